What follows belongs to an exercise in optimizing a design on an open flow for small area, a short achievable clock period and few clock cycles per item; a production flow would make more cautious choices. At most, simulation tests tie the RTL to the original design; equivalence was not proved. Runs are listed by start time; runs that overlapped did not see each other's results, and the first one shown may already differ from the original design. Some runs may be left out. An edit can pass the tests and still lose a function that they never use. No functional check of the RTL was part of runs 5 to 9, 13 to 15, 19, 20, 36, 37 and 45.

`design.v`:
```
`timescale 1ns/1ps
`default_nettype none
module step_pe #(
    parameter int POS_LIMIT = 1000  
) (
    input  wire         i_clk,
    input  wire         i_rstn,
    input  wire         i_launch,
    input  wire  [31:0] i_state,
    input  wire         i_act,
    output logic [34:0] o_res,
    output logic        o_valid
);
    logic               valid1;
    logic signed [15:0] pos1;     
    logic signed [15:0] vel1;     
    logic signed [15:0] pos_new;
    logic               done_new;
    logic signed [15:0] in_pos;
    logic signed [15:0] in_vel;
    assign in_pos = i_state[31:16];
    assign in_vel = i_state[15:0];
    always_ff @(posedge i_clk) begin
        if (i_launch) begin
            pos1 <= in_pos;
            vel1 <= i_act ? (in_vel + 16'sd1) : (in_vel - 16'sd1);
        end
    end
    assign pos_new  = pos1 + vel1;
    assign done_new = (pos_new > POS_LIMIT) || (pos_new < -POS_LIMIT);
    always_ff @(posedge i_clk) begin
        if (valid1) begin
            o_res[34:19] <= pos_new;
            o_res[18:3]  <= vel1;
            o_res[2:1]   <= done_new ? 2'd0 : 2'd1;
            o_res[0]     <= done_new;
        end
    end
    always_ff @(posedge i_clk or negedge i_rstn) begin
        if (!i_rstn) begin
            valid1  <= 1'b0;
            o_valid <= 1'b0;
        end else begin
            valid1  <= i_launch;
            o_valid <= valid1;
        end
    end
endmodule
`default_nettype wire
`timescale 1ns/1ps
`default_nettype none
module state_buffer #(
    parameter int N_ENV  = 16,
    parameter int PE_NUM = 4
) (
    input  wire                       i_clk,
    input  wire                       i_rstn,
    input  wire                       i_load_sta,      
    input  wire                       i_load_act,      
    input  wire                       i_commit_batch,  
    input  wire                       i_emit_one,      
    input  wire  [31:0]               i_mem_rdata,
    input  wire  [PE_NUM*35-1:0]      i_res,           
    output logic [PE_NUM*32-1:0]      o_pe_state,
    output logic [PE_NUM-1:0]         o_pe_act,
    output logic [31:0]               o_head_state
);
    logic [31:0]      sta [N_ENV];  
    logic [N_ENV-1:0] act;          
    always_ff @(posedge i_clk) begin
        for (int i = 0; i < N_ENV; i++) begin
            if (i_load_sta) begin
                sta[i] <= (i == N_ENV - 1) ? i_mem_rdata : sta[(i + 1) % N_ENV];
            end else if (i_commit_batch) begin
                sta[i] <= (i < N_ENV - PE_NUM) ? sta[(i + PE_NUM) % N_ENV]
                                               : i_res[(i % PE_NUM)*35 + 3 +: 32];
            end else if (i_emit_one) begin
                sta[i] <= sta[(i + 1) % N_ENV];  
            end
        end
    end
    always_ff @(posedge i_clk or negedge i_rstn) begin
        if (!i_rstn) begin
            act <= '0;
        end else if (i_load_act) begin
            act <= i_mem_rdata[N_ENV-1:0];
        end else if (i_commit_batch) begin
            for (int i = 0; i < N_ENV; i++) begin
                act[i] <= act[(i + PE_NUM) % N_ENV];  
            end
        end
    end
    always_comb begin
        for (int j = 0; j < PE_NUM; j++) begin
            o_pe_state[j*32 +: 32] = sta[j];
        end
    end
    assign o_pe_act     = act[PE_NUM-1:0];
    assign o_head_state = sta[0];
endmodule
`default_nettype wire
`timescale 1ns/1ps
`default_nettype none
module result_packer #(
    parameter int N_ENV  = 16,
    parameter int PE_NUM = 4
) (
    input  wire                  i_clk,
    input  wire                  i_rstn,
    input  wire                  i_valid,
    input  wire  [PE_NUM*35-1:0] i_res,    
    output logic [31:0]          o_rwd_word,
    output logic [31:0]          o_done_word
);
    logic [1:0]       rwd_q [N_ENV];
    logic [N_ENV-1:0] done_q;
    always_ff @(posedge i_clk or negedge i_rstn) begin
        if (!i_rstn) begin
            for (int i = 0; i < N_ENV; i++) begin
                rwd_q[i] <= '0;
            end
            done_q <= '0;
        end else if (i_valid) begin
            for (int i = 0; i < N_ENV; i++) begin
                rwd_q[i]  <= (i < N_ENV - PE_NUM) ? rwd_q[(i + PE_NUM) % N_ENV]
                                                  : i_res[(i % PE_NUM)*35 + 1 +: 2];
                done_q[i] <= (i < N_ENV - PE_NUM) ? done_q[(i + PE_NUM) % N_ENV]
                                                  : i_res[(i % PE_NUM)*35];
            end
        end
    end
    always_comb begin
        o_rwd_word = '0;  
        for (int i = 0; i < N_ENV; i++) begin
            o_rwd_word[i*2 +: 2] = rwd_q[i];
        end
    end
    assign o_done_word = 32'(done_q);
endmodule
`default_nettype wire
`timescale 1ns/1ps
`default_nettype none
module step_sequencer #(
    parameter int N_ENV  = 16,
    parameter int PE_NUM = 4
) (
    input  wire         i_clk,
    input  wire         i_rstn,
    input  wire  [31:0] i_mem_rdata,
    input  wire  [31:0] i_head_state,
    input  wire         i_pe_valid,
    input  wire  [31:0] i_rwd_word,
    input  wire  [31:0] i_done_word,
    output logic [5:0]  o_mem_addr,
    output logic [31:0] o_mem_wdata,
    output logic        o_mem_we,
    output logic        o_load_sta,
    output logic        o_load_act,
    output logic        o_commit_batch,
    output logic        o_emit_one,
    output logic        o_launch
);
    localparam int CLR_FLAG = 2;  
    localparam int ACT_ADDR  = N_ENV;
    localparam int FLAG_ADDR = N_ENV + 1;
    localparam int OBS_ADDR  = N_ENV + 2;
    localparam int RWD_ADDR  = OBS_ADDR + N_ENV;
    localparam int DONE_ADDR = RWD_ADDR + 1;
    localparam int N_BATCH   = N_ENV / PE_NUM;
    localparam logic [2:0] IDLE       = 3'd0;
    localparam logic [2:0] LOAD_STA   = 3'd1;
    localparam logic [2:0] LOAD_ACT   = 3'd2;
    localparam logic [2:0] STEP       = 3'd3;
    localparam logic [2:0] STORE_OBS  = 3'd4;
    localparam logic [2:0] STORE_RWD  = 3'd5;
    localparam logic [2:0] STORE_DONE = 3'd6;
    localparam logic [2:0] CLEAR      = 3'd7;
    logic [2:0] state, state_n;
    logic       idle_q;    
    logic       loaded;    
    logic       rd_sta_q;  
    logic       rd_act_q;  
    logic       busy;      
    logic [5:0] env_cnt;
    logic [5:0] bat_cnt;
    always_comb begin
        state_n = state;
        case (state)
            IDLE: begin
                if (idle_q && i_mem_rdata != '0) begin
                    if (i_mem_rdata == 32'(CLR_FLAG) || !loaded) begin
                        state_n = LOAD_STA;
                    end else begin
                        state_n = LOAD_ACT;
                    end
                end
            end
            LOAD_STA:   if (env_cnt == 6'(N_ENV - 1)) state_n = LOAD_ACT;
            LOAD_ACT:   if (rd_act_q) state_n = STEP;
            STEP:       if (i_pe_valid && bat_cnt == 6'(N_BATCH - 1)) state_n = STORE_OBS;
            STORE_OBS:  if (env_cnt == 6'(N_ENV - 1)) state_n = STORE_RWD;
            STORE_RWD:  state_n = STORE_DONE;
            STORE_DONE: state_n = CLEAR;
            CLEAR:      state_n = IDLE;
            default:    state_n = IDLE;
        endcase
    end
    always_ff @(posedge i_clk or negedge i_rstn) begin
        if (!i_rstn) begin
            state    <= IDLE;
            idle_q   <= 1'b0;
            loaded   <= 1'b0;
            rd_sta_q <= 1'b0;
            rd_act_q <= 1'b0;
            busy     <= 1'b0;
            env_cnt  <= '0;
            bat_cnt  <= '0;
        end else begin
            state    <= state_n;
            idle_q   <= (state == IDLE);
            rd_sta_q <= (state == LOAD_STA);
            rd_act_q <= (state == LOAD_ACT) && !rd_act_q;  
            if (state == LOAD_STA && state_n != LOAD_STA) begin
                loaded <= 1'b1;
            end
            if (state != state_n) begin
                env_cnt <= '0;
            end else if (state == LOAD_STA || state == STORE_OBS) begin
                env_cnt <= env_cnt + 1'b1;
            end
            if (o_launch) begin
                busy <= 1'b1;
            end else if (i_pe_valid) begin
                busy <= 1'b0;
            end
            if (state != STEP) begin
                bat_cnt <= '0;
            end else if (i_pe_valid) begin
                bat_cnt <= bat_cnt + 1'b1;
            end
        end
    end
    assign o_launch = (state == STEP) && !busy;
    assign o_load_sta     = rd_sta_q;
    assign o_load_act     = rd_act_q;
    assign o_commit_batch = (state == STEP) && i_pe_valid;
    assign o_emit_one     = (state == STORE_OBS);
    always_comb begin
        o_mem_wdata = '0;
        o_mem_we    = 1'b0;
        case (state)
            LOAD_STA:   o_mem_addr = env_cnt;
            LOAD_ACT:   o_mem_addr = 6'(ACT_ADDR);
            STORE_OBS: begin
                o_mem_addr  = 6'(OBS_ADDR) + env_cnt;
                o_mem_wdata = i_head_state;
                o_mem_we    = 1'b1;
            end
            STORE_RWD: begin
                o_mem_addr  = 6'(RWD_ADDR);
                o_mem_wdata = i_rwd_word;
                o_mem_we    = 1'b1;
            end
            STORE_DONE: begin
                o_mem_addr  = 6'(DONE_ADDR);
                o_mem_wdata = i_done_word;
                o_mem_we    = 1'b1;
            end
            CLEAR: begin
                o_mem_addr = 6'(FLAG_ADDR);  
                o_mem_we   = 1'b1;
            end
            default:    o_mem_addr = 6'(FLAG_ADDR);  
        endcase
    end
endmodule
`default_nettype wire
`timescale 1ns/1ps
`default_nettype none
module env_step_top #(
    parameter int N_ENV  = 16,
    parameter int PE_NUM = 4
) (
    input  wire         i_clk,
    input  wire         i_rstn,
    input  wire  [31:0] i_mem_rdata,
    output logic [5:0]  o_mem_addr,
    output logic [31:0] o_mem_wdata,
    output logic        o_mem_we
);
    logic                   load_sta;
    logic                   load_act;
    logic                   commit_batch;
    logic                   emit_one;
    logic [31:0]            head_state;
    logic [PE_NUM*32-1:0]   pe_state;
    logic [PE_NUM-1:0]      pe_act;
    logic [PE_NUM*35-1:0]   pe_res;
    logic [PE_NUM-1:0]      pe_valid;     
    logic                   launch;
    logic [31:0]            rwd_word;
    logic [31:0]            done_word;
    step_sequencer #(.N_ENV(N_ENV), .PE_NUM(PE_NUM)) u_seq (
        .i_clk          (i_clk),
        .i_rstn         (i_rstn),
        .i_mem_rdata    (i_mem_rdata),
        .i_head_state   (head_state),
        .i_pe_valid     (&pe_valid),
        .i_rwd_word     (rwd_word),
        .i_done_word    (done_word),
        .o_mem_addr     (o_mem_addr),
        .o_mem_wdata    (o_mem_wdata),
        .o_mem_we       (o_mem_we),
        .o_load_sta     (load_sta),
        .o_load_act     (load_act),
        .o_commit_batch (commit_batch),
        .o_emit_one     (emit_one),
        .o_launch       (launch)
    );
    state_buffer #(.N_ENV(N_ENV), .PE_NUM(PE_NUM)) u_buf (
        .i_clk          (i_clk),
        .i_rstn         (i_rstn),
        .i_load_sta     (load_sta),
        .i_load_act     (load_act),
        .i_commit_batch (commit_batch),
        .i_emit_one     (emit_one),
        .i_mem_rdata    (i_mem_rdata),
        .i_res          (pe_res),
        .o_pe_state     (pe_state),
        .o_pe_act       (pe_act),
        .o_head_state   (head_state)
    );
    for (genvar g = 0; g < PE_NUM; g++) begin : g_pe
        step_pe u_pe (
            .i_clk    (i_clk),
            .i_rstn   (i_rstn),
            .i_launch (launch),
            .i_state  (pe_state[g*32 +: 32]),
            .i_act    (pe_act[g]),
            .o_res    (pe_res[g*35 +: 35]),
            .o_valid  (pe_valid[g])
        );
    end
    result_packer #(.N_ENV(N_ENV), .PE_NUM(PE_NUM)) u_pack (
        .i_clk       (i_clk),
        .i_rstn      (i_rstn),
        .i_valid     (&pe_valid),
        .i_res       (pe_res),
        .o_rwd_word  (rwd_word),
        .o_done_word (done_word)
    );
endmodule
`default_nettype wire
```
`constraint.sdc`:
```
create_clock -name core_clock -period 4.5 [get_ports {i_clk}]
set_input_delay 0.9000 -clock core_clock [delete_from_list [all_inputs] [get_ports {i_clk}]]
set_output_delay 0.9000 -clock core_clock [all_outputs]
set_load 0.01 [all_outputs]
```
`run.sh`:
```
#!/bin/bash
# synth_recipe.tcl (not shown) runs the flow's synth.tcl, then flattens the netlist and writes it again
# the make line also repeats each setting of config.mk as NAME=value (left out here)
make -C /OpenROAD-flow-scripts/flow DESIGN_CONFIG=/design/flow/config.mk WORK_HOME=/design/flow/orfs CLKGATE_MAP_FILE= SYNTH_SCRIPT=/design/flow/synth_recipe.tcl finish
```
`config.mk`:
```
export PLATFORM = sky130hd
export DESIGN_NAME = env_step_top
export DESIGN_NICKNAME = env_step_top
export VERILOG_FILES = /design/flow/design.v
export SDC_FILE = /design/flow/constraint.sdc
export NUM_CORES = 4
export LEC_CHECK = 0
export CAP_MARGIN = 20
export CORE_MARGIN = 2
export CORE_UTILIZATION = 40
export SLEW_MARGIN = 20
```
==> results of run 1 <==
## kinds of logic after synthesis
| logic type | after synthesis | synth area share [%] |
|---|---|---|
| buffers and inverters | 141 | 1.37 |
| xor gates and xnor gates | 117 | 2.66 |
| adders and majority gates | 128 | 4.28 |
| muxes | 590 | 16.9 |
| AOI/OAI and AO/OA | 342 | 5.67 |
| and+or+nand+nor | 356 | 4.47 |
| DFF | 846 | 64.7 |
## path summary, 6_finish.rpt
kind                                       from                    end  slack [ps]
setup / recovery                 u_seq.state[2]        o_mem_wdata[27]         350
hold / removal                           i_rstn       u_seq.env_cnt[4]         370
setup reg to reg           g_pe[0].u_pe.vel1[0]  g_pe[0].u_pe.o_res[0]         840
hold reg to reg                u_buf.sta[1][24]   g_pe[1].u_pe.pos1[8]         430
max in group asynchronous                i_rstn    g_pe[1].u_pe.valid1        3310
min in group core_clock        u_buf.sta[1][24]   g_pe[1].u_pe.pos1[8]         430
## synthesized netlist by cell type (38+ instances only)
library cell | number | area (sq um)
mux2_2 | 515 | 5800
a21oi_1 | 92 | 460
dfrtp_1 | 70 | 1750
edfxtp_1 | 776 | 23300
ha_1 | 119 | 1490
mux2i_1 | 75 | 751
xor2_1 | 38 | 333
xnor2_1 | 78 | 683
inv_1 | 49 | 184
o21ai_0 | 97 | 485
nor2_1 | 102 | 383
nand2_1 | 86 | 323
clkbuf_1 | 82 | 308
## worst max-delay path: cells and delay by family (launching register included)
family,cells,cell delay [ps]
buffers and inverters,2,770
flip-flops,1,590
AND/OR/NAND/NOR,3,1230
## sequential cells by signal, summed over array words and instances, names as in the netlist
| signal | flops |
|---|---|
| u_seq.busy | 1 |
| u_seq.env_cnt | 6 |
| u_seq.idle_q | 1 |
| u_seq.loaded | 1 |
| u_buf.sta | 512 |
| u_seq.rd_act_q | 1 |
| u_seq.rd_sta_q | 1 |
| u_pack.rwd_q | 16 |
| g_pe.u_pe.valid1 | 1 |
| g_pe.u_pe.pos1 | 64 |
| g_pe.u_pe.o_res | 136 |
| u_buf.act | 16 |
| u_pack.done_q | 16 |
| u_seq.state | 3 |
| g_pe.u_pe.vel1 | 64 |
| u_seq.bat_cnt | 6 |
| g_pe.u_pe.o_valid | 1 |
## area by class of cell
cell class                      instances  area (sq um)  share of cell area, %
Inverter                               49           184                  0.413
Multi-Input combinational cell       1533         13200                   29.6
Tap cell                             1276          1600                   3.58
Timing Repair Buffer                  135          1450                   3.26
Sequential cell                       846         25100                   56.3
Clock inverter                         50           572                   1.28
Antenna cell                            1          2.50                0.00562
Clock buffer                          116          2480                   5.56
## per-layer routing
metal / vias to the layer above / GRT usage [%]
li1: 9991 / -
met1: 11200 / 28.0
met2: 613 / 29.7
met3: 137 / 2.50
met4: 0 / 5.28
met5: - / 0
## through the flow
| step | util (%) | hold slack [ps] | instances |
|---|---|---|---|
| after floorplan | - | 420 | 2520 |
| after global placement | 43.1 | 428 | 3839 |
| after detailed placement | 43.1 | 432 | 3839 |
| after CTS | 46.3 | 429 | 4005 |
| after global routing | 46.3 | 448 | 4005 |
| final | 46.3 | 370 | 4006 |
==> qor.yml, run 1 <==
finalHoldViolations: 0
tritoncts: "built"
via_per_inst: 5.48
synth_warnings: 6
cts.root.buffer_cell: "clkbuf_16"
synth.distinct_cells: 65
path_cells: "nand2b_1, nor2_1, buf_12, and2_1, clkdlybuf4s50_1"
syn_area_sq_um: 38800
hpwl_mm: 67.5
worstSetupPathType: "reg2out"
status: "timing/DRC/antenna clean"
grt_overflow_total: 0
die_h_um: 315
syn2layout_area_growth_pct: 15.0
fin_nets: 2819
slew_viol_final: 0
cts.clk_slew.worst_paths_ps: 60
place_congestion: 0.912
r2r_cells: 10
seq_area_frac_synth_pct: 64.7
top_layer: "met4"
cts_setup_buffers: 0
timing.final.crit_share_pct: 92.3
synthesis.nets: 2681
vias: 22000
ant_nets: 0
cts-resized-gates: 0
htree_levels: 3
drcViolationCount: 0
place_ws_ps: 850
worst_pin_slew_ps: 1080
insertion_delay_ps: 670
cts_hold_buf: 0
fin_crit_ps: 4150
crit_required_ps: 3600
ys_ff_latch: 846
final-setup-viol-count: 0
rows: 114
final_cell_mix: "776 x edfxtp_1, 515 x mux2_2, 119 x ha_1, 101 x nor2_1, 97 x o21ai_0"
wl_per_cell_um: 23.7
grt.total_usage_pct: 19.1
die_x_um: 315
min_path_type: "in2async"
cp.arrival_ps: 3250
fmax_ghz: 0.241
async_reset_ff_share_pct: 8.27
synth_edf_count: 776
ys.flop_type: "edfxtp_1"
worst_setup_path_end_kind: "output port"
cp-start-kind: "flop"
cts-buffers-inserted: 93
layout_setup_ws_ps: 347
grt_max_degree: 73
coreArea_sq_um: 96300
cts.sinks: 846
finalSetupTns_ps: 0
final_common_cell: "edfxtp_1"
max-slew-margin-rel_pct: 27.7
drive_gt1_share_pct: 27.4
met1Wirelength_mm: 44.3
worstPathMaxFanout: 14
dr.pass1.iters: 5
avgSynthCellArea_sq_um: 15.4
critPathSlowestCell: "nor2_1"
fillCellCount: 8312
design_area_sq_um: 44600
grt_pass1_vias: 22000
drtIter0Drc: 2341
dieArea_sq_um: 99400
rsz0062_at_grt: "no"
portBuffers: 72
dpl_cell_area_sq_um: 41500
ios: 73
wirelength_mm: 94.7
clock-skew-final_ps: 29.8
dr_wl_met2_mm: 43.4
wl_met3_mm: 4.85
clock_path_buffers: 3
synth_cells: 2520
cpPeakStageDelay_ps: 710
grt_pass1_wl_mm: 141
maxCapViolCount: 0
antenna_found_initial: 5
initial_core_util_pct: 40.2
Testbench counts, summed over its fixed seeds: cycles 59,088, steps 1,600.
Power of run 1 is not shown: the default activity estimate is doubtful for this run.
==> run 2, diff against run 1 <==
==> design.v (replaced) <==
`timescale 1ns/1ps
`default_nettype none
module env_step_top (
    input  wire         i_clk,
    input  wire         i_rstn,
    input  wire  [31:0] i_mem_rdata,
    output logic [5:0]  o_mem_addr,
    output logic [31:0] o_mem_wdata,
    output logic        o_mem_we
);
    localparam logic [5:0] ACT_ADDR  = 6'd16;
    localparam logic [5:0] FLAG_ADDR = 6'd17;
    localparam logic [5:0] OBS_ADDR  = 6'd18;
    localparam logic [5:0] RWD_ADDR  = 6'd34;
    localparam logic [5:0] DONE_ADDR = 6'd35;
    localparam logic [2:0] S_POLLF = 3'd0;  
    localparam logic [2:0] S_POLLA = 3'd1;  
    localparam logic [2:0] S_FIRST = 3'd2;  
    localparam logic [2:0] S_LOAD  = 3'd3;  
    localparam logic [2:0] S_WRITE = 3'd4;  
    localparam logic [2:0] S_RWD   = 3'd5;
    localparam logic [2:0] S_DONE  = 3'd6;
    localparam logic [2:0] S_CLEAR = 3'd7;
    logic [31:0] ring [16];
    logic [15:0] pv;       
    logic [31:0] w;        
    logic [15:0] ad;       
    logic [3:0]  ph;
    logic [2:0]  st;
    logic [3:0]  cnt;
    logic        loaded;   
    logic        ins;      
    logic [5:0]  addr_q;
    logic        we_q;
    assign o_mem_addr  = addr_q;
    assign o_mem_wdata = w;
    assign o_mem_we    = we_q;
    logic               act;
    logic [15:0]        vel_n;
    logic [15:0]        pos_n;
    logic signed [15:0] wpos;
    logic               wdone;
    logic [3:0]         wenv;
    logic [15:0]        ad_n;
    logic [31:0]        rwd_word;
    assign act   = (st == S_FIRST) ? i_mem_rdata[ph] : ad[ph];
    assign vel_n = act ? (ring[0][15:0] + 16'd1) : (ring[0][15:0] - 16'd1);
    assign pos_n = act ? (pv + 16'd1) : (pv - 16'd1);
    assign wpos  = w[31:16];
    assign wdone = (wpos > 16'sd1000) || (wpos < -16'sd1000);
    assign wenv  = ph - 4'd1;  
    always_comb begin
        ad_n = ad;
        if (st == S_WRITE) ad_n[wenv] = wdone;
    end
    always_comb begin
        rwd_word = '0;
        for (int i = 0; i < 16; i++) rwd_word[2*i] = ~ad_n[i];
    end
    always_ff @(posedge i_clk) begin
        for (int j = 0; j < 16; j++) ring[j] <= ring[(j + 1) % 16];
        if (ins) ring[1] <= i_mem_rdata;
        if (st == S_WRITE) ring[14] <= w;
        pv <= ring[1][31:16] + ring[1][15:0];
        if (st == S_FIRST || (st == S_LOAD && cnt == 4'd0)) ad <= i_mem_rdata[15:0];
        else ad <= ad_n;
        case (st)
            S_WRITE: w <= (cnt == 4'd15) ? rwd_word : {pos_n, vel_n};
            S_RWD:   w <= {16'd0, ad};
            S_DONE:  w <= '0;
            default: w <= {pos_n, vel_n};
        endcase
    end
    always_ff @(posedge i_clk or negedge i_rstn) begin
        if (!i_rstn) begin
            st     <= S_POLLF;
            ph     <= '0;
            cnt    <= '0;
            loaded <= 1'b0;
            ins    <= 1'b0;
            addr_q <= FLAG_ADDR;
            we_q   <= 1'b0;
        end else begin
            ph  <= ph + 4'd1;
            ins <= (st == S_LOAD);
            case (st)
                S_POLLF: begin
                    st     <= S_POLLA;
                    addr_q <= ACT_ADDR;
                end
                S_POLLA: begin
                    if (i_mem_rdata != '0) begin
                        if (i_mem_rdata == 32'd2 || !loaded) begin
                            st     <= S_LOAD;
                            cnt    <= '0;
                            addr_q <= {2'b00, ph + 4'd4};
                        end else begin
                            st <= S_FIRST;
                        end
                    end else begin
                        st     <= S_POLLF;
                        addr_q <= FLAG_ADDR;
                    end
                end
                S_FIRST: begin
                    st     <= S_WRITE;
                    cnt    <= '0;
                    addr_q <= OBS_ADDR + {2'b00, ph};
                    we_q   <= 1'b1;
                end
                S_LOAD: begin
                    cnt    <= cnt + 4'd1;
                    addr_q <= {2'b00, ph + 4'd4};
                    if (cnt == 4'd15) begin
                        st     <= S_WRITE;
                        loaded <= 1'b1;
                        addr_q <= OBS_ADDR + {2'b00, ph};
                        we_q   <= 1'b1;
                    end
                end
                S_WRITE: begin
                    cnt    <= cnt + 4'd1;
                    addr_q <= OBS_ADDR + {2'b00, ph};
                    if (cnt == 4'd15) begin
                        st     <= S_RWD;
                        addr_q <= RWD_ADDR;
                    end
                end
                S_RWD: begin
                    st     <= S_DONE;
                    addr_q <= DONE_ADDR;
                end
                S_DONE: begin
                    st     <= S_CLEAR;
                    addr_q <= FLAG_ADDR;
                end
                default: begin  
                    st     <= S_POLLF;
                    addr_q <= FLAG_ADDR;
                    we_q   <= 1'b0;
                end
            endcase
        end
    end
endmodule
`default_nettype wire
==> run 2 against run 1 <==
Net effect: still clean; maximum frequency up 9.8%; sequential cell count fell by 250; first-iteration DRC count down 72%; final cell count decreased by 47%; synthesized area down 56%; synthesized cell count shrank 45%; clock skew fell by 3.2 ps; critical path depth rose by 10; via count down 52%; largest cell class unchanged.
==> qor.yml, run 2 <==
multi_input_area_sq_um: 4770
seq_area_frac_synth_pct: 70.3
cts_setup_buffers: 0
htree_levels: 2
worst_pin_slew_ps: 1100
met3_usage_pct: 3.55
fin_crit_ps: 3780
insertion_delay_ps: 610
synthTopCellsByCount: "576 x dfxtp_1, 176 x nand2_1, 61 x nor2_1"
antenna_found_initial: 0
cpPeakStageDelay_ps: 570
via_per_inst: 4.94
initial_core_util_pct: 40.7
die_x_um: 211
cts-buffers-inserted: 55
worst-path-buf-inv: 1
crit_required_ps: 5020
ant_nets: 0
reg_top3: "ring: 512 flops, w: 32 flops"
grt_use_met2_pct: 27.4
drive_gt1_share_pct: 13.8
cp.arrival_ps: 4310
hpwl_mm: 27.4
ys_ff_latch: 596
synthesis.nets: 1457
top_register: "ring"
rsz0062_at_grt: "no"
async_reset_ff_share_pct: 3.36
final_cell_mix: "576 x dfxtp_1, 176 x nand2_1, 72 x clkdlybuf4s50_1, 60 x nor2_1, 59 x buf_4"
final-seq-area_sq_um: 12000
ys.flop_type: "dfxtp_1"
portBuffers: 72
avgSynthCellArea_sq_um: 12.3
grt.total_usage_pct: 18.1
synth_warnings: 2
synth.area.top_cells: "dfxtp_1 67%, nand2_1 3.9%, dfrtp_1 2.6%"
slew_viol_final: 0
cts.sinks: 596
dp.cells: 2008
gr-usage-met1_pct: 25.3
final_common_cell: "dfxtp_1"
grt_max_degree: 49
cts.root.buffer_cell: "clkbuf_16"
r2r-start: "st[0]"
yosysTopAreaCell: "dfxtp_1"
final-setup-viol-count: 0
drcViolationCount: 0
grt_overflow_total: 0
grt_pass1_vias: 10400
syn_area_sq_um: 17100
path_depth: 15
design_area_sq_um: 20600
r2r_cells: 15
fillCellCount: 3801
cp-start-kind: "primary input"
hold_depth: 0
timing.final.crit_share_pct: 84.0
wl_per_cell_um: 18.6
grt_pass1_wl_mm: 60.8
tritoncts: "built"
worst_setup_path_end_kind: "flop"
wirelength_mm: 39.3
max-slew-margin-rel_pct: 26.4
maxCapViolCount: 0
dieArea_sq_um: 44400
largest_reg_flops: 512
synth_cells: 1387
coreArea_sq_um: 42000
min_path_type: "reg2reg"
ios: 73
cts.clk_slew.worst_paths_ps: 60
final_cells: 2110
busiest_layer: "met2"
die_h_um: 211
critPathSlowestCell: "clkdlybuf4s50_1"
finalHoldViolations: 0
rows: 75
path_cells: "clkdlybuf4s50_1, mux2i_1, mux4_2, mux2i_4, nor2_2, nor2_4, xnor2_1, ha_1, nand3_1, or4_1, o21bai_1, a31oi_1, a221o_1, a21oi_1, nand4b_1"
min_from: "ring[4][30]"
cts-resized-gates: 0
dr.pass1.iters: 5
clock-skew-final_ps: 26.6
synth.distinct_cells: 81
fin_nets: 1596
critical_path.startpoint: "i_mem_rdata[13]"
place_congestion: 0.912
synth_top_area_share_pct: 67.4
syn2layout_area_growth_pct: 20.4
dpl_cell_area_sq_um: 18700
hold_ws_ps: 320
worstPathMaxFanout: 4
finalSetupTns_ps: 0
status: "timing/DRC/antenna clean"
clock_path_buffers: 3
vias: 10400
fmax_ghz: 0.264
path_delay_family: "simple AND/OR/NAND/NOR gates"
post-synth-top-count-cell: "dfxtp_1"
drtIter0Drc: 654
worstSetupPathType: "in2reg"
synth_edf_count: 0
cts_hold_buf: 0
## run 2: cell types whose count changed in the layout (fill, tap and decap cells not counted), sizes merged, moves of 61 or more
cell / previous run / this run
edfxtp: 776 / 0
dfxtp: 0 / 576
mux2: 515 / 37
nand2: 86 / 176
ha: 119 / 35
a21oi: 92 / 31
## run 2: path summary, 6_finish.rpt
kind                               end  slack (ps)
max                              w[14]         720
min                        ring[3][30]         320
max reg2reg                      w[14]         810
min reg2reg                ring[3][30]         320
max in group asynchronous        ph[1]        3100
min in group asynchronous        st[1]         820
## run 2: final cells by class
cell class | instances | area share, %
sequential | 596 | 58.4
multi-input combinational | 718 | 23.2
clock buffer | 71 | 7.51
timing repair buffer | 131 | 5.65
tap | 539 | 3.27
clock inverter | 30 | 1.51
inverter | 24 | 0.437
antenna | 1 | 0.0122
## run 2: worst register-to-register path, stage by stage (launching register included)
cell	delay (ps)
dfrtp_1	400
nor3b_4	210
buf_4	240
mux4_2	350
a22o_1	320
nor3_2	240
nor2_4	90
xnor2_1	150
ha_1	220
nand3_1	120
or4_1	490
o21bai_1	170
a31oi_1	90
a221o_1	300
a21oi_1	100
nand4b_1	110
## run 2: metal layers
layer  part of all wire (%)  routed length [um]
met5                      0                   0
met1                     48               18900
met3                    5.7                2230
met4                    3.2                1270
met2                     43               16900
## run 2: logic make-up after synthesis
logic type / after synthesis / share of synthesized area [%]
buffers and inverters: 73 / 1.84
adders and majority gates: 36 / 2.68
DFF: 596 / 70.3
and+or+nand+nor: 377 / 10.3
xor gates and xnor gates: 45 / 2.30
AOI/OAI and AO/OA: 198 / 8.10
muxes: 62 / 4.41
## run 2: stage by stage
stage | utilization, % | worst slack [ps]
4_1_cts | 49.0 | 732
3_3_place_gp | 44.6 | 139
5_1_grt | 49.0 | 475
6_report | 49.0 | 719
2_1_floorplan | - | 622
3_5_place_dp | 44.6 | 134
Testbench counts for the RTL of run 2, summed over its fixed seeds: cycles 38,095, steps 1,600.
Power of run 2 is not shown: the default activity estimate is doubtful for this run.
==> run 3, diff against run 2 <==
--- a/config.mk
+++ b/config.mk
@@ -5,7 +5,9 @@
 export SDC_FILE = /design/flow/constraint.sdc
 export NUM_CORES = 4
 export LEC_CHECK = 0
+export ABC_CLOCK_PERIOD_IN_PS = 2200
 export CAP_MARGIN = 20
 export CORE_MARGIN = 2
 export CORE_UTILIZATION = 40
+export SETUP_SLACK_MARGIN = 2.0
 export SLEW_MARGIN = 20
==> run 3 against run 2 <==
Net effect: sequential cell count stayed put; hold slack worse by 4.4 ps; register-to-register slack better by 130 ps; count of clock-buffer cells in the layout is 1 higher; sequential share of layout area is 4.1 points lower; critical path type is now reg2reg.
==> qor.yml, run 3 <==
status: "timing/DRC/antenna clean"
drcViolationCount: 0
synthTopCellsByCount: "576 x dfxtp_1, 176 x nand2_1, 61 x nor2_1"
cp-start-kind: "flop"
ys.flop_type: "dfxtp_1"
wl_met3_mm: 2.02
ant_nets: 0
fillCellCount: 3580
async_reset_ff_share_pct: 3.36
die_h_um: 211
min_path_type: "reg2reg"
avgSynthCellArea_sq_um: 12.3
via_per_inst: 4.97
r2r_cells: 14
insertion_delay_ps: 610
vias: 10700
yosysTopAreaCell: "dfxtp_1"
grt_max_degree: 47
worstSetupPathType: "reg2reg"
maxCapViolCount: 0
ios: 73
final_cell_mix: "568 x dfxtp_1, 164 x nand2_1, 64 x buf_4, 58 x nor2_1, 56 x clkbuf_16"
slew_viol_final: 0
final_cells: 2158
cts-buffers-inserted: 56
place_congestion: 0.892
crit_required_ps: 5040
worst_setup_path_end_kind: "flop"
post-synth-top-count-cell: "dfxtp_1"
final_common_cell: "dfxtp_1"
cts.clk_slew.worst_paths_ps: 70
largest_reg_flops: 512
finalSetupTns_ps: 0
grt_pass1_vias: 10600
wirelength_mm: 40.2
top_layer: "met4"
grt_pass1_wl_mm: 61.1
cts.root.buffer_cell: "clkbuf_16"
syn_area_sq_um: 17100
htree_levels: 2
dpl_cell_area_sq_um: 18800
antenna_found_initial: 1
reg_top3: "ring: 512 flops, w: 32 flops"
finalHoldViolations: 0
dp.cells: 1987
design_area_sq_um: 22200
die_x_um: 211
rows: 75
hpwl_mm: 26.7
initial_core_util_pct: 40.7
synth_top_area_share_pct: 67.4
dr_wl_met2_mm: 18.1
coreArea_sq_um: 42000
syn2layout_area_growth_pct: 29.7
top_register: "ring"
synth.area.top_cells: "dfxtp_1 67%, nand2_1 3.9%, dfrtp_1 2.6%"
fin_nets: 1641
grt_overflow_total: 0
synth_cells: 1387
rsz0062_at_grt: "yes"
synth_edf_count: 0
worstPathMaxFanout: 13
worst_pin_slew_ps: 946
fmax_ghz: 0.281
diodes: 0
clock-skew-final_ps: 26.4
met1Wirelength_mm: 18.4
max-slew-margin-rel_pct: 36.7
cts_hold_buf: 0
dieArea_sq_um: 44400
cp.arrival_ps: 4100
dr.pass1.iters: 5
grt.total_usage_pct: 18.2
fin_util_pct: 52.8
fin_crit_ps: 3560
seq_area_frac_synth_pct: 70.3
ys_ff_latch: 596
portBuffers: 72
synth.distinct_cells: 81
drive_gt1_share_pct: 25.2
cts.sinks: 596
timing.final.crit_share_pct: 79.1
drtIter0Drc: 663
wl_per_cell_um: 18.6
tritoncts: "built"
final-setup-viol-count: 0
synthesis.nets: 1457
final-seq-area_sq_um: 12100
synth_warnings: 2
hold_depth: 0
multi_input_area_sq_um: 5770
clock_path_buffers: 3
==> run 3: cell counts after synthesis <==
No cell type changed its count.
==> run 3: worst paths after layout <==
| check | startpoint | to | slack, ps |
|---|---|---|---|
| worst max register to register | ph[1] | w[14] | 940 |
| min in group asynchronous | i_rstn | ph[0] | 830 |
| worst min-delay path | ring[11][22] | ring[10][22] | 320 |
| max in group asynchronous | i_rstn | ph[2] | 2990 |
| worst min register to register | ring[11][22] | ring[10][22] | 320 |
| worst max-delay path | ph[1] | w[14] | 940 |
==> run 3: through the flow <==
step | hold WS (ps) | setup WS, ps
finish | 315 | 940
global route | 323 | 864
CTS | 314 | 989
detailed placement | 312 | 160
global placement | 310 | 187
floorplan | 310 | 836
==> run 3: layer usage <==
layer	vias up	GRT usage, %
met3	89	3.73
met1	5169	24.2
met5	-	0
li1	5172	-
met4	0	7.82
met2	289	28.7
==> run 3: cells by family after synthesis <==
kind of cell	Yosys count	share of synthesized area, %
AOI/OAI and AO/OA	198	8.10
adders and majority gates	36	2.68
xor gates and xnor gates	45	2.30
DFF	596	70.3
and+or+nand+nor	377	10.3
muxes	62	4.41
buffers and inverters	73	1.84
==> run 3: worst max-delay path: stages (launching register included) <==
cell and delay, ps:
dfrtp_1 430, buf_12 200, mux4_2 580, a22o_4 260
nor3_4 220, nor2_4 90, xnor2_2 190, ha_4 170
nand3_2 80, or4_4 450, o21bai_1 160, a31oi_1 110
a221o_1 320, a21oi_1 110, nand4b_1 110
==> run 3: timing repair <==
action / CTS / global route
endpoints found under the setup margin: 80 / 61
cloned: 1 / 0
setup buffers: 43 / 21
resized for setup: 154 / 107
pin swaps: 48 / 70
hold endpoints to repair: 0 / 0
==> run 3: final cells by class <==
cell class | instances | area share [%]
flip-flops and latches | 596 | 54.3
multi-input cells | 718 | 26.0
repair buffers | 175 | 7.50
clock buffers | 72 | 7.04
well taps | 539 | 3.04
clock inverters | 34 | 1.60
inverters | 24 | 0.507
Power of run 3 is not shown: the default activity estimate is doubtful for this run.
==> run 4, diff against run 3 <==
--- a/config.mk
+++ b/config.mk
@@ -5,9 +5,9 @@
 export SDC_FILE = /design/flow/constraint.sdc
 export NUM_CORES = 4
 export LEC_CHECK = 0
-export ABC_CLOCK_PERIOD_IN_PS = 2200
+export ABC_CLOCK_PERIOD_IN_PS = 2000
 export CAP_MARGIN = 20
 export CORE_MARGIN = 2
 export CORE_UTILIZATION = 40
-export SETUP_SLACK_MARGIN = 2.0
+export SETUP_SLACK_MARGIN = 2.5
 export SLEW_MARGIN = 20
==> run 4 against run 3 <==
Net effect: sequential share of layout area shrank 0.13 points; via count grew 1.8%; hold slack lost 58 ps; register-to-register slack gained 30 ps; global-route usage grew 1.2 points; sequential cell count is the same; core utilization grew 0.45 points; clock skew shrank 13 ps; final cell count grew 0.83%; first-iteration DRC count grew 3.6%.
==> qor.yml, run 4 <==
synth.area.top_cells: "dfxtp_1 67%, nand2_1 3.9%, dfrtp_1 2.6%"
cts-buffers-inserted: 56
worstPathMaxFanout: 14
clock_path_buffers: 3
final_cells: 2176
yosys.area_share.simple_pct: 10.3
avgSynthCellArea_sq_um: 12.3
synth_cells: 1387
tritoncts: "built"
portBuffers: 72
worst_setup_path_end_kind: "flop"
via_per_inst: 5.02
place_congestion: 0.885
ys.flop_type: "dfxtp_1"
place_ws_ps: 127
design_area_sq_um: 22400
grt_max_degree: 49
min_path_type: "in2async"
layout_setup_ws_ps: 967
vias: 10900
synth_comb_area_leader: "simple AND/OR/NAND/NOR gates"
clock-skew-final_ps: 13.1
finalHoldViolations: 0
synthMuxAreaShare_pct: 4.41
max-slew-margin-rel_pct: 28.7
top_register: "ring"
fin_nets: 1661
die_x_um: 211
synth-xor-area-share_pct: 2.30
antenna_found_initial: 1
async_reset_ff_share_pct: 3.36
synth.distinct_cells: 81
cp.arrival_ps: 4020
fillCellCount: 3604
drcViolationCount: 0
htree_levels: 2
synthAdderAreaFrac_pct: 2.68
fin_util_pct: 53.2
grt_pass1_vias: 10900
dpl_cell_area_sq_um: 19000
diodes: 0
synthesis.nets: 1457
rsz0062_at_grt: "yes"
dieArea_sq_um: 44400
synthTopCellsByCount: "576 x dfxtp_1, 176 x nand2_1, 61 x nor2_1"
cts.sinks: 596
seq_area_frac_synth_pct: 70.3
status: "timing/DRC/antenna clean"
insertion_delay_ps: 600
hpwl_mm: 28.5
yosysTopAreaCell: "dfxtp_1"
syn_area_sq_um: 17100
syn2layout_area_growth_pct: 30.8
path_cells: "buf_12, mux4_2, a22o_4, nor3_4, nor2_4, buf_6, xnor2_1, ha_2, o41ai_2, nand2b_1, or3_1, a221oi_2, xor2_1, o21ai_1"
largest_reg_flops: 512
final_common_cell: "dfxtp_1"
final-setup-viol-count: 0
critPathSlowestCell: "mux4_2"
rows: 75
initial_core_util_pct: 40.7
fmax_ghz: 0.283
worstSetupPathType: "reg2reg"
wl_per_cell_um: 19.5
die_h_um: 211
grt_overflow_total: 0
synth_warnings: 2
ant_nets: 0
drtIter0Drc: 687
grt_pass1_wl_mm: 64.8
synth_edf_count: 0
cp-start-kind: "flop"
grt.total_usage_pct: 19.4
timing.final.crit_share_pct: 78.5
drive_gt1_share_pct: 29.2
post-synth-top-count-cell: "dfxtp_1"
finalSetupTns_ps: 0
coreArea_sq_um: 42000
cts.root.buffer_cell: "clkbuf_16"
dp.cells: 1990
reg_top3: "ring: 512 flops, w: 32 flops"
maxCapViolCount: 0
slew_viol_final: 0
synth_top_area_share_pct: 67.4
hold_ws_ps: 257
ys_ff_latch: 596
final_cell_mix: "541 x dfxtp_1, 170 x nand2_1, 83 x buf_4, 63 x buf_6, 58 x clkbuf_16"
crit_required_ps: 4990
dr.pass1.iters: 5
wirelength_mm: 42.4
synth_compound_area_share_pct: 8.10
fin_crit_ps: 3530
worst_pin_slew_ps: 1050
cpPeakStageDelay_ps: 560
ios: 73
cts.clk_slew.worst_paths_ps: 70
## run 4: changes by cell type in the layout (fill, tap and decap cells not counted), sizes merged, moves of 4 or more
| cell | before | now |
|---|---|---|
| dlygate4sd2 | 29 | 21 |
| buf | 104 | 164 |
| clkinv | 22 | 14 |
| clkbuf | 76 | 84 |
| clkdlybuf4s15 | 2 | 7 |
| clkdlybuf4s50 | 27 | 0 |
| clkinvlp | 7 | 3 |
| dlymetal6s2s | 9 | 0 |
## run 4: area by class of cell
cell class                 count  area [sq um]  share of cell area [%]
inverter                      24           110                   0.492
sequential                   596         12100                    54.2
multi-input combinational    719          5780                    25.8
tap                          539           674                    3.01
clock inverter                22           239                    1.07
clock buffer                  82          1630                    7.29
timing repair buffer         194          1820                    8.14
## run 4: what timing repair did
action                     in CTS  in global routing
gates resized for setup       395                 65
pin swaps                      48                 32
setup buffers                  62                 18
hold buffers                    0                  0
setup endpoints to repair     117                108
gates cloned                    1                  1
## run 4: logic make-up after synthesis
family | count (synthesis)
xor+xnor | 45
buf+inv | 73
flops | 596
mux | 62
compound gates | 198
fa+ha+maj | 36
simple gates | 377
## run 4: metal layers
layer / vias up / track usage [%] / wire [um]
li1: 5194 / - / -
met1: 5312 / 26.7 / 19400
met2: 312 / 29.8 / 18700
met3: 98 / 3.78 / 2490
met4: 0 / 8.45 / 1810
met5: - / 0 / 0
## run 4: path summary, 6_finish.rpt
path | startpoint | endpoint | slack, ps | cells past startpoint
max in group asynchronous | i_rstn | ins | 3890 | 1
min | i_rstn | ph[1] | 260 | 1
min in group core_clock | ring[12][20] | ring[11][20] | 320 | 0
max reg2reg | ph[1] | w[30] | 970 | 14
min reg2reg | ring[12][20] | ring[11][20] | 320 | 0
max | ph[1] | w[30] | 970 | 14
## run 4: worst max-delay path, delay by kind of cell (launching register included)
| family | cells | cell delay (ps) |
|---|---|---|
| xor+xnor | 2 | 290 |
| buf+inv | 2 | 310 |
| simple gates | 4 | 800 |
| fa+ha+maj | 1 | 200 |
| flops | 1 | 370 |
| compound gates | 4 | 840 |
| mux | 1 | 560 |
Power of run 4 is not shown: the default activity estimate is doubtful for this run.
==> run 5, diff against run 4 <==
--- a/design.v
+++ b/design.v
@@ -43,9 +43,18 @@
     logic [3:0]         wenv;
     logic [15:0]        ad_n;
     logic [31:0]        rwd_word;
-    assign act   = (st == S_FIRST) ? i_mem_rdata[ph] : ad[ph];
-    assign vel_n = act ? (ring[0][15:0] + 16'd1) : (ring[0][15:0] - 16'd1);
-    assign pos_n = act ? (pv + 16'd1) : (pv - 16'd1);
+    logic [15:0] oh;       
+    logic [15:0] vel_p, vel_m, pos_p, pos_m;
+    always_comb begin
+        for (int i = 0; i < 16; i++) oh[i] = (ph == 4'(i));
+    end
+    assign act   = (st == S_FIRST) ? |(oh & i_mem_rdata[15:0]) : |(oh & ad);
+    assign vel_p = ring[0][15:0] + 16'd1;
+    assign vel_m = ring[0][15:0] - 16'd1;
+    assign pos_p = pv + 16'd1;
+    assign pos_m = pv - 16'd1;
+    assign vel_n = act ? vel_p : vel_m;
+    assign pos_n = act ? pos_p : pos_m;
     assign wpos  = w[31:16];
     assign wdone = (wpos > 16'sd1000) || (wpos < -16'sd1000);
     assign wenv  = ph - 4'd1;  
@@ -57,6 +66,14 @@
         rwd_word = '0;
         for (int i = 0; i < 16; i++) rwd_word[2*i] = ~ad_n[i];
     end
+    logic        w_step;
+    logic [31:0] w_other;
+    assign w_step = !((st == S_WRITE && cnt == 4'd15) || st == S_RWD || st == S_DONE);
+    always_comb begin
+        if (st == S_WRITE)    w_other = rwd_word;
+        else if (st == S_RWD) w_other = {16'd0, ad};
+        else                  w_other = '0;
+    end
     always_ff @(posedge i_clk) begin
         for (int j = 0; j < 16; j++) ring[j] <= ring[(j + 1) % 16];
         if (ins) ring[1] <= i_mem_rdata;
@@ -64,12 +81,8 @@
         pv <= ring[1][31:16] + ring[1][15:0];
         if (st == S_FIRST || (st == S_LOAD && cnt == 4'd0)) ad <= i_mem_rdata[15:0];
         else ad <= ad_n;
-        case (st)
-            S_WRITE: w <= (cnt == 4'd15) ? rwd_word : {pos_n, vel_n};
-            S_RWD:   w <= {16'd0, ad};
-            S_DONE:  w <= '0;
-            default: w <= {pos_n, vel_n};
-        endcase
+        if (w_step) w <= {pos_n, vel_n};
+        else        w <= w_other;
     end
     always_ff @(posedge i_clk or negedge i_rstn) begin
         if (!i_rstn) begin
--- a/config.mk
+++ b/config.mk
@@ -9,5 +9,5 @@
 export CAP_MARGIN = 20
 export CORE_MARGIN = 2
 export CORE_UTILIZATION = 40
-export SETUP_SLACK_MARGIN = 2.5
+export SETUP_SLACK_MARGIN = 2.4
 export SLEW_MARGIN = 20
==> run 5 against run 4 <==
Net effect: routed wire length decreased by 7.4%; still clean on timing, DRC and antenna; die area fell by 0.19%; via count shrank 4.6%; clock skew increased by 17 ps; register-to-register slack lost 220 ps; core utilization down 0.57 points; count of clock-buffer cells in the layout down 1; largest cell class unchanged.
==> qor.yml, run 5 <==
status: "timing/DRC/antenna clean"
yosysTopAreaCell: "dfxtp_1"
ys.flop_type: "dfxtp_1"
grt.total_usage_pct: 17.6
dr.pass1.iters: 8
grt_pass1_vias: 10300
die_h_um: 211
hpwl_mm: 25.8
fin_crit_ps: 3750
tritoncts: "built"
insertion_delay_ps: 620
drive_gt1_share_pct: 29.0
finalHoldViolations: 0
grt_use_met2_pct: 28.0
rows: 75
synth.area.top_cells: "dfxtp_1 67%, ha_1 4.5%, nand2_1 3.3%"
maxCapViolCount: 0
portBuffers: 72
cts.clk_slew.worst_paths_ps: 60
wirelength_mm: 39.3
gr-usage-met1_pct: 23.1
ant_nets: 0
dpl_cell_area_sq_um: 18800
final_cells: 2136
synthesis.nets: 1440
met3_usage_pct: 3.91
worstSetupPathType: "reg2reg"
wl_per_cell_um: 18.4
fin_util_pct: 52.7
clock-skew-final_ps: 29.8
drcViolationCount: 0
worst_pin_slew_ps: 973
synthTopCellsByCount: "568 x dfxtp_1, 150 x nand2_1, 61 x ha_1"
timing.final.crit_share_pct: 83.4
synth_cells: 1342
synth_warnings: 2
vias: 10400
via_per_inst: 4.88
synth_edf_count: 8
ios: 73
grt_max_degree: 28
max-slew-margin-rel_pct: 34.9
crit_required_ps: 5000
worstPathMaxFanout: 6
synth_top_area_share_pct: 66.6
synth.distinct_cells: 79
cts.sinks: 596
seq_area_frac_synth_pct: 70.9
path_cells: "buf_12, ha_4, a22o_1, a222oi_1, nand4_1, o21ai_4, buf_12, buf_6, buf_6, ha_1, a21oi_1, a211oi_2, o221a_2, o21a_1, o21a_1, o31ai_1"
cts.root.buffer_cell: "clkbuf_16"
slew_viol_final: 0
dp.cells: 1952
drtIter0Drc: 664
async_reset_ff_share_pct: 3.36
top_register: "ring"
fin_nets: 1648
fmax_ghz: 0.267
worst_setup_path_end_kind: "flop"
final-setup-viol-count: 0
design_area_sq_um: 22100
cts-buffers-inserted: 55
rsz0062_at_grt: "yes"
busiest_layer: "met2"
cpPeakStageDelay_ps: 450
cp-start-kind: "flop"
grt_overflow_total: 0
die_x_um: 211
min_path_type: "reg2reg"
final_common_cell: "dfxtp_1"
place_congestion: 0.865
htree_levels: 2
syn_area_sq_um: 17100
critPathSlowestCell: "dfrtp_2"
avgSynthCellArea_sq_um: 12.7
reg_top3: "ring: 512 flops, w: 32 flops, pv: 16 flops"
syn2layout_area_growth_pct: 29.7
final_cell_mix: "538 x dfxtp_1, 146 x nand2_1, 80 x buf_4, 56 x clkbuf_16, 44 x nor2_1"
dieArea_sq_um: 44400
coreArea_sq_um: 42000
antenna_found_initial: 2
grt_pass1_wl_mm: 59.0
ys_ff_latch: 596
cp.arrival_ps: 4250
clock_path_buffers: 3
initial_core_util_pct: 40.6
largest_reg_flops: 512
post-synth-top-count-cell: "dfxtp_1"
-- run 5: changes by cell type after synthesis, sizes merged, moves of 12 or more --
cell   before  now
a21oi      31   43
and2       14    1
ha         35   61
mux2i      19    5
nand2     176  150
nor2       63   50
-- run 5: worst max-delay path: cells and delay by family (launching register included) --
kind / cells / cell delay, ps
compound gates: 9 / 2010
buf+inv: 4 / 490
fa+ha+maj: 2 / 470
flops: 1 / 450
simple gates: 1 / 210
-- run 5: worst paths after layout --
| path | end | slack [ps] | from | cells past startpoint |
|---|---|---|---|---|
| worst min register to register | ring[9][14] | 310 | ring[10][14] | 0 |
| min in group asynchronous | cnt[1] | 820 | i_rstn | 1 |
| worst max-delay path | w[13] | 750 | ph[3] | 16 |
| max in group asynchronous | ph[3] | 3010 | i_rstn | 1 |
| worst max register to register | w[13] | 750 | ph[3] | 16 |
| worst min-delay path | ring[9][14] | 310 | ring[10][14] | 0 |
-- run 5: cell type report --
type / instances / area [sq um]
fillers: 3592 / 19900
repair buffers: 182 / 1540
clock buffers: 81 / 1640
inverters: 32 / 126
clock inverters: 22 / 328
multi-input cells: 683 / 5640
diodes: 1 / 2.50
well taps: 539 / 674
flip-flops and latches: 596 / 12200
-- run 5: metal layers --
layer | up-vias | part of all wire (%)
met4 | 0 | 3.7
met2 | 284 | 45
met1 | 5000 | 45
li1 | 5044 | -
met5 | - | 0
met3 | 91 | 5.7
-- run 5: kinds of logic after synthesis --
| kind of cell | count (synthesis) | synth area share, % |
|---|---|---|
| AO/OA/AOI/OAI | 237 | 9.68 |
| XOR/XNOR | 41 | 2.34 |
| adder cells (fa/ha/maj) | 64 | 4.82 |
| buffers and inverters | 66 | 1.45 |
| flip-flops | 596 | 70.9 |
| multiplexers | 40 | 2.67 |
| AND/OR/NAND/NOR | 298 | 8.10 |
-- run 5: timing repair --
action	CTS	global route
pin swaps	52	38
setup buffers	55	21
setup endpoints to repair	137	99
gates resized for setup	397	62
cloned	2	2
hold buffers	0	0
-- run 5: per-stage QoR --
step                setup TNS [ps]  setup slack (ps)  hold slack (ps)
floorplan                        0               590              310
global placement                 0              42.0              310
detailed placement            -501              -135              312
CTS                              0               857              309
global route                     0               676              303
finish                           0               748              312
Power of run 5 is not shown: the default activity estimate is doubtful for this run.
==> run 6, diff against run 5 <==
--- a/design.v
+++ b/design.v
@@ -40,7 +40,6 @@
     logic [15:0]        pos_n;
     logic signed [15:0] wpos;
     logic               wdone;
-    logic [3:0]         wenv;
     logic [15:0]        ad_n;
     logic [31:0]        rwd_word;
     logic [15:0] oh;       
@@ -49,18 +48,35 @@
         for (int i = 0; i < 16; i++) oh[i] = (ph == 4'(i));
     end
     assign act   = (st == S_FIRST) ? |(oh & i_mem_rdata[15:0]) : |(oh & ad);
-    assign vel_p = ring[0][15:0] + 16'd1;
-    assign vel_m = ring[0][15:0] - 16'd1;
-    assign pos_p = pv + 16'd1;
-    assign pos_m = pv - 16'd1;
+    function automatic logic [15:0] inc16(input logic [15:0] x);
+        logic c;
+        c = 1'b1;
+        for (int i = 0; i < 16; i++) begin
+            inc16[i] = x[i] ^ c;
+            c        = c & x[i];
+        end
+    endfunction
+    function automatic logic [15:0] dec16(input logic [15:0] x);
+        logic c;
+        c = 1'b1;
+        for (int i = 0; i < 16; i++) begin
+            dec16[i] = x[i] ^ c;
+            c        = c & ~x[i];
+        end
+    endfunction
+    assign vel_p = inc16(ring[0][15:0]);
+    assign vel_m = dec16(ring[0][15:0]);
+    assign pos_p = inc16(pv);
+    assign pos_m = dec16(pv);
     assign vel_n = act ? vel_p : vel_m;
     assign pos_n = act ? pos_p : pos_m;
     assign wpos  = w[31:16];
     assign wdone = (wpos > 16'sd1000) || (wpos < -16'sd1000);
-    assign wenv  = ph - 4'd1;  
     always_comb begin
         ad_n = ad;
-        if (st == S_WRITE) ad_n[wenv] = wdone;
+        for (int i = 0; i < 16; i++) begin
+            if (st == S_WRITE && oh[(i + 1) % 16]) ad_n[i] = wdone;  
+        end
     end
     always_comb begin
         rwd_word = '0;
--- a/config.mk
+++ b/config.mk
@@ -9,5 +9,6 @@
 export CAP_MARGIN = 20
 export CORE_MARGIN = 2
 export CORE_UTILIZATION = 40
+export CTS_BUF_LIST = sky130_fd_sc_hd__clkbuf_8
 export SETUP_SLACK_MARGIN = 2.4
 export SLEW_MARGIN = 20
==> run 6 against run 5 <==
Net effect: register-to-register slack better by 1000 ps; largest cell class unchanged; sequential cell count stayed put; global-route usage is 0.091 points higher; routed wire length is 5.3% lower; maximum frequency is 39% higher; via count is 3.1% lower; final cell count is 1.3% lower; hold slack worse by 130 ps; still clean on timing, DRC and antenna; synthesized cell count is 2.7% lower.
==> qor.yml, run 6 <==
largest_reg_flops: 512
initial_core_util_pct: 40.4
status: "timing/DRC/antenna clean"
max-slew-margin-rel_pct: 47.8
cp.arrival_ps: 3230
fmax_ghz: 0.370
ant_nets: 0
grt.total_usage_pct: 17.7
worstPathMaxFanout: 12
timing.final.crit_share_pct: 60.1
finalSetupTns_ps: 0
top_register: "ring"
cp-start-kind: "flop"
seq_area_frac_synth_pct: 73.2
grt_pass1_vias: 9935
cts-buffers-inserted: 89
maxCapViolCount: 0
synthTopCellsByCount: "576 x dfxtp_1, 158 x nand2_1, 50 x nor2_1"
post-synth-top-count-cell: "dfxtp_1"
final_cell_mix: "532 x dfxtp_1, 156 x nand2_1, 109 x clkbuf_8, 83 x buf_4, 47 x nor2_1"
rows: 74
worst_setup_path_end_kind: "flop"
tritoncts: "built"
synthesis.nets: 1369
portBuffers: 72
synth_cells: 1306
coreArea_sq_um: 40700
r2r-end: "w[11]"
grt_pass1_wl_mm: 56.8
async_reset_ff_share_pct: 3.36
drive_gt1_share_pct: 29.6
min_path_type: "in2async"
syn2layout_area_growth_pct: 26.0
reg_top3: "ring: 512 flops, w: 32 flops"
final_cells: 2108
die_h_um: 207
slew_viol_final: 0
fin_nets: 1575
synth_warnings: 2
avgSynthCellArea_sq_um: 12.6
drtIter0Drc: 661
htree_levels: 3
synth_top_area_share_pct: 70.1
final_common_cell: "dfxtp_1"
finalHoldViolations: 0
cts.clk_slew.worst_paths_ps: 80
cts.sinks: 596
ios: 73
dr.pass1.iters: 5
place_congestion: 0.833
wirelength_mm: 37.2
r2r_setup_slack_ps: 1800
grt_max_degree: 38
synth_edf_count: 0
ys_ff_latch: 596
wl_per_cell_um: 17.7
antenna_found_initial: 1
diodes: 0
r2r-start: "ph[0]"
die_x_um: 207
insertion_delay_ps: 660
final-setup-viol-count: 0
dieArea_sq_um: 42800
cts.root.buffer_cell: "clkbuf_8"
crit_required_ps: 5030
clock_path_buffers: 3
syn_area_sq_um: 16400
clock-skew-final_ps: 39.0
drcViolationCount: 0
r2r_cells: 9
synth.area.top_cells: "dfxtp_1 70%, nand2_1 3.6%, dfrtp_1 2.7%"
via_per_inst: 4.79
dp.cells: 1877
ys.flop_type: "dfxtp_1"
grt_overflow_total: 0
yosysTopAreaCell: "dfxtp_1"
worst_pin_slew_ps: 784
synth.distinct_cells: 64
rsz0062_at_grt: "yes"
hpwl_mm: 23.6
fin_crit_ps: 2700
vias: 10100
worstSetupPathType: "reg2reg"
-- run 6: changes by cell type in the layout (fill, tap and decap cells not counted), sizes merged, moves of 11 or more --
cell,previous run,this run
mux2i,5,27
clkbuf,83,119
buf,157,141
nand3,19,32
nor2b,13,2
inv,34,51
ha,61,28
-- run 6: cell type report --
cell class	instances	area, sq um
clock buffer	109	1500
clock inverter	46	295
fill	3597	20000
inverter	23	88.8
multi-input combinational	641	4790
sequential	596	12100
tap	532	666
timing repair buffer	161	1240
-- run 6: worst max-delay path by stage --
stage	startpoint	endpoint	slack [ps]	cells past startpoint
after CTS	ph[1]	w[11]	1870	8
after global routing	ph[0]	w[7]	1730	10
after detailed placement	i_mem_rdata[13]	w[8]	570	9
final	ph[0]	w[11]	1800	9
after global placement	i_mem_rdata[13]	w[24]	630	9
after floorplan	i_mem_rdata[13]	w[11]	1750	7
-- run 6: kinds of logic after synthesis --
group / synth area share [%]
buf+inv: 1.70
simple gates: 9.86
xor+xnor: 1.76
flops: 73.2
compound gates: 7.01
mux: 4.25
fa+ha+maj: 2.25
-- run 6: what timing repair did --
action / 4_1_cts / 5_1_grt
pin swaps: 37 / 32
cloned: 1 / 0
hold buffers: 0 / 0
setup endpoints to repair: 114 / 62
gates resized for setup: 384 / 92
setup buffers: 56 / 19
-- run 6: stage by stage --
stage | setup slack (ps) | cell area, sq um | util (%) | hold slack [ps]
2_1_floorplan | 1750 | 16600 | - | 310
3_3_place_gp | 633 | 17900 | 44.0 | 310
3_5_place_dp | 568 | 17900 | 44.0 | 312
4_1_cts | 1870 | 20400 | 50.1 | 311
5_1_grt | 1730 | 20700 | 50.9 | 206
6_report | 1800 | 20700 | 50.9 | 184
-- run 6: worst max-delay path: stages, from the launching register on --
cell and delay (ps):
dfrtp_2 450, inv_2 110, ha_4 230, a22o_1 200, a222oi_1 260, nand4_2 250, o21a_4 230, or4_4 420
o2111a_1 160, a221o_1 270
-- run 6: routing by layer --
metal / share of wire (%) / vias to the layer above / wire, um / GRT usage, %
met4: 3.5 / 2 / 1290 / 8.56
met5: 0.035 / - / 13 / 0
met2: 43 / 287 / 16000 / 25.8
li1: - / 4877 / - / -
met1: 48 / 4849 / 17700 / 24.8
met3: 5.9 / 86 / 2210 / 4.05
Power of run 6 is not shown: the default activity estimate is doubtful for this run.
==> run 7, diff against run 6 <==
--- a/config.mk
+++ b/config.mk
@@ -9,6 +9,5 @@
 export CAP_MARGIN = 20
 export CORE_MARGIN = 2
 export CORE_UTILIZATION = 40
-export CTS_BUF_LIST = sky130_fd_sc_hd__clkbuf_8
 export SETUP_SLACK_MARGIN = 2.4
 export SLEW_MARGIN = 20
==> run 7 against run 6 <==
Net effect: setup slack got worse by 2.0 ps; die area stayed put; sequential share of layout area fell by 0.21 points; hold slack improved by 130 ps; core utilization rose by 0.16 points; first-iteration DRC count down 3.8%; synthesized cell count stayed put; final cell count is 3.0% lower; critical endpoint unchanged; largest cell class unchanged.
==> qor.yml, run 7 <==
insertion_delay_ps: 610
crit_required_ps: 4980
synth.area.top_cells: "dfxtp_1 70%, nand2_1 3.6%, dfrtp_1 2.7%"
worst-path-buf-inv: 0
timing.final.crit_share_pct: 60.1
grt_pass1_vias: 9616
max-slew-margin-rel_pct: 37.1
fillCellCount: 3571
drcViolationCount: 0
hold_ws_ps: 313
portBuffers: 72
r2r_setup_slack_ps: 1790
seq_area_frac_synth_pct: 73.2
ys_ff_latch: 596
largest_reg_flops: 512
ant_nets: 0
worstPathMaxFanout: 8
top_register: "ring"
synthesis.nets: 1369
ys.flop_type: "dfxtp_1"
finalHoldViolations: 0
rsz0062_at_grt: "yes"
finalSetupTns_ps: 0
path_delay_family: "compound AO/OA/AOI/OAI gates"
cpPeakStageDelay_ps: 470
dr.pass1.iters: 5
syn_area_sq_um: 16400
synthTopCellsByCount: "576 x dfxtp_1, 158 x nand2_1, 50 x nor2_1"
syn2layout_area_growth_pct: 26.4
vias: 9860
path_cells: "ha_4, a22o_1, a222oi_1, nand4_2, o21a_4, or4_4, o2111a_1, a221o_1"
min_path_type: "reg2reg"
drive_gt1_share_pct: 27.8
dp.cells: 1877
place_congestion: 0.833
dieArea_sq_um: 42800
drtIter0Drc: 636
die_h_um: 207
ios: 73
grt.total_usage_pct: 17.4
rows: 74
worst_pin_slew_ps: 941
critPathSlowestCell: "dfrtp_2"
maxCapViolCount: 0
slew_viol_final: 0
clock-skew-final_ps: 20.9
via_per_inst: 4.82
reg_top3: "ring: 512 flops, w: 32 flops"
yosysTopAreaCell: "dfxtp_1"
synth_edf_count: 0
cts-buffers-inserted: 55
final-setup-viol-count: 0
final_cells: 2045
htree_levels: 2
fin_crit_ps: 2710
die_x_um: 207
final_common_cell: "dfxtp_1"
worstSetupPathType: "reg2reg"
initial_core_util_pct: 40.4
async_reset_ff_share_pct: 3.36
avgSynthCellArea_sq_um: 12.6
cp.arrival_ps: 3190
synth.distinct_cells: 64
cts.sinks: 596
fmax_ghz: 0.370
diodes: 0
final_cell_mix: "533 x dfxtp_1, 155 x nand2_1, 66 x buf_4, 56 x clkbuf_16, 50 x buf_2"
hpwl_mm: 23.6
status: "timing/DRC/antenna clean"
wirelength_mm: 36.8
cts.root.buffer_cell: "clkbuf_16"
fin_nets: 1530
synth_warnings: 2
grt_max_degree: 38
post-synth-top-count-cell: "dfxtp_1"
place_ws_ps: 568
grt_overflow_total: 0
tritoncts: "built"
clock_path_buffers: 3
antenna_found_initial: 2
coreArea_sq_um: 40700
synth_cells: 1306
cp-start-kind: "flop"
grt_pass1_wl_mm: 55.9
synth_top_area_share_pct: 70.1
wl_per_cell_um: 18.0
cts.clk_slew.worst_paths_ps: 70
worst_setup_path_end_kind: "flop"
layout_setup_ws_ps: 1790
-- run 7: cell counts after synthesis --
Identical to the previous run, type by type.
-- run 7: through the flow --
step	util, %	area, sq um
4_1_cts	50.3	20500
5_1_grt	51.0	20800
3_3_place_gp	44.0	17900
2_1_floorplan	-	16600
6_report	51.0	20800
3_5_place_dp	44.0	17900
-- run 7: worst register-to-register path, stage by stage, from the launching register on --
cell,delay (ps)
dfrtp_2,470
ha_4,230
a22o_1,250
a222oi_1,310
nand4_2,270
o21a_4,230
or4_4,420
o2111a_1,160
a221o_1,270
-- run 7: worst paths after layout --
check / startpoint / endpoint / depth (start not counted)
max in group asynchronous: i_rstn / ph[0] / 1
setup reg to reg: ph[0] / w[11] / 8
hold reg to reg: ring[12][16] / ring[11][16] / 0
hold / removal: ring[12][16] / ring[11][16] / 0
min in group asynchronous: i_rstn / cnt[2] / 1
setup / recovery: ph[0] / w[11] / 8
-- run 7: cell type report --
cell class              instances  area [sq um]  share of cell area, %
clock buffers                  75          1590                   7.66
clock inverters                28           379                   1.82
inverters                      23          86.3                  0.415
multi-input cells             641          4800                   23.1
flip-flops and latches        596         12100                   58.4
well taps                     532           666                   3.20
repair buffers                150          1120                   5.40
-- run 7: kinds of logic (layout without fill, tap and decap cells) --
| kind of cell | Yosys count | in the layout | synth area share [%] |
|---|---|---|---|
| flip-flops | 596 | 596 | 73.2 |
| AND/OR/NAND/NOR | 348 | 348 | 9.86 |
| AO/OA/AOI/OAI | 165 | 166 | 7.01 |
| buffers and inverters | 70 | 276 | 1.70 |
| multiplexers | 65 | 65 | 4.25 |
| XOR/XNOR | 33 | 33 | 1.76 |
| adder cells (fa/ha/maj) | 29 | 29 | 2.25 |
-- run 7: metal layers --
layer  up-vias  wire (um)  global-route usage [%]
met5         -         21                       0
met4         4       1160                    5.88
met3        78       2270                    4.18
met2       245      15700                    26.2
met1      4756      17700                    24.4
li1       4777          -                       -
-- run 7: repair_timing --
action	CTS	global route
setup endpoints to repair	109	56
cloned	1	0
setup buffers	50	14
hold buffers	0	0
gates resized for setup	404	68
pin swaps	38	28
Power of run 7 is not shown: the default activity estimate is doubtful for this run.
==> run 8, diff against run 7 <==
--- a/design.v
+++ b/design.v
@@ -42,12 +42,16 @@
     logic               wdone;
     logic [15:0]        ad_n;
     logic [31:0]        rwd_word;
-    logic [15:0] oh;       
+    logic [15:0] oh_q;     
+    logic [15:0] oh_nxt;   
+    logic        act_q;    
+    logic        first_q;  
+    logic        w_step_q;
     logic [15:0] vel_p, vel_m, pos_p, pos_m;
     always_comb begin
-        for (int i = 0; i < 16; i++) oh[i] = (ph == 4'(i));
+        for (int i = 0; i < 16; i++) oh_nxt[i] = (ph == 4'((i + 15) % 16));
     end
-    assign act   = (st == S_FIRST) ? |(oh & i_mem_rdata[15:0]) : |(oh & ad);
+    assign act = first_q ? |(oh_q & i_mem_rdata[15:0]) : act_q;
     function automatic logic [15:0] inc16(input logic [15:0] x);
         logic c;
         c = 1'b1;
@@ -75,16 +79,16 @@
     always_comb begin
         ad_n = ad;
         for (int i = 0; i < 16; i++) begin
-            if (st == S_WRITE && oh[(i + 1) % 16]) ad_n[i] = wdone;  
+            if (st == S_WRITE && oh_q[(i + 1) % 16]) ad_n[i] = wdone;  
         end
     end
     always_comb begin
         rwd_word = '0;
         for (int i = 0; i < 16; i++) rwd_word[2*i] = ~ad_n[i];
     end
-    logic        w_step;
+    logic        load_ad;
     logic [31:0] w_other;
-    assign w_step = !((st == S_WRITE && cnt == 4'd15) || st == S_RWD || st == S_DONE);
+    assign load_ad = (st == S_FIRST) || (st == S_LOAD && cnt == 4'd0);
     always_comb begin
         if (st == S_WRITE)    w_other = rwd_word;
         else if (st == S_RWD) w_other = {16'd0, ad};
@@ -95,9 +99,11 @@
         if (ins) ring[1] <= i_mem_rdata;
         if (st == S_WRITE) ring[14] <= w;
         pv <= ring[1][31:16] + ring[1][15:0];
-        if (st == S_FIRST || (st == S_LOAD && cnt == 4'd0)) ad <= i_mem_rdata[15:0];
-        else ad <= ad_n;
-        if (w_step) w <= {pos_n, vel_n};
+        if (load_ad) ad <= i_mem_rdata[15:0];
+        else         ad <= ad_n;
+        oh_q  <= oh_nxt;
+        act_q <= |(oh_nxt & (load_ad ? i_mem_rdata[15:0] : ad));
+        if (w_step_q) w <= {pos_n, vel_n};
         else        w <= w_other;
     end
     always_ff @(posedge i_clk or negedge i_rstn) begin
@@ -107,11 +113,15 @@
             cnt    <= '0;
             loaded <= 1'b0;
             ins    <= 1'b0;
+            first_q  <= 1'b0;
+            w_step_q <= 1'b1;
             addr_q <= FLAG_ADDR;
             we_q   <= 1'b0;
         end else begin
             ph  <= ph + 4'd1;
             ins <= (st == S_LOAD);
+            first_q  <= (st == S_POLLA) && (i_mem_rdata != '0) && !(i_mem_rdata == 32'd2 || !loaded);
+            w_step_q <= !((st == S_WRITE && cnt >= 4'd14) || st == S_RWD);
             case (st)
                 S_POLLF: begin
                     st     <= S_POLLA;
--- a/config.mk
+++ b/config.mk
@@ -9,5 +9,5 @@
 export CAP_MARGIN = 20
 export CORE_MARGIN = 2
 export CORE_UTILIZATION = 40
-export SETUP_SLACK_MARGIN = 2.4
+export SETUP_SLACK_MARGIN = 2.5
 export SLEW_MARGIN = 20
==> run 8 against run 7 <==
Net effect: sequential cell count up 19; cell area is 5.5% higher; sequential share of layout area decreased by 1.2 points; synthesized cell count rose by 3.4%; critical endpoint is now w[30]; still clean on timing, DRC and antenna; setup slack better by 270 ps; via count increased by 4.1%; routed wire length increased by 1.7%; final cell count grew 3.9%; maximum frequency grew 11%.
==> qor.yml, run 8 <==
critPathSlowestCell: "or4_4"
cp.arrival_ps: 2910
ys_ff_latch: 615
rsz0062_at_grt: "yes"
clock_path_buffers: 3
wirelength_mm: 37.5
dpl_cell_area_sq_um: 18400
synth_warnings: 2
fin_nets: 1604
worst_pin_slew_ps: 726
cts_hold_buf: 0
avgSynthCellArea_sq_um: 12.6
path_cells: "or4_4, or4_4, or4_4, o211ai_2, mux2i_1, or3_1"
hpwl_mm: 23.1
worstPathMaxFanout: 2
synth_top_area_share_pct: 69.8
via_per_inst: 4.83
drive_gt1_share_pct: 30.1
drcViolationCount: 0
synthTopCellsByCount: "593 x dfxtp_1, 184 x nand2_1, 51 x o21ai_0"
initial_core_util_pct: 40.5
finalSetupTns_ps: 0
dr.pass1.iters: 5
ant_nets: 0
coreArea_sq_um: 41900
worstSetupPathType: "reg2reg"
largest_reg_flops: 512
synthesis.nets: 1414
fillCellCount: 3569
grt_max_degree: 40
top_register: "ring"
final_cell_mix: "542 x dfxtp_1, 178 x nand2_1, 73 x buf_4, 57 x buf_6, 56 x clkbuf_16"
worst_setup_path_end_kind: "flop"
max-slew-margin-rel_pct: 51.4
syn2layout_area_growth_pct: 29.0
post-synth-top-count-cell: "dfxtp_1"
die_x_um: 210
ys.flop_type: "dfxtp_1"
async_reset_ff_share_pct: 3.58
wl_per_cell_um: 17.6
grt_pass1_wl_mm: 56.8
reg_top3: "ring: 512 flops, w: 32 flops"
synth_edf_count: 0
final_common_cell: "dfxtp_1"
htree_levels: 2
portBuffers: 72
synth_cells: 1350
rows: 75
cp_common_cell: "or4_4"
final_cells: 2125
cts-buffers-inserted: 56
crit_required_ps: 4980
grt_pass1_vias: 10100
antenna_found_initial: 1
cts.root.buffer_cell: "clkbuf_16"
clock-skew-final_ps: 12.4
design_area_sq_um: 21900
dieArea_sq_um: 44200
cpPeakStageDelay_ps: 540
die_h_um: 210
fmax_ghz: 0.410
synth.distinct_cells: 65
drtIter0Drc: 630
cp-start-kind: "flop"
fin_crit_ps: 2440
grt.total_usage_pct: 16.8
path_delay_family: "simple AND/OR/NAND/NOR gates"
worst-path-buf-inv: 0
maxCapViolCount: 0
seq_area_frac_synth_pct: 73.1
vias: 10300
min_path_type: "in2async"
diodes: 0
finalHoldViolations: 0
syn_area_sq_um: 17000
yosysTopAreaCell: "dfxtp_1"
insertion_delay_ps: 590
ios: 73
tritoncts: "built"
synth.area.top_cells: "dfxtp_1 70%, nand2_1 4.1%, dfrtp_1 2.8%"
grt_overflow_total: 0
place_congestion: 0.888
final-setup-viol-count: 0
dp.cells: 1930
timing.final.crit_share_pct: 54.2
slew_viol_final: 0
cts.sinks: 615
cts.clk_slew.worst_paths_ps: 60
status: "timing/DRC/antenna clean"
run 8: changes by cell type in the layout (fill, tap and decap cells not counted), sizes merged, moves of 15 or more:
cell,previous run,this run
a22o,17,1
dfxtp,576,593
and2,7,22
nand3,32,10
nor2,50,33
nand2,158,184
buf,137,156
run 8: cells by family after synthesis:
logic type | share of synthesized area (%)
AOI/OAI and AO/OA | 6.73
xor gates and xnor gates | 2.01
adders and majority gates | 2.25
buffers and inverters | 1.42
DFF | 73.1
muxes | 4.93
and+or+nand+nor | 9.58
run 8: worst paths after layout:
check	startpoint	end	slack, ps	depth (start not counted)
worst max register to register	pv[3]	w[30]	2060	6
max in group asynchronous	i_rstn	st[2]	3830	1
worst min-delay path	i_rstn	addr_q[1]	280	1
worst max-delay path	pv[3]	w[30]	2060	6
worst min register to register	ring[10][13]	ring[9][13]	310	0
min in group core_clock	ring[10][13]	ring[9][13]	310	0
run 8: layout make-up:
type | instances | area (sq um) | share of cell area (%)
Clock buffer | 75 | 1580 | 7.22
Clock inverter | 29 | 357 | 1.63
Inverter | 27 | 114 | 0.519
Multi-Input combinational cell | 673 | 5150 | 23.5
Sequential cell | 615 | 12500 | 57.2
Tap cell | 539 | 674 | 3.07
Timing Repair Buffer | 166 | 1500 | 6.85
Timing Repair inverter | 1 | 5.00 | 0.0228
run 8: layer usage:
layer  GRT usage, %  vias up  wire length [um]
li1               -     4981                 -
met1           22.5     4935             17300
met2           26.7      271             16900
met3           3.69       75              2230
met4           6.24        2              1090
met5              0        -                13
run 8: what timing repair did:
action / in CTS / in global routing
pin swaps: 63 / 38
setup endpoints to repair: 124 / 89
setup buffers: 59 / 28
hold endpoints to repair: 0 / 0
resized for setup: 482 / 117
cloned: 3 / 1
run 8: per-stage QoR:
stage	hold WS [ps]	setup WS, ps	util [%]
floorplan	310	1970	-
global placement	310	899	43.9
detailed placement	312	852	43.9
CTS	320	2060	50.7
global route	303	2000	52.3
finish	281	2060	52.3
Power of run 8 is not shown: the default activity estimate is doubtful for this run.
==> run 9, diff against run 8 <==
--- a/config.mk
+++ b/config.mk
@@ -5,9 +5,9 @@
 export SDC_FILE = /design/flow/constraint.sdc
 export NUM_CORES = 4
 export LEC_CHECK = 0
-export ABC_CLOCK_PERIOD_IN_PS = 2000
+export ABC_CLOCK_PERIOD_IN_PS = 1700
 export CAP_MARGIN = 20
 export CORE_MARGIN = 2
 export CORE_UTILIZATION = 40
-export SETUP_SLACK_MARGIN = 2.5
+export SETUP_SLACK_MARGIN = 2.8
 export SLEW_MARGIN = 20
==> run 9 against run 8 <==
Net effect: synthesized area stayed put; via count is 0.61% higher; global-route usage is 0.31 points higher; final cell count is 0.24% higher; hold slack worse by 0.81 ps; routed wire length is 1.0% higher; cell area is 1.6% higher; die area stayed put; non-clock buffer count is 5 higher; critical endpoint unchanged; highest routed layer unchanged.
==> qor.yml, run 9 <==
cp.arrival_ps: 2940
wirelength_mm: 37.9
place_congestion: 0.878
crit_required_ps: 4960
grt.total_usage_pct: 17.1
antenna_found_initial: 2
r2r-start: "pv[3]"
max-slew-margin-rel_pct: 61.0
finalSetupTns_ps: 0
min_path_type: "in2async"
die_x_um: 210
timing.final.crit_share_pct: 55.0
drtIter0Drc: 639
fin_crit_ps: 2480
clock-skew-final_ps: 13.1
worst-path-buf-inv: 0
fmax_ghz: 0.404
worstSetupPathType: "reg2reg"
drcViolationCount: 0
cts-buffers-inserted: 55
diodes: 0
synthesis.nets: 1414
status: "timing/DRC/antenna clean"
fin_nets: 1611
dieArea_sq_um: 44200
ant_nets: 0
rsz0062_at_grt: "yes"
seq_area_frac_synth_pct: 73.1
die_h_um: 210
grt_max_degree: 34
synth_cells: 1350
coreArea_sq_um: 41900
synth_edf_count: 0
synth.distinct_cells: 65
initial_core_util_pct: 40.5
yosysTopAreaCell: "dfxtp_1"
cts.sinks: 615
syn2layout_area_growth_pct: 31.1
dr.pass1.iters: 6
syn_area_sq_um: 17000
cpPeakStageDelay_ps: 540
path_depth: 6
path_cells: "or4_4, or4_4, or4_4, o211ai_2, mux2i_1, or3_1"
r2r_setup_slack_ps: 2020
via_per_inst: 4.85
ys.flop_type: "dfxtp_1"
synthTopCellsByCount: "593 x dfxtp_1, 184 x nand2_1, 51 x o21ai_0"
fin_util_pct: 53.1
path_delay_family: "simple AND/OR/NAND/NOR gates"
cts.root.buffer_cell: "clkbuf_16"
cp-start-kind: "flop"
post-synth-top-count-cell: "dfxtp_1"
top_register: "ring"
grt_pass1_wl_mm: 57.5
tritoncts: "built"
crit_end: "w[30]"
clock_path_buffers: 3
final-setup-viol-count: 0
final_common_cell: "dfxtp_1"
synth.area.top_cells: "dfxtp_1 70%, nand2_1 4.1%, dfrtp_1 2.8%"
critical_path.startpoint: "pv[3]"
place_ws_ps: 905
largest_reg_flops: 512
ys_ff_latch: 615
wl_per_cell_um: 17.8
portBuffers: 72
synth_warnings: 2
async_reset_ff_share_pct: 3.58
reg_top3: "ring: 512 flops, w: 32 flops"
insertion_delay_ps: 590
vias: 10300
finalHoldViolations: 0
ios: 73
cp_common_cell: "or4_4"
drive_gt1_share_pct: 30.7
worst_setup_path_end_kind: "flop"
worst_pin_slew_ps: 580
r2r-end: "w[30]"
cts.clk_slew.worst_paths_ps: 70
layout_setup_ws_ps: 2020
hpwl_mm: 23.0
avgSynthCellArea_sq_um: 12.6
r2r_cells: 6
worstPathMaxFanout: 2
critPathSlowestCell: "or4_4"
htree_levels: 2
maxCapViolCount: 0
slew_viol_final: 0
grt_pass1_vias: 10500
synth_top_area_share_pct: 69.8
final_cell_mix: "544 x dfxtp_1, 183 x nand2_1, 68 x buf_6, 68 x buf_4, 58 x clkbuf_16"
grt_overflow_total: 0
rows: 75
==> run 9: area by class of cell <==
type,instances,area (sq um)
Tap cell,539,674
Clock inverter,35,517
Fill cell,3504,19700
Timing Repair Buffer,171,1630
Multi-Input combinational cell,676,5270
Clock buffer,66,1540
Inverter,27,111
Sequential cell,615,12600
Timing Repair inverter,1,7.51
==> run 9: worst min path at each step <==
stage                             from  slack, ps  depth (start not counted)      endpoint
final                           i_rstn        280                          1     addr_q[5]
after CTS                  ring[5][30]        320                          0   ring[4][30]
after floorplan            ring[11][0]        310                          0   ring[10][0]
after detailed placement  ring[12][10]        310                          0  ring[11][10]
after global placement    ring[12][29]        310                          0  ring[11][29]
after global routing            i_rstn        300                          1     addr_q[5]
==> run 9: logic make-up (layout without fill, tap and decap cells) <==
| family | count (synthesis) | count (layout) | share of synthesized area, % |
|---|---|---|---|
| AO/OA/AOI/OAI | 176 | 180 | 6.73 |
| XOR/XNOR | 39 | 39 | 2.01 |
| adder cells (fa/ha/maj) | 30 | 30 | 2.25 |
| buffers and inverters | 64 | 300 | 1.42 |
| flip-flops | 615 | 615 | 73.1 |
| multiplexers | 79 | 79 | 4.93 |
| AND/OR/NAND/NOR | 347 | 348 | 9.58 |
==> run 9: repair_timing <==
| item | 4_1_cts | 5_1_grt |
|---|---|---|
| pin swaps | 52 | 61 |
| gates resized for setup | 525 | 104 |
| endpoints found under the hold margin | 0 | 0 |
| cloned | 7 | 0 |
| hold buffers | 0 | 0 |
| endpoints found under the setup margin | 143 | 117 |
| setup buffers | 70 | 20 |
==> run 9: per-stage QoR <==
stage	hold WS [ps]	instances	area (sq um)
floorplan	310	1350	17200
global placement	310	1932	18500
detailed placement	312	1932	18500
CTS	325	2110	21800
global route	297	2130	22300
finish	281	2130	22300
==> run 9: worst reg2reg max path, stage by stage, from the launching register on <==
cell	delay, ps
dfxtp_2	320
or4_4	540
or4_4	430
or4_4	450
o211ai_2	150
mux2i_1	90
or3_1	360
==> run 9: per-layer routing <==
layer  up-vias  wire [um]  track usage, %
li1       4987          -               -
met1      5001      17200            22.3
met2       258      17300            27.6
met3        77       2330            3.93
met4         4        979            6.55
met5         -         21               0
Power of run 9 is not shown: the default activity estimate is doubtful for this run.
==> run 10, diff against run 9 <==
--- a/design.v
+++ b/design.v
@@ -53,20 +53,10 @@
     end
     assign act = first_q ? |(oh_q & i_mem_rdata[15:0]) : act_q;
     function automatic logic [15:0] inc16(input logic [15:0] x);
-        logic c;
-        c = 1'b1;
-        for (int i = 0; i < 16; i++) begin
-            inc16[i] = x[i] ^ c;
-            c        = c & x[i];
-        end
+        for (int i = 0; i < 16; i++) inc16[i] = x[i] ^ (&(x | ~((16'd1 << i) - 16'd1)));
     endfunction
     function automatic logic [15:0] dec16(input logic [15:0] x);
-        logic c;
-        c = 1'b1;
-        for (int i = 0; i < 16; i++) begin
-            dec16[i] = x[i] ^ c;
-            c        = c & ~x[i];
-        end
+        for (int i = 0; i < 16; i++) dec16[i] = x[i] ^ (&(~x | ~((16'd1 << i) - 16'd1)));
     endfunction
     assign vel_p = inc16(ring[0][15:0]);
     assign vel_m = dec16(ring[0][15:0]);
--- a/config.mk
+++ b/config.mk
@@ -5,9 +5,9 @@
 export SDC_FILE = /design/flow/constraint.sdc
 export NUM_CORES = 4
 export LEC_CHECK = 0
-export ABC_CLOCK_PERIOD_IN_PS = 1700
+export ABC_CLOCK_PERIOD_IN_PS = 2000
 export CAP_MARGIN = 20
 export CORE_MARGIN = 2
 export CORE_UTILIZATION = 40
-export SETUP_SLACK_MARGIN = 2.8
+export SETUP_SLACK_MARGIN = 2.5
 export SLEW_MARGIN = 20
==> run 10 against run 9 <==
Net effect: maximum frequency is 11% higher; critical endpoint is now w[3]; final cell count decreased by 0.47%; global-route usage up 0.78 points; routed wire length rose by 6.0%; setup slack improved by 240 ps; clock skew rose by 8.8 ps; still clean; register-to-register slack better by 270 ps; count of clock-buffer cells in the layout rose by 13; die area up 0.56%.
==> qor.yml, run 10 <==
path_delay_family: "simple AND/OR/NAND/NOR gates"
die_h_um: 211
worst_pin_slew_ps: 793
syn_area_sq_um: 17100
final_common_cell: "dfxtp_1"
tritoncts: "built"
cp.arrival_ps: 2760
rsz0062_at_grt: "yes"
insertion_delay_ps: 610
synth_comb_area_leader: "simple AND/OR/NAND/NOR gates"
largest_reg_flops: 512
worst-path-buf-inv: 2
place_ws_ps: 829
ys.flop_type: "dfxtp_1"
cts.root.buffer_cell: "clkbuf_16"
place_congestion: 0.893
fmax_ghz: 0.447
max-slew-margin-rel_pct: 47.1
synth_compound_area_share_pct: 8.36
r2r_cells: 11
grt_pass1_wl_mm: 59.6
fin_crit_ps: 2240
wl_per_cell_um: 18.9
worst_setup_path_end_kind: "flop"
synth_edf_count: 8
rows: 75
avgSynthCellArea_sq_um: 12.7
yosysTopAreaCell: "dfxtp_1"
finalHoldViolations: 0
layout_setup_ws_ps: 2260
critPathSlowestCell: "or4_4"
synth.area.top_cells: "dfxtp_1 68%, nand2_1 3.9%, mux2_2 3.3%"
ios: 73
coreArea_sq_um: 42000
path_depth: 9
dieArea_sq_um: 44400
async_reset_ff_share_pct: 3.58
synth.distinct_cells: 72
worstSetupPathType: "in2reg"
cts-buffers-inserted: 57
wirelength_mm: 40.1
finalSetupTns_ps: 0
cts.clk_slew.worst_paths_ps: 60
synth-xor-area-share_pct: 2.15
dr.pass1.iters: 4
path_cells: "buf_6, a22oi_2, nand2_2, or4_4, buf_4, o21ai_4, mux2i_1, xor2_1, o21ai_2"
ant_nets: 0
r2r-end: "act_q"
grt_max_degree: 33
cts.sinks: 615
synthTopCellsByCount: "585 x dfxtp_1, 176 x nand2_1, 54 x o21ai_0"
crit_required_ps: 5020
syn2layout_area_growth_pct: 30.1
synthAdderAreaFrac_pct: 2.24
min_path_type: "in2async"
cp-start-kind: "primary input"
worstPathMaxFanout: 6
via_per_inst: 4.90
die_x_um: 211
design_area_sq_um: 22300
slew_viol_final: 0
critical_path.startpoint: "i_mem_rdata[3]"
grt.total_usage_pct: 17.9
synth_cells: 1349
diodes: 0
grt_overflow_total: 0
final_cell_mix: "535 x dfxtp_1, 160 x nand2_1, 62 x buf_6, 62 x buf_4, 61 x clkbuf_16"
seq_area_frac_synth_pct: 73.1
crit_end: "w[3]"
timing.final.crit_share_pct: 49.7
grt_pass1_vias: 10200
drtIter0Drc: 528
ys_ff_latch: 615
hpwl_mm: 24.9
vias: 10400
portBuffers: 72
synthesis.nets: 1413
cpPeakStageDelay_ps: 630
synthMuxAreaShare_pct: 3.88
post-synth-top-count-cell: "dfxtp_1"
final-setup-viol-count: 0
reg_top3: "ring: 512 flops, w: 32 flops"
fin_nets: 1598
dpl_cell_area_sq_um: 18600
synth_top_area_share_pct: 68.5
synth_warnings: 2
initial_core_util_pct: 40.7
clock_path_buffers: 3
r2r-start: "cnt[1]"
top_register: "ring"
htree_levels: 2
yosys.area_share.simple_pct: 8.85
antenna_found_initial: 1
cts_hold_buf: 0
drcViolationCount: 0
status: "timing/DRC/antenna clean"
maxCapViolCount: 0
clock-skew-final_ps: 21.9
r2r_setup_slack_ps: 2290
drive_gt1_share_pct: 32.7
run 10: changes by cell type after synthesis, sizes merged, moves of 10 or more:
cell / change
nor3: -10
a22o: +15
mux2: +12
a21boi: -15
mux2i: -31
a21oi: +10
nor2: +19
a21o: +10
run 10: worst min-delay path by stage:
stage | from | endpoint | slack, ps | depth (start not counted)
after CTS | ring[13][0] | ring[12][0] | 320 | 0
after global routing | i_rstn | ph[3] | 280 | 1
after floorplan | ring[11][0] | ring[10][0] | 310 | 0
after global placement | ring[7][18] | ring[6][18] | 310 | 0
after detailed placement | ring[10][30] | ring[9][30] | 310 | 0
final | i_rstn | addr_q[3] | 260 | 1
run 10: routing by layer:
layer	GRT usage (%)	wire length, um	up-vias
li1	-	-	4973
met1	23.3	18000	5045
met2	28.2	18400	274
met3	4.22	2130	86
met4	8.11	1550	0
met5	0	0	-
run 10: what timing repair did:
| action | 4_1_cts | 5_1_grt |
|---|---|---|
| gates resized for setup | 488 | 136 |
| pin swaps | 67 | 71 |
| cloned | 4 | 0 |
| endpoints found under the setup margin | 139 | 111 |
| setup buffers | 53 | 30 |
| hold endpoints to repair | 0 | 0 |
run 10: stage by stage:
step	util, %	cells	hold slack [ps]
global route	52.9	2120	276
floorplan	-	1349	310
CTS	51.4	2090	322
detailed placement	44.3	1927	312
finish	52.9	2120	264
global placement	44.3	1927	310
run 10: logic make-up (layout without fill, tap and decap cells):
group | after synthesis | count (layout)
compound gates | 207 | 209
xor+xnor | 42 | 42
fa+ha+maj | 30 | 30
buf+inv | 62 | 292
flops | 615 | 615
mux | 60 | 60
simple gates | 333 | 333
run 10: cell type report:
type,count,area [sq um]
fillers,3585,19800
clock inverters,27,347
flip-flops and latches,615,12600
clock buffers,79,1680
multi-input cells,674,5200
repair buffers,166,1630
inverters,20,76.3
well taps,539,674
Testbench counts for the RTL of run 10, summed over its fixed seeds: cycles 38,095, steps 1,600.
Power of run 10 is not shown: the default activity estimate is doubtful for this run.
==> run 11, diff against run 10 <==
--- a/config.mk
+++ b/config.mk
@@ -8,6 +8,9 @@
 export ABC_CLOCK_PERIOD_IN_PS = 2000
 export CAP_MARGIN = 20
 export CORE_MARGIN = 2
-export CORE_UTILIZATION = 40
+export CORE_UTILIZATION = 65
+export CTS_CLUSTER_DIAMETER = 80
+export CTS_CLUSTER_SIZE = 30
+export PLACE_DENSITY = 0.8
 export SETUP_SLACK_MARGIN = 2.5
 export SLEW_MARGIN = 20
==> run 11 against run 10 <==
Net effect: via count grew 3.0%; register-to-register slack lost 110 ps; first-iteration DRC count grew 95%; final cell count shrank 12%; still clean; die area shrank 38%; critical path depth is the same; sequential cell count is the same; count of clock-buffer cells in the layout shrank 47; setup slack lost 100 ps; synthesized cell count is the same; cell area shrank 7.2%.
==> qor.yml, run 11 <==
yosysTopAreaCell: "dfxtp_1"
wirelength_mm: 39.1
crit_required_ps: 4990
fmax_ghz: 0.427
drtIter0Drc: 1028
slew_viol_final: 0
ys.flop_type: "dfxtp_1"
worstSetupPathType: "in2reg"
synth_warnings: 2
grt_max_degree: 32
via_per_inst: 5.76
ant_nets: 0
async_reset_ff_share_pct: 3.58
synth_edf_count: 8
dr.pass1.iters: 5
seq_area_frac_synth_pct: 73.1
initial_core_util_pct: 66.0
cts.root.buffer_cell: "clkbuf_16"
coreArea_sq_um: 25900
portBuffers: 72
synth_cells: 1349
hpwl_mm: 23.0
die_h_um: 166
cp-start-kind: "primary input"
rows: 59
finalHoldViolations: 0
finalSetupTns_ps: 0
grt.total_usage_pct: 26.4
synth.area.top_cells: "dfxtp_1 68%, nand2_1 3.9%, mux2_2 3.3%"
synth_top_area_share_pct: 68.5
drive_gt1_share_pct: 29.8
grt_pass1_vias: 10000
status: "timing/DRC/antenna clean"
maxCapViolCount: 0
grt_pass1_wl_mm: 56.7
wl_per_cell_um: 21.1
layout_setup_ws_ps: 2160
clock-skew-final_ps: 28.8
final_cell_mix: "539 x dfxtp_1, 166 x nand2_1, 80 x buf_4, 43 x mux2_2, 41 x buf_6"
ios: 73
htree_levels: 1
cts.sinks: 615
worstPathMaxFanout: 5
final-setup-viol-count: 0
synthTopCellsByCount: "585 x dfxtp_1, 176 x nand2_1, 54 x o21ai_0"
rsz0062_at_grt: "yes"
reg_top3: "ring: 512 flops, w: 32 flops"
avgSynthCellArea_sq_um: 12.7
syn2layout_area_growth_pct: 20.7
cts.clk_slew.worst_paths_ps: 120
insertion_delay_ps: 580
syn_area_sq_um: 17100
place_ws_ps: 877
antenna_found_initial: 1
ys_ff_latch: 615
post-synth-top-count-cell: "dfxtp_1"
drcViolationCount: 0
place_congestion: 0.940
grt_overflow_total: 0
largest_reg_flops: 512
cp.arrival_ps: 2840
cts_hold_buf: 0
fin_nets: 1577
max-slew-margin-rel_pct: 50.3
fin_crit_ps: 2340
final_common_cell: "dfxtp_1"
top_register: "ring"
timing.final.crit_share_pct: 52.1
synthesis.nets: 1413
cts-buffers-inserted: 24
die_x_um: 166
worst_setup_path_end_kind: "flop"
dieArea_sq_um: 27600
worst_pin_slew_ps: 745
min_path_type: "in2async"
synth.distinct_cells: 72
clock_path_buffers: 3
vias: 10700
tritoncts: "built"
run 11: cell counts after synthesis:
No cell type changed its count.
run 11: area by class of cell:
class	count	area, sq um
fill	1418	5270
clock buffer	32	672
multi-input combinational	677	5290
sequential	615	12600
clock inverter	1	16.3
tap	335	419
timing repair buffer	175	1540
inverter	20	76.3
antenna	1	2.50
run 11: timing repair:
| action | CTS | global route |
|---|---|---|
| gates cloned | 6 | 3 |
| setup endpoints to repair | 140 | 89 |
| setup buffers | 54 | 38 |
| resized for setup | 453 | 130 |
| pin swaps | 75 | 60 |
run 11: worst paths after layout:
check,slack [ps],endpoint,from,cells after the start
max in group asynchronous,3840,first_q,i_rstn,1
min in group core_clock,320,ring[3][3],ring[4][3],0
hold reg to reg,320,ring[3][3],ring[4][3],0
hold / removal,270,addr_q[5],i_rstn,1
setup / recovery,2160,w[3],i_mem_rdata[13],9
setup reg to reg,2180,w[3],oh_q[8],8
run 11: cells by family after synthesis:
logic type | count (synthesis) | share of synthesized area, %
flops | 615 | 73.1
simple gates | 333 | 8.85
compound gates | 207 | 8.36
buf+inv | 62 | 1.38
mux | 60 | 3.88
xor+xnor | 42 | 2.15
fa+ha+maj | 30 | 2.24
run 11: routing by layer:
metal	up-vias	wire, um	track usage [%]
li1	4880	-	-
met1	5126	16500	36.5
met2	537	17800	42.0
met3	148	2910	3.88
met4	0	1940	10.7
met5	-	0	0
run 11: worst max-delay path, cell delays in order:
cell	delay, ps
buf_12	110
a22oi_2	200
nand2_2	90
or4_4	620
buf_12	170
o21ai_4	210
mux2i_2	140
xor2_1	190
o21ai_1	200
run 11: stage by stage:
stage / cell area, sq um / utilization (%) / hold slack (ps) / std cells
2_1_floorplan: 17300 / - / 310 / 1349
3_3_place_gp: 18300 / 70.8 / 310 / 1721
3_5_place_dp: 18300 / 70.8 / 312 / 1721
4_1_cts: 19900 / 76.7 / 323 / 1814
5_1_grt: 20600 / 79.7 / 308 / 1855
6_report: 20600 / 79.7 / 274 / 1856
Power of run 11 is not shown: the default activity estimate is doubtful for this run.
==> run 12, diff against run 11 <==
--- a/config.mk
+++ b/config.mk
@@ -8,9 +8,8 @@
 export ABC_CLOCK_PERIOD_IN_PS = 2000
 export CAP_MARGIN = 20
 export CORE_MARGIN = 2
-export CORE_UTILIZATION = 65
+export CORE_UTILIZATION = 40
 export CTS_CLUSTER_DIAMETER = 80
 export CTS_CLUSTER_SIZE = 30
-export PLACE_DENSITY = 0.8
 export SETUP_SLACK_MARGIN = 2.5
 export SLEW_MARGIN = 20
==> run 12 against run 11 <==
Net effect: register-to-register slack improved by 120 ps; cell area is 1.8% higher; core utilization fell by 30 points; setup slack improved by 120 ps.
==> qor.yml, run 12 <==
ys_ff_latch: 615
synth_cells: 1349
ant_nets: 0
initial_core_util_pct: 40.7
portBuffers: 72
fin_crit_ps: 2220
place_congestion: 0.893
synth_warnings: 2
synth.area.top_cells: "dfxtp_1 68%, nand2_1 3.9%, mux2_2 3.3%"
dieArea_sq_um: 44400
grt_overflow_total: 0
worst_setup_path_end_kind: "flop"
insertion_delay_ps: 610
drcViolationCount: 0
crit_required_ps: 4990
synthTopCellsByCount: "585 x dfxtp_1, 176 x nand2_1, 54 x o21ai_0"
grt_use_met2_pct: 27.7
wl_per_cell_um: 18.8
synth_edf_count: 8
cts_hold_buf: 0
dr.pass1.iters: 5
gr-usage-met1_pct: 23.1
top_register: "ring"
grt_pass1_vias: 9889
timing.final.crit_share_pct: 49.4
seq_area_frac_synth_pct: 73.1
tritoncts: "built"
die_h_um: 211
grt.total_usage_pct: 17.2
clock_path_buffers: 3
synth_top_area_share_pct: 68.5
synth.distinct_cells: 72
final_common_cell: "dfxtp_1"
worst_pin_slew_ps: 752
die_x_um: 211
via_per_inst: 4.89
r2r-end: "w[30]"
status: "timing/DRC/antenna clean"
cts.sinks: 615
synthesis.nets: 1413
max-slew-margin-rel_pct: 49.9
vias: 10000
worstPathMaxFanout: 5
ys.flop_type: "dfxtp_1"
clock-skew-final_ps: 33.1
syn2layout_area_growth_pct: 22.9
busiest_layer: "met2"
reg_top3: "ring: 512 flops, w: 32 flops"
cts.root.buffer_cell: "clkbuf_16"
async_reset_ff_share_pct: 3.58
ios: 73
largest_reg_flops: 512
rows: 75
coreArea_sq_um: 42000
post-synth-top-count-cell: "dfxtp_1"
drive_gt1_share_pct: 29.0
r2r-start: "oh_q[8]"
grt_pass1_wl_mm: 57.8
r2r_setup_slack_ps: 2300
grt_max_degree: 33
cp.arrival_ps: 2710
rsz0062_at_grt: "yes"
r2r_cells: 9
met3_usage_pct: 2.93
drtIter0Drc: 613
fmax_ghz: 0.450
diodes: 0
avgSynthCellArea_sq_um: 12.7
fin_nets: 1562
yosysTopAreaCell: "dfxtp_1"
htree_levels: 1
antenna_found_initial: 1
syn_area_sq_um: 17100
finalHoldViolations: 0
finalSetupTns_ps: 0
wirelength_mm: 38.5
worstSetupPathType: "in2reg"
maxCapViolCount: 0
min_path_type: "in2async"
final-setup-viol-count: 0
final_cell_mix: "539 x dfxtp_1, 166 x nand2_1, 61 x buf_6, 59 x buf_4, 48 x mux2_2"
cp-start-kind: "primary input"
cts.clk_slew.worst_paths_ps: 100
cts-buffers-inserted: 28
slew_viol_final: 0
hpwl_mm: 24.9
run 12: cell counts after synthesis:
No cell type changed its count.
run 12: repair_timing:
action	4_1_cts	5_1_grt
gates cloned	4	0
pin swaps	72	72
gates resized for setup	491	116
setup buffers	56	20
endpoints found under the setup margin	139	105
run 12: how the worst max path moves through the flow:
stage | startpoint | to | slack (ps) | cells past startpoint
3_3_place_gp | i_mem_rdata[4] | w[30] | 830 | 8
3_5_place_dp | i_mem_rdata[4] | w[30] | 830 | 8
4_1_cts | i_mem_rdata[9] | w[15] | 2320 | 9
2_1_floorplan | i_mem_rdata[13] | w[30] | 1870 | 7
6_report | i_mem_rdata[3] | w[30] | 2280 | 10
5_1_grt | pv[3] | w[30] | 2250 | 7
run 12: critical path, stage by stage:
cell	delay [ps]
buf_12	110
a22oi_2	200
nand2_2	90
buf_6	130
nor4_4	260
buf_4	190
a211oi_4	70
and4_4	180
or3_1	310
a32o_1	260
run 12: area by class of cell:
class,count,area [sq um]
multi-input combinational,674,5140
tap,539,674
fill,3692,21000
clock inverter,10,153
inverter,20,78.8
sequential,615,12600
clock buffer,33,741
timing repair buffer,159,1580
run 12: cell families (layout without fill, tap and decap cells):
| logic type | after synthesis | in the layout | synth area share, % |
|---|---|---|---|
| compound gates | 207 | 209 | 8.36 |
| xor+xnor | 42 | 42 | 2.15 |
| fa+ha+maj | 30 | 30 | 2.24 |
| buf+inv | 62 | 222 | 1.38 |
| flops | 615 | 615 | 73.1 |
| mux | 60 | 60 | 3.88 |
| simple gates | 333 | 333 | 8.85 |
run 12: per-layer routing:
| layer | part of all wire (%) | routed length, um | vias up |
|---|---|---|---|
| met3 | 5.1 | 1960 | 85 |
| met1 | 45 | 17400 | 4829 |
| met4 | 4.0 | 1540 | 0 |
| met2 | 46 | 17600 | 249 |
| li1 | - | - | 4860 |
| met5 | 0 | 0 | - |
run 12: per-stage QoR:
stage	hold WS (ps)	utilization (%)	cell area, sq um	cells	setup slack [ps]
after floorplan	310	-	17300	1349	1870
after global placement	310	44.3	18600	1927	829
after detailed placement	312	44.3	18600	1927	829
after CTS	324	48.7	20500	2030	2320
after global routing	289	50.0	21000	2050	2250
final	271	50.0	21000	2050	2280
Power of run 12 is not shown: the default activity estimate is doubtful for this run.
==> run 13, diff against run 12 <==
==> design.v (replaced) <==
`timescale 1ns/1ps
`default_nettype none
module env_step_top (
    input  wire         i_clk,
    input  wire         i_rstn,
    input  wire  [31:0] i_mem_rdata,
    output logic [5:0]  o_mem_addr,
    output logic [31:0] o_mem_wdata,
    output logic        o_mem_we
);
    localparam logic [5:0] ACT_ADDR  = 6'd16;
    localparam logic [5:0] FLAG_ADDR = 6'd17;
    localparam logic [5:0] OBS_ADDR  = 6'd18;
    localparam logic [5:0] RWD_ADDR  = 6'd34;
    localparam logic [5:0] DONE_ADDR = 6'd35;
    localparam logic [3:0] S_POLLA0  = 4'd0;  
    localparam logic [3:0] S_POLLF   = 4'd1;  
    localparam logic [3:0] S_POLLA   = 4'd2;  
    localparam logic [3:0] S_LOAD    = 4'd3;  
    localparam logic [3:0] S_WRITE   = 4'd4;  
    localparam logic [3:0] S_RWD     = 4'd5;
    localparam logic [3:0] S_DONE    = 4'd6;
    localparam logic [3:0] S_CLEAR   = 4'd7;
    localparam logic [3:0] S_RA      = 4'd8;   
    localparam logic [3:0] S_RB      = 4'd9;   
    localparam logic [3:0] S_RESTART = 4'd10;  
    logic [31:0] ring [16];
    logic [15:0] pv;        
    logic [31:0] w;         
    logic [15:0] ad;        
    logic [15:0] oh_q;      
    logic [15:0] oh_nxt;    
    logic        act_q;     
    logic        w_step_q;  
    logic        verify_q;  
    logic [3:0]  ph;
    logic [3:0]  st;
    logic [3:0]  cnt;
    logic        loaded;    
    logic        ins;       
    logic [5:0]  addr_q;
    logic        we_q;
    assign o_mem_addr  = addr_q;
    assign o_mem_wdata = w;
    assign o_mem_we    = we_q;
    function automatic logic [15:0] inc16(input logic [15:0] x);
        for (int i = 0; i < 16; i++) inc16[i] = x[i] ^ (&(x | ~((16'd1 << i) - 16'd1)));
    endfunction
    function automatic logic [15:0] dec16(input logic [15:0] x);
        for (int i = 0; i < 16; i++) dec16[i] = x[i] ^ (&(~x | ~((16'd1 << i) - 16'd1)));
    endfunction
    logic [15:0]        vel_n, pos_n;
    logic signed [15:0] wpos;
    logic               wdone;
    logic               flag_set, reload, mismatch, keep, load_ad;
    logic [15:0]        ad_n;
    logic [31:0]        rwd_word, w_other;
    always_comb begin
        for (int i = 0; i < 16; i++) oh_nxt[i] = (ph == 4'((i + 15) % 16));
    end
    assign vel_n = act_q ? inc16(ring[0][15:0]) : dec16(ring[0][15:0]);
    assign pos_n = act_q ? inc16(pv) : dec16(pv);
    assign wpos  = w[31:16];
    assign wdone = (wpos > 16'sd1000) || (wpos < -16'sd1000);
    assign flag_set = (i_mem_rdata != '0);
    assign reload   = (i_mem_rdata == 32'd2) || !loaded;
    assign mismatch = verify_q && (i_mem_rdata[15:0] != ad);
    assign keep     = (st == S_WRITE) && !mismatch;  
    assign load_ad  = (st == S_POLLF) || (st == S_LOAD && cnt == 4'd0) || (st == S_RB);
    always_comb begin
        ad_n = ad;
        for (int i = 0; i < 16; i++) begin
            if (keep && oh_q[(i + 1) % 16]) ad_n[i] = wdone;  
        end
    end
    always_comb begin
        rwd_word = '0;
        for (int i = 0; i < 16; i++) rwd_word[2*i] = ~ad_n[i];
    end
    always_comb begin
        if (st == S_WRITE)    w_other = rwd_word;
        else if (st == S_RWD) w_other = {16'd0, ad};
        else                  w_other = '0;
    end
    always_ff @(posedge i_clk) begin
        for (int j = 0; j < 16; j++) ring[j] <= ring[(j + 1) % 16];
        if (ins)  ring[1]  <= i_mem_rdata;
        if (keep) ring[14] <= w;
        pv <= ring[1][31:16] + ring[1][15:0];
        if (load_ad) ad <= i_mem_rdata[15:0];
        else         ad <= ad_n;
        oh_q  <= oh_nxt;
        act_q <= |(oh_nxt & (load_ad ? i_mem_rdata[15:0] : ad));
        if (w_step_q) w <= {pos_n, vel_n};
        else          w <= w_other;
    end
    logic [3:0] st_n;
    logic [3:0] cnt_n;
    logic [5:0] addr_n;
    logic       we_n;
    always_comb begin
        st_n   = st;
        cnt_n  = cnt + 4'd1;
        addr_n = ACT_ADDR;
        we_n   = 1'b0;
        case (st)
            S_POLLA0: begin
                st_n   = S_POLLF;
                addr_n = FLAG_ADDR;
            end
            S_POLLF: begin
                st_n   = S_POLLA;
                addr_n = ACT_ADDR;
            end
            S_POLLA: begin
                if (!flag_set) begin
                    st_n   = S_POLLF;
                    addr_n = FLAG_ADDR;
                end else if (reload) begin
                    st_n   = S_LOAD;
                    cnt_n  = '0;
                    addr_n = {2'b00, ph + 4'd4};
                end else begin
                    st_n   = S_WRITE;
                    cnt_n  = '0;
                    addr_n = OBS_ADDR + {2'b00, ph};
                    we_n   = 1'b1;
                end
            end
            S_LOAD: begin
                addr_n = {2'b00, ph + 4'd4};
                if (cnt == 4'd15) begin
                    st_n   = S_WRITE;
                    addr_n = OBS_ADDR + {2'b00, ph};
                    we_n   = 1'b1;
                end
            end
            S_RA: begin
                st_n = S_RB;
            end
            S_RB: begin
                st_n = S_RESTART;
            end
            S_RESTART: begin
                st_n   = S_WRITE;
                cnt_n  = '0;
                addr_n = OBS_ADDR + {2'b00, ph};
                we_n   = 1'b1;
            end
            S_WRITE: begin
                addr_n = OBS_ADDR + {2'b00, ph};
                we_n   = 1'b1;
                if (mismatch) begin
                    st_n   = S_RA;
                    addr_n = ACT_ADDR;
                    we_n   = 1'b0;
                end else if (cnt == 4'd15) begin
                    st_n   = S_RWD;
                    addr_n = RWD_ADDR;
                end
            end
            S_RWD: begin
                st_n   = S_DONE;
                addr_n = DONE_ADDR;
                we_n   = 1'b1;
            end
            S_DONE: begin
                st_n   = S_CLEAR;
                addr_n = FLAG_ADDR;
                we_n   = 1'b1;
            end
            default: begin  
                st_n   = S_POLLA0;
                addr_n = ACT_ADDR;
            end
        endcase
    end
    always_ff @(posedge i_clk) begin
        cnt      <= cnt_n;
        addr_q   <= addr_n;
        ins      <= (st == S_LOAD);
        verify_q <= (st == S_POLLA) && flag_set && !reload;
        w_step_q <= !((st == S_WRITE && cnt >= 4'd14) || st == S_RWD);
    end
    always_ff @(posedge i_clk or negedge i_rstn) begin
        if (!i_rstn) begin
            st     <= S_CLEAR;
            ph     <= '0;
            loaded <= 1'b0;
            we_q   <= 1'b0;
        end else begin
            st   <= st_n;
            ph   <= ph + 4'd1;
            we_q <= we_n;
            if (st == S_LOAD && cnt == 4'd15) loaded <= 1'b1;
        end
    end
endmodule
`default_nettype wire
==> run 13 against run 12 <==
Net effect: still clean on timing, DRC and antenna; count of clock-buffer cells in the layout shrank 5; cell area grew 3.2%; synthesized cell count grew 0.89%; first-iteration DRC count shrank 5.4%; non-clock buffer count grew 43; sequential cell count grew 1; register-to-register slack lost 160 ps; final cell count grew 2.6%; maximum frequency shrank 6.0%; routed wire length grew 0.50%; sequential share of layout area shrank 2.2 points; critical path type is now reg2reg; highest routed layer is now met5.
==> qor.yml, run 13 <==
status: "timing/DRC/antenna clean"
vias: 10300
yosysTopAreaCell: "dfxtp_1"
grt_pass1_wl_mm: 56.1
rsz0062_at_grt: "yes"
yosys.area_share.simple_pct: 10.5
hpwl_mm: 23.4
final_cell_mix: "551 x dfxtp_1, 127 x nand2_1, 88 x buf_4, 53 x nand2_2, 51 x buf_6"
reg_top3: "ring: 512 flops, w: 32 flops"
ant_nets: 0
max-slew-margin-rel_pct: 47.6
synth_compound_area_share_pct: 6.43
drcViolationCount: 0
initial_core_util_pct: 40.5
cts_hold_buf: 0
fmax_ghz: 0.423
coreArea_sq_um: 41900
drive_gt1_share_pct: 32.9
ys.flop_type: "dfxtp_1"
portBuffers: 72
grt_pass1_vias: 9938
final-seq-area_sq_um: 12600
avgSynthCellArea_sq_um: 12.5
synth_warnings: 2
final_cells: 2104
busiest_layer: "met2"
timing.final.crit_share_pct: 52.5
die_x_um: 210
fin_crit_ps: 2360
dr.pass1.iters: 4
top_register: "ring"
synth.distinct_cells: 70
htree_levels: 1
finalSetupTns_ps: 0
min_path_type: "reg2reg"
final_common_cell: "dfxtp_1"
dp.cells: 1943
worst_setup_path_end_kind: "flop"
worst_pin_slew_ps: 779
crit_required_ps: 4980
worstPathMaxFanout: 2
ys_ff_latch: 616
post-synth-top-count-cell: "dfxtp_1"
final-setup-viol-count: 0
cts.root.buffer_cell: "clkbuf_16"
cp_common_cell: "or4_4"
dieArea_sq_um: 44200
synth_cells: 1361
dpl_cell_area_sq_um: 18600
fillCellCount: 3561
synth_comb_area_leader: "simple AND/OR/NAND/NOR gates"
synth_edf_count: 8
cp.arrival_ps: 2850
clock_path_buffers: 3
gr-usage-met1_pct: 23.0
design_area_sq_um: 21700
rows: 75
place_congestion: 0.848
grt_max_degree: 48
tritoncts: "built"
synthMuxAreaShare_pct: 2.83
synthTopCellsByCount: "598 x dfxtp_1, 210 x nand2_1, 45 x xnor2_1"
met3_usage_pct: 2.77
clock-skew-final_ps: 39.3
via_per_inst: 4.88
cp-start-kind: "flop"
grt_use_met2_pct: 26.4
syn_area_sq_um: 17000
wl_per_cell_um: 18.4
cpPeakStageDelay_ps: 550
drtIter0Drc: 580
largest_reg_flops: 512
critPathSlowestCell: "or4_4"
worstSetupPathType: "reg2reg"
die_h_um: 210
cts.clk_slew.worst_paths_ps: 110
finalHoldViolations: 0
slew_viol_final: 0
multi_input_area_sq_um: 5580
synth_top_area_share_pct: 70.4
seq_area_frac_synth_pct: 73.3
synthesis.nets: 1425
maxCapViolCount: 0
fin_nets: 1620
antenna_found_initial: 3
cts-buffers-inserted: 26
cts.sinks: 616
grt.total_usage_pct: 16.6
grt_overflow_total: 0
synth-xor-area-share_pct: 3.19
path_cells: "or4_4, or4_4, or4b_4, o41ai_4, xor2_1, a22o_1"
ios: 73
synth.area.top_cells: "dfxtp_1 70%, nand2_1 4.6%, xnor2_1 2.3%"
synthAdderAreaFrac_pct: 2.25
insertion_delay_ps: 610
async_reset_ff_share_pct: 1.62
syn2layout_area_growth_pct: 27.6
wirelength_mm: 38.7
[run 13: critical path, delay by kind of cell (launching register included)]
kind | cells | cell delay [ps]
flip-flops | 1 | 340
AO/OA/AOI/OAI | 2 | 280
AND/OR/NAND/NOR | 3 | 1530
XOR/XNOR | 1 | 110
[run 13: logic make-up (layout without fill, tap and decap cells)]
family,after synthesis,count (layout)
AOI/OAI and AO/OA,158,161
xor gates and xnor gates,62,62
adders and majority gates,30,30
buffers and inverters,64,262
DFF,616,616
muxes,44,44
other,0,2
and+or+nand+nor,387,388
[run 13: layer usage]
metal	vias up	wire length, um
met2	277	17500
li1	4949	-
met5	-	23
met4	4	1390
met3	84	2000
met1	4955	17800
[run 13: layout make-up]
cell class / count / share of cell area [%]
sequential: 616 / 58.0
multi-input combinational: 685 / 25.7
timing repair buffer: 202 / 9.28
tap: 539 / 3.11
clock buffer: 28 / 3.03
clock inverter: 7 / 0.444
inverter: 25 / 0.433
antenna: 2 / 0.0231
[run 13: path summary, 6_finish.rpt]
path                        startpoint     endpoint  slack, ps  cells after the start
max                              pv[0]        w[30]       2140                      6
min                        ring[8][13]  ring[7][13]        320                      0
max reg2reg                      pv[0]        w[30]       2140                      6
min reg2reg                ring[8][13]  ring[7][13]        320                      0
max in group asynchronous       i_rstn        st[3]       3460                      1
min in group asynchronous       i_rstn         we_q        630                      1
[run 13: metrics by stage]
step / worst slack, ps / util (%) / hold WS, ps
final: 2140 / 51.7 / 321
after global routing: 2090 / 51.7 / 335
after CTS: 2070 / 48.7 / 334
after detailed placement: 617 / 44.3 / 312
after global placement: 675 / 44.3 / 310
after floorplan: 2010 / - / 310
[run 13: what timing repair did]
action	4_1_cts	5_1_grt
hold endpoints to repair	0	0
cloned	5	9
resized for setup	434	220
pin swaps	53	126
setup endpoints to repair	146	137
setup buffers	70	40
Power of run 13 is not shown: the default activity estimate is doubtful for this run.
==> run 14, diff against run 13 <==
--- a/design.v
+++ b/design.v
@@ -13,14 +13,14 @@
     localparam logic [5:0] OBS_ADDR  = 6'd18;
     localparam logic [5:0] RWD_ADDR  = 6'd34;
     localparam logic [5:0] DONE_ADDR = 6'd35;
-    localparam logic [3:0] S_POLLA0  = 4'd0;  
+    localparam logic [3:0] S_POLLA0  = 4'd7;  
     localparam logic [3:0] S_POLLF   = 4'd1;  
     localparam logic [3:0] S_POLLA   = 4'd2;  
     localparam logic [3:0] S_LOAD    = 4'd3;  
     localparam logic [3:0] S_WRITE   = 4'd4;  
     localparam logic [3:0] S_RWD     = 4'd5;
     localparam logic [3:0] S_DONE    = 4'd6;
-    localparam logic [3:0] S_CLEAR   = 4'd7;
+    localparam logic [3:0] S_CLEAR   = 4'd0;
     localparam logic [3:0] S_RA      = 4'd8;   
     localparam logic [3:0] S_RB      = 4'd9;   
     localparam logic [3:0] S_RESTART = 4'd10;  
@@ -28,7 +28,7 @@
     logic [15:0] pv;        
     logic [31:0] w;         
     logic [15:0] ad;        
-    logic [15:0] oh_q;      
+    logic [15:0] oh;        
     logic [15:0] oh_nxt;    
     logic        act_q;     
     logic        w_step_q;  
@@ -43,11 +43,10 @@
     assign o_mem_addr  = addr_q;
     assign o_mem_wdata = w;
     assign o_mem_we    = we_q;
-    function automatic logic [15:0] inc16(input logic [15:0] x);
-        for (int i = 0; i < 16; i++) inc16[i] = x[i] ^ (&(x | ~((16'd1 << i) - 16'd1)));
-    endfunction
-    function automatic logic [15:0] dec16(input logic [15:0] x);
-        for (int i = 0; i < 16; i++) dec16[i] = x[i] ^ (&(~x | ~((16'd1 << i) - 16'd1)));
+    function automatic logic [15:0] step16(input logic [15:0] x, input logic a);
+        logic [15:0] y;
+        y = x ^ {16{~a}};
+        for (int i = 0; i < 16; i++) step16[i] = y[i] ^ (&(y | ~((16'd1 << i) - 16'd1))) ^ ~a;
     endfunction
     logic [15:0]        vel_n, pos_n;
     logic signed [15:0] wpos;
@@ -56,10 +55,11 @@
     logic [15:0]        ad_n;
     logic [31:0]        rwd_word, w_other;
     always_comb begin
+        for (int i = 0; i < 16; i++) oh[i]     = (ph == 4'(i));
         for (int i = 0; i < 16; i++) oh_nxt[i] = (ph == 4'((i + 15) % 16));
     end
-    assign vel_n = act_q ? inc16(ring[0][15:0]) : dec16(ring[0][15:0]);
-    assign pos_n = act_q ? inc16(pv) : dec16(pv);
+    assign vel_n = step16(ring[0][15:0], act_q);
+    assign pos_n = step16(pv, act_q);
     assign wpos  = w[31:16];
     assign wdone = (wpos > 16'sd1000) || (wpos < -16'sd1000);
     assign flag_set = (i_mem_rdata != '0);
@@ -70,7 +70,7 @@
     always_comb begin
         ad_n = ad;
         for (int i = 0; i < 16; i++) begin
-            if (keep && oh_q[(i + 1) % 16]) ad_n[i] = wdone;  
+            if (keep && oh[(i + 1) % 16]) ad_n[i] = wdone;  
         end
     end
     always_comb begin
@@ -89,7 +89,6 @@
         pv <= ring[1][31:16] + ring[1][15:0];
         if (load_ad) ad <= i_mem_rdata[15:0];
         else         ad <= ad_n;
-        oh_q  <= oh_nxt;
         act_q <= |(oh_nxt & (load_ad ? i_mem_rdata[15:0] : ad));
         if (w_step_q) w <= {pos_n, vel_n};
         else          w <= w_other;
--- a/config.mk
+++ b/config.mk
@@ -5,11 +5,10 @@
 export SDC_FILE = /design/flow/constraint.sdc
 export NUM_CORES = 4
 export LEC_CHECK = 0
-export ABC_CLOCK_PERIOD_IN_PS = 2000
 export CAP_MARGIN = 20
 export CORE_MARGIN = 2
 export CORE_UTILIZATION = 40
 export CTS_CLUSTER_DIAMETER = 80
 export CTS_CLUSTER_SIZE = 30
-export SETUP_SLACK_MARGIN = 2.5
+export SETUP_SLACK_MARGIN = 2.8
 export SLEW_MARGIN = 20
==> run 14 against run 13 <==
Net effect: still clean; maximum frequency rose by 4.3%; cell area fell by 2.3%; critical endpoint is now w[16]; core utilization down 0.051 points; global-route usage is 0.81 points higher; critical path depth rose by 2; sequential cell count decreased by 16; synthesized area shrank 1.6%; hold slack worse by 9.6 ps.
==> qor.yml, run 14 <==
cts.root.buffer_cell: "clkbuf_16"
fin_nets: 1531
place_congestion: 0.870
post-synth-top-count-cell: "dfxtp_1"
cp.arrival_ps: 2790
rows: 74
slew_viol_final: 0
place_ws_ps: 758
synth.distinct_cells: 79
worst_pin_slew_ps: 711
cp_common_cell: "nand4_1"
finalSetupTns_ps: 0
synth_top_area_share_pct: 69.7
synth_warnings: 2
layout_setup_ws_ps: 2230
synthesis.nets: 1346
cts-buffers-inserted: 28
seq_area_frac_synth_pct: 72.6
wl_per_cell_um: 18.9
grt.total_usage_pct: 17.4
final_common_cell: "dfxtp_1"
final_cell_mix: "525 x dfxtp_1, 88 x nand2_1, 81 x buf_4, 70 x buf_6, 46 x mux2_2"
critPathSlowestCell: "edfxtp_1"
hpwl_mm: 24.3
worst_setup_path_end_kind: "flop"
initial_core_util_pct: 40.8
ys.flop_type: "dfxtp_1"
die_x_um: 208
syn2layout_area_growth_pct: 26.7
drtIter0Drc: 649
antenna_found_initial: 1
clock-skew-final_ps: 25.1
worst-path-buf-inv: 2
min_path_type: "reg2reg"
yosysTopAreaCell: "dfxtp_1"
synth_edf_count: 8
dr.pass1.iters: 5
maxCapViolCount: 0
cts.sinks: 600
wirelength_mm: 38.0
cpPeakStageDelay_ps: 460
via_per_inst: 4.82
coreArea_sq_um: 41000
die_h_um: 208
top_register: "ring"
ant_nets: 0
insertion_delay_ps: 610
final-setup-viol-count: 0
fmax_ghz: 0.441
grt_max_degree: 32
fillCellCount: 3495
grt_pass1_vias: 9483
ios: 73
vias: 9681
drcViolationCount: 0
synth.area.top_cells: "dfxtp_1 70%, mux2_2 3.1%, xnor2_1 2.7%"
rsz0062_at_grt: "yes"
drive_gt1_share_pct: 34.2
reg_top3: "ring: 512 flops, w: 32 flops, pv: 16 flops"
ys_ff_latch: 600
syn_area_sq_um: 16700
async_reset_ff_share_pct: 1.67
portBuffers: 72
fin_crit_ps: 2270
path_cells: "xnor2_2, nand4_1, o41ai_4, buf_4, buf_6, nand4_1, mux2i_2, o2bb2ai_1"
finalHoldViolations: 0
dieArea_sq_um: 43500
tritoncts: "built"
crit_required_ps: 5020
largest_reg_flops: 512
worstPathMaxFanout: 7
timing.final.crit_share_pct: 50.4
max-slew-margin-rel_pct: 52.5
synth_cells: 1276
grt_overflow_total: 0
grt_pass1_wl_mm: 57.5
synthTopCellsByCount: "582 x dfxtp_1, 116 x nand2_1, 51 x xnor2_1"
avgSynthCellArea_sq_um: 13.1
path_delay_family: "compound AO/OA/AOI/OAI gates"
cts.clk_slew.worst_paths_ps: 100
htree_levels: 1
cp-start-kind: "flop"
worstSetupPathType: "reg2reg"
status: "timing/DRC/antenna clean"
clock_path_buffers: 3
[run 14: final cells by class]
class | instances | area, sq um | area share, %
Antenna cell | 1 | 2.50 | 0.0118
Clock buffer | 32 | 716 | 3.38
Clock inverter | 13 | 234 | 1.10
Inverter | 20 | 82.6 | 0.390
Multi-Input combinational cell | 621 | 5350 | 25.3
Sequential cell | 600 | 12300 | 58.0
Tap cell | 532 | 666 | 3.14
Timing Repair Buffer | 190 | 1850 | 8.75
[run 14: what timing repair did]
item                                    4_1_cts  5_1_grt
endpoints found under the hold margin         0        0
pin swaps                                    81       57
setup buffers                                72       29
hold buffers                                  0        0
resized for setup                           540      114
cloned                                        9        1
endpoints found under the setup margin      177      152
[run 14: path summary, 6_finish.rpt]
path | startpoint | end | slack [ps] | cells past startpoint
worst max register to register | flop | w[16] | 2230 | 8
max in group asynchronous | i_rstn | st[3] | 3360 | 1
worst max-delay path | flop | w[16] | 2230 | 8
worst min-delay path | ring[9][30] | ring[8][30] | 310 | 0
min in group asynchronous | i_rstn | we_q | 680 | 1
worst min register to register | ring[9][30] | ring[8][30] | 310 | 0
[run 14: kinds of logic (layout without fill, tap and decap cells)]
group	Yosys count	in the layout	synth area share (%)
DFF	600	600	72.6
other	0	1	0
xor gates and xnor gates	73	73	3.82
adders and majority gates	36	36	2.74
and+or+nand+nor	278	279	8.13
buffers and inverters	59	255	1.63
muxes	69	69	4.49
AOI/OAI and AO/OA	161	164	6.58
[run 14: through the flow]
step / util [%] / instances / hold WS (ps) / instance area, sq um
2_1_floorplan: - / 1276 / 310 / 17100
3_3_place_gp: 44.5 / 1852 / 310 / 18300
3_5_place_dp: 44.5 / 1852 / 312 / 18300
4_1_cts: 50.2 / 1978 / 310 / 20600
5_1_grt: 51.7 / 2008 / 312 / 21200
6_report: 51.7 / 2009 / 312 / 21200
[run 14: layer usage]
layer / share of wire, % / track usage, % / vias up
met4: 3.9 / 7.05 / 0
li1: - / - / 4704
met1: 48 / 24.8 / 4670
met2: 43 / 26.0 / 237
met5: 0 / 0 / -
met3: 5.7 / 3.18 / 70
Power of run 14 is not shown: the default activity estimate is doubtful for this run.
==> run 15, diff against run 14 <==
--- a/config.mk
+++ b/config.mk
@@ -5,10 +5,11 @@
 export SDC_FILE = /design/flow/constraint.sdc
 export NUM_CORES = 4
 export LEC_CHECK = 0
+export ABC_CLOCK_PERIOD_IN_PS = 2000
 export CAP_MARGIN = 20
 export CORE_MARGIN = 2
 export CORE_UTILIZATION = 40
 export CTS_CLUSTER_DIAMETER = 80
 export CTS_CLUSTER_SIZE = 30
-export SETUP_SLACK_MARGIN = 2.8
+export SETUP_SLACK_MARGIN = 2.5
 export SLEW_MARGIN = 20
==> run 15 against run 14 <==
Net effect: critical endpoint is now ring[14][18]; sequential cell count stayed put; hold slack better by 5.3 ps; global-route usage grew 0.17 points; die area stayed put; largest cell class unchanged; synthesized cell count is the same; maximum frequency fell by 5.7%; count of clock-buffer cells in the layout down 3; critical path type is now in2reg; critical path depth up 1.
==> qor.yml, run 15 <==
synth_cells: 1276
hold_depth: 0
synthesis.nets: 1346
worst_setup_path_end_kind: "flop"
final_cell_mix: "532 x dfxtp_1, 99 x nand2_1, 65 x buf_4, 49 x buf_6, 46 x mux2_2"
vias: 9679
hpwl_mm: 24.7
cts_hold_buf: 0
slew_viol_final: 0
finalHoldViolations: 0
via_per_inst: 4.88
whs_endpoint: "ring[8][10]"
path_cells: "clkdlybuf4s15_1, xnor2_2, nand4_1, o41ai_4, buf_4, nand2_8, buf_12, buf_16, mux2_2"
cp.arrival_ps: 2870
die_h_um: 208
clock-skew-final_ps: 23.2
avgSynthCellArea_sq_um: 13.1
grt_pass1_vias: 9519
r2r_cells: 8
async_reset_ff_share_pct: 1.67
tritoncts: "built"
wl_per_cell_um: 19.4
reg_top3: "ring: 512 flops, w: 32 flops, pv: 16 flops"
synth_warnings: 2
insertion_delay_ps: 580
worst_pin_slew_ps: 774
rsz0062_at_grt: "yes"
worstSetupPathType: "in2reg"
portBuffers: 72
finalSetupTns_ps: 0
top_register: "ring"
cts.clk_slew.worst_paths_ps: 100
cts-buffers-inserted: 26
drcViolationCount: 0
timing.final.crit_share_pct: 53.4
worst-path-buf-inv: 4
grt.total_usage_pct: 17.6
cts.sinks: 600
synth_top_area_share_pct: 69.7
met3_usage_pct: 2.42
fin_nets: 1513
cp-start-kind: "primary input"
grt_max_degree: 31
diodes: 0
seq_area_frac_synth_pct: 72.6
grt_use_met2_pct: 27.4
cpPeakStageDelay_ps: 350
synth_edf_count: 8
grt_overflow_total: 0
syn2layout_area_growth_pct: 23.4
ios: 73
post-synth-top-count-cell: "dfxtp_1"
critPathSlowestCell: "o41ai_4"
grt_pass1_wl_mm: 58.0
coreArea_sq_um: 41000
yosysTopAreaCell: "dfxtp_1"
synth.area.top_cells: "dfxtp_1 70%, mux2_2 3.1%, xnor2_1 2.7%"
synthTopCellsByCount: "582 x dfxtp_1, 116 x nand2_1, 51 x xnor2_1"
r2r_setup_slack_ps: 2160
drive_gt1_share_pct: 30.0
dr.pass1.iters: 5
cts.root.buffer_cell: "clkbuf_16"
place_congestion: 0.870
final_common_cell: "dfxtp_1"
final-setup-viol-count: 0
wirelength_mm: 38.4
ys.flop_type: "dfxtp_1"
largest_reg_flops: 512
rows: 74
ys_ff_latch: 600
fmax_ghz: 0.416
htree_levels: 1
r2r-end: "ring[14][18]"
antenna_found_initial: 0
syn_area_sq_um: 16700
status: "timing/DRC/antenna clean"
ant_nets: 0
gr-usage-met1_pct: 24.6
min_from: "ring[9][10]"
dieArea_sq_um: 43500
initial_core_util_pct: 40.8
crit_required_ps: 4970
clock_path_buffers: 3
min_path_type: "reg2reg"
path_delay_family: "buffers and inverters"
busiest_layer: "met2"
drtIter0Drc: 570
synth.distinct_cells: 79
max-slew-margin-rel_pct: 48.4
fin_crit_ps: 2400
worstPathMaxFanout: 8
maxCapViolCount: 0
die_x_um: 208
==> run 15: stage by stage <==
step           instances  area (sq um)  util [%]  worst slack, ps  hold WS [ps]
2_1_floorplan       1276         16900         -             2100           310
3_3_place_gp        1852         18200      44.4              696           310
6_report            1985         20600      50.3             2100           317
3_5_place_dp        1852         18200      44.4              665           312
4_1_cts             1978         20400      49.6             2170           320
5_1_grt             1985         20600      50.3             2070           311
==> run 15: final cells by class <==
cell class / count / area, sq um
Clock inverter: 9 / 110
Tap cell: 532 / 666
Clock buffer: 29 / 693
Fill cell: 3533 / 20400
Timing Repair Buffer: 175 / 1760
Inverter: 20 / 80.1
Multi-Input combinational cell: 620 / 5060
Sequential cell: 600 / 12300
==> run 15: logic make-up after synthesis <==
group           count (synthesis)  share of synthesized area (%)
compound gates                161                           6.58
xor+xnor                       73                           3.82
fa+ha+maj                      36                           2.74
buf+inv                        59                           1.63
flops                         600                           72.6
mux                            69                           4.49
simple gates                  278                           8.13
==> run 15: repair_timing <==
action / 4_1_cts / 5_1_grt
gates cloned: 9 / 0
setup endpoints to repair: 154 / 135
endpoints found under the hold margin: 0 / 0
setup buffers: 79 / 7
pin swaps: 63 / 28
resized for setup: 478 / 76
==> run 15: worst max-delay path by stage <==
stage                         start      endpoint  slack (ps)  cells past startpoint
floorplan            i_mem_rdata[4]     addr_q[4]        2100                      7
global placement    i_mem_rdata[16]     addr_q[2]         700                      7
detailed placement  i_mem_rdata[16]     addr_q[3]         660                      7
CTS                 i_mem_rdata[13]     addr_q[3]        2170                      8
global route                   flop         w[26]        2070                      8
finish               i_mem_rdata[1]  ring[14][18]        2100                      9
==> run 15: metal layers <==
layer,share of wire (%),vias up
li1,-,4672
met3,4.0,94
met4,4.8,0
met2,44,236
met5,0,-
met1,47,4677
Power of run 15 is not shown: the default activity estimate is doubtful for this run.
==> run 16, diff against run 15 <==
--- a/design.v
+++ b/design.v
@@ -70,7 +70,7 @@
     always_comb begin
         ad_n = ad;
         for (int i = 0; i < 16; i++) begin
-            if (keep && oh[(i + 1) % 16]) ad_n[i] = wdone;  
+            if (st == S_WRITE && oh[(i + 1) % 16]) ad_n[i] = wdone;
         end
     end
     always_comb begin
--- a/config.mk
+++ b/config.mk
@@ -5,11 +5,10 @@
 export SDC_FILE = /design/flow/constraint.sdc
 export NUM_CORES = 4
 export LEC_CHECK = 0
-export ABC_CLOCK_PERIOD_IN_PS = 2000
 export CAP_MARGIN = 20
 export CORE_MARGIN = 2
 export CORE_UTILIZATION = 40
 export CTS_CLUSTER_DIAMETER = 80
 export CTS_CLUSTER_SIZE = 30
-export SETUP_SLACK_MARGIN = 2.5
+export SETUP_SLACK_MARGIN = 2.8
 export SLEW_MARGIN = 20
==> run 16 against run 15 <==
Net effect: still clean; non-clock buffer count up 10; final cell count up 0.30%; hold slack better by 6.4 ps; via count is essentially flat; global-route usage is 0.73 points lower; synthesized area up 0.79%; largest cell class unchanged.
==> qor.yml, run 16 <==
status: "timing/DRC/antenna clean"
met1Wirelength_mm: 17.1
finalHoldViolations: 0
grt_overflow_total: 0
yosysTopAreaCell: "dfxtp_1"
ys_ff_latch: 600
rows: 75
rsz0062_at_grt: "yes"
finalSetupTns_ps: 0
worst-path-buf-inv: 3
drive_gt1_share_pct: 35.3
cp_common_cell: "buf_12"
cts.clk_slew.worst_paths_ps: 110
top_layer: "met5"
ys.flop_type: "dfxtp_1"
hold_depth: 0
portBuffers: 72
drcViolationCount: 0
max-slew-margin-rel_pct: 48.6
fmax_ghz: 0.452
synth.area.top_cells: "dfxtp_1 69%, mux2_2 3.4%, ha_1 2.6%"
dr_wl_met2_mm: 17.3
fillCellCount: 3566
wl_met3_mm: 1.95
worst_setup_path_end_kind: "flop"
path_cells: "buf_4, xnor2_2, nand4_1, o41ai_4, nand2_4, buf_12, buf_12, mux2_4"
cpPeakStageDelay_ps: 520
dr.pass1.iters: 5
grt.total_usage_pct: 16.8
dpl_cell_area_sq_um: 18300
async_reset_ff_share_pct: 1.67
r2r_cells: 7
fin_crit_ps: 2210
seq_area_frac_synth_pct: 72.0
slew_viol_final: 0
reg_top3: "ring: 512 flops, w: 32 flops, pv: 16 flops"
worstPathMaxFanout: 6
fin_nets: 1513
cp-start-kind: "primary input"
place_ws_ps: 742
die_x_um: 209
synth_edf_count: 8
synth_cells: 1273
die_h_um: 209
tritoncts: "built"
via_per_inst: 4.87
top_register: "ring"
min_path_type: "reg2reg"
crit_required_ps: 4970
wirelength_mm: 37.4
cts.sinks: 600
post-synth-top-count-cell: "dfxtp_1"
avgSynthCellArea_sq_um: 13.2
wl_per_cell_um: 18.8
worstSetupPathType: "in2reg"
ios: 73
path_depth: 8
layout_setup_ws_ps: 2290
worst_pin_slew_ps: 770
htree_levels: 1
grt_pass1_vias: 9446
final_common_cell: "dfxtp_1"
synth_top_area_share_pct: 69.1
timing.final.crit_share_pct: 49.2
syn2layout_area_growth_pct: 26.8
diodes: 0
clock_path_buffers: 3
coreArea_sq_um: 41800
synthTopCellsByCount: "582 x dfxtp_1, 100 x nand2_1, 51 x mux2_2"
ant_nets: 0
hpwl_mm: 23.8
insertion_delay_ps: 590
grt_max_degree: 32
grt_pass1_wl_mm: 56.4
maxCapViolCount: 0
design_area_sq_um: 21400
cp.arrival_ps: 2680
final_cell_mix: "528 x dfxtp_1, 83 x nand2_1, 74 x buf_6, 66 x buf_4, 50 x mux2_2"
path_delay_family: "compound AO/OA/AOI/OAI gates"
largest_reg_flops: 512
synthesis.nets: 1343
syn_area_sq_um: 16900
antenna_found_initial: 2
synth.distinct_cells: 69
synth_warnings: 2
place_congestion: 0.898
dieArea_sq_um: 43800
critPathSlowestCell: "o41ai_4"
vias: 9688
clock-skew-final_ps: 24.3
final-setup-viol-count: 0
cts.root.buffer_cell: "clkbuf_16"
initial_core_util_pct: 40.4
fin_util_pct: 51.2
drtIter0Drc: 586
cts-buffers-inserted: 26
run 16: cells by family after synthesis:
family,after synthesis,share of synthesized area (%)
XOR/XNOR,72,3.74
multiplexers,86,5.93
flip-flops,600,72.0
AO/OA/AOI/OAI,172,6.87
buffers and inverters,58,1.54
AND/OR/NAND/NOR,249,7.16
adder cells (fa/ha/maj),36,2.72
run 16: path summary, 6_finish.rpt:
check,from,to,slack [ps]
worst max-delay path,i_mem_rdata[14],ring[14][20],2290
worst min-delay path,ring[7][3],ring[6][3],320
worst max register to register,flop,ring[14][20],2300
worst min register to register,ring[7][3],ring[6][3],320
max in group asynchronous,i_rstn,st[3],3480
min in group asynchronous,i_rstn,st[2],640
run 16: worst reg2reg max path, stage by stage, from the launching register on:
cell	delay (ps)
edfxtp_1	480
xnor2_2	240
nand4_1	170
o41ai_4	460
nand2_4	120
buf_12	160
buf_12	150
mux2_4	300
run 16: area by class of cell:
class	instances	area [sq um]	share of cell area, %
clock buffer	29	683	3.20
clock inverter	8	161	0.755
inverter	14	62.6	0.293
multi-input combinational	616	5660	26.5
sequential	600	12300	57.4
tap	539	674	3.16
timing repair buffer	185	1870	8.75
run 16: timing repair:
action,in CTS,in global routing
hold buffers,0,0
setup endpoints to repair,151,173
setup buffers,58,41
pin swaps,49,63
gates cloned,5,1
endpoints found under the hold margin,0,0
gates resized for setup,509,177
run 16: metal layers:
layer  vias up  GRT usage, %
li1       4664             -
met1      4717          23.6
met2       241          27.2
met3        62          2.84
met4         4          4.06
met5         -             0
run 16: through the flow:
stage	hold slack, ps	std cells
final	324	1991
after global routing	333	1991
after CTS	331	1949
after detailed placement	312	1849
after global placement	310	1849
after floorplan	310	1273
Testbench counts for the RTL of run 16, summed over its fixed seeds: cycles 38,280, steps 1,600.
Power of run 16 is not shown: the default activity estimate is doubtful for this run.
==> run 17, diff against run 16 <==
--- a/config.mk
+++ b/config.mk
@@ -8,7 +8,7 @@
 export CAP_MARGIN = 20
 export CORE_MARGIN = 2
 export CORE_UTILIZATION = 40
-export CTS_CLUSTER_DIAMETER = 80
-export CTS_CLUSTER_SIZE = 30
-export SETUP_SLACK_MARGIN = 2.8
+export CTS_CLUSTER_DIAMETER = 60
+export CTS_CLUSTER_SIZE = 24
+export SETUP_SLACK_MARGIN = 3.2
 export SLEW_MARGIN = 20
==> run 17 against run 16 <==
Net effect: register-to-register slack improved by 100 ps; sequential share of layout area decreased by 1.0 points; setup slack improved by 87 ps; synthesized cell count unchanged.
==> qor.yml, run 17 <==
synth_edf_count: 8
grt.total_usage_pct: 16.8
path_delay_family: "compound AO/OA/AOI/OAI gates"
worstPathMaxFanout: 7
status: "timing/DRC/antenna clean"
clock-skew-final_ps: 21.7
finalSetupTns_ps: 0
die_x_um: 209
layout_setup_ws_ps: 2370
place_congestion: 0.878
yosys.area_share.simple_pct: 7.16
dr.pass1.iters: 5
cpPeakStageDelay_ps: 480
cp.arrival_ps: 2550
worst-path-buf-inv: 3
slew_viol_final: 0
ios: 73
drive_gt1_share_pct: 37.0
async_reset_ff_share_pct: 1.67
final_cell_mix: "527 x dfxtp_1, 86 x buf_6, 77 x nand2_1, 69 x buf_4, 49 x mux2_2"
grt_overflow_total: 0
hpwl_mm: 23.6
final_cells: 2021
die_h_um: 209
fmax_ghz: 0.470
cts.sinks: 600
cts.root.buffer_cell: "clkbuf_16"
finalHoldViolations: 0
ys.flop_type: "dfxtp_1"
via_per_inst: 4.86
tritoncts: "built"
top_register: "ring"
insertion_delay_ps: 550
max-slew-margin-rel_pct: 59.3
initial_core_util_pct: 40.4
vias: 9828
dieArea_sq_um: 43800
synth.area.top_cells: "dfxtp_1 69%, mux2_2 3.4%, ha_1 2.6%"
synth_warnings: 2
synth-xor-area-share_pct: 3.74
timing.final.crit_share_pct: 47.3
synthTopCellsByCount: "582 x dfxtp_1, 100 x nand2_1, 51 x mux2_2"
drtIter0Drc: 619
coreArea_sq_um: 41800
fillCellCount: 3444
syn2layout_area_growth_pct: 29.1
synthMuxAreaShare_pct: 5.93
fin_crit_ps: 2130
cp-start-kind: "primary input"
final_common_cell: "dfxtp_1"
htree_levels: 2
final-seq-area_sq_um: 12300
rsz0062_at_grt: "yes"
grt_pass1_vias: 9596
grt_pass1_wl_mm: 55.9
synth_compound_area_share_pct: 6.87
min_path_type: "reg2reg"
final-setup-viol-count: 0
synth_cells: 1273
grt_max_degree: 33
rows: 75
cts-buffers-inserted: 36
synth_comb_area_leader: "simple AND/OR/NAND/NOR gates"
drcViolationCount: 0
ys_ff_latch: 600
ant_nets: 0
fin_nets: 1533
wirelength_mm: 37.1
synthesis.nets: 1343
worstSetupPathType: "in2reg"
diodes: 0
yosysTopAreaCell: "dfxtp_1"
crit_required_ps: 4920
synth.distinct_cells: 69
cts.clk_slew.worst_paths_ps: 90
multi_input_area_sq_um: 5640
path_cells: "buf_8, xnor2_2, nand4_1, o41ai_4, nand2_4, buf_6, buf_12, mux2_4"
cts_hold_buf: 0
antenna_found_initial: 3
post-synth-top-count-cell: "dfxtp_1"
seq_area_frac_synth_pct: 72.0
portBuffers: 72
clock_path_buffers: 3
avgSynthCellArea_sq_um: 13.2
maxCapViolCount: 0
synth_top_area_share_pct: 69.1
worst_setup_path_end_kind: "flop"
largest_reg_flops: 512
worst_pin_slew_ps: 609
reg_top3: "ring: 512 flops, w: 32 flops, pv: 16 flops"
synthAdderAreaFrac_pct: 2.72
syn_area_sq_um: 16900
dp.cells: 1850
place_ws_ps: 817
critPathSlowestCell: "o41ai_4"
wl_per_cell_um: 18.3
[run 17: cell counts after synthesis]
Identical to the previous run, type by type.
[run 17: cells by family (layout without fill, tap and decap cells)]
kind of cell             after synthesis  count (layout)
multiplexers                          86              86
adder cells (fa/ha/maj)               36              36
AND/OR/NAND/NOR                      249             250
buffers and inverters                 58             266
AO/OA/AOI/OAI                        172             172
flip-flops                           600             600
XOR/XNOR                              72              72
[run 17: what timing repair did]
item / CTS / global route
gates resized for setup: 556 / 97
endpoints found under the hold margin: 0 / 0
endpoints found under the setup margin: 186 / 157
setup buffers: 78 / 31
cloned: 5 / 0
pin swaps: 64 / 49
[run 17: worst paths after layout]
path                                 to  cells past startpoint           start  slack, ps
max                        ring[14][26]                      8  i_mem_rdata[1]       2370
min in group asynchronous        loaded                      1          i_rstn        700
max in group asynchronous         st[1]                      1          i_rstn       3380
min reg2reg                ring[15][25]                      0     ring[0][25]        320
min                        ring[15][25]                      0     ring[0][25]        320
max reg2reg                ring[14][26]                      7            flop       2400
[run 17: per-stage QoR]
step / utilization, % / hold WS, ps / area, sq um
floorplan: - / 310 / 17300
global placement: 44.3 / 310 / 18500
detailed placement: 44.3 / 312 / 18500
CTS: 50.7 / 326 / 21200
global route: 52.1 / 331 / 21800
finish: 52.1 / 318 / 21800
[run 17: worst reg2reg max path: stages, from the launching register on]
cell and delay (ps):
edfxtp_1 440, xnor2_2 180, nand4_1 170, o41ai_4 480, nand2_4 130, buf_6 150, buf_12 140, mux2_4 310
[run 17: final cells by class]
type                       instances  area share (%)
sequential                       600            56.4
inverter                          14           0.241
clock inverter                    15           0.856
tap                              539            3.10
multi-input combinational        616            25.9
clock buffer                      42            4.48
timing repair buffer             195            9.03
[run 17: per-layer routing]
| metal | track usage, % | wire length, um | vias to the layer above |
|---|---|---|---|
| li1 | - | - | 4720 |
| met4 | 5.69 | 1150 | 4 |
| met3 | 3.58 | 2060 | 80 |
| met5 | 0 | 28 | - |
| met1 | 23.0 | 17100 | 4760 |
| met2 | 26.4 | 16700 | 264 |
Power of run 17 is not shown: the default activity estimate is doubtful for this run.
==> run 18, diff against run 17 <==
--- a/config.mk
+++ b/config.mk
@@ -7,8 +7,9 @@
 export LEC_CHECK = 0
 export CAP_MARGIN = 20
 export CORE_MARGIN = 2
-export CORE_UTILIZATION = 40
-export CTS_CLUSTER_DIAMETER = 60
-export CTS_CLUSTER_SIZE = 24
-export SETUP_SLACK_MARGIN = 3.2
+export CORE_UTILIZATION = 50
+export CTS_CLUSTER_DIAMETER = 80
+export CTS_CLUSTER_SIZE = 30
+export PLACE_DENSITY = 0.65
+export SETUP_SLACK_MARGIN = 3.0
 export SLEW_MARGIN = 20
==> run 18 against run 17 <==
Net effect: via count is 0.19% lower; critical path type is now reg2reg; synthesized cell count stayed put; register-to-register slack worse by 180 ps; routed wire length about the same; maximum frequency down 6.6%.
==> qor.yml, run 18 <==
grt_pass1_vias: 9630
avgSynthCellArea_sq_um: 13.2
htree_levels: 1
fin_crit_ps: 2280
worstPathMaxFanout: 6
dr.pass1.iters: 5
tritoncts: "built"
rows: 67
cts.clk_slew.worst_paths_ps: 110
cts.root.buffer_cell: "clkbuf_16"
syn_area_sq_um: 16900
timing.final.crit_share_pct: 50.6
seq_area_frac_synth_pct: 72.0
grt_overflow_total: 0
place_congestion: 0.913
initial_core_util_pct: 50.5
synth_cells: 1273
via_per_inst: 5.11
clock-skew-final_ps: 13.7
synthTopCellsByCount: "582 x dfxtp_1, 100 x nand2_1, 51 x mux2_2"
r2r-end: "act_q"
synthesis.nets: 1343
diodes: 0
vias: 9809
syn2layout_area_growth_pct: 27.8
coreArea_sq_um: 33400
drcViolationCount: 0
largest_reg_flops: 512
maxCapViolCount: 0
antenna_found_initial: 1
cp.arrival_ps: 2710
whs_endpoint: "ring[3][19]"
r2r_setup_slack_ps: 2220
r2r-start: "st[0]"
final-setup-viol-count: 0
synth_warnings: 2
async_reset_ff_share_pct: 1.67
fillCellCount: 2524
drtIter0Drc: 485
slew_viol_final: 0
finalSetupTns_ps: 0
grt_pass1_wl_mm: 55.0
die_h_um: 188
rsz0062_at_grt: "yes"
hold_depth: 0
worst_setup_path_end_kind: "flop"
ios: 73
dieArea_sq_um: 35200
top_layer: "met5"
insertion_delay_ps: 570
synth_edf_count: 8
hpwl_mm: 22.7
status: "timing/DRC/antenna clean"
synth_top_area_share_pct: 69.1
critical_path.startpoint: "st[0]"
portBuffers: 72
cts.sinks: 600
finalHoldViolations: 0
r2r_cells: 7
grt.total_usage_pct: 20.3
met1Wirelength_mm: 16.4
drive_gt1_share_pct: 37.1
crit_required_ps: 4930
yosysTopAreaCell: "dfxtp_1"
ant_nets: 0
synth.distinct_cells: 69
cts-buffers-inserted: 24
cts_hold_buf: 0
final_common_cell: "dfxtp_1"
wl_per_cell_um: 19.3
fin_nets: 1537
cp-start-kind: "flop"
synth.area.top_cells: "dfxtp_1 69%, mux2_2 3.4%, ha_1 2.6%"
final_cell_mix: "532 x dfxtp_1, 91 x buf_6, 76 x nand2_1, 67 x buf_4, 50 x mux2_2"
max-slew-margin-rel_pct: 64.3
min_from: "ring[4][19]"
min_path_type: "reg2reg"
fmax_ghz: 0.439
clock_path_buffers: 3
grt_max_degree: 32
reg_top3: "ring: 512 flops, w: 32 flops, pv: 16 flops"
wl_met3_mm: 1.75
worstSetupPathType: "reg2reg"
die_x_um: 188
crit_end: "act_q"
post-synth-top-count-cell: "dfxtp_1"
dr_wl_met2_mm: 17.4
ys.flop_type: "dfxtp_1"
top_register: "ring"
ys_ff_latch: 600
worst_pin_slew_ps: 535
wirelength_mm: 37.1
run 18: cell types whose count changed in the layout (fill, tap and decap cells not counted), sizes merged:
cell           delta
and2              -1
buf              +10
bufbuf            -1
clkbuf           -10
clkdlybuf4s15     +3
clkinv            -3
clkinvlp          -1
dlygate4sd2       -1
inv               -6
nor3              +1
run 18: cells by family (layout without fill, tap and decap cells):
kind of cell / after synthesis / in the layout / synth area share [%]
compound gates: 172 / 172 / 6.87
xor+xnor: 72 / 72 / 3.74
fa+ha+maj: 36 / 36 / 2.72
buf+inv: 58 / 257 / 1.54
flops: 600 / 600 / 72.0
mux: 86 / 86 / 5.93
simple gates: 249 / 250 / 7.16
run 18: final cells by class:
type	count	area, sq um	share of cell area [%]
Timing Repair inverter	1	7.51	0.0349
Timing Repair Buffer	210	2190	10.2
Sequential cell	600	12300	56.9
Multi-Input combinational cell	616	5800	26.9
Clock buffer	28	616	2.86
Clock inverter	4	57.6	0.267
Inverter	14	56.3	0.261
Tap cell	448	561	2.60
run 18: layer usage:
layer | up-vias | track usage [%]
met5 | - | 0
met2 | 272 | 34.4
li1 | 4708 | -
met3 | 71 | 3.35
met1 | 4756 | 26.6
met4 | 2 | 6.81
run 18: timing repair:
item,in CTS,in global routing
pin swaps,79,73
cloned,8,3
setup buffers,91,31
setup endpoints to repair,155,155
endpoints found under the hold margin,0,0
resized for setup,546,146
run 18: metrics by stage:
stage / hold WS, ps / worst slack [ps] / util [%] / instances / instance area, sq um
5_1_grt: 335 / 2100 / 64.5 / 1921 / 21500
3_5_place_dp: 312 / 973 / 54.8 / 1756 / 18300
3_3_place_gp: 310 / 980 / 54.8 / 1756 / 18300
4_1_cts: 329 / 2320 / 61.9 / 1887 / 20600
6_report: 326 / 2220 / 64.5 / 1921 / 21500
2_1_floorplan: 310 / 2090 / - / 1273 / 17300
run 18: critical path: stages (launching register included):
cell and delay [ps]:
dfrtp_4 520, and4bb_4 230, a31oi_4 270, buf_8 200, mux2i_2 240, o22ai_1 120
nor4_1 370, nand4_1 170
Power of run 18 is not shown: the default activity estimate is doubtful for this run.
==> run 19, diff against run 18 <==
--- a/design.v
+++ b/design.v
@@ -25,12 +25,11 @@
     localparam logic [3:0] S_RB      = 4'd9;   
     localparam logic [3:0] S_RESTART = 4'd10;  
     logic [31:0] ring [16];
-    logic [15:0] pv;        
+    logic [15:0] v1;        
     logic [31:0] w;         
     logic [15:0] ad;        
     logic [15:0] oh;        
     logic [15:0] oh_nxt;    
-    logic        act_q;     
     logic        w_step_q;  
     logic        verify_q;  
     logic [3:0]  ph;
@@ -43,30 +42,32 @@
     assign o_mem_addr  = addr_q;
     assign o_mem_wdata = w;
     assign o_mem_we    = we_q;
-    function automatic logic [15:0] step16(input logic [15:0] x, input logic a);
-        logic [15:0] y;
-        y = x ^ {16{~a}};
-        for (int i = 0; i < 16; i++) step16[i] = y[i] ^ (&(y | ~((16'd1 << i) - 16'd1))) ^ ~a;
+    function automatic logic [15:0] inc16(input logic [15:0] x);
+        for (int i = 0; i < 16; i++) inc16[i] = x[i] ^ (&(x | ~((16'd1 << i) - 16'd1)));
     endfunction
-    logic [15:0]        vel_n, pos_n;
+    function automatic logic [15:0] dec16(input logic [15:0] x);
+        for (int i = 0; i < 16; i++) dec16[i] = x[i] ^ (&(~x | ~((16'd1 << i) - 16'd1)));
+    endfunction
+    logic               act;   
+    logic [15:0]        pos_n;
     logic signed [15:0] wpos;
     logic               wdone;
-    logic               flag_set, reload, mismatch, keep, load_ad;
+    logic               flag_set, reload, mismatch, keep;
+    logic               load_ad;   
     logic [15:0]        ad_n;
     logic [31:0]        rwd_word, w_other;
     always_comb begin
         for (int i = 0; i < 16; i++) oh[i]     = (ph == 4'(i));
         for (int i = 0; i < 16; i++) oh_nxt[i] = (ph == 4'((i + 15) % 16));
     end
-    assign vel_n = step16(ring[0][15:0], act_q);
-    assign pos_n = step16(pv, act_q);
+    assign act   = load_ad ? |(oh_nxt & i_mem_rdata[15:0]) : |(oh_nxt & ad);
+    assign pos_n = ring[0][31:16] + v1;
     assign wpos  = w[31:16];
     assign wdone = (wpos > 16'sd1000) || (wpos < -16'sd1000);
     assign flag_set = (i_mem_rdata != '0);
     assign reload   = (i_mem_rdata == 32'd2) || !loaded;
     assign mismatch = verify_q && (i_mem_rdata[15:0] != ad);
     assign keep     = (st == S_WRITE) && !mismatch;  
-    assign load_ad  = (st == S_POLLF) || (st == S_LOAD && cnt == 4'd0) || (st == S_RB);
     always_comb begin
         ad_n = ad;
         for (int i = 0; i < 16; i++) begin
@@ -86,11 +87,10 @@
         for (int j = 0; j < 16; j++) ring[j] <= ring[(j + 1) % 16];
         if (ins)  ring[1]  <= i_mem_rdata;
         if (keep) ring[14] <= w;
-        pv <= ring[1][31:16] + ring[1][15:0];
+        v1 <= act ? inc16(ring[1][15:0]) : dec16(ring[1][15:0]);
         if (load_ad) ad <= i_mem_rdata[15:0];
         else         ad <= ad_n;
-        act_q <= |(oh_nxt & (load_ad ? i_mem_rdata[15:0] : ad));
-        if (w_step_q) w <= {pos_n, vel_n};
+        if (w_step_q) w <= {pos_n, v1};
         else          w <= w_other;
     end
     logic [3:0] st_n;
@@ -178,6 +178,7 @@
         cnt      <= cnt_n;
         addr_q   <= addr_n;
         ins      <= (st == S_LOAD);
+        load_ad  <= (st_n == S_POLLF) || (st_n == S_LOAD && cnt_n == 4'd0) || (st_n == S_RB);
         verify_q <= (st == S_POLLA) && flag_set && !reload;
         w_step_q <= !((st == S_WRITE && cnt >= 4'd14) || st == S_RWD);
     end
--- a/config.mk
+++ b/config.mk
@@ -7,9 +7,8 @@
 export LEC_CHECK = 0
 export CAP_MARGIN = 20
 export CORE_MARGIN = 2
-export CORE_UTILIZATION = 50
+export CORE_UTILIZATION = 40
 export CTS_CLUSTER_DIAMETER = 80
 export CTS_CLUSTER_SIZE = 30
-export PLACE_DENSITY = 0.65
 export SETUP_SLACK_MARGIN = 3.0
 export SLEW_MARGIN = 20
==> run 19 against run 18 <==
Net effect: die area rose by 19%; clock skew rose by 20 ps; final cell count fell by 1.2%; first-iteration DRC count rose by 8.2%; maximum frequency fell by 13%; synthesized area fell by 4.1%; largest cell class unchanged; hold slack got worse by 9.3 ps; still clean on timing, DRC and antenna; core utilization fell by 13 points; global-route usage fell by 3.8 points; sequential share of layout area rose by 2.3 points; critical path depth rose by 2; sequential cell count did not move.
==> qor.yml, run 19 <==
status: "timing/DRC/antenna clean"
rows: 73
vias: 9065
path_delay_family: "compound AO/OA/AOI/OAI gates"
final-setup-viol-count: 0
synth_warnings: 2
cts.root.buffer_cell: "clkbuf_16"
seq_area_frac_synth_pct: 74.6
cts.clk_slew.worst_paths_ps: 100
ys_ff_latch: 600
avgSynthCellArea_sq_um: 13.6
fillCellCount: 3426
design_area_sq_um: 20600
final_cell_mix: "516 x dfxtp_1, 75 x nand2_1, 73 x buf_6, 71 x buf_4, 67 x mux2_2"
cts-buffers-inserted: 26
top_register: "ring"
maxCapViolCount: 0
worst-path-buf-inv: 1
grt_overflow_total: 0
fin_nets: 1425
tritoncts: "built"
async_reset_ff_share_pct: 1.67
cp-start-kind: "flop"
synth_comb_area_leader: "simple AND/OR/NAND/NOR gates"
wirelength_mm: 35.2
timing.final.crit_share_pct: 57.8
crit_required_ps: 5010
slew_viol_final: 0
rsz0062_at_grt: "yes"
syn_area_sq_um: 16200
synth_edf_count: 0
post-synth-top-count-cell: "dfxtp_1"
coreArea_sq_um: 39800
dpl_cell_area_sq_um: 17800
portBuffers: 72
yosysTopAreaCell: "dfxtp_1"
grt_pass1_vias: 8874
max-slew-margin-rel_pct: 63.9
largest_reg_flops: 512
synth.area.top_cells: "dfxtp_1 73%, mux2_2 4.7%, ha_1 2.2%"
grt_max_degree: 35
finalSetupTns_ps: 0
syn2layout_area_growth_pct: 27.6
fmax_ghz: 0.384
synth_top_area_share_pct: 73.1
ys.flop_type: "dfxtp_1"
worst_setup_path_end_kind: "flop"
antenna_found_initial: 0
diodes: 0
via_per_inst: 4.78
min_path_type: "reg2reg"
ant_nets: 0
worstSetupPathType: "reg2reg"
synthMuxAreaShare_pct: 6.60
hpwl_mm: 21.3
clock-skew-final_ps: 33.4
fin_crit_ps: 2600
grt_pass1_wl_mm: 52.9
cts.sinks: 600
worst_pin_slew_ps: 537
critPathSlowestCell: "or4_4"
drtIter0Drc: 525
htree_levels: 1
initial_core_util_pct: 40.6
yosys.area_share.simple_pct: 6.71
synth_cells: 1191
path_cells: "buf_6, ha_4, a222oi_1, o22ai_1, or4_4, a21oi_4, nand2_2, o41ai_4, xor2_1"
cpPeakStageDelay_ps: 550
dieArea_sq_um: 42000
insertion_delay_ps: 590
place_congestion: 0.872
dr.pass1.iters: 5
die_h_um: 205
synthAdderAreaFrac_pct: 2.29
drcViolationCount: 0
reg_top3: "ring: 512 flops, w: 32 flops"
cp.arrival_ps: 3120
synthesis.nets: 1254
synthTopCellsByCount: "590 x dfxtp_1, 86 x nand2_1, 68 x mux2_2"
ios: 73
synth_compound_area_share_pct: 5.97
final_common_cell: "dfxtp_1"
drive_gt1_share_pct: 36.8
synth.distinct_cells: 61
finalHoldViolations: 0
wl_per_cell_um: 18.5
die_x_um: 205
grt.total_usage_pct: 16.5
synth-xor-area-share_pct: 2.49
worstPathMaxFanout: 8
clock_path_buffers: 3
==> run 19: changes by cell type after synthesis, moves of 9 or more <==
cell / change
mux2_2: +17
xor2_1: -12
nand3_1: -12
a21oi_1: -19
buf_2: -9
mux2i_1: +10
nand2_1: -14
xnor2_1: -14
mux2_4: -15
==> run 19: logic make-up (layout without fill, tap and decap cells) <==
logic type,Yosys count,count (layout)
buf+inv,55,235
mux,98,98
compound gates,140,140
xor+xnor,46,46
flops,600,600
fa+ha+maj,29,29
simple gates,223,224
==> run 19: per-layer routing <==
layer	share of wire, %	vias up	global-route usage, %
met5	0	-	0
met4	3.4	0	5.50
met3	4.4	70	2.45
met2	44	212	25.7
met1	48	4400	23.6
li1	-	4383	-
==> run 19: worst paths after layout <==
check | start | to | slack, ps | cells after the start
hold reg to reg | ring[13][1] | ring[12][1] | 320 | 0
max in group asynchronous | i_rstn | st[1] | 3450 | 1
min in group asynchronous | i_rstn | ph[3] | 650 | 1
setup reg to reg | ph[2] | v1[12] | 1900 | 9
hold / removal | ring[13][1] | ring[12][1] | 320 | 0
setup / recovery | ph[2] | v1[12] | 1900 | 9
==> run 19: stage by stage <==
stage | hold slack [ps] | util, % | setup slack, ps | instances
floorplan | 310 | - | 1910 | 1191
global placement | 310 | 44.7 | 836 | 1755
detailed placement | 312 | 44.7 | 854 | 1755
CTS | 318 | 50.6 | 1920 | 1877
global route | 319 | 51.8 | 1820 | 1897
finish | 317 | 51.8 | 1900 | 1897
==> run 19: cell type report <==
| cell class | count | area [sq um] | area share [%] |
|---|---|---|---|
| Tap cell | 525 | 657 | 3.18 |
| Timing Repair Buffer | 179 | 1910 | 9.24 |
| Multi-Input combinational cell | 537 | 4940 | 24.0 |
| Inverter | 18 | 73.8 | 0.358 |
| Sequential cell | 600 | 12200 | 59.2 |
| Clock inverter | 9 | 124 | 0.600 |
| Clock buffer | 29 | 703 | 3.41 |
==> run 19: timing repair <==
item	CTS	global route
pin swaps	61	52
gates resized for setup	572	75
hold buffers	0	0
endpoints found under the hold margin	0	0
setup buffers	79	18
cloned	5	2
setup endpoints to repair	184	154
Power of run 19 is not shown: the default activity estimate is doubtful for this run.
==> run 20, diff against run 19 <==
--- a/design.v
+++ b/design.v
@@ -30,6 +30,8 @@
     logic [15:0] ad;        
     logic [15:0] oh;        
     logic [15:0] oh_nxt;    
+    logic [15:0] oh_nxt2;   
+    logic        act_q;     
     logic        w_step_q;  
     logic        verify_q;  
     logic [3:0]  ph;
@@ -59,8 +61,9 @@
     always_comb begin
         for (int i = 0; i < 16; i++) oh[i]     = (ph == 4'(i));
         for (int i = 0; i < 16; i++) oh_nxt[i] = (ph == 4'((i + 15) % 16));
-    end
-    assign act   = load_ad ? |(oh_nxt & i_mem_rdata[15:0]) : |(oh_nxt & ad);
+        for (int i = 0; i < 16; i++) oh_nxt2[i] = (ph == 4'((i + 14) % 16));
+    end
+    assign act   = load_ad ? |(oh_nxt & i_mem_rdata[15:0]) : act_q;
     assign pos_n = ring[0][31:16] + v1;
     assign wpos  = w[31:16];
     assign wdone = (wpos > 16'sd1000) || (wpos < -16'sd1000);
@@ -88,6 +91,7 @@
         if (ins)  ring[1]  <= i_mem_rdata;
         if (keep) ring[14] <= w;
         v1 <= act ? inc16(ring[1][15:0]) : dec16(ring[1][15:0]);
+        act_q <= |(oh_nxt2 & (load_ad ? i_mem_rdata[15:0] : ad));
         if (load_ad) ad <= i_mem_rdata[15:0];
         else         ad <= ad_n;
         if (w_step_q) w <= {pos_n, v1};
==> run 20 against run 19 <==
Net effect: setup slack got worse by 73 ps; highest routed layer unchanged; first-iteration DRC count rose by 30%; critical path depth unchanged; hold slack improved by 2.4 ps.
==> qor.yml, run 20 <==
portBuffers: 72
dpl_cell_area_sq_um: 18000
die_x_um: 206
largest_reg_flops: 512
vias: 9206
htree_levels: 1
synthAdderAreaFrac_pct: 2.26
path_delay_family: "compound AO/OA/AOI/OAI gates"
tritoncts: "built"
ios: 73
clock_path_buffers: 3
finalHoldViolations: 0
rows: 74
final_common_cell: "dfxtp_1"
yosysTopAreaCell: "dfxtp_1"
synth_top_area_share_pct: 72.3
finalSetupTns_ps: 0
grt_pass1_wl_mm: 51.5
yosys.area_share.simple_pct: 7.35
async_reset_ff_share_pct: 1.66
grt_max_degree: 46
cts.root.buffer_cell: "clkbuf_16"
r2r-start: "ph[0]"
cts.clk_slew.worst_paths_ps: 110
place_congestion: 0.861
wirelength_mm: 35.1
clock-skew-final_ps: 32.3
wl_per_cell_um: 18.1
grt.total_usage_pct: 16.1
cts_hold_buf: 0
max-slew-margin-rel_pct: 55.8
seq_area_frac_synth_pct: 73.9
slew_viol_final: 0
antenna_found_initial: 0
cts.sinks: 601
ant_nets: 0
dieArea_sq_um: 42500
fin_crit_ps: 2680
cpPeakStageDelay_ps: 550
critical_path.startpoint: "ph[0]"
syn_area_sq_um: 16400
synth_compound_area_share_pct: 5.81
insertion_delay_ps: 600
min_from: "ring[11][11]"
path_cells: "buf_6, ha_4, a222oi_1, o21ai_1, o41ai_4, nand4_4, nand2b_4, mux2i_2, xor2_1"
synth.distinct_cells: 71
worstPathMaxFanout: 6
synthTopCellsByCount: "591 x dfxtp_1, 74 x nand2_1, 68 x mux2_2"
synth.area.top_cells: "dfxtp_1 72%, mux2_2 4.7%, ha_1 2.1%"
top_register: "ring"
worst_setup_path_end_kind: "flop"
avgSynthCellArea_sq_um: 13.4
fmax_ghz: 0.374
hpwl_mm: 21.1
reg_top3: "ring: 512 flops, w: 32 flops"
dr.pass1.iters: 5
cts-buffers-inserted: 26
synth_warnings: 2
worstSetupPathType: "reg2reg"
cp.arrival_ps: 3190
synth_comb_area_leader: "simple AND/OR/NAND/NOR gates"
fin_nets: 1462
post-synth-top-count-cell: "dfxtp_1"
drtIter0Drc: 681
worst-path-buf-inv: 1
final_cell_mix: "532 x dfxtp_1, 69 x nand2_1, 68 x buf_6, 66 x mux2_2, 65 x buf_4"
synth-xor-area-share_pct: 2.62
diodes: 0
initial_core_util_pct: 40.3
grt_pass1_vias: 8698
layout_setup_ws_ps: 1820
drive_gt1_share_pct: 34.4
via_per_inst: 4.74
coreArea_sq_um: 40600
min_path_type: "reg2reg"
worst_pin_slew_ps: 658
rsz0062_at_grt: "yes"
design_area_sq_um: 20800
crit_required_ps: 5020
synth_cells: 1216
ys_ff_latch: 601
synthMuxAreaShare_pct: 6.52
place_ws_ps: 657
syn2layout_area_growth_pct: 26.9
cp-start-kind: "flop"
maxCapViolCount: 0
ys.flop_type: "dfxtp_1"
synth_edf_count: 0
timing.final.crit_share_pct: 59.5
status: "timing/DRC/antenna clean"
critPathSlowestCell: "o41ai_4"
die_h_um: 206
synthesis.nets: 1279
final-setup-viol-count: 0
grt_overflow_total: 0
drcViolationCount: 0
==> run 20: cell count changes in the layout (fill, tap and decap cells not counted), moves of 7 or more <==
| cell | previous run | this run |
|---|---|---|
| nor2_1 | 23 | 34 |
| dfxtp_2 | 54 | 42 |
| and3_1 | 12 | 2 |
| o21ai_0 | 11 | 18 |
| o21ai_2 | 13 | 6 |
| a21oi_1 | 10 | 17 |
| inv_1 | 12 | 22 |
| a221o_1 | 8 | 0 |
| clkbuf_4 | 0 | 9 |
| dfxtp_1 | 516 | 532 |
| nand3_2 | 3 | 14 |
| nand3_1 | 12 | 22 |
==> run 20: layout make-up <==
type,instances,area (sq um)
tap,532,666
inverter,26,97.6
timing repair buffer,189,1930
clock inverter,9,159
fill,3416,19800
multi-input combinational,555,5010
sequential,601,12200
clock buffer,29,683
==> run 20: path summary, 6_finish.rpt <==
kind,end,slack [ps],depth (start not counted)
worst min-delay path,ring[10][11],320,0
worst max register to register,v1[13],1820,9
worst max-delay path,v1[13],1820,9
min in group asynchronous,loaded,670,1
worst min register to register,ring[10][11],320,0
max in group asynchronous,st[1],3390,1
==> run 20: what timing repair did <==
action	CTS	global route
gates cloned	6	3
setup endpoints to repair	151	146
pin swaps	63	54
endpoints found under the hold margin	0	0
setup buffers	68	36
gates resized for setup	449	102
==> run 20: kinds of logic (layout without fill, tap and decap cells) <==
| group | after synthesis | count (layout) |
|---|---|---|
| AO/OA/AOI/OAI | 141 | 141 |
| XOR/XNOR | 49 | 49 |
| adder cells (fa/ha/maj) | 29 | 29 |
| buffers and inverters | 64 | 253 |
| flip-flops | 601 | 601 |
| multiplexers | 98 | 98 |
| AND/OR/NAND/NOR | 234 | 238 |
==> run 20: metal layers <==
layer	wire (um)	share of wire (%)	track usage [%]	up-vias
met5	0	0	0	-
met4	1310	3.7	5.20	0
met3	1590	4.5	2.68	65
met2	16000	46	25.9	245
met1	16200	46	22.2	4421
li1	-	-	-	4475
==> run 20: through the flow <==
stage / hold WS [ps] / instances / util, %
global placement: 310 / 1790 / 44.5
detailed placement: 312 / 1790 / 44.5
CTS: 316 / 1902 / 49.5
finish: 319 / 1941 / 51.2
global route: 328 / 1941 / 51.2
floorplan: 310 / 1216 / -
Power of run 20 is not shown: the default activity estimate is doubtful for this run.
==> run 21, diff against run 20 <==
==> design.v: back to that of run 16 <==
==> flow/run.sh (new file) <==
#!/bin/bash
# Standard synthesis, then the standard layout steps with resizing not tied to cell footprints.
set -euo pipefail
bash standard.sh synth > synth.log 2>&1
bash standard.sh MATCH_CELL_FOOTPRINT=0 finish > layout.log 2>&1
==> standard.sh (new file) <==
#!/bin/bash
# synth_recipe.tcl (not shown) runs the flow's synth.tcl, then flattens the netlist and writes it again
# the make line also repeats each setting of config.mk as NAME=value (left out here)
make -C /OpenROAD-flow-scripts/flow DESIGN_CONFIG=/design/flow/config.mk WORK_HOME=/design/flow/orfs CLKGATE_MAP_FILE= SYNTH_SCRIPT=/design/flow/synth_recipe.tcl "${@:-finish}"
removed: run.sh
==> run 21 against run 20 <==
Net effect: maximum frequency grew 23%; sequential share of layout area is 2.0 points lower; via count is 6.5% higher; setup slack better by 490 ps; critical endpoint is now act_q.
==> qor.yml, run 21 <==
status: "timing/DRC/antenna clean"
cts-buffers-inserted: 25
worstSetupPathType: "reg2reg"
cts.sinks: 600
vias: 9807
yosysTopAreaCell: "dfxtp_1"
drive_gt1_share_pct: 37.0
worst_pin_slew_ps: 768
dieArea_sq_um: 43800
wirelength_mm: 37.2
ys.flop_type: "dfxtp_1"
min_from: "ring[12][0]"
synth_cells: 1273
final_cell_mix: "528 x dfxtp_1, 80 x buf_6, 79 x nand2_1, 78 x buf_4, 50 x mux2_2"
r2r-end: "act_q"
wl_per_cell_um: 18.4
synth_edf_count: 8
synth_comb_area_leader: "simple AND/OR/NAND/NOR gates"
timing.final.crit_share_pct: 48.5
rows: 75
portBuffers: 72
synth_top_area_share_pct: 69.1
cts.clk_slew.worst_paths_ps: 120
ant_nets: 0
htree_levels: 1
ys_ff_latch: 600
synth-xor-area-share_pct: 3.74
hold_depth: 0
clock-skew-final_ps: 46.7
fillCellCount: 3507
die_x_um: 209
grt_pass1_wl_mm: 56.5
synth_warnings: 2
fin_crit_ps: 2180
crit_required_ps: 4950
worst_setup_path_end_kind: "flop"
ios: 73
place_congestion: 0.884
r2r_cells: 8
hpwl_mm: 23.5
seq_area_frac_synth_pct: 72.0
worstPathMaxFanout: 8
via_per_inst: 4.87
drcViolationCount: 0
avgSynthCellArea_sq_um: 13.2
r2r_setup_slack_ps: 2320
max-slew-margin-rel_pct: 48.7
insertion_delay_ps: 600
grt.total_usage_pct: 16.8
coreArea_sq_um: 41800
r2r-start: "st[0]"
final-setup-viol-count: 0
largest_reg_flops: 512
grt_max_degree: 32
reg_top3: "ring: 512 flops, w: 32 flops, pv: 16 flops"
maxCapViolCount: 0
tritoncts: "built"
whs_endpoint: "ring[11][0]"
top_register: "ring"
synthesis.nets: 1343
fmax_ghz: 0.458
synth.distinct_cells: 69
yosys.area_share.simple_pct: 7.16
clock_path_buffers: 3
finalSetupTns_ps: 0
min_path_type: "reg2reg"
cp.arrival_ps: 2630
rsz0062_at_grt: "yes"
dr.pass1.iters: 5
synth_compound_area_share_pct: 6.87
syn2layout_area_growth_pct: 28.1
slew_viol_final: 0
synthAdderAreaFrac_pct: 2.72
synthTopCellsByCount: "582 x dfxtp_1, 100 x nand2_1, 51 x mux2_2"
synth.area.top_cells: "dfxtp_1 69%, mux2_2 3.4%, ha_1 2.6%"
initial_core_util_pct: 40.4
final_common_cell: "dfxtp_1"
antenna_found_initial: 2
post-synth-top-count-cell: "dfxtp_1"
fin_nets: 1539
syn_area_sq_um: 16900
drtIter0Drc: 583
diodes: 0
cp-start-kind: "flop"
cts.root.buffer_cell: "clkbuf_16"
cts_hold_buf: 0
die_h_um: 209
grt_pass1_vias: 9665
async_reset_ff_share_pct: 1.67
grt_overflow_total: 0
synthMuxAreaShare_pct: 5.93
fin_util_pct: 51.7
finalHoldViolations: 0
## run 21: cells by family (layout without fill, tap and decap cells)
logic type      Yosys count  count (layout)
buf+inv                  58             259
mux                      86              86
xor+xnor                 72              72
compound gates          172             172
simple gates            249             251
fa+ha+maj                36              36
flops                   600             600
## run 21: worst max-delay path, cell delays in order, from the launching register on
cell and delay, ps:
dfrtp_4 520, and4bb_4 230, a31oi_4 250, buf_12 190
buf_6 110, mux2i_2 220, o22ai_2 130, nor4_2 210
nand4_1 150
## run 21: through the flow
stage          setup slack, ps  std cells  cell area [sq um]  hold WS (ps)
2_1_floorplan             2090       1273              17300           310
3_3_place_gp               651       1854              18500           310
3_5_place_dp               606       1854              18500           312
4_1_cts                   2260       1987              21000           326
5_1_grt                   2230       2015              21600           329
6_report                  2320       2015              21600           318
## run 21: cell type report
cell class	count	area (sq um)	share of cell area [%]
Clock buffer	28	637	2.95
Timing Repair Buffer	211	2120	9.82
Inverter	14	56.3	0.261
Clock inverter	6	78.8	0.365
Tap cell	539	674	3.12
Sequential cell	600	12300	56.8
Multi-Input combinational cell	617	5760	26.7
## run 21: what timing repair did
item	4_1_cts	5_1_grt
gates cloned	6	1
setup endpoints to repair	166	155
gates resized for setup	479	99
pin swaps	81	41
hold endpoints to repair	0	0
setup buffers	93	27
## run 21: how the worst max path moves through the flow
stage	slack, ps	start	to	cells past startpoint
floorplan	2090	i_mem_rdata[6]	ring[14][16]	7
global route	2230	act_q	w[24]	10
global placement	650	i_mem_rdata[15]	ring[14][27]	7
CTS	2260	st[0]	act_q	7
finish	2320	st[0]	act_q	8
detailed placement	610	i_mem_rdata[15]	ring[14][22]	7
## run 21: per-layer routing
metal	up-vias	part of all wire [%]	global-route usage, %
met5	-	0.075	0
met4	4	2.9	5.34
met2	239	46	27.2
met1	4770	46	23.1
met3	75	4.7	2.95
li1	4719	-	-
Testbench counts for the RTL of run 21, summed over its fixed seeds: cycles 38,280, steps 1,600.
Power of run 21 is not shown: the default activity estimate is doubtful for this run.
==> run 22, diff against run 21 <==
--- a/design.v
+++ b/design.v
@@ -25,11 +25,12 @@
     localparam logic [3:0] S_RB      = 4'd9;   
     localparam logic [3:0] S_RESTART = 4'd10;  
     logic [31:0] ring [16];
-    logic [15:0] pv;        
+    logic [15:0] v1;        
     logic [31:0] w;         
     logic [15:0] ad;        
     logic [15:0] oh;        
     logic [15:0] oh_nxt;    
+    logic [15:0] oh_nxt2;   
     logic        act_q;     
     logic        w_step_q;  
     logic        verify_q;  
@@ -43,30 +44,34 @@
     assign o_mem_addr  = addr_q;
     assign o_mem_wdata = w;
     assign o_mem_we    = we_q;
-    function automatic logic [15:0] step16(input logic [15:0] x, input logic a);
-        logic [15:0] y;
-        y = x ^ {16{~a}};
-        for (int i = 0; i < 16; i++) step16[i] = y[i] ^ (&(y | ~((16'd1 << i) - 16'd1))) ^ ~a;
+    function automatic logic [15:0] inc16(input logic [15:0] x);
+        for (int i = 0; i < 16; i++) inc16[i] = x[i] ^ (&(x | ~((16'd1 << i) - 16'd1)));
     endfunction
-    logic [15:0]        vel_n, pos_n;
+    function automatic logic [15:0] dec16(input logic [15:0] x);
+        for (int i = 0; i < 16; i++) dec16[i] = x[i] ^ (&(~x | ~((16'd1 << i) - 16'd1)));
+    endfunction
+    logic               act;   
+    logic [15:0]        pos_n;
     logic signed [15:0] wpos;
     logic               wdone;
-    logic               flag_set, reload, mismatch, keep, load_ad;
+    logic               flag_set, reload, mismatch, keep;
+    logic               load_ad;   
     logic [15:0]        ad_n;
     logic [31:0]        rwd_word, w_other;
     always_comb begin
-        for (int i = 0; i < 16; i++) oh[i]     = (ph == 4'(i));
-        for (int i = 0; i < 16; i++) oh_nxt[i] = (ph == 4'((i + 15) % 16));
-    end
-    assign vel_n = step16(ring[0][15:0], act_q);
-    assign pos_n = step16(pv, act_q);
+        for (int i = 0; i < 16; i++) begin
+            oh[i]      = oh_nxt[(i + 1) % 16];
+            oh_nxt2[i] = oh_nxt[(i + 15) % 16];
+        end
+    end
+    assign act   = load_ad ? |(oh_nxt & i_mem_rdata[15:0]) : act_q;
+    assign pos_n = ring[0][31:16] + v1;
     assign wpos  = w[31:16];
     assign wdone = (wpos > 16'sd1000) || (wpos < -16'sd1000);
     assign flag_set = (i_mem_rdata != '0);
     assign reload   = (i_mem_rdata == 32'd2) || !loaded;
     assign mismatch = verify_q && (i_mem_rdata[15:0] != ad);
     assign keep     = (st == S_WRITE) && !mismatch;  
-    assign load_ad  = (st == S_POLLF) || (st == S_LOAD && cnt == 4'd0) || (st == S_RB);
     always_comb begin
         ad_n = ad;
         for (int i = 0; i < 16; i++) begin
@@ -86,11 +91,12 @@
         for (int j = 0; j < 16; j++) ring[j] <= ring[(j + 1) % 16];
         if (ins)  ring[1]  <= i_mem_rdata;
         if (keep) ring[14] <= w;
-        pv <= ring[1][31:16] + ring[1][15:0];
+        v1 <= act ? inc16(ring[1][15:0]) : dec16(ring[1][15:0]);
+        act_q <= |(oh_nxt2 & (load_ad ? i_mem_rdata[15:0] : ad));
+        for (int i = 0; i < 16; i++) oh_nxt[i] <= (ph == 4'((i + 14) % 16));
         if (load_ad) ad <= i_mem_rdata[15:0];
         else         ad <= ad_n;
-        act_q <= |(oh_nxt & (load_ad ? i_mem_rdata[15:0] : ad));
-        if (w_step_q) w <= {pos_n, vel_n};
+        if (w_step_q) w <= {pos_n, v1};
         else          w <= w_other;
     end
     logic [3:0] st_n;
@@ -178,6 +184,7 @@
         cnt      <= cnt_n;
         addr_q   <= addr_n;
         ins      <= (st == S_LOAD);
+        load_ad  <= (st_n == S_POLLF) || (st_n == S_LOAD && cnt_n == 4'd0) || (st_n == S_RB);
         verify_q <= (st == S_POLLA) && flag_set && !reload;
         w_step_q <= !((st == S_WRITE && cnt >= 4'd14) || st == S_RWD);
     end
==> run.sh (new file) <==
#!/bin/bash
# synth_recipe.tcl (not shown) runs the flow's synth.tcl, then flattens the netlist and writes it again
# the make line also repeats each setting of config.mk as NAME=value (left out here)
make -C /OpenROAD-flow-scripts/flow DESIGN_CONFIG=/design/flow/config.mk WORK_HOME=/design/flow/orfs CLKGATE_MAP_FILE= SYNTH_SCRIPT=/design/flow/synth_recipe.tcl finish
removed: flow/run.sh
removed: standard.sh
==> run 22 against run 21 <==
Net effect: still clean; sequential share of layout area increased by 1.5 points; final cell count is 3.0% lower; critical path depth rose by 2; cell area decreased by 0.24%; hold slack better by 3.4 ps; maximum frequency shrank 7.8%; global-route usage up 0.43 points; setup slack worse by 180 ps; critical path type unchanged; critical endpoint is now w[28]; highest routed layer is now met4.
==> qor.yml, run 22 <==
status: "timing/DRC/antenna clean"
slew_viol_final: 0
fin_nets: 1475
coreArea_sq_um: 41100
dr.pass1.iters: 5
path_cells: "ha_4, inv_2, fa_2, nand2b_4, a21o_1, a211oi_2, o221ai_2, o21ba_2, xnor2_1, a22o_1"
die_h_um: 209
fin_crit_ps: 2370
drcViolationCount: 0
via_per_inst: 4.85
worst_pin_slew_ps: 600
grt_max_degree: 52
largest_reg_flops: 512
portBuffers: 72
grt_pass1_wl_mm: 56.9
dr_wl_met2_mm: 17.1
clock_path_buffers: 3
place_congestion: 0.885
rows: 74
final_cell_mix: "531 x dfxtp_1, 75 x buf_6, 57 x buf_4, 52 x dfxtp_2, 51 x nand2_1"
hpwl_mm: 24.0
die_x_um: 209
antenna_found_initial: 0
ios: 73
cts-buffers-inserted: 28
dieArea_sq_um: 43600
ys_ff_latch: 617
grt.total_usage_pct: 17.3
diodes: 0
wl_met3_mm: 1.80
rsz0062_at_grt: "yes"
top_register: "ring"
worstSetupPathType: "reg2reg"
synth.area.top_cells: "dfxtp_1 72%, mux2_2 2.5%, mux2_4 2.4%"
initial_core_util_pct: 40.8
min_path_type: "reg2reg"
crit_required_ps: 4970
synth_warnings: 2
cpPeakStageDelay_ps: 410
reg_top3: "ring: 512 flops, w: 32 flops"
synthTopCellsByCount: "607 x dfxtp_1, 69 x nand2_1, 69 x o21ai_0"
drive_gt1_share_pct: 36.5
worst-path-buf-inv: 1
tritoncts: "built"
cp.arrival_ps: 2840
post-synth-top-count-cell: "dfxtp_1"
yosysTopAreaCell: "dfxtp_1"
htree_levels: 1
syn_area_sq_um: 16800
synth_top_area_share_pct: 72.5
timing.final.crit_share_pct: 52.6
finalSetupTns_ps: 0
synth.distinct_cells: 64
wirelength_mm: 38.3
max-slew-margin-rel_pct: 60.0
ant_nets: 0
worst_setup_path_end_kind: "flop"
insertion_delay_ps: 600
seq_area_frac_synth_pct: 74.0
cts.clk_slew.worst_paths_ps: 100
synth_edf_count: 0
clock-skew-final_ps: 37.0
cts.sinks: 617
critPathSlowestCell: "dfxtp_4"
fmax_ghz: 0.422
wl_per_cell_um: 19.6
synthesis.nets: 1298
vias: 9475
final-setup-viol-count: 0
finalHoldViolations: 0
grt_overflow_total: 0
cp-start-kind: "flop"
cts.root.buffer_cell: "clkbuf_16"
syn2layout_area_growth_pct: 28.5
drtIter0Drc: 504
top_layer: "met4"
avgSynthCellArea_sq_um: 13.6
grt_pass1_vias: 9352
final_common_cell: "dfxtp_1"
maxCapViolCount: 0
worstPathMaxFanout: 2
path_delay_family: "compound AO/OA/AOI/OAI gates"
async_reset_ff_share_pct: 1.62
cts_hold_buf: 0
ys.flop_type: "dfxtp_1"
synth_cells: 1235
met1Wirelength_mm: 17.6
## run 22: cell types whose count changed after synthesis, sizes merged, moves of 10 or more
cell	previous run	this run
and2	9	24
o21ai	51	69
inv	14	35
dfxtp	582	607
xor2	24	9
nand2	101	70
nand3	28	15
xnor2	48	38
o31ai	3	13
a21oi	36	25
nor2	40	30
a22o	2	14
## run 22: layer usage
metal,GRT usage [%],up-vias
met5,0,-
met4,7.88,0
met3,2.71,87
met2,27.3,233
met1,23.4,4601
li1,-,4554
## run 22: what timing repair did
| action | in CTS | in global routing |
|---|---|---|
| setup endpoints to repair | 185 | 151 |
| setup buffers | 60 | 29 |
| resized for setup | 556 | 118 |
| pin swaps | 68 | 68 |
| gates cloned | 10 | 0 |
## run 22: kinds of logic (layout without fill, tap and decap cells)
family / after synthesis / in the layout / synth area share [%]
AOI/OAI and AO/OA: 190 / 191 / 7.77
DFF: 617 / 617 / 74.0
buffers and inverters: 67 / 248 / 1.69
and+or+nand+nor: 209 / 215 / 6.28
adders and majority gates: 29 / 29 / 2.21
muxes: 76 / 76 / 5.62
xor gates and xnor gates: 47 / 47 / 2.46
## run 22: worst paths after layout
check                                   from      endpoint  slack (ps)  cells after the start
worst max-delay path                   v1[0]         w[28]        2130                     10
worst min-delay path            ring[13][24]  ring[12][24]         320                      0
worst max register to register         v1[0]         w[28]        2130                     10
worst min register to register  ring[13][24]  ring[12][24]         320                      0
max in group asynchronous             i_rstn         st[3]        3470                      1
min in group asynchronous             i_rstn          we_q         650                      1
## run 22: final cells by class
| class | count | area [sq um] |
|---|---|---|
| Fill cell | 3499 | 19600 |
| Multi-Input combinational cell | 558 | 5380 |
| Timing Repair Buffer | 172 | 1860 |
| Clock buffer | 32 | 768 |
| Tap cell | 532 | 666 |
| Clock inverter | 9 | 165 |
| Inverter | 35 | 139 |
| Sequential cell | 617 | 12600 |
## run 22: stage by stage
stage / area [sq um] / setup slack, ps / instances / utilization [%] / hold slack [ps]
floorplan: 17200 / 2150 / 1235 / - / 310
global placement: 18500 / 868 / 1815 / 44.9 / 310
detailed placement: 18500 / 842 / 1815 / 44.9 / 312
CTS: 20800 / 2150 / 1926 / 50.7 / 325
global route: 21500 / 2070 / 1955 / 52.4 / 328
finish: 21500 / 2130 / 1955 / 52.4 / 322
Testbench counts for the RTL of run 22, summed over its fixed seeds: cycles 38,280, steps 1,600.
Power of run 22 is not shown: the default activity estimate is doubtful for this run.
==> run 23, diff against run 22 <==
==> design.v: back to that of run 16 <==
==> run 23 against run 22 <==
Net effect: setup slack gained 210 ps; cell area down 0.70%; synthesized area is 0.54% higher; non-clock buffer count increased by 17; critical endpoint is now ring[14][21].
==> qor.yml, run 23 <==
grt_max_degree: 32
synth_edf_count: 8
syn_area_sq_um: 16900
synth_warnings: 2
slew_viol_final: 0
synth.area.top_cells: "dfxtp_1 69%, mux2_2 3.4%, ha_1 2.6%"
final_common_cell: "dfxtp_1"
hold_depth: 0
cts.clk_slew.worst_paths_ps: 100
rsz0062_at_grt: "yes"
antenna_found_initial: 2
final-setup-viol-count: 0
drtIter0Drc: 510
synthTopCellsByCount: "582 x dfxtp_1, 100 x nand2_1, 51 x mux2_2"
reg_top3: "ring: 512 flops, w: 32 flops, pv: 16 flops"
drcViolationCount: 0
post-synth-top-count-cell: "dfxtp_1"
tritoncts: "built"
vias: 9614
finalSetupTns_ps: 0
fin_util_pct: 51.2
htree_levels: 1
grt_pass1_wl_mm: 56.6
yosysTopAreaCell: "dfxtp_1"
synth_cells: 1273
ys.flop_type: "dfxtp_1"
grt_overflow_total: 0
synth.distinct_cells: 69
worst_pin_slew_ps: 527
seq_area_frac_synth_pct: 72.0
fin_crit_ps: 2160
worstPathMaxFanout: 7
initial_core_util_pct: 40.4
largest_reg_flops: 512
synth_compound_area_share_pct: 6.87
wl_per_cell_um: 18.8
r2r-end: "ring[14][21]"
synth-xor-area-share_pct: 3.74
clock_path_buffers: 3
hpwl_mm: 23.7
avgSynthCellArea_sq_um: 13.2
ios: 73
dpl_cell_area_sq_um: 18400
final-seq-area_sq_um: 12300
fillCellCount: 3550
status: "timing/DRC/antenna clean"
finalHoldViolations: 0
cts-buffers-inserted: 25
ant_nets: 0
worstSetupPathType: "in2reg"
synthMuxAreaShare_pct: 5.93
crit_required_ps: 4950
cts.sinks: 600
critical_path.startpoint: "i_mem_rdata[8]"
die_h_um: 209
whs_endpoint: "ring[3][5]"
cts.root.buffer_cell: "clkbuf_16"
synth_comb_area_leader: "simple AND/OR/NAND/NOR gates"
cp-start-kind: "primary input"
timing.final.crit_share_pct: 48.0
fmax_ghz: 0.463
top_register: "ring"
r2r_cells: 7
via_per_inst: 4.82
syn2layout_area_growth_pct: 26.9
synthAdderAreaFrac_pct: 2.72
r2r_setup_slack_ps: 2360
die_x_um: 209
ys_ff_latch: 600
maxCapViolCount: 0
dr.pass1.iters: 5
cp.arrival_ps: 2620
min_path_type: "reg2reg"
min_from: "ring[4][5]"
coreArea_sq_um: 41800
fin_nets: 1517
design_area_sq_um: 21400
worst_setup_path_end_kind: "flop"
place_congestion: 0.868
multi_input_area_sq_um: 5620
portBuffers: 72
yosys.area_share.simple_pct: 7.16
rows: 75
dieArea_sq_um: 43800
synth_top_area_share_pct: 69.1
max-slew-margin-rel_pct: 64.8
grt_pass1_vias: 9621
drive_gt1_share_pct: 35.5
insertion_delay_ps: 570
final_cell_mix: "531 x dfxtp_1, 78 x nand2_1, 71 x buf_6, 63 x buf_4, 50 x mux2_2"
synthesis.nets: 1343
grt.total_usage_pct: 17.0
async_reset_ff_share_pct: 1.67
wirelength_mm: 37.5
clock-skew-final_ps: 19.3
==> run 23: cell count changes in the layout (fill, tap and decap cells not counted), moves of 12 or more <==
cell	previous run	this run
nand2_1	51	78
dfxtp_2	52	28
inv_1	31	12
and2_1	22	4
xor2_1	9	23
mux2_2	37	50
nand3_1	8	21
o21ai_1	31	19
xnor2_1	23	35
==> run 23: timing repair <==
item,CTS,global route
resized for setup,526,114
cloned,10,2
endpoints found under the setup margin,174,154
setup buffers,75,22
pin swaps,66,49
hold buffers,0,0
==> run 23: cells by family (layout without fill, tap and decap cells) <==
group,Yosys count,after routing
buf+inv,58,239
mux,86,86
flops,600,600
simple gates,249,250
other cells,0,1
xor+xnor,72,72
fa+ha+maj,36,36
compound gates,172,173
==> run 23: worst max-delay path by stage <==
stage,depth (start not counted),slack (ps),end
global placement,8,860,addr_q[3]
detailed placement,8,730,addr_q[2]
floorplan,7,2090,ring[14][16]
global route,7,2240,pv[12]
CTS,1,2320,o_mem_wdata[31]
finish,8,2340,ring[14][21]
==> run 23: final cells by class <==
cell class	count	share of cell area, %
Timing Repair Buffer	189	9.58
Clock buffer	27	2.96
Multi-Input combinational cell	617	26.3
Inverter	14	0.263
Antenna cell	1	0.0117
Tap cell	539	3.15
Sequential cell	600	57.4
Clock inverter	9	0.392
==> run 23: critical path: stages <==
cell             delay, ps
clkdlybuf4s15_2        270
xnor2_2                130
nand4_1                150
o41ai_4                450
nand2_4                120
buf_6                  150
buf_16                 150
mux2_4                 290
==> run 23: routing by layer <==
layer / global-route usage [%] / up-vias / share of wire, %
li1: - / 4674 / -
met3: 3.68 / 72 / 5.3
met2: 27.8 / 215 / 46
met1: 22.6 / 4651 / 46
met4: 5.02 / 2 / 3.2
met5: 0 / - / 0.029
==> run 23: stage by stage <==
| stage | hold WS, ps | setup slack [ps] | cells |
|---|---|---|---|
| final | 330 | 2340 | 1996 |
| after global routing | 338 | 2240 | 1996 |
| after CTS | 332 | 2320 | 1971 |
| after detailed placement | 312 | 728 | 1850 |
| after global placement | 310 | 860 | 1850 |
| after floorplan | 310 | 2090 | 1273 |
Testbench counts for the RTL of run 23, summed over its fixed seeds: cycles 38,280, steps 1,600.
Power of run 23 is not shown: the default activity estimate is doubtful for this run.
==> run 24, diff against run 23 <==
--- a/config.mk
+++ b/config.mk
@@ -10,5 +10,6 @@
 export CORE_UTILIZATION = 40
 export CTS_CLUSTER_DIAMETER = 80
 export CTS_CLUSTER_SIZE = 30
+export PLACE_DENSITY = 0.75
 export SETUP_SLACK_MARGIN = 3.0
 export SLEW_MARGIN = 20
==> run 24 against run 23 <==
Net effect: sequential cell count stayed put; largest cell class unchanged; core utilization rose by 0.82 points; critical path depth increased by 2; global-route usage up 0.16 points; clock skew increased by 5.5 ps; still clean on timing, DRC and antenna.
==> qor.yml, run 24 <==
status: "timing/DRC/antenna clean"
drtIter0Drc: 638
synth_comb_area_leader: "simple AND/OR/NAND/NOR gates"
ys_ff_latch: 600
diodes: 0
seq_area_frac_synth_pct: 72.0
drcViolationCount: 0
rsz0062_at_grt: "yes"
place_congestion: 0.878
wirelength_mm: 38.0
grt.total_usage_pct: 17.1
synthAdderAreaFrac_pct: 2.72
fin_nets: 1542
grt_max_degree: 33
portBuffers: 72
grt_overflow_total: 0
initial_core_util_pct: 40.4
dr.pass1.iters: 7
max-slew-margin-rel_pct: 56.2
clock_path_buffers: 3
cts.root.buffer_cell: "clkbuf_16"
htree_levels: 1
ant_nets: 0
drive_gt1_share_pct: 37.0
slew_viol_final: 0
cp.arrival_ps: 2710
cts-buffers-inserted: 26
worstPathMaxFanout: 6
cts.clk_slew.worst_paths_ps: 110
ys.flop_type: "dfxtp_1"
final-seq-area_sq_um: 12300
synthTopCellsByCount: "582 x dfxtp_1, 100 x nand2_1, 51 x mux2_2"
synth.distinct_cells: 69
syn2layout_area_growth_pct: 28.9
cts.sinks: 600
multi_input_area_sq_um: 5750
dieArea_sq_um: 43800
final_cell_mix: "531 x dfxtp_1, 85 x buf_6, 79 x nand2_1, 75 x buf_4, 50 x mux2_2"
yosys.area_share.simple_pct: 7.16
final-setup-viol-count: 0
worst_setup_path_end_kind: "flop"
synthesis.nets: 1343
fillCellCount: 3381
synth_top_area_share_pct: 69.1
crit_required_ps: 5020
min_path_type: "reg2reg"
maxCapViolCount: 0
wl_per_cell_um: 18.8
timing.final.crit_share_pct: 48.7
worst_pin_slew_ps: 656
rows: 75
coreArea_sq_um: 41800
synth-xor-area-share_pct: 3.74
fmax_ghz: 0.457
insertion_delay_ps: 590
clock-skew-final_ps: 24.8
fin_crit_ps: 2190
worstSetupPathType: "in2reg"
die_x_um: 209
cp-start-kind: "primary input"
hpwl_mm: 23.8
synth_edf_count: 8
post-synth-top-count-cell: "dfxtp_1"
cts_hold_buf: 0
vias: 9881
die_h_um: 209
final_common_cell: "dfxtp_1"
finalHoldViolations: 0
synth_compound_area_share_pct: 6.87
via_per_inst: 4.89
top_register: "ring"
largest_reg_flops: 512
ios: 73
reg_top3: "ring: 512 flops, w: 32 flops, pv: 16 flops"
grt_pass1_wl_mm: 57.2
synthMuxAreaShare_pct: 5.93
finalSetupTns_ps: 0
avgSynthCellArea_sq_um: 13.2
antenna_found_initial: 0
yosysTopAreaCell: "dfxtp_1"
grt_pass1_vias: 9916
synth_cells: 1273
synth_warnings: 2
async_reset_ff_share_pct: 1.67
syn_area_sq_um: 16900
synth.area.top_cells: "dfxtp_1 69%, mux2_2 3.4%, ha_1 2.6%"
tritoncts: "built"
run 24: cell families after synthesis:
kind of cell               after synthesis
buffers and inverters                   58
xor gates and xnor gates                72
AOI/OAI and AO/OA                      172
and+or+nand+nor                        249
muxes                                   86
adders and majority gates               36
DFF                                    600
run 24: through the flow:
stage                     instances  cell area [sq um]  hold slack [ps]  setup WS, ps  utilization, %
after floorplan                1273              17300              310          2090               -
after global placement         1849              18400              310           803            44.2
after detailed placement       1849              18400              312           629            44.2
after CTS                      1986              21000              321          2360            50.3
after global routing           2020              21700              316          2260            52.0
final                          2020              21700              314          2310            52.0
run 24: layout make-up:
class | count | share of cell area [%]
Tap cell | 539 | 3.10
Sequential cell | 600 | 56.4
Clock inverter | 7 | 0.570
Multi-Input combinational cell | 616 | 26.4
Timing Repair Buffer | 214 | 10.1
Inverter | 14 | 0.253
Clock buffer | 30 | 3.16
run 24: routing by layer:
metal  part of all wire [%]  GRT usage, %
met1                     45          22.8
met2                     47          28.4
met3                    5.6          3.29
met4                    2.8          5.25
met5                      0             0
run 24: timing repair:
| item | CTS | global route |
|---|---|---|
| resized for setup | 554 | 106 |
| endpoints found under the hold margin | 0 | 0 |
| endpoints found under the setup margin | 155 | 155 |
| pin swaps | 83 | 61 |
| setup buffers | 95 | 34 |
| gates cloned | 5 | 0 |
run 24: worst paths after layout:
kind,slack (ps),from,endpoint,cells after the start
min reg2reg,310,ring[13][1],ring[12][1],0
min in group asynchronous,660,i_rstn,we_q,1
max,2310,i_mem_rdata[9],addr_q[2],10
max reg2reg,2340,st[0],act_q,7
max in group asynchronous,3420,i_rstn,st[0],1
min,310,ring[13][1],ring[12][1],0
run 24: critical path, cell delays in order:
cell and delay, ps:
clkdlybuf4s15_2 310, xnor2_2 130, nand4_1 150, o41ai_4 450
nand2_4 110, buf_6 150, buf_12 120, buf_16 130
o21ai_4 130, o2bb2ai_1 120
Power of run 24 is not shown: the default activity estimate is doubtful for this run.
==> run 25, diff against run 24 <==
--- a/config.mk
+++ b/config.mk
@@ -8,8 +8,7 @@
 export CAP_MARGIN = 20
 export CORE_MARGIN = 2
 export CORE_UTILIZATION = 40
-export CTS_CLUSTER_DIAMETER = 80
-export CTS_CLUSTER_SIZE = 30
-export PLACE_DENSITY = 0.75
+export CTS_CLUSTER_DIAMETER = 70
+export CTS_CLUSTER_SIZE = 40
 export SETUP_SLACK_MARGIN = 3.0
 export SLEW_MARGIN = 20
==> run 25 against run 24 <==
Net effect: clock skew rose by 23 ps; critical endpoint is now ring[14][26]; die area did not move; register-to-register slack got worse by 30 ps; largest cell class unchanged; maximum frequency fell by 0.56%.
==> qor.yml, run 25 <==
status: "timing/DRC/antenna clean"
ios: 73
via_per_inst: 4.84
wirelength_mm: 38.2
top_register: "ring"
maxCapViolCount: 0
busiest_layer: "met2"
cts.root.buffer_cell: "clkbuf_16"
dp.cells: 1850
worst_pin_slew_ps: 515
grt_overflow_total: 0
cts-buffers-inserted: 26
synth.distinct_cells: 69
ys.flop_type: "dfxtp_1"
ys_ff_latch: 600
worstPathMaxFanout: 5
synthesis.nets: 1343
coreArea_sq_um: 41800
synth_edf_count: 8
r2r_cells: 7
htree_levels: 1
finalHoldViolations: 0
cp.arrival_ps: 2680
wl_per_cell_um: 19.0
syn2layout_area_growth_pct: 29.6
worstSetupPathType: "in2reg"
hold_ws_ps: 321
grt_use_met2_pct: 28.2
initial_core_util_pct: 40.4
async_reset_ff_share_pct: 1.67
reg_top3: "ring: 512 flops, w: 32 flops, pv: 16 flops"
rsz0062_at_grt: "yes"
finalSetupTns_ps: 0
dpl_cell_area_sq_um: 18400
crit_required_ps: 4980
final-setup-viol-count: 0
drcViolationCount: 0
whs_endpoint: "ring[4][3]"
min_path_type: "reg2reg"
grt_pass1_wl_mm: 57.3
met3_usage_pct: 3.08
r2r_setup_slack_ps: 2310
fin_util_pct: 52.3
final_cell_mix: "532 x dfxtp_1, 80 x nand2_1, 73 x buf_6, 66 x buf_4, 49 x mux2_2"
hpwl_mm: 23.7
max-slew-margin-rel_pct: 65.6
worst_setup_path_end_kind: "flop"
grt_pass1_vias: 9655
synth_cells: 1273
die_x_um: 209
fmax_ghz: 0.454
rows: 75
cts.clk_slew.worst_paths_ps: 130
final_common_cell: "dfxtp_1"
synth_top_area_share_pct: 69.1
post-synth-top-count-cell: "dfxtp_1"
hold_depth: 0
ant_nets: 0
fin_nets: 1523
grt.total_usage_pct: 17.3
min_from: "ring[5][3]"
final_cells: 2012
cp-start-kind: "primary input"
drtIter0Drc: 512
syn_area_sq_um: 16900
tritoncts: "built"
timing.final.crit_share_pct: 48.9
seq_area_frac_synth_pct: 72.0
dieArea_sq_um: 43800
slew_viol_final: 0
synth_warnings: 2
synth.area.top_cells: "dfxtp_1 69%, mux2_2 3.4%, ha_1 2.6%"
avgSynthCellArea_sq_um: 13.2
die_h_um: 209
r2r-end: "ring[14][26]"
cts.sinks: 600
place_congestion: 0.868
portBuffers: 72
vias: 9737
dr.pass1.iters: 5
design_area_sq_um: 21800
drive_gt1_share_pct: 36.1
layout_setup_ws_ps: 2300
clock_path_buffers: 3
place_ws_ps: 728
fillCellCount: 3508
antenna_found_initial: 3
fin_crit_ps: 2200
insertion_delay_ps: 610
synthTopCellsByCount: "582 x dfxtp_1, 100 x nand2_1, 51 x mux2_2"
grt_max_degree: 41
yosysTopAreaCell: "dfxtp_1"
gr-usage-met1_pct: 23.4
clock-skew-final_ps: 47.3
largest_reg_flops: 512
run 25: cells by family (layout without fill, tap and decap cells):
| family | Yosys count | after routing | share of synthesized area [%] |
|---|---|---|---|
| adders and majority gates | 36 | 36 | 2.72 |
| xor gates and xnor gates | 72 | 72 | 3.74 |
| other | 0 | 1 | 0 |
| buffers and inverters | 58 | 255 | 1.54 |
| DFF | 600 | 600 | 72.0 |
| AOI/OAI and AO/OA | 172 | 173 | 6.87 |
| and+or+nand+nor | 249 | 250 | 7.16 |
| muxes | 86 | 86 | 5.93 |
run 25: final cells by class:
| type | instances | area, sq um | share of cell area [%] |
|---|---|---|---|
| Antenna cell | 1 | 2.50 | 0.0115 |
| Clock buffer | 27 | 676 | 3.09 |
| Clock inverter | 20 | 389 | 1.78 |
| Inverter | 14 | 56.3 | 0.258 |
| Multi-Input combinational cell | 617 | 5700 | 26.1 |
| Sequential cell | 600 | 12300 | 56.2 |
| Tap cell | 539 | 674 | 3.09 |
| Timing Repair Buffer | 194 | 2080 | 9.51 |
run 25: worst max-delay path, cell delays in order:
cell	delay [ps]
clkdlybuf4s15_2	230
xnor2_1	170
nand4_1	180
o41ai_4	450
nand2_4	150
buf_4	180
buf_12	130
mux2_4	280
run 25: worst max-delay path by stage:
stage | startpoint | endpoint | depth (start not counted) | slack, ps
final | i_mem_rdata[11] | ring[14][26] | 8 | 2300
after global routing | ring[1][0] | pv[12] | 8 | 2210
after CTS | flop | ring[14][10] | 7 | 2330
after detailed placement | i_mem_rdata[3] | addr_q[2] | 8 | 730
after global placement | i_mem_rdata[3] | addr_q[3] | 8 | 860
after floorplan | i_mem_rdata[6] | ring[14][16] | 7 | 2090
run 25: routing by layer:
metal,part of all wire (%),vias up
li1,-,4703
met1,46,4728
met2,46,229
met3,5.2,75
met4,3.6,2
met5,0.031,-
run 25: what timing repair did:
action,4_1_cts,5_1_grt
hold buffers,0,0
resized for setup,546,98
setup buffers,81,22
pin swaps,61,51
endpoints found under the setup margin,173,154
cloned,11,0
hold endpoints to repair,0,0
Power of run 25 is not shown: the default activity estimate is doubtful for this run.
==> run 26, diff against run 25 <==
==> flow/run.sh (new file) <==
#!/bin/bash
# Standard ORFS synthesis and layout; only ABC's mapping script differs: a
# delay-targeted mapping (flow/abc_delay.script) instead of ORFS's speed script.
# Registers, their names and cell types are those of the standard synthesis.
set -euo pipefail
here=$PWD
{
  head -1 synth_recipe.tcl
  cat <<'TCL'
proc abc {args} {
  set i [lsearch -exact $args -script]
  if { $i >= 0 } { lset args [expr {$i + 1}] $::env(FLOW_ABC_SCRIPT) }
  yosys abc {*}$args
}
TCL
  tail -n +2 synth_recipe.tcl
} > my_synth.tcl
bash standard.sh SYNTH_SCRIPT=$here/my_synth.tcl FLOW_ABC_SCRIPT=$here/flow/abc_delay.script synth > synth.log 2>&1
bash standard.sh finish > layout.log 2>&1
==> flow/abc_delay.script (new file) <==
&get -n
&st
&dch
&nf -D 1500
&put
buffer -c
topo
stime -c
upsize -c -D 1500
dnsize -c -D 1500
==> standard.sh (new file) <==
#!/bin/bash
# synth_recipe.tcl (not shown) runs the flow's synth.tcl, then flattens the netlist and writes it again
# the make line also repeats each setting of config.mk as NAME=value (left out here)
make -C /OpenROAD-flow-scripts/flow DESIGN_CONFIG=/design/flow/config.mk WORK_HOME=/design/flow/orfs CLKGATE_MAP_FILE= SYNTH_SCRIPT=/design/flow/synth_recipe.tcl "${@:-finish}"
--- a/config.mk
+++ b/config.mk
@@ -8,7 +8,7 @@
 export CAP_MARGIN = 20
 export CORE_MARGIN = 2
 export CORE_UTILIZATION = 40
-export CTS_CLUSTER_DIAMETER = 70
-export CTS_CLUSTER_SIZE = 40
+export CTS_CLUSTER_DIAMETER = 80
+export CTS_CLUSTER_SIZE = 30
 export SETUP_SLACK_MARGIN = 3.0
 export SLEW_MARGIN = 20
removed: run.sh
==> run 26 against run 25 <==
Net effect: non-clock buffer count is 19 higher; sequential cell count unchanged; core utilization is 0.46 points higher; sequential share of layout area up 0.64 points; critical endpoint is now addr_q[1]; via count shrank 3.0%; final cell count down 1.9%; critical path type unchanged; critical path depth unchanged; maximum frequency up 2.6%; global-route usage shrank 0.59 points; count of clock-buffer cells in the layout is 3 higher; synthesized cell count shrank 4.0%; synthesized area fell by 1.3%.
==> qor.yml, run 26 <==
worstSetupPathType: "in2reg"
dieArea_sq_um: 43200
rsz0062_at_grt: "yes"
gr-usage-met1_pct: 23.3
ant_nets: 0
cts.sinks: 600
grt.total_usage_pct: 16.7
synth.area.top_cells: "dfxtp_1 70%, ha_1 2.6%, mux2_2 2.5%"
clock-skew-final_ps: 17.1
largest_reg_flops: 512
slew_viol_final: 0
final_cell_mix: "527 x dfxtp_1, 84 x buf_6, 76 x buf_4, 73 x nand2_1, 37 x mux2_2"
post-synth-top-count-cell: "dfxtp_1"
finalSetupTns_ps: 0
diodes: 0
htree_levels: 1
grt_pass1_vias: 9201
cts_hold_buf: 0
maxCapViolCount: 0
status: "timing/DRC/antenna clean"
synth_edf_count: 8
fmax_ghz: 0.466
portBuffers: 72
grt_pass1_wl_mm: 55.6
grt_use_met2_pct: 26.9
crit_required_ps: 4960
place_congestion: 0.856
drtIter0Drc: 524
synth_warnings: 2
die_h_um: 208
top_register: "ring"
wirelength_mm: 36.8
vias: 9448
worst_pin_slew_ps: 611
rows: 74
busiest_layer: "met2"
synthTopCellsByCount: "582 x dfxtp_1, 90 x nand2_1, 43 x a21oi_1"
reg_top3: "ring: 512 flops, w: 32 flops, pv: 16 flops"
wl_per_cell_um: 18.6
cts-buffers-inserted: 26
fillCellCount: 3431
avgSynthCellArea_sq_um: 13.6
cts.root.buffer_cell: "clkbuf_16"
fin_nets: 1504
ys.flop_type: "dfxtp_1"
clock_path_buffers: 3
hpwl_mm: 22.9
grt_max_degree: 33
synth_top_area_share_pct: 70.1
cp-start-kind: "primary input"
syn2layout_area_growth_pct: 29.9
max-slew-margin-rel_pct: 59.3
seq_area_frac_synth_pct: 73.0
drive_gt1_share_pct: 38.4
finalHoldViolations: 0
insertion_delay_ps: 580
synthesis.nets: 1292
timing.final.crit_share_pct: 47.7
ios: 73
grt_overflow_total: 0
antenna_found_initial: 3
worst_setup_path_end_kind: "flop"
initial_core_util_pct: 40.6
ys_ff_latch: 600
cts.clk_slew.worst_paths_ps: 110
async_reset_ff_share_pct: 1.67
tritoncts: "built"
min_path_type: "reg2reg"
final_common_cell: "dfxtp_1"
fin_crit_ps: 2150
dr.pass1.iters: 5
synth_cells: 1222
yosysTopAreaCell: "dfxtp_1"
die_x_um: 208
syn_area_sq_um: 16600
worstPathMaxFanout: 3
cp.arrival_ps: 2610
met3_usage_pct: 2.43
final-setup-viol-count: 0
drcViolationCount: 0
coreArea_sq_um: 40900
synth.distinct_cells: 68
via_per_inst: 4.79
run 26: per-stage QoR:
stage          std cells  worst slack [ps]  hold slack (ps)  util (%)  instance area [sq um]
3_5_place_dp        1796               868              312      44.5                  18200
6_report            1974              2350              321      52.8                  21600
3_3_place_gp        1796               896              310      44.5                  18200
2_1_floorplan       1222              2180              310         -                  17100
4_1_cts             1942              2390              324      50.9                  20800
5_1_grt             1974              2280              320      52.8                  21600
run 26: repair_timing:
action | in CTS | in global routing
pin swaps | 87 | 63
gates cloned | 7 | 0
gates resized for setup | 537 | 130
setup buffers | 103 | 32
setup endpoints to repair | 188 | 154
run 26: worst paths after layout:
check / from / end / slack, ps / depth (start not counted)
setup reg to reg: w[19] / w[12] / 2410 / 8
setup / recovery: i_mem_rdata[16] / addr_q[1] / 2350 / 8
hold reg to reg: ring[14][12] / ring[13][12] / 320 / 0
hold / removal: ring[14][12] / ring[13][12] / 320 / 0
max in group asynchronous: i_rstn / st[3] / 3390 / 1
min in group asynchronous: i_rstn / we_q / 690 / 1
run 26: cell families (layout without fill, tap and decap cells):
family	Yosys count	in the layout	synth area share, %
XOR/XNOR	66	66	3.48
AO/OA/AOI/OAI	156	158	6.18
AND/OR/NAND/NOR	236	237	7.16
flip-flops	600	600	73.0
buffers and inverters	48	265	1.51
adder cells (fa/ha/maj)	36	36	2.75
multiplexers	80	80	5.91
run 26: worst max-delay path: stages:
cell	delay, ps
clkdlybuf4s15_2	210
nor4_4	360
nand4_1	170
buf_6	190
o21a_4	210
nand2_4	70
nor2_1	40
or4b_1	450
run 26: final cells by class:
| type | count | area, sq um | share of cell area [%] |
|---|---|---|---|
| timing repair buffer | 213 | 2150 | 9.95 |
| tap | 532 | 666 | 3.08 |
| clock buffer | 30 | 718 | 3.33 |
| multi-input combinational | 577 | 5630 | 26.1 |
| sequential | 600 | 12300 | 56.8 |
| clock inverter | 6 | 105 | 0.487 |
| inverter | 16 | 65.1 | 0.301 |
run 26: routing by layer:
metal / vias to the layer above / part of all wire (%) / wire length (um)
met5: - / 0.076 / 28
met4: 6 / 3.0 / 1100
met3: 57 / 4.6 / 1700
met2: 202 / 46 / 16900
met1: 4602 / 47 / 17100
li1: 4581 / - / -
Power of run 26 is not shown: the default activity estimate is doubtful for this run.
==> run 27, diff against run 26 <==
==> flow/abc_delay.script (replaced) <==
&get -n
&st
&dch
&nf -D 1500
&put
topo
==> run 27 against run 26 <==
Net effect: global-route usage is 1.2 points higher; cell area is 0.89% higher; sequential cell count stayed put; still clean; highest routed layer unchanged; critical path depth stayed put; largest cell class unchanged; count of clock-buffer cells in the layout is 1 lower; hold slack hardly changed; via count is 3.8% higher.
==> qor.yml, run 27 <==
status: "timing/DRC/antenna clean"
synth_cells: 1190
maxCapViolCount: 0
reg_top3: "ring: 512 flops, w: 32 flops, pv: 16 flops"
final_cell_mix: "528 x dfxtp_1, 99 x buf_4, 76 x buf_6, 75 x nand2_1, 40 x a21oi_1"
fmax_ghz: 0.455
cts.root.buffer_cell: "clkbuf_16"
seq_area_frac_synth_pct: 74.8
cts-buffers-inserted: 27
final-seq-area_sq_um: 12300
synth.area.top_cells: "dfxtp_1 72%, mux2_1 4.4%, ha_1 2.7%"
synth.distinct_cells: 46
cp.arrival_ps: 2670
place_congestion: 0.883
post-synth-top-count-cell: "dfxtp_1"
synth_edf_count: 8
ys.flop_type: "dfxtp_1"
ios: 73
r2r_cells: 8
syn2layout_area_growth_pct: 34.2
finalSetupTns_ps: 0
insertion_delay_ps: 590
whs_endpoint: "ring[7][7]"
die_x_um: 205
portBuffers: 72
rsz0062_at_grt: "yes"
fillCellCount: 3231
initial_core_util_pct: 40.7
top_register: "ring"
dieArea_sq_um: 42200
htree_levels: 1
clock-skew-final_ps: 23.2
worst_pin_slew_ps: 640
ant_nets: 0
antenna_found_initial: 1
syn_area_sq_um: 16200
drcViolationCount: 0
cpPeakStageDelay_ps: 500
r2r-end: "ring[14][18]"
async_reset_ff_share_pct: 1.67
avgSynthCellArea_sq_um: 13.6
synth_top_area_share_pct: 71.8
vias: 9805
hpwl_mm: 22.5
critPathSlowestCell: "edfxtp_1"
path_delay_family: "simple AND/OR/NAND/NOR gates"
grt.total_usage_pct: 17.9
rows: 73
cts.clk_slew.worst_paths_ps: 100
die_h_um: 205
cts.sinks: 600
final-setup-viol-count: 0
cp-start-kind: "flop"
worst-path-buf-inv: 2
yosysTopAreaCell: "dfxtp_1"
worst_setup_path_end_kind: "flop"
coreArea_sq_um: 39900
path_cells: "xnor2_1, nand4_1, nor3_2, a21boi_2, buf_4, nand2b_4, buf_12, mux2_4"
slew_viol_final: 0
multi_input_area_sq_um: 5610
cts_hold_buf: 0
grt_pass1_vias: 9393
finalHoldViolations: 0
r2r_setup_slack_ps: 2300
final_common_cell: "dfxtp_1"
min_path_type: "reg2reg"
grt_max_degree: 33
grt_overflow_total: 0
drive_gt1_share_pct: 36.2
dr.pass1.iters: 6
synthesis.nets: 1260
synth_warnings: 2
fin_crit_ps: 2200
max-slew-margin-rel_pct: 57.2
worstSetupPathType: "reg2reg"
ys_ff_latch: 600
timing.final.crit_share_pct: 48.8
worstPathMaxFanout: 8
via_per_inst: 4.93
largest_reg_flops: 512
tritoncts: "built"
wl_per_cell_um: 19.5
grt_pass1_wl_mm: 56.5
crit_required_ps: 4970
wirelength_mm: 38.8
fin_nets: 1522
drtIter0Drc: 755
synthTopCellsByCount: "582 x dfxtp_1, 91 x nand2_1, 64 x mux2_1"
min_from: "ring[8][7]"
clock_path_buffers: 3
hold_depth: 0
[run 27: stage by stage]
| step | area [sq um] | worst slack (ps) | hold slack (ps) | std cells | util (%) |
|---|---|---|---|---|---|
| finish | 21800 | 2300 | 321 | 1988 | 54.6 |
| floorplan | 16700 | 2170 | 310 | 1190 | - |
| global route | 21800 | 2280 | 326 | 1987 | 54.6 |
| CTS | 20900 | 2400 | 322 | 1931 | 52.3 |
| global placement | 18100 | 871 | 310 | 1788 | 45.4 |
| detailed placement | 18100 | 796 | 312 | 1788 | 45.4 |
[run 27: worst max-delay path by stage]
stage                   end             from  depth (start not counted)  slack, ps
2_1_floorplan   ring[14][0]  i_mem_rdata[15]                          5       2170
3_3_place_gp   ring[14][30]  i_mem_rdata[15]                          6        870
3_5_place_dp   ring[14][20]  i_mem_rdata[15]                          6        800
4_1_cts           addr_q[1]  i_mem_rdata[27]                          8       2400
5_1_grt        ring[14][26]             flop                          8       2280
6_report       ring[14][18]             flop                          8       2300
[run 27: worst reg2reg max path: stages (launching register included)]
cell and delay, ps:
edfxtp_1 500, xnor2_1 210, nand4_1 230, nor3_2 250, a21boi_2 100, buf_4 170, nand2b_4 170, buf_12 160
mux2_4 300
[run 27: cell families (layout without fill, tap and decap cells)]
group	Yosys count	after routing	share of synthesized area, %
muxes	80	80	5.43
buffers and inverters	16	283	0.370
other	0	1	0
DFF	600	600	74.8
AOI/OAI and AO/OA	156	159	6.04
adders and majority gates	36	36	2.82
and+or+nand+nor	236	238	6.98
xor gates and xnor gates	66	66	3.56
[run 27: area by class of cell]
type                       count  area share, %
timing repair buffer         228           10.5
clock inverter                10          0.741
multi-input combinational    579           25.7
inverter                      16          0.316
clock buffer                  29           3.33
sequential                   600           56.3
tap                          525           3.01
antenna                        1         0.0115
[run 27: layer usage]
metal  vias up  GRT usage, %  routed length (um)
met4         2          7.27                1830
li1       4626             -                   -
met5         -             0                  13
met3       102          3.34                2150
met1      4760          24.2               17500
met2       315          28.3               17400
[run 27: what timing repair did]
action,CTS,global route
gates cloned,6,2
pin swaps,81,84
endpoints found under the setup margin,187,153
setup buffers,98,54
endpoints found under the hold margin,0,0
resized for setup,569,129
Power of run 27 is not shown: the default activity estimate is doubtful for this run.
==> run 28, diff against run 27 <==
==> run.sh (new file) <==
#!/bin/bash
# synth_recipe.tcl (not shown) runs the flow's synth.tcl, then flattens the netlist and writes it again
# the make line also repeats each setting of config.mk as NAME=value (left out here)
make -C /OpenROAD-flow-scripts/flow DESIGN_CONFIG=/design/flow/config.mk WORK_HOME=/design/flow/orfs CLKGATE_MAP_FILE= SYNTH_SCRIPT=/design/flow/synth_recipe.tcl finish
--- a/config.mk
+++ b/config.mk
@@ -5,6 +5,7 @@
 export SDC_FILE = /design/flow/constraint.sdc
 export NUM_CORES = 4
 export LEC_CHECK = 0
+export ABC_AREA = 1
 export CAP_MARGIN = 20
 export CORE_MARGIN = 2
 export CORE_UTILIZATION = 40
removed: flow/run.sh
removed: flow/abc_delay.script
removed: standard.sh
==> run 28 against run 27 <==
Net effect: via count up 15%; critical path depth down 7; core utilization down 0.78 points; final cell count up 18%; setup slack better by 170 ps; global-route usage up 0.27 points.
==> qor.yml, run 28 <==
status: "timing/DRC/antenna clean"
timing.final.crit_share_pct: 44.9
path_delay_family: "flip-flops"
crit_required_ps: 3600
synthTopCellsByCount: "582 x dfxtp_1, 347 x nand2_1, 126 x inv_1"
cpPeakStageDelay_ps: 400
path_depth: 1
via_per_inst: 4.77
rsz0062_at_grt: "yes"
clock-skew-final_ps: 24.5
cts.root.buffer_cell: "clkbuf_16"
insertion_delay_ps: 580
min_path_type: "reg2reg"
synth_cells: 1587
grt_pass1_wl_mm: 61.6
r2r-end: "w[26]"
cts.clk_slew.worst_paths_ps: 100
final_common_cell: "dfxtp_1"
drtIter0Drc: 688
critical_path.startpoint: "we_q"
syn_area_sq_um: 17000
grt_max_degree: 34
fillCellCount: 3477
initial_core_util_pct: 40.5
fmax_ghz: 0.495
die_x_um: 210
fin_nets: 1876
cp.arrival_ps: 1120
top_register: "ring"
hpwl_mm: 24.1
dr.pass1.iters: 5
worst-path-buf-inv: 1
portBuffers: 72
worst_pin_slew_ps: 603
reg_top3: "ring: 512 flops, w: 32 flops, pv: 16 flops"
worstSetupPathType: "reg2out"
cts.sinks: 600
seq_area_frac_synth_pct: 71.6
fin_crit_ps: 2020
r2r_cells: 13
wl_per_cell_um: 17.2
cts-buffers-inserted: 26
r2r_setup_slack_ps: 2580
tritoncts: "built"
final-setup-viol-count: 0
synth_edf_count: 8
syn2layout_area_growth_pct: 33.0
worst_setup_path_end_kind: "output port"
crit_end: "o_mem_we"
slew_viol_final: 0
drcViolationCount: 0
ios: 73
path_cells: "buf_2"
critPathSlowestCell: "dfrtp_1"
grt.total_usage_pct: 18.1
r2r-start: "act_q"
synth_warnings: 2
die_h_um: 210
cp-start-kind: "flop"
antenna_found_initial: 1
synth.distinct_cells: 45
finalSetupTns_ps: 0
vias: 11200
wirelength_mm: 40.6
htree_levels: 1
rows: 75
max-slew-margin-rel_pct: 59.6
ant_nets: 0
synth_top_area_share_pct: 68.7
ys.flop_type: "dfxtp_1"
synthesis.nets: 1657
coreArea_sq_um: 41900
yosysTopAreaCell: "dfxtp_1"
dieArea_sq_um: 44100
ys_ff_latch: 600
finalHoldViolations: 0
synth.area.top_cells: "dfxtp_1 69%, nand2_1 7.7%, inv_1 2.8%"
drive_gt1_share_pct: 37.9
grt_overflow_total: 0
grt_pass1_vias: 11200
largest_reg_flops: 512
clock_path_buffers: 3
async_reset_ff_share_pct: 1.67
min_from: "ring[12][1]"
final_cell_mix: "520 x dfxtp_1, 246 x nand2_1, 89 x inv_1, 82 x buf_6, 78 x buf_4"
avgSynthCellArea_sq_um: 10.7
place_congestion: 0.849
worstPathMaxFanout: 1
post-synth-top-count-cell: "dfxtp_1"
maxCapViolCount: 0
## run 28: cell count changes after synthesis, sizes merged, moves of 18 or more
cell   delta
a21oi    +19
inv     +132
mux2     -52
nand2   +260
nand3    +56
nor2     +94
nor4     -18
o21ai    +28
xor2     -25
## run 28: worst register-to-register path, stage by stage (launching register included)
cell	delay, ps
dfxtp_4	450
buf_8	150
buf_6	120
nand3_2	70
o21ai_2	70
nand2_2	100
nor2_4	120
nand2_2	80
nor2_4	170
buf_12	170
buf_6	110
nand3_2	60
nand3_2	90
o21ai_2	60
## run 28: logic make-up after synthesis
group           count (synthesis)  share of synthesized area (%)
buf+inv                       164                           3.87
flops                         600                           71.6
simple gates                  585                           14.3
xor+xnor                       33                           1.70
fa+ha+maj                      36                           2.70
mux                            12                          0.796
compound gates                157                           5.04
## run 28: how the worst min path moves through the flow
stage / to / slack, ps / depth (start not counted)
floorplan: ring[10][0] / 310 / 0
global placement: ring[8][9] / 310 / 0
detailed placement: ring[10][13] / 310 / 0
CTS: ring[11][1] / 330 / 0
global route: ring[11][1] / 340 / 0
finish: ring[11][1] / 320 / 0
## run 28: cell type report
type	count	area, sq um	share of cell area [%]
Antenna cell	1	2.50	0.0111
Clock buffer	30	697	3.09
Clock inverter	7	98.8	0.438
Inverter	132	561	2.48
Multi-Input combinational cell	826	5940	26.3
Sequential cell	600	12300	54.4
Tap cell	539	674	2.99
Timing Repair Buffer	218	2310	10.2
Timing Repair inverter	2	15.0	0.0665
## run 28: what timing repair did
action                                  4_1_cts  5_1_grt
resized for setup                           718      206
endpoints found under the setup margin      164      155
cloned                                       14        0
setup buffers                               109       23
pin swaps                                   110       97
hold buffers                                  0        0
## run 28: routing by layer
metal | up-vias | share of wire (%) | track usage [%]
li1 | 5456 | - | -
met2 | 338 | 46 | 30.3
met4 | 0 | 3.8 | 6.43
met1 | 5352 | 44 | 24.0
met5 | - | 0 | 0
met3 | 99 | 5.9 | 2.92
## run 28: through the flow
stage	area (sq um)	utilization (%)	cells	worst slack (ps)	hold WS [ps]
after floorplan	17200	-	1587	2600	310
after global placement	18400	43.9	2171	1230	310
after detailed placement	18400	43.9	2171	1170	312
after CTS	21600	51.6	2331	2440	328
after global routing	22600	53.8	2354	2440	336
final	22600	53.8	2355	2480	321
Power of run 28 is not shown: the default activity estimate is doubtful for this run.
==> run 29, diff against run 28 <==
--- a/config.mk
+++ b/config.mk
@@ -5,11 +5,10 @@
 export SDC_FILE = /design/flow/constraint.sdc
 export NUM_CORES = 4
 export LEC_CHECK = 0
-export ABC_AREA = 1
 export CAP_MARGIN = 20
 export CORE_MARGIN = 2
 export CORE_UTILIZATION = 40
 export CTS_CLUSTER_DIAMETER = 80
 export CTS_CLUSTER_SIZE = 30
-export SETUP_SLACK_MARGIN = 3.0
+export SETUP_SLACK_MARGIN = 2.9
 export SLEW_MARGIN = 20
==> run 29 against run 28 <==
Net effect: first-iteration DRC count is 20% lower; routed wire length is 6.8% lower; cell area decreased by 4.4%.
==> qor.yml, run 29 <==
dieArea_sq_um: 43800
coreArea_sq_um: 41800
max-slew-margin-rel_pct: 43.7
cp.arrival_ps: 2700
worst_pin_slew_ps: 843
tritoncts: "built"
cp_common_cell: "buf_12"
cp-start-kind: "primary input"
reg_top3: "ring: 512 flops, w: 32 flops, pv: 16 flops"
fin_nets: 1525
fin_util_pct: 51.7
dr.pass1.iters: 5
synth_top_area_share_pct: 69.1
min_path_type: "reg2reg"
fin_crit_ps: 2220
critical_path.startpoint: "i_mem_rdata[3]"
final-setup-viol-count: 0
worstPathMaxFanout: 7
wl_per_cell_um: 18.9
cts.root.buffer_cell: "clkbuf_16"
yosysTopAreaCell: "dfxtp_1"
insertion_delay_ps: 590
synth_edf_count: 8
drcViolationCount: 0
final_common_cell: "dfxtp_1"
rsz0062_at_grt: "yes"
syn_area_sq_um: 16900
ios: 73
clock-skew-final_ps: 25.3
die_x_um: 209
final_cell_mix: "526 x dfxtp_1, 80 x nand2_1, 77 x buf_6, 70 x buf_4, 50 x mux2_2"
cts.sinks: 600
synthesis.nets: 1343
async_reset_ff_share_pct: 1.67
portBuffers: 72
cts-buffers-inserted: 26
synthTopCellsByCount: "582 x dfxtp_1, 100 x nand2_1, 51 x mux2_2"
post-synth-top-count-cell: "dfxtp_1"
place_congestion: 0.898
path_cells: "clkdlybuf4s15_2, xnor2_1, nand4_1, o41ai_4, nand2_4, buf_12, buf_12, mux2_4"
timing.final.crit_share_pct: 49.3
finalHoldViolations: 0
synth.distinct_cells: 69
maxCapViolCount: 0
grt_overflow_total: 0
htree_levels: 1
clock_path_buffers: 3
grt_pass1_vias: 9357
diodes: 0
ys.flop_type: "dfxtp_1"
via_per_inst: 4.84
cpPeakStageDelay_ps: 440
synth_cells: 1273
cts_hold_buf: 0
vias: 9698
hpwl_mm: 24.3
rows: 75
finalSetupTns_ps: 0
syn2layout_area_growth_pct: 28.0
avgSynthCellArea_sq_um: 13.2
critPathSlowestCell: "o41ai_4"
synth_warnings: 2
grt.total_usage_pct: 16.8
drtIter0Drc: 551
top_register: "ring"
drive_gt1_share_pct: 36.9
synth.area.top_cells: "dfxtp_1 69%, mux2_2 3.4%, ha_1 2.6%"
status: "timing/DRC/antenna clean"
slew_viol_final: 0
wirelength_mm: 37.8
die_h_um: 209
crit_required_ps: 4980
worst-path-buf-inv: 3
worst_setup_path_end_kind: "flop"
grt_max_degree: 31
fmax_ghz: 0.451
grt_pass1_wl_mm: 56.2
path_delay_family: "buffers and inverters"
ys_ff_latch: 600
worstSetupPathType: "in2reg"
cts.clk_slew.worst_paths_ps: 110
seq_area_frac_synth_pct: 72.0
antenna_found_initial: 2
largest_reg_flops: 512
min_from: "ring[7][0]"
initial_core_util_pct: 40.4
ant_nets: 0
## run 29: cell types whose count changed in the layout (fill, tap and decap cells not counted), sizes merged, moves of 26 or more
cell	change
a21oi	-26
buf	-30
inv	-121
mux2	+54
nand2	-253
nand3	-58
nor2	-84
xnor2	+30
## run 29: timing repair
| item | 4_1_cts | 5_1_grt |
|---|---|---|
| setup endpoints to repair | 170 | 155 |
| cloned | 3 | 3 |
| gates resized for setup | 508 | 181 |
| setup buffers | 67 | 41 |
| pin swaps | 68 | 69 |
## run 29: worst register-to-register path, cell delays in order, from the launching register on
cell,delay [ps]
edfxtp_1,450
xnor2_2,260
nand4_1,210
o41ai_4,460
nand2_4,130
buf_12,170
buf_12,140
mux2_4,290
## run 29: cell type report
cell class | instances | area, sq um
Clock buffer | 29 | 704
Clock inverter | 7 | 129
Fill cell | 3539 | 20200
Inverter | 14 | 56.3
Multi-Input combinational cell | 616 | 5690
Sequential cell | 600 | 12300
Tap cell | 539 | 674
Timing Repair Buffer | 197 | 2040
## run 29: per-stage QoR
stage	setup WS, ps	instance area [sq um]	hold WS (ps)	instances
floorplan	2090	17200	310	1273
global placement	656	18400	310	1852
detailed placement	637	18400	312	1852
CTS	2310	20500	332	1958
global route	2270	21600	335	2002
finish	2280	21600	328	2002
## run 29: final timing paths
check | to | cells past startpoint | slack, ps
worst max-delay path | ring[14][26] | 8 | 2280
worst min-delay path | ring[6][0] | 0 | 330
worst max register to register | ring[14][26] | 7 | 2300
worst min register to register | ring[6][0] | 0 | 330
max in group asynchronous | st[0] | 1 | 3430
min in group asynchronous | loaded | 1 | 670
## run 29: routing by layer
layer	part of all wire, %	GRT usage [%]	up-vias	routed length (um)
li1	-	-	4699	-
met2	47	27.7	213	17800
met3	4.1	2.29	63	1540
met5	0.074	0	-	28
met1	46	23.4	4719	17500
met4	2.5	4.41	4	943
## run 29: cell families after synthesis
family,share of synthesized area (%)
muxes,5.93
adders and majority gates,2.72
DFF,72.0
AOI/OAI and AO/OA,6.87
buffers and inverters,1.54
and+or+nand+nor,7.16
xor gates and xnor gates,3.74
Power of run 29 is not shown: the default activity estimate is doubtful for this run.
==> run 30, diff against run 29 <==
--- a/config.mk
+++ b/config.mk
@@ -5,10 +5,11 @@
 export SDC_FILE = /design/flow/constraint.sdc
 export NUM_CORES = 4
 export LEC_CHECK = 0
+export ABC_AREA = 1
 export CAP_MARGIN = 20
 export CORE_MARGIN = 2
 export CORE_UTILIZATION = 40
 export CTS_CLUSTER_DIAMETER = 80
 export CTS_CLUSTER_SIZE = 30
-export SETUP_SLACK_MARGIN = 2.9
+export SETUP_SLACK_MARGIN = 2.8
 export SLEW_MARGIN = 20
==> run 30 against run 29 <==
Net effect: still clean; synthesized area is 0.68% higher; clock skew is 3.1 ps higher; hold slack worse by 7.5 ps; sequential cell count stayed put; die area is 0.66% higher.
==> qor.yml, run 30 <==
ys.flop_type: "dfxtp_1"
via_per_inst: 4.81
hpwl_mm: 24.9
cp-start-kind: "primary input"
cts_hold_buf: 0
synthesis.nets: 1657
status: "timing/DRC/antenna clean"
rsz0062_at_grt: "yes"
wirelength_mm: 40.4
fin_crit_ps: 2080
grt_overflow_total: 0
syn_area_sq_um: 17000
drcViolationCount: 0
synth_cells: 1587
final-setup-viol-count: 0
worstSetupPathType: "in2reg"
post-synth-top-count-cell: "dfxtp_1"
synth.area.top_cells: "dfxtp_1 69%, nand2_1 7.7%, inv_1 2.8%"
grt_max_degree: 31
cpPeakStageDelay_ps: 240
fmax_ghz: 0.480
insertion_delay_ps: 600
drtIter0Drc: 811
coreArea_sq_um: 41900
vias: 11300
avgSynthCellArea_sq_um: 10.7
maxCapViolCount: 0
yosysTopAreaCell: "dfxtp_1"
syn2layout_area_growth_pct: 29.5
cts.clk_slew.worst_paths_ps: 100
grt_pass1_wl_mm: 60.4
grt_pass1_vias: 10900
multi_input_area_sq_um: 5550
slew_viol_final: 0
finalSetupTns_ps: 0
worst_pin_slew_ps: 598
fin_nets: 1864
rows: 75
min_path_type: "reg2reg"
synth_edf_count: 8
cts-buffers-inserted: 26
ios: 73
path_cells: "clkdlybuf4s15_2, inv_2, nand2_1, nand2_1, nor2_1, nand2_1, nor2_2, nand2_4, nand2_4, nand2_8, buf_12, buf_6, buf_12, buf_16, nand2_4, nand2_1"
cp_common_cell: "nand2_1"
antenna_found_initial: 4
reg_top3: "ring: 512 flops, w: 32 flops, pv: 16 flops"
final-seq-area_sq_um: 12300
cts.sinks: 600
cp.arrival_ps: 2570
critPathSlowestCell: "clkdlybuf4s15_2"
ys_ff_latch: 600
die_h_um: 210
dr.pass1.iters: 5
die_x_um: 210
async_reset_ff_share_pct: 1.67
cts.root.buffer_cell: "clkbuf_16"
final_cell_mix: "523 x dfxtp_1, 266 x nand2_1, 94 x inv_1, 88 x buf_4, 82 x nor2_1"
tritoncts: "built"
place_congestion: 0.890
htree_levels: 1
portBuffers: 72
wl_per_cell_um: 17.3
dieArea_sq_um: 44100
synth_warnings: 2
worst_setup_path_end_kind: "flop"
synth_top_area_share_pct: 68.7
fillCellCount: 3572
seq_area_frac_synth_pct: 71.6
path_delay_family: "simple AND/OR/NAND/NOR gates"
grt.total_usage_pct: 17.9
ant_nets: 0
initial_core_util_pct: 40.5
final_common_cell: "dfxtp_1"
timing.final.crit_share_pct: 46.3
finalHoldViolations: 0
synthTopCellsByCount: "582 x dfxtp_1, 347 x nand2_1, 126 x inv_1"
worstPathMaxFanout: 6
worst-path-buf-inv: 6
max-slew-margin-rel_pct: 60.0
clock-skew-final_ps: 28.4
synth.distinct_cells: 45
clock_path_buffers: 3
largest_reg_flops: 512
drive_gt1_share_pct: 32.2
top_register: "ring"
crit_required_ps: 4990
[run 30: cell type report]
cell class / instances / area share, %
antenna: 1 / 0.0114
clock buffer: 26 / 2.96
clock inverter: 9 / 0.524
inverter: 132 / 2.55
multi-input combinational: 825 / 25.3
sequential: 600 / 55.8
tap: 539 / 3.07
timing repair buffer: 208 / 9.76
timing repair inverter: 1 / 0.0399
[run 30: cell families after synthesis]
| kind of cell | Yosys count | synth area share (%) |
|---|---|---|
| AO/OA/AOI/OAI | 157 | 5.04 |
| adder cells (fa/ha/maj) | 36 | 2.70 |
| flip-flops | 600 | 71.6 |
| XOR/XNOR | 33 | 1.70 |
| multiplexers | 12 | 0.796 |
| AND/OR/NAND/NOR | 585 | 14.3 |
| buffers and inverters | 164 | 3.87 |
[run 30: through the flow]
step / area, sq um / util, % / hold WS [ps] / std cells / worst slack, ps
3_5_place_dp: 18300 / 43.7 / 312 / 2172 / 1290
2_1_floorplan: 17100 / - / 310 / 1587 / 2600
5_1_grt: 22000 / 52.4 / 323 / 2341 / 2400
4_1_cts: 20900 / 49.8 / 326 / 2300 / 2420
3_3_place_gp: 18300 / 43.7 / 310 / 2172 / 1320
6_report: 22000 / 52.4 / 320 / 2341 / 2420
[run 30: worst paths after layout]
kind / startpoint / end / slack [ps] / depth (start not counted)
max in group asynchronous: i_rstn / st[1] / 3380 / 1
min in group asynchronous: i_rstn / we_q / 670 / 1
worst max-delay path: i_mem_rdata[13] / ring[14][8] / 2420 / 16
worst min register to register: ring[9][3] / ring[8][3] / 320 / 0
worst max register to register: flop / ring[14][8] / 2480 / 14
worst min-delay path: ring[9][3] / ring[8][3] / 320 / 0
[run 30: metal layers]
| metal | vias up | part of all wire [%] | global-route usage (%) |
|---|---|---|---|
| li1 | 5421 | - | - |
| met1 | 5385 | 45 | 24.4 |
| met2 | 351 | 45 | 28.9 |
| met3 | 92 | 6.0 | 3.17 |
| met4 | 4 | 3.8 | 6.02 |
| met5 | - | 0.050 | 0 |
[run 30: timing repair]
action                                  in CTS  in global routing
endpoints found under the hold margin        0                  0
resized for setup                          549                223
cloned                                      13                  0
pin swaps                                   57                 89
setup buffers                               80                 40
endpoints found under the setup margin     162                148
Power of run 30 is not shown: the default activity estimate is doubtful for this run.
==> run 31, diff against run 30 <==
--- a/config.mk
+++ b/config.mk
@@ -11,5 +11,5 @@
 export CORE_UTILIZATION = 40
 export CTS_CLUSTER_DIAMETER = 80
 export CTS_CLUSTER_SIZE = 30
-export SETUP_SLACK_MARGIN = 2.8
+export SETUP_SLACK_MARGIN = 2.3
 export SLEW_MARGIN = 20
==> run 31 against run 30 <==
Net effect: still clean on timing, DRC and antenna; first-iteration DRC count is 7.9% lower; synthesized area stayed put; sequential cell count stayed put; synthesized cell count stayed put; core utilization is 6.3 points lower; hold slack worse by 4.1 ps; die area stayed put; global-route usage is 2.1 points lower; setup slack worse by 74 ps; cell area is 12% lower; maximum frequency is 3.5% lower; critical path type unchanged.
==> qor.yml, run 31 <==
status: "timing/DRC/antenna clean"
busiest_layer: "met2"
dieArea_sq_um: 44100
synth_edf_count: 8
final_cells: 2223
largest_reg_flops: 512
fmax_ghz: 0.464
clock_path_buffers: 3
rsz0062_at_grt: "yes"
hpwl_mm: 23.7
die_x_um: 210
synth_cells: 1587
ios: 73
portBuffers: 72
cts.sinks: 600
drcViolationCount: 0
post-synth-top-count-cell: "dfxtp_1"
critPathSlowestCell: "dlygate4sd2_1"
worst_pin_slew_ps: 709
cp_common_cell: "nand2_1"
synth_comb_area_leader: "simple AND/OR/NAND/NOR gates"
synth.area.top_cells: "dfxtp_1 69%, nand2_1 7.7%, inv_1 2.8%"
initial_core_util_pct: 40.5
r2r-start: "st[2]"
final_cell_mix: "564 x dfxtp_1, 343 x nand2_1, 122 x inv_1, 111 x nor2_1, 82 x nand3_1"
fillCellCount: 3866
whs_endpoint: "ring[9][16]"
cts.clk_slew.worst_paths_ps: 100
ys_ff_latch: 600
ant_nets: 0
worstPathMaxFanout: 6
rows: 75
worstSetupPathType: "in2reg"
path_cells: "dlygate4sd2_1, inv_1, nand2_1, nand2_1, nor2_1, nand2_1, nor2_2, nand2_1, nand2_2, nand2_4, buf_12, clkinvlp_4, buf_12, buf_16, nand2_1, nand2_1"
r2r_cells: 11
r2r-end: "ring[14][9]"
cts-buffers-inserted: 26
worst-path-buf-inv: 6
cp-start-kind: "primary input"
synthTopCellsByCount: "582 x dfxtp_1, 347 x nand2_1, 126 x inv_1"
fin_crit_ps: 2160
grt_pass1_vias: 9798
reg_top3: "ring: 512 flops, w: 32 flops, pv: 16 flops"
dr.pass1.iters: 5
grt_use_met2_pct: 24.3
via_per_inst: 4.60
drtIter0Drc: 747
async_reset_ff_share_pct: 1.67
slew_viol_final: 0
r2r_setup_slack_ps: 2370
synth_warnings: 2
finalHoldViolations: 0
max-slew-margin-rel_pct: 52.6
met3_usage_pct: 3.11
grt_pass1_wl_mm: 53.3
worst_setup_path_end_kind: "flop"
synth_top_area_share_pct: 68.7
path_delay_family: "buffers and inverters"
synthMuxAreaShare_pct: 0.796
min_path_type: "reg2reg"
die_h_um: 210
place_congestion: 0.875
final_common_cell: "dfxtp_1"
syn2layout_area_growth_pct: 13.9
wl_per_cell_um: 15.6
grt.total_usage_pct: 15.7
coreArea_sq_um: 41900
vias: 10200
antenna_found_initial: 3
grt_max_degree: 53
drive_gt1_share_pct: 7.85
top_register: "ring"
synthesis.nets: 1657
wirelength_mm: 34.7
cp.arrival_ps: 2640
synth_compound_area_share_pct: 5.04
synth.distinct_cells: 45
syn_area_sq_um: 17000
avgSynthCellArea_sq_um: 10.7
hold_depth: 0
yosys.area_share.simple_pct: 14.3
ys.flop_type: "dfxtp_1"
tritoncts: "built"
synth-xor-area-share_pct: 1.70
timing.final.crit_share_pct: 47.9
dp.cells: 2171
fin_nets: 1743
cts.root.buffer_cell: "clkbuf_16"
yosysTopAreaCell: "dfxtp_1"
gr-usage-met1_pct: 22.3
maxCapViolCount: 0
seq_area_frac_synth_pct: 71.6
final-setup-viol-count: 0
htree_levels: 1
clock-skew-final_ps: 20.8
synthAdderAreaFrac_pct: 2.70
min_from: "ring[10][16]"
insertion_delay_ps: 580
finalSetupTns_ps: 0
crit_required_ps: 4980
cpPeakStageDelay_ps: 290
grt_overflow_total: 0
==> run 31: cell counts after synthesis <==
Identical to the previous run, type by type.
==> run 31: cell type report <==
type	instances	area, sq um	share of cell area [%]
antenna	3	7.51	0.0388
tap	539	674	3.49
timing repair buffer	90	922	4.77
multi-input combinational	823	4250	22.0
inverter	132	502	2.60
clock buffer	28	658	3.41
clock inverter	8	146	0.758
sequential	600	12200	63.0
==> run 31: logic make-up after synthesis <==
family	Yosys count
DFF	600
and+or+nand+nor	585
AOI/OAI and AO/OA	157
adders and majority gates	36
buffers and inverters	164
muxes	12
xor gates and xnor gates	33
==> run 31: per-layer routing <==
metal / vias to the layer above / part of all wire [%]
li1: 5161 / -
met1: 4750 / 48
met2: 235 / 43
met3: 69 / 5.9
met4: 2 / 2.8
met5: - / 0.035
==> run 31: worst max path at each step <==
stage / start / to / slack, ps / depth (start not counted)
after global routing: st[1] / flop / 2220 / 5
after floorplan: i_mem_rdata[12] / ring[14][17] / 2500 / 13
final: i_mem_rdata[14] / ring[14][9] / 2340 / 16
after detailed placement: i_mem_rdata[15] / we_q / 960 / 15
after global placement: i_mem_rdata[8] / we_q / 1040 / 15
after CTS: i_mem_rdata[11] / ring[14][1] / 2300 / 16
==> run 31: through the flow <==
stage,worst slack (ps),hold WS [ps],util [%],instance area [sq um]
after detailed placement,959,312,43.5,18200
after CTS,2300,319,45.9,19300
after floorplan,2500,310,-,17000
after global routing,2220,312,46.1,19300
after global placement,1040,310,43.5,18200
final,2340,316,46.1,19300
==> run 31: timing repair <==
| action | in CTS | in global routing |
|---|---|---|
| cloned | 3 | 0 |
| setup endpoints to repair | 118 | 71 |
| setup buffers | 5 | 5 |
| gates resized for setup | 104 | 30 |
| pin swaps | 3 | 2 |
| hold buffers | 0 | 0 |
Power of run 31 is not shown: the default activity estimate is doubtful for this run.
==> run 32, diff against run 31 <==
--- a/config.mk
+++ b/config.mk
@@ -11,5 +11,5 @@
 export CORE_UTILIZATION = 40
 export CTS_CLUSTER_DIAMETER = 80
 export CTS_CLUSTER_SIZE = 30
-export SETUP_SLACK_MARGIN = 2.3
+export SETUP_SLACK_MARGIN = 2.0
 export SLEW_MARGIN = 20
==> run 32 against run 31 <==
Net effect: via count shrank 0.79%; hold slack hardly changed; routed wire length shrank 1.2%; critical path type unchanged.
==> qor.yml, run 32 <==
status: "timing/DRC/antenna clean"
cp-start-kind: "primary input"
drtIter0Drc: 667
async_reset_ff_share_pct: 1.67
synth_warnings: 2
tritoncts: "built"
final_common_cell: "dfxtp_1"
drcViolationCount: 0
initial_core_util_pct: 40.5
path_cells: "clkdlybuf4s50_1, inv_1, nand2_1, nand2_1, nor2_2, nand2_1, nor2_2, nand2_1, nand2_1, nand2_4, buf_12, clkinvlp_4, buf_12, nor2_1, nand3_1"
grt.total_usage_pct: 15.3
cp.arrival_ps: 2970
final-seq-area_sq_um: 12200
cp_common_cell: "nand2_1"
wl_per_cell_um: 15.5
worstSetupPathType: "in2reg"
critPathSlowestCell: "clkdlybuf4s50_1"
grt_overflow_total: 0
place_congestion: 0.875
avgSynthCellArea_sq_um: 10.7
top_register: "ring"
post-synth-top-count-cell: "dfxtp_1"
timing.final.crit_share_pct: 54.5
cpPeakStageDelay_ps: 530
reg_top3: "ring: 512 flops, w: 32 flops, pv: 16 flops"
drive_gt1_share_pct: 5.51
worstPathMaxFanout: 13
yosysTopAreaCell: "dfxtp_1"
synthesis.nets: 1657
dieArea_sq_um: 44100
ant_nets: 0
worst_pin_slew_ps: 691
crit_required_ps: 5020
ys.flop_type: "dfxtp_1"
maxCapViolCount: 0
dr.pass1.iters: 5
rsz0062_at_grt: "yes"
finalHoldViolations: 0
max-slew-margin-rel_pct: 54.0
synth_cells: 1587
worst_setup_path_end_kind: "flop"
cts-buffers-inserted: 26
insertion_delay_ps: 580
path_delay_family: "buffers and inverters"
cts.clk_slew.worst_paths_ps: 110
portBuffers: 72
worst-path-buf-inv: 5
fillCellCount: 3870
min_path_type: "reg2reg"
seq_area_frac_synth_pct: 71.6
die_x_um: 210
synth_top_area_share_pct: 68.7
final-setup-viol-count: 0
synthTopCellsByCount: "582 x dfxtp_1, 347 x nand2_1, 126 x inv_1"
cts.root.buffer_cell: "clkbuf_16"
final_cell_mix: "577 x dfxtp_1, 345 x nand2_1, 125 x inv_1, 114 x nor2_1, 82 x nand3_1"
slew_viol_final: 0
cts_hold_buf: 0
fin_crit_ps: 2450
via_per_inst: 4.58
vias: 10100
grt_max_degree: 53
rows: 75
die_h_um: 210
multi_input_area_sq_um: 4200
fin_nets: 1733
cts.sinks: 600
largest_reg_flops: 512
synth.area.top_cells: "dfxtp_1 69%, nand2_1 7.7%, inv_1 2.8%"
coreArea_sq_um: 41900
wirelength_mm: 34.3
htree_levels: 1
synth.distinct_cells: 45
syn_area_sq_um: 17000
grt_pass1_vias: 9717
r2r_setup_slack_ps: 2180
ys_ff_latch: 600
synth_edf_count: 8
fmax_ghz: 0.408
antenna_found_initial: 3
ios: 73
grt_pass1_wl_mm: 52.2
finalSetupTns_ps: 0
clock_path_buffers: 3
syn2layout_area_growth_pct: 13.2
hpwl_mm: 23.7
clock-skew-final_ps: 19.5
run 32: path summary, 6_finish.rpt:
check | start | to | cells past startpoint
max | i_mem_rdata[12] | we_q | 15
min | ring[10][16] | ring[9][16] | 0
max in group asynchronous | i_rstn | ph[2] | 1
min in group asynchronous | i_rstn | st[3] | 1
min reg2reg | ring[10][16] | ring[9][16] | 0
max reg2reg | act_q | w[8] | 11
run 32: metal layers:
layer / track usage (%) / vias to the layer above / wire, um
met5: 0 / - / 30
met4: 4.65 / 4 / 872
met3: 2.83 / 65 / 1890
met2: 23.9 / 218 / 14700
met1: 21.7 / 4716 / 16700
li1: - / 5133 / -
run 32: what timing repair did:
item                       in CTS  in global routing
setup endpoints to repair      34                 43
gates cloned                    0                  2
setup buffers                   1                  0
resized for setup              15                 23
run 32: per-stage QoR:
| step | setup WS, ps | cell area (sq um) | hold WS (ps) | util, % | cells |
|---|---|---|---|---|---|
| finish | 2050 | 19200 | 316 | 45.8 | 2212 |
| global route | 1970 | 19200 | 312 | 45.8 | 2211 |
| CTS | 1980 | 19100 | 319 | 45.5 | 2208 |
| detailed placement | 959 | 18200 | 312 | 43.5 | 2171 |
| global placement | 1040 | 18200 | 310 | 43.5 | 2171 |
| floorplan | 2500 | 17000 | 310 | - | 1587 |
run 32: kinds of logic (layout without fill, tap and decap cells):
logic type                 count (synthesis)  count (layout)  synth area share [%]
DFF                                      600             600                  71.6
and+or+nand+nor                          585             585                  14.3
buffers and inverters                    164             248                  3.87
AOI/OAI and AO/OA                        157             157                  5.04
adders and majority gates                 36              36                  2.70
xor gates and xnor gates                  33              33                  1.70
muxes                                     12              12                 0.796
other                                      0               2                     0
run 32: layout make-up:
class	count	area share (%)
clock buffers	28	3.43
repair buffers	80	4.51
multi-input cells	823	21.9
clock inverters	8	0.762
inverters	132	2.61
flip-flops and latches	600	63.3
diodes	2	0.0261
well taps	539	3.51
Power of run 32 is not shown: the default activity estimate is doubtful for this run.
==> run 33, diff against run 32 <==
--- a/config.mk
+++ b/config.mk
@@ -11,5 +11,5 @@
 export CORE_UTILIZATION = 40
 export CTS_CLUSTER_DIAMETER = 80
 export CTS_CLUSTER_SIZE = 30
-export SETUP_SLACK_MARGIN = 2.0
+export SETUP_SLACK_MARGIN = 2.6
 export SLEW_MARGIN = 20
==> run 33 against run 32 <==
Net effect: final cell count increased by 2.7%; largest cell class unchanged; global-route usage is 1.3 points higher; critical path type is now reg2out; die area did not move; still clean.
==> qor.yml, run 33 <==
ys.flop_type: "dfxtp_1"
timing.final.crit_share_pct: 44.8
synth_warnings: 2
vias: 10600
cts.sinks: 600
slew_viol_final: 0
fillCellCount: 3877
avgSynthCellArea_sq_um: 10.7
dieArea_sq_um: 44100
insertion_delay_ps: 590
drcViolationCount: 0
clock-skew-final_ps: 20.8
cts.clk_slew.worst_paths_ps: 100
synth_edf_count: 8
cp-start-kind: "flop"
drive_gt1_share_pct: 19.2
multi_input_area_sq_um: 4590
final_cell_mix: "540 x dfxtp_1, 321 x nand2_1, 104 x inv_1, 101 x nor2_1, 71 x nand3_1"
final-seq-area_sq_um: 12200
drtIter0Drc: 722
antenna_found_initial: 2
syn_area_sq_um: 17000
crit_required_ps: 3600
portBuffers: 72
via_per_inst: 4.65
critPathSlowestCell: "dfrtp_1"
reg_top3: "ring: 512 flops, w: 32 flops, pv: 16 flops"
grt_overflow_total: 0
synth.distinct_cells: 45
hpwl_mm: 24.8
final_common_cell: "dfxtp_1"
largest_reg_flops: 512
worst-path-buf-inv: 1
place_congestion: 0.871
worst_pin_slew_ps: 673
r2r_setup_slack_ps: 2530
dp.cells: 2172
die_h_um: 210
tritoncts: "built"
grt_pass1_vias: 9871
top_register: "ring"
worstPathMaxFanout: 1
wirelength_mm: 36.8
syn2layout_area_growth_pct: 19.0
synthTopCellsByCount: "582 x dfxtp_1, 347 x nand2_1, 126 x inv_1"
ys_ff_latch: 600
synth_cells: 1587
finalSetupTns_ps: 0
ios: 73
path_cells: "buf_2"
cp.arrival_ps: 1120
grt.total_usage_pct: 16.6
status: "timing/DRC/antenna clean"
fin_crit_ps: 2020
hold_ws_ps: 325
cts-buffers-inserted: 26
seq_area_frac_synth_pct: 71.6
cts.root.buffer_cell: "clkbuf_16"
htree_levels: 1
dr.pass1.iters: 6
grt_pass1_wl_mm: 56.0
fmax_ghz: 0.496
maxCapViolCount: 0
max-slew-margin-rel_pct: 55.1
wl_per_cell_um: 16.2
async_reset_ff_share_pct: 1.67
worstSetupPathType: "reg2out"
grt_max_degree: 32
path_delay_family: "flip-flops"
clock_path_buffers: 3
ant_nets: 0
yosysTopAreaCell: "dfxtp_1"
coreArea_sq_um: 41900
final-setup-viol-count: 0
cpPeakStageDelay_ps: 400
synth_top_area_share_pct: 68.7
worst_setup_path_end_kind: "output port"
rsz0062_at_grt: "yes"
finalHoldViolations: 0
synthesis.nets: 1657
fin_nets: 1792
cts_hold_buf: 0
min_path_type: "reg2reg"
initial_core_util_pct: 40.5
synth.area.top_cells: "dfxtp_1 69%, nand2_1 7.7%, inv_1 2.8%"
post-synth-top-count-cell: "dfxtp_1"
rows: 75
final_cells: 2272
die_x_um: 210
run 33: changes by cell type in the layout (fill, tap and decap cells not counted), moves of 12 or more:
cell / before / now
o21ai_0: 65 / 48
o21ai_1: 6 / 19
inv_2: 5 / 19
buf_6: 1 / 42
dfxtp_2: 4 / 30
buf_4: 2 / 47
inv_1: 125 / 104
dfxtp_1: 577 / 540
clkdlybuf4s50_1: 59 / 1
nand2_1: 345 / 321
nand2_2: 3 / 17
nor2_1: 114 / 101
buf_2: 0 / 12
run 33: metal layers:
metal | vias up | GRT usage, % | part of all wire [%]
met5 | - | 0 | 0.033
met4 | 2 | 4.94 | 2.6
met3 | 68 | 2.41 | 4.7
met2 | 248 | 25.9 | 44
met1 | 4984 | 24.0 | 49
li1 | 5272 | - | -
run 33: layout make-up:
class                   instances  share of cell area, %
diodes                          1                 0.0124
clock buffers                  29                   3.33
clock inverters                 9                  0.626
inverters                     132                   2.69
multi-input cells             824                   22.7
flip-flops and latches        600                   60.5
well taps                     539                   3.34
repair buffers                137                   6.69
repair inverters                1                 0.0372
run 33: cell families (layout without fill, tap and decap cells):
group	count (synthesis)	in the layout	share of synthesized area [%]
AO/OA/AOI/OAI	157	157	5.04
XOR/XNOR	33	33	1.70
adder cells (fa/ha/maj)	36	36	2.70
buffers and inverters	164	308	3.87
flip-flops	600	600	71.6
multiplexers	12	12	0.796
other	0	1	0
AND/OR/NAND/NOR	585	586	14.3
run 33: through the flow:
step           util (%)  cell area [sq um]  setup WS [ps]
2_1_floorplan         -              17000           2590
3_3_place_gp       43.6              18300           1230
3_5_place_dp       43.6              18300           1140
4_1_cts            46.8              19600           2450
5_1_grt            48.2              20200           2440
6_report           48.2              20200           2480
run 33: repair_timing:
| action | CTS | global route |
|---|---|---|
| setup buffers | 28 | 26 |
| gates resized for setup | 335 | 126 |
| pin swaps | 21 | 56 |
| gates cloned | 4 | 3 |
| setup endpoints to repair | 142 | 116 |
run 33: final timing paths:
kind                                to  depth (start not counted)   startpoint
min reg2reg                ring[2][16]                          0  ring[3][16]
max reg2reg                       w[8]                         12        act_q
max in group asynchronous        st[1]                          1       i_rstn
max                           o_mem_we                          1         we_q
min in group asynchronous        ph[2]                          1       i_rstn
min                        ring[2][16]                          0  ring[3][16]
Power of run 33 is not shown: the default activity estimate is doubtful for this run.
==> run 34, diff against run 33 <==
==> design.v: back to that of run 22 <==
==> run 34 against run 33 <==
Net effect: still clean on timing, DRC and antenna; via count is 1.3% lower; maximum frequency increased by 0.43%; sequential share of layout area rose by 1.7 points.
==> qor.yml, run 34 <==
vias: 10400
fin_util_pct: 47.9
cpPeakStageDelay_ps: 390
synth_warnings: 2
critPathSlowestCell: "dfrtp_1"
dr.pass1.iters: 6
insertion_delay_ps: 590
synth_top_area_share_pct: 71.5
critical_path.startpoint: "we_q"
worstPathMaxFanout: 1
rsz0062_at_grt: "yes"
final-setup-viol-count: 0
path_depth: 1
antenna_found_initial: 1
wl_per_cell_um: 16.2
r2r_cells: 11
drtIter0Drc: 718
finalSetupTns_ps: 0
ys_ff_latch: 617
worst_pin_slew_ps: 574
worst-path-buf-inv: 1
final_cell_mix: "560 x dfxtp_1, 359 x nand2_1, 112 x inv_1, 63 x nor2_1"
rows: 75
ios: 73
multi_input_area_sq_um: 4390
fin_crit_ps: 2010
path_delay_family: "flip-flops"
initial_core_util_pct: 40.5
post-synth-top-count-cell: "dfxtp_1"
top_register: "ring"
drcViolationCount: 0
cp-start-kind: "flop"
async_reset_ff_share_pct: 1.62
grt_max_degree: 34
synth_edf_count: 0
die_x_um: 210
grt_pass1_vias: 9924
clock_path_buffers: 3
syn2layout_area_growth_pct: 18.2
place_ws_ps: 1040
final-seq-area_sq_um: 12500
wirelength_mm: 36.4
cts-buffers-inserted: 26
seq_area_frac_synth_pct: 73.0
r2r_setup_slack_ps: 2660
dieArea_sq_um: 44100
path_cells: "buf_2"
finalHoldViolations: 0
cts.root.buffer_cell: "clkbuf_16"
cts.sinks: 617
worstSetupPathType: "reg2out"
synth.distinct_cells: 45
hpwl_mm: 24.0
place_congestion: 0.890
crit_required_ps: 3600
timing.final.crit_share_pct: 44.6
synth.area.top_cells: "dfxtp_1 72%, nand2_1 8.3%, inv_1 2.8%"
ys.flop_type: "dfxtp_1"
r2r-end: "w[24]"
min_path_type: "reg2reg"
htree_levels: 1
grt.total_usage_pct: 16.3
syn_area_sq_um: 17000
synthesis.nets: 1623
clock-skew-final_ps: 29.2
tritoncts: "built"
portBuffers: 72
worst_setup_path_end_kind: "output port"
avgSynthCellArea_sq_um: 10.9
via_per_inst: 4.65
hold_ws_ps: 320
ant_nets: 0
grt_pass1_wl_mm: 55.7
fmax_ghz: 0.498
cp.arrival_ps: 1110
coreArea_sq_um: 41900
layout_setup_ws_ps: 2490
cts.clk_slew.worst_paths_ps: 110
max-slew-margin-rel_pct: 61.6
synth_cells: 1560
slew_viol_final: 0
yosysTopAreaCell: "dfxtp_1"
maxCapViolCount: 0
diodes: 0
status: "timing/DRC/antenna clean"
drive_gt1_share_pct: 19.2
die_h_um: 210
crit_end: "o_mem_we"
cts_hold_buf: 0
fillCellCount: 3738
synthTopCellsByCount: "607 x dfxtp_1, 375 x nand2_1, 125 x inv_1"
r2r-start: "v1[0]"
largest_reg_flops: 512
grt_overflow_total: 0
final_common_cell: "dfxtp_1"
fin_nets: 1758
reg_top3: "ring: 512 flops, w: 32 flops"
[run 34: cell type report]
cell class                 count  share of cell area, %
clock buffer                  30                   3.42
clock inverter                 9                  0.698
inverter                     134                   2.72
multi-input combinational    785                   21.9
sequential                   617                   62.2
tap                          539                   3.36
timing repair buffer         130                   5.71
timing repair inverter         1                 0.0249
[run 34: per-layer routing]
| layer | track usage [%] | share of wire [%] |
|---|---|---|
| met1 | 22.3 | 47 |
| met4 | 5.09 | 2.7 |
| met3 | 1.85 | 4.5 |
| met5 | 0 | 0.036 |
| met2 | 27.3 | 46 |
[run 34: how the worst min path moves through the flow]
stage	to	slack, ps	depth (start not counted)	from
6_report	ring[0][16]	320	0	ring[1][16]
5_1_grt	ring[13][31]	320	0	ring[14][31]
4_1_cts	ring[13][14]	320	0	ring[14][14]
3_5_place_dp	ring[3][5]	310	0	ring[4][5]
3_3_place_gp	ring[6][6]	310	0	ring[7][6]
2_1_floorplan	ring[0][16]	310	0	ring[1][16]
[run 34: logic make-up (layout without fill, tap and decap cells)]
family	count (synthesis)	in the layout	synth area share (%)
flops	617	617	73.0
buf+inv	163	304	3.90
compound gates	178	178	6.18
xor+xnor	14	14	0.722
fa+ha+maj	29	29	2.18
simple gates	546	551	13.1
mux	13	13	0.862
[run 34: metrics by stage]
stage / cells / cell area [sq um]
after floorplan: 1560 / 17000
after global placement: 2145 / 18300
after detailed placement: 2145 / 18300
after CTS: 2228 / 19800
after global routing: 2245 / 20100
final: 2245 / 20100
[run 34: what timing repair did]
| item | in CTS | in global routing |
|---|---|---|
| pin swaps | 33 | 43 |
| gates resized for setup | 370 | 104 |
| endpoints found under the setup margin | 138 | 125 |
| gates cloned | 5 | 1 |
| setup buffers | 39 | 16 |
[run 34: worst reg2reg max path, stage by stage (launching register included)]
cell and delay [ps]:
dfxtp_4 390, ha_4 130, inv_2 40, fa_2 350
inv_2 80, nand3_2 70, nand2_2 110, a21oi_4 80
o21ai_1 160, a21oi_1 90, o21ai_0 90, o21ai_1 110
Testbench counts for the RTL of run 34, summed over its fixed seeds: cycles 38,280, steps 1,600.
Power of run 34 is not shown: the default activity estimate is doubtful for this run.
==> run 35, diff against run 34 <==
==> design.v: back to that of run 10 <==
==> run 35 against run 34 <==
Net effect: still clean on timing, DRC and antenna; clock skew decreased by 1.6 ps; cell area increased by 2.6%; first-iteration DRC count increased by 22%; synthesized cell count increased by 10%; register-to-register slack improved by 20 ps; sequential share of layout area decreased by 1.0 points; sequential cell count decreased by 2; largest cell class unchanged.
==> qor.yml, run 35 <==
status: "timing/DRC/antenna clean"
die_h_um: 214
r2r-end: "addr_q[5]"
cp-start-kind: "flop"
worstPathMaxFanout: 2
avgSynthCellArea_sq_um: 10.3
r2r_setup_slack_ps: 2680
synthesis.nets: 1783
clock_path_buffers: 3
synth_cells: 1719
synth_top_area_share_pct: 66.2
cts-resized-gates: 329
rsz0062_at_grt: "yes"
initial_core_util_pct: 40.3
grt_overflow_total: 0
dieArea_sq_um: 45900
post-synth-top-count-cell: "dfxtp_1"
max-slew-margin-rel_pct: 45.9
grt_pass1_wl_mm: 59.7
drcViolationCount: 0
synth.distinct_cells: 47
synth_edf_count: 8
cp.arrival_ps: 1250
syn2layout_area_growth_pct: 16.5
drive_gt1_share_pct: 15.0
synth_warnings: 2
coreArea_sq_um: 43900
grt.total_usage_pct: 16.6
die_x_um: 214
antenna_found_initial: 0
portBuffers: 72
worst_pin_slew_ps: 812
cts-buffers-inserted: 26
tritoncts: "built"
ys_ff_latch: 615
finalSetupTns_ps: 0
path_cells: "buf_6"
worst-path-buf-inv: 1
via_per_inst: 4.64
synthTopCellsByCount: "585 x dfxtp_1, 442 x nand2_1, 131 x inv_1"
cts_setup_buffers: 17
insertion_delay_ps: 600
maxCapViolCount: 0
crit_required_ps: 3600
grt_max_degree: 69
wirelength_mm: 39.2
yosysTopAreaCell: "dfxtp_1"
cpPeakStageDelay_ps: 550
top_register: "ring"
cts.root.buffer_cell: "clkbuf_16"
place_congestion: 0.875
wl_per_cell_um: 16.1
path_depth: 1
fin_nets: 1892
ys.flop_type: "dfxtp_1"
rows: 77
final-setup-viol-count: 0
synth.area.top_cells: "dfxtp_1 66%, nand2_1 9.4%, nand3_1 3.6%"
htree_levels: 1
largest_reg_flops: 512
grt_pass1_vias: 10900
worst_setup_path_end_kind: "output port"
clock-skew-final_ps: 27.6
path_delay_family: "flip-flops"
min_path_type: "in2async"
final_cell_mix: "552 x dfxtp_1, 421 x nand2_1, 119 x nand3_1, 111 x inv_1, 102 x nor2_1"
hpwl_mm: 26.0
critPathSlowestCell: "dfstp_2"
worstSetupPathType: "reg2out"
drtIter0Drc: 876
syn_area_sq_um: 17700
slew_viol_final: 0
fillCellCount: 4074
r2r-start: "ph[1]"
timing.final.crit_share_pct: 47.7
ios: 73
seq_area_frac_synth_pct: 70.7
final_common_cell: "dfxtp_1"
cts.sinks: 615
async_reset_ff_share_pct: 3.58
finalHoldViolations: 0
vias: 11300
cts_hold_buf: 0
r2r_cells: 5
dr.pass1.iters: 5
diodes: 0
fin_crit_ps: 2150
fmax_ghz: 0.466
ant_nets: 0
reg_top3: "ring: 512 flops, w: 32 flops"
cts.clk_slew.worst_paths_ps: 100
-- run 35: cell count changes in the layout (fill, tap and decap cells not counted), sizes merged, moves of 13 or more --
cell / previous run / this run
nand3: 43 / 128
nand2: 384 / 458
buf: 108 / 76
nor2: 88 / 119
dfxtp: 607 / 585
o31ai: 17 / 1
dlygate4sd2: 1 / 14
-- run 35: final cells by class --
cell class	instances	area, sq um	area share (%)
clock buffer	29	662	3.21
clock inverter	8	106	0.516
inverter	141	567	2.75
multi-input combinational	933	4850	23.5
sequential	615	12600	61.2
tap	592	741	3.59
timing repair buffer	110	1070	5.19
timing repair inverter	1	7.51	0.0364
-- run 35: how the worst max path moves through the flow --
stage / slack (ps) / start / end
6_report: 2350 / addr_q[0] / o_mem_addr[0]
3_5_place_dp: 1180 / i_mem_rdata[13] / w[7]
2_1_floorplan: 2580 / i_mem_rdata[13] / w[31]
5_1_grt: 2310 / addr_q[0] / o_mem_addr[0]
4_1_cts: 2320 / addr_q[0] / o_mem_addr[0]
3_3_place_gp: 1270 / i_mem_rdata[13] / w[2]
-- run 35: routing by layer --
| metal | vias to the layer above | share of wire, % | track usage [%] |
|---|---|---|---|
| met5 | - | 0 | 0 |
| met4 | 0 | 3.3 | 5.83 |
| met3 | 79 | 4.4 | 1.94 |
| met2 | 266 | 44 | 26.8 |
| met1 | 5294 | 48 | 23.1 |
| li1 | 5629 | - | - |
-- run 35: stage by stage --
step	utilization [%]	instance area, sq um	setup slack (ps)	hold WS (ps)	std cells
5_1_grt	46.9	20600	2310	277	2429
6_report	46.9	20600	2350	252	2429
4_1_cts	46.2	20300	2320	318	2409
3_5_place_dp	43.4	19100	1180	312	2351
3_3_place_gp	43.4	19100	1270	310	2351
2_1_floorplan	-	17800	2580	310	1719
-- run 35: logic make-up (layout without fill, tap and decap cells) --
kind of cell | Yosys count | count (layout) | synth area share [%]
AO/OA/AOI/OAI | 136 | 136 | 4.15
AND/OR/NAND/NOR | 735 | 740 | 17.4
adder cells (fa/ha/maj) | 30 | 30 | 2.17
flip-flops | 615 | 615 | 70.7
XOR/XNOR | 17 | 17 | 0.842
buffers and inverters | 176 | 289 | 4.13
multiplexers | 10 | 10 | 0.637
Testbench counts for the RTL of run 35, summed over its fixed seeds: cycles 38,095, steps 1,600.
Power of run 35 is not shown: the default activity estimate is doubtful for this run.
==> run 36, diff against run 35 <==
==> design.v: back to that of run 19 <==
==> run 36 against run 35 <==
Net effect: routed wire length shrank 6.0%; setup slack gained 26 ps; critical path depth grew 11; clock skew grew 13 ps; sequential share of layout area shrank 1.4 points; count of clock-buffer cells in the layout grew 2; synthesized area shrank 6.3%; hold slack gained 58 ps; cell area shrank 1.3%; still clean on timing, DRC and antenna; largest cell class unchanged.
==> qor.yml, run 36 <==
die_x_um: 207
syn_area_sq_um: 16600
synth-xor-area-share_pct: 0.370
drive_gt1_share_pct: 24.7
tritoncts: "built"
worst_setup_path_end_kind: "flop"
synth_comb_area_leader: "simple AND/OR/NAND/NOR gates"
dr.pass1.iters: 5
reg_top3: "ring: 512 flops, w: 32 flops"
ys_ff_latch: 600
slew_viol_final: 0
cp.arrival_ps: 2630
hpwl_mm: 24.4
r2r-start: "ph[2]"
crit_required_ps: 5010
wl_per_cell_um: 16.6
clock_path_buffers: 3
cpPeakStageDelay_ps: 440
finalHoldViolations: 0
r2r_cells: 12
grt_pass1_vias: 9732
coreArea_sq_um: 40800
final_common_cell: "dfxtp_1"
drcViolationCount: 0
final_cell_mix: "545 x dfxtp_1, 297 x nand2_1, 79 x nor2_1, 77 x inv_1, 62 x nand3_1"
vias: 10200
synth_compound_area_share_pct: 5.61
maxCapViolCount: 0
cts_hold_buf: 0
timing.final.crit_share_pct: 47.1
grt_overflow_total: 0
min_path_type: "reg2reg"
largest_reg_flops: 512
place_congestion: 0.899
antenna_found_initial: 2
fin_crit_ps: 2120
final-setup-viol-count: 0
insertion_delay_ps: 610
rows: 74
worstSetupPathType: "reg2reg"
async_reset_ff_share_pct: 1.67
top_register: "ring"
portBuffers: 72
r2r-end: "v1[3]"
synthAdderAreaFrac_pct: 2.24
critPathSlowestCell: "dfrtp_2"
grt.total_usage_pct: 16.4
post-synth-top-count-cell: "dfxtp_1"
avgSynthCellArea_sq_um: 10.9
cp_common_cell: "nand3_4"
via_per_inst: 4.61
synth_cells: 1518
rsz0062_at_grt: "yes"
worst_pin_slew_ps: 687
grt_pass1_wl_mm: 55.3
grt_max_degree: 34
synth.distinct_cells: 48
ios: 73
htree_levels: 1
whs_endpoint: "ring[0][18]"
r2r_setup_slack_ps: 2380
cts.sinks: 600
cts.clk_slew.worst_paths_ps: 100
fin_nets: 1734
multi_input_area_sq_um: 4710
min_from: "ring[1][18]"
yosysTopAreaCell: "dfxtp_1"
seq_area_frac_synth_pct: 72.8
synth_warnings: 2
final-seq-area_sq_um: 12200
path_cells: "inv_4, ha_4, buf_4, nand3_4, o21ai_4, nor4_4, nand3_4, nand2_8, buf_12, nand2_2, nand3_1, nand2_1"
max-slew-margin-rel_pct: 54.2
clock-skew-final_ps: 41.0
finalSetupTns_ps: 0
synth.area.top_cells: "dfxtp_1 71%, nand2_1 7.3%, nand3_1 2.6%"
fmax_ghz: 0.472
die_h_um: 207
place_ws_ps: 1020
synthTopCellsByCount: "590 x dfxtp_1, 321 x nand2_1, 96 x nor2_1"
synth_top_area_share_pct: 71.3
cts-buffers-inserted: 28
layout_setup_ws_ps: 2380
worstPathMaxFanout: 7
synthMuxAreaShare_pct: 0.952
hold_depth: 0
yosys.area_share.simple_pct: 14.2
path_delay_family: "simple AND/OR/NAND/NOR gates"
worst-path-buf-inv: 3
synthesis.nets: 1581
cp-start-kind: "flop"
initial_core_util_pct: 40.6
ant_nets: 0
dieArea_sq_um: 43100
cts.root.buffer_cell: "clkbuf_16"
status: "timing/DRC/antenna clean"
wirelength_mm: 36.8
ys.flop_type: "dfxtp_1"
fillCellCount: 3595
synth_edf_count: 0
syn2layout_area_growth_pct: 22.9
drtIter0Drc: 760
run 36: cell types whose count changed after synthesis, sizes merged, moves of 9 or more:
cell	before	now
nor2	119	104
a21oi	52	43
o31ai	1	16
nand2	453	328
inv	140	109
o21ai	63	75
nand3	128	91
dfrtp	19	10
o21bai	2	11
run 36: cell type report:
type / count / share of cell area [%]
multi-input combinational: 776 / 23.2
clock buffer: 31 / 3.55
inverter: 110 / 2.24
timing repair buffer: 154 / 7.03
antenna: 1 / 0.0123
timing repair inverter: 1 / 0.0307
clock inverter: 11 / 0.953
sequential: 600 / 59.8
tap: 532 / 3.27
run 36: how the worst max path moves through the flow:
| stage | from | to | depth (start not counted) |
|---|---|---|---|
| floorplan | i_mem_rdata[15] | addr_q[5] | 10 |
| global placement | i_mem_rdata[12] | load_ad | 15 |
| detailed placement | i_mem_rdata[0] | load_ad | 15 |
| CTS | ph[0] | v1[9] | 12 |
| global route | ph[2] | v1[7] | 13 |
| finish | ph[2] | v1[3] | 12 |
run 36: stage by stage:
step / util (%) / area (sq um) / hold slack [ps] / std cells
global placement: 43.9 / 17900 / 310 / 2091
global route: 49.8 / 20300 / 307 / 2215
CTS: 48.5 / 19800 / 304 / 2190
finish: 49.8 / 20300 / 310 / 2216
detailed placement: 43.9 / 17900 / 312 / 2091
floorplan: - / 16700 / 310 / 1518
run 36: repair_timing:
item | CTS | global route
gates cloned | 3 | 3
setup buffers | 54 | 22
resized for setup | 391 | 137
pin swaps | 41 | 45
endpoints found under the setup margin | 138 | 133
run 36: per-layer routing:
layer | part of all wire [%] | routed length [um] | up-vias | GRT usage (%)
li1 | - | - | 5148 | -
met1 | 49 | 17900 | 4763 | 23.5
met2 | 43 | 15900 | 244 | 25.2
met3 | 4.8 | 1780 | 63 | 2.92
met4 | 3.3 | 1220 | 2 | 5.44
met5 | 0.035 | 13 | - | 0
run 36: cell families after synthesis:
| group | Yosys count |
|---|---|
| compound gates | 163 |
| buf+inv | 145 |
| xor+xnor | 7 |
| flops | 600 |
| simple gates | 560 |
| mux | 14 |
| fa+ha+maj | 29 |
Power of run 36 is not shown: the default activity estimate is doubtful for this run.
==> run 37, diff against run 36 <==
--- a/design.v
+++ b/design.v
@@ -25,11 +25,11 @@
     localparam logic [3:0] S_RB      = 4'd9;   
     localparam logic [3:0] S_RESTART = 4'd10;  
     logic [31:0] ring [16];
-    logic [15:0] v1;        
     logic [31:0] w;         
     logic [15:0] ad;        
     logic [15:0] oh;        
     logic [15:0] oh_nxt;    
+    logic        act_q;     
     logic        w_step_q;  
     logic        verify_q;  
     logic [3:0]  ph;
@@ -42,32 +42,34 @@
     assign o_mem_addr  = addr_q;
     assign o_mem_wdata = w;
     assign o_mem_we    = we_q;
-    function automatic logic [15:0] inc16(input logic [15:0] x);
-        for (int i = 0; i < 16; i++) inc16[i] = x[i] ^ (&(x | ~((16'd1 << i) - 16'd1)));
+    function automatic logic [15:0] step16(input logic [15:0] x, input logic a);
+        logic [15:0] y;
+        y = x ^ {16{~a}};
+        for (int i = 0; i < 16; i++) step16[i] = y[i] ^ (&(y | ~((16'd1 << i) - 16'd1))) ^ ~a;
     endfunction
-    function automatic logic [15:0] dec16(input logic [15:0] x);
-        for (int i = 0; i < 16; i++) dec16[i] = x[i] ^ (&(~x | ~((16'd1 << i) - 16'd1)));
-    endfunction
-    logic               act;   
-    logic [15:0]        pos_n;
+    logic [15:0]        vel_n, pos_n;
     logic signed [15:0] wpos;
     logic               wdone;
-    logic               flag_set, reload, mismatch, keep;
-    logic               load_ad;   
+    logic               flag_set, reload, mismatch, keep, load_ad;
     logic [15:0]        ad_n;
     logic [31:0]        rwd_word, w_other;
     always_comb begin
         for (int i = 0; i < 16; i++) oh[i]     = (ph == 4'(i));
         for (int i = 0; i < 16; i++) oh_nxt[i] = (ph == 4'((i + 15) % 16));
     end
-    assign act   = load_ad ? |(oh_nxt & i_mem_rdata[15:0]) : |(oh_nxt & ad);
-    assign pos_n = ring[0][31:16] + v1;
+    logic [15:0] c3, s3, cy3;
+    assign c3    = {{15{~act_q}}, 1'b1};
+    assign s3    = ring[0][31:16] ^ ring[0][15:0] ^ c3;
+    assign cy3   = (ring[0][31:16] & ring[0][15:0]) | (ring[0][31:16] & c3) | (ring[0][15:0] & c3);
+    assign vel_n = step16(ring[0][15:0], act_q);
+    assign pos_n = s3 + {cy3[14:0], 1'b0};
     assign wpos  = w[31:16];
     assign wdone = (wpos > 16'sd1000) || (wpos < -16'sd1000);
     assign flag_set = (i_mem_rdata != '0);
     assign reload   = (i_mem_rdata == 32'd2) || !loaded;
     assign mismatch = verify_q && (i_mem_rdata[15:0] != ad);
     assign keep     = (st == S_WRITE) && !mismatch;  
+    assign load_ad  = (st == S_POLLF) || (st == S_LOAD && cnt == 4'd0) || (st == S_RB);
     always_comb begin
         ad_n = ad;
         for (int i = 0; i < 16; i++) begin
@@ -87,10 +89,10 @@
         for (int j = 0; j < 16; j++) ring[j] <= ring[(j + 1) % 16];
         if (ins)  ring[1]  <= i_mem_rdata;
         if (keep) ring[14] <= w;
-        v1 <= act ? inc16(ring[1][15:0]) : dec16(ring[1][15:0]);
         if (load_ad) ad <= i_mem_rdata[15:0];
         else         ad <= ad_n;
-        if (w_step_q) w <= {pos_n, v1};
+        act_q <= |(oh_nxt & (load_ad ? i_mem_rdata[15:0] : ad));
+        if (w_step_q) w <= {pos_n, vel_n};
         else          w <= w_other;
     end
     logic [3:0] st_n;
@@ -178,7 +180,6 @@
         cnt      <= cnt_n;
         addr_q   <= addr_n;
         ins      <= (st == S_LOAD);
-        load_ad  <= (st_n == S_POLLF) || (st_n == S_LOAD && cnt_n == 4'd0) || (st_n == S_RB);
         verify_q <= (st == S_POLLA) && flag_set && !reload;
         w_step_q <= !((st == S_WRITE && cnt >= 4'd14) || st == S_RWD);
     end
==> run 37 against run 36 <==
Net effect: routed wire length increased by 7.6%; cell area increased by 2.8%; sequential cell count decreased by 16; die area increased by 2.3%; maximum frequency decreased by 9.2%; count of clock-buffer cells in the layout decreased by 5; sequential share of layout area decreased by 3.0 points; core utilization increased by 0.13 points; setup slack got worse by 220 ps; synthesized area increased by 2.3%.
==> qor.yml, run 37 <==
status: "timing/DRC/antenna clean"
final-setup-viol-count: 0
diodes: 0
yosysTopAreaCell: "dfxtp_1"
rsz0062_at_grt: "yes"
clock_path_buffers: 3
cpPeakStageDelay_ps: 490
synthesis.nets: 1711
largest_reg_flops: 512
met3_usage_pct: 2.47
worst_setup_path_end_kind: "flop"
grt.total_usage_pct: 17.5
place_congestion: 0.854
timing.final.crit_share_pct: 51.9
synth_warnings: 2
slew_viol_final: 0
worstSetupPathType: "reg2reg"
final_common_cell: "dfxtp_1"
layout_setup_ws_ps: 2160
top_register: "ring"
r2r_cells: 13
syn2layout_area_growth_pct: 23.4
fin_crit_ps: 2340
insertion_delay_ps: 590
cts.root.buffer_cell: "clkbuf_16"
post-synth-top-count-cell: "dfxtp_1"
hpwl_mm: 25.9
r2r_setup_slack_ps: 2160
antenna_found_initial: 0
max-slew-margin-rel_pct: 59.4
cp.arrival_ps: 2820
ios: 73
finalSetupTns_ps: 0
finalHoldViolations: 0
min_from: "ring[1][10]"
coreArea_sq_um: 41900
avgSynthCellArea_sq_um: 10.5
drtIter0Drc: 765
cts-buffers-inserted: 24
path_cells: "buf_4, fa_1, inv_2, ha_4, fa_2, nand3_2, nand2_4, nand3_2, nand2_2, nand3_2, nand3_1, nand2_1, nor2_1"
syn_area_sq_um: 17000
clock-skew-final_ps: 26.9
cts_setup_buffers: 58
grt_overflow_total: 0
cts.sinks: 584
die_h_um: 210
cp-start-kind: "flop"
final_cell_mix: "513 x dfxtp_1, 349 x nand2_1, 148 x inv_1, 76 x nor2_1, 61 x buf_4"
seq_area_frac_synth_pct: 69.3
grt_use_met2_pct: 27.7
place_ws_ps: 952
fillCellCount: 3721
ys_ff_latch: 584
initial_core_util_pct: 40.5
grt_pass1_vias: 10300
ant_nets: 0
tritoncts: "built"
r2r-start: "act_q"
vias: 10800
ys.flop_type: "dfxtp_1"
drive_gt1_share_pct: 24.8
dr.pass1.iters: 6
fmax_ghz: 0.428
cts-resized-gates: 399
wl_per_cell_um: 17.0
whs_endpoint: "ring[0][10]"
critPathSlowestCell: "fa_1"
gr-usage-met1_pct: 25.7
synth.area.top_cells: "dfxtp_1 68%, nand2_1 8.5%, inv_1 3.8%"
cts.clk_slew.worst_paths_ps: 110
cp_common_cell: "nand3_2"
hold_depth: 0
cts_hold_buf: 0
portBuffers: 72
min_path_type: "reg2reg"
async_reset_ff_share_pct: 1.71
crit_required_ps: 4980
dieArea_sq_um: 44000
synth_cells: 1616
busiest_layer: "met2"
synthTopCellsByCount: "574 x dfxtp_1, 382 x nand2_1, 170 x inv_1"
reg_top3: "ring: 512 flops, w: 32 flops, ad: 16 flops"
synth.distinct_cells: 42
htree_levels: 1
synth_top_area_share_pct: 67.8
fin_nets: 1876
die_x_um: 210
grt_pass1_wl_mm: 58.6
drcViolationCount: 0
wirelength_mm: 39.6
r2r-end: "w[31]"
synth_edf_count: 0
worstPathMaxFanout: 6
via_per_inst: 4.63
grt_max_degree: 32
worst_pin_slew_ps: 607
maxCapViolCount: 0
rows: 75
==> run 37: cell count changes in the layout (fill, tap and decap cells not counted), moves of 10 or more <==
cell,before,now
nand3_2,24,13
dfxtp_1,545,513
nand2_1,297,349
dfxtp_2,31,46
o31ai_1,16,1
inv_1,77,148
fa_1,0,14
o21ai_1,17,35
o21ai_0,47,22
ha_4,14,24
==> run 37: how the worst max path moves through the flow <==
stage                     from         to  slack (ps)  depth (start not counted)
2_1_floorplan            act_q       w[8]        2040                         14
3_3_place_gp   i_mem_rdata[11]  addr_q[1]        1000                         13
3_5_place_dp   i_mem_rdata[11]  addr_q[1]         950                         13
4_1_cts                  act_q      w[26]        2260                         11
5_1_grt                  act_q      w[31]        2080                         13
6_report                 act_q      w[31]        2160                         13
==> run 37: routing by layer <==
layer | vias to the layer above | part of all wire, % | wire length [um]
met4 | 0 | 1.9 | 749
li1 | 5345 | - | -
met3 | 48 | 5.2 | 2060
met2 | 264 | 45 | 17700
met1 | 5118 | 48 | 19100
met5 | - | 0 | 0
==> run 37: cells by family (layout without fill, tap and decap cells) <==
logic type	count (synthesis)	in the layout	synth area share, %
AOI/OAI and AO/OA	135	135	4.22
muxes	14	14	0.930
adders and majority gates	61	61	5.17
DFF	584	584	69.3
xor gates and xnor gates	16	16	0.908
and+or+nand+nor	601	609	14.6
buffers and inverters	205	368	4.94
==> run 37: area by class of cell <==
cell class	instances	area (sq um)	area share, %
clock buffers	26	618	2.96
multi-input cells	835	5410	25.9
clock inverters	6	68.8	0.329
repair inverters	3	28.8	0.138
repair buffers	157	1520	7.25
flip-flops and latches	584	11900	56.7
well taps	539	674	3.23
inverters	176	733	3.51
==> run 37: stage by stage <==
stage / utilization, % / cell area (sq um) / hold slack, ps / instances
after floorplan: - / 17300 / 309 / 1616
after global placement: 44.2 / 18500 / 309 / 2201
after detailed placement: 44.2 / 18500 / 312 / 2201
after CTS: 48.6 / 20300 / 329 / 2299
after global routing: 50.0 / 20900 / 323 / 2326
final: 50.0 / 20900 / 321 / 2326
==> run 37: worst max-delay path, delay by kind of cell, from the launching register on <==
| family | cells | cell delay [ps] |
|---|---|---|
| DFF | 1 | 410 |
| buffers and inverters | 2 | 210 |
| adders and majority gates | 3 | 1010 |
| and+or+nand+nor | 8 | 600 |
Power of run 37 is not shown: the default activity estimate is doubtful for this run.
==> run 38, diff against run 37 <==
==> design.v: back to that of run 22 <==
--- a/config.mk
+++ b/config.mk
@@ -11,5 +11,5 @@
 export CORE_UTILIZATION = 40
 export CTS_CLUSTER_DIAMETER = 80
 export CTS_CLUSTER_SIZE = 30
-export SETUP_SLACK_MARGIN = 2.6
+export SETUP_SLACK_MARGIN = 2.7
 export SLEW_MARGIN = 20
==> run 38 against run 37 <==
Net effect: still clean on timing, DRC and antenna; final cell count down 3.4%; maximum frequency up 17%; global-route usage down 0.91 points; count of clock-buffer cells in the layout up 5; non-clock buffer count down 27; largest cell class unchanged.
==> qor.yml, run 38 <==
status: "timing/DRC/antenna clean"
timing.final.crit_share_pct: 44.3
final-setup-viol-count: 0
dieArea_sq_um: 44100
insertion_delay_ps: 580
synth.distinct_cells: 45
antenna_found_initial: 4
critPathSlowestCell: "dfrtp_1"
syn_area_sq_um: 17000
crit_required_ps: 3600
cpPeakStageDelay_ps: 380
cp-start-kind: "flop"
ys.flop_type: "dfxtp_1"
place_congestion: 0.869
path_cells: "buf_2"
hpwl_mm: 24.3
fmax_ghz: 0.502
rsz0062_at_grt: "yes"
clock-skew-final_ps: 20.7
grt_pass1_wl_mm: 56.1
seq_area_frac_synth_pct: 73.0
finalSetupTns_ps: 0
largest_reg_flops: 512
portBuffers: 72
synth.area.top_cells: "dfxtp_1 72%, nand2_1 8.3%, inv_1 2.8%"
coreArea_sq_um: 41900
cp.arrival_ps: 1090
htree_levels: 1
grt_overflow_total: 0
fillCellCount: 3726
ios: 73
drive_gt1_share_pct: 23.3
wirelength_mm: 36.8
synth_edf_count: 0
via_per_inst: 4.63
path_delay_family: "flip-flops"
cts.clk_slew.worst_paths_ps: 100
synthTopCellsByCount: "607 x dfxtp_1, 375 x nand2_1, 125 x inv_1"
die_x_um: 210
worstSetupPathType: "reg2out"
worst_pin_slew_ps: 603
fin_nets: 1760
avgSynthCellArea_sq_um: 10.9
max-slew-margin-rel_pct: 59.8
fin_crit_ps: 1990
synth_cells: 1560
synth_top_area_share_pct: 71.5
cts-buffers-inserted: 27
async_reset_ff_share_pct: 1.62
ant_nets: 0
maxCapViolCount: 0
grt_pass1_vias: 10000
final_common_cell: "dfxtp_1"
yosysTopAreaCell: "dfxtp_1"
slew_viol_final: 0
ys_ff_latch: 617
clock_path_buffers: 3
top_register: "ring"
worstPathMaxFanout: 1
tritoncts: "built"
min_path_type: "reg2reg"
rows: 75
wl_per_cell_um: 16.4
drcViolationCount: 0
worst-path-buf-inv: 1
vias: 10400
initial_core_util_pct: 40.5
reg_top3: "ring: 512 flops, w: 32 flops"
final_cell_mix: "542 x dfxtp_1, 350 x nand2_1, 106 x inv_1, 56 x nor2_1, 52 x dfxtp_2"
drtIter0Drc: 746
cts.root.buffer_cell: "clkbuf_16"
worst_setup_path_end_kind: "output port"
grt.total_usage_pct: 16.6
synth_warnings: 2
syn2layout_area_growth_pct: 20.6
cts_hold_buf: 0
post-synth-top-count-cell: "dfxtp_1"
dr.pass1.iters: 5
die_h_um: 210
grt_max_degree: 38
cts.sinks: 617
synthesis.nets: 1623
finalHoldViolations: 0
run 38: changes by cell type after synthesis, moves of 6 or more:
cell / previous run / this run
o31ai_1: 1 / 17
nand2_1: 382 / 375
dfxtp_1: 574 / 607
inv_1: 170 / 125
nor2_2: 0 / 6
fa_1: 15 / 1
ha_1: 46 / 28
o21bai_1: 1 / 12
nor2_1: 111 / 80
nor3_1: 7 / 16
nor4_1: 0 / 6
nand3_1: 74 / 43
run 38: path summary, 6_finish.rpt:
check,slack [ps],end,start,depth (start not counted)
max,2510,o_mem_we,we_q,1
min,330,ring[12][29],ring[13][29],0
max reg2reg,2720,w[28],v1[0],13
min reg2reg,330,ring[12][29],ring[13][29],0
max in group asynchronous,3450,st[1],i_rstn,1
min in group asynchronous,660,st[3],i_rstn,1
run 38: kinds of logic (layout without fill, tap and decap cells):
logic type	after synthesis	after routing	synth area share, %
xor gates and xnor gates	14	14	0.722
other	0	2	0
muxes	13	13	0.862
AOI/OAI and AO/OA	178	178	6.18
adders and majority gates	29	29	2.18
and+or+nand+nor	546	552	13.1
DFF	617	617	73.0
buffers and inverters	163	304	3.90
run 38: layer usage:
metal	track usage, %	up-vias	wire [um]	part of all wire (%)
met1	22.3	4858	17000	46
li1	-	5201	-	-
met4	7.68	4	1770	4.8
met3	2.19	99	1530	4.2
met2	26.7	246	16400	45
met5	0	-	30	0.082
run 38: repair_timing:
item,CTS,global route
pin swaps,44,42
resized for setup,451,122
setup buffers,41,13
endpoints found under the setup margin,138,126
gates cloned,7,0
run 38: area by class of cell:
type	count	area [sq um]	share of cell area, %
diodes	2	5.00	0.0244
clock buffers	31	722	3.52
clock inverters	8	119	0.580
inverters	134	583	2.85
multi-input cells	786	4660	22.7
flip-flops and latches	617	12500	61.1
well taps	539	674	3.29
repair buffers	130	1190	5.80
repair inverters	1	16.3	0.0794
run 38: stage by stage:
stage	cell area (sq um)	worst slack, ps	hold WS, ps	instances	util (%)
floorplan	17200	2560	310	1560	-
global route	20500	2450	321	2247	48.8
CTS	20100	2470	324	2233	47.8
global placement	18400	998	310	2146	43.9
detailed placement	18400	951	312	2146	43.9
finish	20500	2510	325	2248	48.8
Testbench counts for the RTL of run 38, summed over its fixed seeds: cycles 38,280, steps 1,600.
Power of run 38 is not shown: the default activity estimate is doubtful for this run.
==> run 39, diff against run 38 <==
--- a/config.mk
+++ b/config.mk
@@ -11,5 +11,5 @@
 export CORE_UTILIZATION = 40
 export CTS_CLUSTER_DIAMETER = 80
 export CTS_CLUSTER_SIZE = 30
-export SETUP_SLACK_MARGIN = 2.7
+export SETUP_SLACK_MARGIN = 2.5
 export SLEW_MARGIN = 20
==> run 39 against run 38 <==
Net effect: critical endpoint unchanged; highest routed layer unchanged; sequential share of layout area increased by 1.7 points; register-to-register slack got worse by 130 ps; non-clock buffer count decreased by 8; first-iteration DRC count decreased by 4.4%; sequential cell count unchanged; synthesized cell count unchanged; clock skew decreased by 2.3 ps; final cell count decreased by 0.36%.
==> qor.yml, run 39 <==
status: "timing/DRC/antenna clean"
rsz0062_at_grt: "yes"
clock_path_buffers: 3
syn2layout_area_growth_pct: 17.0
via_per_inst: 4.63
final_common_cell: "dfxtp_1"
finalHoldViolations: 0
place_congestion: 0.907
critical_path.startpoint: "we_q"
crit_required_ps: 3600
yosysTopAreaCell: "dfxtp_1"
synth.distinct_cells: 45
initial_core_util_pct: 40.5
synth_warnings: 2
synthTopCellsByCount: "607 x dfxtp_1, 375 x nand2_1, 125 x inv_1"
reg_top3: "ring: 512 flops, w: 32 flops"
worstSetupPathType: "reg2out"
antenna_found_initial: 3
htree_levels: 1
hpwl_mm: 24.7
drive_gt1_share_pct: 17.1
wl_per_cell_um: 16.5
worst_pin_slew_ps: 586
ios: 73
fmax_ghz: 0.502
ys_ff_latch: 617
avgSynthCellArea_sq_um: 10.9
cts.sinks: 617
fin_nets: 1751
timing.final.crit_share_pct: 44.3
ys.flop_type: "dfxtp_1"
rows: 75
cts.root.buffer_cell: "clkbuf_16"
coreArea_sq_um: 41900
cts_hold_buf: 0
clock-skew-final_ps: 18.4
grt_pass1_vias: 10000
vias: 10400
maxCapViolCount: 0
die_h_um: 210
worst_setup_path_end_kind: "output port"
die_x_um: 210
synthMuxAreaShare_pct: 0.862
synthesis.nets: 1623
grt_pass1_wl_mm: 55.9
dieArea_sq_um: 44100
finalSetupTns_ps: 0
min_path_type: "reg2reg"
ant_nets: 0
final-setup-viol-count: 0
tritoncts: "built"
seq_area_frac_synth_pct: 73.0
cts.clk_slew.worst_paths_ps: 110
slew_viol_final: 0
max-slew-margin-rel_pct: 61.0
synth_edf_count: 0
portBuffers: 72
yosys.area_share.simple_pct: 13.1
critPathSlowestCell: "dfrtp_1"
largest_reg_flops: 512
drcViolationCount: 0
top_register: "ring"
drtIter0Drc: 713
grt.total_usage_pct: 16.6
final_cell_mix: "570 x dfxtp_1, 366 x nand2_1, 116 x inv_1, 58 x nor2_1, 51 x a21oi_1"
synth_cells: 1560
synth.area.top_cells: "dfxtp_1 72%, nand2_1 8.3%, inv_1 2.8%"
grt_max_degree: 39
cp.arrival_ps: 1090
cpPeakStageDelay_ps: 380
r2r_setup_slack_ps: 2590
fin_crit_ps: 1990
worst-path-buf-inv: 1
synth_top_area_share_pct: 71.5
synth_comb_area_leader: "simple AND/OR/NAND/NOR gates"
syn_area_sq_um: 17000
synth_compound_area_share_pct: 6.18
cp-start-kind: "flop"
r2r-start: "ad[1]"
worstPathMaxFanout: 1
dr.pass1.iters: 5
wirelength_mm: 37.0
cts-buffers-inserted: 26
async_reset_ff_share_pct: 1.62
min_from: "ring[7][2]"
post-synth-top-count-cell: "dfxtp_1"
path_delay_family: "flip-flops"
synthAdderAreaFrac_pct: 2.18
path_cells: "buf_2"
insertion_delay_ps: 580
grt_overflow_total: 0
synth-xor-area-share_pct: 0.722
## run 39: cell counts after synthesis
No cell type changed its count.
## run 39: path summary, 6_finish.rpt
| kind | endpoint | cells past startpoint |
|---|---|---|
| worst max-delay path | o_mem_we | 1 |
| worst min-delay path | ring[6][2] | 0 |
| worst max register to register | addr_q[4] | 12 |
| worst min register to register | ring[6][2] | 0 |
| max in group asynchronous | st[3] | 1 |
| min in group asynchronous | loaded | 1 |
## run 39: cells by family after synthesis
group           count (synthesis)
simple gates                  546
flops                         617
compound gates                178
xor+xnor                       14
buf+inv                       163
fa+ha+maj                      29
mux                            13
## run 39: layout make-up
cell class / instances / area, sq um
fill: 3792 / 22100
sequential: 617 / 12500
multi-input combinational: 785 / 4270
timing repair buffer: 122 / 1040
clock buffer: 32 / 736
tap: 539 / 674
inverter: 134 / 539
clock inverter: 7 / 109
timing repair inverter: 2 / 21.3
antenna: 2 / 5.00
## run 39: through the flow
step	hold WS [ps]	area [sq um]	setup slack [ps]	utilization (%)	std cells
after global placement	310	18200	1140	43.5	2145
after floorplan	310	17000	2510	-	1560
after global routing	331	19900	2460	47.4	2240
final	321	19900	2510	47.4	2240
after detailed placement	312	18200	1080	43.5	2145
after CTS	328	19600	2430	46.7	2222
## run 39: what timing repair did
item,in CTS,in global routing
resized for setup,298,96
pin swaps,22,35
setup endpoints to repair,134,102
setup buffers,32,15
cloned,6,1
## run 39: per-layer routing
layer,GRT usage [%],vias to the layer above,wire (um)
met4,7.41,2,1700
met3,2.47,93,1500
li1,-,5199,-
met5,0,-,13
met2,26.7,224,16500
met1,22.3,4864,17300
Power of run 39 is not shown: the default activity estimate is doubtful for this run.
==> run 40, diff against run 39 <==
--- a/config.mk
+++ b/config.mk
@@ -11,5 +11,5 @@
 export CORE_UTILIZATION = 40
 export CTS_CLUSTER_DIAMETER = 80
 export CTS_CLUSTER_SIZE = 30
-export SETUP_SLACK_MARGIN = 2.5
+export SETUP_SLACK_MARGIN = 2.3
 export SLEW_MARGIN = 20
==> run 40 against run 39 <==
Net effect: still clean; sequential share of layout area grew 0.79 points; die area unchanged; first-iteration DRC count rose by 11%; maximum frequency decreased by 9.4%; critical path depth is 8 higher; count of clock-buffer cells in the layout stayed put; register-to-register slack got worse by 160 ps; core utilization is 0.73 points lower; critical path type is now in2reg.
==> qor.yml, run 40 <==
clock_path_buffers: 3
dieArea_sq_um: 44100
ant_nets: 0
worst_pin_slew_ps: 604
vias: 10200
synth_top_area_share_pct: 71.5
cts.sinks: 617
crit_required_ps: 4970
finalHoldViolations: 0
slew_viol_final: 0
finalSetupTns_ps: 0
crit_end: "v1[1]"
final-setup-viol-count: 0
max-slew-margin-rel_pct: 59.7
die_h_um: 210
cp_common_cell: "buf_4"
final_common_cell: "dfxtp_1"
fin_crit_ps: 2200
r2r-start: "load_ad"
cp.arrival_ps: 2670
fin_util_pct: 46.6
timing.final.crit_share_pct: 48.9
grt_pass1_wl_mm: 54.7
synthTopCellsByCount: "607 x dfxtp_1, 375 x nand2_1, 125 x inv_1"
tritoncts: "built"
initial_core_util_pct: 40.5
cpPeakStageDelay_ps: 450
cts.clk_slew.worst_paths_ps: 110
post-synth-top-count-cell: "dfxtp_1"
min_path_type: "reg2reg"
avgSynthCellArea_sq_um: 10.9
met3_usage_pct: 2.16
rsz0062_at_grt: "yes"
grt_use_met2_pct: 26.2
async_reset_ff_share_pct: 1.62
worstSetupPathType: "in2reg"
ys.flop_type: "dfxtp_1"
largest_reg_flops: 512
drtIter0Drc: 788
synthesis.nets: 1623
worst_setup_path_end_kind: "flop"
grt_overflow_total: 0
ios: 73
maxCapViolCount: 0
antenna_found_initial: 5
r2r_cells: 8
drive_gt1_share_pct: 9.47
wirelength_mm: 36.3
cts-buffers-inserted: 26
place_congestion: 0.907
final_cell_mix: "588 x dfxtp_1, 370 x nand2_1, 122 x inv_1, 68 x nor2_1, 52 x o21ai_0"
multi_input_area_sq_um: 4120
dr.pass1.iters: 5
drcViolationCount: 0
coreArea_sq_um: 41900
synth_warnings: 2
clock-skew-final_ps: 19.8
rows: 75
synth.area.top_cells: "dfxtp_1 72%, nand2_1 8.3%, inv_1 2.8%"
busiest_layer: "met2"
syn_area_sq_um: 17000
synth_edf_count: 0
fillCellCount: 3815
cts.root.buffer_cell: "clkbuf_16"
path_cells: "clkdlybuf4s50_1, inv_2, o21ai_0, nor3_2, nand3_2, nand2_4, buf_4, buf_4, xor2_1"
critical_path.startpoint: "i_mem_rdata[8]"
synth.distinct_cells: 45
htree_levels: 1
wl_per_cell_um: 16.4
final-seq-area_sq_um: 12400
fin_nets: 1721
cp-start-kind: "primary input"
via_per_inst: 4.63
hpwl_mm: 24.7
ys_ff_latch: 617
synth_cells: 1560
gr-usage-met1_pct: 22.2
die_x_um: 210
r2r-end: "v1[1]"
top_register: "ring"
yosysTopAreaCell: "dfxtp_1"
grt_max_degree: 39
worstPathMaxFanout: 4
grt_pass1_vias: 9779
reg_top3: "ring: 512 flops, w: 32 flops"
r2r_setup_slack_ps: 2430
critPathSlowestCell: "clkdlybuf4s50_1"
syn2layout_area_growth_pct: 15.2
status: "timing/DRC/antenna clean"
insertion_delay_ps: 580
seq_area_frac_synth_pct: 73.0
portBuffers: 72
grt.total_usage_pct: 16.2
fmax_ghz: 0.455
-- run 40: per-layer routing --
metal	vias up	wire length [um]
met5	-	23
met4	4	1180
met3	68	1790
met2	257	16400
met1	4767	16900
li1	5127	-
-- run 40: how the worst min path moves through the flow --
stage	start	to	cells past startpoint	slack, ps
after floorplan	ring[1][16]	ring[0][16]	0	310
after global placement	ring[3][0]	ring[2][0]	0	310
after detailed placement	ring[1][23]	ring[0][23]	0	310
after CTS	ring[8][16]	ring[7][16]	0	330
after global routing	ring[8][16]	ring[7][16]	0	330
final	ring[7][2]	ring[6][2]	0	320
-- run 40: final cells by class --
class | count | share of cell area [%]
sequential | 617 | 63.6
timing repair buffer | 93 | 4.78
multi-input combinational | 784 | 21.1
clock buffer | 32 | 3.76
clock inverter | 7 | 0.557
inverter | 134 | 2.74
antenna | 2 | 0.0256
timing repair inverter | 2 | 0.0832
tap | 539 | 3.45
-- run 40: stage by stage --
stage	worst slack [ps]	cell area, sq um	instances	hold slack [ps]
global route	2230	19600	2210	331
global placement	1140	18200	2145	310
detailed placement	1080	18200	2145	312
floorplan	2510	17000	1560	310
CTS	2120	19300	2195	328
finish	2300	19600	2210	323
-- run 40: kinds of logic after synthesis --
family	share of synthesized area [%]
DFF	73.0
xor gates and xnor gates	0.722
buffers and inverters	3.90
adders and majority gates	2.18
and+or+nand+nor	13.1
muxes	0.862
AOI/OAI and AO/OA	6.18
-- run 40: worst max-delay path: cells and delay by family --
kind,cells,cell delay (ps)
compound gates,1,100
xor+xnor,1,290
simple gates,3,560
buf+inv,4,810
-- run 40: repair_timing --
action,4_1_cts,5_1_grt
endpoints found under the setup margin,116,91
pin swaps,4,16
cloned,3,3
hold buffers,0,0
setup buffers,8,10
gates resized for setup,92,46
Power of run 40 is not shown: the default activity estimate is doubtful for this run.
==> run 41, diff against run 40 <==
--- a/config.mk
+++ b/config.mk
@@ -8,8 +8,8 @@
 export ABC_AREA = 1
 export CAP_MARGIN = 20
 export CORE_MARGIN = 2
-export CORE_UTILIZATION = 40
+export CORE_UTILIZATION = 50
 export CTS_CLUSTER_DIAMETER = 80
 export CTS_CLUSTER_SIZE = 30
-export SETUP_SLACK_MARGIN = 2.3
+export SETUP_SLACK_MARGIN = 2.5
 export SLEW_MARGIN = 20
==> run 41 against run 40 <==
Net effect: hold slack got worse by 10 ps; first-iteration DRC count down 23%; core utilization rose by 12 points; via count shrank 0.16%; critical path type is now reg2out; largest cell class unchanged.
==> qor.yml, run 41 <==
status: "timing/DRC/antenna clean"
yosysTopAreaCell: "dfxtp_1"
final_cells: 2131
dp.cells: 2055
syn_area_sq_um: 17000
fin_util_pct: 58.2
reg_top3: "ring: 512 flops, w: 32 flops"
die_x_um: 188
clock_path_buffers: 3
synthesis.nets: 1623
cp-start-kind: "flop"
worstPathMaxFanout: 1
syn2layout_area_growth_pct: 14.9
fmax_ghz: 0.503
finalHoldViolations: 0
slew_viol_final: 0
synth_warnings: 2
top_layer: "met4"
worst_setup_path_end_kind: "output port"
vias: 10200
worst-path-buf-inv: 1
path_delay_family: "flip-flops"
via_per_inst: 4.79
fin_nets: 1737
ys_ff_latch: 617
dpl_cell_area_sq_um: 18100
rows: 67
insertion_delay_ps: 580
dr_wl_met2_mm: 15.5
grt_overflow_total: 0
multi_input_area_sq_um: 4230
dieArea_sq_um: 35500
worst_pin_slew_ps: 780
cpPeakStageDelay_ps: 380
wirelength_mm: 34.9
async_reset_ff_share_pct: 1.62
timing.final.crit_share_pct: 44.2
min_path_type: "reg2reg"
die_h_um: 188
synth.distinct_cells: 45
antenna_found_initial: 0
clock-skew-final_ps: 21.9
cts.sinks: 617
dr.pass1.iters: 5
synthTopCellsByCount: "607 x dfxtp_1, 375 x nand2_1, 125 x inv_1"
grt_max_degree: 32
critPathSlowestCell: "dfrtp_1"
design_area_sq_um: 19500
hpwl_mm: 23.1
path_cells: "buf_2"
ios: 73
seq_area_frac_synth_pct: 73.0
synth_top_area_share_pct: 71.5
drcViolationCount: 0
ant_nets: 0
max-slew-margin-rel_pct: 48.0
grt_pass1_wl_mm: 54.1
met1Wirelength_mm: 16.6
cts-buffers-inserted: 26
fillCellCount: 2863
final-seq-area_sq_um: 12500
diodes: 0
largest_reg_flops: 512
wl_met3_mm: 1.48
cts.root.buffer_cell: "clkbuf_16"
wl_per_cell_um: 16.4
avgSynthCellArea_sq_um: 10.9
crit_required_ps: 3600
worstSetupPathType: "reg2out"
initial_core_util_pct: 50.6
tritoncts: "built"
top_register: "ring"
cp.arrival_ps: 1090
synth_edf_count: 0
grt.total_usage_pct: 19.8
portBuffers: 72
final_cell_mix: "568 x dfxtp_1, 366 x nand2_1, 119 x inv_1, 64 x nor2_1, 53 x o21ai_0"
place_congestion: 0.904
cts.clk_slew.worst_paths_ps: 110
synth_cells: 1560
rsz0062_at_grt: "yes"
final-setup-viol-count: 0
finalSetupTns_ps: 0
drtIter0Drc: 606
grt_pass1_vias: 9795
synth.area.top_cells: "dfxtp_1 72%, nand2_1 8.3%, inv_1 2.8%"
ys.flop_type: "dfxtp_1"
fin_crit_ps: 1990
htree_levels: 1
drive_gt1_share_pct: 15.2
post-synth-top-count-cell: "dfxtp_1"
maxCapViolCount: 0
coreArea_sq_um: 33500
final_common_cell: "dfxtp_1"
==> run 41: path summary, 6_finish.rpt <==
path,end,cells past startpoint,slack (ps),startpoint
worst min-delay path,ring[3][0],0,310,ring[4][0]
worst min register to register,ring[3][0],0,310,ring[4][0]
max in group asynchronous,st[0],1,3460,i_rstn
worst max-delay path,o_mem_we,1,2510,we_q
worst max register to register,w[12],6,2530,st[3]
min in group asynchronous,st[1],1,660,i_rstn
==> run 41: per-stage QoR <==
stage,setup WS (ps),hold WS (ps)
CTS,2450,314
detailed placement,1130,312
finish,2510,313
floorplan,2510,310
global route,2460,313
global placement,1190,310
==> run 41: layer usage <==
layer | track usage, % | up-vias
li1 | - | 5161
met2 | 31.6 | 230
met5 | 0 | -
met1 | 27.9 | 4745
met4 | 6.70 | 0
met3 | 2.55 | 71
==> run 41: cells by family after synthesis <==
group                      after synthesis  synth area share [%]
adders and majority gates               29                  2.18
DFF                                    617                  73.0
xor gates and xnor gates                14                 0.722
muxes                                   13                 0.862
AOI/OAI and AO/OA                      178                  6.18
buffers and inverters                  163                  3.90
and+or+nand+nor                        546                  13.1
==> run 41: cell type report <==
| class | instances | share of cell area (%) |
|---|---|---|
| clock buffers | 32 | 3.61 |
| clock inverters | 5 | 0.500 |
| inverters | 134 | 2.76 |
| multi-input cells | 786 | 21.7 |
| flip-flops and latches | 617 | 63.9 |
| well taps | 448 | 2.87 |
| repair buffers | 107 | 4.57 |
| repair inverters | 2 | 0.109 |
==> run 41: timing repair <==
| action | 4_1_cts | 5_1_grt |
|---|---|---|
| setup buffers | 19 | 12 |
| setup endpoints to repair | 132 | 87 |
| pin swaps | 23 | 31 |
| cloned | 7 | 1 |
| hold buffers | 0 | 0 |
| resized for setup | 289 | 91 |
Power of run 41 is not shown: the default activity estimate is doubtful for this run.
==> run 42, diff against run 41 <==
--- a/config.mk
+++ b/config.mk
@@ -8,8 +8,9 @@
 export ABC_AREA = 1
 export CAP_MARGIN = 20
 export CORE_MARGIN = 2
-export CORE_UTILIZATION = 50
-export CTS_CLUSTER_DIAMETER = 80
-export CTS_CLUSTER_SIZE = 30
+export CORE_UTILIZATION = 40
+export CTS_BUF_LIST = sky130_fd_sc_hd__clkbuf_8
+export CTS_CLUSTER_DIAMETER = 60
+export CTS_CLUSTER_SIZE = 20
 export SETUP_SLACK_MARGIN = 2.5
 export SLEW_MARGIN = 20
==> run 42 against run 41 <==
Net effect: still clean on timing, DRC and antenna; synthesized cell count is the same; cell area up 1.8%; sequential cell count unchanged; setup slack got worse by 47 ps; die area rose by 24%; first-iteration DRC count is 26% higher; critical path depth unchanged; maximum frequency is 2.3% lower; via count grew 2.9%; critical path type unchanged; critical endpoint unchanged; largest cell class unchanged; highest routed layer is now met5.
==> qor.yml, run 42 <==
seq_area_frac_synth_pct: 73.0
min_path_type: "reg2reg"
cpPeakStageDelay_ps: 380
timing.final.crit_share_pct: 45.2
multi_input_area_sq_um: 4280
synth_compound_area_share_pct: 6.18
syn2layout_area_growth_pct: 17.0
dr.pass1.iters: 7
grt_max_degree: 39
clock-skew-final_ps: 26.5
fin_nets: 1764
r2r_cells: 13
fillCellCount: 3808
cp-start-kind: "flop"
synthAdderAreaFrac_pct: 2.18
hpwl_mm: 24.7
cts.root.buffer_cell: "clkbuf_8"
reg_top3: "ring: 512 flops, w: 32 flops"
fin_crit_ps: 2040
status: "timing/DRC/antenna clean"
place_congestion: 0.907
antenna_found_initial: 5
cp.arrival_ps: 1140
final_common_cell: "dfxtp_1"
min_from: "ring[5][9]"
drcViolationCount: 0
finalSetupTns_ps: 0
synthesis.nets: 1623
path_delay_family: "flip-flops"
ys_ff_latch: 617
synth_top_area_share_pct: 71.5
tritoncts: "built"
wl_per_cell_um: 16.6
yosysTopAreaCell: "dfxtp_1"
worstPathMaxFanout: 1
wirelength_mm: 37.5
ant_nets: 0
final_cell_mix: "567 x dfxtp_1, 366 x nand2_1, 121 x inv_1, 60 x nor2_1, 51 x a21oi_1"
fmax_ghz: 0.491
grt_pass1_vias: 10100
worst_setup_path_end_kind: "output port"
dieArea_sq_um: 44100
cts.clk_slew.worst_paths_ps: 110
die_x_um: 210
portBuffers: 72
async_reset_ff_share_pct: 1.62
maxCapViolCount: 0
r2r_setup_slack_ps: 2610
grt.total_usage_pct: 17.1
ios: 73
avgSynthCellArea_sq_um: 10.9
worstSetupPathType: "reg2out"
slew_viol_final: 0
final-setup-viol-count: 0
worst_pin_slew_ps: 572
synthTopCellsByCount: "607 x dfxtp_1, 375 x nand2_1, 125 x inv_1"
syn_area_sq_um: 17000
max-slew-margin-rel_pct: 61.6
worst-path-buf-inv: 1
die_h_um: 210
via_per_inst: 4.66
yosys.area_share.simple_pct: 13.1
grt_pass1_wl_mm: 56.8
synth_edf_count: 0
critPathSlowestCell: "dfrtp_1"
htree_levels: 2
synth.distinct_cells: 45
hold_depth: 0
synth-xor-area-share_pct: 0.722
ys.flop_type: "dfxtp_1"
synth_warnings: 2
path_cells: "buf_2"
synthMuxAreaShare_pct: 0.862
top_register: "ring"
synth_cells: 1560
rows: 75
clock_path_buffers: 3
r2r-start: "v1[0]"
r2r-end: "w[30]"
grt_overflow_total: 0
largest_reg_flops: 512
cts-buffers-inserted: 41
insertion_delay_ps: 630
post-synth-top-count-cell: "dfxtp_1"
synth_comb_area_leader: "simple AND/OR/NAND/NOR gates"
drive_gt1_share_pct: 16.6
synth.area.top_cells: "dfxtp_1 72%, nand2_1 8.3%, inv_1 2.8%"
coreArea_sq_um: 41900
finalHoldViolations: 0
rsz0062_at_grt: "yes"
cts.sinks: 617
path_depth: 1
crit_required_ps: 3600
whs_endpoint: "ring[4][9]"
final-seq-area_sq_um: 12500
initial_core_util_pct: 40.5
vias: 10500
drtIter0Drc: 766
-- run 42: routing by layer --
| metal | track usage, % | vias up | part of all wire, % | routed length, um |
|---|---|---|---|---|
| li1 | - | 5221 | - | - |
| met1 | 22.6 | 4939 | 46 | 17200 |
| met2 | 27.6 | 262 | 45 | 17100 |
| met3 | 3.67 | 81 | 4.9 | 1850 |
| met4 | 6.38 | 2 | 3.8 | 1430 |
| met5 | 0 | - | 0.035 | 13 |
-- run 42: worst register-to-register path: cells and delay by family (launching register included) --
family / cells / cell delay [ps]
flip-flops: 1 / 380
buffers and inverters: 3 / 220
adder cells (fa/ha/maj): 2 / 490
AO/OA/AOI/OAI: 3 / 260
AND/OR/NAND/NOR: 5 / 430
-- run 42: final cells by class --
class | count | share of cell area [%]
tap | 539 | 3.40
multi-input combinational | 786 | 21.6
sequential | 617 | 62.8
clock inverter | 13 | 0.649
antenna | 2 | 0.0252
timing repair inverter | 2 | 0.107
timing repair buffer | 119 | 5.82
inverter | 134 | 2.73
clock buffer | 42 | 2.91
-- run 42: how the worst max path moves through the flow --
stage / from / to
CTS: we_q / o_mem_we
global route: we_q / o_mem_we
finish: we_q / o_mem_we
floorplan: i_mem_rdata[8] / v1[5]
global placement: i_mem_rdata[1] / load_ad
detailed placement: i_mem_rdata[1] / load_ad
-- run 42: stage by stage --
step | std cells | setup WS, ps | instance area (sq um) | hold slack (ps) | utilization (%)
3_5_place_dp | 2145 | 1080 | 18200 | 312 | 43.5
2_1_floorplan | 1560 | 2510 | 17000 | 310 | -
5_1_grt | 2254 | 2410 | 19900 | 323 | 47.4
4_1_cts | 2239 | 2410 | 19600 | 321 | 46.7
3_3_place_gp | 2145 | 1140 | 18200 | 310 | 43.5
6_report | 2254 | 2460 | 19900 | 318 | 47.4
-- run 42: what timing repair did --
action | CTS | global route
cloned | 7 | 1
pin swaps | 20 | 29
setup buffers | 32 | 12
endpoints found under the setup margin | 133 | 122
hold buffers | 0 | 0
resized for setup | 313 | 75
Power of run 42 is not shown: the default activity estimate is doubtful for this run.
==> run 43, diff against run 42 <==
--- a/config.mk
+++ b/config.mk
@@ -8,9 +8,8 @@
 export ABC_AREA = 1
 export CAP_MARGIN = 20
 export CORE_MARGIN = 2
-export CORE_UTILIZATION = 40
-export CTS_BUF_LIST = sky130_fd_sc_hd__clkbuf_8
-export CTS_CLUSTER_DIAMETER = 60
-export CTS_CLUSTER_SIZE = 20
+export CORE_UTILIZATION = 60
+export CTS_CLUSTER_DIAMETER = 80
+export CTS_CLUSTER_SIZE = 30
 export SETUP_SLACK_MARGIN = 2.5
 export SLEW_MARGIN = 20
==> run 43 against run 42 <==
Net effect: critical endpoint unchanged; critical path depth is the same; sequential cell count is the same; synthesized cell count is the same; die area shrank 33%; still clean; global-route usage grew 6.2 points; largest cell class unchanged; maximum frequency grew 3.1%.
==> qor.yml, run 43 <==
cpPeakStageDelay_ps: 380
worstSetupPathType: "reg2out"
portBuffers: 72
dp.cells: 1984
cts.sinks: 617
synthMuxAreaShare_pct: 0.862
cts.clk_slew.worst_paths_ps: 110
grt_overflow_total: 0
place_ws_ps: 1130
synth.distinct_cells: 45
async_reset_ff_share_pct: 1.62
path_cells: "buf_2"
critPathSlowestCell: "dfrtp_1"
worst_setup_path_end_kind: "output port"
max-slew-margin-rel_pct: 54.6
reg_top3: "ring: 512 flops, w: 32 flops"
synth_top_area_share_pct: 71.5
fin_nets: 1742
final-seq-area_sq_um: 12500
rows: 61
maxCapViolCount: 0
final_cells: 2061
fillCellCount: 2131
grt_pass1_wl_mm: 52.4
drive_gt1_share_pct: 14.5
gr-usage-met1_pct: 33.3
grt.total_usage_pct: 23.3
die_x_um: 172
wirelength_mm: 34.2
worst-path-buf-inv: 1
worst_pin_slew_ps: 681
top_register: "ring"
htree_levels: 1
grt_use_met2_pct: 36.7
multi_input_area_sq_um: 4160
yosys.area_share.simple_pct: 13.1
dr.pass1.iters: 7
cts-buffers-inserted: 24
final_cell_mix: "569 x dfxtp_1, 369 x nand2_1, 117 x inv_1, 71 x nor2_1, 51 x o21ai_0"
met3_usage_pct: 3.04
final-setup-viol-count: 0
syn2layout_area_growth_pct: 13.0
ys.flop_type: "dfxtp_1"
yosysTopAreaCell: "dfxtp_1"
ys_ff_latch: 617
dieArea_sq_um: 29700
largest_reg_flops: 512
cts_hold_buf: 0
cts.root.buffer_cell: "clkbuf_16"
vias: 10300
synth_comb_area_leader: "simple AND/OR/NAND/NOR gates"
cp-start-kind: "flop"
place_congestion: 0.877
ios: 73
diodes: 0
initial_core_util_pct: 61.0
worstPathMaxFanout: 1
busiest_layer: "met2"
finalSetupTns_ps: 0
hpwl_mm: 22.8
fin_crit_ps: 1970
synthTopCellsByCount: "607 x dfxtp_1, 375 x nand2_1, 125 x inv_1"
post-synth-top-count-cell: "dfxtp_1"
seq_area_frac_synth_pct: 73.0
synth_edf_count: 0
grt_pass1_vias: 9637
via_per_inst: 4.99
avgSynthCellArea_sq_um: 10.9
layout_setup_ws_ps: 2530
rsz0062_at_grt: "yes"
r2r_setup_slack_ps: 2560
path_delay_family: "flip-flops"
wl_per_cell_um: 16.6
ant_nets: 0
cp.arrival_ps: 1070
antenna_found_initial: 1
synth-xor-area-share_pct: 0.722
clock-skew-final_ps: 24.9
syn_area_sq_um: 17000
final_common_cell: "dfxtp_1"
fmax_ghz: 0.507
drcViolationCount: 0
slew_viol_final: 0
hold_depth: 0
path_depth: 1
synthesis.nets: 1623
finalHoldViolations: 0
tritoncts: "built"
synth_cells: 1560
crit_required_ps: 3600
min_path_type: "reg2reg"
clock_path_buffers: 3
synth_compound_area_share_pct: 6.18
grt_max_degree: 39
drtIter0Drc: 792
die_h_um: 172
insertion_delay_ps: 570
r2r_cells: 10
synthAdderAreaFrac_pct: 2.18
coreArea_sq_um: 27900
timing.final.crit_share_pct: 43.9
status: "timing/DRC/antenna clean"
synth_warnings: 2
synth.area.top_cells: "dfxtp_1 72%, nand2_1 8.3%, inv_1 2.8%"
==> run 43: changes by cell type in the layout (fill, tap and decap cells not counted), moves of 5 or more <==
cell and delta:
nor2_4 -7, o21ai_0 +6, nor2_1 +11, buf_6 -32, clkbuf_2 +7, buf_2 +31
dlygate4sd2_1 -5, dfxtp_4 -6, clkbuf_8 -42, clkbuf_16 +24
==> run 43: path summary, 6_finish.rpt <==
| path | from | endpoint |
|---|---|---|
| setup / recovery | we_q | o_mem_we |
| min in group asynchronous | i_rstn | we_q |
| hold reg to reg | ring[13][19] | ring[12][19] |
| setup reg to reg | st[3] | load_ad |
| max in group asynchronous | i_rstn | st[0] |
| hold / removal | ring[13][19] | ring[12][19] |
==> run 43: per-stage QoR <==
| stage | cell area (sq um) | hold slack, ps | util [%] |
|---|---|---|---|
| floorplan | 17000 | 310 | - |
| global placement | 18000 | 310 | 64.8 |
| detailed placement | 18000 | 312 | 64.8 |
| CTS | 19000 | 320 | 68.1 |
| global route | 19200 | 331 | 68.9 |
| finish | 19200 | 324 | 68.9 |
==> run 43: cell type report <==
type,count,area share [%]
flip-flops and latches,617,64.9
clock buffers,27,3.19
multi-input cells,785,21.7
clock inverters,3,0.170
repair buffers,115,4.63
well taps,378,2.46
inverters,134,2.82
repair inverters,2,0.111
==> run 43: layer usage <==
metal,vias to the layer above,share of wire (%)
met1,4791,47
met3,73,4.9
met4,2,3.6
li1,5150,-
met2,264,44
met5,-,0.032
==> run 43: kinds of logic after synthesis <==
logic type | after synthesis
AO/OA/AOI/OAI | 178
flip-flops | 617
adder cells (fa/ha/maj) | 29
buffers and inverters | 163
XOR/XNOR | 14
multiplexers | 13
AND/OR/NAND/NOR | 546
==> run 43: what timing repair did <==
item                       CTS  global route
setup endpoints to repair  121            96
gates resized for setup    265            70
pin swaps                   16            28
setup buffers               24            16
gates cloned                 6             1
Power of run 43 is not shown: the default activity estimate is doubtful for this run.
==> run 44, diff against run 43 <==
--- a/design.v
+++ b/design.v
@@ -89,8 +89,8 @@
     end
     always_ff @(posedge i_clk) begin
         for (int j = 0; j < 16; j++) ring[j] <= ring[(j + 1) % 16];
-        if (ins)  ring[1]  <= i_mem_rdata;
-        if (keep) ring[14] <= w;
+        if (ins)       ring[14] <= i_mem_rdata;
+        else if (keep) ring[14] <= w;
         v1 <= act ? inc16(ring[1][15:0]) : dec16(ring[1][15:0]);
         act_q <= |(oh_nxt2 & (load_ad ? i_mem_rdata[15:0] : ad));
         for (int i = 0; i < 16; i++) oh_nxt[i] <= (ph == 4'((i + 14) % 16));
@@ -124,7 +124,7 @@
                 end else if (reload) begin
                     st_n   = S_LOAD;
                     cnt_n  = '0;
-                    addr_n = {2'b00, ph + 4'd4};
+                    addr_n = {2'b00, ph + 4'd1};
                 end else begin
                     st_n   = S_WRITE;
                     cnt_n  = '0;
@@ -133,11 +133,9 @@
                 end
             end
             S_LOAD: begin
-                addr_n = {2'b00, ph + 4'd4};
+                addr_n = {2'b00, ph + 4'd1};
                 if (cnt == 4'd15) begin
-                    st_n   = S_WRITE;
-                    addr_n = OBS_ADDR + {2'b00, ph};
-                    we_n   = 1'b1;
+                    st_n = S_RESTART;  
                 end
             end
             S_RA: begin
--- a/config.mk
+++ b/config.mk
@@ -8,7 +8,7 @@
 export ABC_AREA = 1
 export CAP_MARGIN = 20
 export CORE_MARGIN = 2
-export CORE_UTILIZATION = 60
+export CORE_UTILIZATION = 50
 export CTS_CLUSTER_DIAMETER = 80
 export CTS_CLUSTER_SIZE = 30
 export SETUP_SLACK_MARGIN = 2.5
==> run 44 against run 43 <==
Net effect: routed wire length up 6.6%; via count rose by 2.8%; critical endpoint unchanged; sequential share of layout area shrank 0.57 points; maximum frequency decreased by 1.1%; synthesized area fell by 0.21%; count of clock-buffer cells in the layout rose by 2; sequential cell count is the same; core utilization down 11 points; final cell count increased by 4.3%; highest routed layer unchanged; still clean; global-route usage shrank 2.5 points.
==> qor.yml, run 44 <==
cts.root.buffer_cell: "clkbuf_16"
initial_core_util_pct: 50.7
grt_pass1_wl_mm: 56.1
fin_crit_ps: 2000
synthTopCellsByCount: "607 x dfxtp_1, 321 x nand2_1, 130 x nor2_1"
worst_setup_path_end_kind: "output port"
critPathSlowestCell: "dfrtp_1"
rsz0062_at_grt: "yes"
worstSetupPathType: "reg2out"
ios: 73
hpwl_mm: 24.0
slew_viol_final: 0
reg_top3: "ring: 512 flops, w: 32 flops"
cp-start-kind: "flop"
min_path_type: "reg2reg"
cts-buffers-inserted: 26
final_cell_mix: "567 x dfxtp_1, 315 x nand2_1, 113 x nor2_1, 104 x inv_1, 72 x nand3_1"
via_per_inst: 4.91
status: "timing/DRC/antenna clean"
post-synth-top-count-cell: "dfxtp_1"
ant_nets: 0
seq_area_frac_synth_pct: 73.2
wl_per_cell_um: 17.0
path_cells: "buf_2"
dieArea_sq_um: 35400
avgSynthCellArea_sq_um: 10.7
drive_gt1_share_pct: 14.8
path_delay_family: "flip-flops"
dr.pass1.iters: 8
antenna_found_initial: 4
timing.final.crit_share_pct: 44.3
cp.arrival_ps: 1100
grt_max_degree: 34
clock_path_buffers: 3
synth_cells: 1584
die_x_um: 188
worst_pin_slew_ps: 586
finalHoldViolations: 0
cts_setup_buffers: 29
die_h_um: 188
grt.total_usage_pct: 20.7
cts.sinks: 617
yosysTopAreaCell: "dfxtp_1"
worstPathMaxFanout: 1
portBuffers: 72
async_reset_ff_share_pct: 1.62
syn_area_sq_um: 16900
vias: 10600
grt_overflow_total: 0
cts.clk_slew.worst_paths_ps: 120
crit_required_ps: 3600
fin_nets: 1753
max-slew-margin-rel_pct: 60.7
largest_reg_flops: 512
finalSetupTns_ps: 0
drtIter0Drc: 758
fmax_ghz: 0.501
syn2layout_area_growth_pct: 14.4
worst-path-buf-inv: 1
final-setup-viol-count: 0
drcViolationCount: 0
final_common_cell: "dfxtp_1"
diodes: 0
grt_pass1_vias: 9952
place_congestion: 0.877
top_register: "ring"
ys.flop_type: "dfxtp_1"
clock-skew-final_ps: 23.1
cts-resized-gates: 304
rows: 67
maxCapViolCount: 0
htree_levels: 1
cts_hold_buf: 0
synth_top_area_share_pct: 71.7
synth.area.top_cells: "dfxtp_1 72%, nand2_1 7.1%, nor2_1 2.9%"
synth_edf_count: 0
cpPeakStageDelay_ps: 390
ys_ff_latch: 617
coreArea_sq_um: 33400
wirelength_mm: 36.5
synth_warnings: 2
synth.distinct_cells: 43
synthesis.nets: 1642
tritoncts: "built"
insertion_delay_ps: 590
-- run 44: changes by cell type after synthesis, sizes merged, moves of 13 or more --
cell and change:
nand2 -56, nor2 +48, nand3 +38, o21ai +36
a21oi -13, mux2 -13
-- run 44: final cells by class --
cell class | instances | area (sq um)
fillers | 2853 | 14100
inverters | 126 | 512
well taps | 448 | 561
repair buffers | 111 | 887
repair inverters | 3 | 37.5
flip-flops and latches | 617 | 12500
clock buffers | 29 | 693
multi-input cells | 810 | 4140
clock inverters | 6 | 81.3
-- run 44: cells by family (layout without fill, tap and decap cells) --
family	count (synthesis)	in the layout	synth area share, %
DFF	617	617	73.2
and+or+nand+nor	588	590	14.5
AOI/OAI and AO/OA	180	180	5.84
buffers and inverters	159	275	3.81
adders and majority gates	24	24	1.82
xor gates and xnor gates	16	16	0.827
-- run 44: stage by stage --
| stage | std cells | area, sq um | utilization [%] | hold WS (ps) | worst slack [ps] |
|---|---|---|---|---|---|
| after floorplan | 1584 | 16900 | - | 310 | 2500 |
| after global placement | 2077 | 18100 | 54.1 | 309 | 1130 |
| after detailed placement | 2077 | 18100 | 54.1 | 312 | 1060 |
| after CTS | 2146 | 19200 | 57.5 | 327 | 2470 |
| after global routing | 2150 | 19400 | 57.9 | 322 | 2470 |
| final | 2150 | 19400 | 57.9 | 322 | 2500 |
-- run 44: routing by layer --
layer	wire [um]	part of all wire (%)	track usage, %
met3	1930	5.3	3.26
met1	17000	47	28.5
met2	16200	45	33.4
met5	20	0.055	0
met4	1300	3.6	7.12
-- run 44: worst paths after layout --
| path | cells after the start | endpoint | slack [ps] | startpoint |
|---|---|---|---|---|
| setup / recovery | 1 | o_mem_we | 2500 | we_q |
| hold / removal | 0 | ring[3][15] | 320 | ring[4][15] |
| setup reg to reg | 9 | w[18] | 2570 | w[31] |
| hold reg to reg | 0 | ring[3][15] | 320 | ring[4][15] |
| max in group asynchronous | 1 | st[3] | 3450 | i_rstn |
| min in group asynchronous | 1 | loaded | 660 | i_rstn |
-- run 44: worst reg2reg max path, cell delays in order, from the launching register on --
cell	delay, ps
dfxtp_2	350
buf_4	140
inv_1	70
nand4_1	100
nor3_1	180
nand4_1	270
buf_4	290
nand4_1	120
nand3_1	160
o21ai_0	140
Testbench counts for the RTL of run 44, summed over its fixed seeds: cycles 38,473, steps 1,600.
Power of run 44 is not shown: the default activity estimate is doubtful for this run.
==> run 45, diff against run 44 <==
--- a/design.v
+++ b/design.v
@@ -60,8 +60,9 @@
     logic [31:0]        rwd_word, w_other;
     always_comb begin
         for (int i = 0; i < 16; i++) begin
-            oh[i]      = oh_nxt[(i + 1) % 16];
-            oh_nxt2[i] = oh_nxt[(i + 15) % 16];
+            oh[i]      = (ph == 4'(i));
+            oh_nxt[i]  = (ph == 4'((i + 15) % 16));
+            oh_nxt2[i] = (ph == 4'((i + 14) % 16));
         end
     end
     assign act   = load_ad ? |(oh_nxt & i_mem_rdata[15:0]) : act_q;
@@ -93,7 +94,6 @@
         else if (keep) ring[14] <= w;
         v1 <= act ? inc16(ring[1][15:0]) : dec16(ring[1][15:0]);
         act_q <= |(oh_nxt2 & (load_ad ? i_mem_rdata[15:0] : ad));
-        for (int i = 0; i < 16; i++) oh_nxt[i] <= (ph == 4'((i + 14) % 16));
         if (load_ad) ad <= i_mem_rdata[15:0];
         else         ad <= ad_n;
         if (w_step_q) w <= {pos_n, v1};
==> run 45 against run 44 <==
Net effect: core utilization up 1.3 points; count of clock-buffer cells in the layout down 1; sequential share of layout area shrank 1.4 points; critical path type is now in2reg; highest routed layer is now met4.
==> qor.yml, run 45 <==
status: "timing/DRC/antenna clean"
grt_max_degree: 37
cts.root.buffer_cell: "clkbuf_16"
hold_depth: 0
antenna_found_initial: 1
worst-path-buf-inv: 2
whs_endpoint: "ring[13][7]"
yosysTopAreaCell: "dfxtp_1"
synth_edf_count: 0
dpl_cell_area_sq_um: 17700
max-slew-margin-rel_pct: 54.9
maxCapViolCount: 0
cts-buffers-inserted: 25
worst_setup_path_end_kind: "flop"
dr.pass1.iters: 8
reg_top3: "ring: 512 flops, w: 32 flops"
async_reset_ff_share_pct: 1.66
grt_pass1_vias: 9963
rows: 66
final_common_cell: "dfxtp_1"
synth.area.top_cells: "dfxtp_1 71%, nand2_1 7.5%, nor2_1 2.7%"
slew_viol_final: 0
fmax_ghz: 0.500
drive_gt1_share_pct: 18.8
ys_ff_latch: 601
final-setup-viol-count: 0
die_h_um: 186
rsz0062_at_grt: "yes"
cts.clk_slew.worst_paths_ps: 110
worstSetupPathType: "in2reg"
drtIter0Drc: 703
synth_warnings: 2
hpwl_mm: 23.8
avgSynthCellArea_sq_um: 10.7
largest_reg_flops: 512
fin_crit_ps: 2000
worstPathMaxFanout: 2
finalSetupTns_ps: 0
cts.sinks: 601
min_from: "ring[14][7]"
cpPeakStageDelay_ps: 300
path_delay_family: "simple AND/OR/NAND/NOR gates"
portBuffers: 72
timing.final.crit_share_pct: 44.4
post-synth-top-count-cell: "dfxtp_1"
top_register: "ring"
r2r_cells: 11
ys.flop_type: "dfxtp_1"
design_area_sq_um: 19300
place_congestion: 0.926
vias: 10400
synth.distinct_cells: 46
synth_top_area_share_pct: 71.3
path_cells: "dlygate4sd2_1, nor2_4, nand3_2, nor2_4, nand2_1, o21ai_2, buf_4, o21ai_0, nand2_1, nor2_2, nor2_1, nor2_1"
wl_per_cell_um: 17.3
tritoncts: "built"
r2r-start: "ph[1]"
grt_pass1_wl_mm: 53.8
finalHoldViolations: 0
critPathSlowestCell: "dlygate4sd2_1"
wirelength_mm: 36.8
ios: 73
die_x_um: 186
coreArea_sq_um: 32600
worst_pin_slew_ps: 675
synthesis.nets: 1610
final_cell_mix: "549 x dfxtp_1, 315 x nand2_1, 95 x inv_1, 86 x nor2_1, 73 x o21ai_0"
seq_area_frac_synth_pct: 72.8
synth_cells: 1552
drcViolationCount: 0
syn_area_sq_um: 16600
clock-skew-final_ps: 28.0
r2r-end: "v1[1]"
dieArea_sq_um: 34700
cp.arrival_ps: 2470
via_per_inst: 4.90
min_path_type: "reg2reg"
grt_overflow_total: 0
diodes: 0
htree_levels: 1
ant_nets: 0
r2r_setup_slack_ps: 2550
syn2layout_area_growth_pct: 16.4
crit_required_ps: 4970
clock_path_buffers: 3
fin_nets: 1738
initial_core_util_pct: 50.9
grt.total_usage_pct: 20.5
synthTopCellsByCount: "591 x dfxtp_1, 332 x nand2_1, 120 x nor2_1"
insertion_delay_ps: 570
cp-start-kind: "primary input"
[run 45: logic make-up after synthesis]
family          Yosys count  synth area share, %
compound gates          211                 7.22
flops                   601                 72.8
buf+inv                 147                 3.74
simple gates            565                 14.2
fa+ha+maj                24                 1.85
xor+xnor                  4                0.211
[run 45: layout make-up]
type | instances | area (sq um)
fillers | 2836 | 13300
clock inverters | 6 | 80.1
inverters | 117 | 497
multi-input cells | 806 | 4350
flip-flops and latches | 601 | 12200
repair buffers | 126 | 1010
well taps | 442 | 553
repair inverters | 3 | 25.0
clock buffers | 28 | 647
[run 45: how the worst max path moves through the flow]
stage               depth (start not counted)       startpoint            to
floorplan                                  13  i_mem_rdata[15]  ring[14][13]
global placement                           13  i_mem_rdata[11]     addr_q[1]
detailed placement                         13  i_mem_rdata[11]  ring[14][10]
CTS                                         8            w[18]         w[16]
global route                               16  i_mem_rdata[11]       load_ad
finish                                     12  i_mem_rdata[29]       load_ad
[run 45: routing by layer]
| layer | up-vias | part of all wire (%) | track usage (%) | wire [um] |
|---|---|---|---|---|
| li1 | 5201 | - | - | - |
| met3 | 81 | 3.9 | 2.43 | 1440 |
| met1 | 4926 | 47 | 28.6 | 17500 |
| met2 | 233 | 45 | 32.5 | 16400 |
| met4 | 0 | 4.2 | 8.94 | 1550 |
| met5 | - | 0 | 0 | 0 |
[run 45: timing repair]
item / in CTS / in global routing
hold endpoints to repair: 0 / 0
pin swaps: 23 / 25
cloned: 3 / 4
setup endpoints to repair: 130 / 100
gates resized for setup: 345 / 122
hold buffers: 0 / 0
setup buffers: 31 / 17
[run 45: through the flow]
stage	utilization, %	hold slack, ps	std cells	setup WS (ps)
floorplan	-	310	1552	2500
global placement	54.3	310	2040	1270
detailed placement	54.3	312	2040	1210
CTS	57.7	325	2108	2480
global route	59.2	336	2129	2420
finish	59.2	326	2129	2500
Power of run 45 is not shown: the default activity estimate is doubtful for this run.
==> run 46, diff against run 45 <==
--- a/design.v
+++ b/design.v
@@ -60,9 +60,8 @@
     logic [31:0]        rwd_word, w_other;
     always_comb begin
         for (int i = 0; i < 16; i++) begin
-            oh[i]      = (ph == 4'(i));
-            oh_nxt[i]  = (ph == 4'((i + 15) % 16));
-            oh_nxt2[i] = (ph == 4'((i + 14) % 16));
+            oh[i]      = oh_nxt[(i + 1) % 16];
+            oh_nxt2[i] = oh_nxt[(i + 15) % 16];
         end
     end
     assign act   = load_ad ? |(oh_nxt & i_mem_rdata[15:0]) : act_q;
@@ -94,6 +93,7 @@
         else if (keep) ring[14] <= w;
         v1 <= act ? inc16(ring[1][15:0]) : dec16(ring[1][15:0]);
         act_q <= |(oh_nxt2 & (load_ad ? i_mem_rdata[15:0] : ad));
+        for (int i = 0; i < 16; i++) oh_nxt[i] <= (ph == 4'((i + 14) % 16));
         if (load_ad) ad <= i_mem_rdata[15:0];
         else         ad <= ad_n;
         if (w_step_q) w <= {pos_n, v1};
--- a/config.mk
+++ b/config.mk
@@ -8,7 +8,7 @@
 export ABC_AREA = 1
 export CAP_MARGIN = 20
 export CORE_MARGIN = 2
-export CORE_UTILIZATION = 50
+export CORE_UTILIZATION = 70
 export CTS_CLUSTER_DIAMETER = 80
 export CTS_CLUSTER_SIZE = 30
 export SETUP_SLACK_MARGIN = 2.5
==> run 46 against run 45 <==
Net effect: maximum frequency fell by 3.9%; register-to-register slack worse by 70 ps; highest routed layer unchanged; final cell count shrank 4.0%; sequential cell count increased by 16; non-clock buffer count increased by 11; synthesized area is 2.1% higher; global-route usage increased by 12 points; synthesized cell count increased by 2.1%; critical endpoint is now ring[14][24]; critical path depth grew 2.
==> qor.yml, run 46 <==
synthesis.nets: 1642
synth_edf_count: 0
wl_per_cell_um: 21.3
fin_nets: 1778
syn2layout_area_growth_pct: 14.2
synthTopCellsByCount: "607 x dfxtp_1, 321 x nand2_1, 130 x nor2_1"
seq_area_frac_synth_pct: 73.2
ys.flop_type: "dfxtp_1"
dpl_cell_area_sq_um: 18000
dp.cells: 1949
status: "timing/DRC/antenna clean"
hpwl_mm: 26.0
slew_viol_final: 0
rsz0062_at_grt: "yes"
crit_required_ps: 4940
worstPathMaxFanout: 9
worstSetupPathType: "in2reg"
grt_overflow_total: 0
grt_pass1_vias: 11200
drtIter0Drc: 1304
min_path_type: "reg2reg"
diodes: 0
cts-buffers-inserted: 24
die_h_um: 160
hold_ws_ps: 323
drive_gt1_share_pct: 17.6
cts.sinks: 617
final_cells: 2043
portBuffers: 72
fmax_ghz: 0.481
cp-start-kind: "primary input"
final_cell_mix: "567 x dfxtp_1, 314 x nand2_1, 107 x inv_1, 96 x nor2_1, 75 x nand3_1"
cp.arrival_ps: 2520
antenna_found_initial: 1
worst_setup_path_end_kind: "flop"
yosysTopAreaCell: "dfxtp_1"
fin_crit_ps: 2080
avgSynthCellArea_sq_um: 10.7
reg_top3: "ring: 512 flops, w: 32 flops"
ys_ff_latch: 617
dr.pass1.iters: 6
via_per_inst: 5.61
clock-skew-final_ps: 23.7
place_congestion: 0.966
ios: 73
insertion_delay_ps: 570
finalHoldViolations: 0
htree_levels: 1
wirelength_mm: 43.4
synth.distinct_cells: 43
syn_area_sq_um: 16900
grt_max_degree: 34
initial_core_util_pct: 71.8
synth.area.top_cells: "dfxtp_1 72%, nand2_1 7.1%, nor2_1 2.9%"
fillCellCount: 1288
coreArea_sq_um: 23600
clock_path_buffers: 3
synth_warnings: 2
design_area_sq_um: 19400
dieArea_sq_um: 25500
top_register: "ring"
die_x_um: 160
ant_nets: 0
max-slew-margin-rel_pct: 58.3
async_reset_ff_share_pct: 1.62
finalSetupTns_ps: 0
fin_util_pct: 82.0
cts_hold_buf: 0
place_ws_ps: 1000
maxCapViolCount: 0
rows: 56
cts.clk_slew.worst_paths_ps: 120
grt_pass1_wl_mm: 64.3
layout_setup_ws_ps: 2420
final_common_cell: "dfxtp_1"
largest_reg_flops: 512
vias: 11500
timing.final.crit_share_pct: 46.2
cts.root.buffer_cell: "clkbuf_16"
tritoncts: "built"
drcViolationCount: 0
synth_top_area_share_pct: 71.7
worst_pin_slew_ps: 625
synth_cells: 1584
final-setup-viol-count: 0
post-synth-top-count-cell: "dfxtp_1"
grt.total_usage_pct: 32.9
==> run 46: repair_timing <==
item,CTS,global route
cloned,5,1
endpoints found under the setup margin,137,82
resized for setup,322,109
pin swaps,33,32
setup buffers,44,14
==> run 46: cell families (layout without fill, tap and decap cells) <==
kind of cell             after synthesis  in the layout  synth area share [%]
flip-flops                           617            617                  73.2
AND/OR/NAND/NOR                      588            591                  14.5
AO/OA/AOI/OAI                        180            180                  5.84
buffers and inverters                159            296                  3.81
adder cells (fa/ha/maj)               24             24                  1.82
XOR/XNOR                              16             16                 0.827
==> run 46: area by class of cell <==
class | instances | area (sq um) | share of cell area, %
multi-input combinational | 811 | 4270 | 22.0
tap | 319 | 399 | 2.06
timing repair buffer | 137 | 982 | 5.07
clock inverter | 2 | 41.3 | 0.213
timing repair inverter | 3 | 51.3 | 0.265
clock buffer | 28 | 637 | 3.29
sequential | 617 | 12500 | 64.4
inverter | 126 | 510 | 2.64
==> run 46: worst max-delay path: stages <==
cell and delay, ps:
clkbuf_4 150, inv_2 70, nand2_1 120, nand2_1 70
nor2_1 110, nand2_1 90, nor2_2 170, nand2_2 100
nand2_4 130, buf_4 140, buf_12 120, nand2_8 110
nor2_1 130, o21ai_1 100
==> run 46: layer usage <==
layer / vias to the layer above / track usage, % / wire length, um
li1: 5281 / - / -
met1: 5401 / 42.4 / 17100
met2: 620 / 55.7 / 20800
met3: 155 / 4.71 / 3230
met4: 0 / 14.8 / 2280
met5: - / 0 / 0
==> run 46: path summary, 6_finish.rpt <==
kind / start / to / slack [ps] / depth (start not counted)
max: i_mem_rdata[13] / ring[14][24] / 2420 / 14
min: ring[4][18] / ring[3][18] / 320 / 0
max reg2reg: ring[1][3] / v1[14] / 2480 / 11
min reg2reg: ring[4][18] / ring[3][18] / 320 / 0
max in group asynchronous: i_rstn / st[1] / 3440 / 1
min in group asynchronous: i_rstn / ph[0] / 670 / 1
Testbench counts for the RTL of run 46, summed over its fixed seeds: cycles 38,473, steps 1,600.
Power of run 46 is not shown: the default activity estimate is doubtful for this run.
==> run 47, diff against run 46 <==
--- a/config.mk
+++ b/config.mk
@@ -8,7 +8,7 @@
 export ABC_AREA = 1
 export CAP_MARGIN = 20
 export CORE_MARGIN = 2
-export CORE_UTILIZATION = 70
+export CORE_UTILIZATION = 60
 export CTS_CLUSTER_DIAMETER = 80
 export CTS_CLUSTER_SIZE = 30
 export SETUP_SLACK_MARGIN = 2.5
==> run 47 against run 46 <==
Net effect: still clean; via count decreased by 7.3%; synthesized cell count unchanged; die area up 16%; setup slack better by 95 ps; first-iteration DRC count fell by 35%; critical path depth decreased by 13.
==> qor.yml, run 47 <==
fmax_ghz: 0.504
antenna_found_initial: 2
grt.total_usage_pct: 24.7
avgSynthCellArea_sq_um: 10.7
grt_pass1_vias: 9997
htree_levels: 1
largest_reg_flops: 512
insertion_delay_ps: 580
synth_cells: 1584
path_delay_family: "flip-flops"
r2r-end: "w[30]"
timing.final.crit_share_pct: 44.1
async_reset_ff_share_pct: 1.62
path_depth: 1
reg_top3: "ring: 512 flops, w: 32 flops"
rsz0062_at_grt: "yes"
portBuffers: 72
seq_area_frac_synth_pct: 73.2
cp-start-kind: "flop"
die_x_um: 172
worstSetupPathType: "reg2out"
synth_warnings: 2
crit_end: "o_mem_we"
die_h_um: 172
design_area_sq_um: 19200
tritoncts: "built"
drive_gt1_share_pct: 14.0
syn2layout_area_growth_pct: 13.0
place_ws_ps: 1090
max-slew-margin-rel_pct: 59.0
path_cells: "buf_2"
coreArea_sq_um: 27800
r2r_cells: 10
ios: 73
ant_nets: 0
wirelength_mm: 36.6
ys_ff_latch: 617
initial_core_util_pct: 61.0
fin_crit_ps: 1990
rows: 61
cts-buffers-inserted: 24
grt_overflow_total: 0
maxCapViolCount: 0
synthTopCellsByCount: "607 x dfxtp_1, 321 x nand2_1, 130 x nor2_1"
worst-path-buf-inv: 1
cpPeakStageDelay_ps: 380
finalHoldViolations: 0
worst_setup_path_end_kind: "output port"
dieArea_sq_um: 29600
worst_pin_slew_ps: 613
grt_pass1_wl_mm: 54.8
cts.clk_slew.worst_paths_ps: 110
synth_edf_count: 0
drcViolationCount: 0
critical_path.startpoint: "we_q"
vias: 10600
clock-skew-final_ps: 23.5
final-setup-viol-count: 0
final_cell_mix: "570 x dfxtp_1, 316 x nand2_1, 117 x nor2_1, 104 x inv_1, 74 x nand3_1"
cts.root.buffer_cell: "clkbuf_16"
min_path_type: "reg2reg"
ys.flop_type: "dfxtp_1"
cts_hold_buf: 0
layout_setup_ws_ps: 2510
top_register: "ring"
r2r_setup_slack_ps: 2570
cp.arrival_ps: 1090
worstPathMaxFanout: 1
dr.pass1.iters: 5
r2r-start: "v1[3]"
drtIter0Drc: 844
cts.sinks: 617
fin_nets: 1755
finalSetupTns_ps: 0
hpwl_mm: 24.0
dpl_cell_area_sq_um: 18000
via_per_inst: 5.10
status: "timing/DRC/antenna clean"
synth_top_area_share_pct: 71.7
final_common_cell: "dfxtp_1"
crit_required_ps: 3600
synth.area.top_cells: "dfxtp_1 72%, nand2_1 7.1%, nor2_1 2.9%"
slew_viol_final: 0
place_congestion: 0.896
synth.distinct_cells: 43
grt_max_degree: 34
critPathSlowestCell: "dfrtp_1"
clock_path_buffers: 3
yosysTopAreaCell: "dfxtp_1"
syn_area_sq_um: 16900
wl_per_cell_um: 17.6
post-synth-top-count-cell: "dfxtp_1"
synthesis.nets: 1642
fillCellCount: 2127
## run 47: logic make-up (layout without fill, tap and decap cells)
family	count (synthesis)	after routing	synth area share, %
flip-flops	617	617	73.2
AO/OA/AOI/OAI	180	180	5.84
XOR/XNOR	16	16	0.827
adder cells (fa/ha/maj)	24	24	1.82
AND/OR/NAND/NOR	588	590	14.5
buffers and inverters	159	274	3.81
other	0	2	0
## run 47: area by class of cell
class	instances	area (sq um)	area share, %
well taps	378	473	2.47
inverters	126	512	2.67
flip-flops and latches	617	12500	65.1
clock buffers	26	608	3.17
repair inverters	3	37.5	0.196
diodes	2	5.00	0.0261
multi-input cells	810	4120	21.5
clock inverters	4	35.0	0.183
repair buffers	115	897	4.68
## run 47: metal layers
layer  GRT usage [%]  wire, um  share of wire [%]  vias to the layer above
li1                -         -                  -                     5251
met1            33.6     16300                 45                     4954
met2            39.6     16300                 45                      327
met3            4.05      2270                6.2                       88
met4            10.3      1680                4.6                        0
met5               0         0                  0                        -
## run 47: worst min path at each step
stage	start	end	slack, ps	cells after the start
floorplan	ring[1][16]	ring[0][16]	310	0
global placement	ring[12][14]	ring[11][14]	310	0
detailed placement	ring[2][6]	ring[1][6]	310	0
CTS	ring[14][22]	ring[13][22]	330	0
global route	ring[2][11]	ring[1][11]	330	0
finish	ring[4][31]	ring[3][31]	330	0
## run 47: what timing repair did
action,in CTS,in global routing
setup endpoints to repair,137,82
setup buffers,31,7
cloned,5,0
resized for setup,295,66
pin swaps,29,19
endpoints found under the hold margin,0,0
## run 47: per-stage QoR
| stage | util [%] | std cells | hold WS (ps) |
|---|---|---|---|
| 6_report | 68.9 | 2081 | 327 |
| 5_1_grt | 68.9 | 2079 | 333 |
| 4_1_cts | 68.3 | 2072 | 330 |
| 3_5_place_dp | 64.8 | 2006 | 312 |
| 3_3_place_gp | 64.8 | 2006 | 310 |
| 2_1_floorplan | - | 1584 | 310 |
## run 47: worst reg2reg max path: cells and delay by family (launching register included)
family	cells	cell delay (ps)
DFF	1	450
adders and majority gates	1	320
buffers and inverters	1	80
and+or+nand+nor	3	240
AOI/OAI and AO/OA	5	780
Power of run 47 is not shown: the default activity estimate is doubtful for this run.
==> run 48, diff against run 47 <==
--- a/config.mk
+++ b/config.mk
@@ -11,5 +11,5 @@
 export CORE_UTILIZATION = 60
 export CTS_CLUSTER_DIAMETER = 80
 export CTS_CLUSTER_SIZE = 30
-export SETUP_SLACK_MARGIN = 2.5
+export SETUP_SLACK_MARGIN = 2.6
 export SLEW_MARGIN = 20
==> run 48 against run 47 <==
Net effect: still clean; cell area grew 3.6%; sequential share of layout area shrank 2.1 points; synthesized cell count is the same; register-to-register slack gained 60 ps; critical endpoint is now o_mem_wdata[28]; highest routed layer unchanged.
==> qor.yml, run 48 <==
wl_per_cell_um: 17.8
max-slew-margin-rel_pct: 54.2
cp.arrival_ps: 1070
path_delay_family: "flip-flops"
status: "timing/DRC/antenna clean"
synth_top_area_share_pct: 71.7
ant_nets: 0
grt_pass1_vias: 10100
cp-start-kind: "flop"
syn2layout_area_growth_pct: 17.0
insertion_delay_ps: 580
portBuffers: 72
cts-buffers-inserted: 24
cts.sinks: 617
fin_nets: 1772
place_ws_ps: 943
largest_reg_flops: 512
worst_setup_path_end_kind: "output port"
grt_overflow_total: 0
drtIter0Drc: 901
vias: 10700
drive_gt1_share_pct: 19.3
ys_ff_latch: 617
fin_crit_ps: 1970
crit_required_ps: 3600
top_register: "ring"
coreArea_sq_um: 27800
tritoncts: "built"
synth_edf_count: 0
rsz0062_at_grt: "yes"
reg_top3: "ring: 512 flops, w: 32 flops"
drcViolationCount: 0
die_x_um: 172
initial_core_util_pct: 61.0
seq_area_frac_synth_pct: 73.2
final_cell_mix: "554 x dfxtp_1, 304 x nand2_1, 107 x nor2_1, 92 x inv_1, 72 x o21ai_1"
synthTopCellsByCount: "607 x dfxtp_1, 321 x nand2_1, 130 x nor2_1"
place_congestion: 0.915
synth_cells: 1584
fmax_ghz: 0.506
grt.total_usage_pct: 25.0
rows: 61
ios: 73
antenna_found_initial: 0
ys.flop_type: "dfxtp_1"
die_h_um: 172
clock_path_buffers: 3
min_path_type: "reg2reg"
design_area_sq_um: 19800
path_cells: "buf_6"
cts.clk_slew.worst_paths_ps: 120
via_per_inst: 5.12
synth.distinct_cells: 43
grt_max_degree: 33
final_common_cell: "dfxtp_1"
grt_pass1_wl_mm: 55.9
maxCapViolCount: 0
finalSetupTns_ps: 0
dr.pass1.iters: 5
timing.final.crit_share_pct: 43.9
diodes: 0
final-setup-viol-count: 0
worst-path-buf-inv: 1
synth.area.top_cells: "dfxtp_1 72%, nand2_1 7.1%, nor2_1 2.9%"
dpl_cell_area_sq_um: 18200
worst_pin_slew_ps: 683
htree_levels: 1
finalHoldViolations: 0
syn_area_sq_um: 16900
avgSynthCellArea_sq_um: 10.7
cts_hold_buf: 0
slew_viol_final: 0
clock-skew-final_ps: 25.7
async_reset_ff_share_pct: 1.62
hpwl_mm: 23.9
critPathSlowestCell: "dfxtp_2"
yosysTopAreaCell: "dfxtp_1"
dieArea_sq_um: 29600
worstSetupPathType: "reg2out"
worstPathMaxFanout: 2
synthesis.nets: 1642
cts.root.buffer_cell: "clkbuf_16"
post-synth-top-count-cell: "dfxtp_1"
synth_warnings: 2
cpPeakStageDelay_ps: 380
layout_setup_ws_ps: 2530
wirelength_mm: 37.4
run 48: cell counts after synthesis:
Identical to the previous run, type by type.
run 48: per-layer routing:
metal,vias up,share of wire [%],track usage [%]
met3,83,5.4,3.59
met5,-,0,0
met2,336,45,40.5
met1,5025,46,34.9
li1,5278,-,-
met4,0,3.6,8.04
run 48: final cells by class:
class / instances / area (sq um)
repair inverters: 4 / 53.8
clock inverters: 3 / 32.5
multi-input cells: 811 / 4430
clock buffers: 26 / 618
inverters: 126 / 531
repair buffers: 130 / 1210
flip-flops and latches: 617 / 12500
well taps: 378 / 473
fillers: 2079 / 7950
run 48: kinds of logic (layout without fill, tap and decap cells):
group	count (synthesis)	count (layout)	share of synthesized area (%)
AOI/OAI and AO/OA	180	180	5.84
xor gates and xnor gates	16	16	0.827
adders and majority gates	24	24	1.82
buffers and inverters	159	289	3.81
DFF	617	617	73.2
and+or+nand+nor	588	591	14.5
run 48: final timing paths:
path,startpoint,endpoint,slack [ps],depth (start not counted)
worst max-delay path,w[28],o_mem_wdata[28],2530,1
worst min-delay path,ring[2][3],ring[1][3],320,0
worst max register to register,v1[0],w[28],2630,11
worst min register to register,ring[2][3],ring[1][3],320,0
max in group asynchronous,i_rstn,st[3],3450,1
min in group asynchronous,i_rstn,st[0],660,1
run 48: through the flow:
step	instances	hold slack, ps	utilization (%)
4_1_cts	2078	331	69.8
2_1_floorplan	1584	310	-
6_report	2095	324	71.4
3_3_place_gp	2007	310	65.4
5_1_grt	2095	328	71.4
3_5_place_dp	2007	312	65.4
run 48: what timing repair did:
action / 4_1_cts / 5_1_grt
setup buffers: 37 / 14
cloned: 5 / 3
setup endpoints to repair: 144 / 133
pin swaps: 20 / 50
gates resized for setup: 375 / 119
Power of run 48 is not shown: the default activity estimate is doubtful for this run.
==> run 49, diff against run 48 <==
--- a/config.mk
+++ b/config.mk
@@ -11,5 +11,5 @@
 export CORE_UTILIZATION = 60
 export CTS_CLUSTER_DIAMETER = 80
 export CTS_CLUSTER_SIZE = 30
-export SETUP_SLACK_MARGIN = 2.6
+export SETUP_SLACK_MARGIN = 2.4
 export SLEW_MARGIN = 20
==> run 49 against run 48 <==
Net effect: die area unchanged; routed wire length shrank 3.1%; clock skew decreased by 3.9 ps; hold slack gained 4.8 ps; register-to-register slack worse by 120 ps; setup slack worse by 89 ps; critical endpoint is now o_mem_wdata[16]; highest routed layer unchanged.
==> qor.yml, run 49 <==
status: "timing/DRC/antenna clean"
rows: 61
worst_setup_path_end_kind: "output port"
avgSynthCellArea_sq_um: 10.7
hpwl_mm: 24.0
grt.total_usage_pct: 24.5
cpPeakStageDelay_ps: 370
final-setup-viol-count: 0
ys_ff_latch: 617
drive_gt1_share_pct: 11.5
synth_cells: 1584
drtIter0Drc: 902
seq_area_frac_synth_pct: 73.2
worstPathMaxFanout: 2
tritoncts: "built"
synth.distinct_cells: 43
async_reset_ff_share_pct: 1.62
cts.clk_slew.worst_paths_ps: 120
cts_hold_buf: 0
dr_wl_met2_mm: 16.2
fmax_ghz: 0.485
finalSetupTns_ps: 0
syn_area_sq_um: 16900
drcViolationCount: 0
largest_reg_flops: 512
post-synth-top-count-cell: "dfxtp_1"
worst_pin_slew_ps: 689
synth_edf_count: 0
place_congestion: 0.896
min_path_type: "reg2reg"
cts-buffers-inserted: 24
final_cell_mix: "579 x dfxtp_1, 318 x nand2_1, 120 x nor2_1, 105 x inv_1, 76 x nand3_1"
place_ws_ps: 1090
vias: 10500
maxCapViolCount: 0
htree_levels: 1
clock_path_buffers: 3
ant_nets: 0
synthTopCellsByCount: "607 x dfxtp_1, 321 x nand2_1, 130 x nor2_1"
clock-skew-final_ps: 21.8
die_x_um: 172
top_register: "ring"
top_layer: "met4"
fin_nets: 1744
coreArea_sq_um: 27800
initial_core_util_pct: 61.0
hold_depth: 0
grt_pass1_wl_mm: 54.4
reg_top3: "ring: 512 flops, w: 32 flops"
r2r_setup_slack_ps: 2510
layout_setup_ws_ps: 2440
dieArea_sq_um: 29600
cts.sinks: 617
cts.root.buffer_cell: "clkbuf_16"
cp-start-kind: "flop"
r2r_cells: 5
cp.arrival_ps: 1160
synth_top_area_share_pct: 71.7
whs_endpoint: "ring[7][15]"
final_common_cell: "dfxtp_1"
finalHoldViolations: 0
synth_warnings: 2
worstSetupPathType: "reg2out"
ios: 73
critPathSlowestCell: "dfxtp_2"
insertion_delay_ps: 580
dr.pass1.iters: 5
yosysTopAreaCell: "dfxtp_1"
portBuffers: 72
wirelength_mm: 36.2
ys.flop_type: "dfxtp_1"
grt_pass1_vias: 9851
path_cells: "clkdlybuf4s15_2"
final_cells: 2068
met1Wirelength_mm: 16.5
min_from: "ring[8][15]"
fin_crit_ps: 2060
dp.cells: 2006
max-slew-margin-rel_pct: 53.8
fin_util_pct: 68.4
r2r-start: "w_step_q"
slew_viol_final: 0
grt_overflow_total: 0
grt_max_degree: 34
wl_met3_mm: 2.12
r2r-end: "w[30]"
crit_required_ps: 3600
synth.area.top_cells: "dfxtp_1 72%, nand2_1 7.1%, nor2_1 2.9%"
antenna_found_initial: 0
path_delay_family: "flip-flops"
syn2layout_area_growth_pct: 12.1
wl_per_cell_um: 17.5
die_h_um: 172
via_per_inst: 5.08
diodes: 0
timing.final.crit_share_pct: 45.9
rsz0062_at_grt: "no"
synthesis.nets: 1642
worst-path-buf-inv: 1
[run 49: cell counts after synthesis]
No cell type changed its count.
[run 49: how the worst max path moves through the flow]
stage / startpoint / cells past startpoint / endpoint / slack [ps]
3_3_place_gp: i_mem_rdata[7] / 12 / ring[14][0] / 1190
5_1_grt: addr_q[0] / 1 / o_mem_addr[0] / 2400
4_1_cts: w[5] / 1 / o_mem_wdata[5] / 2400
3_5_place_dp: i_mem_rdata[7] / 12 / ring[14][1] / 1090
6_report: w[16] / 1 / o_mem_wdata[16] / 2440
2_1_floorplan: i_mem_rdata[8] / 11 / load_ad / 2500
[run 49: layout make-up]
class | instances | area [sq um]
tap | 378 | 473
timing repair buffer | 104 | 840
inverter | 126 | 510
clock inverter | 4 | 35.0
multi-input combinational | 810 | 4050
fill | 2133 | 8780
timing repair inverter | 3 | 37.5
clock buffer | 26 | 608
sequential | 617 | 12500
[run 49: cells by family (layout without fill, tap and decap cells)]
kind of cell,Yosys count,after routing,share of synthesized area [%]
AOI/OAI and AO/OA,180,180,5.84
xor gates and xnor gates,16,16,0.827
adders and majority gates,24,24,1.82
buffers and inverters,159,263,3.81
DFF,617,617,73.2
and+or+nand+nor,588,590,14.5
[run 49: timing repair]
item | CTS | global route
endpoints found under the setup margin | 126 | 90
hold endpoints to repair | 0 | 0
gates cloned | 4 | 1
setup buffers | 22 | 5
pin swaps | 18 | 22
gates resized for setup | 163 | 98
[run 49: through the flow]
step                      hold WS (ps)  instance area (sq um)
after floorplan                    310                  16900
after global placement             310                  18000
after detailed placement           312                  18000
after CTS                          330                  19000
after global routing               333                  19000
final                              328                  19000
[run 49: per-layer routing]
metal	vias up	global-route usage, %
met5	-	0
met4	0	8.81
met3	80	3.91
met2	304	39.4
met1	4889	33.8
li1	5226	-
Power of run 49 is not shown: the default activity estimate is doubtful for this run.
==> run 50, diff against run 49 <==
--- a/config.mk
+++ b/config.mk
@@ -11,5 +11,6 @@
 export CORE_UTILIZATION = 60
 export CTS_CLUSTER_DIAMETER = 80
 export CTS_CLUSTER_SIZE = 30
-export SETUP_SLACK_MARGIN = 2.4
+export PLACE_DENSITY = 0.7
+export SETUP_SLACK_MARGIN = 2.5
 export SLEW_MARGIN = 20
==> run 50 against run 49 <==
Net effect: sequential cell count is the same; die area is the same; cell area grew 1.4%; sequential share of layout area shrank 0.76 points; largest cell class unchanged; register-to-register slack gained 40 ps; maximum frequency grew 4.5%; hold slack lost 3.4 ps; count of clock-buffer cells in the layout grew 2; first-iteration DRC count shrank 12%.
==> qor.yml, run 50 <==
synthesis.nets: 1642
cts.root.buffer_cell: "clkbuf_16"
synth_warnings: 2
crit_required_ps: 3600
worst_pin_slew_ps: 706
ys_ff_latch: 617
synth_cells: 1584
portBuffers: 72
post-synth-top-count-cell: "dfxtp_1"
grt_pass1_vias: 9934
synth_edf_count: 0
final_common_cell: "dfxtp_1"
async_reset_ff_share_pct: 1.62
die_x_um: 172
worstPathMaxFanout: 1
path_cells: "buf_2"
cts.sinks: 617
yosysTopAreaCell: "dfxtp_1"
synth_top_area_share_pct: 71.7
dr.pass1.iters: 5
top_register: "ring"
seq_area_frac_synth_pct: 73.2
cpPeakStageDelay_ps: 380
htree_levels: 1
largest_reg_flops: 512
worst-path-buf-inv: 1
synthTopCellsByCount: "607 x dfxtp_1, 321 x nand2_1, 130 x nor2_1"
finalHoldViolations: 0
initial_core_util_pct: 61.0
path_delay_family: "flip-flops"
ys.flop_type: "dfxtp_1"
wirelength_mm: 36.9
avgSynthCellArea_sq_um: 10.7
syn2layout_area_growth_pct: 13.7
synth.area.top_cells: "dfxtp_1 72%, nand2_1 7.1%, nor2_1 2.9%"
die_h_um: 172
insertion_delay_ps: 570
hpwl_mm: 23.8
rsz0062_at_grt: "yes"
drtIter0Drc: 793
grt_overflow_total: 0
drcViolationCount: 0
fin_nets: 1754
clock_path_buffers: 3
worst_setup_path_end_kind: "output port"
worstSetupPathType: "reg2out"
place_congestion: 0.909
hold_ws_ps: 325
maxCapViolCount: 0
syn_area_sq_um: 16900
final_cell_mix: "567 x dfxtp_1, 317 x nand2_1, 118 x nor2_1, 105 x inv_1, 74 x nand3_1"
cp.arrival_ps: 1080
slew_viol_final: 0
cts-buffers-inserted: 25
tritoncts: "built"
fin_crit_ps: 1980
rows: 61
max-slew-margin-rel_pct: 52.9
synth.distinct_cells: 43
clock-skew-final_ps: 31.8
grt_max_degree: 34
antenna_found_initial: 0
reg_top3: "ring: 512 flops, w: 32 flops"
cts_hold_buf: 0
critPathSlowestCell: "dfrtp_1"
grt.total_usage_pct: 24.8
coreArea_sq_um: 27800
finalSetupTns_ps: 0
status: "timing/DRC/antenna clean"
vias: 10600
fillCellCount: 2087
ios: 73
timing.final.crit_share_pct: 43.9
grt_pass1_wl_mm: 55.4
drive_gt1_share_pct: 14.6
cp-start-kind: "flop"
cts.clk_slew.worst_paths_ps: 110
fmax_ghz: 0.506
fin_util_pct: 69.4
via_per_inst: 5.08
dieArea_sq_um: 29600
final-setup-viol-count: 0
ant_nets: 0
diodes: 0
wl_per_cell_um: 17.8
min_path_type: "reg2reg"
-- run 50: per-stage QoR --
stage,cells,worst slack [ps],area [sq um]
3_5_place_dp,2005,969,18000
5_1_grt,2078,2490,19300
2_1_floorplan,1584,2500,16900
4_1_cts,2075,2500,19100
3_3_place_gp,2005,958,18000
6_report,2078,2520,19300
-- run 50: per-layer routing --
layer | share of wire (%) | GRT usage (%)
met1 | 46 | 34.8
met2 | 45 | 39.7
met3 | 5.4 | 3.57
met4 | 3.4 | 8.48
met5 | 0 | 0
-- run 50: worst paths after layout --
check / slack [ps] / startpoint / cells past startpoint / to
hold / removal: 320 / ring[0][1] / 0 / ring[15][1]
max in group asynchronous: 3400 / i_rstn / 1 / st[1]
hold reg to reg: 320 / ring[0][1] / 0 / ring[15][1]
setup / recovery: 2520 / we_q / 1 / o_mem_we
min in group asynchronous: 680 / i_rstn / 1 / st[3]
setup reg to reg: 2550 / w[30] / 8 / w[18]
-- run 50: logic make-up after synthesis --
kind of cell | synth area share [%]
xor+xnor | 0.827
flops | 73.2
simple gates | 14.5
compound gates | 5.84
fa+ha+maj | 1.82
buf+inv | 3.81
-- run 50: cell type report --
cell class | instances | area [sq um] | area share [%]
flip-flops and latches | 617 | 12500 | 64.8
multi-input cells | 810 | 4170 | 21.6
clock buffers | 28 | 637 | 3.30
inverters | 126 | 508 | 2.64
repair inverters | 3 | 37.5 | 0.195
well taps | 378 | 473 | 2.45
clock inverters | 3 | 55.1 | 0.286
repair buffers | 113 | 911 | 4.73
-- run 50: what timing repair did --
action                                  4_1_cts  5_1_grt
pin swaps                                    27       20
setup buffers                                34        3
gates resized for setup                     295       85
endpoints found under the setup margin      142       88
cloned                                        5        0
Power of run 50 is not shown: the default activity estimate is doubtful for this run.
==> run 51, diff against run 50 <==
--- a/config.mk
+++ b/config.mk
@@ -8,9 +8,8 @@
 export ABC_AREA = 1
 export CAP_MARGIN = 20
 export CORE_MARGIN = 2
-export CORE_UTILIZATION = 60
+export CORE_UTILIZATION = 55
 export CTS_CLUSTER_DIAMETER = 80
 export CTS_CLUSTER_SIZE = 30
-export PLACE_DENSITY = 0.7
 export SETUP_SLACK_MARGIN = 2.5
 export SLEW_MARGIN = 20
==> run 51 against run 50 <==
Net effect: critical path depth is the same; first-iteration DRC count shrank 6.9%; sequential cell count is the same; via count shrank 1.0%; largest cell class unchanged.
==> qor.yml, run 51 <==
cpPeakStageDelay_ps: 390
avgSynthCellArea_sq_um: 10.7
wl_per_cell_um: 17.5
cp-start-kind: "flop"
die_x_um: 180
cts-buffers-inserted: 26
timing.final.crit_share_pct: 44.2
ys.flop_type: "dfxtp_1"
slew_viol_final: 0
place_congestion: 0.898
synthesis.nets: 1642
final-setup-viol-count: 0
clock_path_buffers: 3
dieArea_sq_um: 32200
rsz0062_at_grt: "yes"
via_per_inst: 4.96
synth.area.top_cells: "dfxtp_1 72%, nand2_1 7.1%, nor2_1 2.9%"
fmax_ghz: 0.503
drcViolationCount: 0
path_delay_family: "flip-flops"
initial_core_util_pct: 55.7
syn_area_sq_um: 16900
worstPathMaxFanout: 1
wirelength_mm: 36.9
worst-path-buf-inv: 1
yosysTopAreaCell: "dfxtp_1"
worst_setup_path_end_kind: "output port"
cp.arrival_ps: 1090
max-slew-margin-rel_pct: 54.6
synth_top_area_share_pct: 71.7
ios: 73
grt_pass1_wl_mm: 56.7
final_cell_mix: "558 x dfxtp_1, 314 x nand2_1, 112 x nor2_1, 104 x inv_1, 73 x nand3_1"
hpwl_mm: 24.5
status: "timing/DRC/antenna clean"
htree_levels: 1
grt_overflow_total: 0
synth_edf_count: 0
clock-skew-final_ps: 25.8
cts.root.buffer_cell: "clkbuf_16"
fin_crit_ps: 1990
antenna_found_initial: 2
seq_area_frac_synth_pct: 73.2
reg_top3: "ring: 512 flops, w: 32 flops"
fin_nets: 1762
drtIter0Drc: 738
path_cells: "buf_2"
crit_required_ps: 3600
coreArea_sq_um: 30400
dp.cells: 2025
largest_reg_flops: 512
rows: 64
grt.total_usage_pct: 22.7
ys_ff_latch: 617
grt_pass1_vias: 10000
critPathSlowestCell: "dfrtp_1"
top_register: "ring"
vias: 10400
tritoncts: "built"
grt_max_degree: 34
finalHoldViolations: 0
worst_pin_slew_ps: 681
maxCapViolCount: 0
ant_nets: 0
synth_cells: 1584
insertion_delay_ps: 570
finalSetupTns_ps: 0
synthTopCellsByCount: "607 x dfxtp_1, 321 x nand2_1, 130 x nor2_1"
cts.clk_slew.worst_paths_ps: 100
portBuffers: 72
hold_ws_ps: 325
die_h_um: 180
dr.pass1.iters: 6
cts_hold_buf: 0
syn2layout_area_growth_pct: 14.9
cts.sinks: 617
post-synth-top-count-cell: "dfxtp_1"
worstSetupPathType: "reg2out"
drive_gt1_share_pct: 16.4
final_common_cell: "dfxtp_1"
final_cells: 2107
min_path_type: "reg2reg"
synth_warnings: 2
synth.distinct_cells: 43
async_reset_ff_share_pct: 1.62
==> run 51: through the flow <==
step                      area (sq um)  utilization, %  setup slack [ps]
after floorplan                  16900               -              2500
after global placement           18000            59.3              1140
after detailed placement         18000            59.3              1050
after CTS                        19100            62.6              2470
after global routing             19500            64.0              2430
final                            19500            64.0              2510
==> run 51: final cells by class <==
class / instances / area, sq um
inverters: 126 / 505
clock buffers: 29 / 693
fillers: 2488 / 11000
flip-flops and latches: 617 / 12500
multi-input cells: 810 / 4210
well taps: 396 / 495
repair inverters: 2 / 21.3
diodes: 1 / 2.50
clock inverters: 5 / 87.6
repair buffers: 121 / 961
==> run 51: repair_timing <==
action,4_1_cts,5_1_grt
setup endpoints to repair,138,90
pin swaps,26,38
gates cloned,4,0
gates resized for setup,296,123
endpoints found under the hold margin,0,0
setup buffers,27,16
==> run 51: path summary, 6_finish.rpt <==
path,slack (ps),startpoint,cells after the start,to
worst max register to register,2590,load_ad,6,act_q
worst min-delay path,330,ring[10][3],0,ring[9][3]
min in group asynchronous,680,i_rstn,1,we_q
worst min register to register,330,ring[10][3],0,ring[9][3]
max in group asynchronous,3420,i_rstn,1,loaded
worst max-delay path,2510,we_q,1,o_mem_we
==> run 51: logic make-up (layout without fill, tap and decap cells) <==
logic type	after synthesis	count (layout)	share of synthesized area, %
other	0	1	0
adders and majority gates	24	24	1.82
buffers and inverters	159	283	3.81
xor gates and xnor gates	16	16	0.827
DFF	617	617	73.2
and+or+nand+nor	588	590	14.5
AOI/OAI and AO/OA	180	180	5.84
==> run 51: routing by layer <==
layer  share of wire [%]  track usage (%)
met1                  46             31.8
met3                 4.8             3.42
met5                   0                0
met2                  45             36.2
met4                 3.5             7.48
Power of run 51 is not shown: the default activity estimate is doubtful for this run.
==> run 52, diff against run 51 <==
--- a/config.mk
+++ b/config.mk
@@ -8,8 +8,8 @@
 export ABC_AREA = 1
 export CAP_MARGIN = 20
 export CORE_MARGIN = 2
-export CORE_UTILIZATION = 55
-export CTS_CLUSTER_DIAMETER = 80
-export CTS_CLUSTER_SIZE = 30
+export CORE_UTILIZATION = 60
+export CTS_CLUSTER_DIAMETER = 70
+export CTS_CLUSTER_SIZE = 25
 export SETUP_SLACK_MARGIN = 2.5
 export SLEW_MARGIN = 20
==> run 52 against run 51 <==
Net effect: core utilization is 5.2 points higher; final cell count shrank 1.4%; still clean; hold slack improved by 1.7 ps; synthesized area is the same; critical endpoint unchanged.
==> qor.yml, run 52 <==
die_h_um: 172
cts.sinks: 617
rows: 61
cts.root.buffer_cell: "clkbuf_16"
finalHoldViolations: 0
clock_path_buffers: 3
htree_levels: 1
insertion_delay_ps: 590
worst-path-buf-inv: 1
top_layer: "met4"
design_area_sq_um: 19200
grt.total_usage_pct: 24.5
largest_reg_flops: 512
synthTopCellsByCount: "607 x dfxtp_1, 321 x nand2_1, 130 x nor2_1"
fin_nets: 1752
reg_top3: "ring: 512 flops, w: 32 flops"
rsz0062_at_grt: "yes"
syn2layout_area_growth_pct: 13.4
cp.arrival_ps: 1090
ios: 73
synth_top_area_share_pct: 71.7
path_delay_family: "flip-flops"
drtIter0Drc: 782
cts-buffers-inserted: 30
initial_core_util_pct: 61.0
synth_warnings: 2
cp-start-kind: "flop"
antenna_found_initial: 0
synthesis.nets: 1642
max-slew-margin-rel_pct: 55.8
synth.distinct_cells: 43
layout_setup_ws_ps: 2510
via_per_inst: 5.10
min_path_type: "reg2reg"
synth_comb_area_leader: "simple AND/OR/NAND/NOR gates"
coreArea_sq_um: 27800
yosys.area_share.simple_pct: 14.5
async_reset_ff_share_pct: 1.62
portBuffers: 72
dr_wl_met2_mm: 16.1
maxCapViolCount: 0
grt_overflow_total: 0
die_x_um: 172
wl_per_cell_um: 17.4
ys.flop_type: "dfxtp_1"
synth.area.top_cells: "dfxtp_1 72%, nand2_1 7.1%, nor2_1 2.9%"
worstPathMaxFanout: 1
grt_pass1_vias: 10100
cts_hold_buf: 0
grt_max_degree: 35
hpwl_mm: 24.0
worstSetupPathType: "reg2out"
fin_crit_ps: 1990
post-synth-top-count-cell: "dfxtp_1"
seq_area_frac_synth_pct: 73.2
dieArea_sq_um: 29600
worst_pin_slew_ps: 662
wirelength_mm: 36.2
drive_gt1_share_pct: 14.3
crit_required_ps: 3600
worst_setup_path_end_kind: "output port"
top_register: "ring"
path_cells: "buf_2"
met1Wirelength_mm: 16.2
dr.pass1.iters: 5
dpl_cell_area_sq_um: 18000
slew_viol_final: 0
synth_cells: 1584
synth_compound_area_share_pct: 5.84
synth-xor-area-share_pct: 0.827
synthMuxAreaShare_pct: 0
tritoncts: "built"
drcViolationCount: 0
ant_nets: 0
ys_ff_latch: 617
place_ws_ps: 1090
final-setup-viol-count: 0
place_congestion: 0.896
synthAdderAreaFrac_pct: 1.82
grt_pass1_wl_mm: 54.6
timing.final.crit_share_pct: 44.2
critPathSlowestCell: "dfrtp_1"
status: "timing/DRC/antenna clean"
finalSetupTns_ps: 0
cts.clk_slew.worst_paths_ps: 90
syn_area_sq_um: 16900
fmax_ghz: 0.503
final_cell_mix: "569 x dfxtp_1, 316 x nand2_1, 114 x nor2_1, 104 x inv_1, 74 x nand3_1"
wl_met3_mm: 2.22
synth_edf_count: 0
avgSynthCellArea_sq_um: 10.7
yosysTopAreaCell: "dfxtp_1"
clock-skew-final_ps: 22.4
final_common_cell: "dfxtp_1"
diodes: 0
cpPeakStageDelay_ps: 370
vias: 10600
## run 52: through the flow
stage,utilization (%),hold WS [ps],cells
6_report,69.2,327,2078
5_1_grt,69.2,320,2078
4_1_cts,68.7,325,2074
3_5_place_dp,64.8,312,2006
3_3_place_gp,64.8,310,2006
2_1_floorplan,-,310,1584
## run 52: area by class of cell
cell class              instances  area [sq um]
clock buffers                  31           754
clock inverters                 7          83.8
fillers                      2093          8570
inverters                     126           512
multi-input cells             809          4090
flip-flops and latches        617         12500
well taps                     378           473
repair buffers                109           823
repair inverters                1          5.00
## run 52: final timing paths
path	cells after the start	slack [ps]	startpoint	endpoint
hold / removal	0	330	ring[13][14]	ring[12][14]
setup reg to reg	4	2540	ins	ring[14][12]
max in group asynchronous	1	3460	i_rstn	st[1]
setup / recovery	1	2510	we_q	o_mem_we
hold reg to reg	0	330	ring[13][14]	ring[12][14]
min in group asynchronous	1	650	i_rstn	st[3]
## run 52: cell families (layout without fill, tap and decap cells)
group | after synthesis | count (layout)
and+or+nand+nor | 588 | 589
DFF | 617 | 617
buffers and inverters | 159 | 274
adders and majority gates | 24 | 24
AOI/OAI and AO/OA | 180 | 180
xor gates and xnor gates | 16 | 16
## run 52: layer usage
layer  vias to the layer above  GRT usage (%)
met5                         -              0
met4                         0           9.83
li1                       5253              -
met1                      4916           33.0
met3                       105           4.10
met2                       332           39.5
## run 52: timing repair
item | CTS | global route
hold endpoints to repair | 0 | 0
setup endpoints to repair | 137 | 78
cloned | 2 | 0
gates resized for setup | 284 | 80
setup buffers | 28 | 4
pin swaps | 26 | 28
Power of run 52 is not shown: the default activity estimate is doubtful for this run.
==> run 53, diff against run 52 <==
--- a/config.mk
+++ b/config.mk
@@ -9,7 +9,8 @@
 export CAP_MARGIN = 20
 export CORE_MARGIN = 2
 export CORE_UTILIZATION = 60
-export CTS_CLUSTER_DIAMETER = 70
-export CTS_CLUSTER_SIZE = 25
+export CTS_CLUSTER_DIAMETER = 80
+export CTS_CLUSTER_SIZE = 30
 export SETUP_SLACK_MARGIN = 2.5
 export SLEW_MARGIN = 20
+export TNS_END_PERCENT = 50
==> run 53 against run 52 <==
Net effect: sequential cell count is the same; routed wire length grew 1.1%; register-to-register slack gained 40 ps; synthesized area is the same; hold slack gained 1.3 ps; core utilization shrank 0.29 points; first-iteration DRC count grew 8.3%; via count shrank 0.36%; still clean; cell area shrank 0.42%.
==> qor.yml, run 53 <==
status: "timing/DRC/antenna clean"
avgSynthCellArea_sq_um: 10.7
worstPathMaxFanout: 2
r2r_cells: 4
fillCellCount: 2115
seq_area_frac_synth_pct: 73.2
max-slew-margin-rel_pct: 58.2
synth-xor-area-share_pct: 0.827
design_area_sq_um: 19100
finalHoldViolations: 0
async_reset_ff_share_pct: 1.62
cts.clk_slew.worst_paths_ps: 120
ios: 73
maxCapViolCount: 0
fin_crit_ps: 2070
critPathSlowestCell: "dfxtp_2"
synth_compound_area_share_pct: 5.84
fmax_ghz: 0.484
crit_required_ps: 3600
cp.arrival_ps: 1170
synthTopCellsByCount: "607 x dfxtp_1, 321 x nand2_1, 130 x nor2_1"
clock-skew-final_ps: 23.9
vias: 10600
largest_reg_flops: 512
timing.final.crit_share_pct: 45.9
fin_util_pct: 68.9
synth.area.top_cells: "dfxtp_1 72%, nand2_1 7.1%, nor2_1 2.9%"
synth_edf_count: 0
worstSetupPathType: "reg2out"
tritoncts: "built"
post-synth-top-count-cell: "dfxtp_1"
antenna_found_initial: 1
crit_end: "o_mem_wdata[0]"
hpwl_mm: 24.0
syn_area_sq_um: 16900
synth_comb_area_leader: "simple AND/OR/NAND/NOR gates"
multi_input_area_sq_um: 4100
final-seq-area_sq_um: 12500
critical_path.startpoint: "w[0]"
fin_nets: 1753
wl_per_cell_um: 17.6
dpl_cell_area_sq_um: 18000
synth_top_area_share_pct: 71.7
portBuffers: 72
via_per_inst: 5.09
synthAdderAreaFrac_pct: 1.82
r2r_setup_slack_ps: 2580
insertion_delay_ps: 580
drive_gt1_share_pct: 12.9
grt_overflow_total: 0
top_register: "ring"
path_depth: 1
wirelength_mm: 36.6
cts.root.buffer_cell: "clkbuf_16"
coreArea_sq_um: 27800
slew_viol_final: 0
grt_max_degree: 34
path_cells: "clkdlybuf4s15_2"
cts-buffers-inserted: 24
worst-path-buf-inv: 1
final-setup-viol-count: 0
ys.flop_type: "dfxtp_1"
path_delay_family: "flip-flops"
die_x_um: 172
clock_path_buffers: 3
cts.sinks: 617
final_common_cell: "dfxtp_1"
place_congestion: 0.896
synthesis.nets: 1642
cp-start-kind: "flop"
reg_top3: "ring: 512 flops, w: 32 flops"
synth.distinct_cells: 43
finalSetupTns_ps: 0
grt_pass1_vias: 9939
dr.pass1.iters: 5
r2r-start: "ins"
ys_ff_latch: 617
die_h_um: 172
min_path_type: "reg2reg"
synthMuxAreaShare_pct: 0
initial_core_util_pct: 61.0
synth_warnings: 2
grt.total_usage_pct: 24.6
yosys.area_share.simple_pct: 14.5
drtIter0Drc: 847
grt_pass1_wl_mm: 54.7
synth_cells: 1584
worst_pin_slew_ps: 626
htree_levels: 1
syn2layout_area_growth_pct: 12.9
final_cell_mix: "577 x dfxtp_1, 317 x nand2_1, 117 x nor2_1, 105 x inv_1, 75 x nand3_1"
rsz0062_at_grt: "yes"
ant_nets: 0
yosysTopAreaCell: "dfxtp_1"
cpPeakStageDelay_ps: 370
rows: 61
dieArea_sq_um: 29600
r2r-end: "ring[14][5]"
drcViolationCount: 0
worst_setup_path_end_kind: "output port"
-- run 53: layout make-up --
cell class / count / area share (%)
Antenna cell: 1 / 0.0131
Sequential cell: 617 / 65.1
Timing Repair inverter: 3 / 0.196
Tap cell: 378 / 2.47
Inverter: 126 / 2.67
Clock buffer: 26 / 3.18
Multi-Input combinational cell: 810 / 21.4
Clock inverter: 4 / 0.183
Timing Repair Buffer: 113 / 4.71
-- run 53: how the worst min path moves through the flow --
stage          cells after the start      endpoint  slack (ps)         start
5_1_grt                            0   ring[1][11]         330   ring[2][11]
3_3_place_gp                       0  ring[11][14]         310  ring[12][14]
2_1_floorplan                      0   ring[0][16]         310   ring[1][16]
6_report                           0   ring[1][11]         330   ring[2][11]
3_5_place_dp                       0    ring[1][6]         310    ring[2][6]
4_1_cts                            0  ring[13][22]         330  ring[14][22]
-- run 53: timing repair --
action	in CTS	in global routing
setup buffers	27	9
hold buffers	0	0
setup endpoints to repair	137	102
resized for setup	231	70
gates cloned	4	1
pin swaps	27	13
-- run 53: stage by stage --
step,setup WS (ps),instances,hold WS [ps]
floorplan,2500,1584,310
global placement,1190,2006,310
detailed placement,1090,2006,312
CTS,2410,2067,330
global route,2390,2077,333
finish,2430,2078,328
-- run 53: logic make-up (layout without fill, tap and decap cells) --
group / Yosys count / after routing
flip-flops: 617 / 617
AND/OR/NAND/NOR: 588 / 590
AO/OA/AOI/OAI: 180 / 180
buffers and inverters: 159 / 272
adder cells (fa/ha/maj): 24 / 24
XOR/XNOR: 16 / 16
other: 0 / 1
-- run 53: metal layers --
metal / global-route usage, % / wire, um / vias to the layer above
li1: - / - / 5257
met1: 33.6 / 16700 / 4930
met2: 39.7 / 16300 / 289
met3: 4.01 / 1950 / 92
met4: 9.46 / 1630 / 0
met5: 0 / 0 / -
-- run 53: worst reg2reg max path: stages (launching register included) --
cell and delay (ps):
dfxtp_1 330, buf_4 410, clkinvlp_4 680, o21ai_1 320, o21ai_1 80
Power of run 53 is not shown: the default activity estimate is doubtful for this run.
==> run 54, diff against run 53 <==
--- a/config.mk
+++ b/config.mk
@@ -13,4 +13,4 @@
 export CTS_CLUSTER_SIZE = 30
 export SETUP_SLACK_MARGIN = 2.5
 export SLEW_MARGIN = 20
-export TNS_END_PERCENT = 50
+export TNS_END_PERCENT = 20
==> run 54 against run 53 <==
Net effect: sequential share of layout area fell by 0.062 points; setup slack lost 7.8 ps; non-clock buffer count down 4; final cell count shrank 0.19%; still clean on timing, DRC and antenna; critical path type unchanged; critical path depth did not move; global-route usage is 0.16 points lower; cell area about the same; hold slack about the same; synthesized cell count stayed put; die area unchanged; synthesized area stayed put; critical endpoint is now o_mem_we; register-to-register slack lost 20 ps.
==> qor.yml, run 54 <==
status: "timing/DRC/antenna clean"
finalHoldViolations: 0
maxCapViolCount: 0
path_cells: "clkdlybuf4s15_2"
clock_path_buffers: 3
seq_area_frac_synth_pct: 73.2
avgSynthCellArea_sq_um: 10.7
synth.distinct_cells: 43
cp.arrival_ps: 1180
insertion_delay_ps: 570
cts-buffers-inserted: 24
wl_per_cell_um: 17.5
yosysTopAreaCell: "dfxtp_1"
path_depth: 1
synth_edf_count: 0
r2r-end: "act_q"
final_cell_mix: "578 x dfxtp_1, 317 x nand2_1, 118 x nor2_1, 106 x inv_1, 76 x nand3_1"
cts.root.buffer_cell: "clkbuf_16"
synth_top_area_share_pct: 71.7
wirelength_mm: 36.2
slew_viol_final: 0
timing.final.crit_share_pct: 46.1
reg_top3: "ring: 512 flops, w: 32 flops"
syn_area_sq_um: 16900
drive_gt1_share_pct: 12.1
worst_pin_slew_ps: 620
drcViolationCount: 0
r2r-start: "load_ad"
drtIter0Drc: 840
fin_crit_ps: 2080
ios: 73
cts.clk_slew.worst_paths_ps: 110
grt_max_degree: 34
crit_required_ps: 3600
dieArea_sq_um: 29600
cts_hold_buf: 0
synth_compound_area_share_pct: 5.84
grt.total_usage_pct: 24.5
synth_warnings: 2
fin_nets: 1749
hold_depth: 0
synth_cells: 1584
max-slew-margin-rel_pct: 58.6
clock-skew-final_ps: 22.1
worstPathMaxFanout: 1
grt_pass1_vias: 9896
r2r_cells: 6
rows: 61
tritoncts: "built"
vias: 10500
grt_overflow_total: 0
critical_path.startpoint: "we_q"
path_delay_family: "flip-flops"
min_path_type: "reg2reg"
ys.flop_type: "dfxtp_1"
post-synth-top-count-cell: "dfxtp_1"
synthAdderAreaFrac_pct: 1.82
fillCellCount: 2112
hpwl_mm: 24.0
antenna_found_initial: 1
synth-xor-area-share_pct: 0.827
worst-path-buf-inv: 1
portBuffers: 72
htree_levels: 1
multi_input_area_sq_um: 4080
synth_comb_area_leader: "simple AND/OR/NAND/NOR gates"
final-seq-area_sq_um: 12500
place_congestion: 0.896
cpPeakStageDelay_ps: 390
dr.pass1.iters: 5
critPathSlowestCell: "dfrtp_1"
whs_endpoint: "ring[1][11]"
worst_setup_path_end_kind: "output port"
synthTopCellsByCount: "607 x dfxtp_1, 321 x nand2_1, 130 x nor2_1"
r2r_setup_slack_ps: 2560
ys_ff_latch: 617
top_register: "ring"
cts.sinks: 617
worstSetupPathType: "reg2out"
yosys.area_share.simple_pct: 14.5
via_per_inst: 5.07
synthesis.nets: 1642
synth.area.top_cells: "dfxtp_1 72%, nand2_1 7.1%, nor2_1 2.9%"
coreArea_sq_um: 27800
die_h_um: 172
fmax_ghz: 0.482
async_reset_ff_share_pct: 1.62
synthMuxAreaShare_pct: 0
initial_core_util_pct: 61.0
cp-start-kind: "flop"
final_common_cell: "dfxtp_1"
largest_reg_flops: 512
die_x_um: 172
rsz0062_at_grt: "yes"
syn2layout_area_growth_pct: 13.0
min_from: "ring[2][11]"
grt_pass1_wl_mm: 54.3
final-setup-viol-count: 0
ant_nets: 0
finalSetupTns_ps: 0
run 54: cell counts after synthesis:
No cell type changed its count.
run 54: worst max-delay path by stage:
stage | endpoint
final | o_mem_we
after global routing | o_mem_wdata[30]
after CTS | o_mem_wdata[21]
after detailed placement | ring[14][1]
after global placement | ring[14][0]
after floorplan | load_ad
run 54: kinds of logic after synthesis:
| logic type | Yosys count |
|---|---|
| adders and majority gates | 24 |
| xor gates and xnor gates | 16 |
| and+or+nand+nor | 588 |
| AOI/OAI and AO/OA | 180 |
| buffers and inverters | 159 |
| DFF | 617 |
run 54: timing repair:
item,in CTS,in global routing
endpoints found under the hold margin,0,0
setup buffers,21,11
gates cloned,4,1
resized for setup,211,59
pin swaps,25,9
endpoints found under the setup margin,137,125
run 54: cell type report:
cell class / count / share of cell area [%]
repair inverters: 3 / 0.196
multi-input cells: 810 / 21.3
repair buffers: 109 / 4.90
flip-flops and latches: 617 / 65.1
inverters: 126 / 2.69
well taps: 378 / 2.47
clock buffers: 26 / 3.18
diodes: 1 / 0.0131
clock inverters: 4 / 0.183
run 54: stage by stage:
stage          cell area [sq um]  instances  setup WS [ps]  hold WS, ps  utilization [%]
6_report                   19100       2074           2420          328             68.9
5_1_grt                    19100       2073           2390          333             68.9
4_1_cts                    19000       2061           2410          330             68.5
3_5_place_dp               18000       2006           1090          312             64.8
3_3_place_gp               18000       2006           1190          310             64.8
2_1_floorplan              16900       1584           2500          310                -
run 54: per-layer routing:
metal	GRT usage, %	share of wire [%]	vias up
met3	4.05	5.5	88
met2	39.1	44	291
met5	0	0	-
met4	9.39	4.2	0
met1	33.6	46	4903
li1	-	-	5242
Power of run 54 is not shown: the default activity estimate is doubtful for this run.
==> run 55, diff against run 54 <==
--- a/config.mk
+++ b/config.mk
@@ -11,6 +11,6 @@
 export CORE_UTILIZATION = 60
 export CTS_CLUSTER_DIAMETER = 80
 export CTS_CLUSTER_SIZE = 30
+export GPL_TIMING_DRIVEN = 0
 export SETUP_SLACK_MARGIN = 2.5
 export SLEW_MARGIN = 20
-export TNS_END_PERCENT = 20
==> run 55 against run 54 <==
Net effect: still clean on timing, DRC and antenna; via count is 1.8% higher; clock skew is 16 ps higher; cell area is 0.44% higher; first-iteration DRC count is 5.8% higher; core utilization is 0.31 points higher; synthesized cell count stayed put; critical path depth stayed put; routed wire length is 6.4% higher; register-to-register slack better by 20 ps; highest routed layer unchanged.
==> qor.yml, run 55 <==
coreArea_sq_um: 27800
ant_nets: 0
wl_per_cell_um: 18.4
max-slew-margin-rel_pct: 43.6
final_cell_mix: "566 x dfxtp_1, 314 x nand2_1, 111 x nor2_1, 106 x inv_1, 75 x nand3_1"
cts-buffers-inserted: 25
min_path_type: "reg2reg"
post-synth-top-count-cell: "dfxtp_1"
cts.sinks: 617
cp-start-kind: "flop"
layout_setup_ws_ps: 2460
drtIter0Drc: 889
synth_top_area_share_pct: 71.7
place_congestion: 0.961
synth_cells: 1584
finalHoldViolations: 0
finalSetupTns_ps: 0
drcViolationCount: 0
die_h_um: 172
synth_edf_count: 0
place_ws_ps: 1130
hpwl_mm: 26.6
design_area_sq_um: 19200
cts.root.buffer_cell: "clkbuf_16"
fin_crit_ps: 2040
syn2layout_area_growth_pct: 13.5
path_delay_family: "flip-flops"
rsz0062_at_grt: "yes"
async_reset_ff_share_pct: 1.62
dieArea_sq_um: 29600
vias: 10700
cts.clk_slew.worst_paths_ps: 110
clock-skew-final_ps: 38.5
worstSetupPathType: "reg2out"
worst-path-buf-inv: 1
grt_overflow_total: 0
reg_top3: "ring: 512 flops, w: 32 flops"
die_x_um: 172
synth_warnings: 2
top_register: "ring"
ys_ff_latch: 617
worst_setup_path_end_kind: "output port"
portBuffers: 72
synthTopCellsByCount: "607 x dfxtp_1, 321 x nand2_1, 130 x nor2_1"
status: "timing/DRC/antenna clean"
fin_nets: 1769
yosysTopAreaCell: "dfxtp_1"
critPathSlowestCell: "dfrtp_1"
drive_gt1_share_pct: 15.2
clock_path_buffers: 3
grt.total_usage_pct: 25.9
htree_levels: 1
syn_area_sq_um: 16900
synthesis.nets: 1642
path_cells: "buf_2"
fmax_ghz: 0.490
avgSynthCellArea_sq_um: 10.7
tritoncts: "built"
final-setup-viol-count: 0
dr.pass1.iters: 5
worstPathMaxFanout: 1
cts_hold_buf: 0
via_per_inst: 5.11
synth.distinct_cells: 43
crit_required_ps: 3600
ys.flop_type: "dfxtp_1"
dpl_cell_area_sq_um: 18100
ios: 73
rows: 61
seq_area_frac_synth_pct: 73.2
cp.arrival_ps: 1140
maxCapViolCount: 0
worst_pin_slew_ps: 845
grt_max_degree: 32
synth.area.top_cells: "dfxtp_1 72%, nand2_1 7.1%, nor2_1 2.9%"
cpPeakStageDelay_ps: 430
diodes: 0
final_common_cell: "dfxtp_1"
antenna_found_initial: 0
wirelength_mm: 38.5
insertion_delay_ps: 580
largest_reg_flops: 512
hold_ws_ps: 331
slew_viol_final: 0
timing.final.crit_share_pct: 45.4
grt_pass1_vias: 10200
initial_core_util_pct: 61.0
grt_pass1_wl_mm: 57.2
-- run 55: cell counts after synthesis --
No cell type changed its count.
-- run 55: logic make-up after synthesis --
family / Yosys count / share of synthesized area [%]
AND/OR/NAND/NOR: 588 / 14.5
buffers and inverters: 159 / 3.81
XOR/XNOR: 16 / 0.827
AO/OA/AOI/OAI: 180 / 5.84
adder cells (fa/ha/maj): 24 / 1.82
flip-flops: 617 / 73.2
-- run 55: worst paths after layout --
check / startpoint / to / slack, ps / cells after the start
worst max-delay path: we_q / o_mem_we / 2460 / 1
worst min-delay path: ring[1][31] / ring[0][31] / 330 / 0
worst max register to register: ad[14] / ring[14][3] / 2580 / 13
worst min register to register: ring[1][31] / ring[0][31] / 330 / 0
max in group asynchronous: i_rstn / st[1] / 3390 / 1
min in group asynchronous: i_rstn / st[2] / 690 / 1
-- run 55: cell type report --
class,instances,area [sq um]
Clock buffer,28,637
Tap cell,378,473
Timing Repair Buffer,100,757
Sequential cell,617,12500
Fill cell,2120,8550
Buffer,33,208
Inverter,126,489
Clock inverter,5,58.8
Multi-Input combinational cell,808,4140
-- run 55: repair_timing --
item,CTS,global route
gates resized for setup,327,89
pin swaps,22,28
setup buffers,15,13
setup endpoints to repair,119,101
-- run 55: through the flow --
stage	utilization [%]	instances
after floorplan	-	1584
after global placement	65.3	2034
after detailed placement	65.3	2034
after CTS	68.1	2082
after global routing	69.2	2095
final	69.2	2095
-- run 55: metal layers --
metal / vias up / wire length, um / track usage (%) / share of wire (%)
li1: 5280 / - / - / -
met1: 5031 / 17100 / 34.6 / 44
met2: 308 / 17700 / 42.6 / 46
met3: 92 / 2180 / 4.33 / 5.7
met4: 0 / 1570 / 9.97 / 4.1
met5: - / 0 / 0 / 0
Power of run 55 is not shown: the default activity estimate is doubtful for this run.
==> run 56, diff against run 55 <==
--- a/config.mk
+++ b/config.mk
@@ -11,6 +11,6 @@
 export CORE_UTILIZATION = 60
 export CTS_CLUSTER_DIAMETER = 80
 export CTS_CLUSTER_SIZE = 30
-export GPL_TIMING_DRIVEN = 0
+export GPL_ROUTABILITY_DRIVEN = 0
 export SETUP_SLACK_MARGIN = 2.5
 export SLEW_MARGIN = 20
==> run 56 against run 55 <==
Net effect: critical path depth unchanged; critical endpoint is now o_mem_wdata[24]; still clean on timing, DRC and antenna; synthesized cell count unchanged; register-to-register slack worse by 20 ps.
==> qor.yml, run 56 <==
status: "timing/DRC/antenna clean"
wirelength_mm: 34.9
tritoncts: "built"
via_per_inst: 5.11
rows: 61
finalSetupTns_ps: 0
synth.area.top_cells: "dfxtp_1 72%, nand2_1 7.1%, nor2_1 2.9%"
rsz0062_at_grt: "yes"
htree_levels: 1
dr.pass1.iters: 5
cts.root.buffer_cell: "clkbuf_16"
cts_hold_buf: 0
max-slew-margin-rel_pct: 63.4
final_common_cell: "dfxtp_1"
clock_path_buffers: 3
cp.arrival_ps: 1070
maxCapViolCount: 0
worstSetupPathType: "reg2out"
final-seq-area_sq_um: 12500
dpl_cell_area_sq_um: 18000
path_delay_family: "flip-flops"
synth_warnings: 2
final-setup-viol-count: 0
synth_cells: 1584
final_cell_mix: "571 x dfxtp_1, 318 x nand2_1, 118 x nor2_1, 105 x inv_1, 76 x nand3_1"
grt_pass1_wl_mm: 52.9
ant_nets: 0
cpPeakStageDelay_ps: 400
drive_gt1_share_pct: 13.4
cp-start-kind: "flop"
yosysTopAreaCell: "dfxtp_1"
fin_nets: 1750
ys.flop_type: "dfxtp_1"
finalHoldViolations: 0
initial_core_util_pct: 61.0
critPathSlowestCell: "dfxtp_4"
cts-buffers-inserted: 24
worst_pin_slew_ps: 546
slew_viol_final: 0
synthesis.nets: 1642
fmax_ghz: 0.507
vias: 10600
synth_top_area_share_pct: 71.7
fillCellCount: 2182
wl_per_cell_um: 16.8
post-synth-top-count-cell: "dfxtp_1"
hold_ws_ps: 328
worst_setup_path_end_kind: "output port"
grt_max_degree: 34
multi_input_area_sq_um: 4090
worst-path-buf-inv: 1
drcViolationCount: 0
die_h_um: 172
grt.total_usage_pct: 23.4
dieArea_sq_um: 29600
crit_required_ps: 3600
ios: 73
min_path_type: "reg2reg"
largest_reg_flops: 512
drtIter0Drc: 838
reg_top3: "ring: 512 flops, w: 32 flops"
worstPathMaxFanout: 5
hpwl_mm: 22.7
fin_util_pct: 68.7
fin_crit_ps: 1970
design_area_sq_um: 19100
synth_edf_count: 0
syn2layout_area_growth_pct: 12.6
grt_overflow_total: 0
portBuffers: 72
synth.distinct_cells: 43
clock-skew-final_ps: 22.0
synthTopCellsByCount: "607 x dfxtp_1, 321 x nand2_1, 130 x nor2_1"
die_x_um: 172
syn_area_sq_um: 16900
top_register: "ring"
async_reset_ff_share_pct: 1.62
antenna_found_initial: 3
path_cells: "buf_6"
cts.clk_slew.worst_paths_ps: 110
seq_area_frac_synth_pct: 73.2
timing.final.crit_share_pct: 43.9
coreArea_sq_um: 27800
avgSynthCellArea_sq_um: 10.7
cts.sinks: 617
ys_ff_latch: 617
grt_pass1_vias: 10100
insertion_delay_ps: 570
[run 56: cell counts after synthesis]
No cell type changed its count.
[run 56: layout make-up]
class | count | area share [%]
clock inverters | 3 | 0.164
repair buffers | 110 | 4.46
flip-flops and latches | 617 | 65.4
diodes | 1 | 0.0131
clock buffers | 27 | 3.26
repair inverters | 3 | 0.151
inverters | 126 | 2.68
well taps | 378 | 2.48
multi-input cells | 810 | 21.4
[run 56: metal layers]
metal	GRT usage [%]	up-vias	part of all wire (%)
met1	32.3	4950	46
met2	37.4	331	45
met5	0	-	0
li1	-	5237	-
met4	9.54	0	3.8
met3	3.32	79	5.0
[run 56: worst paths after layout]
check	slack [ps]	cells past startpoint	to	start
max reg2reg	2560	9	w[30]	v1[8]
min reg2reg	330	0	ring[2][1]	ring[3][1]
min in group asynchronous	640	1	ph[0]	i_rstn
min	330	0	ring[2][1]	ring[3][1]
max in group asynchronous	3520	1	ph[2]	i_rstn
max	2530	1	o_mem_wdata[24]	w[24]
[run 56: logic make-up after synthesis]
kind of cell / after synthesis / synth area share [%]
buf+inv: 159 / 3.81
fa+ha+maj: 24 / 1.82
flops: 617 / 73.2
simple gates: 588 / 14.5
compound gates: 180 / 5.84
xor+xnor: 16 / 0.827
[run 56: metrics by stage]
step,instances,setup slack [ps]
6_report,2075,2530
5_1_grt,2074,2480
4_1_cts,2068,2320
3_5_place_dp,2006,1060
3_3_place_gp,2006,1160
2_1_floorplan,1584,2500
[run 56: what timing repair did]
action,in CTS,in global routing
gates resized for setup,276,78
endpoints found under the hold margin,0,0
pin swaps,23,13
gates cloned,2,3
setup buffers,30,3
endpoints found under the setup margin,135,91
Power of run 56 is not shown: the default activity estimate is doubtful for this run.

[what the ideal ports hide]
No port has a modelled driver above. Below, the same layouts with a new extraction and two added sets of constraints. Step 1: set_driving_cell puts a clkbuf_16 on i_clk and a buf_2 on each other input, an assumption about the parent block. Step 2 times the ports against the registers' clock, not the clock port: input delays grow and output delays shrink by t, the midpoint of the rising clock arrivals with the driver on. a / b / c = ideal / step 1 / step 2; a / b = the first two.
| run | shift t [ns] | slack for setup (ns) | hold WS [ns] | latest minus earliest clock arrival (ns) |
|---|---|---|---|---|
| run 1 | 0.718 | 0.347 / 0.281 / 0.837 | 0.370 / 0.328 / 0.432 | 0.034 / 0.035 |
| run 2 | 0.645 | 0.719 / 0.744 / 0.099 | 0.320 / 0.320 / 0.320 | 0.028 / 0.027 |
| run 3 | 0.647 | 0.940 / 0.940 / 0.389 | 0.315 / 0.315 / 0.315 | 0.029 / 0.029 |
| run 4 | 0.649 | 0.967 / 0.967 / 0.392 | 0.257 / 0.226 / 0.317 | 0.015 / 0.015 |
| run 5 | 0.657 | 0.748 / 0.748 / 0.158 | 0.312 / 0.312 / 0.312 | 0.031 / 0.031 |
| run 6 | 0.686 | 1.797 / 1.797 / 1.260 | 0.184 / 0.165 / 0.307 | 0.040 / 0.041 |
| run 7 | 0.648 | 1.795 / 1.795 / 1.253 | 0.313 / 0.313 / 0.313 | 0.024 / 0.024 |
| run 8 | 0.641 | 2.062 / 2.062 / 1.557 | 0.281 / 0.246 / 0.315 | 0.016 / 0.016 |
| run 9 | 0.639 | 2.024 / 2.024 / 1.552 | 0.281 / 0.248 / 0.321 | 0.015 / 0.015 |
| run 10 | 0.653 | 2.262 / 2.267 / 1.615 | 0.264 / 0.231 / 0.318 | 0.023 / 0.023 |
| run 11 | 0.609 | 2.157 / 2.156 / 1.547 | 0.274 / 0.250 / 0.319 | 0.030 / 0.030 |
| run 12 | 0.645 | 2.279 / 2.272 / 1.628 | 0.271 / 0.239 / 0.320 | 0.037 / 0.037 |
| run 13 | 0.639 | 2.136 / 2.136 / 1.631 | 0.321 / 0.321 / 0.321 | 0.044 / 0.043 |
| run 14 | 0.647 | 2.233 / 2.233 / 1.588 | 0.312 / 0.312 / 0.312 | 0.026 / 0.027 |
| run 15 | 0.624 | 2.097 / 2.128 / 1.504 | 0.317 / 0.317 / 0.317 | 0.028 / 0.028 |
| run 16 | 0.633 | 2.285 / 2.282 / 1.648 | 0.324 / 0.324 / 0.324 | 0.029 / 0.029 |
| run 17 | 0.593 | 2.372 / 2.366 / 1.773 | 0.318 / 0.318 / 0.318 | 0.025 / 0.025 |
| run 18 | 0.619 | 2.223 / 2.223 / 1.726 | 0.326 / 0.326 / 0.326 | 0.017 / 0.017 |
| run 19 | 0.630 | 1.897 / 1.897 / 1.520 | 0.317 / 0.317 / 0.317 | 0.034 / 0.034 |
| run 20 | 0.636 | 1.825 / 1.825 / 1.434 | 0.319 / 0.319 / 0.319 | 0.036 / 0.036 |
| run 21 | 0.632 | 2.317 / 2.317 / 1.759 | 0.318 / 0.318 / 0.318 | 0.048 / 0.048 |
| run 22 | 0.627 | 2.133 / 2.133 / 1.791 | 0.322 / 0.322 / 0.322 | 0.037 / 0.037 |
| run 23 | 0.613 | 2.338 / 2.295 / 1.682 | 0.330 / 0.330 / 0.330 | 0.023 / 0.023 |
| run 24 | 0.625 | 2.311 / 2.336 / 1.711 | 0.314 / 0.314 / 0.314 | 0.032 / 0.032 |
| run 25 | 0.634 | 2.298 / 2.265 / 1.631 | 0.321 / 0.321 / 0.321 | 0.048 / 0.048 |
| run 26 | 0.625 | 2.354 / 2.380 / 1.754 | 0.321 / 0.321 / 0.321 | 0.018 / 0.019 |
| run 27 | 0.630 | 2.304 / 2.304 / 1.712 | 0.321 / 0.321 / 0.321 | 0.023 / 0.024 |
| run 28 | 0.624 | 2.478 / 2.425 / 1.939 | 0.321 / 0.321 / 0.321 | 0.027 / 0.026 |
| run 29 | 0.628 | 2.282 / 2.305 / 1.684 | 0.328 / 0.328 / 0.328 | 0.026 / 0.026 |
| run 30 | 0.634 | 2.417 / 2.390 / 1.793 | 0.320 / 0.320 / 0.320 | 0.031 / 0.032 |
| run 31 | 0.617 | 2.343 / 2.312 / 1.732 | 0.316 / 0.316 / 0.316 | 0.024 / 0.023 |
| run 32 | 0.623 | 2.046 / 2.003 / 1.409 | 0.316 / 0.316 / 0.316 | 0.022 / 0.022 |
| run 33 | 0.635 | 2.484 / 2.430 / 2.077 | 0.325 / 0.325 / 0.325 | 0.022 / 0.022 |
| run 34 | 0.628 | 2.492 / 2.442 / 2.025 | 0.320 / 0.320 / 0.320 | 0.029 / 0.030 |
| run 35 | 0.637 | 2.354 / 2.299 / 2.039 | 0.252 / 0.219 / 0.318 | 0.029 / 0.029 |
| run 36 | 0.645 | 2.379 / 2.379 / 2.068 | 0.310 / 0.310 / 0.310 | 0.043 / 0.043 |
| run 37 | 0.630 | 2.163 / 2.163 / 2.084 | 0.321 / 0.321 / 0.321 | 0.030 / 0.030 |
| run 38 | 0.632 | 2.508 / 2.451 / 2.057 | 0.325 / 0.325 / 0.325 | 0.022 / 0.022 |
| run 39 | 0.625 | 2.508 / 2.453 / 1.900 | 0.321 / 0.321 / 0.321 | 0.020 / 0.019 |
| run 40 | 0.625 | 2.301 / 2.286 / 1.667 | 0.323 / 0.323 / 0.323 | 0.020 / 0.020 |
| run 41 | 0.618 | 2.512 / 2.458 / 1.990 | 0.313 / 0.313 / 0.313 | 0.029 / 0.028 |
| run 42 | 0.669 | 2.464 / 2.413 / 1.874 | 0.318 / 0.318 / 0.318 | 0.029 / 0.030 |
| run 43 | 0.611 | 2.526 / 2.475 / 1.956 | 0.324 / 0.324 / 0.324 | 0.029 / 0.029 |
| run 44 | 0.629 | 2.505 / 2.451 / 1.967 | 0.322 / 0.322 / 0.322 | 0.026 / 0.027 |
| run 45 | 0.614 | 2.502 / 2.458 / 1.916 | 0.326 / 0.326 / 0.326 | 0.028 / 0.028 |
| run 46 | 0.606 | 2.419 / 2.427 / 1.821 | 0.323 / 0.323 / 0.323 | 0.031 / 0.032 |
| run 47 | 0.615 | 2.514 / 2.461 / 1.960 | 0.327 / 0.327 / 0.327 | 0.028 / 0.029 |
| run 48 | 0.619 | 2.525 / 2.474 / 2.038 | 0.324 / 0.324 / 0.324 | 0.028 / 0.028 |
| run 49 | 0.615 | 2.436 / 2.383 / 1.973 | 0.328 / 0.328 / 0.328 | 0.028 / 0.027 |
| run 50 | 0.609 | 2.525 / 2.472 / 1.989 | 0.325 / 0.325 / 0.325 | 0.034 / 0.033 |
| run 51 | 0.609 | 2.512 / 2.461 / 1.992 | 0.325 / 0.325 / 0.325 | 0.027 / 0.026 |
| run 52 | 0.633 | 2.510 / 2.457 / 1.940 | 0.327 / 0.327 / 0.327 | 0.023 / 0.023 |
| run 53 | 0.615 | 2.432 / 2.379 / 1.921 | 0.328 / 0.328 / 0.328 | 0.028 / 0.029 |
| run 54 | 0.615 | 2.425 / 2.371 / 1.925 | 0.328 / 0.328 / 0.328 | 0.028 / 0.027 |
| run 55 | 0.619 | 2.458 / 2.405 / 1.894 | 0.331 / 0.331 / 0.331 | 0.039 / 0.039 |
| run 56 | 0.608 | 2.526 / 2.477 / 1.962 | 0.328 / 0.328 / 0.328 | 0.026 / 0.026 |
After both steps setup and hold are still met in every run listed. The setup slack of run 25, which loses most, moves by -0.033 ns with the drivers and by -0.667 ns with both steps.
